This is an optimization exercise on Yosys and OpenROAD, whose aim is small area, a short achievable clock period and few clock cycles per item, not a production implementation.
Where RTL was checked, it was by simulation tests only, not by an equivalence proof against the original.
Order is by start time. A run may have started before the one above it ended, and the first run may already hold edits.
Not every run is shown, and edits may drop behaviour that the tests do not exercise.
No functional check of the RTL was part of runs 1 to 7, 9 to 11, 13, 15 to 17, 20, 23 to 25, 27, 28, 31, 33, 38 to 40, 42 to 47, 49 and 52.
No activity file was given, so power comes from the tool's default toggle rates.

==> design.v <==
package pn_eval_pkg;
  localparam logic [1:0] OP_ADD = 2'b00;
  localparam logic [1:0] OP_SUB = 2'b01;
  localparam logic [1:0] OP_MUL = 2'b10;
  localparam logic [1:0] OP_RSV = 2'b11;
endpackage
module pn_alu #(
  parameter int DW = 30
) (
  input  logic [DW-1:0] x,
  input  logic [DW-1:0] m,
  input  logic [4:0]  w,
  input  logic        xc,
  output logic [DW-1:0] res
);
  logic one0, two0, neg0, one1, two1, neg1;
  logic [DW-1:0] pp0, pp1, row1, s, c, cv;
  logic [DW:0] sum;
  always_comb begin
    one0 = w[1] ^ w[0];
    two0 = (w[2] & ~w[1] & ~w[0]) | (~w[2] & w[1] & w[0]);
    neg0 = w[2];
    one1 = w[3] ^ w[2];
    two1 = (w[4] & ~w[3] & ~w[2]) | (~w[4] & w[3] & w[2]);
    neg1 = w[4];
    pp0 = (({DW{one0}} & m) | ({DW{two0}} & {m[DW-2:0], 1'b0})) ^ {DW{neg0}};
    pp1 = (({DW{one1}} & m) | ({DW{two1}} & {m[DW-2:0], 1'b0})) ^ {DW{neg1}};
    row1 = {pp1[DW-3:0], neg1, neg1};
    s = x ^ pp0 ^ row1;
    c = (x & pp0) | (x & row1) | (pp0 & row1);
    cv = {c[DW-2:0], neg0 | xc};
    sum = {s, 1'b1} + {cv, neg1};
    res = sum[DW:1];
  end
endmodule
module pn_eval #(
  parameter int DATA_W = 3,
  parameter int OUT_W = 64,
  parameter int MAX_LEN = 20
) (
  input  logic              clk,
  input  logic              rst,
  input  logic              in_valid,
  input  logic [DATA_W-1:0] in,
  input  logic              operator,
  input  logic              mode,
  output logic              out_valid,
  output logic [OUT_W-1:0]  out,
  output logic              err
);
  localparam int VD = 9;    
  localparam int PD = 9;    
  localparam int DW = 30;
  logic active_q, ended_q, ov_q, err_q, errA_q, errF_q, mode_q;
  logic in_iv_q, in_op_q, in_first_q;
  logic [2:0] in_v_q;
  logic [4:0] cnt_q, lvl_q;
  logic [4:0] wc_q, rc_q;
  logic [19:0][3:0] buf_q;
  logic first, ended_now, a_err, fe, fe_cur;
  logic [4:0] a_lvl, a_cnt, n_lvl, n_cnt;
  assign first = in_valid & ~active_q;
  assign ended_now = active_q & ~ended_q & ~in_valid;
  always_comb begin
    a_lvl = in_first_q ? (mode_q ? 5'd0 : 5'd1) : lvl_q;
    a_cnt = in_first_q ? 5'd0 : cnt_q;
    a_err = in_first_q ? 1'b0 : errA_q;
    n_lvl = a_lvl;
    n_cnt = a_cnt;
    if (in_iv_q) begin
      if (a_cnt == 5'd20) a_err = 1'b1;
      n_cnt = a_cnt == 5'd20 ? a_cnt : a_cnt + 5'd1;
      if (in_op_q) begin
        if (in_v_q[1:0] == pn_eval_pkg::OP_RSV) a_err = 1'b1;
        if (mode_q) begin
          if (a_lvl < 5'd2) a_err = 1'b1;
          n_lvl = a_lvl - 5'd1;
        end else begin
          if (a_lvl == 5'd0) a_err = 1'b1;
          n_lvl = a_lvl + 5'd1;
        end
      end else begin
        if (mode_q) n_lvl = a_lvl + 5'd1;
        else begin
          if (a_lvl == 5'd0) a_err = 1'b1;
          n_lvl = a_lvl - 5'd1;
        end
      end
      if (mode_q) begin
        if ({1'b0, a_cnt} + {1'b0, n_lvl} > 6'd20) a_err = 1'b1;
      end else begin
        if ({1'b0, a_cnt} + {1'b0, n_lvl} > 6'd19) a_err = 1'b1;
      end
    end
    fe = a_err | (mode_q ? n_lvl != 5'd1 : n_lvl != 5'd0);
    fe_cur = ended_q ? errF_q : fe;
  end
  logic ctv_q, ct_op_q;
  logic [2:0] ct_v_q;
  logic [DW-1:0] r_q;
  logic rv_q, rs_q;
  logic [VD-1:0][DW-1:0] v_q;
  logic [VD-1:0] vs_q;
  logic [PD-1:0] pv_q, pl_q;
  logic [PD-1:0][1:0] po_q;
  logic pend_q, mb_q;
  logic [16:0] q_q;
  logic [DW-1:0] t, x, m, res;
  logic [4:0] w;
  logic xc;
  logic do_tok, do_pend, cfg_tr, cfg_rv, consume, load, avail;
  logic [1:0] op;
  logic fr4, fq, swapq, single;
  logic fin_ok, fin_err, idle_next;
  logic [DW-1:0] r_d;
  logic rv_d, rs_d;
  logic [VD-1:0][DW-1:0] v_d;
  logic [VD-1:0] vs_d;
  logic [PD-1:0] pv_d, pl_d;
  logic [PD-1:0][1:0] po_d;
  logic pend_d, mb_d, ctv_d;
  logic [16:0] q_d;
  assign t = v_q[0];
  pn_alu #(.DW(DW)) u_alu (.x(x), .m(m), .w(w), .xc(xc), .res(res));
  always_comb begin
    do_pend = ~mb_q & pend_q;
    do_tok = ~mb_q & ~pend_q & ctv_q;
    cfg_tr = do_pend | (do_tok & mode_q & ct_op_q);
    cfg_rv = do_tok & ~mode_q & ~ct_op_q & pv_q[0] & pl_q[0];
    op = cfg_tr & ~do_pend ? ct_v_q[1:0] : po_q[0];
    fr4 = r_q[DW-1:3] == '0 || r_q[DW-1:3] == '1;
    single = rs_q | vs_q[0] | fr4;
    swapq = ((t[DW-1:7] == '0 || t[DW-1:7] == '1) && !(r_q[DW-1:7] == '0 || r_q[DW-1:7] == '1)) ||
            ((t[DW-1:11] == '0 || t[DW-1:11] == '1) && !(r_q[DW-1:11] == '0 || r_q[DW-1:11] == '1)) ||
            ((t[DW-1:15] == '0 || t[DW-1:15] == '1) && !(r_q[DW-1:15] == '0 || r_q[DW-1:15] == '1));
    fq = q_q[16:4] == '0 || q_q[16:4] == '1;
    x = '0;
    m = r_q;
    w = 5'b00010;
    xc = 1'b0;
    if (mb_q) begin
      x = r_q;
      m = t;
      w = q_q[4:0];
    end else if (cfg_tr) begin
      if (op == pn_eval_pkg::OP_MUL) begin
        if (vs_q[0] & ~rs_q) begin
          m = r_q;
          w = {t[3:0], 1'b0};
        end else begin
          m = t;
          w = {r_q[3:0], 1'b0};
        end
      end else begin
        x = t;
        w = op == pn_eval_pkg::OP_SUB ? 5'b11110 : 5'b00010;
      end
    end else begin
      if (op == pn_eval_pkg::OP_MUL) w = {1'b0, ct_v_q, 1'b0};
      else if (op == pn_eval_pkg::OP_SUB) begin
        x = {{(DW-3){1'b1}}, ~ct_v_q};
        xc = 1'b1;
      end else x = {{(DW-3){1'b0}}, ct_v_q};
    end
    r_d = r_q;
    rv_d = rv_q;
    rs_d = rs_q;
    v_d = v_q;
    vs_d = vs_q;
    pv_d = pv_q;
    pl_d = pl_q;
    po_d = po_q;
    pend_d = pend_q;
    mb_d = mb_q;
    q_d = q_q;
    consume = do_tok;
    begin : core
      logic pop_v, push_v, pop_p, land;
      pop_v = 1'b0;
      push_v = 1'b0;
      pop_p = 1'b0;
      land = 1'b0;
      if (mb_q) begin
        r_d = res;
        rs_d = 1'b0;
        v_d[0] = {t[DW-5:0], 4'b0};
        q_d = {{4{q_q[16]}}, q_q[16:4]};
        if (fq) begin
          mb_d = 1'b0;
          pop_v = 1'b1;
          if (!mode_q) land = 1'b1;
        end
      end else if (cfg_tr) begin
        if (op != pn_eval_pkg::OP_MUL || single) begin
          r_d = res;
          rs_d = 1'b0;
          pop_v = 1'b1;
          if (do_pend) land = 1'b1;
        end else begin
          r_d = '0;
          rs_d = 1'b0;
          mb_d = 1'b1;
          q_d = swapq ? {t[15:0], 1'b0} : {r_q[15:0], 1'b0};
          v_d[0] = swapq ? r_q : t;
        end
      end else if (do_tok) begin
        if (mode_q) begin
          push_v = rv_q;
          r_d = {{(DW-3){1'b0}}, ct_v_q};
          rs_d = 1'b1;
          rv_d = 1'b1;
        end else if (ct_op_q) begin
          for (int i = PD - 1; i > 0; i--) begin
            pv_d[i] = pv_q[i-1];
            pl_d[i] = pl_q[i-1];
            po_d[i] = po_q[i-1];
          end
          pv_d[0] = 1'b1;
          pl_d[0] = 1'b0;
          po_d[0] = ct_v_q[1:0];
        end else if (pv_q[0] & pl_q[0]) begin
          r_d = res;
          rs_d = 1'b0;
          land = 1'b1;
        end else begin
          push_v = rv_q & pv_q[0];
          r_d = {{(DW-3){1'b0}}, ct_v_q};
          rs_d = 1'b1;
          rv_d = 1'b1;
          pl_d[0] = 1'b1;
        end
      end
      if (pop_v) begin
        for (int i = 0; i < VD - 1; i++) begin
          v_d[i] = v_q[i+1];
          vs_d[i] = vs_q[i+1];
        end
      end
      if (push_v) begin
        for (int i = VD - 1; i > 0; i--) begin
          v_d[i] = v_q[i-1];
          vs_d[i] = vs_q[i-1];
        end
        v_d[0] = r_q;
        vs_d[0] = rs_q;
      end
      if (land) begin
        for (int i = 0; i < PD - 1; i++) begin
          pv_d[i] = pv_q[i+1];
          pl_d[i] = pl_q[i+1];
          po_d[i] = po_q[i+1];
        end
        pv_d[PD-1] = 1'b0;
        pl_d[PD-1] = 1'b0;
        pend_d = pv_q[1] & pl_q[1];
        pl_d[0] = pv_q[1];
      end
    end
    avail = rc_q < wc_q || (rc_q == wc_q && in_valid && wc_q != 5'd20);
    load = (~ctv_q | consume) & avail;
    ctv_d = load | (ctv_q & ~consume);
    idle_next = ~ctv_d & ~pend_d & ~mb_d & ~(rc_q + 5'(load) < wc_q);
    fin_ok = active_q & ~ov_q & (ended_now | ended_q) & ~fe_cur & idle_next;
    fin_err = active_q & ~ov_q & ended_q & errF_q;
    if (fin_err) r_d = '0;
  end
  always_ff @(posedge clk) begin
    r_q <= r_d;
    v_q <= v_d;
    vs_q <= vs_d;
    q_q <= q_d;
    po_q <= po_d;
    rs_q <= rs_d;
    if (wc_q != 5'd20) buf_q[wc_q] <= {operator, in};
    if (load) begin
      {ct_op_q, ct_v_q} <= rc_q < wc_q ? buf_q[rc_q] : {operator, in};
    end
    in_op_q <= operator;
    in_v_q <= in;
    if (first) mode_q <= mode;
    if (in_iv_q) begin
      lvl_q <= n_lvl;
      cnt_q <= n_cnt;
    end
    err_q <= fin_err;
    if (rst || ov_q) begin
      active_q <= 1'b0;
      ended_q <= 1'b0;
      ov_q <= 1'b0;
      errA_q <= 1'b0;
      errF_q <= 1'b0;
      in_iv_q <= 1'b0;
      in_first_q <= 1'b0;
      wc_q <= '0;
      rc_q <= '0;
      ctv_q <= 1'b0;
      rv_q <= 1'b0;
      pv_q <= '0;
      pl_q <= '0;
      pend_q <= 1'b0;
      mb_q <= 1'b0;
    end else begin
      active_q <= active_q | in_valid;
      if (ended_now) begin
        ended_q <= 1'b1;
        errF_q <= fe;
      end
      ov_q <= fin_ok | fin_err;
      errA_q <= a_err;
      in_iv_q <= in_valid;
      in_first_q <= first;
      if (in_valid && wc_q != 5'd20) wc_q <= wc_q + 5'd1;
      rc_q <= rc_q + 5'(load);
      ctv_q <= ctv_d;
      rv_q <= rv_d;
      pv_q <= pv_d;
      pl_q <= pl_d;
      pend_q <= pend_d;
      mb_q <= mb_d;
    end
  end
  assign out_valid = ov_q;
  assign err = err_q;
  assign out = {{(OUT_W-DW){r_q[DW-1]}}, r_q};
endmodule
==> run.sh <==
#!/bin/bash
# synth_recipe.tcl (not shown) runs the flow's synth.tcl, then flattens the netlist and writes it again
# the make line also repeats each setting of config.mk as NAME=value (left out here)
make -C /OpenROAD-flow-scripts/flow DESIGN_CONFIG=/design/flow/config.mk WORK_HOME=/design/flow/orfs CLKGATE_MAP_FILE= SYNTH_SCRIPT=/design/flow/synth_recipe.tcl finish
==> config.mk <==
export PLATFORM = sky130hd
export DESIGN_NAME = pn_eval
export DESIGN_NICKNAME = pn_eval
export VERILOG_FILES = /design/flow/design.v
export SDC_FILE = /design/flow/constraint.sdc
export NUM_CORES = 8
export LEC_CHECK = 0
export CAP_MARGIN = 20
export CORE_MARGIN = 2
export CORE_UTILIZATION = 40
export SETUP_SLACK_MARGIN = 1.0
export SLEW_MARGIN = 20
==> constraint.sdc <==
create_clock -name core_clock -period 16.0 [get_ports {clk}]
set_input_delay 3.2000 -clock core_clock [delete_from_list [all_inputs] [get_ports {clk}]]
set_output_delay 3.2000 -clock core_clock [all_outputs]
set_load 0.01 [all_outputs]
==> qor.txt, run 1 <==
RUN STATUS
---------------------------------------------------------------------------
Status                                             timing/DRC/antenna clean

TIMING
---------------------------------------------------------------------------
Top achievable clock speed                                        0.135 GHz
Accumulated negative setup slack                                       0 ns
Final min period                                                    7.39 ns
Final cycle utilization of the critical path                          46.2%
Slew at the pin with the worst max-slew slack                       1.08 ns
Slew margin rel.                                                      27.4%
Endpoints failing setup                                                   0
Setup repair after global routing missed its margin                   false
Worst setup slack after layout                                      8.61 ns
Max-slew violation total from the final report                            0
Hold Violations, Final                                                    0
Final Skew                                                        0.0266 ns

LOGIC SYNTHESIS
---------------------------------------------------------------------------
Sequential area share after synthesis                                 51.3%
Register bit count reported by yosys                                    483
Number of instances in the synthesized netlist                         2722
Fraction of registers with async set/reset                               0%
Count of flip-flops with a built-in enable after synthesis              409
Post-Synthesis Mean Instance Area                                9.86 sq um
Count of yosys warnings during synthesis                                  2
Primary flip-flop cell chosen by synthesis mapping                 edfxtp_1
Count of different cell masters after synthesis                          76
Synthesized cell area                                           26800 sq um

DIE
---------------------------------------------------------------------------
Die area                                                        69200 sq um
Number of rows created at floorplan                                      94
I/O pin count                                                            74
Die span in y                                                        263 um
Horizontal die dimension                                             263 um
Starting density of the core                                          40.6%
Core Region                                                     66100 sq um

ROUTE
---------------------------------------------------------------------------
Number of vias after detailed routing                                 19.8k
Number of DRC violations after detailed routing                           0
Detailed Routing Iterations Pass 1                                        5
Final routed wire length divided by cell count                      18.2 um
Vias per cell                                                          5.52
Remaining antenna violation count                                         0
Final routed wirelength across all metal layers                     65.4 mm
First-iteration detailed-routing DRC count                             1972

FINISH
---------------------------------------------------------------------------
Number of inserted filler cells in the final layout                    6210
Area occupied by registers                                      13800 sq um
Area taken by multi-input logic gates                           11900 sq um
Fraction of layout instances using a drive strength above 1           8.44%
Most used cells in the layout excluding fill and tap cells     823 x nand2_1, 409 x edfxtp_1, 156 x nor2_1, 103 x a21oi_1, 84 x inv_1
Area growth from synthesis to final layout                            10.8%
Antenna cell count                                                        0
Final std cell area, no fill                                    29700 sq um
Most common cell after layout, fill and taps aside                  nand2_1
Final #Nets                                                            2779

PLACED DESIGN
---------------------------------------------------------------------------
Cell Area, Placed                                               28100 sq um
IO buf count                                                             73
Pre-CTS worst setup slack                                           8.69 ns
Estimated wirelength of the detail-placed design                    43.8 mm
Placer Congestion                                                     0.874

CRITICAL PATH
---------------------------------------------------------------------------
Kind of start point of the critical path                          flip-flop
CP Max Fanout                                                            67
Destination of the worst register-to-register timing path           r_q[29]
Cell breakdown of the critical path                            buf_4, clkinv_1, nand3_1, nand3_1, nor2_1, buf_4, or3_4, nand3_1, o22ai_1, a21oi_1, fa_1, inv_1, ha_1, and2_1, nand3_1, a21oi_1, o2111ai_1, a221o_1, and3_2, o21ai_2, a311o_1, a2111oi_2, a211o_1
Worst-case reg-to-reg path depth                                         23
Worst path arrival time                                             7.89 ns
CP endpoint kind                                                  flip-flop
Crit path required time                                            16.50 ns
Minimum setup slack among reg-to-reg paths                          8.61 ns
Master of the slowest instance on the critical path                 nand3_1
Worst setup path category                                        reg -> reg
Critical Path Max Stage Delay                                       0.82 ns
Critical path's top delay family                               simple AND/OR/NAND/NOR gates
Most frequent cell on the critical path                             nand3_1
Buffers plus inverters on the worst setup path                            4
Reg-to-reg critical path startpoint                                    mb_q

GLOBAL ROUTE
---------------------------------------------------------------------------
Total grt overflow                                                        0
Maximum number of pins on one net before global-route repair            162
Wire length of the first global-routing pass                         105 mm
Initial antenna violation count                                           0
GRT Util Overall                                                      18.4%
Number of global-route vias before repair                             18.9k

CLOCK NETWORK
---------------------------------------------------------------------------
Bufs on Longest Clock Path                                                3
CTS tree                                                               done
Number of hold buffers added after cts                                    0
CTS buffer count                                                         52
Clock transition at the registers of the reported paths             0.06 ns
Buffers inserted during post-CTS setup optimization                       0
CTS root buf                                                      clkbuf_16
Latest clock arrival within the worst-skew pair                     0.63 ns
Post-cts resize count                                                     0
Count of clock tree sinks                                               483
H-tree depth reported by CTS                                              2

PWR
---------------------------------------------------------------------------
Leakage power summed over all cells                                 11.3 nW
Power per cell area                                             179 nW/um^2
VDD IR-drop max                                                  0.000102 V

HOLD PATH
---------------------------------------------------------------------------
WHS Path Cells                                                            0
Worst min-delay path endpoint                                      v_q[260]
Critical hold path startpoint                                      v_q[230]
HP Class                                                         reg -> reg

JOB
---------------------------------------------------------------------------
Max_cap viols                                                             0

## area by class of cell
| type | instances | area share [%] |
|---|---|---|
| flip-flops and latches | 483 | 46.3 |
| multi-input cells | 1959 | 40.1 |
| clock buffers | 69 | 4.73 |
| well taps | 864 | 3.63 |
| repair buffers | 102 | 3.23 |
| inverters | 89 | 1.15 |
| clock inverters | 22 | 0.883 |
## where the power goes
| part | switching [mW] | leakage (nW) | internal (mW) | total (mW) |
|---|---|---|---|---|
| clock network | 0.513 | 0.800 | 0.671 | 1.18 |
| registers | 0.223 | 4.36 | 1.64 | 1.86 |
| logic | 1.35 | 6.12 | 0.925 | 2.27 |
## cell families (layout without fill, tap and decap cells)
family                   count (synthesis)  count (layout)  share of synthesized area (%)
AND/OR/NAND/NOR                       1158            1158                           17.8
multiplexers                           145             145                           6.90
AO/OA/AOI/OAI                          485             485                           12.0
XOR/XNOR                                87              87                           2.84
buffers and inverters                  280             282                           4.47
flip-flops                             483             483                           51.3
adder cells (fa/ha/maj)                 84              84                           4.75
## state kept, by name (all words and copies together), names as in the netlist, 2 cells and up
register,flops
po_q,18
in_v_q,2
pl_q,9
q_q,17
buf_q,80
r_q,30
rc_q,5
v_q,270
lvl_q,5
pv_q,9
wc_q,5
vs_q,9
ct_v_q,3
cnt_q,5
## Yosys cell counts, types with 4 or more instances
library cell | n | share of area (%)
nor2_1 | 158 | 2.2
nor4_1 | 20 | 0.47
nand2_1 | 824 | 12
a221o_1 | 6 | 0.22
a211oi_1 | 6 | 0.17
fa_1 | 30 | 2.2
a22o_1 | 17 | 0.55
o21ai_1 | 4 | 0.075
o21ai_0 | 76 | 1.4
dfxtp_1 | 74 | 5.5
clkbuf_1 | 142 | 2.0
a221oi_1 | 25 | 0.82
buf_4 | 35 | 0.98
ha_1 | 54 | 2.5
nor2b_1 | 20 | 0.47
xor2_1 | 19 | 0.62
a31oi_1 | 12 | 0.28
buf_1 | 5 | 0.070
and2_1 | 16 | 0.37
a22oi_1 | 52 | 1.5
o31ai_1 | 6 | 0.17
mux4_2 | 24 | 2.0
buf_2 | 8 | 0.15
a21oi_1 | 104 | 1.9
o211ai_1 | 4 | 0.11
edfxtp_1 | 409 | 46
o221ai_1 | 4 | 0.13
xnor2_1 | 68 | 2.2
a21o_1 | 35 | 0.98
and3_1 | 7 | 0.16
o21bai_1 | 5 | 0.14
mux2_2 | 81 | 3.4
inv_1 | 85 | 1.2
nor3_1 | 19 | 0.35
nand4_1 | 25 | 0.58
nand2b_1 | 16 | 0.37
mux2i_1 | 40 | 1.5
o21a_1 | 8 | 0.22
nand3_1 | 31 | 0.58
o22ai_1 | 84 | 2.0
and4_1 | 7 | 0.23
## per-layer routing
layer	track usage (%)	vias up	share of wire, %	wire [um]
met2	27.8	537	43	28400
met5	0	-	0	0
li1	-	9550	-	-
met1	27.7	9615	49	32100
met3	2.43	88	5.3	3500
met4	5.11	0	2.1	1370
## stage by stage
stage          util, %  hold WS [ns]  power [mW]  std cells
2_1_floorplan        -         0.426        3.50       2722
3_3_place_gp      42.5         0.430        4.12       3497
3_5_place_dp      42.5         0.433        4.13       3497
4_1_cts           45.0         0.435        5.34       3588
5_1_grt           45.0         0.446        5.68       3588
6_report          45.0         0.434        5.32       3588
## worst max-delay path by stage
stage	from	endpoint	slack, ns	cells past startpoint
2_1_floorplan	r_q[29]	v_q[100]	8.07	9
3_5_place_dp	mb_q	r_q[28]	8.69	21
3_3_place_gp	mb_q	r_q[28]	8.79	21
5_1_grt	mb_q	r_q[29]	8.12	23
6_report	mb_q	r_q[29]	8.61	23
4_1_cts	mb_q	r_q[28]	8.71	21
==> inputs of run 2 (changes only) <==
==> design.v (replaced) <==
package pn_eval_pkg;
  localparam logic [1:0] OP_ADD = 2'b00;
  localparam logic [1:0] OP_SUB = 2'b01;
  localparam logic [1:0] OP_MUL = 2'b10;
  localparam logic [1:0] OP_RSV = 2'b11;
endpackage
module pn_alu #(
  parameter int DW = 30
) (
  input  logic [DW-1:0] x,
  input  logic [DW-1:0] m,
  input  logic [4:0]    w,
  input  logic          zsel,
  input  logic [DW-1:0] z,
  input  logic          zc,
  output logic [DW-1:0] res
);
  logic one0, two0, neg0, one1, two1, neg1;
  logic [DW-1:0] pp0, pp1, row1, s, c, cv;
  logic [DW:0] sum;
  always_comb begin
    one0 = w[1] ^ w[0];
    two0 = (w[2] & ~w[1] & ~w[0]) | (~w[2] & w[1] & w[0]);
    neg0 = w[2];
    one1 = w[3] ^ w[2];
    two1 = (w[4] & ~w[3] & ~w[2]) | (~w[4] & w[3] & w[2]);
    neg1 = w[4];
    pp0 = (({DW{one0}} & m) | ({DW{two0}} & {m[DW-2:0], 1'b0})) ^ {DW{neg0}};
    pp1 = (({DW{one1}} & m) | ({DW{two1}} & {m[DW-2:0], 1'b0})) ^ {DW{neg1}};
    row1 = zsel ? z : {pp1[DW-3:0], neg1, neg1};
    s = x ^ pp0 ^ row1;
    c = (x & pp0) | (x & row1) | (pp0 & row1);
    cv = {c[DW-2:0], neg0};
    sum = {s, 1'b1} + {cv, zsel ? zc : neg1};
    res = sum[DW:1];
  end
endmodule
module pn_eval #(
  parameter int DATA_W = 3,
  parameter int OUT_W = 64,
  parameter int MAX_LEN = 20
) (
  input  logic              clk,
  input  logic              rst,
  input  logic              in_valid,
  input  logic [DATA_W-1:0] in,
  input  logic              operator,
  input  logic              mode,
  output logic              out_valid,
  output logic [OUT_W-1:0]  out,
  output logic              err
);
  localparam int VD = 9;    
  localparam int PD = 9;    
  localparam int BD = 8;    
  localparam int DW = 30;
  function automatic integer vw(input integer j);
    case (j)
      0: vw = 30;   
      1: vw = 24;
      2: vw = 21;
      3: vw = 18;
      4: vw = 16;
      5: vw = 13;
      6: vw = 10;
      7: vw = 7;
      default: vw = 4;
    endcase
  endfunction
  logic active_q, ended_q, ov_q, err_q, errA_q, errF_q, mode_q;
  logic in_iv_q, in_op_q, in_first_q;
  logic [2:0] in_v_q;
  logic [4:0] cnt_q, lvl_q;
  logic [3:0] wp_q, rp_q;
  logic [BD-1:0][3:0] buf_q;
  logic first, a_err, fe;
  logic [4:0] a_lvl, a_cnt, n_lvl, n_cnt;
  assign first = in_valid & ~active_q;
  always_comb begin
    a_lvl = in_first_q ? (mode_q ? 5'd0 : 5'd1) : lvl_q;
    a_cnt = in_first_q ? 5'd0 : cnt_q;
    a_err = in_first_q ? 1'b0 : errA_q;
    n_lvl = a_lvl;
    n_cnt = a_cnt;
    if (in_iv_q) begin
      if (a_cnt == 5'd20) a_err = 1'b1;
      n_cnt = a_cnt == 5'd20 ? a_cnt : a_cnt + 5'd1;
      if (in_op_q) begin
        if (in_v_q[1:0] == pn_eval_pkg::OP_RSV) a_err = 1'b1;
        if (mode_q) begin
          if (a_lvl < 5'd2) a_err = 1'b1;
          n_lvl = a_lvl - 5'd1;
        end else begin
          if (a_lvl == 5'd0) a_err = 1'b1;
          n_lvl = a_lvl + 5'd1;
        end
      end else begin
        if (mode_q) n_lvl = a_lvl + 5'd1;
        else begin
          if (a_lvl == 5'd0) a_err = 1'b1;
          n_lvl = a_lvl - 5'd1;
        end
      end
      if (mode_q) begin
        if ({1'b0, a_cnt} + {1'b0, n_lvl} > 6'd20) a_err = 1'b1;
      end else begin
        if ({1'b0, a_cnt} + {1'b0, n_lvl} > 6'd19) a_err = 1'b1;
      end
    end
    fe = a_err | (mode_q ? n_lvl != 5'd1 : n_lvl != 5'd0);
  end
  logic ctv_q, ct_op_q;
  logic [2:0] ct_v_q;
  logic [DW-1:0] r_q;
  logic rv_q, rs_q;
  logic [VD-1:0][DW-1:0] v_q;    
  logic [VD-1:0] vs_q;
  logic [PD-1:0] pv_q, pl_q;
  logic [PD-1:0][1:0] po_q;
  logic pend_q, mb_q;
  logic [16:0] q_q;
  logic xt_q, xr_q, mt_q, wq_q, wt_q, wr_q, zs_q, zc_q;
  logic [4:0] wp5_q;
  logic [DW-1:0] t, x, m, z, res;
  logic [4:0] w;
  logic [DW-1:0] r_d;
  logic rv_d, rs_d;
  logic [VD-1:0][DW-1:0] v_d;
  logic [VD-1:0] vs_d;
  logic [PD-1:0] pv_d, pl_d;
  logic [PD-1:0][1:0] po_d;
  logic pend_d, mb_d, ctv_d, ct_op_d, mode_d;
  logic [2:0] ct_v_d;
  logic [16:0] q_d;
  logic xt_d, xr_d, mt_d, wq_d, wt_d, wr_d, zs_d, zc_d;
  logic [4:0] wp5_d;
  logic consume, load, avail, clr, fin_a, fin_b, fin_err;
  assign t = v_q[0];
  always_comb begin
    x = ({DW{xt_q}} & t) | ({DW{xr_q}} & r_q);
    m = mt_q ? t : r_q;
    w = wq_q ? q_q[4:0] : wt_q ? {t[3:0], 1'b0} : wr_q ? {r_q[3:0], 1'b0} : wp5_q;
    z = {{(DW-3){zc_q}}, ct_v_q ^ {3{zc_q}}};
  end
  pn_alu #(.DW(DW)) u_alu (.x(x), .m(m), .w(w), .zsel(zs_q), .z(z), .zc(zc_q), .res(res));
  logic a_step, a_tr, a_rv, a_fuse, a_ppush, a_fpush, a_lpush;
  logic [1:0] a_op;
  logic n_step, n_tr, n_rv, n_fuse;
  logic [1:0] n_op;
  logic [3:0] rp_n;
  assign a_step = mb_q;
  assign a_tr = ~mb_q & (pend_q | (ctv_q & mode_q & ct_op_q));
  assign a_rv = ~mb_q & ~pend_q & ctv_q & ~mode_q & ~ct_op_q & pv_q[0] & pl_q[0];
  assign a_fuse = a_rv & pv_q[1] & pl_q[1] & ~po_q[1][1];
  assign a_ppush = ~mb_q & ~pend_q & ctv_q & mode_q & ~ct_op_q;
  assign a_fpush = ~mb_q & ~pend_q & ctv_q & ~mode_q & ct_op_q;
  assign a_lpush = ~mb_q & ~pend_q & ctv_q & ~mode_q & ~ct_op_q & ~(pv_q[0] & pl_q[0]);
  assign a_op = (~pend_q & mode_q) ? ct_v_q[1:0] : po_q[0];
  assign n_step = mb_d;
  assign n_tr = ~mb_d & (pend_d | (ctv_d & mode_d & ct_op_d));
  assign n_rv = ~mb_d & ~pend_d & ctv_d & ~mode_d & ~ct_op_d & pv_d[0] & pl_d[0];
  assign n_fuse = n_rv & pv_d[1] & pl_d[1] & ~po_d[1][1];
  assign n_op = (~pend_d & mode_d) ? ct_v_d[1:0] : po_d[0];
  always_comb begin
    logic fr4, fq, swapq, single, mul;
    logic pop_v, push_v, land, land2, idle_next;
    mul = a_op == pn_eval_pkg::OP_MUL;
    fr4 = r_q[DW-1:3] == '0 || r_q[DW-1:3] == '1;
    single = rs_q | vs_q[0] | fr4;
    swapq = ((t[DW-1:7] == '0 || t[DW-1:7] == '1) && !(r_q[DW-1:7] == '0 || r_q[DW-1:7] == '1)) ||
            ((t[DW-1:11] == '0 || t[DW-1:11] == '1) && !(r_q[DW-1:11] == '0 || r_q[DW-1:11] == '1)) ||
            ((t[DW-1:15] == '0 || t[DW-1:15] == '1) && !(r_q[DW-1:15] == '0 || r_q[DW-1:15] == '1));
    fq = q_q[16:4] == '0 || q_q[16:4] == '1;
    r_d = r_q;
    rv_d = rv_q;
    rs_d = rs_q;
    v_d = v_q;
    vs_d = vs_q;
    pv_d = pv_q;
    pl_d = pl_q;
    po_d = po_q;
    pend_d = pend_q;
    mb_d = mb_q;
    q_d = q_q;
    consume = ctv_q & ~mb_q & ~pend_q;
    pop_v = 1'b0;
    push_v = 1'b0;
    land = 1'b0;
    land2 = 1'b0;
    if (a_step) begin
      r_d = res;
      rs_d = 1'b0;
      v_d[0] = {t[DW-5:0], 4'b0};
      q_d = {{4{q_q[16]}}, q_q[16:4]};
      if (fq) begin
        mb_d = 1'b0;
        pop_v = 1'b1;
        if (!mode_q) land = 1'b1;
      end
    end
    if (a_tr) begin
      if (!mul || single) begin
        r_d = res;
        rs_d = 1'b0;
        pop_v = 1'b1;
        if (pend_q) land = 1'b1;
      end else begin
        r_d = '0;
        rs_d = 1'b0;
        mb_d = 1'b1;
        q_d = swapq ? {t[15:0], 1'b0} : {r_q[15:0], 1'b0};
        v_d[0] = swapq ? r_q : t;
      end
    end
    if (a_rv) begin
      r_d = res;
      rs_d = 1'b0;
      if (a_fuse) begin
        land2 = 1'b1;
        pop_v = 1'b1;
      end else land = 1'b1;
    end
    if (a_ppush | a_lpush) begin
      push_v = rv_q & (mode_q | pv_q[0]);
      r_d = {{(DW-3){1'b0}}, ct_v_q};
      rs_d = 1'b1;
      rv_d = 1'b1;
      if (!mode_q) pl_d[0] = 1'b1;
    end
    if (a_fpush) begin
      for (int i = PD - 1; i > 0; i--) begin
        pv_d[i] = pv_q[i-1];
        pl_d[i] = pl_q[i-1];
        po_d[i] = po_q[i-1];
      end
      pv_d[0] = 1'b1;
      pl_d[0] = 1'b0;
      po_d[0] = ct_v_q[1:0];
    end
    if (pop_v) begin
      for (int i = 0; i < VD - 1; i++) begin
        v_d[i] = v_q[i+1];
        vs_d[i] = vs_q[i+1];
      end
    end
    if (push_v) begin
      for (int i = VD - 1; i > 0; i--) begin
        v_d[i] = v_q[i-1];
        vs_d[i] = vs_q[i-1];
      end
      v_d[0] = r_q;
      vs_d[0] = rs_q;
    end
    if (land) begin
      for (int i = 0; i < PD - 1; i++) begin
        pv_d[i] = pv_q[i+1];
        pl_d[i] = pl_q[i+1];
        po_d[i] = po_q[i+1];
      end
      pv_d[PD-1] = 1'b0;
      pl_d[PD-1] = 1'b0;
      pend_d = pv_q[1] & pl_q[1];
      pl_d[0] = pv_q[1];
    end
    if (land2) begin
      for (int i = 0; i < PD - 2; i++) begin
        pv_d[i] = pv_q[i+2];
        pl_d[i] = pl_q[i+2];
        po_d[i] = po_q[i+2];
      end
      pv_d[PD-1] = 1'b0;
      pl_d[PD-1] = 1'b0;
      pv_d[PD-2] = 1'b0;
      pl_d[PD-2] = 1'b0;
      pend_d = pv_q[2] & pl_q[2];
      pl_d[0] = pv_q[2];
    end
    avail = rp_q != wp_q || in_valid;
    load = (~ctv_q | consume) & avail;
    ctv_d = load | (ctv_q & ~consume);
    if (load) {ct_op_d, ct_v_d} = rp_q != wp_q ? buf_q[rp_q[2:0]] : {operator, in};
    else {ct_op_d, ct_v_d} = {ct_op_q, ct_v_q};
    rp_n = rp_q + 4'(load);
    mode_d = first ? mode : mode_q;
    idle_next = ~(ctv_q & ~consume) & ~(rp_q != wp_q) & ~pend_d & ~mb_d;
    fin_a = active_q & ~ov_q & ~ended_q & ~fe & idle_next;   
    fin_b = active_q & ~ov_q & ended_q & ~errF_q & idle_next;
    fin_err = active_q & ~ov_q & ended_q & errF_q;
    if (fin_err) r_d = '0;
    clr = rst | ov_q;
    if (clr) begin
      ctv_d = 1'b0;
      mb_d = 1'b0;
      pend_d = 1'b0;
      pv_d = '0;
      pl_d = '0;
      rv_d = 1'b0;
    end
    xt_d = (n_tr & n_op != pn_eval_pkg::OP_MUL) | n_fuse;
    xr_d = n_step;
    wq_d = n_step;
    wt_d = n_tr & n_op == pn_eval_pkg::OP_MUL & vs_d[0] & ~rs_d;
    wr_d = n_tr & n_op == pn_eval_pkg::OP_MUL & ~(vs_d[0] & ~rs_d);
    mt_d = n_step | wr_d;
    zs_d = n_rv & n_op != pn_eval_pkg::OP_MUL;
    zc_d = n_fuse ? po_d[1][0] ^ n_op[0] : n_op[0];
    if (n_rv & n_op == pn_eval_pkg::OP_MUL)
      wp5_d = n_fuse & po_d[1][0] ? {4'd0 - {1'b0, ct_v_d}, 1'b0} : {1'b0, ct_v_d, 1'b0};
    else if (n_rv)
      wp5_d = n_fuse & po_d[1][0] ? 5'b11110 : 5'b00010;
    else
      wp5_d = n_op == pn_eval_pkg::OP_SUB ? 5'b11110 : 5'b00010;
  end
  for (genvar j = 0; j < VD; j++) begin : g_v
    localparam int WJ = vw(j);
    logic [WJ-1:0] st_q;
    always_ff @(posedge clk) st_q <= v_d[j][WJ-1:0];
    assign v_q[j] = {{(DW-WJ){st_q[WJ-1]}}, st_q};
  end
  always_ff @(posedge clk) begin
    r_q <= r_d;
    vs_q <= vs_d;
    q_q <= q_d;
    po_q <= po_d;
    rs_q <= rs_d;
    {ct_op_q, ct_v_q} <= {ct_op_d, ct_v_d};
    mode_q <= mode_d;
    if (in_valid) buf_q[wp_q[2:0]] <= {operator, in};
    in_op_q <= operator;
    in_v_q <= in;
    if (in_iv_q) begin
      lvl_q <= n_lvl;
      cnt_q <= n_cnt;
    end
    err_q <= fin_err;
    {xt_q, xr_q, mt_q, wq_q, wt_q, wr_q, zs_q, zc_q, wp5_q} <=
      {xt_d, xr_d, mt_d, wq_d, wt_d, wr_d, zs_d, zc_d, wp5_d};
    ctv_q <= ctv_d;
    mb_q <= mb_d;
    pend_q <= pend_d;
    pv_q <= pv_d;
    pl_q <= pl_d;
    rv_q <= rv_d;
    if (clr) begin
      active_q <= 1'b0;
      ended_q <= 1'b0;
      ov_q <= 1'b0;
      errA_q <= 1'b0;
      errF_q <= 1'b0;
      in_iv_q <= 1'b0;
      in_first_q <= 1'b0;
      wp_q <= '0;
      rp_q <= '0;
    end else begin
      active_q <= active_q | in_valid;
      if (active_q & ~ended_q & ~in_valid) begin
        ended_q <= 1'b1;
        errF_q <= fe;
      end
      ov_q <= (~in_valid & fin_a) | fin_b | fin_err;
      errA_q <= a_err;
      in_iv_q <= in_valid;
      in_first_q <= first;
      wp_q <= wp_q + 4'(in_valid);
      rp_q <= rp_n;
    end
  end
  assign out_valid = ov_q;
  assign err = err_q;
  assign out = {{(OUT_W-DW){r_q[DW-1]}}, r_q};
endmodule
==> qor.txt, run 2 <==
RUN STATUS
---------------------------------------------------------------------------
Status                                             timing/DRC/antenna clean

CLOCK NETWORK
---------------------------------------------------------------------------
H-tree depth reported by CTS                                              2
CTS buffer count                                                         38
CTS tree                                                               done
Post-cts resize count                                                     0
Buffers inserted during post-CTS setup optimization                       0
Clock transition at the registers of the reported paths             0.08 ns
CTS root buf                                                      clkbuf_16
Latest clock arrival within the worst-skew pair                     0.58 ns
Count of clock tree sinks                                               316
Bufs on Longest Clock Path                                                3
Number of hold buffers added after cts                                    0

FINISH
---------------------------------------------------------------------------
Most common cell after layout, fill and taps aside                  nand2_1
Antenna cell count                                                        0
Flip-flop count of the largest register after layout                    143
Fraction of layout instances using a drive strength above 1           6.83%
Reg with most FFs                                                  g_v.st_q
Most used cells in the layout excluding fill and tap cells     405 x nand2_1, 208 x edfxtp_1, 155 x a21oi_1, 133 x nor2_1, 106 x dfxtp_1
Final #Nets                                                            2286
Area growth from synthesis to final layout                            10.9%
Number of inserted filler cells in the final layout                    4747

CRITICAL PATH
---------------------------------------------------------------------------
Crit path required time                                            16.46 ns
Cell breakdown of the critical path                            nand2_1, o21ai_4, buf_4, nand2_1, buf_4, o22ai_1, o21ai_0, a21oi_1, fa_1, inv_1, ha_1, a21o_1, a21o_1, a21o_1, a21o_1, a31oi_1, o31ai_1, a2111oi_0, o31ai_1, xor2_1, a22o_1
Critical path's top delay family                               compound AO/OA/AOI/OAI gates
CP Max Fanout                                                            82
CP endpoint kind                                                  flip-flop
Kind of start point of the critical path                          flip-flop
Worst path arrival time                                             6.97 ns
Master of the slowest instance on the critical path                 dfxtp_4
Critical Path Max Stage Delay                                       0.75 ns
Buffers plus inverters on the worst setup path                            3
Most frequent cell on the critical path                              a21o_1
Worst setup path category                                        reg -> reg

LOGIC SYNTHESIS
---------------------------------------------------------------------------
Synthesized cell area                                           20400 sq um
Count of different cell masters after synthesis                          84
Largest cells by area after synthesis                          edfxtp_1 31%, dfxtp_1 11%, nand2_1 7.5%, mux2i_1 4.0%, a21oi_1 3.9%
Primary flip-flop cell chosen by synthesis mapping                 edfxtp_1
Most numerous cell in the Yosys netlist                             nand2_1
Number of instances in the synthesized netlist                         2242
Fraction of registers with async set/reset                               0%
Register bit count reported by yosys                                    316
Sequential area share after synthesis                                 41.3%
Largest area contributor in the synthesized netlist                edfxtp_1
Share of the synthesized area in the top cell type                    30.7%
Count of flip-flops with a built-in enable after synthesis              208
Post-Synthesis Mean Instance Area                                9.09 sq um
Top cell types by occurrence after synthesis                   406 x nand2_1, 208 x edfxtp_1, 159 x a21oi_1
Count of yosys warnings during synthesis                                  2

GLOBAL ROUTE
---------------------------------------------------------------------------
GRT Util Overall                                                      20.5%
Total grt overflow                                                        0
Initial antenna violation count                                           0
Wire length of the first global-routing pass                        88.0 mm
Maximum number of pins on one net before global-route repair             92
Number of global-route vias before repair                             15.7k

ROUTE
---------------------------------------------------------------------------
First-iteration detailed-routing DRC count                             1730
Detailed Routing Iterations Pass 1                                        6
Remaining antenna violation count                                         0
Final routed wirelength across all metal layers                     55.3 mm
Vias per cell                                                          5.79
Number of DRC violations after detailed routing                           0
Number of vias after detailed routing                                 16.8k
Final routed wire length divided by cell count                      19.1 um

DIE
---------------------------------------------------------------------------
Starting density of the core                                          40.6%
Core Region                                                     50200 sq um
Die span in y                                                        230 um
Die area                                                        52700 sq um
Horizontal die dimension                                             230 um
I/O pin count                                                            74
Number of rows created at floorplan                                      82

PLACED DESIGN
---------------------------------------------------------------------------
Estimated wirelength of the detail-placed design                    37.5 mm
Placer Congestion                                                     0.893
Pre-CTS worst setup slack                                           9.58 ns
IO buf count                                                             73

TIMING
---------------------------------------------------------------------------
Final min period                                                    6.50 ns
Endpoints failing setup                                                   0
Max-slew violation total from the final report                            0
Accumulated negative setup slack                                       0 ns
Slew margin rel.                                                      29.6%
Setup repair after global routing missed its margin                   false
Hold Violations, Final                                                    0
Top achievable clock speed                                        0.154 GHz
Slew at the pin with the worst max-slew slack                       1.05 ns
Final cycle utilization of the critical path                          40.6%
Worst setup slack after layout                                      9.50 ns
Final Skew                                                        0.0461 ns

HOLD PATH
---------------------------------------------------------------------------
HP Class                                                         reg -> reg

JOB
---------------------------------------------------------------------------
Max_cap viols                                                             0

PWR
---------------------------------------------------------------------------
Leakage power summed over all cells                                 8.51 nW
VDD IR-drop max                                                  0.000128 V
Power per cell area                                             210 nW/um^2

run 2: cell count changes in the layout (fill, tap and decap cells not counted), moves of 31 or more:
cell,previous run,this run
edfxtp_1,409,208
dfxtp_1,73,106
nand2_1,823,405
mux2_2,81,27
mux2i_1,40,82
a21oi_1,103,155
a22o_1,17,48
nand3_1,31,64
run 2: area by class of cell:
type | instances | area [sq um] | area share, %
clock inverter | 16 | 111 | 0.493
inverter | 92 | 348 | 1.54
tap | 672 | 841 | 3.72
timing repair buffer | 101 | 941 | 4.16
clock buffer | 52 | 1120 | 4.94
sequential | 316 | 8410 | 37.2
multi-input combinational | 1649 | 10800 | 47.9
run 2: final timing paths:
path              slack (ns)  cells after the start           start        endpoint
hold reg to reg         0.45                      0  g_v[7].st_q[0]  g_v[8].st_q[0]
hold / removal          0.45                      0  g_v[7].st_q[0]  g_v[8].st_q[0]
setup / recovery        9.50                     21            wq_q         r_q[28]
setup reg to reg        9.50                     21            wq_q         r_q[28]
run 2: power by group:
part / leakage, nW / switching [mW] / internal (mW)
Clock: 0.601 / 0.352 / 0.505
Combinational: 5.06 / 1.47 / 1.02
Sequential: 2.84 / 0.297 / 1.09
Total: 8.51 / 2.12 / 2.62
run 2: stage by stage:
stage                     power (mW)  hold WS [ns]  area [sq um]  instances  utilization [%]
final                           4.74         0.451         22600       2898             45.0
after CTS                       4.73         0.453         22600       2898             45.0
after global placement          3.81         0.432         21400       2830             42.6
after floorplan                 3.14         0.426         20400       2242                -
after global routing            5.08         0.471         22600       2898             45.0
after detailed placement        3.84         0.442         21400       2830             42.6
run 2: cell families after synthesis:
kind of cell / after synthesis / synth area share [%]
xor+xnor: 84 / 3.61
compound gates: 580 / 18.9
simple gates: 761 / 16.7
flops: 316 / 41.3
buf+inv: 277 / 5.85
mux: 116 / 6.30
fa+ha+maj: 108 / 7.43
run 2: per-layer routing:
metal	wire length (um)	share of wire [%]	vias to the layer above	global-route usage, %
li1	-	-	8022	-
met1	26100	47	8145	30.0
met2	24200	44	547	31.0
met3	3840	7.0	69	3.37
met4	1150	2.1	0	6.01
met5	0	0	-	0
==> inputs of run 3 (changes only) <==
==> flow/run.sh (new file) <==
#!/bin/bash
# Standard ORFS layout (standard.sh, unchanged synthesis, floorplan, power grid and
# routing), with repair_timing asked to keep a larger setup margin than the 16 ns clock needs,
# so that it sizes and buffers the design for speed. Each step's full log stays in orfs/logs.
set -euo pipefail
bash standard.sh SETUP_SLACK_MARGIN=11.5 finish > standard_flow.log 2>&1
==> standard.sh (new file) <==
#!/bin/bash
# synth_recipe.tcl (not shown) runs the flow's synth.tcl, then flattens the netlist and writes it again
# the make line also repeats each setting of config.mk as NAME=value (left out here)
make -C /OpenROAD-flow-scripts/flow DESIGN_CONFIG=/design/flow/config.mk WORK_HOME=/design/flow/orfs CLKGATE_MAP_FILE= SYNTH_SCRIPT=/design/flow/synth_recipe.tcl "${@:-finish}"
removed: run.sh
==> qor.txt, run 3 <==
TIMING
---------------------------------------------------------------------------
Final min period                                                    4.83 ns
Max-slew violation total from the final report                            0
Slew at the pin with the worst max-slew slack                       1.12 ns
Worst Hold Margin                                                  0.452 ns
Slew margin rel.                                                      25.1%
Accumulated negative setup slack                                       0 ns
Final cycle utilization of the critical path                          30.2%
Endpoints failing setup                                                   0
Worst setup slack after layout                                     11.17 ns
Top achievable clock speed                                        0.207 GHz
Final Skew                                                        0.0283 ns
Setup repair after global routing missed its margin                    true
Hold Violations, Final                                                    0

DIE
---------------------------------------------------------------------------
Horizontal die dimension                                             230 um
Core Region                                                     50200 sq um
Die area                                                        52700 sq um
Die span in y                                                        230 um
I/O pin count                                                            74
Number of rows created at floorplan                                      82
Starting density of the core                                          40.6%

FINISH
---------------------------------------------------------------------------
Reg with most FFs                                                  g_v.st_q
Final std cell area, no fill                                    25600 sq um
Most common cell after layout, fill and taps aside                  nand2_1
Number of inserted filler cells in the final layout                    4410
Non-Filler Instances                                                   3028
Fraction of layout instances using a drive strength above 1           22.8%
Most used cells in the layout excluding fill and tap cells     402 x nand2_1, 208 x edfxtp_1, 122 x nor2_1, 115 x a21oi_1, 92 x buf_4
Area growth from synthesis to final layout                            25.4%
Flip-flop count of the largest register after layout                    143
Utilization after layout                                              50.9%
Final #Nets                                                            2415

LOGIC SYNTHESIS
---------------------------------------------------------------------------
Synthesized cell area                                           20400 sq um
Count of different cell masters after synthesis                          84
Sequential area share after synthesis                                 41.3%
Count of flip-flops with a built-in enable after synthesis              208
Number of instances in the synthesized netlist                         2242
Largest area contributor in the synthesized netlist                edfxtp_1
Fraction of registers with async set/reset                               0%
Top cell types by occurrence after synthesis                   406 x nand2_1, 208 x edfxtp_1, 159 x a21oi_1
Most numerous cell in the Yosys netlist                             nand2_1
Largest cells by area after synthesis                          edfxtp_1 31%, dfxtp_1 11%, nand2_1 7.5%, mux2i_1 4.0%, a21oi_1 3.9%
Share of the synthesized area in the top cell type                    30.7%
Post-Synthesis Mean Instance Area                                9.09 sq um
Primary flip-flop cell chosen by synthesis mapping                 edfxtp_1
Register bit count reported by yosys                                    316
Count of yosys warnings during synthesis                                  2

CLOCK NETWORK
---------------------------------------------------------------------------
Clock transition at the registers of the reported paths             0.06 ns
Bufs on Longest Clock Path                                                3
H-tree depth reported by CTS                                              2
Number of hold buffers added after cts                                    0
Latest clock arrival within the worst-skew pair                     0.54 ns
CTS root buf                                                      clkbuf_16
Count of clock tree sinks                                               316
CTS buffer count                                                         36
CTS tree                                                               done

ROUTE
---------------------------------------------------------------------------
Remaining antenna violation count                                         0
Number of DRC violations after detailed routing                           0
Number of vias after detailed routing                                 18.0k
Final routed wirelength across all metal layers                     62.3 mm
Vias per cell                                                          5.93
Final routed wire length divided by cell count                      20.6 um
First-iteration detailed-routing DRC count                             1745
Detailed Routing Iterations Pass 1                                        5

GLOBAL ROUTE
---------------------------------------------------------------------------
GRT Util Overall                                                      22.3%
Number of global-route vias before repair                             16.8k
Wire length of the first global-routing pass                        95.6 mm
Maximum number of pins on one net before global-route repair             86
Initial antenna violation count                                           0
Total grt overflow                                                        0

CRITICAL PATH
---------------------------------------------------------------------------
Critical path's top delay family                               compound AO/OA/AOI/OAI gates
Crit path required time                                            16.42 ns
Buffers plus inverters on the worst setup path                            3
Most frequent cell on the critical path                              a21o_1
Kind of start point of the critical path                          flip-flop
Worst path arrival time                                             5.25 ns
Minimum setup slack among reg-to-reg paths                         11.17 ns
Cell breakdown of the critical path                            mux2_4, mux2i_4, o21ai_4, buf_6, buf_16, o311ai_1, o21ai_1, a21oi_2, fa_1, inv_2, ha_4, a21o_1, a21o_1, a21o_1, a31oi_4, o31ai_4, a21o_1, a221oi_2, xnor2_1, a22o_1
Worst-case reg-to-reg path depth                                         20
CP Max Fanout                                                             5
Master of the slowest instance on the critical path                    fa_1
Critical Path Max Stage Delay                                       0.46 ns
CP endpoint kind                                                  flip-flop
Worst setup path category                                        reg -> reg
Critical Path Stages                                                     20

PLACED DESIGN
---------------------------------------------------------------------------
Cell Area, Placed                                               21500 sq um
Number of placed cells counting well taps                              2828
Placer Congestion                                                     0.899
Pre-CTS worst setup slack                                           9.91 ns
IO buf count                                                             73
Estimated wirelength of the detail-placed design                    37.1 mm

JOB
---------------------------------------------------------------------------
Max_cap viols                                                             0

PWR
---------------------------------------------------------------------------
Total Power                                                         5.63 mW
Leakage power summed over all cells                                 9.87 nW
Power per cell area                                             220 nW/um^2
VDD IR-drop max                                                  0.000118 V

RUN STATUS
---------------------------------------------------------------------------
Status                                             timing/DRC/antenna clean

HOLD PATH
---------------------------------------------------------------------------
WHS Path Cells                                                            0
HP Class                                                         reg -> reg

-- run 3: cell counts after synthesis --
No cell type changed its count.
-- run 3: power by group --
group          total (mW)  switching [mW]  internal, mW
clock               0.783           0.337         0.447
sequential           1.40           0.294          1.11
combinational        3.44            1.89          1.55
-- run 3: cell type report --
cell class,instances,area (sq um),share of cell area [%]
Timing Repair Buffer,229,2770,10.9
Timing Repair inverter,1,8.76,0.0343
Multi-Input combinational cell,1651,11900,46.6
Clock inverter,17,93.8,0.367
Tap cell,672,841,3.29
Sequential cell,316,8530,33.4
Inverter,92,374,1.46
Antenna cell,2,5.00,0.0196
Clock buffer,48,1010,3.96
-- run 3: routing by layer --
metal	vias to the layer above	wire [um]	GRT usage, %
met3	161	4640	3.36
met2	800	27200	33.6
met5	-	0	0
met4	0	2080	7.89
li1	8320	-	-
met1	8679	28400	32.4
-- run 3: final timing paths --
kind,from,endpoint
max reg2reg,wr_q,r_q[22]
max,wr_q,r_q[22]
min,g_v[7].st_q[3],g_v[8].st_q[3]
min reg2reg,g_v[7].st_q[3],g_v[8].st_q[3]
-- run 3: kinds of logic after synthesis --
group / Yosys count / synth area share, %
simple gates: 761 / 16.7
compound gates: 580 / 18.9
flops: 316 / 41.3
buf+inv: 277 / 5.85
mux: 116 / 6.30
fa+ha+maj: 108 / 7.43
xor+xnor: 84 / 3.61
-- run 3: what timing repair did --
action,4_1_cts,5_1_grt
setup buffers,67,39
gates resized for setup,465,129
pin swaps,77,96
endpoints found under the setup margin,188,127
endpoints found under the hold margin,0,0
gates cloned,24,2
==> inputs of run 4 (changes only) <==
--- a/design.v
+++ b/design.v
@@ -11,3 +11,3 @@
   input  logic [DW-1:0] m,
-  input  logic [4:0]    w,
+  input  logic [5:0]    bd,    
   input  logic          zsel,
@@ -17,3 +17,2 @@
 );
-  logic one0, two0, neg0, one1, two1, neg1;
   logic [DW-1:0] pp0, pp1, row1, s, c, cv;
@@ -21,15 +20,9 @@
   always_comb begin
-    one0 = w[1] ^ w[0];
-    two0 = (w[2] & ~w[1] & ~w[0]) | (~w[2] & w[1] & w[0]);
-    neg0 = w[2];
-    one1 = w[3] ^ w[2];
-    two1 = (w[4] & ~w[3] & ~w[2]) | (~w[4] & w[3] & w[2]);
-    neg1 = w[4];
-    pp0 = (({DW{one0}} & m) | ({DW{two0}} & {m[DW-2:0], 1'b0})) ^ {DW{neg0}};
-    pp1 = (({DW{one1}} & m) | ({DW{two1}} & {m[DW-2:0], 1'b0})) ^ {DW{neg1}};
-    row1 = zsel ? z : {pp1[DW-3:0], neg1, neg1};
+    pp0 = (({DW{bd[0]}} & m) | ({DW{bd[1]}} & {m[DW-2:0], 1'b0})) ^ {DW{bd[2]}};
+    pp1 = (({DW{bd[3]}} & m) | ({DW{bd[4]}} & {m[DW-2:0], 1'b0})) ^ {DW{bd[5]}};
+    row1 = zsel ? z : {pp1[DW-3:0], bd[5], bd[5]};
     s = x ^ pp0 ^ row1;
     c = (x & pp0) | (x & row1) | (pp0 & row1);
-    cv = {c[DW-2:0], neg0};
-    sum = {s, 1'b1} + {cv, zsel ? zc : neg1};
+    cv = {c[DW-2:0], bd[2]};
+    sum = {s, 1'b1} + {cv, zsel ? zc : bd[5]};
     res = sum[DW:1];
@@ -37,2 +30,15 @@
 endmodule
+module pn_booth (
+  input  logic [4:0] w,
+  output logic [5:0] bd
+);
+  always_comb begin
+    bd[0] = w[1] ^ w[0];
+    bd[1] = (w[2] & ~w[1] & ~w[0]) | (~w[2] & w[1] & w[0]);
+    bd[2] = w[2];
+    bd[3] = w[3] ^ w[2];
+    bd[4] = (w[4] & ~w[3] & ~w[2]) | (~w[4] & w[3] & w[2]);
+    bd[5] = w[4];
+  end
+endmodule
 module pn_eval #(
@@ -121,6 +127,7 @@
   logic [16:0] q_q;
-  logic xt_q, xr_q, mt_q, wq_q, wt_q, wr_q, zs_q, zc_q;
-  logic [4:0] wp5_q;
+  logic xt_q, xr_q, mt_q, zs_q, zc_q;
+  logic [5:0] bd_q;
   logic [DW-1:0] t, x, m, z, res;
-  logic [4:0] w;
+  logic [4:0] w_d;
+  logic [5:0] bd_d;
   logic [DW-1:0] r_d;
@@ -134,4 +141,3 @@
   logic [16:0] q_d;
-  logic xt_d, xr_d, mt_d, wq_d, wt_d, wr_d, zs_d, zc_d;
-  logic [4:0] wp5_d;
+  logic xt_d, xr_d, mt_d, wt_d, wr_d, zs_d, zc_d;
   logic consume, load, avail, clr, fin_a, fin_b, fin_err;
@@ -141,6 +147,6 @@
     m = mt_q ? t : r_q;
-    w = wq_q ? q_q[4:0] : wt_q ? {t[3:0], 1'b0} : wr_q ? {r_q[3:0], 1'b0} : wp5_q;
     z = {{(DW-3){zc_q}}, ct_v_q ^ {3{zc_q}}};
   end
-  pn_alu #(.DW(DW)) u_alu (.x(x), .m(m), .w(w), .zsel(zs_q), .z(z), .zc(zc_q), .res(res));
+  pn_alu #(.DW(DW)) u_alu (.x(x), .m(m), .bd(bd_q), .zsel(zs_q), .z(z), .zc(zc_q), .res(res));
+  pn_booth u_booth (.w(w_d), .bd(bd_d));
   logic a_step, a_tr, a_rv, a_fuse, a_ppush, a_fpush, a_lpush;
@@ -300,3 +306,2 @@
     xr_d = n_step;
-    wq_d = n_step;
     wt_d = n_tr & n_op == pn_eval_pkg::OP_MUL & vs_d[0] & ~rs_d;
@@ -306,8 +311,11 @@
     zc_d = n_fuse ? po_d[1][0] ^ n_op[0] : n_op[0];
-    if (n_rv & n_op == pn_eval_pkg::OP_MUL)
-      wp5_d = n_fuse & po_d[1][0] ? {4'd0 - {1'b0, ct_v_d}, 1'b0} : {1'b0, ct_v_d, 1'b0};
+    if (n_step) w_d = q_d[4:0];
+    else if (wt_d) w_d = {v_d[0][3:0], 1'b0};
+    else if (wr_d) w_d = {r_d[3:0], 1'b0};
+    else if (n_rv & n_op == pn_eval_pkg::OP_MUL)
+      w_d = n_fuse & po_d[1][0] ? {4'd0 - {1'b0, ct_v_d}, 1'b0} : {1'b0, ct_v_d, 1'b0};
     else if (n_rv)
-      wp5_d = n_fuse & po_d[1][0] ? 5'b11110 : 5'b00010;
+      w_d = n_fuse & po_d[1][0] ? 5'b11110 : 5'b00010;
     else
-      wp5_d = n_op == pn_eval_pkg::OP_SUB ? 5'b11110 : 5'b00010;
+      w_d = n_op == pn_eval_pkg::OP_SUB ? 5'b11110 : 5'b00010;
   end
@@ -335,4 +343,3 @@
     err_q <= fin_err;
-    {xt_q, xr_q, mt_q, wq_q, wt_q, wr_q, zs_q, zc_q, wp5_q} <=
-      {xt_d, xr_d, mt_d, wq_d, wt_d, wr_d, zs_d, zc_d, wp5_d};
+    {xt_q, xr_q, mt_q, zs_q, zc_q, bd_q} <= {xt_d, xr_d, mt_d, zs_d, zc_d, bd_d};
     ctv_q <= ctv_d;
==> run.sh (new file) <==
#!/bin/bash
# synth_recipe.tcl (not shown) runs the flow's synth.tcl, then flattens the netlist and writes it again
# the make line also repeats each setting of config.mk as NAME=value (left out here)
make -C /OpenROAD-flow-scripts/flow DESIGN_CONFIG=/design/flow/config.mk WORK_HOME=/design/flow/orfs CLKGATE_MAP_FILE= SYNTH_SCRIPT=/design/flow/synth_recipe.tcl finish
removed: flow/run.sh
removed: standard.sh
==> qor.txt, run 4 <==
LOGIC SYNTHESIS
---------------------------------------------------------------------------
Register bit count reported by yosys                                    316
Number of instances in the synthesized netlist                         2159
Share of the synthesized area in the top cell type                    31.0%
Count of flip-flops with a built-in enable after synthesis              204
Post-Synthesis Mean Instance Area                                9.16 sq um
Most numerous cell in the Yosys netlist                             nand2_1
Primary flip-flop cell chosen by synthesis mapping                 edfxtp_1
Synthesized cell area                                           19800 sq um
Fraction of registers with async set/reset                               0%
Count of different cell masters after synthesis                          90
Top cell types by occurrence after synthesis                   464 x nand2_1, 204 x edfxtp_1, 140 x nor2_1
Count of yosys warnings during synthesis                                  3
Largest area contributor in the synthesized netlist                edfxtp_1
Largest cells by area after synthesis                          edfxtp_1 31%, dfxtp_1 11%, nand2_1 8.8%, a22oi_1 4.3%, fa_1 3.1%
Sequential area share after synthesis                                 42.3%

TIMING
---------------------------------------------------------------------------
Top achievable clock speed                                        0.161 GHz
Endpoints failing setup                                                   0
Worst setup slack after layout                                      9.78 ns
Final Skew                                                        0.0231 ns
Worst Hold Margin                                                  0.451 ns
Max-slew violation total from the final report                            0
Final min period                                                    6.22 ns
Final cycle utilization of the critical path                          38.9%
Slew at the pin with the worst max-slew slack                       1.11 ns
Hold Violations, Final                                                    0
Slew margin rel.                                                      25.7%
Setup repair after global routing missed its margin                   false
Accumulated negative setup slack                                       0 ns

DIE
---------------------------------------------------------------------------
Horizontal die dimension                                             226 um
Starting density of the core                                          40.5%
Core Region                                                     48800 sq um
Die span in y                                                        226 um
Die area                                                        51200 sq um
I/O pin count                                                            74
Number of rows created at floorplan                                      81

FINISH
---------------------------------------------------------------------------
Non-Filler Instances                                                   2822
Antenna cell count                                                        0
Flip-flop count of the largest register after layout                    143
Final std cell area, no fill                                    21900 sq um
Area occupied by registers                                       8370 sq um
Most common cell after layout, fill and taps aside                  nand2_1
Number of inserted filler cells in the final layout                    4682
Utilization after layout                                              44.9%
Reg with most FFs                                                  g_v.st_q
Most used cells in the layout excluding fill and tap cells     463 x nand2_1, 204 x edfxtp_1, 140 x nor2_1, 114 x a22oi_1, 109 x dfxtp_1
Final #Nets                                                            2218
Area growth from synthesis to final layout                            10.9%
Fraction of layout instances using a drive strength above 1           7.00%
Area taken by multi-input logic gates                           10300 sq um

PWR
---------------------------------------------------------------------------
Net switching power                                                 1.74 mW
Power per cell area                                             191 nW/um^2
Internal power                                                      2.45 mW
Sequential share of power                                             33.2%
Total Power                                                         4.19 mW
VDD IR-drop max                                                 0.0000631 V
Leakage power summed over all cells                                 8.80 nW
Sw Share                                                              41.6%
Clock share of power                                                  19.5%
Combinational Power Share                                             47.4%

CRITICAL PATH
---------------------------------------------------------------------------
Buffers plus inverters on the worst setup path                            3
Cell breakdown of the critical path                            clkdlybuf4s50_1, buf_4, o21ai_1, a22oi_1, inv_2, nor4_1, a31o_2, nor3_1, or4_1, a21o_1, mux2_4
Worst path arrival time                                             6.67 ns
CP Max Fanout                                                            40
Master of the slowest instance on the critical path                   or4_1
Kind of start point of the critical path                          input pin
Critical path's top delay family                               compound AO/OA/AOI/OAI gates
Worst setup path category                                         in -> reg
Crit path required time                                            16.45 ns
CP endpoint kind                                                  flip-flop
Critical Path Max Stage Delay                                       0.50 ns

ROUTE
---------------------------------------------------------------------------
Vias per cell                                                          5.54
Met2 routed wirelength                                              20.8 mm
Routed length on met3                                               2.83 mm
Number of vias after detailed routing                                 15.6k
Final routed wirelength across all metal layers                     49.7 mm
Top layer reached by signal wires                                      met4
Detailed Routing Iterations Pass 1                                        5
First-iteration detailed-routing DRC count                             1486
Remaining antenna violation count                                         0
Number of DRC violations after detailed routing                           0
Met1 wire length                                                    24.8 mm
Final routed wire length divided by cell count                      17.6 um

PLACED DESIGN
---------------------------------------------------------------------------
Pre-CTS worst setup slack                                           9.23 ns
Number of placed cells counting well taps                              2756
Estimated wirelength of the detail-placed design                    33.9 mm
Placer Congestion                                                     0.902
IO buf count                                                             73
Cell Area, Placed                                               20800 sq um

CLOCK NETWORK
---------------------------------------------------------------------------
Count of clock tree sinks                                               316
CTS buffer count                                                         36
Clock transition at the registers of the reported paths             0.06 ns
Post-cts resize count                                                     0
CTS root buf                                                      clkbuf_16
H-tree depth reported by CTS                                              2
Bufs on Longest Clock Path                                                3
Number of hold buffers added after cts                                    0
Buffers inserted during post-CTS setup optimization                       0
CTS tree                                                               done
Latest clock arrival within the worst-skew pair                     0.56 ns

GLOBAL ROUTE
---------------------------------------------------------------------------
Wire length of the first global-routing pass                        80.9 mm
GRT Util Overall                                                      19.4%
Total grt overflow                                                        0
Maximum number of pins on one net before global-route repair             87
Initial antenna violation count                                           0
Number of global-route vias before repair                             14.9k

RUN STATUS
---------------------------------------------------------------------------
Status                                             timing/DRC/antenna clean

HOLD PATH
---------------------------------------------------------------------------
HP Class                                                         reg -> reg

JOB
---------------------------------------------------------------------------
Max_cap viols                                                             0

==> run 4: cell count changes in the layout (fill, tap and decap cells not counted), sizes merged, moves of 28 or more <==
| cell | change |
|---|---|
| buf | -165 |
| a21oi | -73 |
| o22ai | -73 |
| clkdlybuf4s50 | +72 |
| a22oi | +61 |
| nand2 | +58 |
| xor2 | +54 |
| dlygate4sd2 | -32 |
| maj3 | -28 |
==> run 4: cell type report <==
type / count / share of cell area, %
well taps: 664 / 3.79
flip-flops and latches: 316 / 38.2
clock buffers: 52 / 4.85
multi-input cells: 1583 / 47.0
clock inverters: 13 / 0.405
repair buffers: 91 / 3.98
inverters: 103 / 1.77
==> run 4: power groups by stage <==
stage	clock network, mW	registers (mW)	logic [mW]
2_1_floorplan	0	1.25	1.60
3_3_place_gp	0	1.40	1.92
3_5_place_dp	0	1.40	1.96
4_1_cts	0.838	1.38	1.98
5_1_grt	0.863	1.42	2.24
6_report	0.816	1.39	1.98
==> run 4: worst reg2reg max path, stage by stage, from the launching register on <==
cell	delay [ns]
dfxtp_1	0.32
buf_4	0.34
and2_1	0.85
nor2_1	0.17
fa_1	0.53
inv_1	0.05
ha_1	0.35
a21o_1	0.18
a21o_1	0.17
a21oi_1	0.22
o21ai_0	0.24
o311ai_0	0.40
nand2_1	0.19
a221oi_1	0.50
a211o_1	0.23
o21ai_0	0.16
or3_1	0.34
a32o_1	0.25
==> run 4: path summary, 6_finish.rpt <==
check / from / end / slack, ns / depth (start not counted)
min: g_v[7].st_q[0] / g_v[8].st_q[0] / 0.45 / 0
max: in_valid / bd_q[1] / 9.78 / 11
max reg2reg: zs_q / r_q[26] / 10.40 / 17
min reg2reg: g_v[7].st_q[0] / g_v[8].st_q[0] / 0.45 / 0
==> run 4: logic make-up (layout without fill, tap and decap cells) <==
| kind of cell | Yosys count | count (layout) | share of synthesized area, % |
|---|---|---|---|
| XOR/XNOR | 112 | 112 | 4.96 |
| AO/OA/AOI/OAI | 444 | 444 | 15.8 |
| flip-flops | 316 | 316 | 42.3 |
| buffers and inverters | 260 | 259 | 5.65 |
| multiplexers | 102 | 102 | 5.90 |
| AND/OR/NAND/NOR | 846 | 846 | 19.2 |
| adder cells (fa/ha/maj) | 79 | 79 | 6.17 |
==> run 4: per-layer routing <==
metal	vias up	track usage, %
met5	-	0
met4	0	6.54
met3	70	3.14
met2	453	28.1
met1	7514	29.2
li1	7610	-
==> inputs of run 5 (changes only) <==
==> flow/run.sh (new file) <==
#!/bin/bash
# Standard ORFS layout (standard.sh, unchanged synthesis, floorplan, power grid and
# routing), with repair_timing asked to keep a larger setup margin than the 16 ns clock needs,
# so that it sizes and buffers the design for speed. Each step's full log stays in orfs/logs.
set -euo pipefail
bash standard.sh SETUP_SLACK_MARGIN=11.4 finish > standard_flow.log 2>&1
==> standard.sh (new file) <==
#!/bin/bash
# synth_recipe.tcl (not shown) runs the flow's synth.tcl, then flattens the netlist and writes it again
# the make line also repeats each setting of config.mk as NAME=value (left out here)
make -C /OpenROAD-flow-scripts/flow DESIGN_CONFIG=/design/flow/config.mk WORK_HOME=/design/flow/orfs CLKGATE_MAP_FILE= SYNTH_SCRIPT=/design/flow/synth_recipe.tcl "${@:-finish}"
removed: run.sh
==> qor.txt, run 5 <==
LOGIC SYNTHESIS
---------------------------------------------------------------------------
Fraction of registers with async set/reset                               0%
Largest area contributor in the synthesized netlist                edfxtp_1
Count of yosys warnings during synthesis                                  3
Post-Synthesis Mean Instance Area                                9.16 sq um
Register bit count reported by yosys                                    316
Most numerous cell in the Yosys netlist                             nand2_1
Count of different cell masters after synthesis                          90
Count of flip-flops with a built-in enable after synthesis              204
Share of the synthesized area in the top cell type                    31.0%
Top cell types by occurrence after synthesis                   464 x nand2_1, 204 x edfxtp_1, 140 x nor2_1
Synthesized cell area                                           19800 sq um
Number of instances in the synthesized netlist                         2159
Sequential area share after synthesis                                 42.3%
Primary flip-flop cell chosen by synthesis mapping                 edfxtp_1
Largest cells by area after synthesis                          edfxtp_1 31%, dfxtp_1 11%, nand2_1 8.8%, a22oi_1 4.3%, fa_1 3.1%

GLOBAL ROUTE
---------------------------------------------------------------------------
Wire length of the first global-routing pass                        82.9 mm
GRT Util Overall                                                      20.1%
Number of global-route vias before repair                             14.9k
Initial antenna violation count                                           0
Maximum number of pins on one net before global-route repair            102
Total grt overflow                                                        0

CLOCK NETWORK
---------------------------------------------------------------------------
Clock transition at the registers of the reported paths             0.06 ns
Bufs on Longest Clock Path                                                3
CTS buffer count                                                         38
H-tree depth reported by CTS                                              2
Number of hold buffers added after cts                                    0
Latest clock arrival within the worst-skew pair                     0.57 ns
CTS root buf                                                      clkbuf_16
CTS tree                                                               done
Count of clock tree sinks                                               316

CRITICAL PATH
---------------------------------------------------------------------------
CP endpoint kind                                                  flip-flop
Crit path required time                                            16.45 ns
Worst path arrival time                                             5.65 ns
Reg-to-reg critical path startpoint                               ct_v_q[1]
Worst setup path category                                         in -> reg
Destination of the worst register-to-register timing path           bd_q[1]
Minimum setup slack among reg-to-reg paths                         11.10 ns
Kind of start point of the critical path                          input pin
Worst-case reg-to-reg path depth                                         13
CP Max Fanout                                                             5

PLACED DESIGN
---------------------------------------------------------------------------
IO buf count                                                             73
Cell Area, Placed                                               20800 sq um
Estimated wirelength of the detail-placed design                    34.0 mm
Placer Congestion                                                     0.895
Pre-CTS worst setup slack                                           9.16 ns

TIMING
---------------------------------------------------------------------------
Max-slew violation total from the final report                            0
Worst Hold Margin                                                  0.449 ns
Endpoints failing setup                                                   0
Worst setup slack after layout                                     10.80 ns
Slew at the pin with the worst max-slew slack                       1.06 ns
Top achievable clock speed                                        0.192 GHz
Setup repair after global routing missed its margin                    true
Final Skew                                                        0.0218 ns
Final cycle utilization of the critical path                          32.5%
Final min period                                                    5.20 ns
Slew margin rel.                                                      29.3%
Accumulated negative setup slack                                       0 ns
Hold Violations, Final                                                    0

ROUTE
---------------------------------------------------------------------------
Detailed Routing Iterations Pass 1                                        5
Final routed wire length divided by cell count                      18.3 um
Number of vias after detailed routing                                 16.0k
Final routed wirelength across all metal layers                     52.6 mm
Remaining antenna violation count                                         0
Vias per cell                                                          5.56
First-iteration detailed-routing DRC count                             1671
Number of DRC violations after detailed routing                           0

DIE
---------------------------------------------------------------------------
Core Region                                                     48800 sq um
Die area                                                        51200 sq um
I/O pin count                                                            74
Starting density of the core                                          40.5%
Horizontal die dimension                                             226 um
Die span in y                                                        226 um
Number of rows created at floorplan                                      81

PWR
---------------------------------------------------------------------------
VDD IR-drop max                                                 0.0000807 V
Leakage power summed over all cells                                 9.33 nW
Power per cell area                                             193 nW/um^2

HOLD PATH
---------------------------------------------------------------------------
WHS Path Cells                                                            0
HP Class                                                         reg -> reg
Worst min-delay path endpoint                                  g_v[8].st_q[2]
Critical hold path startpoint                                  g_v[7].st_q[2]

FINISH
---------------------------------------------------------------------------
Fraction of layout instances using a drive strength above 1           14.2%
Area occupied by registers                                       8490 sq um
Area growth from synthesis to final layout                            15.2%
Number of inserted filler cells in the final layout                    4634
Final #Nets                                                            2264
Reg with most FFs                                                  g_v.st_q
Flip-flop count of the largest register after layout                    143
Area taken by multi-input logic gates                           10700 sq um
Utilization after layout                                              46.7%
Final std cell area, no fill                                    22800 sq um
Most used cells in the layout excluding fill and tap cells     459 x nand2_1, 204 x edfxtp_1, 138 x nor2_1, 105 x a22oi_1, 94 x inv_1
Most common cell after layout, fill and taps aside                  nand2_1
Antenna cell count                                                        0

RUN STATUS
---------------------------------------------------------------------------
Status                                             timing/DRC/antenna clean

JOB
---------------------------------------------------------------------------
Max_cap viols                                                             0

## run 5: cell types whose count changed in the layout (fill, tap and decap cells not counted), sizes merged, moves of 2 or more
cell           delta
clkinvlp          +2
clkbuf            +4
dlygate4sd2      +28
clkinv            +8
clkdlybuf4s50    -71
buf              +60
inv               -4
bufbuf            +3
clkdlybuf4s15    +15
## run 5: area by class of cell
type                       instances  area share (%)
inverter                         103            1.72
clock buffer                      49            4.53
sequential                       316            37.2
tap                              664            3.65
multi-input combinational       1585            46.9
clock inverter                    20           0.758
timing repair buffer             133            5.23
## run 5: worst max path at each step
stage / startpoint / end / slack (ns) / cells past startpoint
6_report: in_valid / bd_q[1] / 10.80 / 14
3_3_place_gp: in_valid / bd_q[1] / 9.20 / 12
5_1_grt: in_valid / bd_q[1] / 10.76 / 13
2_1_floorplan: in[0] / bd_q[1] / 10.49 / 11
3_5_place_dp: in_valid / bd_q[1] / 9.16 / 12
4_1_cts: mode / bd_q[1] / 10.86 / 10
## run 5: stage by stage
| stage | total power, mW | std cells |
|---|---|---|
| after floorplan | 2.88 | 2159 |
| after global placement | 3.35 | 2758 |
| after detailed placement | 3.39 | 2758 |
| after CTS | 4.31 | 2855 |
| after global routing | 4.73 | 2870 |
| final | 4.39 | 2870 |
## run 5: cells by family after synthesis
group	after synthesis	synth area share [%]
AO/OA/AOI/OAI	444	15.8
buffers and inverters	260	5.65
adder cells (fa/ha/maj)	79	6.17
multiplexers	102	5.90
XOR/XNOR	112	4.96
flip-flops	316	42.3
AND/OR/NAND/NOR	846	19.2
## run 5: timing repair
action                                  4_1_cts  5_1_grt
gates resized for setup                     249       63
setup buffers                                23       13
pin swaps                                    22       19
cloned                                        5        2
endpoints found under the setup margin      137      103
## run 5: power by group
group / internal, mW / total (mW) / leakage [nW] / switching (mW)
combinational: 0.969 / 2.16 / 5.85 / 1.19
sequential: 1.10 / 1.39 / 2.90 / 0.288
clock: 0.477 / 0.837 / 0.583 / 0.360
## run 5: critical path, stage by stage
cell        delay, ns
buf_8            0.08
buf_12           0.11
clkinvlp_4       0.14
nor2_4           0.14
mux2i_2          0.25
buf_4            0.17
inv_2            0.06
nand3_1          0.11
nand2_1          0.09
nand2_2          0.12
nor3_2           0.09
or4_4            0.55
a21o_4           0.24
mux2_4           0.29
## run 5: per-layer routing
layer	up-vias	wire length (um)	track usage [%]
li1	7700	-	-
met1	7628	25700	30.4
met2	536	22100	28.6
met3	91	3300	2.93
met4	0	1560	7.81
met5	-	0	0
==> inputs of run 6 (changes only) <==
--- a/flow/run.sh
+++ b/flow/run.sh
@@ -5,2 +5,2 @@
 set -euo pipefail
-bash standard.sh SETUP_SLACK_MARGIN=11.4 finish > standard_flow.log 2>&1
+bash standard.sh SETUP_SLACK_MARGIN=11.0 finish > standard_flow.log 2>&1
==> qor.txt, run 6 <==
RUN STATUS
---------------------------------------------------------------------------
Status                                             timing/DRC/antenna clean

HOLD PATH
---------------------------------------------------------------------------
Critical hold path startpoint                                  g_v[7].st_q[3]
HP Class                                                         reg -> reg

PLACED DESIGN
---------------------------------------------------------------------------
Cell Area, Placed                                               20800 sq um
Placer Congestion                                                     0.874
Estimated wirelength of the detail-placed design                    33.6 mm
IO buf count                                                             73
Number of placed cells counting well taps                              2755

CLOCK NETWORK
---------------------------------------------------------------------------
Bufs on Longest Clock Path                                                3
Number of hold buffers added after cts                                    0
Count of clock tree sinks                                               316
CTS buffer count                                                         38
Latest clock arrival within the worst-skew pair                     0.56 ns
Clock transition at the registers of the reported paths             0.06 ns
CTS root buf                                                      clkbuf_16
H-tree depth reported by CTS                                              2
CTS tree                                                               done

LOGIC SYNTHESIS
---------------------------------------------------------------------------
Count of flip-flops with a built-in enable after synthesis              204
Count of different cell masters after synthesis                          90
Top cell types by occurrence after synthesis                   464 x nand2_1, 204 x edfxtp_1, 140 x nor2_1
Number of instances in the synthesized netlist                         2159
Fraction of registers with async set/reset                               0%
Primary flip-flop cell chosen by synthesis mapping                 edfxtp_1
Share of the synthesized area in the top cell type                    31.0%
Largest cells by area after synthesis                          edfxtp_1 31%, dfxtp_1 11%, nand2_1 8.8%, a22oi_1 4.3%, fa_1 3.1%
Largest area contributor in the synthesized netlist                edfxtp_1
Post-Synthesis Mean Instance Area                                9.16 sq um
Register bit count reported by yosys                                    316
Sequential area share after synthesis                                 42.3%
Most numerous cell in the Yosys netlist                             nand2_1
Count of yosys warnings during synthesis                                  3
Synthesized cell area                                           19800 sq um

GLOBAL ROUTE
---------------------------------------------------------------------------
Initial antenna violation count                                           0
Total grt overflow                                                        0
GRT Util Overall                                                      19.5%
Wire length of the first global-routing pass                        80.9 mm
Number of global-route vias before repair                             14.7k
Maximum number of pins on one net before global-route repair             76

TIMING
---------------------------------------------------------------------------
Slew at the pin with the worst max-slew slack                      0.965 ns
Final Skew                                                        0.0196 ns
Slew margin rel.                                                      35.5%
Final min period                                                    5.23 ns
Hold Violations, Final                                                    0
Accumulated negative setup slack                                       0 ns
Final cycle utilization of the critical path                          32.7%
Endpoints failing setup                                                   0
Setup repair after global routing missed its margin                    true
Top achievable clock speed                                        0.191 GHz
Max-slew violation total from the final report                            0

FINISH
---------------------------------------------------------------------------
Fraction of layout instances using a drive strength above 1           10.7%
Final #Nets                                                            2244
Flip-flop count of the largest register after layout                    143
Most common cell after layout, fill and taps aside                  nand2_1
Utilization after layout                                              46.4%
Reg with most FFs                                                  g_v.st_q
Most used cells in the layout excluding fill and tap cells     460 x nand2_1, 204 x edfxtp_1, 137 x nor2_1, 111 x a22oi_1, 96 x inv_1
Non-Filler Instances                                                   2851
Antenna cell count                                                        0
Area growth from synthesis to final layout                            14.5%
Number of inserted filler cells in the final layout                    4615
Final std cell area, no fill                                    22700 sq um

PWR
---------------------------------------------------------------------------
VDD IR-drop max                                                 0.0000725 V
Power per cell area                                             192 nW/um^2
Leakage power summed over all cells                                 9.08 nW

ROUTE
---------------------------------------------------------------------------
Final routed wirelength across all metal layers                     50.7 mm
Met1 wire length                                                    24.9 mm
Final routed wire length divided by cell count                      17.8 um
Vias per cell                                                          5.52
Number of DRC violations after detailed routing                           0
Detailed Routing Iterations Pass 1                                        6
Remaining antenna violation count                                         0
First-iteration detailed-routing DRC count                             1374
Met2 routed wirelength                                              21.8 mm
Number of vias after detailed routing                                 15.7k
Routed length on met3                                               2.99 mm
Top layer reached by signal wires                                      met4

DIE
---------------------------------------------------------------------------
Starting density of the core                                          40.5%
Core Region                                                     48800 sq um
I/O pin count                                                            74
Die area                                                        51200 sq um
Number of rows created at floorplan                                      81
Die span in y                                                        226 um
Horizontal die dimension                                             226 um

CRITICAL PATH
---------------------------------------------------------------------------
Worst setup path category                                         in -> reg
CP endpoint kind                                                  flip-flop
Crit path required time                                            16.44 ns
CP Max Fanout                                                             4
Critical Path Start                                                in_valid
Worst path arrival time                                             5.67 ns
Reg-to-reg critical path startpoint                                    mt_q
Kind of start point of the critical path                          input pin

JOB
---------------------------------------------------------------------------
Max_cap viols                                                             0

[run 6: cell counts after synthesis]
No cell type changed its count.
[run 6: stage by stage]
stage	setup slack, ns	hold slack, ns	power (mW)
6_report	10.77	0.450	4.36
5_1_grt	10.70	0.458	4.68
4_1_cts	10.82	0.451	4.30
3_5_place_dp	9.15	0.437	3.35
3_3_place_gp	9.19	0.429	3.31
2_1_floorplan	10.49	0.426	2.85
[run 6: worst max-delay path, stage by stage]
cell        delay (ns)
buf_8             0.10
buf_12            0.13
clkinvlp_4        0.10
nor2_2            0.05
mux2i_2           0.17
buf_4             0.20
nor4_4            0.38
a31o_2            0.23
nor3_4            0.06
or4_4             0.50
a21o_4            0.25
mux2_4            0.29
[run 6: report_power, final]
| group | leakage [nW] | switching, mW | internal, mW |
|---|---|---|---|
| clock network | 0.597 | 0.351 | 0.512 |
| logic | 5.60 | 1.14 | 0.956 |
| registers | 2.88 | 0.300 | 1.10 |
| total | 9.08 | 1.80 | 2.56 |
[run 6: per-layer routing]
metal / GRT usage, % / vias to the layer above
met4: 5.37 / 0
met5: 0 / -
met3: 2.89 / 63
met2: 29.6 / 473
li1: - / 7665
met1: 28.8 / 7528
[run 6: worst paths after layout]
check / endpoint / slack, ns / depth (start not counted)
worst max-delay path: bd_q[1] / 10.77 / 12
worst min register to register: g_v[8].st_q[3] / 0.45 / 0
worst max register to register: r_q[21] / 11.18 / 19
worst min-delay path: g_v[8].st_q[3] / 0.45 / 0
[run 6: cell families after synthesis]
logic type / share of synthesized area [%]
buf+inv: 5.65
mux: 5.90
flops: 42.3
fa+ha+maj: 6.17
simple gates: 19.2
xor+xnor: 4.96
compound gates: 15.8
[run 6: cell type report]
class | instances | area, sq um | share of cell area (%)
Clock inverter | 12 | 139 | 0.613
Inverter | 103 | 393 | 1.73
Clock buffer | 58 | 1100 | 4.85
Sequential cell | 316 | 8400 | 37.1
Tap cell | 664 | 831 | 3.67
Timing Repair Buffer | 114 | 1190 | 5.24
Multi-Input combinational cell | 1584 | 10600 | 46.8
[run 6: repair_timing]
action,in CTS,in global routing
setup endpoints to repair,131,34
pin swaps,11,14
resized for setup,74,35
setup buffers,17,5
cloned,4,0
==> inputs of run 7 (changes only) <==
--- a/design.v
+++ b/design.v
@@ -120,6 +120,5 @@
   logic [DW-1:0] r_q;
-  logic rv_q, rs_q;
+  logic rv_q;
   logic [VD-1:0][DW-1:0] v_q;    
-  logic [VD-1:0] vs_q;
-  logic [PD-1:0] pv_q, pl_q;
+  logic [PD-1:0] pv_q, pl_q;    
   logic [PD-1:0][1:0] po_q;
@@ -127,3 +126,3 @@
   logic [16:0] q_q;
-  logic xt_q, xr_q, mt_q, zs_q, zc_q;
+  logic xt_q, xr_q, mt_q, wt_q, zs_q, zc_q;
   logic [5:0] bd_q;
@@ -133,5 +132,4 @@
   logic [DW-1:0] r_d;
-  logic rv_d, rs_d;
+  logic rv_d;
   logic [VD-1:0][DW-1:0] v_d;
-  logic [VD-1:0] vs_d;
   logic [PD-1:0] pv_d, pl_d;
@@ -141,5 +139,9 @@
   logic [16:0] q_d;
-  logic xt_d, xr_d, mt_d, wt_d, wr_d, zs_d, zc_d;
+  logic xt_d, xr_d, mt_d, wt_d, wr_d, zs_d, zc_d, t4_d;
   logic consume, load, avail, clr, fin_a, fin_b, fin_err;
   assign t = v_q[0];
+  for (genvar i = 0; i < PD; i++) begin : g_pv
+    assign pv_q[i] = po_q[i] != 2'b11;
+    assign pv_d[i] = po_d[i] != 2'b11;
+  end
   always_comb begin
@@ -153,4 +155,4 @@
   logic [1:0] a_op;
-  logic n_step, n_tr, n_rv, n_fuse;
-  logic [1:0] n_op;
+  logic fz, trn, mul_n;
+  logic [1:0] op_n;
   logic [3:0] rp_n;
@@ -164,7 +166,2 @@
   assign a_op = (~pend_q & mode_q) ? ct_v_q[1:0] : po_q[0];
-  assign n_step = mb_d;
-  assign n_tr = ~mb_d & (pend_d | (ctv_d & mode_d & ct_op_d));
-  assign n_rv = ~mb_d & ~pend_d & ctv_d & ~mode_d & ~ct_op_d & pv_d[0] & pl_d[0];
-  assign n_fuse = n_rv & pv_d[1] & pl_d[1] & ~po_d[1][1];
-  assign n_op = (~pend_d & mode_d) ? ct_v_d[1:0] : po_d[0];
   always_comb begin
@@ -174,3 +171,3 @@
     fr4 = r_q[DW-1:3] == '0 || r_q[DW-1:3] == '1;
-    single = rs_q | vs_q[0] | fr4;
+    single = wt_q | fr4;
     swapq = ((t[DW-1:7] == '0 || t[DW-1:7] == '1) && !(r_q[DW-1:7] == '0 || r_q[DW-1:7] == '1)) ||
@@ -181,6 +178,3 @@
     rv_d = rv_q;
-    rs_d = rs_q;
     v_d = v_q;
-    vs_d = vs_q;
-    pv_d = pv_q;
     pl_d = pl_q;
@@ -197,3 +191,2 @@
       r_d = res;
-      rs_d = 1'b0;
       v_d[0] = {t[DW-5:0], 4'b0};
@@ -209,3 +202,2 @@
         r_d = res;
-        rs_d = 1'b0;
         pop_v = 1'b1;
@@ -214,3 +206,2 @@
         r_d = '0;
-        rs_d = 1'b0;
         mb_d = 1'b1;
@@ -222,3 +213,2 @@
       r_d = res;
-      rs_d = 1'b0;
       if (a_fuse) begin
@@ -231,3 +221,2 @@
       r_d = {{(DW-3){1'b0}}, ct_v_q};
-      rs_d = 1'b1;
       rv_d = 1'b1;
@@ -237,3 +226,2 @@
       for (int i = PD - 1; i > 0; i--) begin
-        pv_d[i] = pv_q[i-1];
         pl_d[i] = pl_q[i-1];
@@ -241,3 +229,2 @@
       end
-      pv_d[0] = 1'b1;
       pl_d[0] = 1'b0;
@@ -248,3 +235,2 @@
         v_d[i] = v_q[i+1];
-        vs_d[i] = vs_q[i+1];
       end
@@ -254,6 +240,4 @@
         v_d[i] = v_q[i-1];
-        vs_d[i] = vs_q[i-1];
       end
       v_d[0] = r_q;
-      vs_d[0] = rs_q;
     end
@@ -261,3 +245,2 @@
       for (int i = 0; i < PD - 1; i++) begin
-        pv_d[i] = pv_q[i+1];
         pl_d[i] = pl_q[i+1];
@@ -265,3 +248,3 @@
       end
-      pv_d[PD-1] = 1'b0;
+      po_d[PD-1] = 2'b11;
       pl_d[PD-1] = 1'b0;
@@ -272,3 +255,2 @@
       for (int i = 0; i < PD - 2; i++) begin
-        pv_d[i] = pv_q[i+2];
         pl_d[i] = pl_q[i+2];
@@ -276,5 +258,5 @@
       end
-      pv_d[PD-1] = 1'b0;
+      po_d[PD-1] = 2'b11;
       pl_d[PD-1] = 1'b0;
-      pv_d[PD-2] = 1'b0;
+      po_d[PD-2] = 2'b11;
       pl_d[PD-2] = 1'b0;
@@ -286,3 +268,3 @@
     ctv_d = load | (ctv_q & ~consume);
-    if (load) {ct_op_d, ct_v_d} = rp_q != wp_q ? buf_q[rp_q[2:0]] : {operator, in};
+    if (~ctv_q | consume) {ct_op_d, ct_v_d} = rp_q != wp_q ? buf_q[rp_q[2:0]] : {operator, in};
     else {ct_op_d, ct_v_d} = {ct_op_q, ct_v_q};
@@ -300,3 +282,3 @@
       pend_d = 1'b0;
-      pv_d = '0;
+      po_d = '1;
       pl_d = '0;
@@ -304,18 +286,22 @@
     end
-    xt_d = (n_tr & n_op != pn_eval_pkg::OP_MUL) | n_fuse;
-    xr_d = n_step;
-    wt_d = n_tr & n_op == pn_eval_pkg::OP_MUL & vs_d[0] & ~rs_d;
-    wr_d = n_tr & n_op == pn_eval_pkg::OP_MUL & ~(vs_d[0] & ~rs_d);
-    mt_d = n_step | wr_d;
-    zs_d = n_rv & n_op != pn_eval_pkg::OP_MUL;
-    zc_d = n_fuse ? po_d[1][0] ^ n_op[0] : n_op[0];
-    if (n_step) w_d = q_d[4:0];
-    else if (wt_d) w_d = {v_d[0][3:0], 1'b0};
-    else if (wr_d) w_d = {r_d[3:0], 1'b0};
-    else if (n_rv & n_op == pn_eval_pkg::OP_MUL)
-      w_d = n_fuse & po_d[1][0] ? {4'd0 - {1'b0, ct_v_d}, 1'b0} : {1'b0, ct_v_d, 1'b0};
-    else if (n_rv)
-      w_d = n_fuse & po_d[1][0] ? 5'b11110 : 5'b00010;
-    else
-      w_d = n_op == pn_eval_pkg::OP_SUB ? 5'b11110 : 5'b00010;
+    t4_d = v_d[0][DW-1:3] == '0 || v_d[0][DW-1:3] == '1;
+    fz = pv_d[1] & pl_d[1] & ~po_d[1][1];    
+    op_n = (mode_q & ~pend_d) ? ct_v_d[1:0] : po_d[0];
+    trn = pend_d | mode_q;                    
+    mul_n = op_n == pn_eval_pkg::OP_MUL;
+    xr_d = mb_d;
+    xt_d = ~mb_d & (trn ? ~mul_n : fz);
+    wt_d = ~mb_d & trn & mul_n & t4_d;
+    wr_d = ~mb_d & trn & mul_n & ~t4_d;
+    mt_d = mb_d | wr_d;
+    zs_d = ~trn & ~mul_n;
+    zc_d = fz ? po_d[1][0] ^ op_n[0] : op_n[0];
+    if (mb_d) w_d = q_d[4:0];
+    else if (trn) begin
+      if (mul_n) w_d = t4_d ? {v_d[0][3:0], 1'b0} : {r_d[3:0], 1'b0};
+      else w_d = op_n == pn_eval_pkg::OP_SUB ? 5'b11110 : 5'b00010;
+    end else begin
+      if (mul_n) w_d = fz & po_d[1][0] ? {4'd0 - {1'b0, ct_v_d}, 1'b0} : {1'b0, ct_v_d, 1'b0};
+      else w_d = fz & po_d[1][0] ? 5'b11110 : 5'b00010;
+    end
   end
@@ -329,6 +315,4 @@
     r_q <= r_d;
-    vs_q <= vs_d;
     q_q <= q_d;
     po_q <= po_d;
-    rs_q <= rs_d;
     {ct_op_q, ct_v_q} <= {ct_op_d, ct_v_d};
@@ -343,3 +327,3 @@
     err_q <= fin_err;
-    {xt_q, xr_q, mt_q, zs_q, zc_q, bd_q} <= {xt_d, xr_d, mt_d, zs_d, zc_d, bd_d};
+    {xt_q, xr_q, mt_q, wt_q, zs_q, zc_q, bd_q} <= {xt_d, xr_d, mt_d, wt_d, zs_d, zc_d, bd_d};
     ctv_q <= ctv_d;
@@ -347,3 +331,2 @@
     pend_q <= pend_d;
-    pv_q <= pv_d;
     pl_q <= pl_d;
--- a/flow/run.sh
+++ b/flow/run.sh
@@ -5,2 +5,2 @@
 set -euo pipefail
-bash standard.sh SETUP_SLACK_MARGIN=11.0 finish > standard_flow.log 2>&1
+bash standard.sh SETUP_SLACK_MARGIN=11.4 finish > standard_flow.log 2>&1
==> qor.txt, run 7 <==
PLACED DESIGN
---------------------------------------------------------------------------
Number of placed cells counting well taps                              2676
Cell Area, Placed                                               20100 sq um
Placer Congestion                                                     0.917
Estimated wirelength of the detail-placed design                    36.1 mm
IO buf count                                                             73

DIE
---------------------------------------------------------------------------
I/O pin count                                                            74
Horizontal die dimension                                             223 um
Starting density of the core                                          40.4%
Die span in y                                                        223 um
Die area                                                        49900 sq um
Core Region                                                     47600 sq um
Number of rows created at floorplan                                      80

LOGIC SYNTHESIS
---------------------------------------------------------------------------
Primary flip-flop cell chosen by synthesis mapping                 edfxtp_1
Share of the synthesized area in the top cell type                    24.6%
Synthesized cell area                                           19300 sq um
Top cell types by occurrence after synthesis                   446 x nand2_1, 158 x edfxtp_1, 158 x nor2_1
Sequential area share after synthesis                                 39.2%
Fraction of registers with async set/reset                               0%
Register bit count reported by yosys                                    298
Post-Synthesis Mean Instance Area                                9.02 sq um
Number of instances in the synthesized netlist                         2134
Count of different cell masters after synthesis                         104
Largest area contributor in the synthesized netlist                edfxtp_1
Most numerous cell in the Yosys netlist                             nand2_1
Count of yosys warnings during synthesis                                  3
Count of flip-flops with a built-in enable after synthesis              158
Largest cells by area after synthesis                          edfxtp_1 25%, dfxtp_1 15%, nand2_1 8.7%, a22oi_1 4.1%, fa_1 3.2%

CRITICAL PATH
---------------------------------------------------------------------------
Kind of start point of the critical path                          input pin
Worst setup path category                                         in -> reg
Master of the slowest instance on the critical path                   or3_4
CP endpoint kind                                                  flip-flop
CP Max Fanout                                                             4
Crit path required time                                            16.46 ns
Critical Path Max Stage Delay                                       0.38 ns
Most frequent cell on the critical path                              nor2_1
Worst path arrival time                                             5.71 ns
Cell breakdown of the critical path                            dlygate4sd2_1, nor2_1, a211oi_1, a21o_1, inv_2, ha_1, nor2_1, or3_4, a2111oi_4, o31a_1, nor3_2, a21oi_2, buf_4, xnor2_2

CLOCK NETWORK
---------------------------------------------------------------------------
Count of clock tree sinks                                               298
Clock transition at the registers of the reported paths             0.06 ns
CTS tree                                                               done
Number of hold buffers added after cts                                    0
Latest clock arrival within the worst-skew pair                     0.54 ns
CTS buffer count                                                         35
Bufs on Longest Clock Path                                                3
Buffers inserted during post-CTS setup optimization                      19
Post-cts resize count                                                   207
CTS root buf                                                      clkbuf_16
H-tree depth reported by CTS                                              2

GLOBAL ROUTE
---------------------------------------------------------------------------
Maximum number of pins on one net before global-route repair             89
Initial antenna violation count                                           1
Number of global-route vias before repair                             15.3k
Total grt overflow                                                        0
Wire length of the first global-routing pass                        84.7 mm
GRT Util Overall                                                      21.0%

ROUTE
---------------------------------------------------------------------------
Final routed wirelength across all metal layers                     54.2 mm
Vias per cell                                                          5.83
Remaining antenna violation count                                         0
First-iteration detailed-routing DRC count                             1679
Detailed Routing Iterations Pass 1                                        6
Number of vias after detailed routing                                 16.2k
Final routed wire length divided by cell count                      19.6 um
Number of DRC violations after detailed routing                           0

TIMING
---------------------------------------------------------------------------
Max-slew violation total from the final report                            0
Accumulated negative setup slack                                       0 ns
Slew margin rel.                                                      32.9%
Final cycle utilization of the critical path                          32.8%
Setup repair after global routing missed its margin                    true
Slew at the pin with the worst max-slew slack                       1.00 ns
Endpoints failing setup                                                   0
Final Skew                                                        0.0224 ns
Final min period                                                    5.25 ns
Hold Violations, Final                                                    0
Top achievable clock speed                                        0.190 GHz

FINISH
---------------------------------------------------------------------------
Most common cell after layout, fill and taps aside                  nand2_1
Final #Nets                                                            2218
Final std cell area, no fill                                    21800 sq um
Non-Filler Instances                                                   2770
Fraction of layout instances using a drive strength above 1           14.2%
Reg with most FFs                                                  g_v.st_q
Antenna cell count                                                        0
Area occupied by registers                                       7660 sq um
Most used cells in the layout excluding fill and tap cells     444 x nand2_1, 158 x edfxtp_1, 151 x nor2_1, 105 x a22oi_1, 104 x dfxtp_1
Area growth from synthesis to final layout                            13.4%
Number of inserted filler cells in the final layout                    4517
Flip-flop count of the largest register after layout                    143
Area taken by multi-input logic gates                           10700 sq um

PWR
---------------------------------------------------------------------------
Sw Share                                                              45.5%
VDD IR-drop max                                                  0.000132 V
Internal power                                                      2.91 mW
Combinational Power Share                                             60.4%
Clock share of power                                                  14.7%
Total Power                                                         5.33 mW
Net switching power                                                 2.42 mW
Sequential share of power                                             25.0%
Leakage power summed over all cells                                 8.83 nW
Power per cell area                                             244 nW/um^2

RUN STATUS
---------------------------------------------------------------------------
Status                                             timing/DRC/antenna clean

HOLD PATH
---------------------------------------------------------------------------
HP Class                                                         reg -> reg

JOB
---------------------------------------------------------------------------
Max_cap viols                                                             0

[run 7: changes by cell type after synthesis, moves of 9 or more]
cell	before	now
inv_1	100	91
a221o_2	0	10
a221o_1	3	26
nor3_1	45	28
edfxtp_1	204	158
a211oi_1	18	33
a21oi_1	87	70
a22o_1	41	28
dfxtp_1	112	140
mux2i_1	60	45
nand2_1	464	446
nor2_1	140	158
[run 7: logic make-up after synthesis]
logic type / synth area share (%)
and+or+nand+nor: 19.4
AOI/OAI and AO/OA: 18.0
DFF: 39.2
buffers and inverters: 6.59
xor gates and xnor gates: 4.96
muxes: 5.46
adders and majority gates: 6.46
[run 7: per-layer routing]
layer,global-route usage (%),share of wire [%],wire length [um],vias up
met1,29.3,45,24700,7816
li1,-,-,-,7622
met5,0,0,0,-
met4,7.42,3.1,1680,0
met2,32.5,44,23900,597
met3,4.29,7.4,4020,123
[run 7: path summary, 6_finish.rpt]
path                  startpoint             end  slack [ns]  cells after the start
setup / recovery           in[1]         bd_q[3]       10.75                     14
hold / removal    g_v[7].st_q[3]  g_v[8].st_q[3]        0.45                      0
setup reg to reg            mt_q         r_q[29]       10.97                     21
hold reg to reg   g_v[7].st_q[3]  g_v[8].st_q[3]        0.45                      0
[run 7: power groups by stage]
stage / Combinational (mW) / Clock [mW] / Sequential (mW)
after floorplan: 2.49 / 0 / 1.15
after global placement: 2.96 / 0 / 1.32
after detailed placement: 3.01 / 0 / 1.33
after CTS: 3.14 / 0.800 / 1.32
after global routing: 3.57 / 0.831 / 1.35
final: 3.22 / 0.782 / 1.33
[run 7: critical path, delay by kind of cell]
kind                       cells  cell delay, ns
AOI/OAI and AO/OA              5            1.02
buffers and inverters          3            0.56
adders and majority gates      1            0.18
xor gates and xnor gates       1            0.10
and+or+nand+nor                4            0.63
[run 7: area by class of cell]
cell class	instances	share of cell area, %
clock buffers	47	4.41
clock inverters	15	0.607
inverters	95	1.69
multi-input cells	1572	49.1
flip-flops and latches	298	35.1
well taps	615	3.52
repair buffers	128	5.58
[run 7: stage by stage]
| step | setup WS, ns | hold slack (ns) | utilization [%] |
|---|---|---|---|
| 3_3_place_gp | 9.48 | 0.432 | 42.2 |
| 4_1_cts | 10.72 | 0.447 | 45.5 |
| 5_1_grt | 10.65 | 0.452 | 45.8 |
| 6_report | 10.75 | 0.449 | 45.8 |
| 2_1_floorplan | 10.55 | 0.425 | - |
| 3_5_place_dp | 9.40 | 0.432 | 42.2 |
==> inputs of run 8 (changes only) <==
--- a/design.v
+++ b/design.v
@@ -129,3 +129,2 @@
   logic [DW-1:0] t, x, m, z, res;
-  logic [4:0] w_d;
   logic [5:0] bd_d;
@@ -139,3 +138,3 @@
   logic [16:0] q_d;
-  logic xt_d, xr_d, mt_d, wt_d, wr_d, zs_d, zc_d, t4_d;
+  logic xt_d, xr_d, mt_d, wt_d, zs_d, zc_d, t4_d;
   logic consume, load, avail, clr, fin_a, fin_b, fin_err;
@@ -152,7 +151,11 @@
   pn_alu #(.DW(DW)) u_alu (.x(x), .m(m), .bd(bd_q), .zsel(zs_q), .z(z), .zc(zc_q), .res(res));
-  pn_booth u_booth (.w(w_d), .bd(bd_d));
+  pn_booth u_bq (.w(q_d[4:0]), .bd(bq));
+  pn_booth u_bt (.w({v_d[0][3:0], 1'b0}), .bd(bt));
+  pn_booth u_br (.w({r_d[3:0], 1'b0}), .bd(br));
   logic a_step, a_tr, a_rv, a_fuse, a_ppush, a_fpush, a_lpush;
   logic [1:0] a_op;
-  logic fz, trn, mul_n;
-  logic [1:0] op_n;
+  logic fz, sg, xt_p, mt_p, wt_p;
+  logic [5:0] bq, bt, br, bm, bd_p, bpv;
+  localparam logic [5:0] BD_ADD = 6'b000001;    
+  localparam logic [5:0] BD_SUB = 6'b100101;    
   logic [3:0] rp_n;
@@ -288,19 +291,36 @@
     fz = pv_d[1] & pl_d[1] & ~po_d[1][1];    
-    op_n = (mode_q & ~pend_d) ? ct_v_d[1:0] : po_d[0];
-    trn = pend_d | mode_q;                    
-    mul_n = op_n == pn_eval_pkg::OP_MUL;
+    sg = fz & po_d[1][0];                     
+    bm = t4_d ? bt : br;
+    case (pend_d ? po_d[0] : ct_v_d[1:0])
+      pn_eval_pkg::OP_MUL: {xt_p, mt_p, wt_p, bd_p} = {1'b0, ~t4_d, t4_d, bm};
+      pn_eval_pkg::OP_SUB: {xt_p, mt_p, wt_p, bd_p} = {3'b100, BD_SUB};
+      default: {xt_p, mt_p, wt_p, bd_p} = {3'b100, BD_ADD};
+    endcase
+    case ({sg, ct_v_d})
+      4'b0000: bpv = 6'b000000;
+      4'b0001: bpv = 6'b000001;
+      4'b0010: bpv = 6'b001110;
+      4'b0011: bpv = 6'b001101;
+      4'b0100: bpv = 6'b001000;
+      4'b0101: bpv = 6'b001001;
+      4'b0110: bpv = 6'b010110;
+      4'b0111: bpv = 6'b010101;
+      4'b1000: bpv = 6'b000000;
+      4'b1001: bpv = 6'b100101;
+      4'b1010: bpv = 6'b100110;
+      4'b1011: bpv = 6'b101001;
+      4'b1100: bpv = 6'b101000;
+      4'b1101: bpv = 6'b101101;
+      4'b1110: bpv = 6'b101110;
+      default: bpv = 6'b110001;
+    endcase
     xr_d = mb_d;
-    xt_d = ~mb_d & (trn ? ~mul_n : fz);
-    wt_d = ~mb_d & trn & mul_n & t4_d;
-    wr_d = ~mb_d & trn & mul_n & ~t4_d;
-    mt_d = mb_d | wr_d;
-    zs_d = ~trn & ~mul_n;
-    zc_d = fz ? po_d[1][0] ^ op_n[0] : op_n[0];
-    if (mb_d) w_d = q_d[4:0];
-    else if (trn) begin
-      if (mul_n) w_d = t4_d ? {v_d[0][3:0], 1'b0} : {r_d[3:0], 1'b0};
-      else w_d = op_n == pn_eval_pkg::OP_SUB ? 5'b11110 : 5'b00010;
-    end else begin
-      if (mul_n) w_d = fz & po_d[1][0] ? {4'd0 - {1'b0, ct_v_d}, 1'b0} : {1'b0, ct_v_d, 1'b0};
-      else w_d = fz & po_d[1][0] ? 5'b11110 : 5'b00010;
+    zs_d = 1'b0;
+    zc_d = sg ^ po_d[0][0];
+    if (mb_d) {xt_d, mt_d, wt_d, bd_d} = {3'b010, bq};
+    else if (pend_d | mode_q) {xt_d, mt_d, wt_d, bd_d} = {xt_p, mt_p, wt_p, bd_p};
+    else begin
+      zs_d = po_d[0] != pn_eval_pkg::OP_MUL;
+      {xt_d, mt_d, wt_d} = {fz, 2'b00};
+      bd_d = po_d[0] == pn_eval_pkg::OP_MUL ? bpv : sg ? BD_SUB : BD_ADD;
     end
==> qor.txt, run 8 <==
ROUTE
---------------------------------------------------------------------------
Vias per cell                                                          5.85
Final routed wirelength across all metal layers                     56.2 mm
Number of DRC violations after detailed routing                           0
Number of vias after detailed routing                                 16.5k
Detailed Routing Iterations Pass 1                                        6
Final routed wire length divided by cell count                      19.9 um
Remaining antenna violation count                                         0
First-iteration detailed-routing DRC count                             1545

TIMING
---------------------------------------------------------------------------
Slew at the pin with the worst max-slew slack                       1.02 ns
Setup repair after global routing missed its margin                    true
Slew margin rel.                                                      31.8%
Hold Violations, Final                                                    0
Worst Hold Margin                                                  0.463 ns
Final cycle utilization of the critical path                          29.1%
Accumulated negative setup slack                                       0 ns
Final Skew                                                        0.0312 ns
Final min period                                                    4.66 ns
Max-slew violation total from the final report                            0
Top achievable clock speed                                        0.215 GHz
Endpoints failing setup                                                   0

CLOCK NETWORK
---------------------------------------------------------------------------
Number of hold buffers added after cts                                    0
Count of clock tree sinks                                               298
CTS root buf                                                      clkbuf_16
Clock transition at the registers of the reported paths             0.06 ns
CTS buffer count                                                         36
H-tree depth reported by CTS                                              2
Latest clock arrival within the worst-skew pair                     0.57 ns
CTS tree                                                               done
Bufs on Longest Clock Path                                                3

CRITICAL PATH
---------------------------------------------------------------------------
Worst path arrival time                                             5.12 ns
Critical Path Max Stage Delay                                       0.49 ns
CP Max Fanout                                                             5
Master of the slowest instance on the critical path                    fa_1
Crit path required time                                            16.46 ns
Worst setup path category                                        reg -> reg
Kind of start point of the critical path                          flip-flop
Cell breakdown of the critical path                            buf_12, mux2_4, a22oi_2, xor2_1, nor2_1, nor2_1, fa_1, inv_1, ha_4, nand3_4, o2111ai_4, nand3_2, a41o_4, o21a_1, o21a_1, o21bai_1, a21oi_2, nand2b_4, o31a_1, buf_4, xnor2_1, a22o_1
Buffers plus inverters on the worst setup path                            3
CP endpoint kind                                                  flip-flop
Critical path's top delay family                               compound AO/OA/AOI/OAI gates
Minimum setup slack among reg-to-reg paths                         11.34 ns

LOGIC SYNTHESIS
---------------------------------------------------------------------------
Primary flip-flop cell chosen by synthesis mapping                 edfxtp_1
Most numerous cell in the Yosys netlist                             nand2_1
Synthesized cell area                                           19300 sq um
Sequential area share after synthesis                                 39.1%
Count of flip-flops with a built-in enable after synthesis              158
Post-Synthesis Mean Instance Area                                8.85 sq um
Top cell types by occurrence after synthesis                   444 x nand2_1, 165 x nor2_1, 158 x edfxtp_1
Register bit count reported by yosys                                    298
Largest cells by area after synthesis                          edfxtp_1 25%, dfxtp_1 15%, nand2_1 8.6%, a22oi_1 4.3%, mux2i_1 3.4%
Largest area contributor in the synthesized netlist                edfxtp_1
Fraction of registers with async set/reset                               0%
Share of the synthesized area in the top cell type                    24.6%
Count of different cell masters after synthesis                          82
Number of instances in the synthesized netlist                         2180
Count of yosys warnings during synthesis                                  3

GLOBAL ROUTE
---------------------------------------------------------------------------
Total grt overflow                                                        0
Maximum number of pins on one net before global-route repair            114
Wire length of the first global-routing pass                        88.1 mm
GRT Util Overall                                                      21.9%
Initial antenna violation count                                           0
Number of global-route vias before repair                             15.7k

FINISH
---------------------------------------------------------------------------
Number of inserted filler cells in the final layout                    4459
Area taken by multi-input logic gates                           11200 sq um
Antenna cell count                                                        0
Area occupied by registers                                       7680 sq um
Reg with most FFs                                                  g_v.st_q
Most used cells in the layout excluding fill and tap cells     438 x nand2_1, 163 x nor2_1, 158 x edfxtp_1, 101 x a22oi_1, 93 x dfxtp_1
Final #Nets                                                            2269
Area growth from synthesis to final layout                            16.7%
Most common cell after layout, fill and taps aside                  nand2_1
Fraction of layout instances using a drive strength above 1           15.4%
Flip-flop count of the largest register after layout                    143

PLACED DESIGN
---------------------------------------------------------------------------
IO buf count                                                             73
Placer Congestion                                                     0.893
Estimated wirelength of the detail-placed design                    36.9 mm

DIE
---------------------------------------------------------------------------
Horizontal die dimension                                             224 um
Die span in y                                                        224 um
Core Region                                                     47600 sq um
I/O pin count                                                            74
Number of rows created at floorplan                                      80
Starting density of the core                                          40.5%
Die area                                                        50000 sq um

RUN STATUS
---------------------------------------------------------------------------
Status                                             timing/DRC/antenna clean

JOB
---------------------------------------------------------------------------
Max_cap viols                                                             0

PWR
---------------------------------------------------------------------------
Power per cell area                                             209 nW/um^2
Leakage power summed over all cells                                 9.24 nW
VDD IR-drop max                                                 0.0000968 V

HOLD PATH
---------------------------------------------------------------------------
HP Class                                                         reg -> reg

run 8: metal layers:
metal  vias to the layer above  global-route usage [%]  wire [um]
li1                       7734                       -          -
met1                      7981                    30.4      25300
met2                       647                    34.9      25400
met3                       121                    3.74       3900
met4                         0                    6.92       1710
met5                         -                       0          0
run 8: final timing paths:
path,from,end,cells after the start
max,mt_q,r_q[25],22
min,rv_q,rv_q,2
max reg2reg,mt_q,r_q[25],22
min reg2reg,rv_q,rv_q,2
run 8: what timing repair did:
item / 4_1_cts / 5_1_grt
endpoints found under the setup margin: 173 / 38
gates resized for setup: 232 / 69
pin swaps: 32 / 30
gates cloned: 6 / 1
hold endpoints to repair: 0 / 0
setup buffers: 28 / 10
run 8: cells by family (layout without fill, tap and decap cells):
family / after synthesis / after routing / share of synthesized area, %
AND/OR/NAND/NOR: 822 / 823 / 18.7
AO/OA/AOI/OAI: 469 / 470 / 17.1
flip-flops: 298 / 298 / 39.1
buffers and inverters: 275 / 298 / 6.18
multiplexers: 123 / 123 / 7.22
XOR/XNOR: 110 / 110 / 4.99
adder cells (fa/ha/maj): 83 / 83 / 6.59
run 8: cell type report:
cell class / count / share of cell area, %
inverters: 94 / 1.60
well taps: 615 / 3.42
flip-flops and latches: 298 / 34.1
repair buffers: 138 / 6.00
clock buffers: 51 / 4.62
repair inverters: 1 / 0.0222
clock inverters: 14 / 0.567
multi-input cells: 1609 / 49.7
run 8: report_power, final:
| part | total (mW) | internal [mW] | switching, mW |
|---|---|---|---|
| logic | 2.58 | 1.15 | 1.43 |
| clock network | 0.815 | 0.474 | 0.341 |
| registers | 1.31 | 1.02 | 0.290 |
run 8: stage by stage:
stage                     power, mW  util, %  setup slack [ns]  cell area [sq um]  std cells
after floorplan                2.86        -             10.95              19400       2180
after global placement         3.42     42.5              9.59              20200       2710
after detailed placement       3.45     42.5              9.43              20200       2710
after CTS                      4.54     46.6             11.25              22200       2809
after global routing           5.02     47.2             11.15              22500       2820
final                          4.71     47.2             11.34              22500       2820
Testbench counts for the RTL of run 8, summed over its fixed seeds: cycles 4,812, items 384.
==> inputs of run 9 (changes only) <==
--- a/design.v
+++ b/design.v
@@ -7,23 +7,28 @@
 module pn_alu #(
-  parameter int DW = 30
+  parameter int N = 16
 ) (
-  input  logic [DW-1:0] x,
-  input  logic [DW-1:0] m,
-  input  logic [5:0]    bd,    
-  input  logic          zsel,
-  input  logic [DW-1:0] z,
-  input  logic          zc,
-  output logic [DW-1:0] res
+  input  logic [N-1:0] x,
+  input  logic [N+2:0] mm,
+  input  logic [5:0]   bd,    
+  input  logic         zsel,
+  input  logic [N-1:0] z,
+  input  logic         c0,
+  input  logic         ci,
+  output logic [N-1:0] res,
+  output logic         cs,
+  output logic         co
 );
-  logic [DW-1:0] pp0, pp1, row1, s, c, cv;
-  logic [DW:0] sum;
+  logic [N-1:0] pp0, pp1, row1, s, c, cv;
+  logic [N+1:0] sum;
   always_comb begin
-    pp0 = (({DW{bd[0]}} & m) | ({DW{bd[1]}} & {m[DW-2:0], 1'b0})) ^ {DW{bd[2]}};
-    pp1 = (({DW{bd[3]}} & m) | ({DW{bd[4]}} & {m[DW-2:0], 1'b0})) ^ {DW{bd[5]}};
-    row1 = zsel ? z : {pp1[DW-3:0], bd[5], bd[5]};
+    pp0 = (({N{bd[0]}} & mm[N+2:3]) | ({N{bd[1]}} & mm[N+1:2])) ^ {N{bd[2]}};
+    pp1 = (({N{bd[3]}} & mm[N:1]) | ({N{bd[4]}} & mm[N-1:0])) ^ {N{bd[5]}};
+    row1 = zsel ? z : pp1;
     s = x ^ pp0 ^ row1;
     c = (x & pp0) | (x & row1) | (pp0 & row1);
-    cv = {c[DW-2:0], bd[2]};
-    sum = {s, 1'b1} + {cv, zsel ? zc : bd[5]};
-    res = sum[DW:1];
+    cv = {c[N-2:0], c0};
+    cs = c[N-1];
+    sum = {1'b0, s, 1'b1} + {1'b0, cv, ci};
+    res = sum[N:1];
+    co = sum[N+1];
   end
@@ -62,2 +67,3 @@
   localparam int DW = 30;
+  localparam int N = 16;
   function automatic integer vw(input integer j);
@@ -128,3 +134,8 @@
   logic [5:0] bd_q;
-  logic [DW-1:0] t, x, m, z, res;
+  logic p2_q;                    
+  logic [4:0] sv_q;              
+  logic [DW-1:0] t, x, m, res;
+  logic [N-1:0] xs, zs, res16;
+  logic [N+2:0] mm;
+  logic cs, co, narrow, p1wide;
   logic [5:0] bd_d;
@@ -148,5 +159,19 @@
     m = mt_q ? t : r_q;
-    z = {{(DW-3){zc_q}}, ct_v_q ^ {3{zc_q}}};
+    if (p2_q) begin
+      xs = {{(2*N-DW){x[DW-1]}}, x[DW-1:N]};
+      mm = {{(2*N-DW){m[DW-1]}}, m[DW-1:N], sv_q[2:0]};
+      zs = {N{zc_q}};
+    end else begin
+      xs = x[N-1:0];
+      mm = {m[N-1:0], 3'b000};
+      zs = {{(N-3){zc_q}}, ct_v_q ^ {3{zc_q}}};
+    end
+    res = p2_q ? {res16[DW-N-1:0], r_q[N-1:0]} : {{(DW-N){res16[N-1]}}, res16};
+    narrow = (~xt_q | t[DW-1:11] == '0 | t[DW-1:11] == '1) &
+             (~xr_q | r_q[DW-1:11] == '0 | r_q[DW-1:11] == '1) &
+             (mt_q ? t[DW-1:11] == '0 | t[DW-1:11] == '1 : r_q[DW-1:11] == '0 | r_q[DW-1:11] == '1);
   end
-  pn_alu #(.DW(DW)) u_alu (.x(x), .m(m), .bd(bd_q), .zsel(zs_q), .z(z), .zc(zc_q), .res(res));
+  pn_alu #(.N(N)) u_alu (.x(xs), .mm(mm), .bd(bd_q), .zsel(zs_q), .z(zs),
+                         .c0(p2_q ? sv_q[4] : bd_q[2]), .ci(p2_q ? sv_q[3] : zs_q ? zc_q : bd_q[5]),
+                         .res(res16), .cs(cs), .co(co));
   pn_booth u_bq (.w(q_d[4:0]), .bd(bq));
@@ -174,3 +199,3 @@
     fr4 = r_q[DW-1:3] == '0 || r_q[DW-1:3] == '1;
-    single = wt_q | fr4;
+    single = wt_q | fr4 | p2_q;    
     swapq = ((t[DW-1:7] == '0 || t[DW-1:7] == '1) && !(r_q[DW-1:7] == '0 || r_q[DW-1:7] == '1)) ||
@@ -187,3 +212,4 @@
     q_d = q_q;
-    consume = ctv_q & ~mb_q & ~pend_q;
+    p1wide = ~p2_q & ~narrow & (a_step | (a_tr & (~mul | single)) | a_rv);
+    consume = ctv_q & ~mb_q & ~pend_q & ~p1wide;
     pop_v = 1'b0;
@@ -192,3 +218,3 @@
     land2 = 1'b0;
-    if (a_step) begin
+    if (a_step & ~p1wide) begin
       r_d = res;
@@ -202,3 +228,3 @@
     end
-    if (a_tr) begin
+    if (a_tr & ~p1wide) begin
       if (!mul || single) begin
@@ -214,3 +240,3 @@
     end
-    if (a_rv) begin
+    if (a_rv & ~p1wide) begin
       r_d = res;
@@ -268,2 +294,3 @@
     end
+    if (p1wide) r_d = {r_q[DW-1:N], res16};
     avail = rp_q != wp_q || in_valid;
@@ -326,2 +353,5 @@
     end
+    if (p1wide) begin
+      {xt_d, xr_d, mt_d, wt_d, zs_d, zc_d, bd_d} = {xt_q, xr_q, mt_q, wt_q, zs_q, zc_q, bd_q};
+    end
   end
@@ -348,2 +378,4 @@
     {xt_q, xr_q, mt_q, wt_q, zs_q, zc_q, bd_q} <= {xt_d, xr_d, mt_d, wt_d, zs_d, zc_d, bd_d};
+    sv_q <= {cs, co, m[N-1:N-3]};
+    p2_q <= p1wide & ~clr;
     ctv_q <= ctv_d;
--- a/config.mk
+++ b/config.mk
@@ -9,3 +9,3 @@
 export CORE_MARGIN = 2
-export CORE_UTILIZATION = 40
+export CORE_UTILIZATION = 60
 export SETUP_SLACK_MARGIN = 1.0
==> qor.txt, run 9 <==
RUN STATUS
---------------------------------------------------------------------------
Status                                             timing/DRC/antenna clean

GLOBAL ROUTE
---------------------------------------------------------------------------
Met1 Resource Use GR                                                  48.9%
Number of global-route vias before repair                             15.4k
M2 GR Usage                                                           51.2%
Most crowded layer after global routing                                met2
Met3 track demand over resource                                       5.43%
Initial antenna violation count                                           1
Wire length of the first global-routing pass                        85.1 mm
GRT Util Overall                                                      34.1%
Total grt overflow                                                        0
Maximum number of pins on one net before global-route repair             93

FINISH
---------------------------------------------------------------------------
Max-area cell class                                            multi-input gates
Final #Nets                                                            2223
Area taken by multi-input logic gates                           10000 sq um
Number of inserted filler cells in the final layout                    2301
Count of inverters other than clock inverters in the layout              72
Reg with most FFs                                                  g_v.st_q
Most common cell after layout, fill and taps aside                  nand2_1
Multi-input gate share of the layout cell area                        46.3%
Clock buffer count in the final layout                                   48
Flip-flop count of the largest register after layout                    143
Fraction of area in clock buffers and inverters                       4.82%
Buffers outside the clock class                                         201
Fraction of layout instances using a drive strength above 1           16.3%
Comb_multi_in                                                          1543
Non-clock buffer share of cell area                                   8.69%
Most used cells in the layout excluding fill and tap cells     518 x nand2_1, 170 x edfxtp_1, 166 x nor2_1, 103 x dfxtp_1, 96 x buf_4
Sequential cells                                                        305
Sequential share of cell area                                         36.6%
Area growth from synthesis to final layout                            18.2%
Area occupied by registers                                       7910 sq um

TIMING
---------------------------------------------------------------------------
Endpoints failing setup                                                   0
Final Skew                                                        0.0210 ns
Top achievable clock speed                                        0.203 GHz
Accumulated negative setup slack                                       0 ns
Slew margin rel.                                                      30.3%
Slew at the pin with the worst max-slew slack                       1.05 ns
Hold Violations, Final                                                    0
Max-slew violation total from the final report                            0
Final cycle utilization of the critical path                          30.8%
Setup repair after global routing missed its margin                    true

PLACED DESIGN
---------------------------------------------------------------------------
Pre-CTS worst setup slack                                           9.91 ns
Estimated wirelength of the detail-placed design                    35.3 mm
IO buf count                                                             73
Placer Congestion                                                     0.968

CLOCK NETWORK
---------------------------------------------------------------------------
H-tree depth reported by CTS                                              2
Latest clock arrival within the worst-skew pair                     0.53 ns
Clock transition at the registers of the reported paths             0.06 ns
CTS buffer count                                                         34
Count of clock tree sinks                                               305
Bufs on Longest Clock Path                                                3
CTS root buf                                                      clkbuf_16
CTS tree                                                               done

LOGIC SYNTHESIS
---------------------------------------------------------------------------
Count of yosys warnings during synthesis                                  3
Primary flip-flop cell chosen by synthesis mapping                 edfxtp_1
Synthesized cell area                                           18300 sq um
Count of different cell masters after synthesis                          79
Most numerous cell in the Yosys netlist                             nand2_1
Count of flip-flops with a built-in enable after synthesis              170
Post-Synthesis Mean Instance Area                                8.79 sq um
Share of the synthesized area in the top cell type                    27.9%
Sequential area share after synthesis                                 42.6%
Register bit count reported by yosys                                    305
Fraction of registers with async set/reset                               0%
Number of instances in the synthesized netlist                         2083
Top cell types by occurrence after synthesis                   518 x nand2_1, 173 x nor2_1, 170 x edfxtp_1
Largest area contributor in the synthesized netlist                edfxtp_1
Largest cells by area after synthesis                          edfxtp_1 28%, dfxtp_1 15%, nand2_1 11%, nor2_1 3.5%, ha_1 2.7%

CRITICAL PATH
---------------------------------------------------------------------------
Critical Path Start                                                    mt_q
Cell breakdown of the critical path                            mux4_2, a32oi_2, xor2_1, fa_1, inv_2, fa_2, a21o_1, a21oi_2, o21ai_2, a21oi_2, o21bai_1, a21oi_2, nor2b_1, o21a_1, o41ai_4, o21ai_2, nand2_1, mux2_4, o21a_4, a22o_1
CP Max Fanout                                                             6
Reg-to-reg critical path startpoint                                    mt_q
Critical Path Max Stage Delay                                       0.59 ns
Worst setup path category                                        reg -> reg
Master of the slowest instance on the critical path                  mux4_2
Crit path required time                                            16.41 ns
Worst path arrival time                                             5.34 ns
Most frequent cell on the critical path                             a21oi_2
Kind of start point of the critical path                          flip-flop

PWR
---------------------------------------------------------------------------
VDD IR-drop max                                                  0.000153 V
Leakage power summed over all cells                                 8.97 nW
Power per cell area                                             219 nW/um^2
Total Power                                                         4.74 mW

DIE
---------------------------------------------------------------------------
Starting density of the core                                          61.3%
Die span in y                                                        179 um
Horizontal die dimension                                             179 um
Tap cells                                                               390
Core Region                                                     29900 sq um
Number of rows created at floorplan                                      63
Die area                                                        31900 sq um

ROUTE
---------------------------------------------------------------------------
Final routed wire length divided by cell count                      21.9 um
Number of vias after detailed routing                                 16.6k
Remaining antenna violation count                                         0
Vias per cell                                                          6.45
First-iteration detailed-routing DRC count                             1873
Number of DRC violations after detailed routing                           0
Detailed Routing Iterations Pass 1                                        6
Final routed wirelength across all metal layers                     56.4 mm

HOLD PATH
---------------------------------------------------------------------------
HP Class                                                         reg -> reg
Critical hold path startpoint                                  g_v[7].st_q[3]
WHS Path Cells                                                            0

JOB
---------------------------------------------------------------------------
Max_cap viols                                                             0

[run 9: changes by cell type after synthesis, moves of 17 or more]
| cell | before | now |
|---|---|---|
| mux2i_1 | 66 | 18 |
| o21ai_0 | 53 | 90 |
| o221ai_1 | 0 | 17 |
| a22oi_1 | 111 | 39 |
| nand2_1 | 444 | 518 |
| a31oi_1 | 5 | 27 |
| xor2_1 | 72 | 37 |
| a21oi_1 | 94 | 72 |
| mux2_2 | 48 | 12 |
| inv_1 | 91 | 68 |
[run 9: power breakdown]
| part | internal (mW) | switching (mW) | total (mW) |
|---|---|---|---|
| clock | 0.419 | 0.325 | 0.744 |
| sequential | 1.03 | 0.286 | 1.32 |
| combinational | 1.19 | 1.49 | 2.68 |
| total | 2.64 | 2.10 | 4.74 |
[run 9: worst max-delay path: cells and delay by family, from the launching register on]
family	cells	cell delay, ns
AO/OA/AOI/OAI	12	2.20
XOR/XNOR	1	0.11
adder cells (fa/ha/maj)	2	0.90
buffers and inverters	1	0.05
flip-flops	1	0.46
multiplexers	2	0.93
AND/OR/NAND/NOR	2	0.16
[run 9: what timing repair did]
item,CTS,global route
pin swaps,38,68
setup buffers,52,46
cloned,7,4
gates resized for setup,189,88
setup endpoints to repair,102,35
endpoints found under the hold margin,0,0
[run 9: worst paths after layout]
check | endpoint | slack [ns]
worst min register to register | g_v[8].st_q[3] | 0.45
worst max-delay path | r_q[19] | 11.07
worst max register to register | r_q[19] | 11.07
worst min-delay path | g_v[8].st_q[3] | 0.45
[run 9: cell families (layout without fill, tap and decap cells)]
family | Yosys count | in the layout | synth area share (%)
compound gates | 453 | 454 | 17.6
xor+xnor | 68 | 68 | 3.25
fa+ha+maj | 58 | 58 | 4.70
buf+inv | 239 | 334 | 5.80
flops | 305 | 305 | 42.6
mux | 51 | 51 | 4.31
simple gates | 909 | 912 | 21.7
[run 9: metrics by stage]
step / util [%] / cells / hold WS [ns] / area [sq um]
finish: 72.4 / 2572 / 0.450 / 21600
global route: 72.4 / 2572 / 0.462 / 21600
CTS: 69.8 / 2521 / 0.454 / 20800
detailed placement: 63.5 / 2401 / 0.440 / 19000
global placement: 63.5 / 2401 / 0.430 / 19000
floorplan: - / 2083 / 0.426 / 18400
[run 9: metal layers]
layer	part of all wire (%)	vias to the layer above
met2	44	897
met5	0	-
met4	4.9	0
met3	9.9	207
li1	-	7564
met1	41	7912
==> inputs of run 10 (changes only) <==
--- a/config.mk
+++ b/config.mk
@@ -9,3 +9,3 @@
 export CORE_MARGIN = 2
-export CORE_UTILIZATION = 60
+export CORE_UTILIZATION = 70
 export SETUP_SLACK_MARGIN = 1.0
==> qor.txt, run 10 <==
RUN STATUS
---------------------------------------------------------------------------
Status                                             timing/DRC/antenna clean

LOGIC SYNTHESIS
---------------------------------------------------------------------------
Largest cells by area after synthesis                          edfxtp_1 28%, dfxtp_1 15%, nand2_1 11%, nor2_1 3.5%, ha_1 2.7%
Largest area contributor in the synthesized netlist                edfxtp_1
Sequential area share after synthesis                                 42.6%
Fraction of registers with async set/reset                               0%
Synthesized cell area                                           18300 sq um
Count of flip-flops with a built-in enable after synthesis              170
Post-Synthesis Mean Instance Area                                8.79 sq um
Primary flip-flop cell chosen by synthesis mapping                 edfxtp_1
Count of yosys warnings during synthesis                                  3
Number of instances in the synthesized netlist                         2083
Register bit count reported by yosys                                    305
Count of different cell masters after synthesis                          79
Top cell types by occurrence after synthesis                   518 x nand2_1, 173 x nor2_1, 170 x edfxtp_1
Share of the synthesized area in the top cell type                    27.9%
Most numerous cell in the Yosys netlist                             nand2_1

GLOBAL ROUTE
---------------------------------------------------------------------------
Total grt overflow                                                        0
Number of global-route vias before repair                             16.3k
Maximum number of pins on one net before global-route repair             85
Wire length of the first global-routing pass                        89.3 mm
Initial antenna violation count                                           0
GRT Util Overall                                                      40.2%

TIMING
---------------------------------------------------------------------------
Worst setup slack after layout                                     11.01 ns
Slew at the pin with the worst max-slew slack                       1.02 ns
Slew margin rel.                                                      31.7%
Endpoints failing setup                                                   0
Final min period                                                    4.99 ns
Setup repair after global routing missed its margin                    true
Top achievable clock speed                                        0.201 GHz
Final cycle utilization of the critical path                          31.2%
Final Skew                                                        0.0171 ns
Max-slew violation total from the final report                            0
Hold Violations, Final                                                    0
Accumulated negative setup slack                                       0 ns

PWR
---------------------------------------------------------------------------
Combinational Power Share                                             55.3%
Total Power                                                         4.72 mW
Clock share of power                                                  16.5%
Sw Share                                                              45.6%
Power per cell area                                             221 nW/um^2
Leakage power summed over all cells                                 8.84 nW
Sequential share of power                                             28.2%
Net switching power                                                 2.15 mW
Internal power                                                      2.57 mW
VDD IR-drop max                                                  0.000380 V

FINISH
---------------------------------------------------------------------------
Antenna cell count                                                        0
Reg with most FFs                                                  g_v.st_q
Non-Filler Instances                                                   2496
Area growth from synthesis to final layout                            16.5%
Flip-flop count of the largest register after layout                    143
Fraction of layout instances using a drive strength above 1           15.4%
Most common cell after layout, fill and taps aside                  nand2_1
Most used cells in the layout excluding fill and tap cells     518 x nand2_1, 170 x edfxtp_1, 163 x nor2_1, 104 x dfxtp_1, 84 x buf_4
Final #Nets                                                            2202

CLOCK NETWORK
---------------------------------------------------------------------------
Latest clock arrival within the worst-skew pair                     0.53 ns
Bufs on Longest Clock Path                                                3
H-tree depth reported by CTS                                              2
CTS buffer count                                                         34
CTS root buf                                                      clkbuf_16
Clock transition at the registers of the reported paths             0.07 ns
Number of hold buffers added after cts                                    0
Count of clock tree sinks                                               305
CTS tree                                                               done

CRITICAL PATH
---------------------------------------------------------------------------
Cell breakdown of the critical path                            buf_6, mux4_2, a32oi_2, xor2_1, fa_1, inv_2, fa_2, a21o_1, a21oi_2, o21ai_2, a21oi_2, o21bai_1, a21oi_2, nor2b_1, o21a_1, o41ai_4, o21ai_2, nand2_1, mux2_4, o21a_4, a22o_1
Master of the slowest instance on the critical path                  mux4_2
Critical Path Max Stage Delay                                       0.58 ns
Most frequent cell on the critical path                             a21oi_2
Worst-case reg-to-reg path depth                                         21
Worst path arrival time                                             5.40 ns
Destination of the worst register-to-register timing path           r_q[17]
Kind of start point of the critical path                          flip-flop
Minimum setup slack among reg-to-reg paths                         11.01 ns
Worst setup path category                                        reg -> reg
CP Max Fanout                                                             6
Reg-to-reg critical path startpoint                                    mt_q
CP endpoint kind                                                  flip-flop
Crit path required time                                            16.41 ns
Critical Path Start                                                    mt_q

HOLD PATH
---------------------------------------------------------------------------
WHS Path Cells                                                            0
HP Class                                                         reg -> reg
Critical hold path startpoint                                  g_v[7].st_q[2]
Worst min-delay path endpoint                                  g_v[8].st_q[2]

DIE
---------------------------------------------------------------------------
Horizontal die dimension                                             166 um
Starting density of the core                                          70.9%
Die area                                                        27500 sq um
Number of rows created at floorplan                                      59
I/O pin count                                                            74
Die span in y                                                        166 um
Core Region                                                     25800 sq um

PLACED DESIGN
---------------------------------------------------------------------------
Placer Congestion                                                      1.02
Number of placed cells counting well taps                              2337
Pre-CTS worst setup slack                                           9.85 ns
Estimated wirelength of the detail-placed design                    34.6 mm
IO buf count                                                             73

ROUTE
---------------------------------------------------------------------------
Detailed Routing Iterations Pass 1                                        9
Remaining antenna violation count                                         0
Number of vias after detailed routing                                 17.3k
Final routed wire length divided by cell count                      22.9 um
First-iteration detailed-routing DRC count                             2845
Vias per cell                                                          6.94
Number of DRC violations after detailed routing                           0
Final routed wirelength across all metal layers                     57.1 mm

JOB
---------------------------------------------------------------------------
Max_cap viols                                                             0

## run 10: power by group through the flow
stage	sequential, mW	combinational (mW)	clock, mW
global route	1.33	2.82	0.808
finish	1.33	2.61	0.779
detailed placement	1.34	2.06	0
CTS	1.31	2.36	0.778
floorplan	1.14	1.65	0
global placement	1.33	2.00	0
## run 10: how the worst max path moves through the flow
stage	end	slack (ns)
final	r_q[17]	11.01
after floorplan	bd_q[2]	10.33
after global routing	r_q[17]	10.90
after CTS	r_q[25]	11.13
after global placement	bd_q[0]	9.99
after detailed placement	bd_q[2]	9.85
## run 10: logic make-up (layout without fill, tap and decap cells)
group,count (synthesis),after routing,synth area share (%)
multiplexers,51,51,4.31
buffers and inverters,239,311,5.80
AND/OR/NAND/NOR,909,913,21.7
flip-flops,305,305,42.6
XOR/XNOR,68,68,3.25
adder cells (fa/ha/maj),58,58,4.70
AO/OA/AOI/OAI,453,455,17.6
## run 10: area by class of cell
| type | instances | area (sq um) |
|---|---|---|
| clock inverter | 16 | 154 |
| tap | 335 | 419 |
| multi-input combinational | 1545 | 9970 |
| sequential | 305 | 7910 |
| fill | 1571 | 4510 |
| timing repair buffer | 178 | 1650 |
| timing repair inverter | 1 | 5.00 |
| inverter | 71 | 295 |
| clock buffer | 45 | 933 |
## run 10: worst max-delay path, delay by kind of cell (launching register included)
kind	cells	cell delay (ns)
compound gates	12	2.21
mux	2	0.93
fa+ha+maj	2	0.89
flops	1	0.36
buf+inv	2	0.19
simple gates	2	0.17
xor+xnor	1	0.11
## run 10: routing by layer
metal	part of all wire (%)	global-route usage, %	wire length (um)	up-vias
met5	0	0	0	-
met4	5.7	19.0	3230	0
met3	13	11.4	7400	321
met2	44	60.5	25100	1343
met1	37	54.1	21400	8135
li1	-	-	-	7529
## run 10: what timing repair did
item / 4_1_cts / 5_1_grt
pin swaps: 36 / 20
gates cloned: 10 / 0
setup buffers: 66 / 21
gates resized for setup: 185 / 52
setup endpoints to repair: 106 / 52
## run 10: metrics by stage
stage	area, sq um	util, %	hold slack (ns)
CTS	21000	81.1	0.461
global route	21300	82.6	0.475
floorplan	18400	-	0.426
global placement	18800	72.9	0.434
finish	21300	82.6	0.462
detailed placement	18800	72.9	0.439
==> inputs of run 11 (changes only) <==
--- a/config.mk
+++ b/config.mk
@@ -9,3 +9,4 @@
 export CORE_MARGIN = 2
-export CORE_UTILIZATION = 70
+export CORE_UTILIZATION = 60
+export CTS_BUF_LIST = sky130_fd_sc_hd__clkbuf_8
 export SETUP_SLACK_MARGIN = 1.0
==> qor.txt, run 11 <==
RUN STATUS
---------------------------------------------------------------------------
Status                                             timing/DRC/antenna clean

LOGIC SYNTHESIS
---------------------------------------------------------------------------
Most numerous cell in the Yosys netlist                             nand2_1
Synthesized-area fraction occupied by xor and xnor cells              3.25%
Largest cells by area after synthesis                          edfxtp_1 28%, dfxtp_1 15%, nand2_1 11%, nor2_1 3.5%, ha_1 2.7%
Count of flip-flops with a built-in enable after synthesis              170
Fraction of registers with async set/reset                               0%
Simple-gate share of the synthesized area                             21.7%
Register bit count reported by yosys                                    305
Share of the synthesized area in the top cell type                    27.9%
Sequential area share after synthesis                                 42.6%
Top cell types by occurrence after synthesis                   518 x nand2_1, 173 x nor2_1, 170 x edfxtp_1
Count of yosys warnings during synthesis                                  3
Adder and majority cell fraction of the synthesized area              4.70%
Largest family of logic cells by synthesized area              simple AND/OR/NAND/NOR gates
Count of different cell masters after synthesis                          79
Number of instances in the synthesized netlist                         2083
Post-Synthesis Mean Instance Area                                8.79 sq um
Area fraction in compound gates after synthesis                       17.6%
Fraction of synthesized area in multiplexers                          4.31%
Largest area contributor in the synthesized netlist                edfxtp_1
Synthesized cell area                                           18300 sq um
Primary flip-flop cell chosen by synthesis mapping                 edfxtp_1

CRITICAL PATH
---------------------------------------------------------------------------
Destination of the worst register-to-register timing path           r_q[19]
Reg-to-reg critical path startpoint                                    mt_q
Worst-case reg-to-reg path depth                                         20
Minimum setup slack among reg-to-reg paths                         11.07 ns
Crit path required time                                            16.52 ns
Worst setup path category                                        reg -> reg
CP Max Fanout                                                             6
CP endpoint kind                                                  flip-flop
Kind of start point of the critical path                          flip-flop
Worst path arrival time                                             5.45 ns

ROUTE
---------------------------------------------------------------------------
Number of DRC violations after detailed routing                           0
Vias per cell                                                          6.43
Detailed Routing Iterations Pass 1                                        6
Number of vias after detailed routing                                 16.6k
Final routed wire length divided by cell count                      21.5 um
First-iteration detailed-routing DRC count                             1785
Remaining antenna violation count                                         0
Final routed wirelength across all metal layers                     55.6 mm

PLACED DESIGN
---------------------------------------------------------------------------
Estimated wirelength of the detail-placed design                    35.3 mm
IO buf count                                                             73
Placer Congestion                                                     0.968

GLOBAL ROUTE
---------------------------------------------------------------------------
Wire length of the first global-routing pass                        85.5 mm
GRT Util Overall                                                      34.3%
Maximum number of pins on one net before global-route repair             93
Initial antenna violation count                                           2
Number of global-route vias before repair                             15.5k
Total grt overflow                                                        0

TIMING
---------------------------------------------------------------------------
Max-slew violation total from the final report                            0
Final cycle utilization of the critical path                          30.8%
Slew margin rel.                                                      30.9%
Top achievable clock speed                                        0.203 GHz
Hold Violations, Final                                                    0
Worst Hold Margin                                                  0.451 ns
Final Skew                                                        0.0484 ns
Setup repair after global routing missed its margin                    true
Accumulated negative setup slack                                       0 ns
Slew at the pin with the worst max-slew slack                       1.04 ns
Final min period                                                    4.93 ns
Endpoints failing setup                                                   0

PWR
---------------------------------------------------------------------------
Leakage power summed over all cells                                 8.81 nW
Internal power                                                      2.55 mW
VDD IR-drop max                                                  0.000155 V
Net switching power                                                 2.08 mW
Clock share of power                                                  15.7%
Sequential share of power                                             28.3%
Combinational Power Share                                             56.0%
Power per cell area                                             217 nW/um^2
Sw Share                                                              44.9%

HOLD PATH
---------------------------------------------------------------------------
Worst min-delay path endpoint                                  g_v[8].st_q[3]
Critical hold path startpoint                                  g_v[7].st_q[3]
HP Class                                                         reg -> reg
WHS Path Cells                                                            0

FINISH
---------------------------------------------------------------------------
Most used cells in the layout excluding fill and tap cells     517 x nand2_1, 170 x edfxtp_1, 166 x nor2_1, 105 x dfxtp_1, 82 x inv_1
Antenna cell count                                                        0
Area growth from synthesis to final layout                            16.6%
Reg with most FFs                                                  g_v.st_q
Final #Nets                                                            2217
Most common cell after layout, fill and taps aside                  nand2_1
Utilization after layout                                              71.5%
Flip-flop count of the largest register after layout                    143
Fraction of layout instances using a drive strength above 1           17.7%

CLOCK NETWORK
---------------------------------------------------------------------------
Bufs on Longest Clock Path                                                3
CTS tree                                                               done
CTS root buf                                                       clkbuf_8
Count of clock tree sinks                                               305
Number of hold buffers added after cts                                    0
H-tree depth reported by CTS                                              2
CTS buffer count                                                         51
Clock transition at the registers of the reported paths             0.07 ns
Latest clock arrival within the worst-skew pair                     0.64 ns

DIE
---------------------------------------------------------------------------
Die area                                                        31900 sq um
Die span in y                                                        179 um
I/O pin count                                                            74
Horizontal die dimension                                             179 um
Number of rows created at floorplan                                      63
Core Region                                                     29900 sq um
Starting density of the core                                          61.3%

JOB
---------------------------------------------------------------------------
Max_cap viols                                                             0

run 11: cell counts after synthesis:
Identical to the previous run, type by type.
run 11: kinds of logic after synthesis:
kind of cell,count (synthesis)
compound gates,453
xor+xnor,68
fa+ha+maj,58
buf+inv,239
flops,305
mux,51
simple gates,909
run 11: power groups by stage:
stage | sequential, mW | combinational, mW | clock [mW]
4_1_cts | 1.29 | 2.29 | 0.733
2_1_floorplan | 1.14 | 1.65 | 0
6_report | 1.31 | 2.60 | 0.729
3_5_place_dp | 1.33 | 2.03 | 0
3_3_place_gp | 1.33 | 1.98 | 0
5_1_grt | 1.32 | 2.83 | 0.764
run 11: how the worst max path moves through the flow:
stage              end    start
3_5_place_dp   bd_q[3]    in[0]
5_1_grt        r_q[29]     mt_q
3_3_place_gp   bd_q[0]    in[0]
2_1_floorplan  bd_q[2]  r_q[29]
4_1_cts        r_q[29]     mt_q
6_report       r_q[19]     mt_q
run 11: layer usage:
metal	global-route usage (%)	vias up	routed length (um)
met5	0	-	13
met4	16.0	2	2660
met2	50.6	937	24000
met1	48.4	7903	23200
met3	7.08	207	5700
li1	-	7565	-
run 11: worst max-delay path, stage by stage (launching register included):
cell and delay [ns]:
edfxtp_1 0.47, mux4_2 0.59, a22oi_2 0.23, xor2_1 0.11
fa_1 0.54, inv_1 0.04, ha_1 0.32, a21o_1 0.21
a21oi_2 0.17, o21ai_2 0.09, a21oi_2 0.16, o21bai_1 0.10
a21oi_2 0.16, nor2b_1 0.06, o21a_1 0.22, o41ai_4 0.36
o21ai_2 0.12, nand2_1 0.10, mux2_4 0.34, o21a_4 0.24
a22o_1 0.19
run 11: area by class of cell:
type                            instances  area (sq um)
Clock buffer                           61           840
Timing Repair inverter                  1          5.00
Tap cell                              390           488
Multi-Input combinational cell       1542          9930
Timing Repair Buffer                  179          1670
Sequential cell                       305          7910
Fill cell                            2345          8520
Clock inverter                         35           216
Inverter                               71           294
run 11: what timing repair did:
item | in CTS | in global routing
endpoints found under the setup margin | 102 | 64
pin swaps | 30 | 25
gates cloned | 8 | 1
gates resized for setup | 279 | 83
setup buffers | 58 | 19
run 11: metrics by stage:
step / instance area [sq um] / power [mW] / cells / setup WS, ns
final: 21400 / 4.64 / 2584 / 11.07
after global routing: 21400 / 4.91 / 2584 / 10.93
after CTS: 21000 / 4.31 / 2563 / 11.21
after detailed placement: 19000 / 3.36 / 2401 / 9.91
after global placement: 19000 / 3.31 / 2401 / 9.93
after floorplan: 18400 / 2.79 / 2083 / 10.33
==> inputs of run 12 (changes only) <==
==> design.v: back to that of run 8 <==
==> qor.txt, run 12 <==
RUN STATUS
---------------------------------------------------------------------------
Status                                             timing/DRC/antenna clean

ROUTE
---------------------------------------------------------------------------
Remaining antenna violation count                                         0
Final routed wirelength across all metal layers                     55.2 mm
Number of vias after detailed routing                                 16.8k
Number of DRC violations after detailed routing                           0
Detailed Routing Iterations Pass 1                                        6
First-iteration detailed-routing DRC count                             1649
Vias per cell                                                          6.32
Final routed wire length divided by cell count                      20.8 um

FINISH
---------------------------------------------------------------------------
Area occupied by registers                                       7690 sq um
Area taken by multi-input logic gates                           11200 sq um
Most common cell after layout, fill and taps aside                  nand2_1
Non-Filler Instances                                                   2656
Final std cell area, no fill                                    22300 sq um
Antenna cell count                                                        0
Flip-flop count of the largest register after layout                    143
Final #Nets                                                            2305
Fraction of layout instances using a drive strength above 1           18.3%
Most used cells in the layout excluding fill and tap cells     439 x nand2_1, 161 x nor2_1, 158 x edfxtp_1, 107 x inv_1, 98 x a22oi_1
Area growth from synthesis to final layout                            15.6%
Utilization after layout                                              70.5%
Number of inserted filler cells in the final layout                    2527
Reg with most FFs                                                  g_v.st_q

TIMING
---------------------------------------------------------------------------
Final min period                                                    4.68 ns
Final cycle utilization of the critical path                          29.2%
Hold Violations, Final                                                    0
Max-slew violation total from the final report                            0
Slew at the pin with the worst max-slew slack                      0.908 ns
Worst Hold Margin                                                  0.459 ns
Worst setup slack after layout                                     11.32 ns
Endpoints failing setup                                                   0
Accumulated negative setup slack                                       0 ns
Slew margin rel.                                                      38.6%
Top achievable clock speed                                        0.214 GHz
Final Skew                                                        0.0399 ns
Setup repair after global routing missed its margin                    true

CRITICAL PATH
---------------------------------------------------------------------------
CP Max Fanout                                                             6
Worst setup path category                                        reg -> out
Master of the slowest instance on the critical path                 dfxtp_4
Kind of start point of the critical path                          flip-flop
Worst path arrival time                                             1.48 ns
Crit path required time                                            12.80 ns
CP endpoint kind                                               primary output
Most frequent cell on the critical path                               buf_6
Buffers plus inverters on the worst setup path                            4
Critical Path Max Stage Delay                                       0.36 ns
Cell breakdown of the critical path                            buf_6, buf_6, buf_8, buf_6
Critical path's top delay family                               buffers and inverters

LOGIC SYNTHESIS
---------------------------------------------------------------------------
Number of instances in the synthesized netlist                         2180
Largest family of logic cells by synthesized area              simple AND/OR/NAND/NOR gates
Area fraction in compound gates after synthesis                       17.1%
Largest cells by area after synthesis                          edfxtp_1 25%, dfxtp_1 15%, nand2_1 8.6%, a22oi_1 4.3%, mux2i_1 3.4%
Post-Synthesis Mean Instance Area                                8.85 sq um
Count of flip-flops with a built-in enable after synthesis              158
Synthesized-area fraction occupied by xor and xnor cells              4.99%
Sequential area share after synthesis                                 39.1%
Synthesized cell area                                           19300 sq um
Fraction of registers with async set/reset                               0%
Adder and majority cell fraction of the synthesized area              6.59%
Top cell types by occurrence after synthesis                   444 x nand2_1, 165 x nor2_1, 158 x edfxtp_1
Largest area contributor in the synthesized netlist                edfxtp_1
Register bit count reported by yosys                                    298
Fraction of synthesized area in multiplexers                          7.22%
Primary flip-flop cell chosen by synthesis mapping                 edfxtp_1
Most numerous cell in the Yosys netlist                             nand2_1
Share of the synthesized area in the top cell type                    24.6%
Count of yosys warnings during synthesis                                  3
Count of different cell masters after synthesis                          82
Simple-gate share of the synthesized area                             18.7%

HOLD PATH
---------------------------------------------------------------------------
HP Class                                                         reg -> reg

PWR
---------------------------------------------------------------------------
Pwr top                                                        combinational logic
Total Power                                                         4.60 mW
Combinational Power Share                                             56.1%
Sequential share of power                                             28.9%
Power per cell area                                             206 nW/um^2
VDD IR-drop max                                                  0.000124 V
Leakage power summed over all cells                                 9.36 nW
Net switching power                                                 2.05 mW
Sw Share                                                              44.5%
Comb. pwr                                                           2.58 mW
Internal power                                                      2.55 mW
Clock share of power                                                  15.0%
Seq. pwr                                                            1.33 mW
Clock net power                                                      688 uW

DIE
---------------------------------------------------------------------------
Core Region                                                     31600 sq um
Horizontal die dimension                                             183 um
Die area                                                        33600 sq um
Die span in y                                                        183 um
I/O pin count                                                            74
Starting density of the core                                          61.0%
Number of rows created at floorplan                                      65

CLOCK NETWORK
---------------------------------------------------------------------------
Bufs on Longest Clock Path                                                3
Clock transition at the registers of the reported paths             0.06 ns
Latest clock arrival within the worst-skew pair                     0.65 ns
CTS tree                                                               done
Count of clock tree sinks                                               298
H-tree depth reported by CTS                                              2
Number of hold buffers added after cts                                    0
CTS root buf                                                       clkbuf_8
CTS buffer count                                                         50

PLACED DESIGN
---------------------------------------------------------------------------
Pre-CTS worst setup slack                                           9.61 ns
Number of placed cells counting well taps                              2495
Cell Area, Placed                                               19900 sq um
Placer Congestion                                                     0.940
IO buf count                                                             73
Estimated wirelength of the detail-placed design                    35.7 mm

JOB
---------------------------------------------------------------------------
Max_cap viols                                                             0

GLOBAL ROUTE
---------------------------------------------------------------------------
Wire length of the first global-routing pass                        85.4 mm
GRT Util Overall                                                      31.9%
Number of global-route vias before repair                             15.8k
Maximum number of pins on one net before global-route repair             85
Total grt overflow                                                        0
Initial antenna violation count                                           0

[run 12: cell count changes after synthesis, sizes merged, moves of 16 or more]
cell	change
a21oi	+16
mux2i	+48
o21ai	-31
nor3	+16
o221ai	-17
a31oi	-23
nand2	-75
xor2	+35
a22oi	+72
mux2	+37
inv	+22
[run 12: worst reg2reg max path, cell delays in order, from the launching register on]
cell,delay [ns]
dfxtp_4,0.40
buf_12,0.13
mux2_4,0.33
a22oi_2,0.17
xor2_1,0.09
nor2_1,0.13
nor2_1,0.08
fa_1,0.52
inv_2,0.05
ha_4,0.29
nand3_4,0.08
o2111ai_4,0.22
nand3_2,0.13
a41o_1,0.24
o21a_1,0.22
o21a_1,0.20
o21bai_2,0.17
a21oi_2,0.09
nand2b_4,0.16
o31a_1,0.31
a21oi_2,0.18
xnor2_1,0.08
a22o_1,0.20
[run 12: cell families (layout without fill, tap and decap cells)]
group / count (synthesis) / count (layout)
AND/OR/NAND/NOR: 822 / 825
AO/OA/AOI/OAI: 469 / 470
flip-flops: 298 / 298
buffers and inverters: 275 / 345
multiplexers: 123 / 123
XOR/XNOR: 110 / 110
adder cells (fa/ha/maj): 83 / 83
[run 12: area by class of cell]
type / instances / area share, %
well taps: 402 / 2.26
flip-flops and latches: 298 / 34.5
multi-input cells: 1611 / 50.2
clock buffers: 57 / 3.52
clock inverters: 35 / 0.993
repair inverters: 2 / 0.0561
repair buffers: 157 / 6.87
inverters: 94 / 1.66
[run 12: metal layers]
| layer | vias to the layer above | GRT usage (%) | wire length, um |
|---|---|---|---|
| met2 | 781 | 48.8 | 24400 |
| met3 | 127 | 6.77 | 4710 |
| met4 | 0 | 11.2 | 1630 |
| met5 | - | 0 | 0 |
| li1 | 7819 | - | - |
| met1 | 8068 | 45.0 | 24500 |
[run 12: path summary, 6_finish.rpt]
check	startpoint	to	slack, ns	cells past startpoint
setup / recovery	r_q[29]	out[62]	11.32	4
hold / removal	g_v[7].st_q[0]	g_v[8].st_q[0]	0.46	0
setup reg to reg	mt_q	r_q[29]	11.41	22
hold reg to reg	g_v[7].st_q[0]	g_v[8].st_q[0]	0.46	0
[run 12: timing repair]
action | 4_1_cts | 5_1_grt
endpoints found under the setup margin | 199 | 54
setup buffers | 35 | 22
resized for setup | 302 | 109
gates cloned | 7 | 5
hold endpoints to repair | 0 | 0
pin swaps | 28 | 38
Testbench counts for the RTL of run 12, summed over its fixed seeds: cycles 4,812, items 384.
==> inputs of run 13 (changes only) <==
--- a/design.v
+++ b/design.v
@@ -7,23 +7,28 @@
 module pn_alu #(
-  parameter int DW = 30
+  parameter int N = 16
 ) (
-  input  logic [DW-1:0] x,
-  input  logic [DW-1:0] m,
-  input  logic [5:0]    bd,    
-  input  logic          zsel,
-  input  logic [DW-1:0] z,
-  input  logic          zc,
-  output logic [DW-1:0] res
+  input  logic [N-1:0] x,
+  input  logic [N+2:0] mm,
+  input  logic [5:0]   bd,    
+  input  logic         zsel,
+  input  logic [N-1:0] z,
+  input  logic         c0,
+  input  logic         ci,
+  output logic [N-1:0] res,
+  output logic         cs,
+  output logic         co
 );
-  logic [DW-1:0] pp0, pp1, row1, s, c, cv;
-  logic [DW:0] sum;
+  logic [N-1:0] pp0, pp1, row1, s, c, cv;
+  logic [N+1:0] sum;
   always_comb begin
-    pp0 = (({DW{bd[0]}} & m) | ({DW{bd[1]}} & {m[DW-2:0], 1'b0})) ^ {DW{bd[2]}};
-    pp1 = (({DW{bd[3]}} & m) | ({DW{bd[4]}} & {m[DW-2:0], 1'b0})) ^ {DW{bd[5]}};
-    row1 = zsel ? z : {pp1[DW-3:0], bd[5], bd[5]};
+    pp0 = (({N{bd[0]}} & mm[N+2:3]) | ({N{bd[1]}} & mm[N+1:2])) ^ {N{bd[2]}};
+    pp1 = (({N{bd[3]}} & mm[N:1]) | ({N{bd[4]}} & mm[N-1:0])) ^ {N{bd[5]}};
+    row1 = zsel ? z : pp1;
     s = x ^ pp0 ^ row1;
     c = (x & pp0) | (x & row1) | (pp0 & row1);
-    cv = {c[DW-2:0], bd[2]};
-    sum = {s, 1'b1} + {cv, zsel ? zc : bd[5]};
-    res = sum[DW:1];
+    cv = {c[N-2:0], c0};
+    cs = c[N-1];
+    sum = {1'b0, s, 1'b1} + {1'b0, cv, ci};
+    res = sum[N:1];
+    co = sum[N+1];
   end
@@ -62,2 +67,3 @@
   localparam int DW = 30;
+  localparam int N = 16;
   function automatic integer vw(input integer j);
@@ -128,3 +134,8 @@
   logic [5:0] bd_q;
-  logic [DW-1:0] t, x, m, z, res;
+  logic p2_q;                    
+  logic [4:0] sv_q;              
+  logic [DW-1:0] t, x, m, res;
+  logic [N-1:0] xs, zs, res16;
+  logic [N+2:0] mm;
+  logic cs, co, narrow, p1wide;
   logic [5:0] bd_d;
@@ -148,8 +159,22 @@
     m = mt_q ? t : r_q;
-    z = {{(DW-3){zc_q}}, ct_v_q ^ {3{zc_q}}};
+    if (p2_q) begin
+      xs = {{(2*N-DW){x[DW-1]}}, x[DW-1:N]};
+      mm = {{(2*N-DW){m[DW-1]}}, m[DW-1:N], sv_q[2:0]};
+      zs = {N{zc_q}};
+    end else begin
+      xs = x[N-1:0];
+      mm = {m[N-1:0], 3'b000};
+      zs = {{(N-3){zc_q}}, ct_v_q ^ {3{zc_q}}};
+    end
+    res = p2_q ? {res16[DW-N-1:0], r_q[N-1:0]} : {{(DW-N){res16[N-1]}}, res16};
+    narrow = (~xt_q | t[DW-1:11] == '0 | t[DW-1:11] == '1) &
+             (~xr_q | r_q[DW-1:11] == '0 | r_q[DW-1:11] == '1) &
+             (mt_q ? t[DW-1:11] == '0 | t[DW-1:11] == '1 : r_q[DW-1:11] == '0 | r_q[DW-1:11] == '1);
   end
-  pn_alu #(.DW(DW)) u_alu (.x(x), .m(m), .bd(bd_q), .zsel(zs_q), .z(z), .zc(zc_q), .res(res));
+  pn_alu #(.N(N)) u_alu (.x(xs), .mm(mm), .bd(bd_q), .zsel(zs_q), .z(zs),
+                         .c0(p2_q ? sv_q[4] : bd_q[2]), .ci(p2_q ? sv_q[3] : zs_q ? zc_q : bd_q[5]),
+                         .res(res16), .cs(cs), .co(co));
   pn_booth u_bq (.w(q_d[4:0]), .bd(bq));
   pn_booth u_bt (.w({v_d[0][3:0], 1'b0}), .bd(bt));
-  pn_booth u_br (.w({r_d[3:0], 1'b0}), .bd(br));
+  pn_booth u_br (.w({p1wide ? r_q[3:0] : r_d[3:0], 1'b0}), .bd(br));
   logic a_step, a_tr, a_rv, a_fuse, a_ppush, a_fpush, a_lpush;
@@ -174,3 +199,3 @@
     fr4 = r_q[DW-1:3] == '0 || r_q[DW-1:3] == '1;
-    single = wt_q | fr4;
+    single = wt_q | fr4 | p2_q;    
     swapq = ((t[DW-1:7] == '0 || t[DW-1:7] == '1) && !(r_q[DW-1:7] == '0 || r_q[DW-1:7] == '1)) ||
@@ -187,3 +212,4 @@
     q_d = q_q;
-    consume = ctv_q & ~mb_q & ~pend_q;
+    p1wide = ~p2_q & ~narrow & (a_step | (a_tr & (~mul | single)) | a_rv);
+    consume = ctv_q & ~mb_q & ~pend_q & ~p1wide;
     pop_v = 1'b0;
@@ -192,3 +218,3 @@
     land2 = 1'b0;
-    if (a_step) begin
+    if (a_step & ~p1wide) begin
       r_d = res;
@@ -202,3 +228,3 @@
     end
-    if (a_tr) begin
+    if (a_tr & ~p1wide) begin
       if (!mul || single) begin
@@ -214,3 +240,3 @@
     end
-    if (a_rv) begin
+    if (a_rv & ~p1wide) begin
       r_d = res;
@@ -268,2 +294,3 @@
     end
+    if (p1wide) r_d = {r_q[DW-1:N], res16};
     avail = rp_q != wp_q || in_valid;
@@ -348,2 +375,4 @@
     {xt_q, xr_q, mt_q, wt_q, zs_q, zc_q, bd_q} <= {xt_d, xr_d, mt_d, wt_d, zs_d, zc_d, bd_d};
+    sv_q <= {cs, co, m[N-1:N-3]};
+    p2_q <= p1wide & ~clr;
     ctv_q <= ctv_d;
==> qor.txt, run 13 <==
FINISH
---------------------------------------------------------------------------
Antenna cell count                                                        0
Area occupied by registers                                       7790 sq um
Flip-flop count of the largest register after layout                    143
Number of inserted filler cells in the final layout                    2366
Area growth from synthesis to final layout                            12.7%
Most used cells in the layout excluding fill and tap cells     406 x nand2_1, 178 x nor2_1, 158 x edfxtp_1, 104 x dfxtp_1, 98 x a21oi_1
Fraction of layout instances using a drive strength above 1           15.1%
Final #Nets                                                            2137
Non-Filler Instances                                                   2498
Area taken by multi-input logic gates                           10000 sq um
Reg with most FFs                                                  g_v.st_q
Most common cell after layout, fill and taps aside                  nand2_1

LOGIC SYNTHESIS
---------------------------------------------------------------------------
Top cell types by occurrence after synthesis                   410 x nand2_1, 185 x nor2_1, 158 x edfxtp_1
Largest cells by area after synthesis                          edfxtp_1 26%, dfxtp_1 16%, nand2_1 8.4%, nor2_1 3.8%, a21oi_1 3.0%
Count of different cell masters after synthesis                          83
Primary flip-flop cell chosen by synthesis mapping                 edfxtp_1
Count of yosys warnings during synthesis                                  3
Register bit count reported by yosys                                    304
Largest area contributor in the synthesized netlist                edfxtp_1
Share of the synthesized area in the top cell type                    25.9%
Count of flip-flops with a built-in enable after synthesis              158
Number of instances in the synthesized netlist                         2048
Post-Synthesis Mean Instance Area                                8.93 sq um
Most numerous cell in the Yosys netlist                             nand2_1
Synthesized cell area                                           18300 sq um
Fraction of registers with async set/reset                               0%
Sequential area share after synthesis                                 41.9%

DIE
---------------------------------------------------------------------------
Number of rows created at floorplan                                      63
Horizontal die dimension                                             179 um
I/O pin count                                                            74
Starting density of the core                                          61.4%
Core Region                                                     29800 sq um
Die area                                                        31900 sq um
Die span in y                                                        179 um

GLOBAL ROUTE
---------------------------------------------------------------------------
M2 GR Usage                                                           50.6%
Wire length of the first global-routing pass                        83.9 mm
Met1 Resource Use GR                                                  48.6%
Most crowded layer after global routing                                met2
Number of global-route vias before repair                             15.1k
Met3 track demand over resource                                       6.20%
Maximum number of pins on one net before global-route repair             99
Initial antenna violation count                                           0
GRT Util Overall                                                      33.6%
Total grt overflow                                                        0

CLOCK NETWORK
---------------------------------------------------------------------------
CTS tree                                                               done
Count of clock tree sinks                                               304
CTS root buf                                                       clkbuf_8
Clock transition at the registers of the reported paths             0.06 ns
Latest clock arrival within the worst-skew pair                     0.59 ns
Bufs on Longest Clock Path                                                3
CTS buffer count                                                         51
H-tree depth reported by CTS                                              2

CRITICAL PATH
---------------------------------------------------------------------------
Destination of the worst register-to-register timing path           r_q[26]
Cell breakdown of the critical path                            mux4_2, a32oi_2, xor2_1, fa_1, inv_2, fa_2, a21o_1, a21oi_2, o21bai_1, a21oi_2, o21bai_1, a21oi_2, nor2b_1, o21a_1, o41ai_4, o211ai_1, mux2i_1, nand2_1, o211a_4, a22o_1
Kind of start point of the critical path                          flip-flop
Worst setup path category                                        reg -> reg
Worst-case reg-to-reg path depth                                         20
Worst path arrival time                                             5.61 ns
Most frequent cell on the critical path                             a21oi_2
CP endpoint kind                                                  flip-flop
Crit path required time                                            16.47 ns
Minimum setup slack among reg-to-reg paths                         10.86 ns
CP Max Fanout                                                             7
Reg-to-reg critical path startpoint                            g_v[0].st_q[16]
Master of the slowest instance on the critical path                    fa_1
Critical Path Max Stage Delay                                       0.54 ns

PWR
---------------------------------------------------------------------------
VDD IR-drop max                                                  0.000126 V
Power per cell area                                             205 nW/um^2
Leakage power summed over all cells                                 8.29 nW

TIMING
---------------------------------------------------------------------------
Setup repair after global routing missed its margin                    true
Final Skew                                                        0.0389 ns
Final cycle utilization of the critical path                          32.1%
Worst setup slack after layout                                     10.86 ns
Accumulated negative setup slack                                       0 ns
Endpoints failing setup                                                   0
Slew margin rel.                                                      30.0%
Max-slew violation total from the final report                            0
Hold Violations, Final                                                    0
Slew at the pin with the worst max-slew slack                       1.05 ns
Top achievable clock speed                                        0.195 GHz
Final min period                                                    5.14 ns

HOLD PATH
---------------------------------------------------------------------------
HP Class                                                         reg -> reg
Worst min-delay path endpoint                                  g_v[8].st_q[2]
Critical hold path startpoint                                  g_v[7].st_q[2]
WHS Path Cells                                                            0

ROUTE
---------------------------------------------------------------------------
Met2 routed wirelength                                              23.3 mm
Number of vias after detailed routing                                 16.3k
Number of DRC violations after detailed routing                           0
First-iteration detailed-routing DRC count                             1718
Detailed Routing Iterations Pass 1                                        8
Met1 wire length                                                    23.2 mm
Routed length on met3                                               5.28 mm
Remaining antenna violation count                                         0
Final routed wirelength across all metal layers                     53.7 mm
Vias per cell                                                          6.51
Top layer reached by signal wires                                      met4
Final routed wire length divided by cell count                      21.5 um

PLACED DESIGN
---------------------------------------------------------------------------
IO buf count                                                             73
Number of placed cells counting well taps                              2360
Pre-CTS worst setup slack                                          10.20 ns
Placer Congestion                                                     0.949
Estimated wirelength of the detail-placed design                    35.2 mm

RUN STATUS
---------------------------------------------------------------------------
Status                                             timing/DRC/antenna clean

JOB
---------------------------------------------------------------------------
Max_cap viols                                                             0

## run 13: cell count changes in the layout (fill, tap and decap cells not counted), sizes merged, moves of 15 or more
cell	change
a22oi	-59
buf	-57
xor2	-33
a22o	+30
mux2	-29
nand2	-29
o21ai	+25
o221ai	+24
inv	-23
nor2	+21
nor3	-20
clkbuf	+19
mux2i	-19
a21oi	+15
## run 13: repair_timing
item / CTS / global route
pin swaps: 29 / 18
gates resized for setup: 208 / 71
endpoints found under the setup margin: 98 / 66
hold buffers: 0 / 0
cloned: 10 / 0
setup buffers: 31 / 7
## run 13: stage by stage
stage / hold slack, ns / utilization (%) / cell area [sq um] / power [mW]
after floorplan: 0.426 / - / 18500 / 2.65
after global placement: 0.435 / 63.6 / 19000 / 3.21
after detailed placement: 0.440 / 63.6 / 19000 / 3.25
after CTS: 0.458 / 68.9 / 20500 / 4.00
after global routing: 0.478 / 69.2 / 20600 / 4.46
final: 0.455 / 69.2 / 20600 / 4.22
## run 13: area by class of cell
type / count / share of cell area (%)
multi-input combinational: 1510 / 48.5
clock inverter: 33 / 0.679
tap: 390 / 2.37
clock buffer: 57 / 3.80
sequential: 304 / 37.8
timing repair buffer: 130 / 5.45
inverter: 74 / 1.46
## run 13: worst max-delay path: cells and delay by family (launching register included)
kind            cells  cell delay (ns)
compound gates     12             2.56
fa+ha+maj           2             0.90
mux                 2             0.75
flops               1             0.40
simple gates        2             0.24
xor+xnor            1             0.11
buf+inv             1             0.05
## run 13: cells by family after synthesis
| family | Yosys count | share of synthesized area, % |
|---|---|---|
| AOI/OAI and AO/OA | 480 | 18.3 |
| xor gates and xnor gates | 66 | 3.16 |
| adders and majority gates | 58 | 4.70 |
| and+or+nand+nor | 812 | 19.7 |
| buffers and inverters | 241 | 5.94 |
| DFF | 304 | 41.9 |
| muxes | 87 | 6.35 |
## run 13: where the power goes
group | switching (mW) | internal (mW)
Sequential | 0.315 | 1.02
Clock | 0.320 | 0.325
Combinational | 1.29 | 0.956
## run 13: worst max-delay path by stage
stage | startpoint | to | slack (ns) | depth (start not counted)
floorplan | in[1] | bd_q[5] | 11.03 | 10
global placement | in[1] | bd_q[5] | 10.28 | 11
detailed placement | in[1] | bd_q[5] | 10.20 | 11
CTS | mt_q | r_q[20] | 11.10 | 20
global route | mt_q | r_q[26] | 10.75 | 20
finish | g_v[0].st_q[16] | r_q[26] | 10.86 | 20
==> inputs of run 14 (changes only) <==
==> design.v: back to that of run 8 <==
--- a/config.mk
+++ b/config.mk
@@ -10,3 +10,2 @@
 export CORE_UTILIZATION = 60
-export CTS_BUF_LIST = sky130_fd_sc_hd__clkbuf_8
 export SETUP_SLACK_MARGIN = 1.0
==> qor.txt, run 14 <==
CRITICAL PATH
---------------------------------------------------------------------------
Critical path's top delay family                               compound AO/OA/AOI/OAI gates
Worst setup path category                                        reg -> reg
Crit path required time                                            16.42 ns
Worst-case reg-to-reg path depth                                         22
Destination of the worst register-to-register timing path           r_q[29]
Minimum setup slack among reg-to-reg paths                         11.43 ns
Worst path arrival time                                             4.99 ns
Reg-to-reg critical path startpoint                                    mt_q
CP endpoint kind                                                  flip-flop
Master of the slowest instance on the critical path                    fa_1
Buffers plus inverters on the worst setup path                            2
Critical Path Max Stage Delay                                       0.50 ns
CP Max Fanout                                                            12
Cell breakdown of the critical path                            buf_12, mux2_4, a22oi_2, xor2_1, nor2_1, nor2_1, fa_1, inv_1, ha_4, nand3_4, o2111ai_4, nand3_2, a41o_1, o21a_1, o21a_1, o21bai_2, a21oi_2, nand2b_4, o31a_1, a21oi_2, xnor2_1, a22o_1
Kind of start point of the critical path                          flip-flop

FINISH
---------------------------------------------------------------------------
Reg with most FFs                                                  g_v.st_q
Most common cell after layout, fill and taps aside                  nand2_1
Antenna cell count                                                        0
Non-Filler Instances                                                   2602
Flip-flop count of the largest register after layout                    143
Final #Nets                                                            2265
Most used cells in the layout excluding fill and tap cells     437 x nand2_1, 159 x nor2_1, 158 x edfxtp_1, 104 x a22oi_1, 91 x dfxtp_1
Area growth from synthesis to final layout                            15.0%
Fraction of layout instances using a drive strength above 1           15.5%

LOGIC SYNTHESIS
---------------------------------------------------------------------------
Simple-gate share of the synthesized area                             18.7%
Largest family of logic cells by synthesized area              simple AND/OR/NAND/NOR gates
Fraction of synthesized area in multiplexers                          7.22%
Top cell types by occurrence after synthesis                   444 x nand2_1, 165 x nor2_1, 158 x edfxtp_1
Largest area contributor in the synthesized netlist                edfxtp_1
Most numerous cell in the Yosys netlist                             nand2_1
Synthesized-area fraction occupied by xor and xnor cells              4.99%
Adder and majority cell fraction of the synthesized area              6.59%
Sequential area share after synthesis                                 39.1%
Post-Synthesis Mean Instance Area                                8.85 sq um
Primary flip-flop cell chosen by synthesis mapping                 edfxtp_1
Register bit count reported by yosys                                    298
Number of instances in the synthesized netlist                         2180
Largest cells by area after synthesis                          edfxtp_1 25%, dfxtp_1 15%, nand2_1 8.6%, a22oi_1 4.3%, mux2i_1 3.4%
Synthesized cell area                                           19300 sq um
Count of flip-flops with a built-in enable after synthesis              158
Count of yosys warnings during synthesis                                  3
Area fraction in compound gates after synthesis                       17.1%
Share of the synthesized area in the top cell type                    24.6%

CLOCK NETWORK
---------------------------------------------------------------------------
CTS root buf                                                      clkbuf_16
CTS tree                                                               done
Count of clock tree sinks                                               298
H-tree depth reported by CTS                                              2
CTS buffer count                                                         35
Number of hold buffers added after cts                                    0
Bufs on Longest Clock Path                                                3
Clock transition at the registers of the reported paths             0.06 ns
Latest clock arrival within the worst-skew pair                     0.54 ns

PWR
---------------------------------------------------------------------------
Sw Share                                                              43.5%
Clock share of power                                                  18.4%
Internal power                                                      2.62 mW
Net switching power                                                 2.01 mW
Power per cell area                                             209 nW/um^2
VDD IR-drop max                                                  0.000129 V
Combinational Power Share                                             52.9%
Leakage power summed over all cells                                 9.28 nW
Sequential share of power                                             28.7%

ROUTE
---------------------------------------------------------------------------
Vias per cell                                                          6.32
Number of DRC violations after detailed routing                           0
Number of vias after detailed routing                                 16.5k
Remaining antenna violation count                                         0
First-iteration detailed-routing DRC count                             1718
Detailed Routing Iterations Pass 1                                        7
Final routed wirelength across all metal layers                     53.9 mm
Final routed wire length divided by cell count                      20.7 um

DIE
---------------------------------------------------------------------------
Horizontal die dimension                                             183 um
Core Region                                                     31600 sq um
Number of rows created at floorplan                                      65
Die span in y                                                        183 um
I/O pin count                                                            74
Die area                                                        33600 sq um
Starting density of the core                                          61.0%

HOLD PATH
---------------------------------------------------------------------------
WHS Path Cells                                                            0
Worst min-delay path endpoint                                  g_v[8].st_q[2]
Critical hold path startpoint                                  g_v[7].st_q[2]
HP Class                                                         reg -> reg

TIMING
---------------------------------------------------------------------------
Accumulated negative setup slack                                       0 ns
Slew margin rel.                                                      35.2%
Slew at the pin with the worst max-slew slack                      0.958 ns
Final Skew                                                        0.0124 ns
Final min period                                                    4.57 ns
Max-slew violation total from the final report                            0
Top achievable clock speed                                        0.219 GHz
Worst Hold Margin                                                  0.458 ns
Final cycle utilization of the critical path                          28.6%
Setup repair after global routing missed its margin                    true
Endpoints failing setup                                                   0

PLACED DESIGN
---------------------------------------------------------------------------
IO buf count                                                             73
Number of placed cells counting well taps                              2495
Placer Congestion                                                     0.940

GLOBAL ROUTE
---------------------------------------------------------------------------
Number of global-route vias before repair                             15.6k
Total grt overflow                                                        0
Initial antenna violation count                                           0
Maximum number of pins on one net before global-route repair             85
GRT Util Overall                                                      31.6%
Wire length of the first global-routing pass                        85.1 mm

RUN STATUS
---------------------------------------------------------------------------
Status                                             timing/DRC/antenna clean

JOB
---------------------------------------------------------------------------
Max_cap viols                                                             0

-- run 14: cell types whose count changed in the layout (fill, tap and decap cells not counted), moves of 30 or more --
cell | before | now
clkbuf_16 | 0 | 35
clkbuf_8 | 57 | 6
o21ai_0 | 82 | 44
a22oi_1 | 50 | 104
nand2_1 | 406 | 437
a22o_1 | 60 | 30
xor2_1 | 39 | 72
-- run 14: per-layer routing --
metal | up-vias | global-route usage (%) | part of all wire, %
li1 | 7743 | - | -
met1 | 7900 | 45.4 | 45
met2 | 688 | 48.9 | 44
met3 | 125 | 5.44 | 8.0
met4 | 0 | 10.1 | 2.8
met5 | - | 0 | 0
-- run 14: metrics by stage --
stage | setup WS [ns] | utilization [%] | power, mW | instance area (sq um)
global placement | 9.73 | 63.0 | 3.37 | 19900
finish | 11.43 | 70.1 | 4.63 | 22200
global route | 11.21 | 70.1 | 4.95 | 22200
floorplan | 10.95 | - | 2.86 | 19400
CTS | 11.26 | 68.8 | 4.43 | 21800
detailed placement | 9.61 | 63.0 | 3.41 | 19900
-- run 14: final cells by class --
cell class                      instances  area [sq um]
Inverter                               94           377
Timing Repair inverter                  2          12.5
Timing Repair Buffer                  132          1200
Tap cell                              402           503
Fill cell                            2533          9460
Clock inverter                         18           243
Multi-Input combinational cell       1611         11200
Clock buffer                           45           973
Sequential cell                       298          7690
-- run 14: power by group through the flow --
stage | logic [mW] | registers (mW) | clock network [mW]
floorplan | 1.73 | 1.13 | 0
global placement | 2.05 | 1.32 | 0
detailed placement | 2.09 | 1.32 | 0
CTS | 2.25 | 1.31 | 0.863
global route | 2.71 | 1.34 | 0.894
finish | 2.45 | 1.33 | 0.851
-- run 14: repair_timing --
| item | 4_1_cts | 5_1_grt |
|---|---|---|
| gates resized for setup | 212 | 75 |
| setup buffers | 24 | 13 |
| pin swaps | 17 | 28 |
| gates cloned | 4 | 3 |
| setup endpoints to repair | 198 | 26 |
-- run 14: worst max path at each step --
stage	startpoint	depth (start not counted)	end	slack (ns)
floorplan	r_q[29]	15	bd_q[0]	10.95
global placement	xr_q	16	bd_q[0]	9.73
detailed placement	xr_q	16	bd_q[0]	9.61
CTS	g_v[0].st_q[17]	14	bd_q[0]	11.26
global route	mt_q	20	r_q[27]	11.21
finish	mt_q	22	r_q[29]	11.43
-- run 14: cell families after synthesis --
kind of cell,count (synthesis)
buf+inv,275
flops,298
compound gates,469
simple gates,822
fa+ha+maj,83
mux,123
xor+xnor,110
Testbench counts for the RTL of run 14, summed over its fixed seeds: cycles 4,812, items 384.
==> inputs of run 15 (changes only) <==
--- a/design.v
+++ b/design.v
@@ -7,24 +7,38 @@
 module pn_alu #(
-  parameter int DW = 30
+  parameter int N = 16
 ) (
-  input  logic [DW-1:0] x,
-  input  logic [DW-1:0] m,
-  input  logic [5:0]    bd,    
-  input  logic          zsel,
-  input  logic [DW-1:0] z,
-  input  logic          zc,
-  output logic [DW-1:0] res
+  input  logic [N-1:0] x,
+  input  logic [N+2:0] mm,
+  input  logic [5:0]   bd,    
+  input  logic         zsel,
+  input  logic [N-1:0] z,
+  input  logic         c0,
+  input  logic         ci,
+  output logic [N-1:0] res,
+  output logic         cs,
+  output logic         co
 );
-  logic [DW-1:0] pp0, pp1, row1, s, c, cv;
-  logic [DW:0] sum;
+  logic [N-1:0] pp0, pp1, row1, s, c, cv;
+  logic [N+1:0] sum;
   always_comb begin
-    pp0 = (({DW{bd[0]}} & m) | ({DW{bd[1]}} & {m[DW-2:0], 1'b0})) ^ {DW{bd[2]}};
-    pp1 = (({DW{bd[3]}} & m) | ({DW{bd[4]}} & {m[DW-2:0], 1'b0})) ^ {DW{bd[5]}};
-    row1 = zsel ? z : {pp1[DW-3:0], bd[5], bd[5]};
+    pp0 = (({N{bd[0]}} & mm[N+2:3]) | ({N{bd[1]}} & mm[N+1:2])) ^ {N{bd[2]}};
+    pp1 = (({N{bd[3]}} & mm[N:1]) | ({N{bd[4]}} & mm[N-1:0])) ^ {N{bd[5]}};
+    row1 = zsel ? z : pp1;
     s = x ^ pp0 ^ row1;
     c = (x & pp0) | (x & row1) | (pp0 & row1);
-    cv = {c[DW-2:0], bd[2]};
-    sum = {s, 1'b1} + {cv, zsel ? zc : bd[5]};
-    res = sum[DW:1];
+    cv = {c[N-2:0], c0};
+    cs = c[N-1];
   end
+  pn_add #(.W(N + 2)) u_add (.a({1'b0, s, 1'b1}), .b({1'b0, cv, ci}), .y(sum));
+  assign res = sum[N:1];
+  assign co = sum[N+1];
+endmodule
+module pn_add #(
+  parameter int W = 18
+) (
+  input  logic [W-1:0] a,
+  input  logic [W-1:0] b,
+  output logic [W-1:0] y
+);
+  assign y = a + b;
 endmodule
@@ -62,2 +76,3 @@
   localparam int DW = 30;
+  localparam int N = 16;
   function automatic integer vw(input integer j);
@@ -128,3 +143,8 @@
   logic [5:0] bd_q;
-  logic [DW-1:0] t, x, m, z, res;
+  logic p2_q;                    
+  logic [4:0] sv_q;              
+  logic [DW-1:0] t, x, m, res;
+  logic [N-1:0] xs, zs, res16;
+  logic [N+2:0] mm;
+  logic cs, co, narrow, p1wide;
   logic [5:0] bd_d;
@@ -148,8 +168,22 @@
     m = mt_q ? t : r_q;
-    z = {{(DW-3){zc_q}}, ct_v_q ^ {3{zc_q}}};
+    if (p2_q) begin
+      xs = {{(2*N-DW){x[DW-1]}}, x[DW-1:N]};
+      mm = {{(2*N-DW){m[DW-1]}}, m[DW-1:N], sv_q[2:0]};
+      zs = {N{zc_q}};
+    end else begin
+      xs = x[N-1:0];
+      mm = {m[N-1:0], 3'b000};
+      zs = {{(N-3){zc_q}}, ct_v_q ^ {3{zc_q}}};
+    end
+    res = p2_q ? {res16[DW-N-1:0], r_q[N-1:0]} : {{(DW-N){res16[N-1]}}, res16};
+    narrow = (~xt_q | t[DW-1:11] == '0 | t[DW-1:11] == '1) &
+             (~xr_q | r_q[DW-1:11] == '0 | r_q[DW-1:11] == '1) &
+             (mt_q ? t[DW-1:11] == '0 | t[DW-1:11] == '1 : r_q[DW-1:11] == '0 | r_q[DW-1:11] == '1);
   end
-  pn_alu #(.DW(DW)) u_alu (.x(x), .m(m), .bd(bd_q), .zsel(zs_q), .z(z), .zc(zc_q), .res(res));
+  pn_alu #(.N(N)) u_alu (.x(xs), .mm(mm), .bd(bd_q), .zsel(zs_q), .z(zs),
+                         .c0(p2_q ? sv_q[4] : bd_q[2]), .ci(p2_q ? sv_q[3] : zs_q ? zc_q : bd_q[5]),
+                         .res(res16), .cs(cs), .co(co));
   pn_booth u_bq (.w(q_d[4:0]), .bd(bq));
   pn_booth u_bt (.w({v_d[0][3:0], 1'b0}), .bd(bt));
-  pn_booth u_br (.w({r_d[3:0], 1'b0}), .bd(br));
+  pn_booth u_br (.w({p1wide ? r_q[3:0] : r_d[3:0], 1'b0}), .bd(br));
   logic a_step, a_tr, a_rv, a_fuse, a_ppush, a_fpush, a_lpush;
@@ -174,3 +208,3 @@
     fr4 = r_q[DW-1:3] == '0 || r_q[DW-1:3] == '1;
-    single = wt_q | fr4;
+    single = wt_q | fr4 | p2_q;    
     swapq = ((t[DW-1:7] == '0 || t[DW-1:7] == '1) && !(r_q[DW-1:7] == '0 || r_q[DW-1:7] == '1)) ||
@@ -187,3 +221,4 @@
     q_d = q_q;
-    consume = ctv_q & ~mb_q & ~pend_q;
+    p1wide = ~p2_q & ~narrow & (a_step | (a_tr & (~mul | single)) | a_rv);
+    consume = ctv_q & ~mb_q & ~pend_q & ~p1wide;
     pop_v = 1'b0;
@@ -192,3 +227,3 @@
     land2 = 1'b0;
-    if (a_step) begin
+    if (a_step & ~p1wide) begin
       r_d = res;
@@ -202,3 +237,3 @@
     end
-    if (a_tr) begin
+    if (a_tr & ~p1wide) begin
       if (!mul || single) begin
@@ -214,3 +249,3 @@
     end
-    if (a_rv) begin
+    if (a_rv & ~p1wide) begin
       r_d = res;
@@ -268,2 +303,3 @@
     end
+    if (p1wide) r_d = {r_q[DW-1:N], res16};
     avail = rp_q != wp_q || in_valid;
@@ -348,2 +384,4 @@
     {xt_q, xr_q, mt_q, wt_q, zs_q, zc_q, bd_q} <= {xt_d, xr_d, mt_d, wt_d, zs_d, zc_d, bd_d};
+    sv_q <= {cs, co, m[N-1:N-3]};
+    p2_q <= p1wide & ~clr;
     ctv_q <= ctv_d;
--- a/config.mk
+++ b/config.mk
@@ -10,3 +10,5 @@
 export CORE_UTILIZATION = 60
+export CTS_BUF_LIST = sky130_fd_sc_hd__clkbuf_8
 export SETUP_SLACK_MARGIN = 1.0
 export SLEW_MARGIN = 20
+export SYNTH_HIERARCHICAL = 1
==> qor.txt, run 15 <==
RUN STATUS
---------------------------------------------------------------------------
Status                                             timing/DRC/antenna clean

LOGIC SYNTHESIS
---------------------------------------------------------------------------
Largest area contributor in the synthesized netlist                edfxtp_1
Primary flip-flop cell chosen by synthesis mapping                 edfxtp_1
Sequential area share after synthesis                                 40.5%
Share of the synthesized area in the top cell type                    25.1%
Synthesized cell area                                           18900 sq um
Count of different cell masters after synthesis                          91
Fraction of registers with async set/reset                               0%
Largest cells by area after synthesis                          edfxtp_1 25%, dfxtp_1 15%, nand2_1 8.5%, ha_1 2.9%, a21oi_1 2.9%
Post-Synthesis Mean Instance Area                                9.09 sq um
Count of flip-flops with a built-in enable after synthesis              158
Most numerous cell in the Yosys netlist                             nand2_1
Register bit count reported by yosys                                    304
Count of yosys warnings during synthesis                                  9
Number of instances in the synthesized netlist                         2083
Top cell types by occurrence after synthesis                   430 x nand2_1, 158 x edfxtp_1, 146 x dfxtp_1

HOLD PATH
---------------------------------------------------------------------------
WHS Path Cells                                                            0
HP Class                                                         reg -> reg

FINISH
---------------------------------------------------------------------------
Fraction of layout instances using a drive strength above 1           20.8%
Most used cells in the layout excluding fill and tap cells     428 x nand2_1, 158 x edfxtp_1, 106 x nor2_1, 104 x buf_4, 100 x a21oi_1
Flip-flop count of the largest register after layout                    143
Area growth from synthesis to final layout                            18.5%
Antenna cell count                                                        0
Number of inserted filler cells in the final layout                    2356
Most common cell after layout, fill and taps aside                  nand2_1
Utilization after layout                                              71.6%
Reg with most FFs                                                  g_v.st_q
Final #Nets                                                            2251

GLOBAL ROUTE
---------------------------------------------------------------------------
Wire length of the first global-routing pass                        89.0 mm
Total grt overflow                                                        0
Number of global-route vias before repair                             16.1k
GRT Util Overall                                                      34.1%
Initial antenna violation count                                           0
Maximum number of pins on one net before global-route repair             91

TIMING
---------------------------------------------------------------------------
Hold Violations, Final                                                    0
Final Skew                                                        0.0627 ns
Final cycle utilization of the critical path                          29.7%
Final min period                                                    4.75 ns
Setup repair after global routing missed its margin                    true
Worst setup slack after layout                                     11.25 ns
Accumulated negative setup slack                                       0 ns
Slew margin rel.                                                      26.0%
Top achievable clock speed                                        0.210 GHz
Endpoints failing setup                                                   0
Slew at the pin with the worst max-slew slack                       1.11 ns
Max-slew violation total from the final report                            0

CRITICAL PATH
---------------------------------------------------------------------------
Cell breakdown of the critical path                            buf_6, buf_8, buf_12, buf_6
Critical Path Stages                                                      4
Worst setup path category                                        reg -> out
Critical Path Max Stage Delay                                       0.38 ns
Master of the slowest instance on the critical path                 dfxtp_4
CP endpoint kind                                               primary output
Kind of start point of the critical path                          flip-flop
Crit path required time                                            12.80 ns
Most frequent cell on the critical path                               buf_6
Worst-case reg-to-reg path depth                                         21
CP Max Fanout                                                             5
Worst path arrival time                                             1.55 ns
Critical path's top delay family                               buffers and inverters
Buffers plus inverters on the worst setup path                            4

JOB
---------------------------------------------------------------------------
Max_cap viols                                                             0

PLACED DESIGN
---------------------------------------------------------------------------
Estimated wirelength of the detail-placed design                    36.3 mm
Pre-CTS worst setup slack                                          10.08 ns
Placer Congestion                                                     0.950
IO buf count                                                             73

ROUTE
---------------------------------------------------------------------------
Vias per cell                                                          6.51
Number of vias after detailed routing                                 17.1k
Final routed wire length divided by cell count                      22.2 um
Final routed wirelength across all metal layers                     58.3 mm
Remaining antenna violation count                                         0
Detailed Routing Iterations Pass 1                                        6
Number of DRC violations after detailed routing                           0
First-iteration detailed-routing DRC count                             2239

CLOCK NETWORK
---------------------------------------------------------------------------
Clock transition at the registers of the reported paths             0.06 ns
CTS tree                                                               done
CTS root buf                                                       clkbuf_8
Bufs on Longest Clock Path                                                3
Number of hold buffers added after cts                                    0
Count of clock tree sinks                                               304
Latest clock arrival within the worst-skew pair                     0.68 ns
H-tree depth reported by CTS                                              2
CTS buffer count                                                         53

PWR
---------------------------------------------------------------------------
Sw Share                                                              45.8%
Clock net power                                                      718 uW
Seq. pwr                                                            1.32 mW
Clock share of power                                                  15.4%
Net switching power                                                 2.14 mW
Combinational Power Share                                             56.5%
Pwr top                                                        combinational logic
Internal power                                                      2.54 mW
Comb. pwr                                                           2.64 mW
Power per cell area                                             209 nW/um^2
Sequential share of power                                             28.2%
VDD IR-drop max                                                  0.000164 V
Leakage power summed over all cells                                 8.94 nW

DIE
---------------------------------------------------------------------------
Die area                                                        33000 sq um
Number of rows created at floorplan                                      65
Starting density of the core                                          60.4%
Horizontal die dimension                                             182 um
I/O pin count                                                            74
Die span in y                                                        182 um
Core Region                                                     31300 sq um

==> run 15: cell count changes after synthesis, sizes merged, moves of 21 or more <==
cell	delta
mux2i	-27
a221o	+21
inv	-38
mux2	-30
a22oi	-37
xor2	-35
nor2	-55
o21ai	+49
==> run 15: final timing paths <==
check	slack, ns	to	start
worst max-delay path	11.25	out[34]	r_q[29]
worst min-delay path	0.45	g_v[8].st_q[3]	g_v[7].st_q[3]
worst max register to register	11.31	bd_q[5]	r_q[29]
worst min register to register	0.45	g_v[8].st_q[3]	g_v[7].st_q[3]
==> run 15: repair_timing <==
item / CTS / global route
cloned: 9 / 2
setup buffers: 76 / 34
pin swaps: 18 / 33
gates resized for setup: 347 / 109
endpoints found under the setup margin: 160 / 93
==> run 15: per-module statistics from Yosys, one instance, submodules excluded, excerpt <==
module    cell area (sq um)  copies in the design  flops+latches  cells inside
pn_eval               16600                     1            304          1795
pn_booth               67.6                     3              0            10
==> run 15: cell type report <==
| class | count | area (sq um) | area share (%) |
|---|---|---|---|
| Clock buffer | 63 | 867 | 3.87 |
| Clock inverter | 37 | 198 | 0.882 |
| Inverter | 56 | 235 | 1.05 |
| Multi-Input combinational cell | 1550 | 10600 | 47.5 |
| Sequential cell | 304 | 7800 | 34.8 |
| Tap cell | 402 | 503 | 2.24 |
| Timing Repair Buffer | 215 | 2170 | 9.67 |
| Timing Repair inverter | 1 | 5.00 | 0.0223 |
==> run 15: logic make-up (layout without fill, tap and decap cells) <==
kind of cell             Yosys count  after routing  synth area share [%]
AO/OA/AOI/OAI                    547            549                  20.6
other                              3              9                0.0595
multiplexers                      79             79                  5.71
flip-flops                       304            304                  40.5
XOR/XNOR                          78             78                  3.61
AND/OR/NAND/NOR                  772            773                  18.5
adder cells (fa/ha/maj)           62             62                  4.81
buffers and inverters            238            372                  6.19
==> run 15: metrics by stage <==
stage          hold slack, ns  cells  power [mW]  area, sq um
6_report                0.453   2628        4.68        22400
5_1_grt                 0.464   2628        4.90        22400
4_1_cts                 0.455   2592        4.33        21600
3_5_place_dp            0.444   2407        3.39        19500
3_3_place_gp            0.433   2407        3.36        19500
2_1_floorplan           0.426   2089        2.77        19000
==> run 15: routing by layer <==
layer / wire, um / global-route usage (%)
met1: 23900 / 45.7
met2: 26000 / 53.5
met3: 5620 / 7.34
met5: 0 / 0
met4: 2870 / 15.5
==> inputs of run 16 (changes only) <==
--- a/design.v
+++ b/design.v
@@ -30,15 +30,6 @@
     cs = c[N-1];
+    sum = {1'b0, s, 1'b1} + {1'b0, cv, ci};
+    res = sum[N:1];
+    co = sum[N+1];
   end
-  pn_add #(.W(N + 2)) u_add (.a({1'b0, s, 1'b1}), .b({1'b0, cv, ci}), .y(sum));
-  assign res = sum[N:1];
-  assign co = sum[N+1];
-endmodule
-module pn_add #(
-  parameter int W = 18
-) (
-  input  logic [W-1:0] a,
-  input  logic [W-1:0] b,
-  output logic [W-1:0] y
-);
-  assign y = a + b;
 endmodule
--- a/config.mk
+++ b/config.mk
@@ -7,2 +7,3 @@
 export LEC_CHECK = 0
+export ABC_AREA = 1
 export CAP_MARGIN = 20
@@ -13,2 +14 @@
 export SLEW_MARGIN = 20
-export SYNTH_HIERARCHICAL = 1
==> qor.txt, run 16 <==
FINISH
---------------------------------------------------------------------------
Number of inserted filler cells in the final layout                    2832
Area growth from synthesis to final layout                            15.6%
Fraction of layout instances using a drive strength above 1           13.9%
Most used cells in the layout excluding fill and tap cells     886 x nand2_1, 286 x inv_1, 213 x o21ai_0, 170 x nor2_1, 158 x edfxtp_1
Final #Nets                                                            2899
Reg with most FFs                                                  g_v.st_q
Flip-flop count of the largest register after layout                    143
Utilization after layout                                              70.3%
Antenna cell count                                                        0
Non-Filler Instances                                                   3319
Most common cell after layout, fill and taps aside                  nand2_1

ROUTE
---------------------------------------------------------------------------
Detailed Routing Iterations Pass 1                                        8
Vias per cell                                                          5.94
Remaining antenna violation count                                         0
Final routed wire length divided by cell count                      19.2 um
First-iteration detailed-routing DRC count                             2491
Number of vias after detailed routing                                 19.7k
Final routed wirelength across all metal layers                     63.8 mm
Number of DRC violations after detailed routing                           0

DIE
---------------------------------------------------------------------------
Die area                                                        34400 sq um
I/O pin count                                                            74
Horizontal die dimension                                             186 um
Core Region                                                     32500 sq um
Die span in y                                                        186 um
Starting density of the core                                          60.8%
Number of rows created at floorplan                                      66

HOLD PATH
---------------------------------------------------------------------------
Worst min-delay path endpoint                                  g_v[8].st_q[2]
WHS Path Cells                                                            0
Critical hold path startpoint                                  g_v[7].st_q[2]
HP Class                                                         reg -> reg

LOGIC SYNTHESIS
---------------------------------------------------------------------------
Post-Synthesis Mean Instance Area                                7.14 sq um
Count of yosys warnings during synthesis                                  3
Share of the synthesized area in the top cell type                    24.0%
Count of different cell masters after synthesis                          65
Number of instances in the synthesized netlist                         2771
Largest cells by area after synthesis                          edfxtp_1 24%, nand2_1 17%, dfxtp_1 15%, o21ai_0 6.1%, inv_1 5.4%
Register bit count reported by yosys                                    304
Count of flip-flops with a built-in enable after synthesis              158
Largest area contributor in the synthesized netlist                edfxtp_1
Primary flip-flop cell chosen by synthesis mapping                 edfxtp_1
Sequential area share after synthesis                                 38.8%
Fraction of registers with async set/reset                               0%
Most numerous cell in the Yosys netlist                             nand2_1
Synthesized cell area                                           19800 sq um
Top cell types by occurrence after synthesis                   900 x nand2_1, 284 x inv_1, 241 x o21ai_0

PWR
---------------------------------------------------------------------------
VDD IR-drop max                                                  0.000185 V
Leakage power summed over all cells                                 10.4 nW
Power per cell area                                             210 nW/um^2
Total Power                                                         4.81 mW

GLOBAL ROUTE
---------------------------------------------------------------------------
Maximum number of pins on one net before global-route repair            114
Initial antenna violation count                                           1
Wire length of the first global-routing pass                        96.6 mm
Total grt overflow                                                        0
GRT Util Overall                                                      36.0%
Number of global-route vias before repair                             18.1k

PLACED DESIGN
---------------------------------------------------------------------------
Estimated wirelength of the detail-placed design                    41.6 mm
Placer Congestion                                                     0.989
IO buf count                                                             73
Number of placed cells counting well taps                              3139

CRITICAL PATH
---------------------------------------------------------------------------
Minimum setup slack among reg-to-reg paths                         11.38 ns
CP endpoint kind                                                  flip-flop
Worst path arrival time                                             5.13 ns
Critical Path Max Stage Delay                                       0.60 ns
Crit path required time                                            16.51 ns
Worst setup path category                                        reg -> reg
Critical Path Stages                                                     26
CP Max Fanout                                                            29
Reg-to-reg critical path startpoint                                    xr_q
Buffers plus inverters on the worst setup path                            5
Destination of the worst register-to-register timing path           r_q[17]
Worst-case reg-to-reg path depth                                         26
Master of the slowest instance on the critical path                    fa_1
Most frequent cell on the critical path                             nand2_2
Kind of start point of the critical path                          flip-flop
Critical path's top delay family                               compound AO/OA/AOI/OAI gates

TIMING
---------------------------------------------------------------------------
Endpoints failing setup                                                   0
Final min period                                                    4.62 ns
Final cycle utilization of the critical path                          28.9%
Top achievable clock speed                                        0.216 GHz
Setup repair after global routing missed its margin                    true
Slew at the pin with the worst max-slew slack                      0.988 ns
Hold Violations, Final                                                    0
Slew margin rel.                                                      34.1%
Max-slew violation total from the final report                            0
Final Skew                                                        0.0542 ns
Accumulated negative setup slack                                       0 ns

CLOCK NETWORK
---------------------------------------------------------------------------
CTS buffer count                                                         53
CTS root buf                                                       clkbuf_8
Number of hold buffers added after cts                                    0
Bufs on Longest Clock Path                                                3
Clock transition at the registers of the reported paths             0.06 ns
CTS tree                                                               done
Count of clock tree sinks                                               304
H-tree depth reported by CTS                                              2
Latest clock arrival within the worst-skew pair                     0.68 ns

JOB
---------------------------------------------------------------------------
Max_cap viols                                                             0

RUN STATUS
---------------------------------------------------------------------------
Status                                             timing/DRC/antenna clean

==> run 16: cell types whose count changed after synthesis, moves of 29 or more <==
cell and delta:
xnor2_1 -29, a22oi_1 -54, a22o_1 -38, inv_1 +232, o21ai_0 +149, nor2_1 +66
nand2_1 +470, nand3_1 +100, mux2i_1 -38, o22ai_1 +46
==> run 16: final cells by class <==
| class | instances | area (sq um) | area share [%] |
|---|---|---|---|
| well taps | 442 | 553 | 2.42 |
| clock inverters | 39 | 267 | 1.17 |
| multi-input cells | 2005 | 10500 | 46.0 |
| clock buffers | 60 | 826 | 3.61 |
| repair buffers | 161 | 1700 | 7.44 |
| flip-flops and latches | 304 | 7770 | 34.0 |
| repair inverters | 5 | 38.8 | 0.170 |
| inverters | 303 | 1190 | 5.22 |
==> run 16: what timing repair did <==
action,in CTS,in global routing
resized for setup,271,130
pin swaps,10,29
endpoints found under the setup margin,97,81
setup buffers,20,40
cloned,12,9
==> run 16: worst max-delay path by stage <==
stage,end,from
after global routing,r_q[19],xr_q
after floorplan,bd_q[3],rst
after global placement,bd_q[3],rst
after CTS,bd_q[3],rst
final,r_q[17],xr_q
after detailed placement,bd_q[2],rst
==> run 16: where the power goes <==
part,total [mW],switching [mW],internal (mW)
clock,0.744,0.348,0.396
combinational,2.81,1.73,1.08
sequential,1.25,0.215,1.04
==> run 16: stage by stage <==
stage	area, sq um	worst slack, ns	hold WS [ns]
3_5_place_dp	20400	10.25	0.436
3_3_place_gp	20400	10.34	0.432
4_1_cts	22000	11.35	0.451
5_1_grt	22900	11.12	0.468
6_report	22900	11.38	0.453
2_1_floorplan	19800	11.39	0.427
==> run 16: kinds of logic (layout without fill, tap and decap cells) <==
| logic type | count (synthesis) | count (layout) | synth area share, % |
|---|---|---|---|
| mux | 1 | 1 | 0.0506 |
| xor+xnor | 47 | 47 | 2.08 |
| compound gates | 553 | 554 | 16.0 |
| fa+ha+maj | 58 | 58 | 4.35 |
| buf+inv | 467 | 568 | 10.1 |
| simple gates | 1341 | 1345 | 28.6 |
| flops | 304 | 304 | 38.8 |
==> run 16: routing by layer <==
| metal | GRT usage (%) | share of wire, % |
|---|---|---|
| met4 | 20.8 | 5.9 |
| met5 | 0 | 0.022 |
| met2 | 57.9 | 45 |
| met1 | 45.0 | 39 |
| met3 | 7.34 | 9.3 |
==> inputs of run 17 (changes only) <==
==> flow/run.sh (replaced) <==
#!/bin/bash
# The standard ORFS layout (standard.sh) with two changes: repair_timing keeps a larger setup
# margin than the 16 ns clock needs, so it sizes and buffers for speed; and Yosys's ABC pass maps
# the logic with flow/abc_speed.script (classic delay-driven "map") instead of ORFS's default
# script. Flip-flops are mapped before ABC runs, so the registers are the standard synthesis's.
# Each step's full log stays in orfs/logs; make's output is in standard_flow.log.
set -euo pipefail
rm -rf scripts_abc
cp -r "$FLOW_HOME/scripts" scripts_abc
cp flow/abc_speed.script scripts_abc/abc_speed.script
bash standard.sh SCRIPTS_DIR="$PWD/scripts_abc" SETUP_SLACK_MARGIN=11.4 finish > standard_flow.log 2>&1
==> flow/abc_speed.script (new file) <==
strash
dch
map -D 2500
topo
stime -c
buffer -c
upsize -c -D 2500
dnsize -c -D 2500
--- a/config.mk
+++ b/config.mk
@@ -7,3 +7,2 @@
 export LEC_CHECK = 0
-export ABC_AREA = 1
 export CAP_MARGIN = 20
==> qor.txt, run 17 <==
DIE
---------------------------------------------------------------------------
Core Region                                                     30500 sq um
I/O pin count                                                            74
Horizontal die dimension                                             180 um
Die span in y                                                        180 um
Die area                                                        32400 sq um
Starting density of the core                                          60.8%
Number of rows created at floorplan                                      64

LOGIC SYNTHESIS
---------------------------------------------------------------------------
Largest cells by area after synthesis                          edfxtp_1 26%, dfxtp_1 16%, nand2_1 11%, o21ai_0 7.4%, inv_1 4.8%
Share of the synthesized area in the top cell type                    25.6%
Post-Synthesis Mean Instance Area                                7.71 sq um
Number of instances in the synthesized netlist                         2407
Count of different cell masters after synthesis                          66
Most numerous cell in the Yosys netlist                             nand2_1
Synthesized cell area                                           18600 sq um
Fraction of registers with async set/reset                               0%
Primary flip-flop cell chosen by synthesis mapping                 edfxtp_1
Largest area contributor in the synthesized netlist                edfxtp_1
Top cell types by occurrence after synthesis                   545 x nand2_1, 276 x o21ai_0, 237 x inv_1
Count of flip-flops with a built-in enable after synthesis              158
Count of yosys warnings during synthesis                                  3
Sequential area share after synthesis                                 41.3%
Register bit count reported by yosys                                    304

CRITICAL PATH
---------------------------------------------------------------------------
CP Max Fanout                                                             5
Reg-to-reg critical path startpoint                                 r_q[29]
Critical Path Start                                                 r_q[29]
CP endpoint kind                                               primary output
Critical Path Max Stage Delay                                       0.44 ns
Kind of start point of the critical path                          flip-flop
Minimum setup slack among reg-to-reg paths                         11.34 ns
Crit path required time                                            12.80 ns
Most frequent cell on the critical path                               buf_6
Master of the slowest instance on the critical path                 dfxtp_4
Worst path arrival time                                             1.57 ns
Cell breakdown of the critical path                            buf_12, buf_6, buf_6, buf_6
Worst setup path category                                        reg -> out

PLACED DESIGN
---------------------------------------------------------------------------
Placer Congestion                                                      1.02
Number of placed cells counting well taps                              2732
Pre-CTS worst setup slack                                           9.65 ns
IO buf count                                                             73
Estimated wirelength of the detail-placed design                    38.2 mm
Cell Area, Placed                                               19200 sq um

PWR
---------------------------------------------------------------------------
VDD IR-drop max                                                  0.000197 V
Leakage power summed over all cells                                 9.33 nW
Total Power                                                         4.70 mW
Power per cell area                                             212 nW/um^2

TIMING
---------------------------------------------------------------------------
Slew margin rel.                                                      24.2%
Setup repair after global routing missed its margin                    true
Worst setup slack after layout                                     11.23 ns
Slew at the pin with the worst max-slew slack                       1.14 ns
Hold Violations, Final                                                    0
Endpoints failing setup                                                   0
Final cycle utilization of the critical path                          29.8%
Accumulated negative setup slack                                       0 ns
Worst Hold Margin                                                  0.413 ns
Max-slew violation total from the final report                            0
Top achievable clock speed                                        0.210 GHz
Final min period                                                    4.77 ns
Final Skew                                                        0.0482 ns

CLOCK NETWORK
---------------------------------------------------------------------------
CTS root buf                                                       clkbuf_8
Count of clock tree sinks                                               304
Clock transition at the registers of the reported paths             0.07 ns
Latest clock arrival within the worst-skew pair                     0.64 ns
CTS tree                                                               done
Bufs on Longest Clock Path                                                3
H-tree depth reported by CTS                                              2
CTS buffer count                                                         51

ROUTE
---------------------------------------------------------------------------
Final routed wirelength across all metal layers                     59.8 mm
Number of DRC violations after detailed routing                           0
Detailed Routing Iterations Pass 1                                        7
Final routed wire length divided by cell count                      20.4 um
Vias per cell                                                          6.25
Number of vias after detailed routing                                 18.3k
Remaining antenna violation count                                         0
First-iteration detailed-routing DRC count                             2116

HOLD PATH
---------------------------------------------------------------------------
HP Class                                                         reg -> reg
Critical hold path startpoint                                  g_v[7].st_q[1]

FINISH
---------------------------------------------------------------------------
Reg with most FFs                                                  g_v.st_q
Final #Nets                                                            2555
Most used cells in the layout excluding fill and tap cells     532 x nand2_1, 250 x o21ai_0, 239 x inv_1, 163 x a21oi_1, 158 x edfxtp_1
Fraction of layout instances using a drive strength above 1           17.1%
Non-Filler Instances                                                   2927
Utilization after layout                                              72.6%
Antenna cell count                                                        0
Area growth from synthesis to final layout                            19.4%
Flip-flop count of the largest register after layout                    143
Final std cell area, no fill                                    22200 sq um
Most common cell after layout, fill and taps aside                  nand2_1

GLOBAL ROUTE
---------------------------------------------------------------------------
Initial antenna violation count                                           0
Maximum number of pins on one net before global-route repair             82
Wire length of the first global-routing pass                        90.2 mm
Total grt overflow                                                        0
GRT Util Overall                                                      34.4%
Number of global-route vias before repair                             16.8k

RUN STATUS
---------------------------------------------------------------------------
Status                                             timing/DRC/antenna clean

JOB
---------------------------------------------------------------------------
Max_cap viols                                                             0

==> run 17: cell types whose count changed after synthesis, moves of 13 or more <==
| cell | delta |
|---|---|
| a22oi_1 | +13 |
| nor4_1 | +18 |
| nor2_1 | -32 |
| inv_1 | -47 |
| o21ai_0 | +35 |
| nand2_2 | -19 |
| nand3_1 | -76 |
| clkbuf_1 | +16 |
| a21oi_1 | +48 |
| o211ai_1 | +43 |
| nand2_1 | -355 |
==> run 17: area by class of cell <==
class                   count  area, sq um
clock buffers              61          840
clock inverters            34          288
fillers                  2460         8360
inverters                 262         1010
multi-input cells        1684         9790
flip-flops and latches    304         7720
well taps                 396          495
repair buffers            184         2000
repair inverters            2         10.0
==> run 17: power breakdown <==
| group | total (mW) | internal, mW | switching [mW] | leakage (nW) |
|---|---|---|---|---|
| clock network | 0.761 | 0.429 | 0.332 | 0.643 |
| logic | 2.71 | 1.02 | 1.69 | 6.00 |
| registers | 1.22 | 1.03 | 0.195 | 2.69 |
==> run 17: layer usage <==
| layer | routed length, um | share of wire [%] | GRT usage [%] |
|---|---|---|---|
| met1 | 23100 | 39 | 44.1 |
| met2 | 27200 | 46 | 55.9 |
| met3 | 5790 | 9.7 | 6.26 |
| met4 | 3690 | 6.2 | 17.9 |
| met5 | 0 | 0 | 0 |
==> run 17: repair_timing <==
| item | CTS | global route |
|---|---|---|
| setup buffers | 42 | 39 |
| gates cloned | 10 | 9 |
| hold buffers | 0 | 0 |
| endpoints found under the setup margin | 176 | 61 |
| endpoints found under the hold margin | 0 | 0 |
| pin swaps | 21 | 39 |
| gates resized for setup | 238 | 192 |
==> run 17: cell families after synthesis <==
kind of cell	after synthesis	share of synthesized area (%)
AO/OA/AOI/OAI	720	23.0
XOR/XNOR	43	2.03
adder cells (fa/ha/maj)	58	4.64
buffers and inverters	425	9.53
flip-flops	304	41.3
multiplexers	1	0.0539
AND/OR/NAND/NOR	856	19.5
==> run 17: path summary, 6_finish.rpt <==
kind              depth (start not counted)             end
hold reg to reg                           0  g_v[8].st_q[1]
setup / recovery                          4         out[34]
hold / removal                            0  g_v[8].st_q[1]
setup reg to reg                         30         bd_q[0]
==> run 17: worst max-delay path, delay by kind of cell, from the launching register on <==
family,cells,cell delay (ns)
flip-flops,1,0.44
buffers and inverters,4,0.50
==> inputs of run 18 (changes only) <==
==> design.v: back to that of run 8 <==
==> flow/run.sh (replaced) <==
#!/bin/bash
# Standard ORFS layout (standard.sh, unchanged synthesis, floorplan, power grid and
# routing), with repair_timing asked to keep a larger setup margin than the 16 ns clock needs,
# so that it sizes and buffers the design for speed. Each step's full log stays in orfs/logs.
set -euo pipefail
bash standard.sh SETUP_SLACK_MARGIN=11.4 finish > standard_flow.log 2>&1
--- a/config.mk
+++ b/config.mk
@@ -10,3 +10,4 @@
 export CORE_UTILIZATION = 60
-export CTS_BUF_LIST = sky130_fd_sc_hd__clkbuf_8
+export CTS_CLUSTER_DIAMETER = 80
+export CTS_CLUSTER_SIZE = 30
 export SETUP_SLACK_MARGIN = 1.0
removed: flow/abc_speed.script
==> qor.txt, run 18 <==
CRITICAL PATH
---------------------------------------------------------------------------
Worst setup path category                                        reg -> reg
Minimum setup slack among reg-to-reg paths                         11.36 ns
CP endpoint kind                                                  flip-flop
Crit path required time                                            16.42 ns
Worst path arrival time                                             5.06 ns
Cell breakdown of the critical path                            buf_12, mux2_4, a22oi_2, xor2_1, nor2_1, nor2_1, fa_1, inv_2, ha_4, nand3_4, o2111ai_4, nand3_2, a41o_1, o21a_1, o21a_1, o21bai_2, a21oi_2, nand2b_4, o31a_1, a21oi_2, xnor2_1, a22o_1
CP Max Fanout                                                             6
Kind of start point of the critical path                          flip-flop
Critical Path Max Stage Delay                                       0.54 ns
Master of the slowest instance on the critical path                    fa_1

GLOBAL ROUTE
---------------------------------------------------------------------------
M2 GR Usage                                                           48.7%
Met1 Resource Use GR                                                  45.2%
GRT Util Overall                                                      31.2%
Most crowded layer after global routing                                met2
Total grt overflow                                                        0
Number of global-route vias before repair                             15.6k
Maximum number of pins on one net before global-route repair             85
Initial antenna violation count                                           0
Met3 track demand over resource                                       4.75%
Wire length of the first global-routing pass                        84.5 mm

FINISH
---------------------------------------------------------------------------
Area growth from synthesis to final layout                            13.2%
Fraction of layout instances using a drive strength above 1           15.3%
Reg with most FFs                                                  g_v.st_q
Final #Nets                                                            2262
Most used cells in the layout excluding fill and tap cells     439 x nand2_1, 160 x nor2_1, 158 x edfxtp_1, 100 x a22oi_1, 90 x dfxtp_1
Most common cell after layout, fill and taps aside                  nand2_1
Flip-flop count of the largest register after layout                    143
Final std cell area, no fill                                    21800 sq um
Antenna cell count                                                        0

ROUTE
---------------------------------------------------------------------------
Met1 wire length                                                    24.2 mm
Final routed wirelength across all metal layers                     53.5 mm
Final routed wire length divided by cell count                      20.7 um
Number of vias after detailed routing                                 16.4k
First-iteration detailed-routing DRC count                             1727
Met2 routed wirelength                                              23.7 mm
Vias per cell                                                          6.35
Detailed Routing Iterations Pass 1                                        8
Routed length on met3                                               4.10 mm
Number of DRC violations after detailed routing                           0
Remaining antenna violation count                                         0
Top layer reached by signal wires                                      met4

LOGIC SYNTHESIS
---------------------------------------------------------------------------
Synthesized cell area                                           19300 sq um
Fraction of synthesized area in multiplexers                          7.22%
Share of the synthesized area in the top cell type                    24.6%
Number of instances in the synthesized netlist                         2180
Most numerous cell in the Yosys netlist                             nand2_1
Synthesized-area fraction occupied by xor and xnor cells              4.99%
Largest area contributor in the synthesized netlist                edfxtp_1
Count of flip-flops with a built-in enable after synthesis              158
Count of different cell masters after synthesis                          82
Largest family of logic cells by synthesized area              simple AND/OR/NAND/NOR gates
Top cell types by occurrence after synthesis                   444 x nand2_1, 165 x nor2_1, 158 x edfxtp_1
Simple-gate share of the synthesized area                             18.7%
Count of yosys warnings during synthesis                                  3
Primary flip-flop cell chosen by synthesis mapping                 edfxtp_1
Sequential area share after synthesis                                 39.1%
Fraction of registers with async set/reset                               0%
Area fraction in compound gates after synthesis                       17.1%
Register bit count reported by yosys                                    298
Post-Synthesis Mean Instance Area                                8.85 sq um
Largest cells by area after synthesis                          edfxtp_1 25%, dfxtp_1 15%, nand2_1 8.6%, a22oi_1 4.3%, mux2i_1 3.4%
Adder and majority cell fraction of the synthesized area              6.59%

JOB
---------------------------------------------------------------------------
Max_cap viols                                                             0

PLACED DESIGN
---------------------------------------------------------------------------
Placer Congestion                                                     0.940
IO buf count                                                             73
Cell Area, Placed                                               19900 sq um
Estimated wirelength of the detail-placed design                    35.7 mm

DIE
---------------------------------------------------------------------------
Starting density of the core                                          61.0%
I/O pin count                                                            74
Die span in y                                                        183 um
Horizontal die dimension                                             183 um
Core Region                                                     31600 sq um
Die area                                                        33600 sq um
Number of rows created at floorplan                                      65

CLOCK NETWORK
---------------------------------------------------------------------------
Clock transition at the registers of the reported paths             0.10 ns
CTS tree                                                               done
Count of clock tree sinks                                               298
H-tree depth reported by CTS                                              1
CTS buffer count                                                         19
Latest clock arrival within the worst-skew pair                     0.55 ns
Bufs on Longest Clock Path                                                3
CTS root buf                                                      clkbuf_16

TIMING
---------------------------------------------------------------------------
Final min period                                                    4.64 ns
Top achievable clock speed                                        0.215 GHz
Slew at the pin with the worst max-slew slack                      0.947 ns
Slew margin rel.                                                      36.0%
Final cycle utilization of the critical path                          29.0%
Accumulated negative setup slack                                       0 ns
Hold Violations, Final                                                    0
Endpoints failing setup                                                   0
Max-slew violation total from the final report                            0
Setup repair after global routing missed its margin                    true
Final Skew                                                        0.0371 ns

HOLD PATH
---------------------------------------------------------------------------
HP Class                                                         reg -> reg

PWR
---------------------------------------------------------------------------
Leakage power summed over all cells                                 9.07 nW
VDD IR-drop max                                                  0.000125 V
Power per cell area                                             204 nW/um^2

RUN STATUS
---------------------------------------------------------------------------
Status                                             timing/DRC/antenna clean

-- run 18: cell types whose count changed after synthesis, sizes merged, moves of 21 or more --
cell    delta
nand2    -108
o21ai    -236
o22ai     -49
a22oi     +93
mux2i     +65
o211ai    -55
a21oi     -85
nand3     -37
nor2      +21
inv      -167
mux2      +49
a22o      +30
xnor2     +28
xor2      +39
-- run 18: worst paths after layout --
kind,from,to,depth (start not counted)
min,g_v[7].st_q[0],g_v[8].st_q[0],0
max reg2reg,mt_q,r_q[29],22
max,mt_q,r_q[29],22
min reg2reg,g_v[7].st_q[0],g_v[8].st_q[0],0
-- run 18: through the flow --
step	setup slack [ns]	power, mW	hold WS (ns)	instances	utilization (%)
final	11.36	4.45	0.471	2586	69.0
after global routing	11.23	4.76	0.482	2586	69.0
after CTS	11.27	4.18	0.471	2569	67.6
after detailed placement	9.61	3.41	0.446	2495	63.0
after global placement	9.73	3.37	0.440	2495	63.0
after floorplan	10.95	2.86	0.426	2180	-
-- run 18: where the power goes --
part,internal [mW],switching [mW],leakage [nW]
Sequential,1.02,0.298,2.65
Combinational,1.16,1.42,6.09
Clock,0.242,0.311,0.322
-- run 18: critical path, delay by kind of cell (launching register included) --
| kind | cells | cell delay, ns |
|---|---|---|
| adder cells (fa/ha/maj) | 2 | 0.83 |
| XOR/XNOR | 2 | 0.18 |
| flip-flops | 1 | 0.39 |
| multiplexers | 1 | 0.33 |
| AO/OA/AOI/OAI | 10 | 2.04 |
| AND/OR/NAND/NOR | 5 | 0.58 |
| buffers and inverters | 2 | 0.17 |
-- run 18: cell type report --
cell class | instances | area [sq um]
Timing Repair Buffer | 147 | 1360
Sequential cell | 298 | 7690
Fill cell | 2555 | 9810
Clock buffer | 21 | 483
Tap cell | 402 | 503
Timing Repair inverter | 2 | 12.5
Multi-Input combinational cell | 1609 | 11200
Inverter | 94 | 373
Clock inverter | 13 | 181
-- run 18: kinds of logic (layout without fill, tap and decap cells) --
group / count (synthesis) / count (layout)
AND/OR/NAND/NOR: 822 / 824
adder cells (fa/ha/maj): 83 / 83
multiplexers: 123 / 123
XOR/XNOR: 110 / 110
flip-flops: 298 / 298
buffers and inverters: 275 / 277
AO/OA/AOI/OAI: 469 / 469
-- run 18: what timing repair did --
action | 4_1_cts | 5_1_grt
gates cloned | 5 | 1
resized for setup | 219 | 74
setup buffers | 35 | 16
hold buffers | 0 | 0
pin swaps | 29 | 24
endpoints found under the setup margin | 198 | 25
Testbench counts for the RTL of run 18, summed over its fixed seeds: cycles 4,812, items 384.
==> inputs of run 19 (changes only) <==
--- a/config.mk
+++ b/config.mk
@@ -10,4 +10,4 @@
 export CORE_UTILIZATION = 60
-export CTS_CLUSTER_DIAMETER = 80
-export CTS_CLUSTER_SIZE = 30
+export CTS_CLUSTER_DIAMETER = 60
+export CTS_CLUSTER_SIZE = 24
 export SETUP_SLACK_MARGIN = 1.0
==> qor.txt, run 19 <==
LOGIC SYNTHESIS
---------------------------------------------------------------------------
Count of different cell masters after synthesis                          82
Largest family of logic cells by synthesized area              simple AND/OR/NAND/NOR gates
Fraction of registers with async set/reset                               0%
Synthesized cell area                                           19300 sq um
Number of instances in the synthesized netlist                         2180
Synthesized-area fraction occupied by xor and xnor cells              4.99%
Top cell types by occurrence after synthesis                   444 x nand2_1, 165 x nor2_1, 158 x edfxtp_1
Adder and majority cell fraction of the synthesized area              6.59%
Most numerous cell in the Yosys netlist                             nand2_1
Fraction of synthesized area in multiplexers                          7.22%
Share of the synthesized area in the top cell type                    24.6%
Sequential area share after synthesis                                 39.1%
Count of flip-flops with a built-in enable after synthesis              158
Count of yosys warnings during synthesis                                  3
Largest area contributor in the synthesized netlist                edfxtp_1
Simple-gate share of the synthesized area                             18.7%
Largest cells by area after synthesis                          edfxtp_1 25%, dfxtp_1 15%, nand2_1 8.6%, a22oi_1 4.3%, mux2i_1 3.4%
Post-Synthesis Mean Instance Area                                8.85 sq um
Primary flip-flop cell chosen by synthesis mapping                 edfxtp_1
Register bit count reported by yosys                                    298

FINISH
---------------------------------------------------------------------------
Flip-flop count of the largest register after layout                    143
Most common cell after layout, fill and taps aside                  nand2_1
Area growth from synthesis to final layout                            14.8%
Final #Nets                                                            2279
Fraction of layout instances using a drive strength above 1           17.1%
Utilization after layout                                              70.0%
Antenna cell count                                                        0

ROUTE
---------------------------------------------------------------------------
First-iteration detailed-routing DRC count                             1609
Detailed Routing Iterations Pass 1                                       10
Number of DRC violations after detailed routing                           0
Remaining antenna violation count                                         0
Final routed wirelength across all metal layers                     54.1 mm
Number of vias after detailed routing                                 16.6k
Vias per cell                                                          6.36
Final routed wire length divided by cell count                      20.7 um

CRITICAL PATH
---------------------------------------------------------------------------
Worst-case reg-to-reg path depth                                         22
Critical Path Stages                                                      2
CP Max Fanout                                                            11
Crit path required time                                            12.80 ns
Critical path's top delay family                                 flip-flops
CP endpoint kind                                               primary output
Worst setup path endpoint                                           out[36]
Critical Path Start                                                 r_q[29]
Worst setup path category                                        reg -> out
Critical Path Max Stage Delay                                       0.42 ns
Buffers plus inverters on the worst setup path                            2
Kind of start point of the critical path                          flip-flop
Minimum setup slack among reg-to-reg paths                         11.40 ns
Master of the slowest instance on the critical path                 dfxtp_4
Worst path arrival time                                             1.42 ns
Reg-to-reg critical path startpoint                                    mt_q

GLOBAL ROUTE
---------------------------------------------------------------------------
Number of global-route vias before repair                             15.6k
Met3 track demand over resource                                       5.40%
Maximum number of pins on one net before global-route repair             85
M2 GR Usage                                                           48.3%
GRT Util Overall                                                      31.1%
Total grt overflow                                                        0
Most crowded layer after global routing                                met2
Met1 Resource Use GR                                                  44.5%
Wire length of the first global-routing pass                        84.3 mm

CLOCK NETWORK
---------------------------------------------------------------------------
CTS tree                                                               done
Clock transition at the registers of the reported paths             0.07 ns
Count of clock tree sinks                                               298
CTS root buf                                                      clkbuf_16
Bufs on Longest Clock Path                                                3
H-tree depth reported by CTS                                              1
CTS buffer count                                                         29
Latest clock arrival within the worst-skew pair                     0.60 ns

TIMING
---------------------------------------------------------------------------
Accumulated negative setup slack                                       0 ns
Final cycle utilization of the critical path                          28.9%
Slew margin rel.                                                      38.4%
Slew at the pin with the worst max-slew slack                      0.912 ns
Worst setup slack after layout                                     11.38 ns
Top achievable clock speed                                        0.216 GHz
Endpoints failing setup                                                   0
Hold Violations, Final                                                    0
Max-slew violation total from the final report                            0
Final Skew                                                        0.0293 ns

HOLD PATH
---------------------------------------------------------------------------
HP Class                                                         reg -> reg
Critical hold path startpoint                                  g_v[7].st_q[2]
WHS Path Cells                                                            0
Worst min-delay path endpoint                                  g_v[8].st_q[2]

PWR
---------------------------------------------------------------------------
Internal power                                                      2.56 mW
VDD IR-drop max                                                  0.000132 V
Sw Share                                                              44.8%
Clock share of power                                                  15.8%
Leakage power summed over all cells                                 9.20 nW
Combinational Power Share                                             55.6%
Power per cell area                                             209 nW/um^2
Sequential share of power                                             28.6%
Net switching power                                                 2.07 mW

DIE
---------------------------------------------------------------------------
Die area                                                        33600 sq um
Horizontal die dimension                                             183 um
Die span in y                                                        183 um
Number of rows created at floorplan                                      65
I/O pin count                                                            74

RUN STATUS
---------------------------------------------------------------------------
Status                                             timing/DRC/antenna clean

PLACED DESIGN
---------------------------------------------------------------------------
Pre-CTS worst setup slack                                           9.61 ns
IO buf count                                                             73
Placer Congestion                                                     0.940
Estimated wirelength of the detail-placed design                    35.7 mm

JOB
---------------------------------------------------------------------------
Max_cap viols                                                             0

==> run 19: cell count changes in the layout (fill, tap and decap cells not counted), sizes merged <==
| cell | previous run | this run |
|---|---|---|
| buf | 75 | 77 |
| bufinv | 0 | 1 |
| dlygate4sd2 | 61 | 38 |
| clkdlybuf4s15 | 5 | 12 |
| o21a | 14 | 15 |
| clkinv | 8 | 9 |
| clkbuf | 22 | 51 |
| clkinvlp | 3 | 4 |
| inv | 98 | 105 |
| or2 | 6 | 7 |
| clkdlybuf4s50 | 4 | 3 |
==> run 19: power by group through the flow <==
stage,combinational [mW],sequential [mW],clock (mW)
2_1_floorplan,1.73,1.13,0
3_3_place_gp,2.05,1.32,0
3_5_place_dp,2.09,1.32,0
4_1_cts,2.26,1.30,0.742
5_1_grt,2.83,1.34,0.769
6_report,2.57,1.32,0.732
==> run 19: worst reg2reg max path: stages, from the launching register on <==
cell and delay, ns:
dfxtp_4 0.39, buf_12 0.13, mux2_4 0.33, a22oi_2 0.17, xor2_1 0.09, nor2_1 0.12
nor2_1 0.07, fa_1 0.53, inv_2 0.05, ha_4 0.30, nand3_4 0.09, o2111ai_4 0.22
nand3_2 0.13, a41o_1 0.28, o21a_1 0.21, o21a_1 0.20, o21bai_2 0.17, a21oi_2 0.10
nand2b_4 0.16, o31a_1 0.31, a21oi_2 0.16, xnor2_1 0.08, a22o_1 0.20
==> run 19: timing repair <==
item	in CTS	in global routing
setup endpoints to repair	199	40
hold buffers	0	0
pin swaps	16	46
resized for setup	227	105
setup buffers	26	29
gates cloned	4	5
==> run 19: per-stage QoR <==
| step | area [sq um] | hold slack [ns] | std cells |
|---|---|---|---|
| finish | 22100 | 0.462 | 2612 |
| global route | 22100 | 0.473 | 2612 |
| CTS | 21600 | 0.462 | 2578 |
| detailed placement | 19900 | 0.446 | 2495 |
| global placement | 19900 | 0.440 | 2495 |
| floorplan | 19400 | 0.426 | 2180 |
==> run 19: per-layer routing <==
metal	share of wire, %	vias to the layer above
met5	0	-
met4	3.0	0
met3	8.6	114
met2	44	749
met1	44	7994
li1	-	7768
==> run 19: area by class of cell <==
type,count,area (sq um)
Clock buffer,30,729
Clock inverter,23,294
Fill cell,2521,9500
Inverter,94,373
Multi-Input combinational cell,1611,11200
Sequential cell,298,7690
Tap cell,402,503
Timing Repair Buffer,152,1330
Timing Repair inverter,2,12.5
==> inputs of run 20 (changes only) <==
==> design.v: back to that of run 13 <==
==> flow/run.sh (replaced) <==
#!/bin/bash
# The standard ORFS layout (standard.sh: the standard synthesis, floorplan, power grid, CTS
# and routing), with two changes in how it is made: the port buffers are buf_2 cells (the default
# choice is a slow delay buffer), and repair_timing keeps a larger setup margin than the 16 ns
# clock needs, so that it sizes and buffers the design for speed. Each step's full log stays in
# orfs/logs; make's output is in standard_flow.log.
set -euo pipefail
bash standard.sh "BUFFER_PORTS_ARGS=-buffer_cell sky130_fd_sc_hd__buf_2" SETUP_SLACK_MARGIN=11.4 finish > standard_flow.log 2>&1
--- a/config.mk
+++ b/config.mk
@@ -10,4 +10,2 @@
 export CORE_UTILIZATION = 60
-export CTS_CLUSTER_DIAMETER = 60
-export CTS_CLUSTER_SIZE = 24
 export SETUP_SLACK_MARGIN = 1.0
==> qor.txt, run 20 <==
LOGIC SYNTHESIS
---------------------------------------------------------------------------
Fraction of registers with async set/reset                               0%
Fraction of synthesized area in multiplexers                          6.35%
Synthesized-area fraction occupied by xor and xnor cells              3.16%
Most numerous cell in the Yosys netlist                             nand2_1
Largest cells by area after synthesis                          edfxtp_1 26%, dfxtp_1 16%, nand2_1 8.4%, nor2_1 3.8%, a21oi_1 3.0%
Area fraction in compound gates after synthesis                       18.3%
Sequential area share after synthesis                                 41.9%
Synthesized cell area                                           18300 sq um
Simple-gate share of the synthesized area                             19.7%
Primary flip-flop cell chosen by synthesis mapping                 edfxtp_1
Count of flip-flops with a built-in enable after synthesis              158
Adder and majority cell fraction of the synthesized area              4.70%
Largest family of logic cells by synthesized area              simple AND/OR/NAND/NOR gates
Count of different cell masters after synthesis                          83
Post-Synthesis Mean Instance Area                                8.93 sq um
Count of yosys warnings during synthesis                                  3
Top cell types by occurrence after synthesis                   410 x nand2_1, 185 x nor2_1, 158 x edfxtp_1
Share of the synthesized area in the top cell type                    25.9%
Number of instances in the synthesized netlist                         2048
Largest area contributor in the synthesized netlist                edfxtp_1
Register bit count reported by yosys                                    304

ROUTE
---------------------------------------------------------------------------
Vias per cell                                                          6.46
Final routed wirelength across all metal layers                     54.4 mm
Remaining antenna violation count                                         0
Detailed Routing Iterations Pass 1                                        7
Number of vias after detailed routing                                 16.1k
Final routed wire length divided by cell count                      21.8 um
Number of DRC violations after detailed routing                           0
First-iteration detailed-routing DRC count                             1608

PWR
---------------------------------------------------------------------------
Leakage power summed over all cells                                 8.43 nW
VDD IR-drop max                                                  0.000153 V
Power per cell area                                             210 nW/um^2

CRITICAL PATH
---------------------------------------------------------------------------
Crit path required time                                            16.41 ns
CP endpoint kind                                                  flip-flop
Critical path's top delay family                               compound AO/OA/AOI/OAI gates
Cell breakdown of the critical path                            mux4_2, a32oi_2, xor2_1, fa_1, inv_2, fa_2, a21o_1, a21oi_2, o21bai_1, a21oi_2, o21bai_1, a21oi_2, nor2b_1, o21a_1, o41ai_4, o211ai_1, mux2i_1, nand2_1, o211a_4, a22o_1
Worst setup path category                                        reg -> reg
Critical Path Start                                                    mt_q
Master of the slowest instance on the critical path                  mux4_2
Kind of start point of the critical path                          flip-flop
Critical Path Max Stage Delay                                       0.55 ns
Minimum setup slack among reg-to-reg paths                         11.01 ns
Worst path arrival time                                             5.40 ns
Reg-to-reg critical path startpoint                                    mt_q
Buffers plus inverters on the worst setup path                            1
Most frequent cell on the critical path                             a21oi_2
CP Max Fanout                                                             6

HOLD PATH
---------------------------------------------------------------------------
Critical hold path startpoint                                  g_v[7].st_q[3]
HP Class                                                         reg -> reg

PLACED DESIGN
---------------------------------------------------------------------------
IO buf count                                                             73
Pre-CTS worst setup slack                                          10.38 ns
Placer Congestion                                                     0.946
Estimated wirelength of the detail-placed design                    35.3 mm

TIMING
---------------------------------------------------------------------------
Setup repair after global routing missed its margin                    true
Slew margin rel.                                                      34.6%
Worst setup slack after layout                                     11.01 ns
Top achievable clock speed                                        0.200 GHz
Hold Violations, Final                                                    0
Accumulated negative setup slack                                       0 ns
Final min period                                                    4.99 ns
Max-slew violation total from the final report                            0
Final cycle utilization of the critical path                          31.2%
Slew at the pin with the worst max-slew slack                      0.978 ns
Endpoints failing setup                                                   0
Final Skew                                                        0.0185 ns

FINISH
---------------------------------------------------------------------------
Flip-flop count of the largest register after layout                    143
Utilization after layout                                              70.5%
Area growth from synthesis to final layout                            14.7%
Fraction of layout instances using a drive strength above 1           18.6%
Most common cell after layout, fill and taps aside                  nand2_1
Most used cells in the layout excluding fill and tap cells     406 x nand2_1, 179 x nor2_1, 158 x edfxtp_1, 114 x dfxtp_1, 98 x a21oi_1
Final #Nets                                                            2148
Antenna cell count                                                        0
Reg with most FFs                                                  g_v.st_q

DIE
---------------------------------------------------------------------------
Die area                                                        31900 sq um
Die span in y                                                        179 um
I/O pin count                                                            74
Starting density of the core                                          61.4%
Core Region                                                     29800 sq um
Horizontal die dimension                                             179 um
Number of rows created at floorplan                                      63

GLOBAL ROUTE
---------------------------------------------------------------------------
Total grt overflow                                                        0
Initial antenna violation count                                           0
Maximum number of pins on one net before global-route repair             90
Wire length of the first global-routing pass                        81.9 mm
GRT Util Overall                                                      32.9%
Number of global-route vias before repair                             14.8k

CLOCK NETWORK
---------------------------------------------------------------------------
H-tree depth reported by CTS                                              2
CTS root buf                                                      clkbuf_16
CTS buffer count                                                         35
Latest clock arrival within the worst-skew pair                     0.53 ns
Bufs on Longest Clock Path                                                3
CTS tree                                                               done
Count of clock tree sinks                                               304
Clock transition at the registers of the reported paths             0.06 ns

JOB
---------------------------------------------------------------------------
Max_cap viols                                                             0

RUN STATUS
---------------------------------------------------------------------------
Status                                             timing/DRC/antenna clean

run 20: changes by cell type in the layout (fill, tap and decap cells not counted), sizes merged, moves of 28 or more:
| cell | before | now |
|---|---|---|
| buf | 77 | 154 |
| inv | 105 | 73 |
| nand2 | 444 | 416 |
| mux2 | 49 | 20 |
| xor2 | 72 | 39 |
| a22oi | 111 | 52 |
| dlygate4sd2 | 38 | 0 |
| a22o | 30 | 60 |
run 20: cells by family (layout without fill, tap and decap cells):
kind of cell,count (synthesis),after routing
AND/OR/NAND/NOR,812,817
AO/OA/AOI/OAI,480,481
flip-flops,304,304
buffers and inverters,241,295
multiplexers,87,88
XOR/XNOR,66,66
adder cells (fa/ha/maj),58,58
run 20: timing repair:
item,CTS,global route
endpoints found under the setup margin,66,37
gates cloned,8,3
resized for setup,77,80
setup buffers,31,31
pin swaps,26,46
hold buffers,0,0
run 20: path summary, 6_finish.rpt:
path	cells past startpoint	endpoint
setup / recovery	20	r_q[23]
hold / removal	0	g_v[8].st_q[3]
setup reg to reg	20	r_q[23]
hold reg to reg	0	g_v[8].st_q[3]
run 20: per-stage QoR:
step / instances / hold slack, ns / power, mW / cell area, sq um
6_report: 2499 / 0.457 / 4.42 / 21000
5_1_grt: 2499 / 0.467 / 4.65 / 21000
4_1_cts: 2465 / 0.458 / 4.14 / 20300
3_5_place_dp: 2362 / 0.443 / 3.18 / 18600
3_3_place_gp: 2362 / 0.434 / 3.15 / 18600
2_1_floorplan: 2048 / 0.426 / 2.65 / 18500
run 20: power breakdown:
| group | total, mW | switching, mW | internal [mW] |
|---|---|---|---|
| sequential | 1.33 | 0.321 | 1.01 |
| combinational | 2.29 | 1.29 | 0.999 |
| clock | 0.790 | 0.331 | 0.460 |
run 20: final cells by class:
cell class | instances | area [sq um]
sequential | 304 | 7740
timing repair inverter | 1 | 8.76
clock inverter | 16 | 168
timing repair buffer | 156 | 1140
tap | 390 | 488
clock buffer | 48 | 965
inverter | 74 | 310
fill | 2300 | 8800
multi-input combinational | 1510 | 10200
run 20: per-layer routing:
| layer | GRT usage [%] | vias to the layer above | part of all wire, % |
|---|---|---|---|
| met3 | 5.73 | 171 | 9.0 |
| met4 | 12.8 | 0 | 3.8 |
| met2 | 48.7 | 859 | 43 |
| li1 | - | 7426 | - |
| met5 | 0 | - | 0 |
| met1 | 48.0 | 7692 | 44 |
==> inputs of run 21 (changes only) <==
==> design.v: back to that of run 8 <==
==> qor.txt, run 21 <==
LOGIC SYNTHESIS
---------------------------------------------------------------------------
Primary flip-flop cell chosen by synthesis mapping                 edfxtp_1
Top cell types by occurrence after synthesis                   444 x nand2_1, 165 x nor2_1, 158 x edfxtp_1
Largest area contributor in the synthesized netlist                edfxtp_1
Share of the synthesized area in the top cell type                    24.6%
Number of instances in the synthesized netlist                         2180
Sequential area share after synthesis                                 39.1%
Register bit count reported by yosys                                    298
Count of yosys warnings during synthesis                                  3
Largest cells by area after synthesis                          edfxtp_1 25%, dfxtp_1 15%, nand2_1 8.6%, a22oi_1 4.3%, mux2i_1 3.4%
Count of different cell masters after synthesis                          82
Most numerous cell in the Yosys netlist                             nand2_1
Fraction of registers with async set/reset                               0%
Count of flip-flops with a built-in enable after synthesis              158
Post-Synthesis Mean Instance Area                                8.85 sq um
Synthesized cell area                                           19300 sq um

CRITICAL PATH
---------------------------------------------------------------------------
Critical Path Stages                                                     20
Master of the slowest instance on the critical path                 dfxtp_1
CP Max Fanout                                                             8
Critical path's top delay family                               compound AO/OA/AOI/OAI gates
Kind of start point of the critical path                          flip-flop
Buffers plus inverters on the worst setup path                            1
Critical Path Max Stage Delay                                       0.66 ns
Worst path arrival time                                             5.00 ns
Worst-case reg-to-reg path depth                                         20
Worst setup path category                                        reg -> reg
Crit path required time                                            16.41 ns
CP endpoint kind                                                  flip-flop
Cell breakdown of the critical path                            mux2_2, a22oi_2, xor2_1, nor2_1, nor2_1, fa_1, inv_1, ha_4, nand2_1, nand2_2, nor3_1, a21oi_2, o41ai_4, o311a_1, a211o_1, a211oi_4, a211oi_4, o31ai_2, xor2_1, a22o_1

TIMING
---------------------------------------------------------------------------
Worst setup slack after layout                                     11.41 ns
Setup repair after global routing missed its margin                    true
Max-slew violation total from the final report                            0
Final min period                                                    4.59 ns
Endpoints failing setup                                                   0
Slew margin rel.                                                      30.5%
Hold Violations, Final                                                    0
Slew at the pin with the worst max-slew slack                       1.04 ns
Worst Hold Margin                                                  0.458 ns
Final Skew                                                        0.0127 ns
Top achievable clock speed                                        0.218 GHz
Final cycle utilization of the critical path                          28.7%
Accumulated negative setup slack                                       0 ns

PLACED DESIGN
---------------------------------------------------------------------------
IO buf count                                                             73
Placer Congestion                                                     0.933
Estimated wirelength of the detail-placed design                    35.3 mm
Number of placed cells counting well taps                              2496
Cell Area, Placed                                               19600 sq um
Pre-CTS worst setup slack                                          10.16 ns

ROUTE
---------------------------------------------------------------------------
Number of vias after detailed routing                                 16.6k
Detailed Routing Iterations Pass 1                                        5
Final routed wire length divided by cell count                      20.8 um
Number of DRC violations after detailed routing                           0
Remaining antenna violation count                                         0
First-iteration detailed-routing DRC count                             1891
Final routed wirelength across all metal layers                     54.0 mm
Vias per cell                                                          6.39

CLOCK NETWORK
---------------------------------------------------------------------------
Clock transition at the registers of the reported paths             0.06 ns
Number of hold buffers added after cts                                    0
CTS tree                                                               done
H-tree depth reported by CTS                                              2
Count of clock tree sinks                                               298
Latest clock arrival within the worst-skew pair                     0.52 ns
Bufs on Longest Clock Path                                                3
CTS buffer count                                                         35
CTS root buf                                                      clkbuf_16

PWR
---------------------------------------------------------------------------
Total Power                                                         4.51 mW
Power per cell area                                             208 nW/um^2
Leakage power summed over all cells                                 9.05 nW
VDD IR-drop max                                                  0.000129 V

FINISH
---------------------------------------------------------------------------
Non-Filler Instances                                                   2599
Utilization after layout                                              68.5%
Flip-flop count of the largest register after layout                    143
Final #Nets                                                            2262
Reg with most FFs                                                  g_v.st_q
Final std cell area, no fill                                    21700 sq um
Antenna cell count                                                        0
Area occupied by registers                                       7610 sq um
Most used cells in the layout excluding fill and tap cells     439 x nand2_1, 161 x nor2_1, 158 x edfxtp_1, 102 x a22oi_1, 102 x dfxtp_1
Fraction of layout instances using a drive strength above 1           17.3%
Area growth from synthesis to final layout                            12.3%
Number of inserted filler cells in the final layout                    2567
Most common cell after layout, fill and taps aside                  nand2_1
Area taken by multi-input logic gates                           11100 sq um

DIE
---------------------------------------------------------------------------
Starting density of the core                                          61.0%
Core Region                                                     31600 sq um
Die area                                                        33600 sq um
I/O pin count                                                            74
Number of rows created at floorplan                                      65
Horizontal die dimension                                             183 um
Die span in y                                                        183 um

GLOBAL ROUTE
---------------------------------------------------------------------------
GRT Util Overall                                                      31.3%
Initial antenna violation count                                           0
Wire length of the first global-routing pass                        84.4 mm
Number of global-route vias before repair                             15.1k
Maximum number of pins on one net before global-route repair             90
Total grt overflow                                                        0

HOLD PATH
---------------------------------------------------------------------------
WHS Path Cells                                                            0
HP Class                                                         reg -> reg

RUN STATUS
---------------------------------------------------------------------------
Status                                             timing/DRC/antenna clean

JOB
---------------------------------------------------------------------------
Max_cap viols                                                             0

## run 21: cell types whose count changed after synthesis, sizes merged, moves of 14 or more
cell | previous run | this run
a22o | 60 | 30
nor3 | 25 | 45
o221ai | 24 | 0
mux2i | 47 | 66
inv | 73 | 92
o21ai | 90 | 65
nor2 | 186 | 165
mux2 | 19 | 49
nand2 | 412 | 444
xor2 | 39 | 72
a22oi | 52 | 111
a21oi | 108 | 94
## run 21: what timing repair did
| item | 4_1_cts | 5_1_grt |
|---|---|---|
| setup buffers | 19 | 14 |
| endpoints found under the hold margin | 0 | 0 |
| cloned | 5 | 2 |
| resized for setup | 70 | 84 |
| pin swaps | 17 | 32 |
| endpoints found under the setup margin | 108 | 24 |
## run 21: power by group
group	internal, mW	leakage, nW	switching (mW)	total, mW
combinational	1.05	5.86	1.35	2.39
clock	0.458	0.549	0.325	0.783
sequential	1.02	2.64	0.316	1.33
## run 21: per-layer routing
layer,vias up,part of all wire (%),global-route usage [%]
met5,-,0,0
met1,7991,45,46.5
met4,0,3.0,9.25
met3,114,8.4,4.83
met2,772,43,47.4
li1,7731,-,-
## run 21: cell families after synthesis
| logic type | after synthesis | synth area share [%] |
|---|---|---|
| buffers and inverters | 275 | 6.18 |
| adders and majority gates | 83 | 6.59 |
| DFF | 298 | 39.1 |
| and+or+nand+nor | 822 | 18.7 |
| AOI/OAI and AO/OA | 469 | 17.1 |
| muxes | 123 | 7.22 |
| xor gates and xnor gates | 110 | 4.99 |
## run 21: final timing paths
kind | from | end | slack [ns]
setup / recovery | g_v[0].st_q[7] | r_q[28] | 11.41
hold / removal | g_v[7].st_q[0] | g_v[8].st_q[0] | 0.46
setup reg to reg | g_v[0].st_q[7] | r_q[28] | 11.41
hold reg to reg | g_v[7].st_q[0] | g_v[8].st_q[0] | 0.46
## run 21: cell type report
class,count,area share [%]
multi-input combinational,1610,51.3
sequential,298,35.1
clock buffer,47,4.43
timing repair buffer,131,4.39
tap,402,2.32
inverter,94,1.73
clock inverter,16,0.710
timing repair inverter,1,0.0231
## run 21: worst register-to-register path, delay by kind of cell, from the launching register on
family | cells | cell delay [ns]
buf+inv | 1 | 0.07
flops | 1 | 0.66
compound gates | 9 | 1.93
xor+xnor | 2 | 0.27
mux | 1 | 0.33
fa+ha+maj | 2 | 0.79
simple gates | 5 | 0.43
Testbench counts for the RTL of run 21, summed over its fixed seeds: cycles 4,812, items 384.
==> inputs of run 22 (changes only) <==
==> flow/run.sh (replaced) <==
#!/bin/bash
# The standard ORFS layout (standard.sh), with three changes in how it is made:
#  - Yosys's ABC pass maps the logic with flow/abc_speed.script (the classic delay-driven "map"
#    script) in place of ORFS's default; flip-flops are mapped before ABC runs, so the registers
#    are exactly the standard synthesis's;
#  - the port buffers are buf_2 cells (the default choice is a slow delay buffer);
#  - repair_timing keeps a larger setup margin than the 16 ns clock needs, so that it sizes and
#    buffers the design for speed.
# Each step's full log stays in orfs/logs; make's output is in standard_flow.log.
set -euo pipefail
rm -rf scripts_abc
cp -r "$FLOW_HOME/scripts" scripts_abc
cp flow/abc_speed.script scripts_abc/abc_speed.script
bash standard.sh SCRIPTS_DIR="$PWD/scripts_abc" "BUFFER_PORTS_ARGS=-buffer_cell sky130_fd_sc_hd__buf_2" \
  SETUP_SLACK_MARGIN=11.4 finish > standard_flow.log 2>&1
==> flow/abc_speed.script (new file) <==
strash
dch
map -D 2500
topo
stime -c
buffer -c
upsize -c -D 2500
dnsize -c -D 2500
==> qor.txt, run 22 <==
RUN STATUS
---------------------------------------------------------------------------
Status                                             timing/DRC/antenna clean

DIE
---------------------------------------------------------------------------
Core Region                                                     31300 sq um
Horizontal die dimension                                             182 um
Die area                                                        33000 sq um
Number of rows created at floorplan                                      65
Die span in y                                                        182 um
I/O pin count                                                            74
Starting density of the core                                          60.5%

PWR
---------------------------------------------------------------------------
Clock net power                                                      758 uW
Leakage power summed over all cells                                 9.09 nW
Pwr top                                                        combinational logic
VDD IR-drop max                                                  0.000147 V
Comb. pwr                                                           3.01 mW
Internal power                                                      2.56 mW
Clock share of power                                                  15.2%
Net switching power                                                 2.43 mW
Combinational Power Share                                             60.2%
Sw Share                                                              48.7%
Power per cell area                                             232 nW/um^2
Total Power                                                         5.00 mW
Seq. pwr                                                            1.23 mW
Sequential share of power                                             24.6%

GLOBAL ROUTE
---------------------------------------------------------------------------
Number of global-route vias before repair                             16.6k
Total grt overflow                                                        0
Maximum number of pins on one net before global-route repair             96
GRT Util Overall                                                      32.6%
Wire length of the first global-routing pass                        87.2 mm
Initial antenna violation count                                           0

CRITICAL PATH
---------------------------------------------------------------------------
CP endpoint kind                                                  flip-flop
Worst setup path category                                        reg -> reg
CP Max Fanout                                                             8
Worst path arrival time                                             5.28 ns
Kind of start point of the critical path                          flip-flop
Worst-case reg-to-reg path depth                                         24
Crit path required time                                            16.39 ns

LOGIC SYNTHESIS
---------------------------------------------------------------------------
Sequential area share after synthesis                                 39.8%
Share of the synthesized area in the top cell type                    25.1%
Largest area contributor in the synthesized netlist                edfxtp_1
Largest cells by area after synthesis                          edfxtp_1 25%, dfxtp_1 15%, nand2_1 8.7%, o21ai_0 7.3%, inv_1 5.5%
Fraction of registers with async set/reset                               0%
Most numerous cell in the Yosys netlist                             nand2_1
Primary flip-flop cell chosen by synthesis mapping                 edfxtp_1
Register bit count reported by yosys                                    298
Count of different cell masters after synthesis                          66
Number of instances in the synthesized netlist                         2431
Post-Synthesis Mean Instance Area                                7.79 sq um
Count of yosys warnings during synthesis                                  3
Top cell types by occurrence after synthesis                   441 x nand2_1, 280 x inv_1, 276 x o21ai_0
Count of flip-flops with a built-in enable after synthesis              158
Synthesized cell area                                           18900 sq um

CLOCK NETWORK
---------------------------------------------------------------------------
Number of hold buffers added after cts                                    0
CTS root buf                                                      clkbuf_16
CTS tree                                                               done
Latest clock arrival within the worst-skew pair                     0.53 ns
Clock transition at the registers of the reported paths             0.07 ns
Count of clock tree sinks                                               298
Bufs on Longest Clock Path                                                3
CTS buffer count                                                         34
H-tree depth reported by CTS                                              2

ROUTE
---------------------------------------------------------------------------
Vias per cell                                                          6.24
Final routed wire length divided by cell count                      19.7 um
First-iteration detailed-routing DRC count                             2150
Number of DRC violations after detailed routing                           0
Number of vias after detailed routing                                 18.0k
Detailed Routing Iterations Pass 1                                        9
Remaining antenna violation count                                         0
Final routed wirelength across all metal layers                     57.0 mm

TIMING
---------------------------------------------------------------------------
Slew margin rel.                                                      37.2%
Final cycle utilization of the critical path                          30.6%
Slew at the pin with the worst max-slew slack                      0.936 ns
Final Skew                                                        0.0120 ns
Worst Hold Margin                                                  0.450 ns
Final min period                                                    4.90 ns
Hold Violations, Final                                                    0
Setup repair after global routing missed its margin                    true
Max-slew violation total from the final report                            0
Top achievable clock speed                                        0.204 GHz
Accumulated negative setup slack                                       0 ns
Worst setup slack after layout                                     11.10 ns
Endpoints failing setup                                                   0

HOLD PATH
---------------------------------------------------------------------------
WHS Path Cells                                                            0
HP Class                                                         reg -> reg

PLACED DESIGN
---------------------------------------------------------------------------
Placer Congestion                                                     0.956
Estimated wirelength of the detail-placed design                    38.3 mm
IO buf count                                                             73
Pre-CTS worst setup slack                                          10.43 ns

FINISH
---------------------------------------------------------------------------
Final #Nets                                                            2552
Most used cells in the layout excluding fill and tap cells     436 x nand2_1, 266 x inv_1, 257 x o21ai_0, 199 x a21oi_1, 176 x nor2_1
Reg with most FFs                                                  g_v.st_q
Number of inserted filler cells in the final layout                    2590
Most common cell after layout, fill and taps aside                  nand2_1
Fraction of layout instances using a drive strength above 1           13.3%
Area growth from synthesis to final layout                            13.7%
Antenna cell count                                                        0
Flip-flop count of the largest register after layout                    143

JOB
---------------------------------------------------------------------------
Max_cap viols                                                             0

-- run 22: kinds of logic after synthesis --
kind of cell    count (synthesis)  synth area share (%)
simple gates                  780                  17.1
compound gates                765                  23.8
buf+inv                       447                  9.86
flops                         298                  39.8
fa+ha+maj                      83                  6.71
xor+xnor                       55                  2.54
mux                             3                 0.159
-- run 22: path summary, 6_finish.rpt --
check,to,from,slack [ns]
worst max-delay path,r_q[28],mt_q,11.10
worst min-delay path,g_v[8].st_q[1],g_v[7].st_q[1],0.45
worst max register to register,r_q[28],mt_q,11.10
worst min register to register,g_v[8].st_q[1],g_v[7].st_q[1],0.45
-- run 22: routing by layer --
layer | up-vias | wire, um | track usage [%]
met3 | 207 | 4080 | 4.23
met4 | 0 | 2830 | 16.3
met1 | 8479 | 22400 | 40.8
met5 | - | 0 | 0
met2 | 842 | 27700 | 55.8
li1 | 8509 | - | -
-- run 22: final cells by class --
| class | instances | area (sq um) | share of cell area (%) |
|---|---|---|---|
| Sequential cell | 298 | 7580 | 35.2 |
| Multi-Input combinational cell | 1690 | 10100 | 46.9 |
| Tap cell | 402 | 503 | 2.34 |
| Timing Repair inverter | 6 | 33.8 | 0.157 |
| Clock buffer | 43 | 915 | 4.25 |
| Timing Repair Buffer | 141 | 1090 | 5.04 |
| Clock inverter | 19 | 175 | 0.814 |
| Inverter | 290 | 1140 | 5.31 |
-- run 22: per-stage QoR --
| stage | instances | utilization, % | instance area, sq um |
|---|---|---|---|
| 2_1_floorplan | 2431 | - | 19100 |
| 3_3_place_gp | 2765 | 61.5 | 19200 |
| 3_5_place_dp | 2765 | 61.5 | 19200 |
| 4_1_cts | 2839 | 66.0 | 20700 |
| 5_1_grt | 2889 | 68.8 | 21500 |
| 6_report | 2889 | 68.8 | 21500 |
-- run 22: worst max-delay path: stages, from the launching register on --
cell,delay [ns]
dfxtp_4,0.37
buf_12,0.15
nand2_1,0.11
o21ai_4,0.09
nor2_1,0.19
o221ai_2,0.15
fa_1,0.54
inv_1,0.08
ha_4,0.30
nand4_1,0.11
nor3_2,0.23
o21ai_1,0.11
nand2_1,0.09
a21oi_2,0.07
o21ai_2,0.21
a21oi_2,0.09
inv_1,0.09
a41oi_2,0.14
or3_4,0.43
o311ai_4,0.32
a21boi_2,0.12
o41ai_2,0.42
a21boi_1,0.13
o21ai_1,0.13
a21oi_1,0.09
-- run 22: timing repair --
action	CTS	global route
resized for setup	52	104
gates cloned	7	9
setup endpoints to repair	19	28
setup buffers	5	39
pin swaps	2	39
==> inputs of run 23 (changes only) <==
--- a/design.v
+++ b/design.v
@@ -79,3 +79,3 @@
   logic [4:0] cnt_q, lvl_q;
-  logic [3:0] wp_q, rp_q;
+  logic [2:0] wp_q, rp_q;        
   logic [BD-1:0][3:0] buf_q;
@@ -160,3 +160,3 @@
   localparam logic [5:0] BD_SUB = 6'b100101;    
-  logic [3:0] rp_n;
+  logic [2:0] rp_n;
   assign a_step = mb_q;
@@ -271,5 +271,5 @@
     ctv_d = load | (ctv_q & ~consume);
-    if (~ctv_q | consume) {ct_op_d, ct_v_d} = rp_q != wp_q ? buf_q[rp_q[2:0]] : {operator, in};
+    if (~ctv_q | consume) {ct_op_d, ct_v_d} = rp_q != wp_q ? buf_q[rp_q] : {operator, in};
     else {ct_op_d, ct_v_d} = {ct_op_q, ct_v_q};
-    rp_n = rp_q + 4'(load);
+    rp_n = rp_q + 3'(load);
     mode_d = first ? mode : mode_q;
@@ -339,3 +339,3 @@
     mode_q <= mode_d;
-    if (in_valid) buf_q[wp_q[2:0]] <= {operator, in};
+    buf_q[wp_q] <= {operator, in};
     in_op_q <= operator;
@@ -373,3 +373,3 @@
       in_first_q <= first;
-      wp_q <= wp_q + 4'(in_valid);
+      wp_q <= wp_q + 3'(in_valid);
       rp_q <= rp_n;
==> qor.txt, run 23 <==
RUN STATUS
---------------------------------------------------------------------------
Status                                             timing/DRC/antenna clean

LOGIC SYNTHESIS
---------------------------------------------------------------------------
Top cell types by occurrence after synthesis                   463 x nand2_1, 296 x o21ai_0, 280 x inv_1
Count of different cell masters after synthesis                          66
Primary flip-flop cell chosen by synthesis mapping                  dfxtp_1
Synthesized cell area                                           18600 sq um
Count of flip-flops with a built-in enable after synthesis              126
Count of yosys warnings during synthesis                                  3
Post-Synthesis Mean Instance Area                                7.65 sq um
Most numerous cell in the Yosys netlist                             nand2_1
Sequential area share after synthesis                                 38.6%
Register bit count reported by yosys                                    296
Share of the synthesized area in the top cell type                    20.3%
Number of instances in the synthesized netlist                         2434
Fraction of registers with async set/reset                               0%
Largest cells by area after synthesis                          edfxtp_1 20%, dfxtp_1 18%, nand2_1 9.3%, o21ai_0 8.0%, inv_1 5.6%
Largest area contributor in the synthesized netlist                edfxtp_1

TIMING
---------------------------------------------------------------------------
Setup repair after global routing missed its margin                    true
Top achievable clock speed                                        0.213 GHz
Final Skew                                                        0.0153 ns
Slew margin rel.                                                      35.5%
Slew at the pin with the worst max-slew slack                      0.962 ns
Final cycle utilization of the critical path                          29.3%
Accumulated negative setup slack                                       0 ns
Max-slew violation total from the final report                            0
Worst setup slack after layout                                     11.31 ns
Final min period                                                    4.69 ns
Hold Violations, Final                                                    0
Endpoints failing setup                                                   0

PLACED DESIGN
---------------------------------------------------------------------------
Pre-CTS worst setup slack                                          10.65 ns
Placer Congestion                                                     0.929
IO buf count                                                             73
Estimated wirelength of the detail-placed design                    36.1 mm
Cell Area, Placed                                               18900 sq um

FINISH
---------------------------------------------------------------------------
Most common cell after layout, fill and taps aside                  nand2_1
Most used cells in the layout excluding fill and tap cells     453 x nand2_1, 277 x o21ai_0, 260 x inv_1, 174 x nor2_1, 146 x a21oi_1
Antenna cell count                                                        0
Utilization after layout                                              69.1%
Area taken by multi-input logic gates                           10100 sq um
Area growth from synthesis to final layout                            13.5%
Final std cell area, no fill                                    21100 sq um
Flip-flop count of the largest register after layout                    143
Final #Nets                                                            2544
Reg with most FFs                                                  g_v.st_q
Area occupied by registers                                       7240 sq um
Fraction of layout instances using a drive strength above 1           14.0%
Number of inserted filler cells in the final layout                    2545

DIE
---------------------------------------------------------------------------
Die span in y                                                        180 um
I/O pin count                                                            74
Starting density of the core                                          60.9%
Core Region                                                     30600 sq um
Number of rows created at floorplan                                      64
Die area                                                        32500 sq um
Horizontal die dimension                                             180 um

CLOCK NETWORK
---------------------------------------------------------------------------
Clock transition at the registers of the reported paths             0.06 ns
Count of clock tree sinks                                               296
CTS tree                                                               done
Bufs on Longest Clock Path                                                3
CTS buffer count                                                         35
Latest clock arrival within the worst-skew pair                     0.52 ns
CTS root buf                                                      clkbuf_16
H-tree depth reported by CTS                                              2
Number of hold buffers added after cts                                    0

ROUTE
---------------------------------------------------------------------------
First-iteration detailed-routing DRC count                             1909
Detailed Routing Iterations Pass 1                                        6
Final routed wirelength across all metal layers                     53.5 mm
Vias per cell                                                          6.19
Remaining antenna violation count                                         0
Number of DRC violations after detailed routing                           0
Number of vias after detailed routing                                 17.8k
Final routed wire length divided by cell count                      18.6 um

CRITICAL PATH
---------------------------------------------------------------------------
Worst path arrival time                                             5.08 ns
CP Max Fanout                                                             6
Crit path required time                                            16.38 ns
Worst-case reg-to-reg path depth                                         30
CP endpoint kind                                                  flip-flop
Master of the slowest instance on the critical path                    fa_1
Kind of start point of the critical path                          flip-flop
Buffers plus inverters on the worst setup path                            4
Critical Path Stages                                                     30
Worst setup path category                                        reg -> reg
Critical Path Max Stage Delay                                       0.45 ns
Critical path's top delay family                               compound AO/OA/AOI/OAI gates

GLOBAL ROUTE
---------------------------------------------------------------------------
Wire length of the first global-routing pass                        83.5 mm
Maximum number of pins on one net before global-route repair            128
GRT Util Overall                                                      31.1%
Number of global-route vias before repair                             15.5k
Total grt overflow                                                        0
Initial antenna violation count                                           0

PWR
---------------------------------------------------------------------------
Power per cell area                                             252 nW/um^2
VDD IR-drop max                                                  0.000144 V
Leakage power summed over all cells                                 8.88 nW

JOB
---------------------------------------------------------------------------
Max_cap viols                                                             0

HOLD PATH
---------------------------------------------------------------------------
HP Class                                                         reg -> reg
WHS Path Cells                                                            0

## run 23: cell types whose count changed in the layout (fill, tap and decap cells not counted), sizes merged, moves of 6 or more
cell / before / now
a21boi: 14 / 2
a21oi: 206 / 152
a22oi: 44 / 59
a311oi: 14 / 1
clkbuf: 47 / 53
clkinv: 25 / 12
dfxtp: 140 / 170
edfxtp: 158 / 126
inv: 278 / 284
nand2: 443 / 464
nand3: 57 / 50
o21ai: 286 / 320
o221ai: 15 / 28
o22ai: 80 / 86
## run 23: layout make-up
type                            count  share of cell area [%]
Clock buffer                       51                    4.93
Clock inverter                     12                   0.639
Inverter                          293                    5.45
Multi-Input combinational cell   1686                    47.8
Sequential cell                   296                    34.2
Tap cell                          396                    2.34
Timing Repair Buffer              132                    4.46
Timing Repair inverter              6                   0.142
## run 23: layer usage
| metal | track usage (%) | part of all wire [%] |
|---|---|---|
| met5 | 0 | 0 |
| met4 | 5.61 | 1.4 |
| met3 | 5.50 | 11 |
| met2 | 44.8 | 43 |
| met1 | 49.1 | 45 |
## run 23: cell families (layout without fill, tap and decap cells)
kind of cell | after synthesis | after routing | share of synthesized area (%)
xor+xnor | 57 | 57 | 2.68
simple gates | 789 | 790 | 17.6
buf+inv | 453 | 494 | 10.1
flops | 296 | 296 | 38.6
compound gates | 752 | 752 | 24.0
mux | 1 | 1 | 0.0537
fa+ha+maj | 86 | 86 | 7.03
## run 23: path summary, 6_finish.rpt
check                 startpoint        endpoint  slack [ns]
setup / recovery         bd_q[0]         r_q[29]       11.31
setup reg to reg         bd_q[0]         r_q[29]       11.31
hold reg to reg   g_v[7].st_q[0]  g_v[8].st_q[0]        0.45
hold / removal    g_v[7].st_q[0]  g_v[8].st_q[0]        0.45
## run 23: repair_timing
item | CTS | global route
pin swaps | 4 | 30
endpoints found under the setup margin | 91 | 23
gates cloned | 6 | 4
setup buffers | 12 | 31
resized for setup | 46 | 122
## run 23: through the flow
stage                     hold WS, ns  instances  power [mW]
after global routing            0.477       2872        5.74
after CTS                       0.449       2837        4.81
final                           0.448       2872        5.32
after global placement          0.431       2755        3.89
after detailed placement        0.433       2756        3.91
after floorplan                 0.426       2434        3.29
## run 23: power breakdown
part	total, mW	internal [mW]	switching (mW)	leakage (nW)
sequential	1.28	1.03	0.254	2.57
clock	0.811	0.488	0.323	0.581
combinational	3.22	1.24	1.98	5.73
==> inputs of run 24 (changes only) <==
==> flow/run.sh (replaced) <==
#!/bin/bash
# The standard ORFS layout (standard.sh: the standard synthesis, floorplan, power grid, CTS
# and routing), with two changes in how it is made: the port buffers are buf_2 cells (the default
# choice is a slow delay buffer), and repair_timing keeps a larger setup margin than the 16 ns
# clock needs, so that it sizes and buffers the design for speed. Each step's full log stays in
# orfs/logs; make's output is in standard_flow.log.
set -euo pipefail
bash standard.sh "BUFFER_PORTS_ARGS=-buffer_cell sky130_fd_sc_hd__buf_2" SETUP_SLACK_MARGIN=11.4 finish > standard_flow.log 2>&1
removed: flow/abc_speed.script
==> qor.txt, run 24 <==
RUN STATUS
---------------------------------------------------------------------------
Status                                             timing/DRC/antenna clean

TIMING
---------------------------------------------------------------------------
Top achievable clock speed                                        0.217 GHz
Endpoints failing setup                                                   0
Slew margin rel.                                                      29.8%
Final min period                                                    4.61 ns
Max-slew violation total from the final report                            0
Hold Violations, Final                                                    0
Final cycle utilization of the critical path                          28.8%
Worst Hold Margin                                                  0.446 ns
Accumulated negative setup slack                                       0 ns
Setup repair after global routing missed its margin                    true
Slew at the pin with the worst max-slew slack                       1.05 ns
Final Skew                                                        0.0182 ns

FINISH
---------------------------------------------------------------------------
Number of inserted filler cells in the final layout                    2525
Antenna cell count                                                        0
Most common cell after layout, fill and taps aside                  nand2_1
Most used cells in the layout excluding fill and tap cells     445 x nand2_1, 204 x nor2_1, 146 x dfxtp_1, 126 x edfxtp_1, 119 x a22oi_1
Reg with most FFs                                                  g_v.st_q
Area growth from synthesis to final layout                            12.2%
Fraction of layout instances using a drive strength above 1           16.3%
Flip-flop count of the largest register after layout                    143
Final #Nets                                                            2236

PWR
---------------------------------------------------------------------------
Power per cell area                                             213 nW/um^2
Leakage power summed over all cells                                 8.80 nW
VDD IR-drop max                                                  0.000111 V

LOGIC SYNTHESIS
---------------------------------------------------------------------------
Sequential area share after synthesis                                 38.4%
Count of flip-flops with a built-in enable after synthesis              126
Synthesized cell area                                           18700 sq um
Count of yosys warnings during synthesis                                  3
Fraction of registers with async set/reset                               0%
Top cell types by occurrence after synthesis                   448 x nand2_1, 208 x nor2_1, 170 x dfxtp_1
Count of different cell masters after synthesis                          79
Primary flip-flop cell chosen by synthesis mapping                  dfxtp_1
Post-Synthesis Mean Instance Area                                8.69 sq um
Largest area contributor in the synthesized netlist                edfxtp_1
Most numerous cell in the Yosys netlist                             nand2_1
Number of instances in the synthesized netlist                         2151
Largest cells by area after synthesis                          edfxtp_1 20%, dfxtp_1 18%, nand2_1 9.0%, a22oi_1 5.0%, nor2_1 4.2%
Share of the synthesized area in the top cell type                    20.2%
Register bit count reported by yosys                                    296

PLACED DESIGN
---------------------------------------------------------------------------
Estimated wirelength of the detail-placed design                    33.7 mm
IO buf count                                                             73
Placer Congestion                                                     0.925

CRITICAL PATH
---------------------------------------------------------------------------
CP Max Fanout                                                            22
Worst path arrival time                                             1.41 ns
Kind of start point of the critical path                          flip-flop
Crit path required time                                            12.80 ns
CP endpoint kind                                               primary output
Worst setup path category                                        reg -> out

CLOCK NETWORK
---------------------------------------------------------------------------
CTS buffer count                                                         34
Latest clock arrival within the worst-skew pair                     0.53 ns
Clock transition at the registers of the reported paths             0.06 ns
Number of hold buffers added after cts                                    0
CTS root buf                                                      clkbuf_16
CTS tree                                                               done
H-tree depth reported by CTS                                              2
Bufs on Longest Clock Path                                                3
Count of clock tree sinks                                               296

DIE
---------------------------------------------------------------------------
I/O pin count                                                            74
Horizontal die dimension                                             181 um
Die area                                                        32600 sq um
Starting density of the core                                          61.0%
Core Region                                                     30700 sq um
Number of rows created at floorplan                                      64
Die span in y                                                        181 um

ROUTE
---------------------------------------------------------------------------
Detailed Routing Iterations Pass 1                                        6
Number of vias after detailed routing                                 16.1k
Number of DRC violations after detailed routing                           0
Final routed wire length divided by cell count                      19.9 um
Final routed wirelength across all metal layers                     51.1 mm
First-iteration detailed-routing DRC count                             1797
Remaining antenna violation count                                         0
Vias per cell                                                          6.30

GLOBAL ROUTE
---------------------------------------------------------------------------
Total grt overflow                                                        0
Number of global-route vias before repair                             14.8k
Initial antenna violation count                                           1
GRT Util Overall                                                      29.5%
Maximum number of pins on one net before global-route repair            106
Wire length of the first global-routing pass                        78.8 mm

HOLD PATH
---------------------------------------------------------------------------
HP Class                                                         reg -> reg

JOB
---------------------------------------------------------------------------
Max_cap viols                                                             0

run 24: logic make-up (layout without fill, tap and decap cells):
| logic type | Yosys count | count (layout) | synth area share [%] |
|---|---|---|---|
| and+or+nand+nor | 860 | 867 | 20.1 |
| AOI/OAI and AO/OA | 453 | 455 | 17.8 |
| DFF | 296 | 296 | 38.4 |
| buffers and inverters | 262 | 269 | 6.24 |
| xor gates and xnor gates | 112 | 112 | 5.25 |
| adders and majority gates | 86 | 86 | 7.00 |
| muxes | 82 | 82 | 5.19 |
run 24: layout make-up:
cell class	instances	area [sq um]	area share, %
clock inverter	9	128	0.609
inverter	91	354	1.69
sequential	296	7220	34.4
timing repair buffer	117	812	3.87
multi-input combinational	1602	11000	52.3
tap	396	495	2.36
clock buffer	52	990	4.72
run 24: path summary, 6_finish.rpt:
check                      start             end  slack, ns  cells after the start
hold reg to reg   g_v[7].st_q[1]  g_v[8].st_q[1]       0.45                      0
setup reg to reg         r_q[24]         bd_q[4]      11.48                     14
hold / removal    g_v[7].st_q[1]  g_v[8].st_q[1]       0.45                      0
setup / recovery         r_q[29]         out[51]      11.39                      2
run 24: through the flow:
stage                     power, mW  cells  worst slack, ns  utilization (%)  cell area, sq um
after floorplan                2.89   2151            11.01                -             18800
after global placement         3.36   2466            10.34             61.8             19000
after detailed placement       3.40   2466            10.23             61.8             19000
after CTS                      4.25   2538            11.37             66.5             20400
after global routing           4.76   2563            11.29             68.4             21000
final                          4.47   2563            11.39             68.4             21000
run 24: power breakdown:
group	total [mW]	switching, mW	internal, mW
combinational	2.31	1.29	1.02
clock	0.792	0.316	0.476
sequential	1.37	0.346	1.02
total	4.47	1.95	2.52
run 24: routing by layer:
layer | track usage (%) | share of wire (%) | up-vias
met5 | 0 | 0 | -
met4 | 9.55 | 2.7 | 0
met3 | 5.09 | 8.7 | 118
met2 | 45.1 | 44 | 728
met1 | 42.7 | 45 | 7715
li1 | - | - | 7587
run 24: critical path, stage by stage, from the launching register on:
cell	delay, ns
dfxtp_4	0.48
buf_6	0.23
buf_2	0.16
run 24: repair_timing:
item                       in CTS  in global routing
setup endpoints to repair      55                 22
pin swaps                      10                 29
setup buffers                   5                 18
gates resized for setup        52                 79
cloned                          6                  7
==> inputs of run 25 (changes only) <==
--- a/design.v
+++ b/design.v
@@ -76,42 +76,21 @@
   logic active_q, ended_q, ov_q, err_q, errA_q, errF_q, mode_q;
-  logic in_iv_q, in_op_q, in_first_q;
-  logic [2:0] in_v_q;
-  logic [4:0] cnt_q, lvl_q;
+  logic [4:0] lvl_q, bud_q;
   logic [2:0] wp_q, rp_q;        
   logic [BD-1:0][3:0] buf_q;
-  logic first, a_err, fe;
-  logic [4:0] a_lvl, a_cnt, n_lvl, n_cnt;
+  logic first, a_err, fe, a_md, up;
+  logic [4:0] a_lvl, a_bud, n_lvl;
+  logic [5:0] n_bud;
   assign first = in_valid & ~active_q;
   always_comb begin
-    a_lvl = in_first_q ? (mode_q ? 5'd0 : 5'd1) : lvl_q;
-    a_cnt = in_first_q ? 5'd0 : cnt_q;
-    a_err = in_first_q ? 1'b0 : errA_q;
-    n_lvl = a_lvl;
-    n_cnt = a_cnt;
-    if (in_iv_q) begin
-      if (a_cnt == 5'd20) a_err = 1'b1;
-      n_cnt = a_cnt == 5'd20 ? a_cnt : a_cnt + 5'd1;
-      if (in_op_q) begin
-        if (in_v_q[1:0] == pn_eval_pkg::OP_RSV) a_err = 1'b1;
-        if (mode_q) begin
-          if (a_lvl < 5'd2) a_err = 1'b1;
-          n_lvl = a_lvl - 5'd1;
-        end else begin
-          if (a_lvl == 5'd0) a_err = 1'b1;
-          n_lvl = a_lvl + 5'd1;
-        end
-      end else begin
-        if (mode_q) n_lvl = a_lvl + 5'd1;
-        else begin
-          if (a_lvl == 5'd0) a_err = 1'b1;
-          n_lvl = a_lvl - 5'd1;
-        end
-      end
-      if (mode_q) begin
-        if ({1'b0, a_cnt} + {1'b0, n_lvl} > 6'd20) a_err = 1'b1;
-      end else begin
-        if ({1'b0, a_cnt} + {1'b0, n_lvl} > 6'd19) a_err = 1'b1;
-      end
-    end
-    fe = a_err | (mode_q ? n_lvl != 5'd1 : n_lvl != 5'd0);
+    a_md = first ? mode : mode_q;
+    a_lvl = first ? (a_md ? 5'd0 : 5'd1) : lvl_q;
+    a_bud = first ? (a_md ? 5'd21 : 5'd19) : bud_q;
+    a_err = first ? 1'b0 : errA_q;
+    up = a_md ^ operator;
+    n_lvl = up ? a_lvl + 5'd1 : a_lvl - 5'd1;
+    n_bud = up ? {1'b0, a_bud} - 6'd2 : {1'b0, a_bud};
+    if (operator && in[1:0] == pn_eval_pkg::OP_RSV) a_err = 1'b1;
+    if (a_md ? operator && a_lvl < 5'd2 : a_lvl == 5'd0) a_err = 1'b1;
+    if (n_bud[5]) a_err = 1'b1;
+    fe = errA_q | (mode_q ? lvl_q != 5'd1 : lvl_q != 5'd0);
   end
@@ -175,5 +154,3 @@
     single = wt_q | fr4;
-    swapq = ((t[DW-1:7] == '0 || t[DW-1:7] == '1) && !(r_q[DW-1:7] == '0 || r_q[DW-1:7] == '1)) ||
-            ((t[DW-1:11] == '0 || t[DW-1:11] == '1) && !(r_q[DW-1:11] == '0 || r_q[DW-1:11] == '1)) ||
-            ((t[DW-1:15] == '0 || t[DW-1:15] == '1) && !(r_q[DW-1:15] == '0 || r_q[DW-1:15] == '1));
+    swapq = !(r_q[DW-1:15] == '0 || r_q[DW-1:15] == '1);
     fq = q_q[16:4] == '0 || q_q[16:4] == '1;
@@ -340,7 +317,5 @@
     buf_q[wp_q] <= {operator, in};
-    in_op_q <= operator;
-    in_v_q <= in;
-    if (in_iv_q) begin
+    if (in_valid) begin
       lvl_q <= n_lvl;
-      cnt_q <= n_cnt;
+      bud_q <= n_bud[4:0];
     end
@@ -359,4 +334,2 @@
       errF_q <= 1'b0;
-      in_iv_q <= 1'b0;
-      in_first_q <= 1'b0;
       wp_q <= '0;
@@ -370,5 +343,3 @@
       ov_q <= (~in_valid & fin_a) | fin_b | fin_err;
-      errA_q <= a_err;
-      in_iv_q <= in_valid;
-      in_first_q <= first;
+      if (in_valid) errA_q <= a_err;
       wp_q <= wp_q + 3'(in_valid);
==> qor.txt, run 25 <==
GLOBAL ROUTE
---------------------------------------------------------------------------
Initial antenna violation count                                           0
Maximum number of pins on one net before global-route repair            137
Number of global-route vias before repair                             15.4k
GRT Util Overall                                                      31.7%
Wire length of the first global-routing pass                        83.7 mm
Total grt overflow                                                        0

LOGIC SYNTHESIS
---------------------------------------------------------------------------
Register bit count reported by yosys                                    290
Number of instances in the synthesized netlist                         2154
Post-Synthesis Mean Instance Area                                8.57 sq um
Top cell types by occurrence after synthesis                   479 x nand2_1, 171 x nor2_1, 166 x dfxtp_1
Count of different cell masters after synthesis                          88
Count of yosys warnings during synthesis                                  3
Synthesized cell area                                           18500 sq um
Most numerous cell in the Yosys netlist                             nand2_1
Share of the synthesized area in the top cell type                    20.2%
Primary flip-flop cell chosen by synthesis mapping                  dfxtp_1
Fraction of registers with async set/reset                               0%
Largest cells by area after synthesis                          edfxtp_1 20%, dfxtp_1 18%, nand2_1 9.7%, a22oi_1 4.4%, nor2_1 3.5%
Count of flip-flops with a built-in enable after synthesis              124
Sequential area share after synthesis                                 38.2%
Largest area contributor in the synthesized netlist                edfxtp_1

CLOCK NETWORK
---------------------------------------------------------------------------
CTS buffer count                                                         34
Number of hold buffers added after cts                                    0
Bufs on Longest Clock Path                                                3
CTS tree                                                               done
Count of clock tree sinks                                               290
CTS root buf                                                      clkbuf_16
Latest clock arrival within the worst-skew pair                     0.53 ns
Clock transition at the registers of the reported paths             0.06 ns
H-tree depth reported by CTS                                              2

TIMING
---------------------------------------------------------------------------
Final Skew                                                        0.0217 ns
Endpoints failing setup                                                   0
Worst setup slack after layout                                     11.24 ns
Worst Hold Margin                                                  0.450 ns
Max-slew violation total from the final report                            0
Hold Violations, Final                                                    0
Accumulated negative setup slack                                       0 ns
Setup repair after global routing missed its margin                    true
Slew at the pin with the worst max-slew slack                       1.08 ns
Slew margin rel.                                                      28.3%
Final min period                                                    4.76 ns
Final cycle utilization of the critical path                          29.7%
Top achievable clock speed                                        0.210 GHz

PWR
---------------------------------------------------------------------------
Combinational Power Share                                             58.4%
Leakage power summed over all cells                                 8.65 nW
Power per cell area                                             240 nW/um^2
Net switching power                                                 2.26 mW
Comb. pwr                                                           2.93 mW
Sequential share of power                                             25.4%
Clock net power                                                      810 uW
Pwr top                                                        combinational logic
Sw Share                                                              45.2%
Clock share of power                                                  16.2%
Internal power                                                      2.75 mW
Seq. pwr                                                            1.27 mW
VDD IR-drop max                                                  0.000127 V

PLACED DESIGN
---------------------------------------------------------------------------
Placer Congestion                                                     0.944
IO buf count                                                             73
Estimated wirelength of the detail-placed design                    35.7 mm
Pre-CTS worst setup slack                                          10.46 ns

ROUTE
---------------------------------------------------------------------------
Vias per cell                                                          6.31
Number of vias after detailed routing                                 16.3k
Final routed wire length divided by cell count                      20.8 um
Final routed wirelength across all metal layers                     53.5 mm
First-iteration detailed-routing DRC count                             1439
Number of DRC violations after detailed routing                           0
Detailed Routing Iterations Pass 1                                        6
Remaining antenna violation count                                         0

FINISH
---------------------------------------------------------------------------
Fraction of layout instances using a drive strength above 1           15.8%
Number of inserted filler cells in the final layout                    2531
Utilization after layout                                              68.6%
Area growth from synthesis to final layout                            13.0%
Most common cell after layout, fill and taps aside                  nand2_1
Most used cells in the layout excluding fill and tap cells     475 x nand2_1, 167 x nor2_1, 153 x dfxtp_1, 124 x edfxtp_1, 96 x inv_1
Antenna cell count                                                        0
Reg with most FFs                                                  g_v.st_q
Flip-flop count of the largest register after layout                    143
Final #Nets                                                            2244

CRITICAL PATH
---------------------------------------------------------------------------
Worst setup path category                                         in -> reg
CP endpoint kind                                                  flip-flop
Crit path required time                                            16.46 ns
Reg-to-reg critical path startpoint                                    mt_q
Worst path arrival time                                             5.22 ns
CP Max Fanout                                                             5
Critical Path Start                                                     rst
Kind of start point of the critical path                          input pin

DIE
---------------------------------------------------------------------------
I/O pin count                                                            74
Core Region                                                     30400 sq um
Horizontal die dimension                                             179 um
Number of rows created at floorplan                                      64
Die span in y                                                        179 um
Starting density of the core                                          60.7%
Die area                                                        32200 sq um

HOLD PATH
---------------------------------------------------------------------------
Critical hold path startpoint                                  g_v[7].st_q[2]
HP Class                                                         reg -> reg

JOB
---------------------------------------------------------------------------
Max_cap viols                                                             0

RUN STATUS
---------------------------------------------------------------------------
Status                                             timing/DRC/antenna clean

==> run 25: cell count changes after synthesis, moves of 14 or more <==
cell      before  now
nor2_1       208  171
xor2_1        72   37
and3_1         8   24
a22o_1        44   21
a22oi_1      124  108
clkbuf_1     100   86
nand2_1      448  479
a21oi_1       76   97
mux2i_1       34   51
xnor2_1       40   65
nor3_1        35   20
o22ai_1        5   21
==> run 25: worst paths after layout <==
| path | to | slack (ns) | cells past startpoint |
|---|---|---|---|
| max | bd_q[1] | 11.24 | 10 |
| min | g_v[8].st_q[2] | 0.45 | 0 |
| min reg2reg | g_v[8].st_q[2] | 0.45 | 0 |
| max reg2reg | r_q[28] | 11.45 | 20 |
==> run 25: per-layer routing <==
metal / global-route usage, % / vias up / routed length, um
met5: 0 / - / 0
met4: 13.0 / 0 / 2220
met3: 4.42 / 145 / 3920
met2: 50.7 / 684 / 24400
met1: 43.6 / 7826 / 22900
li1: - / 7602 / -
==> run 25: cell families (layout without fill, tap and decap cells) <==
group                    after synthesis  in the layout  synth area share [%]
AND/OR/NAND/NOR                      854            855                  20.2
flip-flops                           290            290                  38.2
buffers and inverters                262            287                  6.26
AO/OA/AOI/OAI                        468            468                  17.7
adder cells (fa/ha/maj)               82             82                  6.82
multiplexers                          96             96                  6.00
XOR/XNOR                             102            102                  4.84
==> run 25: what timing repair did <==
action	CTS	global route
gates cloned	1	3
setup buffers	9	15
pin swaps	13	30
gates resized for setup	44	87
setup endpoints to repair	58	27
==> run 25: through the flow <==
| stage | instance area (sq um) | cells | power, mW |
|---|---|---|---|
| 6_report | 20900 | 2576 | 5.01 |
| 5_1_grt | 20900 | 2576 | 5.34 |
| 4_1_cts | 20300 | 2558 | 4.76 |
| 3_5_place_dp | 18900 | 2486 | 3.82 |
| 3_3_place_gp | 18900 | 2486 | 3.78 |
| 2_1_floorplan | 18600 | 2154 | 3.15 |
==> run 25: critical path, stage by stage <==
cell and delay, ns:
buf_8 0.10, or2_4 0.28, a21oi_2 0.12, o211ai_1 0.13, o22ai_2 0.21, buf_4 0.15
ha_4 0.21, or3_4 0.44, nor4b_2 0.21, or3_1 0.15
==> run 25: area by class of cell <==
cell class | instances | area, sq um | share of cell area, %
clock inverter | 20 | 231 | 1.11
multi-input combinational | 1603 | 10900 | 52.1
inverter | 103 | 403 | 1.93
timing repair buffer | 122 | 871 | 4.17
sequential | 290 | 7070 | 33.9
tap | 396 | 495 | 2.37
clock buffer | 42 | 933 | 4.47
==> inputs of run 26 (changes only) <==
--- a/design.v
+++ b/design.v
@@ -154,3 +154,5 @@
     single = wt_q | fr4;
-    swapq = !(r_q[DW-1:15] == '0 || r_q[DW-1:15] == '1);
+    swapq = ((t[DW-1:7] == '0 || t[DW-1:7] == '1) && !(r_q[DW-1:7] == '0 || r_q[DW-1:7] == '1)) ||
+            ((t[DW-1:11] == '0 || t[DW-1:11] == '1) && !(r_q[DW-1:11] == '0 || r_q[DW-1:11] == '1)) ||
+            ((t[DW-1:15] == '0 || t[DW-1:15] == '1) && !(r_q[DW-1:15] == '0 || r_q[DW-1:15] == '1));
     fq = q_q[16:4] == '0 || q_q[16:4] == '1;
==> qor.txt, run 26 <==
ROUTE
---------------------------------------------------------------------------
Met2 routed wirelength                                              21.8 mm
Final routed wire length divided by cell count                      19.8 um
Top layer reached by signal wires                                      met5
Remaining antenna violation count                                         0
Vias per cell                                                          6.18
Met1 wire length                                                    22.2 mm
First-iteration detailed-routing DRC count                             1352
Number of DRC violations after detailed routing                           0
Final routed wirelength across all metal layers                     49.1 mm
Detailed Routing Iterations Pass 1                                        6
Number of vias after detailed routing                                 15.3k
Routed length on met3                                               3.54 mm

FINISH
---------------------------------------------------------------------------
Final #Nets                                                            2152
Antenna cell count                                                        0
Utilization after layout                                              69.3%
Most common cell after layout, fill and taps aside                  nand2_1
Most used cells in the layout excluding fill and tap cells     435 x nand2_1, 148 x nor2_1, 129 x dfxtp_1, 124 x edfxtp_1, 90 x a22oi_1
Flip-flop count of the largest register after layout                    143
Area growth from synthesis to final layout                            13.3%
Number of inserted filler cells in the final layout                    2412
Reg with most FFs                                                  g_v.st_q
Fraction of layout instances using a drive strength above 1           18.2%

TIMING
---------------------------------------------------------------------------
Top achievable clock speed                                        0.217 GHz
Setup repair after global routing missed its margin                    true
Endpoints failing setup                                                   0
Slew at the pin with the worst max-slew slack                      0.815 ns
Max-slew violation total from the final report                            0
Hold Violations, Final                                                    0
Final Skew                                                        0.0249 ns
Slew margin rel.                                                      45.6%
Final min period                                                    4.61 ns
Accumulated negative setup slack                                       0 ns
Final cycle utilization of the critical path                          28.8%

GLOBAL ROUTE
---------------------------------------------------------------------------
Total grt overflow                                                        0
Maximum number of pins on one net before global-route repair             85
Initial antenna violation count                                           0
Wire length of the first global-routing pass                        75.7 mm
Number of global-route vias before repair                             14.0k
GRT Util Overall                                                      29.9%

CRITICAL PATH
---------------------------------------------------------------------------
Worst path arrival time                                             1.41 ns
CP Max Fanout                                                             9
Worst setup path category                                        reg -> out
Kind of start point of the critical path                          flip-flop
CP endpoint kind                                               primary output
Master of the slowest instance on the critical path                 dfxtp_1
Crit path required time                                            12.80 ns
Critical path's top delay family                                 flip-flops
Critical Path Max Stage Delay                                       0.66 ns
Buffers plus inverters on the worst setup path                            1
Cell breakdown of the critical path                                   buf_2

DIE
---------------------------------------------------------------------------
Core Region                                                     29700 sq um
Horizontal die dimension                                             178 um
Die span in y                                                        178 um
Starting density of the core                                          61.1%
Die area                                                        31700 sq um
Number of rows created at floorplan                                      63
I/O pin count                                                            74

JOB
---------------------------------------------------------------------------
Max_cap viols                                                             0

LOGIC SYNTHESIS
---------------------------------------------------------------------------
Primary flip-flop cell chosen by synthesis mapping                  dfxtp_1
Number of instances in the synthesized netlist                         2062
Synthesized cell area                                           18200 sq um
Post-Synthesis Mean Instance Area                                8.81 sq um
Largest area contributor in the synthesized netlist                edfxtp_1
Largest cells by area after synthesis                          edfxtp_1 20%, dfxtp_1 18%, nand2_1 9.2%, a22oi_1 4.3%, ha_1 3.5%
Sequential area share after synthesis                                 38.8%
Count of different cell masters after synthesis                          80
Share of the synthesized area in the top cell type                    20.5%
Fraction of registers with async set/reset                               0%
Top cell types by occurrence after synthesis                   443 x nand2_1, 166 x dfxtp_1, 152 x nor2_1
Register bit count reported by yosys                                    290
Count of flip-flops with a built-in enable after synthesis              124
Count of yosys warnings during synthesis                                  3
Most numerous cell in the Yosys netlist                             nand2_1

CLOCK NETWORK
---------------------------------------------------------------------------
CTS root buf                                                      clkbuf_16
Clock transition at the registers of the reported paths             0.06 ns
Latest clock arrival within the worst-skew pair                     0.53 ns
CTS tree                                                               done
Count of clock tree sinks                                               290
Bufs on Longest Clock Path                                                3
CTS buffer count                                                         34
H-tree depth reported by CTS                                              2

HOLD PATH
---------------------------------------------------------------------------
HP Class                                                         reg -> reg

RUN STATUS
---------------------------------------------------------------------------
Status                                             timing/DRC/antenna clean

PWR
---------------------------------------------------------------------------
Power per cell area                                             212 nW/um^2
VDD IR-drop max                                                  0.000126 V
Leakage power summed over all cells                                 8.65 nW

PLACED DESIGN
---------------------------------------------------------------------------
Estimated wirelength of the detail-placed design                    32.0 mm
IO buf count                                                             73
Placer Congestion                                                     0.945

==> run 26: changes by cell type after synthesis, sizes merged, moves of 21 or more <==
cell   before  now
a21oi      99   77
xnor2      65   44
a22o       21   42
nand2     481  443
o21ai      69   48
xor2       37   64
==> run 26: what timing repair did <==
item,in CTS,in global routing
hold buffers,0,0
endpoints found under the setup margin,61,19
setup buffers,15,19
gates cloned,3,4
resized for setup,65,92
pin swaps,11,32
==> run 26: cell families after synthesis <==
logic type | Yosys count | share of synthesized area (%)
buffers and inverters | 260 | 6.36
muxes | 110 | 6.89
xor gates and xnor gates | 108 | 5.21
AOI/OAI and AO/OA | 429 | 16.9
DFF | 290 | 38.8
adders and majority gates | 82 | 6.93
and+or+nand+nor | 783 | 18.9
==> run 26: cell type report <==
class / instances / area [sq um] / share of cell area, %
multi-input combinational: 1516 / 10600 / 51.6
sequential: 290 / 7110 / 34.5
timing repair buffer: 128 / 915 / 4.44
clock buffer: 39 / 890 / 4.32
tap: 390 / 488 / 2.37
inverter: 92 / 370 / 1.80
clock inverter: 22 / 189 / 0.918
==> run 26: path summary, 6_finish.rpt <==
check                  from             end  slack, ns  depth (start not counted)
min reg2reg  g_v[7].st_q[2]  g_v[8].st_q[2]       0.46                          0
max                  r_q[3]          out[3]      11.39                          1
max reg2reg          r_q[3]         r_q[28]      11.43                         21
min          g_v[7].st_q[2]  g_v[8].st_q[2]       0.46                          0
==> run 26: power by group <==
part           total (mW)  internal [mW]  leakage, nW  switching (mW)
Clock               0.754          0.436        0.533           0.318
Combinational        2.34           1.07         5.60            1.27
Sequential           1.28          0.982         2.52           0.297
Total                4.37           2.49         8.65            1.88
==> run 26: routing by layer <==
metal | vias to the layer above | GRT usage [%]
li1 | 7273 | -
met1 | 7347 | 43.0
met2 | 589 | 45.8
met3 | 108 | 5.43
met4 | 2 | 9.29
met5 | - | 0.962
==> run 26: metrics by stage <==
stage	worst slack, ns	hold slack (ns)	instance area (sq um)	total power, mW	instances
finish	11.39	0.459	20600	4.37	2477
CTS	11.40	0.457	20000	4.19	2454
floorplan	11.13	0.426	18400	2.80	2062
global placement	10.34	0.435	18500	3.25	2375
detailed placement	10.25	0.442	18500	3.27	2375
global route	11.30	0.476	20600	4.67	2477
Testbench counts for the RTL of run 26, summed over its fixed seeds: cycles 4,812, items 384.
==> inputs of run 27 (changes only) <==
--- a/design.v
+++ b/design.v
@@ -259,13 +259,4 @@
     if (fin_err) r_d = '0;
-    clr = rst | ov_q;
-    if (clr) begin
-      ctv_d = 1'b0;
-      mb_d = 1'b0;
-      pend_d = 1'b0;
-      po_d = '1;
-      pl_d = '0;
-      rv_d = 1'b0;
-    end
     t4_d = v_d[0][DW-1:3] == '0 || v_d[0][DW-1:3] == '1;
-    fz = pv_d[1] & pl_d[1] & ~po_d[1][1];    
+    fz = po_d[1] != 2'b11 & pl_d[1] & ~po_d[1][1];    
     sg = fz & po_d[1][0];                     
@@ -305,2 +296,11 @@
     end
+    clr = rst | ov_q;
+    if (clr) begin
+      ctv_d = 1'b0;
+      mb_d = 1'b0;
+      pend_d = 1'b0;
+      po_d = '1;
+      pl_d = '0;
+      rv_d = 1'b0;
+    end
   end
==> qor.txt, run 27 <==
TIMING
---------------------------------------------------------------------------
Slew at the pin with the worst max-slew slack                       1.00 ns
Top achievable clock speed                                        0.214 GHz
Endpoints failing setup                                                   0
Setup repair after global routing missed its margin                    true
Final cycle utilization of the critical path                          29.3%
Final Skew                                                        0.0145 ns
Hold Violations, Final                                                    0
Max-slew violation total from the final report                            0
Final min period                                                    4.68 ns
Accumulated negative setup slack                                       0 ns
Slew margin rel.                                                      33.0%

LOGIC SYNTHESIS
---------------------------------------------------------------------------
Register bit count reported by yosys                                    291
Simple-gate share of the synthesized area                             20.6%
Share of the synthesized area in the top cell type                    20.1%
Most numerous cell in the Yosys netlist                             nand2_1
Fraction of synthesized area in multiplexers                          3.62%
Adder and majority cell fraction of the synthesized area              6.79%
Top cell types by occurrence after synthesis                   436 x nand2_1, 175 x nor2_1, 167 x dfxtp_1
Post-Synthesis Mean Instance Area                                8.67 sq um
Count of different cell masters after synthesis                          83
Count of yosys warnings during synthesis                                  3
Synthesized-area fraction occupied by xor and xnor cells              4.96%
Count of flip-flops with a built-in enable after synthesis              124
Synthesized cell area                                           18500 sq um
Sequential area share after synthesis                                 38.1%
Largest family of logic cells by synthesized area              simple AND/OR/NAND/NOR gates
Fraction of registers with async set/reset                               0%
Largest cells by area after synthesis                          edfxtp_1 20%, dfxtp_1 18%, nand2_1 8.8%, a22oi_1 5.3%, nor2_1 3.5%
Number of instances in the synthesized netlist                         2138
Primary flip-flop cell chosen by synthesis mapping                  dfxtp_1
Area fraction in compound gates after synthesis                       19.3%
Largest area contributor in the synthesized netlist                edfxtp_1

CRITICAL PATH
---------------------------------------------------------------------------
Critical Path Max Stage Delay                                       0.47 ns
CP Max Fanout                                                             6
Kind of start point of the critical path                          input pin
Worst setup path category                                         in -> reg
Minimum setup slack among reg-to-reg paths                         11.44 ns
Master of the slowest instance on the critical path                  or4b_1
Crit path required time                                            16.41 ns
Cell breakdown of the critical path                            buf_12, nor2_4, a211oi_2, a21o_1, mux2_4, ha_4, or3_4, or4b_1, o311ai_1
Worst path arrival time                                             5.10 ns
CP endpoint kind                                                  flip-flop

FINISH
---------------------------------------------------------------------------
Area occupied by registers                                       7100 sq um
Most used cells in the layout excluding fill and tap cells     435 x nand2_1, 169 x nor2_1, 146 x dfxtp_1, 124 x edfxtp_1, 113 x a22oi_1
Non-Filler Instances                                                   2566
Fraction of layout instances using a drive strength above 1           18.3%
Utilization after layout                                              69.6%
Reg with most FFs                                                  g_v.st_q
Antenna cell count                                                        0
Most common cell after layout, fill and taps aside                  nand2_1
Final #Nets                                                            2234
Flip-flop count of the largest register after layout                    143
Number of inserted filler cells in the final layout                    2401
Area taken by multi-input logic gates                           11000 sq um
Area growth from synthesis to final layout                            14.5%

DIE
---------------------------------------------------------------------------
Number of rows created at floorplan                                      64
Core Region                                                     30500 sq um
Die area                                                        32300 sq um
Starting density of the core                                          60.8%
Die span in y                                                        180 um
Horizontal die dimension                                             180 um
I/O pin count                                                            74

ROUTE
---------------------------------------------------------------------------
Vias per cell                                                          6.46
First-iteration detailed-routing DRC count                             1843
Final routed wirelength across all metal layers                     54.2 mm
Number of DRC violations after detailed routing                           0
Final routed wire length divided by cell count                      21.1 um
Number of vias after detailed routing                                 16.6k
Detailed Routing Iterations Pass 1                                        8
Remaining antenna violation count                                         0

GLOBAL ROUTE
---------------------------------------------------------------------------
Wire length of the first global-routing pass                        83.7 mm
Maximum number of pins on one net before global-route repair             86
Number of global-route vias before repair                             15.3k
Initial antenna violation count                                           0
Total grt overflow                                                        0
GRT Util Overall                                                      31.5%

RUN STATUS
---------------------------------------------------------------------------
Status                                             timing/DRC/antenna clean

PWR
---------------------------------------------------------------------------
Leakage power summed over all cells                                 8.71 nW
VDD IR-drop max                                                  0.000113 V
Power per cell area                                             227 nW/um^2

CLOCK NETWORK
---------------------------------------------------------------------------
Latest clock arrival within the worst-skew pair                     0.52 ns
Bufs on Longest Clock Path                                                3
Count of clock tree sinks                                               291
Clock transition at the registers of the reported paths             0.06 ns
H-tree depth reported by CTS                                              2
CTS root buf                                                      clkbuf_16
CTS buffer count                                                         35
CTS tree                                                               done
Number of hold buffers added after cts                                    0

PLACED DESIGN
---------------------------------------------------------------------------
Number of placed cells counting well taps                              2446
IO buf count                                                             73
Placer Congestion                                                     0.957
Estimated wirelength of the detail-placed design                    34.9 mm

HOLD PATH
---------------------------------------------------------------------------
HP Class                                                         reg -> reg

JOB
---------------------------------------------------------------------------
Max_cap viols                                                             0

[run 27: cell count changes after synthesis, sizes merged, moves of 19 or more]
cell / previous run / this run
mux2i: 61 / 13
nor3: 25 / 54
a21oi: 77 / 50
a22oi: 103 / 130
nor2: 152 / 175
clkbuf: 94 / 113
[run 27: worst max-delay path, delay by kind of cell]
family | cells | cell delay, ns
and+or+nand+nor | 3 | 0.87
AOI/OAI and AO/OA | 3 | 0.37
muxes | 1 | 0.30
adders and majority gates | 1 | 0.24
buffers and inverters | 1 | 0.11
[run 27: routing by layer]
layer | vias to the layer above | global-route usage, % | wire length (um)
met3 | 125 | 5.73 | 4980
met5 | - | 0 | 0
met1 | 7964 | 46.6 | 23800
li1 | 7640 | - | -
met4 | 0 | 9.76 | 1480
met2 | 841 | 47.1 | 23900
[run 27: area by class of cell]
class	instances	share of cell area, %
inverters	98	1.87
clock buffers	44	4.38
clock inverters	19	0.878
repair buffers	146	5.31
well taps	396	2.33
multi-input cells	1572	51.8
flip-flops and latches	291	33.5
[run 27: path summary, 6_finish.rpt]
| kind | start | endpoint | cells after the start |
|---|---|---|---|
| setup / recovery | in[1] | bd_q[1] | 9 |
| hold / removal | g_v[7].st_q[3] | g_v[8].st_q[3] | 0 |
| setup reg to reg | mt_q | r_q[28] | 21 |
| hold reg to reg | g_v[7].st_q[3] | g_v[8].st_q[3] | 0 |
[run 27: cells by family (layout without fill, tap and decap cells)]
family / count (synthesis) / after routing
buffers and inverters: 279 / 307
flip-flops: 291 / 291
AO/OA/AOI/OAI: 470 / 470
AND/OR/NAND/NOR: 858 / 862
XOR/XNOR: 105 / 105
multiplexers: 53 / 53
adder cells (fa/ha/maj): 82 / 82
[run 27: where the power goes]
group | switching, mW | internal [mW] | total (mW)
clock | 0.321 | 0.463 | 0.784
combinational | 1.52 | 1.22 | 2.74
sequential | 0.304 | 0.999 | 1.30
total | 2.14 | 2.68 | 4.82
[run 27: through the flow]
step           worst slack (ns)  area (sq um)  hold slack [ns]  power (mW)
2_1_floorplan             10.80         18700            0.426        2.94
3_3_place_gp              10.33         18900            0.435        3.48
3_5_place_dp              10.25         18900            0.439        3.51
4_1_cts                   11.30         20500            0.452        4.46
5_1_grt                   11.26         21200            0.468        5.15
6_report                  11.32         21200            0.451        4.82
[run 27: timing repair]
action	CTS	global route
endpoints found under the hold margin	0	0
cloned	4	5
setup buffers	15	32
resized for setup	70	106
pin swaps	14	63
endpoints found under the setup margin	24	53
==> inputs of run 28 (changes only) <==
--- a/flow/run.sh
+++ b/flow/run.sh
@@ -7,2 +7,2 @@
 set -euo pipefail
-bash standard.sh "BUFFER_PORTS_ARGS=-buffer_cell sky130_fd_sc_hd__buf_2" SETUP_SLACK_MARGIN=11.4 finish > standard_flow.log 2>&1
+bash standard.sh "BUFFER_PORTS_ARGS=-buffer_cell sky130_fd_sc_hd__buf_2" SETUP_SLACK_MARGIN=11.6 finish > standard_flow.log 2>&1
==> qor.txt, run 28 <==
CLOCK NETWORK
---------------------------------------------------------------------------
Count of clock tree sinks                                               291
H-tree depth reported by CTS                                              2
CTS root buf                                                      clkbuf_16
Number of hold buffers added after cts                                    0
Clock transition at the registers of the reported paths             0.06 ns
Latest clock arrival within the worst-skew pair                     0.53 ns
CTS tree                                                               done
CTS buffer count                                                         35
Bufs on Longest Clock Path                                                3

LOGIC SYNTHESIS
---------------------------------------------------------------------------
Simple-gate share of the synthesized area                             20.6%
Fraction of registers with async set/reset                               0%
Sequential area share after synthesis                                 38.1%
Post-Synthesis Mean Instance Area                                8.67 sq um
Fraction of synthesized area in multiplexers                          3.62%
Register bit count reported by yosys                                    291
Synthesized cell area                                           18500 sq um
Adder and majority cell fraction of the synthesized area              6.79%
Count of flip-flops with a built-in enable after synthesis              124
Largest area contributor in the synthesized netlist                edfxtp_1
Largest cells by area after synthesis                          edfxtp_1 20%, dfxtp_1 18%, nand2_1 8.8%, a22oi_1 5.3%, nor2_1 3.5%
Area fraction in compound gates after synthesis                       19.3%
Top cell types by occurrence after synthesis                   436 x nand2_1, 175 x nor2_1, 167 x dfxtp_1
Synthesized-area fraction occupied by xor and xnor cells              4.96%
Number of instances in the synthesized netlist                         2138
Count of different cell masters after synthesis                          83
Largest family of logic cells by synthesized area              simple AND/OR/NAND/NOR gates
Most numerous cell in the Yosys netlist                             nand2_1
Share of the synthesized area in the top cell type                    20.1%
Primary flip-flop cell chosen by synthesis mapping                  dfxtp_1
Count of yosys warnings during synthesis                                  3

FINISH
---------------------------------------------------------------------------
Area growth from synthesis to final layout                            16.5%
Final #Nets                                                            2236
Non-Filler Instances                                                   2569
Reg with most FFs                                                  g_v.st_q
Utilization after layout                                              70.8%
Flip-flop count of the largest register after layout                    143
Number of inserted filler cells in the final layout                    2422
Final std cell area, no fill                                    21600 sq um
Fraction of layout instances using a drive strength above 1           19.5%
Most common cell after layout, fill and taps aside                  nand2_1
Antenna cell count                                                        0
Most used cells in the layout excluding fill and tap cells     436 x nand2_1, 169 x nor2_1, 124 x dfxtp_1, 124 x edfxtp_1, 116 x a22oi_1

TIMING
---------------------------------------------------------------------------
Worst setup slack after layout                                     11.31 ns
Slew at the pin with the worst max-slew slack                       1.12 ns
Accumulated negative setup slack                                       0 ns
Endpoints failing setup                                                   0
Top achievable clock speed                                        0.213 GHz
Final Skew                                                        0.0149 ns
Final cycle utilization of the critical path                          29.3%
Hold Violations, Final                                                    0
Worst Hold Margin                                                  0.458 ns
Max-slew violation total from the final report                            0
Final min period                                                    4.69 ns
Slew margin rel.                                                      25.0%
Setup repair after global routing missed its margin                    true

PLACED DESIGN
---------------------------------------------------------------------------
Estimated wirelength of the detail-placed design                    34.7 mm
Placer Congestion                                                     0.985
IO buf count                                                             73
Number of placed cells counting well taps                              2445
Pre-CTS worst setup slack                                          10.11 ns
Cell Area, Placed                                               18900 sq um

GLOBAL ROUTE
---------------------------------------------------------------------------
Total grt overflow                                                        0
Initial antenna violation count                                           0
Number of global-route vias before repair                             15.5k
Maximum number of pins on one net before global-route repair             95
GRT Util Overall                                                      32.1%
Wire length of the first global-routing pass                        84.5 mm

HOLD PATH
---------------------------------------------------------------------------
HP Class                                                         reg -> reg
WHS Path Cells                                                            0

DIE
---------------------------------------------------------------------------
Core Region                                                     30500 sq um
Number of rows created at floorplan                                      64
Die span in y                                                        180 um
Die area                                                        32300 sq um
Horizontal die dimension                                             180 um
I/O pin count                                                            74
Starting density of the core                                          60.8%

ROUTE
---------------------------------------------------------------------------
Number of vias after detailed routing                                 16.6k
Final routed wire length divided by cell count                      21.5 um
Final routed wirelength across all metal layers                     55.3 mm
Vias per cell                                                          6.46
Detailed Routing Iterations Pass 1                                        7
Number of DRC violations after detailed routing                           0
Remaining antenna violation count                                         0
First-iteration detailed-routing DRC count                             1948

CRITICAL PATH
---------------------------------------------------------------------------
CP Max Fanout                                                             5
CP endpoint kind                                                  flip-flop
Worst setup path category                                         in -> reg
Worst-case reg-to-reg path depth                                         19
Worst path arrival time                                             5.12 ns
Kind of start point of the critical path                          input pin
Crit path required time                                            16.43 ns

PWR
---------------------------------------------------------------------------
Power per cell area                                             225 nW/um^2
VDD IR-drop max                                                  0.000110 V
Sw Share                                                              44.8%
Leakage power summed over all cells                                 8.86 nW
Combinational Power Share                                             56.8%
Net switching power                                                 2.18 mW
Total Power                                                         4.87 mW
Clock share of power                                                  16.3%
Sequential share of power                                             27.0%
Internal power                                                      2.69 mW

RUN STATUS
---------------------------------------------------------------------------
Status                                             timing/DRC/antenna clean

JOB
---------------------------------------------------------------------------
Max_cap viols                                                             0

==> run 28: changes by cell type in the layout (fill, tap and decap cells not counted), sizes merged <==
cell,delta
inv,-1
buf,+1
clkbuf,-3
bufinv,-1
clkinv,+6
bufbuf,+1
==> run 28: what timing repair did <==
action,4_1_cts,5_1_grt
pin swaps,42,33
setup endpoints to repair,92,62
resized for setup,136,98
setup buffers,40,9
gates cloned,6,5
==> run 28: cell families (layout without fill, tap and decap cells) <==
logic type / Yosys count / count (layout)
buf+inv: 279 / 310
mux: 53 / 53
simple gates: 858 / 862
flops: 291 / 291
fa+ha+maj: 82 / 82
compound gates: 470 / 470
xor+xnor: 105 / 105
==> run 28: worst max-delay path, cell delays in order <==
cell	delay, ns
buf_12	0.11
nor2_4	0.07
a211oi_2	0.05
a21o_1	0.22
mux2_4	0.29
ha_4	0.22
or3_4	0.38
or4b_4	0.48
o311ai_2	0.09
==> run 28: power groups by stage <==
stage                     clock network [mW]  logic (mW)  registers (mW)
final                                  0.792        2.76            1.31
after global routing                   0.830        3.01            1.32
after CTS                              0.801        2.54            1.29
after detailed placement                   0        2.22            1.30
after global placement                     0        2.18            1.30
after floorplan                            0        1.82            1.14
==> run 28: layout make-up <==
class / instances / area, sq um / share of cell area (%)
clock inverters: 23 / 210 / 0.973
repair buffers: 148 / 1440 / 6.67
inverters: 98 / 395 / 1.83
well taps: 396 / 495 / 2.29
clock buffers: 41 / 941 / 4.36
flip-flops and latches: 291 / 7150 / 33.1
multi-input cells: 1572 / 11000 / 50.8
==> run 28: routing by layer <==
metal | track usage [%] | up-vias | routed length (um)
li1 | - | 7658 | -
met1 | 45.9 | 7898 | 23700
met3 | 6.77 | 147 | 5600
met4 | 10.3 | 2 | 1650
met2 | 48.9 | 885 | 24300
met5 | 0 | - | 35
==> run 28: worst paths after layout <==
| path | start | endpoint | slack (ns) |
|---|---|---|---|
| setup / recovery | in[1] | bd_q[1] | 11.31 |
| hold / removal | g_v[7].st_q[3] | g_v[8].st_q[3] | 0.46 |
| setup reg to reg | mt_q | r_q[28] | 11.42 |
| hold reg to reg | g_v[7].st_q[3] | g_v[8].st_q[3] | 0.46 |
==> inputs of run 29 (changes only) <==
--- a/design.v
+++ b/design.v
@@ -259,4 +259,13 @@
     if (fin_err) r_d = '0;
+    clr = rst | ov_q;
+    if (clr) begin
+      ctv_d = 1'b0;
+      mb_d = 1'b0;
+      pend_d = 1'b0;
+      po_d = '1;
+      pl_d = '0;
+      rv_d = 1'b0;
+    end
     t4_d = v_d[0][DW-1:3] == '0 || v_d[0][DW-1:3] == '1;
-    fz = po_d[1] != 2'b11 & pl_d[1] & ~po_d[1][1];    
+    fz = pv_d[1] & pl_d[1] & ~po_d[1][1];    
     sg = fz & po_d[1][0];                     
@@ -296,11 +305,2 @@
     end
-    clr = rst | ov_q;
-    if (clr) begin
-      ctv_d = 1'b0;
-      mb_d = 1'b0;
-      pend_d = 1'b0;
-      po_d = '1;
-      pl_d = '0;
-      rv_d = 1'b0;
-    end
   end
--- a/flow/run.sh
+++ b/flow/run.sh
@@ -7,2 +7,2 @@
 set -euo pipefail
-bash standard.sh "BUFFER_PORTS_ARGS=-buffer_cell sky130_fd_sc_hd__buf_2" SETUP_SLACK_MARGIN=11.6 finish > standard_flow.log 2>&1
+bash standard.sh "BUFFER_PORTS_ARGS=-buffer_cell sky130_fd_sc_hd__buf_2" SETUP_SLACK_MARGIN=11.25 finish > standard_flow.log 2>&1
==> qor.txt, run 29 <==
TIMING
---------------------------------------------------------------------------
Worst setup slack after layout                                     11.32 ns
Slew margin rel.                                                      37.7%
Final Skew                                                        0.0245 ns
Setup repair after global routing missed its margin                    true
Max-slew violation total from the final report                            0
Slew at the pin with the worst max-slew slack                      0.935 ns
Final cycle utilization of the critical path                          29.2%
Endpoints failing setup                                                   0
Final min period                                                    4.68 ns
Top achievable clock speed                                        0.214 GHz
Accumulated negative setup slack                                       0 ns
Hold Violations, Final                                                    0

LOGIC SYNTHESIS
---------------------------------------------------------------------------
Largest area contributor in the synthesized netlist                edfxtp_1
Synthesized cell area                                           18200 sq um
Share of the synthesized area in the top cell type                    20.5%
Primary flip-flop cell chosen by synthesis mapping                  dfxtp_1
Largest cells by area after synthesis                          edfxtp_1 20%, dfxtp_1 18%, nand2_1 9.2%, a22oi_1 4.3%, ha_1 3.5%
Count of flip-flops with a built-in enable after synthesis              124
Register bit count reported by yosys                                    290
Fraction of registers with async set/reset                               0%
Post-Synthesis Mean Instance Area                                8.81 sq um
Sequential area share after synthesis                                 38.8%
Number of instances in the synthesized netlist                         2062
Top cell types by occurrence after synthesis                   443 x nand2_1, 166 x dfxtp_1, 152 x nor2_1
Count of different cell masters after synthesis                          80
Most numerous cell in the Yosys netlist                             nand2_1
Count of yosys warnings during synthesis                                  3

ROUTE
---------------------------------------------------------------------------
Number of DRC violations after detailed routing                           0
Remaining antenna violation count                                         0
First-iteration detailed-routing DRC count                             1299
Met2 routed wirelength                                              21.5 mm
Top layer reached by signal wires                                      met4
Met1 wire length                                                    21.6 mm
Detailed Routing Iterations Pass 1                                        8
Final routed wirelength across all metal layers                     47.8 mm
Routed length on met3                                               3.65 mm
Number of vias after detailed routing                                 15.1k
Vias per cell                                                          6.16
Final routed wire length divided by cell count                      19.4 um

PWR
---------------------------------------------------------------------------
Sw Share                                                              42.9%
Power per cell area                                             212 nW/um^2
Clock share of power                                                  18.2%
Comb. pwr                                                           2.24 mW
Internal power                                                      2.45 mW
Clock net power                                                      782 uW
Combinational Power Share                                             52.2%
Net switching power                                                 1.84 mW
Leakage power summed over all cells                                 8.48 nW
VDD IR-drop max                                                  0.000132 V
Sequential share of power                                             29.6%
Seq. pwr                                                            1.27 mW
Pwr top                                                        combinational logic

PLACED DESIGN
---------------------------------------------------------------------------
IO buf count                                                             73
Placer Congestion                                                     0.933
Pre-CTS worst setup slack                                          10.25 ns
Estimated wirelength of the detail-placed design                    32.5 mm

GLOBAL ROUTE
---------------------------------------------------------------------------
Wire length of the first global-routing pass                        76.1 mm
Maximum number of pins on one net before global-route repair             95
GRT Util Overall                                                      30.1%
Total grt overflow                                                        0
Initial antenna violation count                                           1
Number of global-route vias before repair                             14.4k

DIE
---------------------------------------------------------------------------
Starting density of the core                                          61.1%
Die span in y                                                        178 um
Horizontal die dimension                                             178 um
I/O pin count                                                            74
Core Region                                                     29700 sq um
Die area                                                        31700 sq um
Number of rows created at floorplan                                      63

HOLD PATH
---------------------------------------------------------------------------
HP Class                                                         reg -> reg

CRITICAL PATH
---------------------------------------------------------------------------
Master of the slowest instance on the critical path                 dfxtp_1
Kind of start point of the critical path                          flip-flop
CP Max Fanout                                                            36
Worst path arrival time                                             1.48 ns
Cell breakdown of the critical path                            buf_8, buf_2
Worst setup path category                                        reg -> out
CP endpoint kind                                               primary output
Crit path required time                                            12.80 ns
Critical Path Max Stage Delay                                       0.52 ns

CLOCK NETWORK
---------------------------------------------------------------------------
CTS buffer count                                                         34
H-tree depth reported by CTS                                              2
Clock transition at the registers of the reported paths             0.06 ns
Count of clock tree sinks                                               290
CTS root buf                                                      clkbuf_16
Bufs on Longest Clock Path                                                3
Latest clock arrival within the worst-skew pair                     0.54 ns
CTS tree                                                               done

FINISH
---------------------------------------------------------------------------
Number of inserted filler cells in the final layout                    2491
Most common cell after layout, fill and taps aside                  nand2_1
Flip-flop count of the largest register after layout                    143
Area growth from synthesis to final layout                            11.3%
Reg with most FFs                                                  g_v.st_q
Final #Nets                                                            2133
Fraction of layout instances using a drive strength above 1           15.7%
Most used cells in the layout excluding fill and tap cells     439 x nand2_1, 149 x nor2_1, 141 x dfxtp_1, 124 x edfxtp_1, 96 x a22oi_1
Antenna cell count                                                        0

RUN STATUS
---------------------------------------------------------------------------
Status                                             timing/DRC/antenna clean

JOB
---------------------------------------------------------------------------
Max_cap viols                                                             0

==> run 29: cell types whose count changed in the layout (fill, tap and decap cells not counted), sizes merged, moves of 14 or more <==
cell	change
buf	-33
o41ai	-16
nor2	-23
nand3	-19
a311oi	-15
nor3	-29
a21oi	+27
o2bb2ai	+14
mux2i	+48
a31oi	-18
a22oi	-27
==> run 29: logic make-up after synthesis <==
| kind of cell | share of synthesized area (%) |
|---|---|
| compound gates | 16.9 |
| xor+xnor | 5.21 |
| fa+ha+maj | 6.93 |
| buf+inv | 6.36 |
| flops | 38.8 |
| mux | 6.89 |
| simple gates | 18.9 |
==> run 29: area by class of cell <==
| cell class | count | area [sq um] | area share [%] |
|---|---|---|---|
| Clock buffer | 47 | 960 | 4.75 |
| Clock inverter | 14 | 170 | 0.842 |
| Inverter | 92 | 373 | 1.84 |
| Multi-Input combinational cell | 1513 | 10400 | 51.4 |
| Sequential cell | 290 | 7090 | 35.1 |
| Tap cell | 390 | 488 | 2.41 |
| Timing Repair Buffer | 112 | 747 | 3.69 |
==> run 29: critical path, delay by kind of cell, from the launching register on <==
family | cells | cell delay [ns]
buffers and inverters | 2 | 0.41
DFF | 1 | 0.52
==> run 29: what timing repair did <==
item,CTS,global route
pin swaps,7,15
endpoints found under the hold margin,0,0
resized for setup,39,64
setup buffers,10,8
setup endpoints to repair,20,20
hold buffers,0,0
cloned,1,2
==> run 29: metal layers <==
metal	up-vias	GRT usage (%)
met1	7260	42.4
li1	7221	-
met4	0	9.26
met5	-	0
met3	88	6.22
met2	564	46.7
==> run 29: path summary, 6_finish.rpt <==
path | cells past startpoint | from | slack, ns | to
worst max register to register | 20 | g_v[0].st_q[4] | 11.34 | r_q[28]
worst max-delay path | 2 | r_q[29] | 11.32 | out[29]
worst min register to register | 0 | g_v[7].st_q[3] | 0.46 | g_v[8].st_q[3]
worst min-delay path | 0 | g_v[7].st_q[3] | 0.46 | g_v[8].st_q[3]
==> run 29: metrics by stage <==
stage	util (%)	instances	power, mW	area (sq um)	hold slack (ns)
2_1_floorplan	-	2062	2.79	18400	0.426
3_3_place_gp	62.3	2376	3.24	18500	0.429
3_5_place_dp	62.3	2376	3.27	18500	0.439
4_1_cts	66.9	2448	4.15	19900	0.463
5_1_grt	68.0	2458	4.60	20200	0.469
6_report	68.0	2458	4.30	20200	0.460
Testbench counts for the RTL of run 29, summed over its fixed seeds: cycles 4,812, items 384.
==> inputs of run 30 (changes only) <==
--- a/flow/run.sh
+++ b/flow/run.sh
@@ -7,2 +7,2 @@
 set -euo pipefail
-bash standard.sh "BUFFER_PORTS_ARGS=-buffer_cell sky130_fd_sc_hd__buf_2" SETUP_SLACK_MARGIN=11.25 finish > standard_flow.log 2>&1
+bash standard.sh "BUFFER_PORTS_ARGS=-buffer_cell sky130_fd_sc_hd__buf_2" SETUP_SLACK_MARGIN=11.1 finish > standard_flow.log 2>&1
==> qor.txt, run 30 <==
PLACED DESIGN
---------------------------------------------------------------------------
Number of placed cells counting well taps                              2376
Estimated wirelength of the detail-placed design                    32.0 mm
Placer Congestion                                                     0.908
IO buf count                                                             73

DIE
---------------------------------------------------------------------------
Horizontal die dimension                                             178 um
Core Region                                                     29700 sq um
Number of rows created at floorplan                                      63
Die area                                                        31700 sq um
Die span in y                                                        178 um
I/O pin count                                                            74
Starting density of the core                                          61.1%

CLOCK NETWORK
---------------------------------------------------------------------------
CTS tree                                                               done
Clock transition at the registers of the reported paths             0.06 ns
H-tree depth reported by CTS                                              1
Latest clock arrival within the worst-skew pair                     0.58 ns
CTS buffer count                                                         31
Bufs on Longest Clock Path                                                3
Count of clock tree sinks                                               290
CTS root buf                                                      clkbuf_16
Number of hold buffers added after cts                                    0

GLOBAL ROUTE
---------------------------------------------------------------------------
Number of global-route vias before repair                             13.9k
Total grt overflow                                                        0
Maximum number of pins on one net before global-route repair             89
Initial antenna violation count                                           0
Wire length of the first global-routing pass                        74.7 mm
GRT Util Overall                                                      29.2%

LOGIC SYNTHESIS
---------------------------------------------------------------------------
Synthesized cell area                                           18200 sq um
Count of yosys warnings during synthesis                                  3
Count of different cell masters after synthesis                          80
Fraction of registers with async set/reset                               0%
Largest cells by area after synthesis                          edfxtp_1 20%, dfxtp_1 18%, nand2_1 9.2%, a22oi_1 4.3%, ha_1 3.5%
Primary flip-flop cell chosen by synthesis mapping                  dfxtp_1
Number of instances in the synthesized netlist                         2062
Post-Synthesis Mean Instance Area                                8.81 sq um
Count of flip-flops with a built-in enable after synthesis              124
Most numerous cell in the Yosys netlist                             nand2_1
Largest area contributor in the synthesized netlist                edfxtp_1
Sequential area share after synthesis                                 38.8%
Register bit count reported by yosys                                    290
Share of the synthesized area in the top cell type                    20.5%
Top cell types by occurrence after synthesis                   443 x nand2_1, 166 x dfxtp_1, 152 x nor2_1

FINISH
---------------------------------------------------------------------------
Most common cell after layout, fill and taps aside                  nand2_1
Most used cells in the layout excluding fill and tap cells     440 x nand2_1, 152 x dfxtp_1, 150 x nor2_1, 124 x edfxtp_1, 97 x a22oi_1
Final #Nets                                                            2116
Non-Filler Instances                                                   2441
Number of inserted filler cells in the final layout                    2526
Antenna cell count                                                        0
Area growth from synthesis to final layout                            9.22%
Flip-flop count of the largest register after layout                    143
Fraction of layout instances using a drive strength above 1           13.3%
Reg with most FFs                                                  g_v.st_q

TIMING
---------------------------------------------------------------------------
Final Skew                                                        0.0190 ns
Slew at the pin with the worst max-slew slack                       1.08 ns
Setup repair after global routing missed its margin                    true
Slew margin rel.                                                      27.8%
Top achievable clock speed                                        0.209 GHz
Endpoints failing setup                                                   0
Accumulated negative setup slack                                       0 ns
Max-slew violation total from the final report                            0
Final cycle utilization of the critical path                          29.9%
Final min period                                                    4.78 ns
Hold Violations, Final                                                    0

CRITICAL PATH
---------------------------------------------------------------------------
Crit path required time                                            12.80 ns
Critical Path Stages                                                      2
Worst-case reg-to-reg path depth                                         15
CP endpoint kind                                               primary output
Worst setup path category                                        reg -> out
Kind of start point of the critical path                          flip-flop
CP Max Fanout                                                            36
Critical path's top delay family                               buffers and inverters
Cell breakdown of the critical path                            buf_4, buf_2
Worst path arrival time                                             1.58 ns
Buffers plus inverters on the worst setup path                            2
Critical Path Max Stage Delay                                       0.47 ns
Master of the slowest instance on the critical path                 dfxtp_1

PWR
---------------------------------------------------------------------------
Leakage power summed over all cells                                 8.34 nW
VDD IR-drop max                                                  0.000123 V
Power per cell area                                             209 nW/um^2

RUN STATUS
---------------------------------------------------------------------------
Status                                             timing/DRC/antenna clean

HOLD PATH
---------------------------------------------------------------------------
WHS Path Cells                                                            0
HP Class                                                         reg -> reg

ROUTE
---------------------------------------------------------------------------
Number of DRC violations after detailed routing                           0
Final routed wire length divided by cell count                      19.1 um
Vias per cell                                                          6.13
Final routed wirelength across all metal layers                     46.7 mm
First-iteration detailed-routing DRC count                             1391
Detailed Routing Iterations Pass 1                                        8
Remaining antenna violation count                                         0
Number of vias after detailed routing                                 15.0k

JOB
---------------------------------------------------------------------------
Max_cap viols                                                             0

==> run 30: cell types whose count changed in the layout (fill, tap and decap cells not counted), moves of 3 or more <==
| cell | change |
|---|---|
| buf_4 | -10 |
| clkbuf_16 | -3 |
| a221oi_1 | +3 |
| dfxtp_1 | +11 |
| dfxtp_2 | -11 |
| mux2_4 | -4 |
| clkinvlp_4 | -4 |
| clkinv_1 | +3 |
| mux2_2 | +4 |
| clkinv_8 | -3 |
| a221oi_2 | -3 |
| ha_1 | +4 |
==> run 30: area by class of cell <==
cell class	count	area (sq um)	area share, %
Clock buffer	44	865	4.36
Clock inverter	14	191	0.965
Inverter	92	353	1.78
Multi-Input combinational cell	1512	10300	51.7
Sequential cell	290	7070	35.7
Tap cell	390	488	2.46
Timing Repair Buffer	99	613	3.09
==> run 30: stage by stage <==
step	cell area, sq um	hold WS (ns)	power, mW	utilization (%)	worst slack (ns)
3_5_place_dp	18500	0.437	3.26	62.2	10.40
6_report	19800	0.450	4.15	66.8	11.22
4_1_cts	19600	0.454	4.04	66.0	11.08
2_1_floorplan	18300	0.426	2.79	-	11.11
3_3_place_gp	18500	0.429	3.23	62.2	10.46
5_1_grt	19800	0.479	4.46	66.8	11.01
==> run 30: what timing repair did <==
item,CTS,global route
resized for setup,18,42
cloned,0,1
pin swaps,2,10
setup buffers,2,4
endpoints found under the setup margin,15,18
==> run 30: metal layers <==
metal	GRT usage, %	vias to the layer above	part of all wire [%]
met2	45.2	557	45
li1	-	7190	-
met1	43.0	7162	46
met4	7.00	0	2.1
met5	0	-	0
met3	4.58	65	7.1
==> run 30: power by group <==
group          leakage [nW]  switching, mW  total (mW)  internal [mW]
registers              2.51          0.285        1.26          0.978
clock network         0.513          0.301       0.742          0.442
logic                  5.32           1.19        2.14          0.952
total                  8.34           1.77        4.15           2.37
==> run 30: worst paths after layout <==
kind                          to  slack (ns)             from
hold / removal    g_v[8].st_q[1]        0.45   g_v[7].st_q[1]
setup reg to reg         bd_q[1]       11.29  g_v[0].st_q[17]
setup / recovery         out[29]       11.22          r_q[29]
hold reg to reg   g_v[8].st_q[1]        0.45   g_v[7].st_q[1]
==> run 30: cells by family after synthesis <==
kind of cell	share of synthesized area [%]
adder cells (fa/ha/maj)	6.93
flip-flops	38.8
buffers and inverters	6.36
AND/OR/NAND/NOR	18.9
AO/OA/AOI/OAI	16.9
multiplexers	6.89
XOR/XNOR	5.21
==> inputs of run 31 (changes only) <==
--- a/design.v
+++ b/design.v
@@ -7,23 +7,28 @@
 module pn_alu #(
-  parameter int DW = 30
+  parameter int N = 16
 ) (
-  input  logic [DW-1:0] x,
-  input  logic [DW-1:0] m,
-  input  logic [5:0]    bd,    
-  input  logic          zsel,
-  input  logic [DW-1:0] z,
-  input  logic          zc,
-  output logic [DW-1:0] res
+  input  logic [N-1:0] x,
+  input  logic [N+2:0] mm,
+  input  logic [5:0]   bd,    
+  input  logic         zsel,
+  input  logic [N-1:0] z,
+  input  logic         c0,
+  input  logic         ci,
+  output logic [N-1:0] res,
+  output logic         cs,
+  output logic         co
 );
-  logic [DW-1:0] pp0, pp1, row1, s, c, cv;
-  logic [DW:0] sum;
+  logic [N-1:0] pp0, pp1, row1, s, c, cv;
+  logic [N+1:0] sum;
   always_comb begin
-    pp0 = (({DW{bd[0]}} & m) | ({DW{bd[1]}} & {m[DW-2:0], 1'b0})) ^ {DW{bd[2]}};
-    pp1 = (({DW{bd[3]}} & m) | ({DW{bd[4]}} & {m[DW-2:0], 1'b0})) ^ {DW{bd[5]}};
-    row1 = zsel ? z : {pp1[DW-3:0], bd[5], bd[5]};
+    pp0 = (({N{bd[0]}} & mm[N+2:3]) | ({N{bd[1]}} & mm[N+1:2])) ^ {N{bd[2]}};
+    pp1 = (({N{bd[3]}} & mm[N:1]) | ({N{bd[4]}} & mm[N-1:0])) ^ {N{bd[5]}};
+    row1 = zsel ? z : pp1;
     s = x ^ pp0 ^ row1;
     c = (x & pp0) | (x & row1) | (pp0 & row1);
-    cv = {c[DW-2:0], bd[2]};
-    sum = {s, 1'b1} + {cv, zsel ? zc : bd[5]};
-    res = sum[DW:1];
+    cv = {c[N-2:0], c0};
+    cs = c[N-1];
+    sum = {1'b0, s, 1'b1} + {1'b0, cv, ci};
+    res = sum[N:1];
+    co = sum[N+1];
   end
@@ -62,2 +67,3 @@
   localparam int DW = 30;
+  localparam int N = 16;
   function automatic integer vw(input integer j);
@@ -107,3 +113,7 @@
   logic [5:0] bd_q;
-  logic [DW-1:0] t, x, m, z, res;
+  logic p2_q;                    
+  logic [4:0] sv_q;              
+  logic [DW-1:0] t, x, m, res;
+  logic [N-1:0] zs, res16;
+  logic cs, co, narrow, p1wide;
   logic [5:0] bd_d;
@@ -127,8 +137,15 @@
     m = mt_q ? t : r_q;
-    z = {{(DW-3){zc_q}}, ct_v_q ^ {3{zc_q}}};
+    zs = p2_q ? {N{zc_q}} : {{(N-3){zc_q}}, ct_v_q ^ {3{zc_q}}};
+    res = p2_q ? {res16[DW-N-1:0], r_q[DW-1:DW-N]} : {{(DW-N){res16[N-1]}}, res16};
+    narrow = (~xt_q | t[DW-1:11] == '0 | t[DW-1:11] == '1) &
+             (~xr_q | r_q[DW-1:11] == '0 | r_q[DW-1:11] == '1) &
+             (mt_q ? t[DW-1:11] == '0 | t[DW-1:11] == '1 : r_q[DW-1:11] == '0 | r_q[DW-1:11] == '1);
   end
-  pn_alu #(.DW(DW)) u_alu (.x(x), .m(m), .bd(bd_q), .zsel(zs_q), .z(z), .zc(zc_q), .res(res));
+  pn_alu #(.N(N)) u_alu (.x(x[N-1:0]), .mm({m[N-1:0], sv_q[2:0] & {3{p2_q}}}), .bd(bd_q),
+                         .zsel(zs_q), .z(zs),
+                         .c0(p2_q ? sv_q[4] : bd_q[2]), .ci(p2_q ? sv_q[3] : zs_q ? zc_q : bd_q[5]),
+                         .res(res16), .cs(cs), .co(co));
   pn_booth u_bq (.w(q_d[4:0]), .bd(bq));
-  pn_booth u_bt (.w({v_d[0][3:0], 1'b0}), .bd(bt));
-  pn_booth u_br (.w({r_d[3:0], 1'b0}), .bd(br));
+  pn_booth u_bt (.w({p1wide ? t[3:0] : v_d[0][3:0], 1'b0}), .bd(bt));
+  pn_booth u_br (.w({p1wide ? r_q[3:0] : r_d[3:0], 1'b0}), .bd(br));
   logic a_step, a_tr, a_rv, a_fuse, a_ppush, a_fpush, a_lpush;
@@ -153,3 +170,3 @@
     fr4 = r_q[DW-1:3] == '0 || r_q[DW-1:3] == '1;
-    single = wt_q | fr4;
+    single = wt_q | fr4 | p2_q;    
     swapq = ((t[DW-1:7] == '0 || t[DW-1:7] == '1) && !(r_q[DW-1:7] == '0 || r_q[DW-1:7] == '1)) ||
@@ -166,3 +183,4 @@
     q_d = q_q;
-    consume = ctv_q & ~mb_q & ~pend_q;
+    p1wide = ~p2_q & ~narrow & (a_step | (a_tr & (~mul | single)) | a_rv);
+    consume = ctv_q & ~mb_q & ~pend_q & ~p1wide;
     pop_v = 1'b0;
@@ -171,5 +189,9 @@
     land2 = 1'b0;
-    if (a_step) begin
+    if (p1wide) begin
+      r_d = {res16, r_q[DW-1:N]};
+      if (xt_q | mt_q) v_d[0] = {t[N-1:0], t[DW-1:N]};
+    end
+    if (a_step & ~p1wide) begin
       r_d = res;
-      v_d[0] = {t[DW-5:0], 4'b0};
+      v_d[0] = p2_q ? {t[DW-N-5:0], t[DW-1:DW-N], 4'b0} : {t[DW-5:0], 4'b0};
       q_d = {{4{q_q[16]}}, q_q[16:4]};
@@ -181,3 +203,3 @@
     end
-    if (a_tr) begin
+    if (a_tr & ~p1wide) begin
       if (!mul || single) begin
@@ -193,3 +215,3 @@
     end
-    if (a_rv) begin
+    if (a_rv & ~p1wide) begin
       r_d = res;
@@ -268,3 +290,3 @@
     end
-    t4_d = v_d[0][DW-1:3] == '0 || v_d[0][DW-1:3] == '1;
+    t4_d = p1wide ? t[DW-1:3] == '0 || t[DW-1:3] == '1 : v_d[0][DW-1:3] == '0 || v_d[0][DW-1:3] == '1;
     fz = pv_d[1] & pl_d[1] & ~po_d[1][1];    
@@ -325,2 +347,4 @@
     {xt_q, xr_q, mt_q, wt_q, zs_q, zc_q, bd_q} <= {xt_d, xr_d, mt_d, wt_d, zs_d, zc_d, bd_d};
+    sv_q <= {cs, co, m[N-1:N-3]};
+    p2_q <= p1wide & ~clr;
     ctv_q <= ctv_d;
--- a/flow/run.sh
+++ b/flow/run.sh
@@ -7,2 +7,2 @@
 set -euo pipefail
-bash standard.sh "BUFFER_PORTS_ARGS=-buffer_cell sky130_fd_sc_hd__buf_2" SETUP_SLACK_MARGIN=11.1 finish > standard_flow.log 2>&1
+bash standard.sh "BUFFER_PORTS_ARGS=-buffer_cell sky130_fd_sc_hd__buf_2" SETUP_SLACK_MARGIN=11.4 finish > standard_flow.log 2>&1
==> qor.txt, run 31 <==
TIMING
---------------------------------------------------------------------------
Final Skew                                                        0.0198 ns
Max-slew violation total from the final report                            0
Final cycle utilization of the critical path                          30.4%
Hold Violations, Final                                                    0
Top achievable clock speed                                        0.206 GHz
Slew margin rel.                                                      30.9%
Worst Hold Margin                                                  0.445 ns
Setup repair after global routing missed its margin                    true
Final min period                                                    4.86 ns
Endpoints failing setup                                                   0
Slew at the pin with the worst max-slew slack                       1.03 ns
Accumulated negative setup slack                                       0 ns

PLACED DESIGN
---------------------------------------------------------------------------
Placer Congestion                                                      1.05
Number of placed cells counting well taps                              2547
Estimated wirelength of the detail-placed design                    43.5 mm
IO buf count                                                             73

LOGIC SYNTHESIS
---------------------------------------------------------------------------
Synthesized cell area                                           19000 sq um
Largest cells by area after synthesis                          edfxtp_1 20%, dfxtp_1 18%, nand2_1 8.6%, nor2_1 3.2%, clkbuf_1 3.0%
Sequential area share after synthesis                                 37.8%
Count of different cell masters after synthesis                          93
Share of the synthesized area in the top cell type                    19.6%
Top cell types by occurrence after synthesis                   436 x nand2_1, 172 x dfxtp_1, 163 x nor2_1
Largest area contributor in the synthesized netlist                edfxtp_1
Post-Synthesis Mean Instance Area                                8.38 sq um
Fraction of registers with async set/reset                               0%
Primary flip-flop cell chosen by synthesis mapping                  dfxtp_1
Count of yosys warnings during synthesis                                  3
Most numerous cell in the Yosys netlist                             nand2_1
Register bit count reported by yosys                                    296
Count of flip-flops with a built-in enable after synthesis              124
Number of instances in the synthesized netlist                         2263

ROUTE
---------------------------------------------------------------------------
Number of DRC violations after detailed routing                           0
Remaining antenna violation count                                         0
Vias per cell                                                          6.93
First-iteration detailed-routing DRC count                             2662
Final routed wirelength across all metal layers                     68.2 mm
Met2 routed wirelength                                              29.2 mm
Detailed Routing Iterations Pass 1                                       10
Top layer reached by signal wires                                      met4
Final routed wire length divided by cell count                      25.4 um
Routed length on met3                                               7.91 mm
Met1 wire length                                                    26.4 mm
Number of vias after detailed routing                                 18.6k

CLOCK NETWORK
---------------------------------------------------------------------------
Clock transition at the registers of the reported paths             0.06 ns
CTS buffer count                                                         34
CTS tree                                                               done
Number of hold buffers added after cts                                    0
Latest clock arrival within the worst-skew pair                     0.54 ns
CTS root buf                                                      clkbuf_16
H-tree depth reported by CTS                                              2
Count of clock tree sinks                                               296
Bufs on Longest Clock Path                                                3

CRITICAL PATH
---------------------------------------------------------------------------
Crit path required time                                            16.42 ns
Destination of the worst register-to-register timing path           bd_q[3]
Minimum setup slack among reg-to-reg paths                         11.14 ns
CP Max Fanout                                                            29
Kind of start point of the critical path                          flip-flop
Cell breakdown of the critical path                            nand4_1, o22a_1, o32a_4, nand2_1, buf_12, mux2_2, a22oi_2, o211ai_1, or4_1, nor2_4, a21o_4, mux2_1, a311o_1
Worst setup path category                                        reg -> reg
Critical path's top delay family                               compound AO/OA/AOI/OAI gates
Critical Path Max Stage Delay                                       0.78 ns
Worst-case reg-to-reg path depth                                         13
CP endpoint kind                                                  flip-flop
Buffers plus inverters on the worst setup path                            1
Worst path arrival time                                             5.28 ns
Reg-to-reg critical path startpoint                            g_v[0].st_q[13]
Master of the slowest instance on the critical path                 dfxtp_1

HOLD PATH
---------------------------------------------------------------------------
Critical hold path startpoint                                      buf_q[6]
HP Class                                                         reg -> reg
WHS Path Cells                                                            2
Worst min-delay path endpoint                                      buf_q[6]

PWR
---------------------------------------------------------------------------
Power per cell area                                             240 nW/um^2
VDD IR-drop max                                                  0.000170 V
Leakage power summed over all cells                                 8.74 nW

FINISH
---------------------------------------------------------------------------
Fraction of layout instances using a drive strength above 1           21.1%
Flip-flop count of the largest register after layout                    143
Final #Nets                                                            2321
Antenna cell count                                                        0
Reg with most FFs                                                  g_v.st_q
Most used cells in the layout excluding fill and tap cells     435 x nand2_1, 159 x nor2_1, 124 x edfxtp_1, 115 x dfxtp_1, 95 x buf_4
Non-Filler Instances                                                   2687
Most common cell after layout, fill and taps aside                  nand2_1
Area growth from synthesis to final layout                            15.8%

DIE
---------------------------------------------------------------------------
Die span in y                                                        182 um
Die area                                                        33000 sq um
Core Region                                                     31300 sq um
Starting density of the core                                          60.6%
Horizontal die dimension                                             182 um
I/O pin count                                                            74
Number of rows created at floorplan                                      65

JOB
---------------------------------------------------------------------------
Max_cap viols                                                             0

GLOBAL ROUTE
---------------------------------------------------------------------------
GRT Util Overall                                                      39.9%
Number of global-route vias before repair                             17.4k
Most crowded layer after global routing                                met2
M2 GR Usage                                                           60.3%
Initial antenna violation count                                           0
Maximum number of pins on one net before global-route repair             94
Met3 track demand over resource                                       9.49%
Total grt overflow                                                        0
Wire length of the first global-routing pass                         102 mm
Met1 Resource Use GR                                                  53.0%

RUN STATUS
---------------------------------------------------------------------------
Status                                             timing/DRC/antenna clean

-- run 31: cell count changes after synthesis, moves of 15 or more --
cell	previous run	this run
a31oi_1	8	43
o31ai_1	3	20
ha_1	51	35
xor2_1	64	38
mux2i_1	61	37
nand4_1	22	50
o21ai_0	46	90
a222oi_1	0	15
clkbuf_1	93	151
a22oi_1	103	54
xnor2_1	44	24
nand3_1	22	58
-- run 31: tightest hold or removal path, delay by kind of cell, from the launching register on --
family           cells  cell delay [ns]
flip-flops           1             0.31
AND/OR/NAND/NOR      2             0.09
-- run 31: power by group --
part / switching (mW) / leakage (nW) / internal [mW] / total (mW)
combinational: 1.88 / 5.60 / 1.22 / 3.10
clock: 0.336 / 0.571 / 0.484 / 0.820
sequential: 0.337 / 2.57 / 1.01 / 1.35
total: 2.55 / 8.74 / 2.72 / 5.27
-- run 31: area by class of cell --
class	count	area (sq um)
sequential	296	7290
tap	402	503
timing repair inverter	2	32.5
timing repair buffer	186	1450
clock inverter	20	240
inverter	91	382
fill	2423	9360
clock buffer	41	927
multi-input combinational	1649	11100
-- run 31: what timing repair did --
| action | in CTS | in global routing |
|---|---|---|
| setup buffers | 47 | 24 |
| pin swaps | 26 | 26 |
| resized for setup | 139 | 75 |
| setup endpoints to repair | 84 | 30 |
| gates cloned | 6 | 2 |
-- run 31: stage by stage --
stage / power [mW] / utilization [%] / setup slack, ns / area (sq um)
final: 5.27 / 70.1 / 11.14 / 22000
after global routing: 5.50 / 70.1 / 11.04 / 22000
after CTS: 4.92 / 68.3 / 11.27 / 21400
after detailed placement: 3.84 / 61.5 / 9.99 / 19300
after global placement: 3.80 / 61.5 / 10.06 / 19300
after floorplan: 3.10 / - / 10.91 / 19200
-- run 31: how the worst max path moves through the flow --
stage,from,endpoint,depth (start not counted)
after global routing,mode_q,bd_q[3],14
final,g_v[0].st_q[13],bd_q[3],13
after CTS,r_q[17],bd_q[3],14
after detailed placement,r_q[29],bd_q[3],15
after global placement,r_q[29],bd_q[3],15
after floorplan,rst,bd_q[0],11
-- run 31: cells by family (layout without fill, tap and decap cells) --
kind of cell / after synthesis / in the layout / share of synthesized area (%)
and+or+nand+nor: 878 / 880 / 21.0
AOI/OAI and AO/OA: 562 / 562 / 21.1
buffers and inverters: 320 / 340 / 7.35
DFF: 296 / 296 / 37.8
muxes: 92 / 92 / 5.69
xor gates and xnor gates: 62 / 62 / 2.86
adders and majority gates: 53 / 53 / 4.21
==> inputs of run 32 (changes only) <==
==> design.v: back to that of run 26 <==
--- a/config.mk
+++ b/config.mk
@@ -10,2 +10,4 @@
 export CORE_UTILIZATION = 60
+export CTS_CLUSTER_DIAMETER = 80
+export CTS_CLUSTER_SIZE = 30
 export SETUP_SLACK_MARGIN = 1.0
==> qor.txt, run 32 <==
TIMING
---------------------------------------------------------------------------
Worst Hold Margin                                                  0.465 ns
Final cycle utilization of the critical path                          29.1%
Final Skew                                                        0.0420 ns
Setup repair after global routing missed its margin                    true
Final min period                                                    4.66 ns
Hold Violations, Final                                                    0
Slew margin rel.                                                      42.1%
Accumulated negative setup slack                                       0 ns
Slew at the pin with the worst max-slew slack                      0.866 ns
Endpoints failing setup                                                   0
Max-slew violation total from the final report                            0
Top achievable clock speed                                        0.215 GHz

LOGIC SYNTHESIS
---------------------------------------------------------------------------
Count of different cell masters after synthesis                          80
Sequential area share after synthesis                                 38.8%
Post-Synthesis Mean Instance Area                                8.81 sq um
Fraction of registers with async set/reset                               0%
Synthesized cell area                                           18200 sq um
Largest family of logic cells by synthesized area              simple AND/OR/NAND/NOR gates
Simple-gate share of the synthesized area                             18.9%
Register bit count reported by yosys                                    290
Primary flip-flop cell chosen by synthesis mapping                  dfxtp_1
Largest area contributor in the synthesized netlist                edfxtp_1
Number of instances in the synthesized netlist                         2062
Adder and majority cell fraction of the synthesized area              6.93%
Area fraction in compound gates after synthesis                       16.9%
Most numerous cell in the Yosys netlist                             nand2_1
Share of the synthesized area in the top cell type                    20.5%
Synthesized-area fraction occupied by xor and xnor cells              5.21%
Top cell types by occurrence after synthesis                   443 x nand2_1, 166 x dfxtp_1, 152 x nor2_1
Count of yosys warnings during synthesis                                  3
Largest cells by area after synthesis                          edfxtp_1 20%, dfxtp_1 18%, nand2_1 9.2%, a22oi_1 4.3%, ha_1 3.5%
Fraction of synthesized area in multiplexers                          6.89%
Count of flip-flops with a built-in enable after synthesis              124

PWR
---------------------------------------------------------------------------
Sw Share                                                              45.0%
Seq. pwr                                                            1.27 mW
Clock share of power                                                  12.1%
Power per cell area                                             209 nW/um^2
Clock net power                                                      509 uW
Leakage power summed over all cells                                 8.44 nW
Comb. pwr                                                           2.44 mW
Net switching power                                                 1.90 mW
Combinational Power Share                                             57.8%
Internal power                                                      2.32 mW
VDD IR-drop max                                                  0.000110 V
Pwr top                                                        combinational logic
Sequential share of power                                             30.1%

ROUTE
---------------------------------------------------------------------------
Number of DRC violations after detailed routing                           0
Number of vias after detailed routing                                 15.2k
Remaining antenna violation count                                         0
First-iteration detailed-routing DRC count                             1315
Detailed Routing Iterations Pass 1                                        5
Vias per cell                                                          6.19
Final routed wirelength across all metal layers                     48.4 mm
Final routed wire length divided by cell count                      19.7 um

DIE
---------------------------------------------------------------------------
I/O pin count                                                            74
Core Region                                                     29700 sq um
Die area                                                        31700 sq um
Die span in y                                                        178 um
Starting density of the core                                          61.1%
Number of rows created at floorplan                                      63
Horizontal die dimension                                             178 um

CLOCK NETWORK
---------------------------------------------------------------------------
CTS buffer count                                                         17
H-tree depth reported by CTS                                              1
CTS tree                                                               done
Clock transition at the registers of the reported paths             0.12 ns
CTS root buf                                                      clkbuf_16
Latest clock arrival within the worst-skew pair                     0.55 ns
Bufs on Longest Clock Path                                                3
Number of hold buffers added after cts                                    0
Count of clock tree sinks                                               290

CRITICAL PATH
---------------------------------------------------------------------------
Worst path arrival time                                             5.06 ns
Worst setup path category                                        reg -> reg
CP endpoint kind                                                  flip-flop
Crit path required time                                            16.40 ns
Kind of start point of the critical path                          flip-flop
CP Max Fanout                                                             8

FINISH
---------------------------------------------------------------------------
Final #Nets                                                            2143
Area growth from synthesis to final layout                            11.3%
Most used cells in the layout excluding fill and tap cells     436 x nand2_1, 147 x nor2_1, 129 x dfxtp_1, 124 x edfxtp_1, 87 x a22oi_1
Flip-flop count of the largest register after layout                    143
Reg with most FFs                                                  g_v.st_q
Antenna cell count                                                        0
Most common cell after layout, fill and taps aside                  nand2_1
Fraction of layout instances using a drive strength above 1           18.1%

GLOBAL ROUTE
---------------------------------------------------------------------------
Initial antenna violation count                                           0
Wire length of the first global-routing pass                        76.0 mm
GRT Util Overall                                                      29.7%
Number of global-route vias before repair                             13.9k
Maximum number of pins on one net before global-route repair             85
Total grt overflow                                                        0

PLACED DESIGN
---------------------------------------------------------------------------
Estimated wirelength of the detail-placed design                    32.0 mm
Placer Congestion                                                     0.945
IO buf count                                                             73

HOLD PATH
---------------------------------------------------------------------------
HP Class                                                         reg -> reg

RUN STATUS
---------------------------------------------------------------------------
Status                                             timing/DRC/antenna clean

JOB
---------------------------------------------------------------------------
Max_cap viols                                                             0

## run 32: through the flow
stage	utilization, %	power [mW]	cells	instance area (sq um)	worst slack (ns)
after floorplan	-	2.80	2062	18400	11.13
after global placement	62.3	3.25	2375	18500	10.34
after detailed placement	62.3	3.27	2375	18500	10.25
after CTS	66.3	4.02	2428	19700	11.37
after global routing	68.0	4.53	2454	20200	11.11
final	68.0	4.23	2454	20200	11.34
## run 32: cell type report
class	instances	area, sq um
Clock buffer	20	437
Timing Repair Buffer	137	997
Tap cell	390	488
Clock inverter	10	160
Inverter	92	370
Fill cell	2438	9510
Sequential cell	290	7110
Multi-Input combinational cell	1515	10700
## run 32: final timing paths
path | from | to | slack, ns | cells after the start
worst max register to register | mt_q | r_q[16] | 11.34 | 27
worst min-delay path | g_v[7].st_q[1] | g_v[8].st_q[1] | 0.47 | 0
worst min register to register | g_v[7].st_q[1] | g_v[8].st_q[1] | 0.47 | 0
worst max-delay path | mt_q | r_q[16] | 11.34 | 27
## run 32: what timing repair did
action | in CTS | in global routing
pin swaps | 20 | 23
gates resized for setup | 92 | 79
setup buffers | 19 | 24
endpoints found under the setup margin | 64 | 22
cloned | 4 | 2
## run 32: cells by family (layout without fill, tap and decap cells)
kind of cell	after synthesis	count (layout)
buf+inv	260	259
simple gates	783	786
xor+xnor	108	108
mux	110	110
compound gates	429	429
flops	290	290
fa+ha+maj	82	82
## run 32: worst max-delay path, stage by stage, from the launching register on
cell and delay (ns):
dfxtp_4 0.39, buf_12 0.13, buf_16 0.14, mux2_4 0.33, a22oi_2 0.15, xor2_1 0.10, nor2_1 0.11, nor2_1 0.06
fa_1 0.49, inv_1 0.04, ha_2 0.34, and3_1 0.28, a21oi_4 0.11, nor2_2 0.15, o211ai_1 0.14, buf_4 0.16
buf_4 0.12, buf_4 0.12, buf_4 0.13, buf_4 0.12, buf_4 0.12, buf_4 0.12, buf_4 0.12, nor2_2 0.14
nor3_2 0.07, xnor2_1 0.12, a22oi_1 0.16, nor2_1 0.06
## run 32: layer usage
metal / track usage, % / vias up / part of all wire, %
met2: 46.0 / 564 / 45
li1: - / 7245 / -
met1: 43.4 / 7274 / 46
met3: 4.54 / 94 / 6.9
met4: 7.89 / 2 / 2.4
met5: 0.962 / - / 0.083
Testbench counts for the RTL of run 32, summed over its fixed seeds: cycles 4,812, items 384.
==> inputs of run 33 (changes only) <==
--- a/design.v
+++ b/design.v
@@ -99,3 +99,2 @@
   logic [DW-1:0] r_q;
-  logic rv_q;
   logic [VD-1:0][DW-1:0] v_q;    
@@ -110,3 +109,2 @@
   logic [DW-1:0] r_d;
-  logic rv_d;
   logic [VD-1:0][DW-1:0] v_d;
@@ -154,8 +152,5 @@
     single = wt_q | fr4;
-    swapq = ((t[DW-1:7] == '0 || t[DW-1:7] == '1) && !(r_q[DW-1:7] == '0 || r_q[DW-1:7] == '1)) ||
-            ((t[DW-1:11] == '0 || t[DW-1:11] == '1) && !(r_q[DW-1:11] == '0 || r_q[DW-1:11] == '1)) ||
-            ((t[DW-1:15] == '0 || t[DW-1:15] == '1) && !(r_q[DW-1:15] == '0 || r_q[DW-1:15] == '1));
+    swapq = !(r_q[DW-1:15] == '0 || r_q[DW-1:15] == '1);
     fq = q_q[16:4] == '0 || q_q[16:4] == '1;
     r_d = r_q;
-    rv_d = rv_q;
     v_d = v_q;
@@ -201,5 +196,4 @@
     if (a_ppush | a_lpush) begin
-      push_v = rv_q & (mode_q | pv_q[0]);
+      push_v = mode_q | pv_q[0];
       r_d = {{(DW-3){1'b0}}, ct_v_q};
-      rv_d = 1'b1;
       if (!mode_q) pl_d[0] = 1'b1;
@@ -259,13 +253,4 @@
     if (fin_err) r_d = '0;
-    clr = rst | ov_q;
-    if (clr) begin
-      ctv_d = 1'b0;
-      mb_d = 1'b0;
-      pend_d = 1'b0;
-      po_d = '1;
-      pl_d = '0;
-      rv_d = 1'b0;
-    end
     t4_d = v_d[0][DW-1:3] == '0 || v_d[0][DW-1:3] == '1;
-    fz = pv_d[1] & pl_d[1] & ~po_d[1][1];    
+    fz = po_d[1] != 2'b11 & pl_d[1] & ~po_d[1][1];    
     sg = fz & po_d[1][0];                     
@@ -305,2 +290,10 @@
     end
+    clr = rst | ov_q;
+    if (clr) begin
+      ctv_d = 1'b0;
+      mb_d = 1'b0;
+      pend_d = 1'b0;
+      po_d = '1;
+      pl_d = '0;
+    end
   end
@@ -329,3 +322,2 @@
     pl_q <= pl_d;
-    rv_q <= rv_d;
     if (clr) begin
==> qor.txt, run 33 <==
RUN STATUS
---------------------------------------------------------------------------
Status                                             timing/DRC/antenna clean

TIMING
---------------------------------------------------------------------------
Worst Hold Margin                                                  0.458 ns
Final Skew                                                        0.0327 ns
Final min period                                                    4.72 ns
Slew at the pin with the worst max-slew slack                       1.02 ns
Hold Violations, Final                                                    0
Slew margin rel.                                                      32.1%
Worst setup slack after layout                                     11.28 ns
Endpoints failing setup                                                   0
Accumulated negative setup slack                                       0 ns
Max-slew violation total from the final report                            0
Setup repair after global routing missed its margin                    true
Top achievable clock speed                                        0.212 GHz
Final cycle utilization of the critical path                          29.5%

ROUTE
---------------------------------------------------------------------------
Number of vias after detailed routing                                 16.2k
Remaining antenna violation count                                         0
Vias per cell                                                          6.42
First-iteration detailed-routing DRC count                             1826
Detailed Routing Iterations Pass 1                                        6
Final routed wirelength across all metal layers                     51.9 mm
Number of DRC violations after detailed routing                           0
Final routed wire length divided by cell count                      20.6 um

LOGIC SYNTHESIS
---------------------------------------------------------------------------
Count of yosys warnings during synthesis                                  3
Share of the synthesized area in the top cell type                    20.0%
Fraction of synthesized area in multiplexers                          4.36%
Synthesized-area fraction occupied by xor and xnor cells              4.94%
Fraction of registers with async set/reset                               0%
Largest area contributor in the synthesized netlist                edfxtp_1
Largest family of logic cells by synthesized area              compound AO/OA/AOI/OAI gates
Simple-gate share of the synthesized area                             19.7%
Post-Synthesis Mean Instance Area                                8.73 sq um
Synthesized cell area                                           18600 sq um
Most numerous cell in the Yosys netlist                             nand2_1
Adder and majority cell fraction of the synthesized area              6.76%
Largest cells by area after synthesis                          edfxtp_1 20%, dfxtp_1 18%, nand2_1 8.9%, a22oi_1 4.2%, xor2_1 3.5%
Top cell types by occurrence after synthesis                   443 x nand2_1, 166 x dfxtp_1, 156 x nor2_1
Register bit count reported by yosys                                    290
Count of flip-flops with a built-in enable after synthesis              124
Primary flip-flop cell chosen by synthesis mapping                  dfxtp_1
Count of different cell masters after synthesis                         104
Number of instances in the synthesized netlist                         2132
Area fraction in compound gates after synthesis                       19.9%
Sequential area share after synthesis                                 37.9%

FINISH
---------------------------------------------------------------------------
Utilization after layout                                              67.3%
Area taken by multi-input logic gates                           11000 sq um
Area occupied by registers                                       7100 sq um
Most used cells in the layout excluding fill and tap cells     439 x nand2_1, 153 x nor2_1, 137 x dfxtp_1, 124 x edfxtp_1, 89 x a22oi_1
Fraction of layout instances using a drive strength above 1           17.1%
Number of inserted filler cells in the final layout                    2488
Final #Nets                                                            2201
Most common cell after layout, fill and taps aside                  nand2_1
Area growth from synthesis to final layout                            10.6%
Reg with most FFs                                                  g_v.st_q
Antenna cell count                                                        0
Flip-flop count of the largest register after layout                    143

PLACED DESIGN
---------------------------------------------------------------------------
Estimated wirelength of the detail-placed design                    35.7 mm
IO buf count                                                             73
Pre-CTS worst setup slack                                          10.48 ns
Placer Congestion                                                     0.929

CRITICAL PATH
---------------------------------------------------------------------------
Master of the slowest instance on the critical path                    fa_1
Cell breakdown of the critical path                            buf_12, mux2_4, a22oi_2, xor2_1, nor2_1, nor2_1, fa_1, inv_2, ha_4, a21o_1, a21o_1, a221oi_2, o22ai_2, a2111oi_4, o21ai_2, nand2_2, o31ai_4, or4_1, a31oi_1, xor2_1, o21ai_1
Critical Path Max Stage Delay                                       0.45 ns
CP Max Fanout                                                             7
Crit path required time                                            16.39 ns
Kind of start point of the critical path                          flip-flop
CP endpoint kind                                                  flip-flop
Worst setup path category                                        reg -> reg
Worst path arrival time                                             5.10 ns

PWR
---------------------------------------------------------------------------
Total Power                                                         4.75 mW
Power per cell area                                             231 nW/um^2
Leakage power summed over all cells                                 8.42 nW
VDD IR-drop max                                                  0.000143 V

DIE
---------------------------------------------------------------------------
Core Region                                                     30600 sq um
Horizontal die dimension                                             180 um
Die span in y                                                        180 um
Starting density of the core                                          60.8%
Number of rows created at floorplan                                      64
Die area                                                        32400 sq um
I/O pin count                                                            74

CLOCK NETWORK
---------------------------------------------------------------------------
CTS tree                                                               done
Bufs on Longest Clock Path                                                3
Number of hold buffers added after cts                                    0
Latest clock arrival within the worst-skew pair                     0.55 ns
CTS root buf                                                      clkbuf_16
H-tree depth reported by CTS                                              1
CTS buffer count                                                         19
Clock transition at the registers of the reported paths             0.11 ns
Count of clock tree sinks                                               290

GLOBAL ROUTE
---------------------------------------------------------------------------
GRT Util Overall                                                      31.0%
Wire length of the first global-routing pass                        82.8 mm
Number of global-route vias before repair                             15.3k
Initial antenna violation count                                           0
Maximum number of pins on one net before global-route repair             99
Total grt overflow                                                        0

HOLD PATH
---------------------------------------------------------------------------
HP Class                                                         reg -> reg

JOB
---------------------------------------------------------------------------
Max_cap viols                                                             0

## run 33: changes by cell type in the layout (fill, tap and decap cells not counted), sizes merged, moves of 12 or more
cell / change
nand2b: +20
a22o: -19
o2bb2ai: -12
a211oi: +19
mux2i: -35
xnor2: -13
a31oi: +17
o21ai: +24
o221ai: +13
## run 33: area by class of cell
| cell class | instances | share of cell area (%) |
|---|---|---|
| flip-flops and latches | 290 | 34.5 |
| clock inverters | 11 | 1.13 |
| well taps | 396 | 2.41 |
| inverters | 94 | 1.80 |
| repair buffers | 130 | 4.49 |
| clock buffers | 22 | 2.36 |
| multi-input cells | 1576 | 53.3 |
## run 33: cells by family (layout without fill, tap and decap cells)
logic type               count (synthesis)  count (layout)
AND/OR/NAND/NOR                        818             818
AO/OA/AOI/OAI                          504             504
flip-flops                             290             290
buffers and inverters                  266             257
XOR/XNOR                               105             105
adder cells (fa/ha/maj)                 82              82
multiplexers                            67              67
## run 33: final timing paths
check,startpoint,to,slack [ns],cells past startpoint
setup / recovery,mt_q,r_q[26],11.28,21
hold reg to reg,buf_q[10],buf_q[10],0.46,2
setup reg to reg,mt_q,r_q[26],11.28,21
hold / removal,buf_q[10],buf_q[10],0.46,2
## run 33: metrics by stage
stage	std cells	instance area, sq um
after CTS	2498	20000
after global placement	2447	18900
final	2519	20600
after detailed placement	2447	18900
after floorplan	2132	18700
after global routing	2519	20600
## run 33: power breakdown
| group | internal (mW) | switching, mW |
|---|---|---|
| clock | 0.251 | 0.320 |
| sequential | 1.05 | 0.321 |
| combinational | 1.23 | 1.58 |
## run 33: layer usage
layer  vias up  track usage [%]  wire length (um)
li1       7515                -                 -
met1      7843             42.8             22300
met2       677             50.4             24100
met3       146             3.90              3490
met4         0             11.1              2050
met5         -                0                 0
## run 33: what timing repair did
item / CTS / global route
gates resized for setup: 67 / 88
setup buffers: 17 / 20
cloned: 1 / 1
pin swaps: 11 / 40
setup endpoints to repair: 72 / 66
hold endpoints to repair: 0 / 0
## run 33: worst max-delay path, delay by kind of cell (launching register included)
kind	cells	cell delay, ns
muxes	1	0.32
xor gates and xnor gates	2	0.35
AOI/OAI and AO/OA	10	1.89
and+or+nand+nor	4	0.72
adders and majority gates	2	0.65
DFF	1	0.40
buffers and inverters	2	0.21
==> inputs of run 34 (changes only) <==
--- a/design.v
+++ b/design.v
@@ -99,2 +99,3 @@
   logic [DW-1:0] r_q;
+  logic rv_q;
   logic [VD-1:0][DW-1:0] v_q;    
@@ -109,2 +110,3 @@
   logic [DW-1:0] r_d;
+  logic rv_d;
   logic [VD-1:0][DW-1:0] v_d;
@@ -152,5 +154,8 @@
     single = wt_q | fr4;
-    swapq = !(r_q[DW-1:15] == '0 || r_q[DW-1:15] == '1);
+    swapq = ((t[DW-1:7] == '0 || t[DW-1:7] == '1) && !(r_q[DW-1:7] == '0 || r_q[DW-1:7] == '1)) ||
+            ((t[DW-1:11] == '0 || t[DW-1:11] == '1) && !(r_q[DW-1:11] == '0 || r_q[DW-1:11] == '1)) ||
+            ((t[DW-1:15] == '0 || t[DW-1:15] == '1) && !(r_q[DW-1:15] == '0 || r_q[DW-1:15] == '1));
     fq = q_q[16:4] == '0 || q_q[16:4] == '1;
     r_d = r_q;
+    rv_d = rv_q;
     v_d = v_q;
@@ -196,4 +201,5 @@
     if (a_ppush | a_lpush) begin
-      push_v = mode_q | pv_q[0];
+      push_v = rv_q & (mode_q | pv_q[0]);
       r_d = {{(DW-3){1'b0}}, ct_v_q};
+      rv_d = 1'b1;
       if (!mode_q) pl_d[0] = 1'b1;
@@ -253,4 +259,13 @@
     if (fin_err) r_d = '0;
+    clr = rst | ov_q;
+    if (clr) begin
+      ctv_d = 1'b0;
+      mb_d = 1'b0;
+      pend_d = 1'b0;
+      po_d = '1;
+      pl_d = '0;
+      rv_d = 1'b0;
+    end
     t4_d = v_d[0][DW-1:3] == '0 || v_d[0][DW-1:3] == '1;
-    fz = po_d[1] != 2'b11 & pl_d[1] & ~po_d[1][1];    
+    fz = pv_d[1] & pl_d[1] & ~po_d[1][1];    
     sg = fz & po_d[1][0];                     
@@ -290,10 +305,2 @@
     end
-    clr = rst | ov_q;
-    if (clr) begin
-      ctv_d = 1'b0;
-      mb_d = 1'b0;
-      pend_d = 1'b0;
-      po_d = '1;
-      pl_d = '0;
-    end
   end
@@ -322,2 +329,3 @@
     pl_q <= pl_d;
+    rv_q <= rv_d;
     if (clr) begin
--- a/flow/run.sh
+++ b/flow/run.sh
@@ -7,2 +7,2 @@
 set -euo pipefail
-bash standard.sh "BUFFER_PORTS_ARGS=-buffer_cell sky130_fd_sc_hd__buf_2" SETUP_SLACK_MARGIN=11.4 finish > standard_flow.log 2>&1
+bash standard.sh "BUFFER_PORTS_ARGS=-buffer_cell sky130_fd_sc_hd__buf_2" SETUP_SLACK_MARGIN=11.6 finish > standard_flow.log 2>&1
--- a/config.mk
+++ b/config.mk
@@ -10,4 +10,2 @@
 export CORE_UTILIZATION = 60
-export CTS_CLUSTER_DIAMETER = 80
-export CTS_CLUSTER_SIZE = 30
 export SETUP_SLACK_MARGIN = 1.0
==> qor.txt, run 34 <==
RUN STATUS
---------------------------------------------------------------------------
Status                                             timing/DRC/antenna clean

LOGIC SYNTHESIS
---------------------------------------------------------------------------
Largest cells by area after synthesis                          edfxtp_1 20%, dfxtp_1 18%, nand2_1 9.2%, a22oi_1 4.3%, ha_1 3.5%
Synthesized cell area                                           18200 sq um
Fraction of registers with async set/reset                               0%
Sequential area share after synthesis                                 38.8%
Post-Synthesis Mean Instance Area                                8.81 sq um
Most numerous cell in the Yosys netlist                             nand2_1
Primary flip-flop cell chosen by synthesis mapping                  dfxtp_1
Count of yosys warnings during synthesis                                  3
Top cell types by occurrence after synthesis                   443 x nand2_1, 166 x dfxtp_1, 152 x nor2_1
Number of instances in the synthesized netlist                         2062
Share of the synthesized area in the top cell type                    20.5%
Register bit count reported by yosys                                    290
Count of different cell masters after synthesis                          80
Count of flip-flops with a built-in enable after synthesis              124
Largest area contributor in the synthesized netlist                edfxtp_1

FINISH
---------------------------------------------------------------------------
Most used cells in the layout excluding fill and tap cells     434 x nand2_1, 145 x nor2_1, 124 x edfxtp_1, 120 x dfxtp_1
Fraction of layout instances using a drive strength above 1           22.4%
Reg with most FFs                                                  g_v.st_q
Antenna cell count                                                        0
Final #Nets                                                            2198
Flip-flop count of the largest register after layout                    143
Non-Filler Instances                                                   2524
Most common cell after layout, fill and taps aside                  nand2_1
Area growth from synthesis to final layout                            19.0%

PWR
---------------------------------------------------------------------------
Power per cell area                                             218 nW/um^2
VDD IR-drop max                                                  0.000114 V
Leakage power summed over all cells                                 9.00 nW

DIE
---------------------------------------------------------------------------
Horizontal die dimension                                             178 um
I/O pin count                                                            74
Die span in y                                                        178 um
Core Region                                                     29700 sq um
Starting density of the core                                          61.1%
Die area                                                        31700 sq um
Number of rows created at floorplan                                      63

TIMING
---------------------------------------------------------------------------
Setup repair after global routing missed its margin                    true
Final min period                                                    4.62 ns
Hold Violations, Final                                                    0
Worst setup slack after layout                                     11.38 ns
Final Skew                                                        0.0137 ns
Accumulated negative setup slack                                       0 ns
Slew at the pin with the worst max-slew slack                      0.952 ns
Top achievable clock speed                                        0.217 GHz
Endpoints failing setup                                                   0
Final cycle utilization of the critical path                          28.9%
Slew margin rel.                                                      36.5%
Max-slew violation total from the final report                            0

JOB
---------------------------------------------------------------------------
Max_cap viols                                                             0

ROUTE
---------------------------------------------------------------------------
Final routed wire length divided by cell count                      20.5 um
Number of vias after detailed routing                                 15.8k
Remaining antenna violation count                                         0
Vias per cell                                                          6.27
First-iteration detailed-routing DRC count                             1610
Number of DRC violations after detailed routing                           0
Final routed wirelength across all metal layers                     51.8 mm
Detailed Routing Iterations Pass 1                                        6

CLOCK NETWORK
---------------------------------------------------------------------------
Number of hold buffers added after cts                                    0
CTS tree                                                               done
CTS root buf                                                      clkbuf_16
Bufs on Longest Clock Path                                                3
Count of clock tree sinks                                               290
Latest clock arrival within the worst-skew pair                     0.53 ns
CTS buffer count                                                         34
Clock transition at the registers of the reported paths             0.06 ns
H-tree depth reported by CTS                                              2

GLOBAL ROUTE
---------------------------------------------------------------------------
GRT Util Overall                                                      31.4%
Maximum number of pins on one net before global-route repair             95
Total grt overflow                                                        0
Initial antenna violation count                                           0
Wire length of the first global-routing pass                        79.3 mm
Number of global-route vias before repair                             14.9k

PLACED DESIGN
---------------------------------------------------------------------------
Number of placed cells counting well taps                              2375
Estimated wirelength of the detail-placed design                    31.7 mm
Pre-CTS worst setup slack                                          10.22 ns
Placer Congestion                                                     0.900
IO buf count                                                             73

CRITICAL PATH
---------------------------------------------------------------------------
Kind of start point of the critical path                          flip-flop
Crit path required time                                            16.41 ns
Worst path arrival time                                             5.03 ns
CP Max Fanout                                                             8
Worst setup path category                                        reg -> reg
CP endpoint kind                                                  flip-flop

HOLD PATH
---------------------------------------------------------------------------
HP Class                                                         reg -> reg

run 34: critical path, stage by stage, from the launching register on:
cell	delay, ns
dfxtp_4	0.38
buf_6	0.11
buf_16	0.13
buf_4	0.12
mux2_2	0.36
a22oi_2	0.21
xor2_1	0.12
fa_1	0.52
inv_1	0.04
ha_2	0.20
or4_4	0.55
nor2_4	0.16
o2111ai_4	0.13
a31o_2	0.24
a21o_1	0.22
a31oi_4	0.22
o21bai_2	0.11
a41oi_2	0.23
o2bb2ai_2	0.14
xnor2_1	0.09
a22o_1	0.21
run 34: kinds of logic (layout without fill, tap and decap cells):
family	after synthesis	after routing	share of synthesized area [%]
xor gates and xnor gates	108	108	5.21
muxes	110	110	6.89
AOI/OAI and AO/OA	429	429	16.9
and+or+nand+nor	783	787	18.9
DFF	290	290	38.8
buffers and inverters	260	328	6.36
adders and majority gates	82	82	6.93
run 34: area by class of cell:
class	instances	area, sq um
Multi-Input combinational cell	1516	10900
Clock buffer	40	915
Sequential cell	290	7140
Inverter	92	383
Tap cell	390	488
Timing Repair Buffer	174	1670
Clock inverter	22	155
Fill cell	2228	8110
run 34: path summary, 6_finish.rpt:
check	end	startpoint	slack (ns)	cells past startpoint
worst max register to register	r_q[29]	mt_q	11.38	20
worst min-delay path	g_v[8].st_q[1]	g_v[7].st_q[1]	0.45	0
worst max-delay path	r_q[29]	mt_q	11.38	20
worst min register to register	g_v[8].st_q[1]	g_v[7].st_q[1]	0.45	0
run 34: metal layers:
metal	part of all wire, %	vias to the layer above	global-route usage (%)
met3	8.0	131	5.16
met5	0	-	0
li1	-	7376	-
met4	3.1	0	10.5
met1	44	7609	45.1
met2	45	713	48.1
run 34: through the flow:
stage	hold WS (ns)	power, mW	utilization [%]	area [sq um]
4_1_cts	0.452	4.38	69.8	20800
2_1_floorplan	0.426	2.82	-	18500
3_3_place_gp	0.430	3.26	62.5	18600
3_5_place_dp	0.433	3.29	62.5	18600
5_1_grt	0.463	5.00	72.7	21600
6_report	0.451	4.71	72.7	21600
run 34: power breakdown:
group	internal, mW	switching, mW	total (mW)
registers	0.986	0.298	1.28
logic	1.27	1.41	2.68
clock network	0.417	0.330	0.747
run 34: what timing repair did:
action | 4_1_cts | 5_1_grt
setup endpoints to repair | 94 | 63
gates resized for setup | 149 | 130
cloned | 7 | 4
setup buffers | 55 | 21
pin swaps | 44 | 47
Testbench counts for the RTL of run 34, summed over its fixed seeds: cycles 4,812, items 384.
==> inputs of run 35 (changes only) <==
--- a/flow/run.sh
+++ b/flow/run.sh
@@ -7,2 +7,2 @@
 set -euo pipefail
-bash standard.sh "BUFFER_PORTS_ARGS=-buffer_cell sky130_fd_sc_hd__buf_2" SETUP_SLACK_MARGIN=11.6 finish > standard_flow.log 2>&1
+bash standard.sh "BUFFER_PORTS_ARGS=-buffer_cell sky130_fd_sc_hd__buf_2" SETUP_SLACK_MARGIN=11.4 finish > standard_flow.log 2>&1
--- a/config.mk
+++ b/config.mk
@@ -10,2 +10,3 @@
 export CORE_UTILIZATION = 60
+export PLACE_DENSITY_LB_ADDON = 0.2
 export SETUP_SLACK_MARGIN = 1.0
==> qor.txt, run 35 <==
CLOCK NETWORK
---------------------------------------------------------------------------
Bufs on Longest Clock Path                                                3
Latest clock arrival within the worst-skew pair                     0.59 ns
CTS root buf                                                      clkbuf_16
H-tree depth reported by CTS                                              1
Count of clock tree sinks                                               290
CTS tree                                                               done
Clock transition at the registers of the reported paths             0.06 ns
CTS buffer count                                                         31
Number of hold buffers added after cts                                    0

LOGIC SYNTHESIS
---------------------------------------------------------------------------
Post-Synthesis Mean Instance Area                                8.81 sq um
Number of instances in the synthesized netlist                         2062
Count of flip-flops with a built-in enable after synthesis              124
Register bit count reported by yosys                                    290
Sequential area share after synthesis                                 38.8%
Synthesized cell area                                           18200 sq um
Largest cells by area after synthesis                          edfxtp_1 20%, dfxtp_1 18%, nand2_1 9.2%, a22oi_1 4.3%, ha_1 3.5%
Largest area contributor in the synthesized netlist                edfxtp_1
Primary flip-flop cell chosen by synthesis mapping                  dfxtp_1
Count of different cell masters after synthesis                          80
Most numerous cell in the Yosys netlist                             nand2_1
Top cell types by occurrence after synthesis                   443 x nand2_1, 166 x dfxtp_1, 152 x nor2_1
Count of yosys warnings during synthesis                                  3
Fraction of registers with async set/reset                               0%

TIMING
---------------------------------------------------------------------------
Worst Hold Margin                                                  0.457 ns
Slew at the pin with the worst max-slew slack                      0.767 ns
Top achievable clock speed                                        0.219 GHz
Final cycle utilization of the critical path                          28.6%
Slew margin rel.                                                      48.9%
Final Skew                                                        0.0133 ns
Final min period                                                    4.57 ns
Setup repair after global routing missed its margin                    true
Max-slew violation total from the final report                            0
Worst setup slack after layout                                     11.43 ns

HOLD PATH
---------------------------------------------------------------------------
WHS Path Cells                                                            0
Worst min-delay path endpoint                                  g_v[8].st_q[0]
HP Class                                                         reg -> reg
Critical hold path startpoint                                  g_v[7].st_q[0]

PWR
---------------------------------------------------------------------------
Leakage power summed over all cells                                 8.63 nW
Sequential share of power                                             28.8%
VDD IR-drop max                                                  0.000119 V
Sw Share                                                              42.8%
Power per cell area                                             216 nW/um^2
Combinational Power Share                                             54.5%
Clock share of power                                                  16.7%
Net switching power                                                 1.90 mW
Total Power                                                         4.45 mW
Internal power                                                      2.55 mW

GLOBAL ROUTE
---------------------------------------------------------------------------
Maximum number of pins on one net before global-route repair            112
Most crowded layer after global routing                                met2
Initial antenna violation count                                           0
Met1 Resource Use GR                                                  42.3%
GRT Util Overall                                                      29.1%
Wire length of the first global-routing pass                        74.1 mm
M2 GR Usage                                                           42.9%
Total grt overflow                                                        0
Number of global-route vias before repair                             14.0k
Met3 track demand over resource                                       5.52%

CRITICAL PATH
---------------------------------------------------------------------------
Buffers plus inverters on the worst setup path                            2
CP endpoint kind                                                  flip-flop
Worst-case reg-to-reg path depth                                         22
Worst path arrival time                                             5.06 ns
Critical path's top delay family                               compound AO/OA/AOI/OAI gates
Critical Path Max Stage Delay                                       0.46 ns
Crit path required time                                            16.48 ns
Reg-to-reg critical path startpoint                                    mt_q
Minimum setup slack among reg-to-reg paths                         11.43 ns
Master of the slowest instance on the critical path                   or4_4
Destination of the worst register-to-register timing path           r_q[28]
Critical Path Stages                                                     22
CP Max Fanout                                                             8

ROUTE
---------------------------------------------------------------------------
Detailed Routing Iterations Pass 1                                        6
Vias per cell                                                          6.23
Final routed wire length divided by cell count                      19.5 um
Final routed wirelength across all metal layers                     48.2 mm
Remaining antenna violation count                                         0

FINISH
---------------------------------------------------------------------------
Final std cell area, no fill                                    20600 sq um
Non-Filler Instances                                                   2473
Utilization after layout                                              69.2%
Fraction of layout instances using a drive strength above 1           18.1%
Area taken by multi-input logic gates                           10600 sq um
Number of inserted filler cells in the final layout                    2271
Flip-flop count of the largest register after layout                    143
Most used cells in the layout excluding fill and tap cells     436 x nand2_1, 148 x nor2_1, 124 x edfxtp_1, 123 x dfxtp_1, 92 x a22oi_1
Area occupied by registers                                       7120 sq um
Most common cell after layout, fill and taps aside                  nand2_1
Final #Nets                                                            2148
Area growth from synthesis to final layout                            13.2%
Antenna cell count                                                        0

PLACED DESIGN
---------------------------------------------------------------------------
Number of placed cells counting well taps                              2374
Estimated wirelength of the detail-placed design                    31.7 mm
Placer Congestion                                                     0.933
Pre-CTS worst setup slack                                          10.27 ns
Cell Area, Placed                                               18500 sq um
IO buf count                                                             73

DIE
---------------------------------------------------------------------------
Core Region                                                     29700 sq um
I/O pin count                                                            74
Starting density of the core                                          61.1%
Die span in y                                                        178 um
Number of rows created at floorplan                                      63
Horizontal die dimension                                             178 um

JOB
---------------------------------------------------------------------------
Max_cap viols                                                             0

RUN STATUS
---------------------------------------------------------------------------
Status                                             timing/DRC/antenna clean

==> run 35: cell counts after synthesis <==
No cell type changed its count.
==> run 35: how the worst max path moves through the flow <==
| stage | start | end | slack [ns] |
|---|---|---|---|
| final | mt_q | r_q[28] | 11.43 |
| after global routing | mt_q | r_q[28] | 11.27 |
| after CTS | mt_q | r_q[29] | 11.34 |
| after detailed placement | in_valid | lvl_q[4] | 10.27 |
| after global placement | in_valid | lvl_q[4] | 10.35 |
| after floorplan | in[1] | bd_q[5] | 11.13 |
==> run 35: timing repair <==
action | CTS | global route
hold endpoints to repair | 0 | 0
gates resized for setup | 63 | 104
cloned | 3 | 3
pin swaps | 10 | 38
endpoints found under the setup margin | 67 | 60
setup buffers | 9 | 25
==> run 35: cells by family (layout without fill, tap and decap cells) <==
kind of cell,count (synthesis),in the layout,share of synthesized area (%)
AO/OA/AOI/OAI,429,429,16.9
XOR/XNOR,108,108,5.21
adder cells (fa/ha/maj),82,82,6.93
buffers and inverters,260,278,6.36
flip-flops,290,290,38.8
multiplexers,110,110,6.89
AND/OR/NAND/NOR,783,786,18.9
==> run 35: cell type report <==
| cell class | instances | share of cell area, % |
|---|---|---|
| well taps | 390 | 2.37 |
| clock inverters | 15 | 0.803 |
| clock buffers | 43 | 4.29 |
| flip-flops and latches | 290 | 34.6 |
| repair buffers | 128 | 4.64 |
| multi-input cells | 1515 | 51.5 |
| inverters | 92 | 1.77 |
==> run 35: routing by layer <==
metal,vias to the layer above,part of all wire (%)
met3,126,8.2
met4,2,3.4
met2,690,44
li1,7265,-
met5,-,0.095
met1,7313,44
==> run 35: power by group through the flow <==
| stage | Combinational (mW) | Clock (mW) | Sequential (mW) |
|---|---|---|---|
| finish | 2.43 | 0.742 | 1.28 |
| global route | 2.66 | 0.776 | 1.30 |
| CTS | 2.13 | 0.750 | 1.25 |
| detailed placement | 2.00 | 0 | 1.26 |
| global placement | 1.96 | 0 | 1.25 |
| floorplan | 1.70 | 0 | 1.10 |
==> run 35: worst reg2reg max path: cells and delay by family, from the launching register on <==
family,cells,cell delay (ns)
AO/OA/AOI/OAI,9,1.63
XOR/XNOR,2,0.24
adder cells (fa/ha/maj),2,0.67
buffers and inverters,2,0.24
flip-flops,1,0.41
multiplexers,1,0.34
AND/OR/NAND/NOR,6,0.95
==> inputs of run 36 (changes only) <==
--- a/config.mk
+++ b/config.mk
@@ -9,4 +9,4 @@
 export CORE_MARGIN = 2
-export CORE_UTILIZATION = 60
-export PLACE_DENSITY_LB_ADDON = 0.2
+export CORE_UTILIZATION = 66
+export GPL_ROUTABILITY_DRIVEN = 0
 export SETUP_SLACK_MARGIN = 1.0
==> qor.txt, run 36 <==
CLOCK NETWORK
---------------------------------------------------------------------------
CTS tree                                                               done
Number of hold buffers added after cts                                    0
H-tree depth reported by CTS                                              1
Count of clock tree sinks                                               290
CTS root buf                                                      clkbuf_16
Clock transition at the registers of the reported paths             0.06 ns
Bufs on Longest Clock Path                                                3
CTS buffer count                                                         31
Latest clock arrival within the worst-skew pair                     0.59 ns

LOGIC SYNTHESIS
---------------------------------------------------------------------------
Register bit count reported by yosys                                    290
Largest area contributor in the synthesized netlist                edfxtp_1
Post-Synthesis Mean Instance Area                                8.81 sq um
Share of the synthesized area in the top cell type                    20.5%
Count of yosys warnings during synthesis                                  3
Sequential area share after synthesis                                 38.8%
Number of instances in the synthesized netlist                         2062
Largest cells by area after synthesis                          edfxtp_1 20%, dfxtp_1 18%, nand2_1 9.2%, a22oi_1 4.3%, ha_1 3.5%
Top cell types by occurrence after synthesis                   443 x nand2_1, 166 x dfxtp_1, 152 x nor2_1
Synthesized cell area                                           18200 sq um
Fraction of registers with async set/reset                               0%
Count of flip-flops with a built-in enable after synthesis              124
Primary flip-flop cell chosen by synthesis mapping                  dfxtp_1
Count of different cell masters after synthesis                          80
Most numerous cell in the Yosys netlist                             nand2_1

HOLD PATH
---------------------------------------------------------------------------
Critical hold path startpoint                                  g_v[7].st_q[0]
WHS Path Cells                                                            0
HP Class                                                         reg -> reg
Worst min-delay path endpoint                                  g_v[8].st_q[0]

DIE
---------------------------------------------------------------------------
Horizontal die dimension                                             170 um
I/O pin count                                                            74
Number of rows created at floorplan                                      60
Core Region                                                     27000 sq um
Starting density of the core                                          67.2%
Die span in y                                                        170 um
Die area                                                        28900 sq um

FINISH
---------------------------------------------------------------------------
Area growth from synthesis to final layout                            13.7%
Antenna cell count                                                        0
Reg with most FFs                                                  g_v.st_q
Final std cell area, no fill                                    20700 sq um
Most used cells in the layout excluding fill and tap cells     436 x nand2_1, 148 x nor2_1, 133 x dfxtp_1, 124 x edfxtp_1, 86 x a22oi_1
Flip-flop count of the largest register after layout                    143
Final #Nets                                                            2161
Fraction of layout instances using a drive strength above 1           18.8%
Utilization after layout                                              76.4%
Most common cell after layout, fill and taps aside                  nand2_1

TIMING
---------------------------------------------------------------------------
Max-slew violation total from the final report                            0
Slew at the pin with the worst max-slew slack                      0.838 ns
Setup repair after global routing missed its margin                    true
Worst setup slack after layout                                     11.42 ns
Endpoints failing setup                                                   0
Hold Violations, Final                                                    0
Final cycle utilization of the critical path                          28.6%
Accumulated negative setup slack                                       0 ns
Top achievable clock speed                                        0.218 GHz
Final Skew                                                        0.0170 ns
Slew margin rel.                                                      44.0%
Final min period                                                    4.58 ns

CRITICAL PATH
---------------------------------------------------------------------------
Master of the slowest instance on the critical path                 dfxtp_1
CP Max Fanout                                                             8
Crit path required time                                            12.80 ns
Worst path arrival time                                             1.38 ns
Buffers plus inverters on the worst setup path                            1
Worst-case reg-to-reg path depth                                         18
Minimum setup slack among reg-to-reg paths                         11.44 ns
Worst setup path category                                        reg -> out
CP endpoint kind                                               primary output
Reg-to-reg critical path startpoint                                 bd_q[4]
Cell breakdown of the critical path                                   buf_2
Critical path's top delay family                                 flip-flops
Kind of start point of the critical path                          flip-flop
Critical Path Max Stage Delay                                       0.58 ns
Destination of the worst register-to-register timing path           r_q[28]

ROUTE
---------------------------------------------------------------------------
Remaining antenna violation count                                         0
Number of DRC violations after detailed routing                           0
Vias per cell                                                          6.42
Final routed wire length divided by cell count                      20.1 um
First-iteration detailed-routing DRC count                             1387
Detailed Routing Iterations Pass 1                                        9
Final routed wirelength across all metal layers                     48.9 mm
Number of vias after detailed routing                                 15.6k

PLACED DESIGN
---------------------------------------------------------------------------
Cell Area, Placed                                               18500 sq um
IO buf count                                                             73
Pre-CTS worst setup slack                                          10.34 ns
Estimated wirelength of the detail-placed design                    31.5 mm

GLOBAL ROUTE
---------------------------------------------------------------------------
Number of global-route vias before repair                             14.2k
Total grt overflow                                                        0
GRT Util Overall                                                      32.3%
Wire length of the first global-routing pass                        75.1 mm
Initial antenna violation count                                           0
Maximum number of pins on one net before global-route repair            112

PWR
---------------------------------------------------------------------------
Leakage power summed over all cells                                 8.69 nW
Power per cell area                                             217 nW/um^2
VDD IR-drop max                                                  0.000124 V

RUN STATUS
---------------------------------------------------------------------------
Status                                             timing/DRC/antenna clean

JOB
---------------------------------------------------------------------------
Max_cap viols                                                             0

## run 36: cell types whose count changed in the layout (fill, tap and decap cells not counted), moves of 4 or more
cell,before,now
buf_4,41,56
dfxtp_1,123,133
dfxtp_2,37,30
a22oi_1,92,86
a22oi_2,11,17
mux2_2,32,26
mux2_4,8,14
a221oi_1,10,6
a221oi_2,0,4
clkbuf_8,4,8
## run 36: layout make-up
cell class                 instances  area [sq um]
clock buffer                      48           920
clock inverter                    10           103
fill                            1932          6370
inverter                          92           364
multi-input combinational       1517         10800
sequential                       290          7100
tap                              341           427
timing repair buffer             139          1000
## run 36: per-stage QoR
stage	power, mW	hold WS, ns	std cells
6_report	4.49	0.458	2437
5_1_grt	4.78	0.474	2437
4_1_cts	4.15	0.462	2399
3_5_place_dp	3.27	0.444	2327
3_3_place_gp	3.22	0.442	2327
2_1_floorplan	2.80	0.426	2062
## run 36: power by group
| part | leakage [nW] | internal, mW | total (mW) | switching, mW |
|---|---|---|---|---|
| clock | 0.498 | 0.413 | 0.716 | 0.303 |
| combinational | 5.68 | 1.15 | 2.49 | 1.35 |
| sequential | 2.51 | 0.981 | 1.28 | 0.295 |
## run 36: logic make-up (layout without fill, tap and decap cells)
group                    count (synthesis)  count (layout)  synth area share [%]
AO/OA/AOI/OAI                          429             429                  16.9
XOR/XNOR                               108             108                  5.21
adder cells (fa/ha/maj)                 82              82                  6.93
buffers and inverters                  260             289                  6.36
flip-flops                             290             290                  38.8
multiplexers                           110             110                  6.89
AND/OR/NAND/NOR                        783             788                  18.9
## run 36: how the worst max path moves through the flow
stage,slack (ns),to,from,cells past startpoint
global placement,10.39,lvl_q[4],in_valid,11
finish,11.42,out[9],r_q[9],1
global route,11.26,r_q[28],bd_q[4],18
floorplan,11.13,bd_q[5],in[1],9
detailed placement,10.34,lvl_q[4],in_valid,11
CTS,11.35,r_q[28],mt_q,22
## run 36: timing repair
action                     CTS  global route
pin swaps                   20            42
setup endpoints to repair   65            58
cloned                       4             3
resized for setup           63           107
setup buffers               10            34
## run 36: per-layer routing
metal | share of wire, % | wire length, um | GRT usage [%]
met1 | 43 | 21100 | 46.1
met2 | 45 | 21800 | 50.6
met3 | 9.4 | 4580 | 5.91
met4 | 3.0 | 1450 | 9.18
met5 | 0 | 0 | 0
==> inputs of run 37 (changes only) <==
--- a/config.mk
+++ b/config.mk
@@ -9,4 +9,5 @@
 export CORE_MARGIN = 2
-export CORE_UTILIZATION = 66
+export CORE_UTILIZATION = 60
 export GPL_ROUTABILITY_DRIVEN = 0
+export PLACE_DENSITY_LB_ADDON = 0.2
 export SETUP_SLACK_MARGIN = 1.0
==> qor.txt, run 37 <==
FINISH
---------------------------------------------------------------------------
Area occupied by registers                                       7100 sq um
Fraction of layout instances using a drive strength above 1           17.6%
Antenna cell count                                                        0
Number of inserted filler cells in the final layout                    2282
Flip-flop count of the largest register after layout                    143
Final #Nets                                                            2154
Most used cells in the layout excluding fill and tap cells     437 x nand2_1, 147 x nor2_1, 134 x dfxtp_1, 124 x edfxtp_1, 92 x a22oi_1
Area taken by multi-input logic gates                           10600 sq um
Most common cell after layout, fill and taps aside                  nand2_1
Area growth from synthesis to final layout                            12.6%
Final std cell area, no fill                                    20500 sq um
Reg with most FFs                                                  g_v.st_q
Utilization after layout                                              68.8%

PWR
---------------------------------------------------------------------------
Net switching power                                                 1.91 mW
VDD IR-drop max                                                  0.000113 V
Leakage power summed over all cells                                 8.58 nW
Sw Share                                                              42.9%
Internal power                                                      2.54 mW
Combinational Power Share                                             55.7%
Clock share of power                                                  15.7%
Power per cell area                                             218 nW/um^2
Sequential share of power                                             28.6%
Total Power                                                         4.45 mW

TIMING
---------------------------------------------------------------------------
Final Skew                                                        0.0172 ns
Top achievable clock speed                                        0.218 GHz
Final min period                                                    4.60 ns
Setup repair after global routing missed its margin                    true
Accumulated negative setup slack                                       0 ns
Slew at the pin with the worst max-slew slack                      0.931 ns
Hold Violations, Final                                                    0
Max-slew violation total from the final report                            0
Worst Hold Margin                                                  0.454 ns
Endpoints failing setup                                                   0
Slew margin rel.                                                      37.9%
Final cycle utilization of the critical path                          28.7%

CRITICAL PATH
---------------------------------------------------------------------------
Kind of start point of the critical path                          flip-flop
Critical path's top delay family                                 flip-flops
Worst path arrival time                                             1.40 ns
Critical Path Max Stage Delay                                       0.60 ns
CP Max Fanout                                                             8
Worst setup path category                                        reg -> out
Master of the slowest instance on the critical path                 dfxtp_1
CP endpoint kind                                               primary output
Cell breakdown of the critical path                                   buf_2
Buffers plus inverters on the worst setup path                            1
Worst-case reg-to-reg path depth                                         15
Critical Path Stages                                                      1
Crit path required time                                            12.80 ns

PLACED DESIGN
---------------------------------------------------------------------------
Estimated wirelength of the detail-placed design                    31.2 mm
Cell Area, Placed                                               18500 sq um
IO buf count                                                             73

LOGIC SYNTHESIS
---------------------------------------------------------------------------
Sequential area share after synthesis                                 38.8%
Most numerous cell in the Yosys netlist                             nand2_1
Number of instances in the synthesized netlist                         2062
Primary flip-flop cell chosen by synthesis mapping                  dfxtp_1
Count of different cell masters after synthesis                          80
Count of flip-flops with a built-in enable after synthesis              124
Post-Synthesis Mean Instance Area                                8.81 sq um
Largest cells by area after synthesis                          edfxtp_1 20%, dfxtp_1 18%, nand2_1 9.2%, a22oi_1 4.3%, ha_1 3.5%
Register bit count reported by yosys                                    290
Largest area contributor in the synthesized netlist                edfxtp_1
Count of yosys warnings during synthesis                                  3
Fraction of registers with async set/reset                               0%
Synthesized cell area                                           18200 sq um
Top cell types by occurrence after synthesis                   443 x nand2_1, 166 x dfxtp_1, 152 x nor2_1
Share of the synthesized area in the top cell type                    20.5%

CLOCK NETWORK
---------------------------------------------------------------------------
CTS buffer count                                                         31
H-tree depth reported by CTS                                              1
CTS root buf                                                      clkbuf_16
CTS tree                                                               done
Count of clock tree sinks                                               290
Number of hold buffers added after cts                                    0
Clock transition at the registers of the reported paths             0.07 ns
Latest clock arrival within the worst-skew pair                     0.58 ns
Bufs on Longest Clock Path                                                3

HOLD PATH
---------------------------------------------------------------------------
WHS Path Cells                                                            0
HP Class                                                         reg -> reg

DIE
---------------------------------------------------------------------------
Die span in y                                                        178 um
I/O pin count                                                            74
Die area                                                        31700 sq um
Horizontal die dimension                                             178 um
Core Region                                                     29700 sq um
Starting density of the core                                          61.1%
Number of rows created at floorplan                                      63

RUN STATUS
---------------------------------------------------------------------------
Status                                             timing/DRC/antenna clean

ROUTE
---------------------------------------------------------------------------
Final routed wire length divided by cell count                      19.2 um
Number of vias after detailed routing                                 15.5k
Final routed wirelength across all metal layers                     47.7 mm
First-iteration detailed-routing DRC count                             1559
Vias per cell                                                          6.25
Detailed Routing Iterations Pass 1                                        6
Remaining antenna violation count                                         0
Number of DRC violations after detailed routing                           0

GLOBAL ROUTE
---------------------------------------------------------------------------
Initial antenna violation count                                           0
GRT Util Overall                                                      29.2%
Maximum number of pins on one net before global-route repair             95
Number of global-route vias before repair                             14.4k
Total grt overflow                                                        0
Wire length of the first global-routing pass                        75.1 mm

JOB
---------------------------------------------------------------------------
Max_cap viols                                                             0

## run 37: what timing repair did
item,CTS,global route
setup buffers,22,19
setup endpoints to repair,58,61
pin swaps,13,31
cloned,4,1
gates resized for setup,64,82
endpoints found under the hold margin,0,0
## run 37: cell type report
| class | count | share of cell area, % |
|---|---|---|
| multi-input cells | 1514 | 51.6 |
| flip-flops and latches | 290 | 34.7 |
| repair buffers | 135 | 4.76 |
| clock buffers | 44 | 4.25 |
| well taps | 390 | 2.39 |
| inverters | 92 | 1.80 |
| clock inverters | 14 | 0.514 |
## run 37: cell families after synthesis
kind of cell / synth area share [%]
AO/OA/AOI/OAI: 16.9
XOR/XNOR: 5.21
adder cells (fa/ha/maj): 6.93
buffers and inverters: 6.36
flip-flops: 38.8
multiplexers: 6.89
AND/OR/NAND/NOR: 18.9
## run 37: metal layers
layer	vias to the layer above	GRT usage, %	wire length, um
li1	7280	-	-
met1	7436	41.8	21100
met2	676	44.5	21100
met3	112	5.67	4180
met4	0	9.53	1400
met5	-	0	0
## run 37: power by group through the flow
| stage | combinational [mW] | clock (mW) | sequential (mW) |
|---|---|---|---|
| 6_report | 2.48 | 0.699 | 1.27 |
| 5_1_grt | 2.72 | 0.736 | 1.29 |
| 4_1_cts | 2.23 | 0.706 | 1.25 |
| 3_5_place_dp | 2.00 | 0 | 1.25 |
| 3_3_place_gp | 1.95 | 0 | 1.25 |
| 2_1_floorplan | 1.70 | 0 | 1.10 |
## run 37: through the flow
stage,instances,setup WS [ns]
finish,2479,11.40
global route,2479,11.31
CTS,2459,11.38
detailed placement,2375,10.35
global placement,2375,10.41
floorplan,2062,11.13
## run 37: final timing paths
path                   startpoint        endpoint  slack, ns
hold reg to reg    g_v[7].st_q[1]  g_v[8].st_q[1]       0.45
setup / recovery           r_q[7]          out[7]      11.40
hold / removal     g_v[7].st_q[1]  g_v[8].st_q[1]       0.45
setup reg to reg  g_v[0].st_q[18]         bd_q[2]      11.42
==> inputs of run 38 (changes only) <==
--- a/design.v
+++ b/design.v
@@ -226,10 +226,18 @@
     if (land) begin
-      for (int i = 0; i < PD - 1; i++) begin
-        pl_d[i] = pl_q[i+1];
-        po_d[i] = po_q[i+1];
+      if ((mb_q | pend_q) & pv_q[1] & ~pl_q[1] & ctv_q & ct_op_q & ~mode_q) begin
+        po_d[0] = ct_v_q[1:0];
+        pl_d[0] = 1'b0;
+        pl_d[1] = 1'b1;
+        pend_d = 1'b0;
+        consume = 1'b1;
+      end else begin
+        for (int i = 0; i < PD - 1; i++) begin
+          pl_d[i] = pl_q[i+1];
+          po_d[i] = po_q[i+1];
+        end
+        po_d[PD-1] = 2'b11;
+        pl_d[PD-1] = 1'b0;
+        pend_d = pv_q[1] & pl_q[1];
+        pl_d[0] = pv_q[1];
       end
-      po_d[PD-1] = 2'b11;
-      pl_d[PD-1] = 1'b0;
-      pend_d = pv_q[1] & pl_q[1];
-      pl_d[0] = pv_q[1];
     end
--- a/config.mk
+++ b/config.mk
@@ -10,4 +10,2 @@
 export CORE_UTILIZATION = 60
-export GPL_ROUTABILITY_DRIVEN = 0
-export PLACE_DENSITY_LB_ADDON = 0.2
 export SETUP_SLACK_MARGIN = 1.0
==> qor.txt, run 38 <==
TIMING
---------------------------------------------------------------------------
Slew margin rel.                                                      37.1%
Max-slew violation total from the final report                            0
Worst Hold Margin                                                  0.455 ns
Top achievable clock speed                                        0.216 GHz
Endpoints failing setup                                                   0
Slew at the pin with the worst max-slew slack                      0.943 ns
Final min period                                                    4.64 ns
Worst setup slack after layout                                     11.36 ns
Final cycle utilization of the critical path                          29.0%
Final Skew                                                        0.0309 ns
Setup repair after global routing missed its margin                    true
Hold Violations, Final                                                    0
Accumulated negative setup slack                                       0 ns

FINISH
---------------------------------------------------------------------------
Most common cell after layout, fill and taps aside                  nand2_1
Final #Nets                                                            2247
Antenna cell count                                                        0
Fraction of layout instances using a drive strength above 1           16.1%
Area growth from synthesis to final layout                            12.6%
Utilization after layout                                              68.8%
Reg with most FFs                                                  g_v.st_q
Most used cells in the layout excluding fill and tap cells     414 x nand2_1, 155 x nor2_1, 144 x dfxtp_1, 124 x edfxtp_1, 109 x inv_1
Flip-flop count of the largest register after layout                    143

PWR
---------------------------------------------------------------------------
Leakage power summed over all cells                                 8.76 nW
VDD IR-drop max                                                  0.000119 V
Total Power                                                         4.79 mW
Power per cell area                                             227 nW/um^2

DIE
---------------------------------------------------------------------------
Die area                                                        32600 sq um
Die span in y                                                        181 um
Core Region                                                     30700 sq um
Horizontal die dimension                                             181 um
Number of rows created at floorplan                                      64
I/O pin count                                                            74
Starting density of the core                                          61.0%

GLOBAL ROUTE
---------------------------------------------------------------------------
Maximum number of pins on one net before global-route repair             93
Number of global-route vias before repair                             15.2k
Wire length of the first global-routing pass                        83.4 mm
Initial antenna violation count                                           0
Total grt overflow                                                        0
GRT Util Overall                                                      31.4%

CLOCK NETWORK
---------------------------------------------------------------------------
CTS root buf                                                      clkbuf_16
H-tree depth reported by CTS                                              2
Count of clock tree sinks                                               290
Latest clock arrival within the worst-skew pair                     0.54 ns
CTS buffer count                                                         34
CTS tree                                                               done
Bufs on Longest Clock Path                                                3
Clock transition at the registers of the reported paths             0.06 ns

LOGIC SYNTHESIS
---------------------------------------------------------------------------
Register bit count reported by yosys                                    290
Number of instances in the synthesized netlist                         2161
Post-Synthesis Mean Instance Area                                8.66 sq um
Count of flip-flops with a built-in enable after synthesis              124
Primary flip-flop cell chosen by synthesis mapping                  dfxtp_1
Count of different cell masters after synthesis                          85
Count of yosys warnings during synthesis                                  3
Simple-gate share of the synthesized area                             18.8%
Top cell types by occurrence after synthesis                   415 x nand2_1, 166 x dfxtp_1, 160 x nor2_1
Share of the synthesized area in the top cell type                    19.9%
Fraction of registers with async set/reset                               0%
Largest area contributor in the synthesized netlist                edfxtp_1
Most numerous cell in the Yosys netlist                             nand2_1
Sequential area share after synthesis                                 37.6%
Fraction of synthesized area in multiplexers                          6.66%
Synthesized-area fraction occupied by xor and xnor cells              4.96%
Synthesized cell area                                           18700 sq um
Area fraction in compound gates after synthesis                       18.6%
Largest family of logic cells by synthesized area              simple AND/OR/NAND/NOR gates
Adder and majority cell fraction of the synthesized area              6.52%
Largest cells by area after synthesis                          edfxtp_1 20%, dfxtp_1 18%, nand2_1 8.3%, a22oi_1 4.5%, mux2i_1 3.5%

ROUTE
---------------------------------------------------------------------------
Detailed Routing Iterations Pass 1                                        8
Final routed wire length divided by cell count                      20.4 um
First-iteration detailed-routing DRC count                             1847
Number of DRC violations after detailed routing                           0
Vias per cell                                                          6.29
Number of vias after detailed routing                                 16.2k
Final routed wirelength across all metal layers                     52.7 mm
Remaining antenna violation count                                         0

CRITICAL PATH
---------------------------------------------------------------------------
Critical Path Stages                                                     20
Minimum setup slack among reg-to-reg paths                         11.36 ns
Master of the slowest instance on the critical path                    fa_1
Crit path required time                                            16.42 ns
Worst path arrival time                                             5.06 ns
Critical path's top delay family                               compound AO/OA/AOI/OAI gates
Worst setup path endpoint                                           r_q[28]
Worst-case reg-to-reg path depth                                         20
Critical Path Start                                                    mt_q
Reg-to-reg critical path startpoint                                    mt_q
CP endpoint kind                                                  flip-flop
Destination of the worst register-to-register timing path           r_q[28]
Kind of start point of the critical path                          flip-flop
CP Max Fanout                                                             5
Buffers plus inverters on the worst setup path                            2
Cell breakdown of the critical path                            buf_12, mux2_2, a22oi_1, xor2_1, nor2_1, nor2_1, fa_1, inv_1, ha_1, nor2b_4, a2111oi_4, o31ai_4, o311ai_2, nand3_1, a311oi_2, o21bai_1, a31o_2, a21oi_2, xor2_1, o21ai_1
Critical Path Max Stage Delay                                       0.49 ns
Worst setup path category                                        reg -> reg

PLACED DESIGN
---------------------------------------------------------------------------
Pre-CTS worst setup slack                                          10.07 ns
IO buf count                                                             73
Placer Congestion                                                     0.943
Estimated wirelength of the detail-placed design                    34.7 mm

HOLD PATH
---------------------------------------------------------------------------
HP Class                                                         reg -> reg

JOB
---------------------------------------------------------------------------
Max_cap viols                                                             0

RUN STATUS
---------------------------------------------------------------------------
Status                                             timing/DRC/antenna clean

==> run 38: cell count changes after synthesis, moves of 10 or more <==
cell / before / now
o21ai_0: 46 / 82
nand2_1: 443 / 415
a211oi_1: 12 / 23
or3_1: 7 / 22
o2bb2ai_1: 14 / 1
a221o_1: 18 / 3
clkbuf_1: 93 / 109
inv_1: 90 / 114
nand3_1: 22 / 32
xnor2_1: 44 / 34
==> run 38: worst reg2reg max path: stages, from the launching register on <==
cell       delay (ns)
dfxtp_4          0.39
buf_12           0.13
mux2_2           0.37
a22oi_1          0.22
xor2_1           0.09
nor2_1           0.10
nor2_1           0.06
fa_1             0.49
inv_1            0.04
ha_1             0.32
nor2b_4          0.16
a2111oi_4        0.39
o31ai_4          0.15
o311ai_2         0.31
nand3_1          0.16
a311oi_2         0.39
o21bai_1         0.14
a31o_2           0.26
a21oi_2          0.13
xor2_1           0.15
o21ai_1          0.07
==> run 38: layout make-up <==
cell class,count,area [sq um]
tap,396,495
multi-input combinational,1580,10900
clock buffer,46,906
timing repair buffer,139,1040
inverter,115,457
clock inverter,13,181
sequential,290,7080
fill,2507,9580
==> run 38: worst min-delay path by stage <==
stage                               from             end  depth (start not counted)
after floorplan                 buf_q[6]        buf_q[6]                          2
final                     g_v[7].st_q[2]  g_v[8].st_q[2]                          0
after detailed placement        buf_q[6]        buf_q[6]                          2
after CTS                       buf_q[6]        buf_q[6]                          2
after global routing      g_v[7].st_q[1]  g_v[8].st_q[1]                          0
after global placement          buf_q[6]        buf_q[6]                          2
==> run 38: layer usage <==
layer,up-vias,GRT usage (%),routed length (um)
li1,7653,-,-
met1,7725,45.4,23700
met2,712,48.0,23300
met3,126,4.91,4160
met4,0,10.6,1540
met5,-,0,0
==> run 38: report_power, final <==
group          internal [mW]  switching [mW]  total (mW)
Combinational           1.21            1.52        2.73
Clock                  0.449           0.317       0.767
Sequential             0.991           0.302        1.29
Total                   2.65            2.14        4.79
==> run 38: stage by stage <==
stage               cells  cell area [sq um]
floorplan            2161              19000
global placement     2474              19200
detailed placement   2474              19200
CTS                  2556              20700
global route         2579              21100
finish               2579              21100
==> run 38: repair_timing <==
action / 4_1_cts / 5_1_grt
pin swaps: 17 / 34
endpoints found under the setup margin: 28 / 26
resized for setup: 48 / 53
setup buffers: 16 / 21
hold buffers: 0 / 0
gates cloned: 7 / 2
==> inputs of run 39 (changes only) <==
--- a/config.mk
+++ b/config.mk
@@ -10,2 +10,3 @@
 export CORE_UTILIZATION = 60
+export GPL_ROUTABILITY_DRIVEN = 0
 export SETUP_SLACK_MARGIN = 1.0
==> qor.txt, run 39 <==
LOGIC SYNTHESIS
---------------------------------------------------------------------------
Register bit count reported by yosys                                    290
Largest cells by area after synthesis                          edfxtp_1 20%, dfxtp_1 18%, nand2_1 8.3%, a22oi_1 4.5%, mux2i_1 3.5%
Share of the synthesized area in the top cell type                    19.9%
Count of flip-flops with a built-in enable after synthesis              124
Largest area contributor in the synthesized netlist                edfxtp_1
Sequential area share after synthesis                                 37.6%
Number of instances in the synthesized netlist                         2161
Synthesized cell area                                           18700 sq um
Count of yosys warnings during synthesis                                  3
Primary flip-flop cell chosen by synthesis mapping                  dfxtp_1
Top cell types by occurrence after synthesis                   415 x nand2_1, 166 x dfxtp_1, 160 x nor2_1
Fraction of registers with async set/reset                               0%
Most numerous cell in the Yosys netlist                             nand2_1
Post-Synthesis Mean Instance Area                                8.66 sq um
Count of different cell masters after synthesis                          85

PWR
---------------------------------------------------------------------------
Leakage power summed over all cells                                 8.72 nW
VDD IR-drop max                                                  0.000116 V
Sw Share                                                              45.0%
Combinational Power Share                                             56.8%
Sequential share of power                                             28.0%
Clock share of power                                                  15.3%
Internal power                                                      2.59 mW
Power per cell area                                             224 nW/um^2
Net switching power                                                 2.12 mW

CRITICAL PATH
---------------------------------------------------------------------------
Destination of the worst register-to-register timing path           r_q[28]
Critical Path Start                                                    mt_q
CP Max Fanout                                                             5
Crit path required time                                            16.47 ns
Worst setup path endpoint                                           r_q[28]
Worst-case reg-to-reg path depth                                         21
Worst path arrival time                                             5.21 ns
Reg-to-reg critical path startpoint                                    mt_q
Minimum setup slack among reg-to-reg paths                         11.25 ns
Worst setup path category                                        reg -> reg
Kind of start point of the critical path                          flip-flop
CP endpoint kind                                                  flip-flop

FINISH
---------------------------------------------------------------------------
Most common cell after layout, fill and taps aside                  nand2_1
Area growth from synthesis to final layout                            12.2%
Number of inserted filler cells in the final layout                    2554
Fraction of layout instances using a drive strength above 1           16.4%
Final #Nets                                                            2231
Reg with most FFs                                                  g_v.st_q
Most used cells in the layout excluding fill and tap cells     413 x nand2_1, 155 x nor2_1, 135 x dfxtp_1, 124 x edfxtp_1, 108 x inv_1
Flip-flop count of the largest register after layout                    143

DIE
---------------------------------------------------------------------------
Die span in y                                                        181 um
Die area                                                        32600 sq um
Horizontal die dimension                                             181 um
Starting density of the core                                          61.0%
I/O pin count                                                            74
Core Region                                                     30700 sq um
Number of rows created at floorplan                                      64

CLOCK NETWORK
---------------------------------------------------------------------------
CTS tree                                                               done
Post-cts resize count                                                    58
CTS buffer count                                                         31
Number of hold buffers added after cts                                    0
Latest clock arrival within the worst-skew pair                     0.59 ns
Count of clock tree sinks                                               290
Bufs on Longest Clock Path                                                3
H-tree depth reported by CTS                                              1
Buffers inserted during post-CTS setup optimization                      13
Clock transition at the registers of the reported paths             0.06 ns
CTS root buf                                                      clkbuf_16

GLOBAL ROUTE
---------------------------------------------------------------------------
Number of global-route vias before repair                             15.0k
Wire length of the first global-routing pass                        80.6 mm
Total grt overflow                                                        0
Maximum number of pins on one net before global-route repair             82
Initial antenna violation count                                           0
GRT Util Overall                                                      30.1%

JOB
---------------------------------------------------------------------------
Max_cap viols                                                             0

TIMING
---------------------------------------------------------------------------
Final cycle utilization of the critical path                          29.7%
Worst Hold Margin                                                  0.457 ns
Final min period                                                    4.75 ns
Top achievable clock speed                                        0.211 GHz
Slew margin rel.                                                      45.3%
Final Skew                                                       0.00884 ns
Max-slew violation total from the final report                            0
Setup repair after global routing missed its margin                    true
Endpoints failing setup                                                   0
Accumulated negative setup slack                                       0 ns
Hold Violations, Final                                                    0
Slew at the pin with the worst max-slew slack                      0.821 ns

HOLD PATH
---------------------------------------------------------------------------
HP Class                                                         reg -> reg
Critical hold path startpoint                                      buf_q[6]
Worst min-delay path endpoint                                      buf_q[6]
WHS Path Cells                                                            2

PLACED DESIGN
---------------------------------------------------------------------------
Estimated wirelength of the detail-placed design                    34.0 mm
IO buf count                                                             73

ROUTE
---------------------------------------------------------------------------
Number of vias after detailed routing                                 16.2k
Remaining antenna violation count                                         0
Final routed wirelength across all metal layers                     51.7 mm
Number of DRC violations after detailed routing                           0
Final routed wire length divided by cell count                      20.2 um
Detailed Routing Iterations Pass 1                                        8
Vias per cell                                                          6.32
First-iteration detailed-routing DRC count                             1715

RUN STATUS
---------------------------------------------------------------------------
Status                                             timing/DRC/antenna clean

run 39: cell counts after synthesis:
Identical to the previous run, type by type.
run 39: critical path: stages, from the launching register on:
cell       delay [ns]
dfxtp_4          0.38
buf_12           0.13
mux2_4           0.33
a22oi_2          0.18
xor2_1           0.17
nor2_1           0.05
nor2_1           0.16
fa_1             0.45
inv_2            0.08
ha_4             0.21
a21oi_4          0.14
nor2b_4          0.07
a2111oi_4        0.40
o31ai_4          0.13
o311ai_2         0.33
nand3_1          0.19
a311oi_2         0.40
o21bai_1         0.15
a31o_2           0.27
a21oi_2          0.15
xor2_1           0.19
o21ai_1          0.07
run 39: kinds of logic (layout without fill, tap and decap cells):
kind of cell             count (synthesis)  count (layout)  synth area share (%)
AND/OR/NAND/NOR                        790             792                  18.8
AO/OA/AOI/OAI                          490             492                  18.6
buffers and inverters                  296             300                  6.81
flip-flops                             290             290                  37.6
multiplexers                           110             110                  6.66
XOR/XNOR                               106             106                  4.96
adder cells (fa/ha/maj)                 79              79                  6.52
other                                    0               1                     0
run 39: final cells by class:
cell class | count | area, sq um | share of cell area (%)
diodes | 1 | 2.50 | 0.0119
clock buffers | 46 | 882 | 4.20
clock inverters | 12 | 121 | 0.578
inverters | 115 | 465 | 2.22
multi-input cells | 1579 | 11000 | 52.1
flip-flops and latches | 290 | 7100 | 33.8
well taps | 396 | 495 | 2.36
repair buffers | 127 | 985 | 4.69
run 39: layer usage:
metal	GRT usage (%)	part of all wire (%)	up-vias
met4	9.19	3.0	0
met1	43.5	45	7743
met5	0	0	-
li1	-	-	7613
met3	4.63	7.9	118
met2	46.6	44	744
run 39: power by group through the flow:
| stage | registers (mW) | clock network, mW | logic, mW |
|---|---|---|---|
| 2_1_floorplan | 1.13 | 0 | 2.01 |
| 3_3_place_gp | 1.29 | 0 | 2.35 |
| 3_5_place_dp | 1.30 | 0 | 2.38 |
| 4_1_cts | 1.29 | 0.729 | 2.51 |
| 5_1_grt | 1.33 | 0.755 | 2.94 |
| 6_report | 1.32 | 0.719 | 2.68 |
run 39: per-stage QoR:
stage          cells  cell area [sq um]  util (%)  setup slack [ns]  total power [mW]
2_1_floorplan   2161              19000         -             11.08              3.14
3_3_place_gp    2470              19100      62.4              10.0              3.64
3_5_place_dp    2471              19200      62.5              9.86              3.68
4_1_cts         2546              20600      67.0             11.28              4.53
5_1_grt         2565              21000      68.5             11.14              5.02
6_report        2566              21000      68.5             11.25              4.71
==> inputs of run 40 (changes only) <==
--- a/design.v
+++ b/design.v
@@ -26,5 +26,14 @@
     cv = {c[DW-2:0], bd[2]};
-    sum = {s, 1'b1} + {cv, zsel ? zc : bd[5]};
-    res = sum[DW:1];
   end
+  pn_add #(.W(DW + 1)) u_add (.a({s, 1'b1}), .b({cv, zsel ? zc : bd[5]}), .y(sum));
+  assign res = sum[DW:1];
+endmodule
+module pn_add #(
+  parameter int W = 31
+) (
+  input  logic [W-1:0] a,
+  input  logic [W-1:0] b,
+  output logic [W-1:0] y
+);
+  assign y = a + b;
 endmodule
@@ -226,18 +235,10 @@
     if (land) begin
-      if ((mb_q | pend_q) & pv_q[1] & ~pl_q[1] & ctv_q & ct_op_q & ~mode_q) begin
-        po_d[0] = ct_v_q[1:0];
-        pl_d[0] = 1'b0;
-        pl_d[1] = 1'b1;
-        pend_d = 1'b0;
-        consume = 1'b1;
-      end else begin
-        for (int i = 0; i < PD - 1; i++) begin
-          pl_d[i] = pl_q[i+1];
-          po_d[i] = po_q[i+1];
-        end
-        po_d[PD-1] = 2'b11;
-        pl_d[PD-1] = 1'b0;
-        pend_d = pv_q[1] & pl_q[1];
-        pl_d[0] = pv_q[1];
-      end
+      for (int i = 0; i < PD - 1; i++) begin
+        pl_d[i] = pl_q[i+1];
+        po_d[i] = po_q[i+1];
+      end
+      po_d[PD-1] = 2'b11;
+      pl_d[PD-1] = 1'b0;
+      pend_d = pv_q[1] & pl_q[1];
+      pl_d[0] = pv_q[1];
     end
--- a/config.mk
+++ b/config.mk
@@ -10,4 +10,4 @@
 export CORE_UTILIZATION = 60
-export GPL_ROUTABILITY_DRIVEN = 0
 export SETUP_SLACK_MARGIN = 1.0
 export SLEW_MARGIN = 20
+export SYNTH_HIERARCHICAL = 1
==> qor.txt, run 40 <==
CRITICAL PATH
---------------------------------------------------------------------------
Kind of start point of the critical path                          input pin
Crit path required time                                            16.46 ns
Worst-case reg-to-reg path depth                                         13
Worst setup path category                                         in -> reg
Worst path arrival time                                             5.08 ns
Minimum setup slack among reg-to-reg paths                         11.53 ns
Destination of the worst register-to-register timing path              wt_q
CP endpoint kind                                                  flip-flop
Reg-to-reg critical path startpoint                                    mb_q
CP Max Fanout                                                             4

CLOCK NETWORK
---------------------------------------------------------------------------
H-tree depth reported by CTS                                              2
CTS tree                                                               done
CTS root buf                                                      clkbuf_16
Bufs on Longest Clock Path                                                3
CTS buffer count                                                         34
Clock transition at the registers of the reported paths             0.06 ns
Count of clock tree sinks                                               290
Number of hold buffers added after cts                                    0
Latest clock arrival within the worst-skew pair                     0.52 ns

PLACED DESIGN
---------------------------------------------------------------------------
Pre-CTS worst setup slack                                          10.25 ns
Cell Area, Placed                                               19300 sq um
Estimated wirelength of the detail-placed design                    37.3 mm
Number of placed cells counting well taps                              2456
IO buf count                                                             73
Placer Congestion                                                     0.916

LOGIC SYNTHESIS
---------------------------------------------------------------------------
Share of the synthesized area in the top cell type                    19.5%
Count of different cell masters after synthesis                         100
Synthesized cell area                                           19100 sq um
Count of flip-flops with a built-in enable after synthesis              124
Adder and majority cell fraction of the synthesized area              6.45%
Largest area contributor in the synthesized netlist                edfxtp_1
Post-Synthesis Mean Instance Area                                8.94 sq um
Synthesized-area fraction occupied by xor and xnor cells              4.94%
Area fraction in compound gates after synthesis                       18.9%
Simple-gate share of the synthesized area                             19.0%
Largest cells by area after synthesis                          edfxtp_1 19%, dfxtp_1 17%, nand2_1 9.0%, mux2i_1 3.7%, fa_1 3.2%
Count of yosys warnings during synthesis                                  9
Largest family of logic cells by synthesized area              simple AND/OR/NAND/NOR gates
Register bit count reported by yosys                                    290
Primary flip-flop cell chosen by synthesis mapping                  dfxtp_1
Number of instances in the synthesized netlist                         2141
Fraction of synthesized area in multiplexers                          7.54%
Top cell types by occurrence after synthesis                   458 x nand2_1, 166 x dfxtp_1, 128 x nor2_1
Fraction of registers with async set/reset                               0%
Sequential area share after synthesis                                 36.8%
Most numerous cell in the Yosys netlist                             nand2_1

ROUTE
---------------------------------------------------------------------------
First-iteration detailed-routing DRC count                             1450
Detailed Routing Iterations Pass 1                                        6
Remaining antenna violation count                                         0
Final routed wire length divided by cell count                      21.7 um
Vias per cell                                                          6.48
Number of DRC violations after detailed routing                           0
Final routed wirelength across all metal layers                     55.5 mm
Number of vias after detailed routing                                 16.5k

PWR
---------------------------------------------------------------------------
VDD IR-drop max                                                  0.000118 V
Total Power                                                         4.95 mW
Leakage power summed over all cells                                 8.55 nW
Power per cell area                                             237 nW/um^2

HOLD PATH
---------------------------------------------------------------------------
WHS Path Cells                                                            0
Critical hold path startpoint                                  g_v[7].st_q[3]
HP Class                                                         reg -> reg
Worst min-delay path endpoint                                  g_v[8].st_q[3]

FINISH
---------------------------------------------------------------------------
Area growth from synthesis to final layout                            9.37%
Fraction of layout instances using a drive strength above 1           16.3%
Utilization after layout                                              66.5%
Most common cell after layout, fill and taps aside                  nand2_1
Antenna cell count                                                        0
Number of inserted filler cells in the final layout                    2567
Reg with most FFs                                                  g_v.st_q
Final #Nets                                                            2212
Final std cell area, no fill                                    20900 sq um
Flip-flop count of the largest register after layout                    143
Most used cells in the layout excluding fill and tap cells     455 x nand2_1, 160 x dfxtp_1, 124 x edfxtp_1, 121 x nor2_1
Non-Filler Instances                                                   2551

DIE
---------------------------------------------------------------------------
Number of rows created at floorplan                                      65
Starting density of the core                                          60.8%
Die span in y                                                        183 um
I/O pin count                                                            74
Die area                                                        33300 sq um
Core Region                                                     31500 sq um
Horizontal die dimension                                             183 um

TIMING
---------------------------------------------------------------------------
Max-slew violation total from the final report                            0
Final cycle utilization of the critical path                          28.9%
Accumulated negative setup slack                                       0 ns
Slew margin rel.                                                      32.0%
Endpoints failing setup                                                   0
Final min period                                                    4.62 ns
Hold Violations, Final                                                    0
Final Skew                                                        0.0209 ns
Worst setup slack after layout                                     11.38 ns
Top achievable clock speed                                        0.216 GHz
Setup repair after global routing missed its margin                    true
Slew at the pin with the worst max-slew slack                       1.02 ns
Worst Hold Margin                                                  0.442 ns

GLOBAL ROUTE
---------------------------------------------------------------------------
Maximum number of pins on one net before global-route repair             95
Total grt overflow                                                        0
Wire length of the first global-routing pass                        86.9 mm
Number of global-route vias before repair                             15.6k
Initial antenna violation count                                           0
GRT Util Overall                                                      32.7%

RUN STATUS
---------------------------------------------------------------------------
Status                                             timing/DRC/antenna clean

JOB
---------------------------------------------------------------------------
Max_cap viols                                                             0

==> run 40: cell types whose count changed after synthesis, moves of 27 or more <==
cell,delta
a22oi_1,-41
o21ai_1,+28
inv_1,-76
xnor2_1,+27
nor2_1,-32
nand2_1,+43
==> run 40: cell type report <==
type | instances | area (sq um) | share of cell area (%)
timing repair inverter | 2 | 21.3 | 0.102
timing repair buffer | 125 | 816 | 3.90
inverter | 40 | 181 | 0.867
multi-input combinational | 1631 | 11200 | 53.7
clock inverter | 16 | 141 | 0.676
sequential | 290 | 7060 | 33.7
tap | 402 | 503 | 2.40
clock buffer | 45 | 963 | 4.60
==> run 40: power breakdown <==
part	switching, mW	internal [mW]
clock	0.315	0.457
sequential	0.309	1.02
combinational	1.71	1.15
==> run 40: cell families (layout without fill, tap and decap cells) <==
| kind of cell | count (synthesis) | count (layout) |
|---|---|---|
| simple gates | 811 | 813 |
| compound gates | 494 | 495 |
| flops | 290 | 290 |
| buf+inv | 228 | 228 |
| mux | 128 | 128 |
| xor+xnor | 108 | 108 |
| fa+ha+maj | 80 | 80 |
| other cells | 2 | 7 |
==> run 40: worst max-delay path, stage by stage <==
cell and delay [ns]:
buf_6 0.10, or2_4 0.28, a21oi_4 0.15, nand2_2 0.08
o22a_1 0.28, ha_4 0.27, nor2_4 0.09, o21ai_2 0.07
or4_1 0.47, nand3_1 0.08
==> run 40: timing repair <==
action,in CTS,in global routing
resized for setup,27,36
setup buffers,17,10
gates cloned,4,3
endpoints found under the setup margin,52,27
pin swaps,9,12
==> run 40: metal layers <==
layer / wire length, um / GRT usage [%]
met1: 22400 / 41.7
met2: 26400 / 54.4
met3: 4150 / 5.05
met4: 2500 / 15.7
met5: 0 / 0
==> run 40: worst max path at each step <==
| stage | endpoint | startpoint | depth (start not counted) |
|---|---|---|---|
| floorplan | bd_q[2] | rst | 10 |
| global placement | lvl_q[4] | in_valid | 11 |
| detailed placement | lvl_q[4] | in_valid | 11 |
| CTS | bd_q[2] | rst | 10 |
| global route | bd_q[5] | rst | 10 |
| finish | bd_q[2] | rst | 10 |
==> run 40: modules after synthesis, one instance, submodules excluded, excerpt <==
module | cells | times used | cell area (sq um)
pn_booth | 10 | 3 | 67.6
pn_eval | 1599 | 1 | 14900
==> inputs of run 41 (changes only) <==
--- a/design.v
+++ b/design.v
@@ -26,14 +26,5 @@
     cv = {c[DW-2:0], bd[2]};
+    sum = {s, 1'b1} + {cv, zsel ? zc : bd[5]};
+    res = sum[DW:1];
   end
-  pn_add #(.W(DW + 1)) u_add (.a({s, 1'b1}), .b({cv, zsel ? zc : bd[5]}), .y(sum));
-  assign res = sum[DW:1];
-endmodule
-module pn_add #(
-  parameter int W = 31
-) (
-  input  logic [W-1:0] a,
-  input  logic [W-1:0] b,
-  output logic [W-1:0] y
-);
-  assign y = a + b;
 endmodule
--- a/config.mk
+++ b/config.mk
@@ -10,4 +10,4 @@
 export CORE_UTILIZATION = 60
+export GPL_ROUTABILITY_DRIVEN = 0
 export SETUP_SLACK_MARGIN = 1.0
 export SLEW_MARGIN = 20
-export SYNTH_HIERARCHICAL = 1
==> qor.txt, run 41 <==
PLACED DESIGN
---------------------------------------------------------------------------
Pre-CTS worst setup slack                                          10.29 ns
Cell Area, Placed                                               18500 sq um
IO buf count                                                             73
Estimated wirelength of the detail-placed design                    31.8 mm
Number of placed cells counting well taps                              2375

JOB
---------------------------------------------------------------------------
Max_cap viols                                                             0

GLOBAL ROUTE
---------------------------------------------------------------------------
Number of global-route vias before repair                             14.1k
Initial antenna violation count                                           0
GRT Util Overall                                                      29.7%
Wire length of the first global-routing pass                        75.3 mm
Maximum number of pins on one net before global-route repair             92
Total grt overflow                                                        0

CLOCK NETWORK
---------------------------------------------------------------------------
CTS buffer count                                                         31
Count of clock tree sinks                                               290
CTS root buf                                                      clkbuf_16
H-tree depth reported by CTS                                              1
Bufs on Longest Clock Path                                                3
CTS tree                                                               done
Clock transition at the registers of the reported paths             0.06 ns
Latest clock arrival within the worst-skew pair                     0.60 ns

LOGIC SYNTHESIS
---------------------------------------------------------------------------
Area fraction in compound gates after synthesis                       16.9%
Largest area contributor in the synthesized netlist                edfxtp_1
Simple-gate share of the synthesized area                             18.9%
Adder and majority cell fraction of the synthesized area              6.93%
Most numerous cell in the Yosys netlist                             nand2_1
Post-Synthesis Mean Instance Area                                8.81 sq um
Count of yosys warnings during synthesis                                  3
Number of instances in the synthesized netlist                         2062
Share of the synthesized area in the top cell type                    20.5%
Synthesized-area fraction occupied by xor and xnor cells              5.21%
Fraction of synthesized area in multiplexers                          6.89%
Sequential area share after synthesis                                 38.8%
Fraction of registers with async set/reset                               0%
Count of different cell masters after synthesis                          80
Count of flip-flops with a built-in enable after synthesis              124
Primary flip-flop cell chosen by synthesis mapping                  dfxtp_1
Register bit count reported by yosys                                    290
Top cell types by occurrence after synthesis                   443 x nand2_1, 166 x dfxtp_1, 152 x nor2_1
Largest cells by area after synthesis                          edfxtp_1 20%, dfxtp_1 18%, nand2_1 9.2%, a22oi_1 4.3%, ha_1 3.5%
Largest family of logic cells by synthesized area              simple AND/OR/NAND/NOR gates
Synthesized cell area                                           18200 sq um

TIMING
---------------------------------------------------------------------------
Slew at the pin with the worst max-slew slack                      0.908 ns
Worst setup slack after layout                                     11.41 ns
Accumulated negative setup slack                                       0 ns
Final cycle utilization of the critical path                          28.7%
Setup repair after global routing missed its margin                    true
Top achievable clock speed                                        0.218 GHz
Endpoints failing setup                                                   0
Final Skew                                                        0.0176 ns
Hold Violations, Final                                                    0
Worst Hold Margin                                                  0.459 ns
Max-slew violation total from the final report                            0
Final min period                                                    4.59 ns
Slew margin rel.                                                      39.5%

CRITICAL PATH
---------------------------------------------------------------------------
Master of the slowest instance on the critical path                 dfxtp_1
Buffers plus inverters on the worst setup path                            1
Cell breakdown of the critical path                                   buf_2
Kind of start point of the critical path                          flip-flop
Worst path arrival time                                             1.39 ns
Worst setup path category                                        reg -> out
Crit path required time                                            12.80 ns
CP endpoint kind                                               primary output
CP Max Fanout                                                             6
Critical Path Max Stage Delay                                       0.58 ns
Critical path's top delay family                                 flip-flops

FINISH
---------------------------------------------------------------------------
Non-Filler Instances                                                   2476
Flip-flop count of the largest register after layout                    143
Antenna cell count                                                        0
Most used cells in the layout excluding fill and tap cells     435 x nand2_1, 148 x nor2_1, 127 x dfxtp_1, 124 x edfxtp_1, 94 x a22oi_1
Utilization after layout                                              68.6%
Final #Nets                                                            2151
Area growth from synthesis to final layout                            12.2%
Reg with most FFs                                                  g_v.st_q
Most common cell after layout, fill and taps aside                  nand2_1
Fraction of layout instances using a drive strength above 1           17.6%
Final std cell area, no fill                                    20400 sq um

PWR
---------------------------------------------------------------------------
Leakage power summed over all cells                                 8.55 nW
Clock share of power                                                  16.2%
VDD IR-drop max                                                  0.000125 V
Net switching power                                                 1.89 mW
Internal power                                                      2.50 mW
Power per cell area                                             215 nW/um^2
Sw Share                                                              43.0%
Sequential share of power                                             29.0%
Combinational Power Share                                             54.8%
Total Power                                                         4.39 mW

DIE
---------------------------------------------------------------------------
I/O pin count                                                            74
Core Region                                                     29700 sq um
Number of rows created at floorplan                                      63
Horizontal die dimension                                             178 um
Die span in y                                                        178 um
Die area                                                        31700 sq um
Starting density of the core                                          61.1%

ROUTE
---------------------------------------------------------------------------
Remaining antenna violation count                                         0
Number of vias after detailed routing                                 15.3k
Final routed wirelength across all metal layers                     48.5 mm
Final routed wire length divided by cell count                      19.6 um
Detailed Routing Iterations Pass 1                                        5
Vias per cell                                                          6.17
Number of DRC violations after detailed routing                           0
First-iteration detailed-routing DRC count                             1379

HOLD PATH
---------------------------------------------------------------------------
HP Class                                                         reg -> reg

RUN STATUS
---------------------------------------------------------------------------
Status                                             timing/DRC/antenna clean

==> run 41: cell types whose count changed after synthesis, sizes merged, moves of 13 or more <==
cell     before  now
nand2       458  443
xor2         47   64
o21ai        98   48
buf          89   74
a32o         17    0
nand3        42   22
nor2        129  152
o2bb2ai       1   14
xnor2        61   44
inv          38   91
==> run 41: path summary, 6_finish.rpt <==
check                                    start  slack [ns]             end  depth (start not counted)
worst min register to register  g_v[7].st_q[0]        0.46  g_v[8].st_q[0]                          0
worst max register to register            mt_q       11.43         r_q[28]                         22
worst max-delay path                    r_q[2]       11.41          out[2]                          1
worst min-delay path            g_v[7].st_q[0]        0.46  g_v[8].st_q[0]                          0
==> run 41: cell families (layout without fill, tap and decap cells) <==
group	after synthesis	count (layout)
flip-flops	290	290
buffers and inverters	260	280
multiplexers	110	110
AO/OA/AOI/OAI	429	429
AND/OR/NAND/NOR	783	787
adder cells (fa/ha/maj)	82	82
XOR/XNOR	108	108
==> run 41: repair_timing <==
item / in CTS / in global routing
pin swaps: 13 / 16
hold buffers: 0 / 0
setup endpoints to repair: 69 / 26
resized for setup: 53 / 81
gates cloned: 3 / 3
setup buffers: 19 / 18
==> run 41: layer usage <==
layer | vias to the layer above | track usage [%] | routed length [um]
li1 | 7279 | - | -
met1 | 7288 | 42.7 | 21700
met2 | 623 | 45.1 | 21300
met3 | 98 | 6.03 | 4030
met4 | 0 | 9.39 | 1440
met5 | - | 0 | 0
==> run 41: power groups by stage <==
stage | logic (mW) | registers (mW) | clock network (mW)
3_5_place_dp | 2.01 | 1.26 | 0
6_report | 2.41 | 1.27 | 0.713
3_3_place_gp | 1.98 | 1.26 | 0
5_1_grt | 2.64 | 1.29 | 0.749
2_1_floorplan | 1.70 | 1.10 | 0
4_1_cts | 2.18 | 1.25 | 0.720
==> run 41: final cells by class <==
| cell class | instances | area [sq um] |
|---|---|---|
| clock buffers | 47 | 886 |
| clock inverters | 11 | 109 |
| fillers | 2375 | 9350 |
| inverters | 92 | 368 |
| multi-input cells | 1516 | 10500 |
| flip-flops and latches | 290 | 7100 |
| well taps | 390 | 488 |
| repair buffers | 130 | 872 |
Testbench counts for the RTL of run 41, summed over its fixed seeds: cycles 4,812, items 384.
==> inputs of run 42 (changes only) <==
--- a/design.v
+++ b/design.v
@@ -146,2 +146,8 @@
   assign a_fpush = ~mb_q & ~pend_q & ctv_q & ~mode_q & ct_op_q;
+  function automatic logic mergeable(input logic [1:0] o0, o1, input logic v0, l0, v1, l1);
+    mergeable = v0 & l0 & v1 & l1 & ((~o0[1] & ~o1[1]) |
+                (o0 == pn_eval_pkg::OP_MUL & o1 == pn_eval_pkg::OP_MUL));
+  endfunction
+  logic a_mrg, n_mrg;
+  assign a_mrg = a_fpush & mergeable(po_q[0], po_q[1], pv_q[0], pl_q[0], pv_q[1], pl_q[1]);
   assign a_lpush = ~mb_q & ~pend_q & ctv_q & ~mode_q & ~ct_op_q & ~(pv_q[0] & pl_q[0]);
@@ -206,3 +212,10 @@
     end
-    if (a_fpush) begin
+    if (a_mrg & (~po_q[1][1] | single)) begin
+      r_d = res;
+      pop_v = 1'b1;
+      po_d[0] = ct_v_q[1:0];
+      pl_d[0] = 1'b0;
+      po_d[1] = po_q[1][1] ? pn_eval_pkg::OP_MUL : {1'b0, po_q[0][0] ^ po_q[1][0]};
+      pl_d[1] = 1'b1;
+    end else if (a_fpush) begin
       for (int i = PD - 1; i > 0; i--) begin
@@ -272,3 +285,4 @@
     bm = t4_d ? bt : br;
-    case (pend_d ? po_d[0] : ct_v_d[1:0])
+    n_mrg = ct_op_d & mergeable(po_d[0], po_d[1], pv_d[0], pl_d[0], pv_d[1], pl_d[1]);
+    case (pend_d ? po_d[0] : mode_q ? ct_v_d[1:0] : po_d[1])
       pn_eval_pkg::OP_MUL: {xt_p, mt_p, wt_p, bd_p} = {1'b0, ~t4_d, t4_d, bm};
@@ -299,3 +313,3 @@
     if (mb_d) {xt_d, mt_d, wt_d, bd_d} = {3'b010, bq};
-    else if (pend_d | mode_q) {xt_d, mt_d, wt_d, bd_d} = {xt_p, mt_p, wt_p, bd_p};
+    else if (pend_d | mode_q | n_mrg) {xt_d, mt_d, wt_d, bd_d} = {xt_p, mt_p, wt_p, bd_p};
     else begin
--- a/config.mk
+++ b/config.mk
@@ -10,3 +10,2 @@
 export CORE_UTILIZATION = 60
-export GPL_ROUTABILITY_DRIVEN = 0
 export SETUP_SLACK_MARGIN = 1.0
==> qor.txt, run 42 <==
RUN STATUS
---------------------------------------------------------------------------
Status                                             timing/DRC/antenna clean

ROUTE
---------------------------------------------------------------------------
Top layer reached by signal wires                                      met4
Detailed Routing Iterations Pass 1                                        8
Routed length on met3                                               5.61 mm
Met2 routed wirelength                                              23.4 mm
Number of vias after detailed routing                                 16.4k
First-iteration detailed-routing DRC count                             1957
Remaining antenna violation count                                         0
Number of DRC violations after detailed routing                           0
Final routed wirelength across all metal layers                     54.7 mm
Met1 wire length                                                    23.8 mm
Final routed wire length divided by cell count                      21.3 um
Vias per cell                                                          6.38

FINISH
---------------------------------------------------------------------------
Most used cells in the layout excluding fill and tap cells     414 x nand2_1, 184 x nor2_1, 138 x dfxtp_1, 123 x edfxtp_1, 92 x a22oi_1
Most common cell after layout, fill and taps aside                  nand2_1
Area taken by multi-input logic gates                           11000 sq um
Number of inserted filler cells in the final layout                    2418
Reg with most FFs                                                  g_v.st_q
Area occupied by registers                                       7090 sq um
Final std cell area, no fill                                    21300 sq um
Antenna cell count                                                        0
Non-Filler Instances                                                   2566
Area growth from synthesis to final layout                            15.0%
Final #Nets                                                            2235
Flip-flop count of the largest register after layout                    143
Fraction of layout instances using a drive strength above 1           19.4%
Utilization after layout                                              69.9%

CRITICAL PATH
---------------------------------------------------------------------------
Minimum setup slack among reg-to-reg paths                         11.34 ns
Worst path arrival time                                             5.21 ns
Cell breakdown of the critical path                            buf_8, or2_4, or3_4, nor4_2, or4_4, and2_4, or3b_4, o221ai_2
Critical Path Max Stage Delay                                       0.43 ns
Critical path's top delay family                               simple AND/OR/NAND/NOR gates
CP Max Fanout                                                             6
Worst setup path category                                         in -> reg
Kind of start point of the critical path                          input pin
CP endpoint kind                                                  flip-flop
Master of the slowest instance on the critical path                   or3_4
Crit path required time                                            16.51 ns
Buffers plus inverters on the worst setup path                            1

DIE
---------------------------------------------------------------------------
I/O pin count                                                            74
Number of rows created at floorplan                                      64
Starting density of the core                                          60.7%
Die area                                                        32300 sq um
Horizontal die dimension                                             180 um
Die span in y                                                        180 um
Core Region                                                     30500 sq um

HOLD PATH
---------------------------------------------------------------------------
HP Class                                                         reg -> reg

CLOCK NETWORK
---------------------------------------------------------------------------
Count of clock tree sinks                                               290
CTS tree                                                               done
Number of hold buffers added after cts                                    0
H-tree depth reported by CTS                                              1
CTS root buf                                                      clkbuf_16
Bufs on Longest Clock Path                                                3
Latest clock arrival within the worst-skew pair                     0.59 ns
CTS buffer count                                                         31
Clock transition at the registers of the reported paths             0.06 ns

LOGIC SYNTHESIS
---------------------------------------------------------------------------
Count of different cell masters after synthesis                          96
Fraction of registers with async set/reset                               0%
Sequential area share after synthesis                                 38.0%
Largest area contributor in the synthesized netlist                edfxtp_1
Post-Synthesis Mean Instance Area                                8.71 sq um
Synthesized cell area                                           18500 sq um
Primary flip-flop cell chosen by synthesis mapping                  dfxtp_1
Top cell types by occurrence after synthesis                   415 x nand2_1, 191 x nor2_1, 167 x dfxtp_1
Largest cells by area after synthesis                          edfxtp_1 20%, dfxtp_1 18%, nand2_1 8.4%, a22oi_1 4.3%, nor2_1 3.9%
Count of flip-flops with a built-in enable after synthesis              123
Number of instances in the synthesized netlist                         2128
Register bit count reported by yosys                                    290
Most numerous cell in the Yosys netlist                             nand2_1
Count of yosys warnings during synthesis                                  3
Share of the synthesized area in the top cell type                    19.9%

TIMING
---------------------------------------------------------------------------
Setup repair after global routing missed its margin                    true
Top achievable clock speed                                        0.213 GHz
Hold Violations, Final                                                    0
Slew at the pin with the worst max-slew slack                       1.11 ns
Accumulated negative setup slack                                       0 ns
Max-slew violation total from the final report                            0
Worst Hold Margin                                                  0.456 ns
Endpoints failing setup                                                   0
Final min period                                                    4.70 ns
Final cycle utilization of the critical path                          29.4%
Slew margin rel.                                                      25.3%
Worst setup slack after layout                                     11.30 ns
Final Skew                                                        0.0157 ns

PWR
---------------------------------------------------------------------------
Total Power                                                         5.02 mW
Leakage power summed over all cells                                 8.94 nW
VDD IR-drop max                                                  0.000115 V
Power per cell area                                             235 nW/um^2

GLOBAL ROUTE
---------------------------------------------------------------------------
Initial antenna violation count                                           0
GRT Util Overall                                                      31.9%
Total grt overflow                                                        0
Number of global-route vias before repair                             15.0k
Maximum number of pins on one net before global-route repair            102
Wire length of the first global-routing pass                        84.3 mm

PLACED DESIGN
---------------------------------------------------------------------------
Cell Area, Placed                                               18800 sq um
Pre-CTS worst setup slack                                          10.23 ns
Placer Congestion                                                      1.06
IO buf count                                                             73
Number of placed cells counting well taps                              2445
Estimated wirelength of the detail-placed design                    35.8 mm

JOB
---------------------------------------------------------------------------
Max_cap viols                                                             0

[run 42: cell types whose count changed in the layout (fill, tap and decap cells not counted), sizes merged, moves of 11 or more]
cell,previous run,this run
nor3,25,44
o21ai,48,59
a21oi,77,89
mux2i,61,36
nand2,445,417
buf,128,150
o2bb2ai,14,1
xnor2,44,31
nor2,152,193
[run 42: cell type report]
cell class	instances	share of cell area (%)
timing repair inverter	2	0.106
multi-input combinational	1569	51.7
sequential	290	33.3
clock inverter	16	0.963
clock buffer	42	4.02
tap	396	2.32
timing repair buffer	154	5.60
inverter	97	2.00
[run 42: worst reg2reg max path, cell delays in order, from the launching register on]
cell      delay (ns)
dfxtp_2         0.42
or4b_2          0.76
or3_4           0.65
clkinv_8        0.30
buf_16          0.36
a21oi_1         0.18
nand3_1         0.11
o221ai_1        0.30
nor4_2          0.38
nand4_1         0.20
nor3_4          0.32
nor2_4          0.11
mux2_1          0.35
o221ai_2        0.16
[run 42: final timing paths]
path	start	endpoint	cells past startpoint
setup reg to reg	xr_q	bd_q[1]	13
hold / removal	g_v[7].st_q[3]	g_v[8].st_q[3]	0
hold reg to reg	g_v[7].st_q[3]	g_v[8].st_q[3]	0
setup / recovery	rst	bd_q[3]	8
[run 42: report_power, final]
part,internal (mW),switching [mW]
Clock,0.442,0.315
Combinational,1.29,1.63
Sequential,0.998,0.336
[run 42: timing repair]
action	4_1_cts	5_1_grt
setup buffers	27	29
gates cloned	3	4
pin swaps	28	65
endpoints found under the setup margin	67	25
gates resized for setup	100	106
[run 42: logic make-up after synthesis]
kind of cell | synth area share, %
muxes | 5.06
and+or+nand+nor | 20.3
buffers and inverters | 6.58
DFF | 38.0
AOI/OAI and AO/OA | 18.4
adders and majority gates | 6.79
xor gates and xnor gates | 4.87
[run 42: routing by layer]
layer,up-vias,GRT usage [%]
met3,150,6.08
met4,0,9.56
met5,-,0
li1,7589,-
met2,874,47.0
met1,7748,47.7
==> inputs of run 43 (changes only) <==
--- a/config.mk
+++ b/config.mk
@@ -10,2 +10,3 @@
 export CORE_UTILIZATION = 60
+export GPL_ROUTABILITY_DRIVEN = 0
 export SETUP_SLACK_MARGIN = 1.0
==> qor.txt, run 43 <==
LOGIC SYNTHESIS
---------------------------------------------------------------------------
Synthesized-area fraction occupied by xor and xnor cells              4.87%
Register bit count reported by yosys                                    290
Primary flip-flop cell chosen by synthesis mapping                  dfxtp_1
Top cell types by occurrence after synthesis                   415 x nand2_1, 191 x nor2_1, 167 x dfxtp_1
Area fraction in compound gates after synthesis                       18.4%
Fraction of synthesized area in multiplexers                          5.06%
Count of different cell masters after synthesis                          96
Largest family of logic cells by synthesized area              simple AND/OR/NAND/NOR gates
Simple-gate share of the synthesized area                             20.3%
Count of flip-flops with a built-in enable after synthesis              123
Largest cells by area after synthesis                          edfxtp_1 20%, dfxtp_1 18%, nand2_1 8.4%, a22oi_1 4.3%, nor2_1 3.9%
Largest area contributor in the synthesized netlist                edfxtp_1
Share of the synthesized area in the top cell type                    19.9%
Most numerous cell in the Yosys netlist                             nand2_1
Sequential area share after synthesis                                 38.0%
Synthesized cell area                                           18500 sq um
Fraction of registers with async set/reset                               0%
Post-Synthesis Mean Instance Area                                8.71 sq um
Number of instances in the synthesized netlist                         2128
Adder and majority cell fraction of the synthesized area              6.79%
Count of yosys warnings during synthesis                                  3

DIE
---------------------------------------------------------------------------
Number of rows created at floorplan                                      64
Starting density of the core                                          60.7%
I/O pin count                                                            74
Core Region                                                     30500 sq um
Die span in y                                                        180 um
Horizontal die dimension                                             180 um
Die area                                                        32300 sq um

TIMING
---------------------------------------------------------------------------
Final cycle utilization of the critical path                          30.6%
Slew margin rel.                                                      34.7%
Final Skew                                                        0.0205 ns
Max-slew violation total from the final report                            0
Endpoints failing setup                                                   0
Final min period                                                    4.89 ns
Slew at the pin with the worst max-slew slack                      0.978 ns
Top achievable clock speed                                        0.204 GHz
Accumulated negative setup slack                                       0 ns
Hold Violations, Final                                                    0
Setup repair after global routing missed its margin                    true

CRITICAL PATH
---------------------------------------------------------------------------
Critical path's top delay family                               simple AND/OR/NAND/NOR gates
Cell breakdown of the critical path                            buf_8, or2_4, a221oi_2, o21a_2, buf_6, nor4_4, or4_4, or3_4, o21ai_2, a31oi_1
Master of the slowest instance on the critical path                   or4_4
Buffers plus inverters on the worst setup path                            2
CP Max Fanout                                                             6
Worst setup path category                                         in -> reg
CP endpoint kind                                                  flip-flop
Critical Path Max Stage Delay                                       0.56 ns
Kind of start point of the critical path                          input pin
Crit path required time                                            16.41 ns
Worst path arrival time                                             5.31 ns

GLOBAL ROUTE
---------------------------------------------------------------------------
Total grt overflow                                                        0
Maximum number of pins on one net before global-route repair             94
Wire length of the first global-routing pass                        83.5 mm
Number of global-route vias before repair                             15.2k
GRT Util Overall                                                      31.5%
Initial antenna violation count                                           1

PWR
---------------------------------------------------------------------------
Leakage power summed over all cells                                 8.82 nW
Net switching power                                                 2.22 mW
Sequential share of power                                             27.3%
VDD IR-drop max                                                  0.000121 V
Combinational Power Share                                             56.8%
Internal power                                                      2.64 mW
Power per cell area                                             231 nW/um^2
Clock share of power                                                  15.9%
Sw Share                                                              45.7%

ROUTE
---------------------------------------------------------------------------
Final routed wirelength across all metal layers                     53.0 mm
Final routed wire length divided by cell count                      20.8 um
Vias per cell                                                          6.37
Remaining antenna violation count                                         0
Detailed Routing Iterations Pass 1                                        8
Number of DRC violations after detailed routing                           0
Number of vias after detailed routing                                 16.3k
First-iteration detailed-routing DRC count                             2277

CLOCK NETWORK
---------------------------------------------------------------------------
CTS root buf                                                      clkbuf_16
CTS tree                                                               done
Clock transition at the registers of the reported paths             0.06 ns
Bufs on Longest Clock Path                                                3
CTS buffer count                                                         34
Count of clock tree sinks                                               290
H-tree depth reported by CTS                                              2
Latest clock arrival within the worst-skew pair                     0.53 ns

RUN STATUS
---------------------------------------------------------------------------
Status                                             timing/DRC/antenna clean

PLACED DESIGN
---------------------------------------------------------------------------
IO buf count                                                             73
Cell Area, Placed                                               18800 sq um
Number of placed cells counting well taps                              2447
Estimated wirelength of the detail-placed design                    35.4 mm

FINISH
---------------------------------------------------------------------------
Fraction of layout instances using a drive strength above 1           18.1%
Number of inserted filler cells in the final layout                    2389
Non-Filler Instances                                                   2554
Most used cells in the layout excluding fill and tap cells     413 x nand2_1, 185 x nor2_1, 146 x dfxtp_1, 123 x edfxtp_1, 96 x a22oi_1
Reg with most FFs                                                  g_v.st_q
Final #Nets                                                            2222
Most common cell after layout, fill and taps aside                  nand2_1
Flip-flop count of the largest register after layout                    143
Final std cell area, no fill                                    21000 sq um
Area growth from synthesis to final layout                            13.6%

JOB
---------------------------------------------------------------------------
Max_cap viols                                                             0

HOLD PATH
---------------------------------------------------------------------------
HP Class                                                         reg -> reg

-- run 43: cells by family (layout without fill, tap and decap cells) --
group | Yosys count | count (layout)
AO/OA/AOI/OAI | 469 | 469
XOR/XNOR | 103 | 103
adder cells (fa/ha/maj) | 82 | 82
buffers and inverters | 270 | 298
flip-flops | 290 | 290
multiplexers | 79 | 79
other | 0 | 1
AND/OR/NAND/NOR | 835 | 836
-- run 43: power groups by stage --
stage	Combinational, mW	Sequential (mW)	Clock, mW
2_1_floorplan	1.93	1.15	0
3_3_place_gp	2.35	1.30	0
3_5_place_dp	2.36	1.31	0
4_1_cts	2.55	1.30	0.784
5_1_grt	3.04	1.34	0.811
6_report	2.76	1.32	0.773
-- run 43: area by class of cell --
cell class | instances | area [sq um] | area share (%)
multi-input cells | 1569 | 10900 | 51.9
flip-flops and latches | 290 | 7070 | 33.6
repair buffers | 139 | 1040 | 4.96
clock buffers | 41 | 917 | 4.36
well taps | 396 | 495 | 2.35
inverters | 97 | 389 | 1.85
clock inverters | 20 | 194 | 0.922
repair inverters | 1 | 8.76 | 0.0416
diodes | 1 | 2.50 | 0.0119
-- run 43: final timing paths --
| check | depth (start not counted) | start | slack (ns) | endpoint |
|---|---|---|---|---|
| setup / recovery | 10 | rst | 11.11 | bd_q[0] |
| hold reg to reg | 0 | g_v[7].st_q[0] | 0.46 | g_v[8].st_q[0] |
| hold / removal | 0 | g_v[7].st_q[0] | 0.46 | g_v[8].st_q[0] |
| setup reg to reg | 17 | mode_q | 11.27 | bd_q[1] |
-- run 43: per-stage QoR --
step | total power, mW | worst slack, ns | util [%] | hold WS [ns]
floorplan | 3.08 | 10.84 | - | 0.426
global placement | 3.65 | 10.16 | 61.7 | 0.434
detailed placement | 3.67 | 10.07 | 61.7 | 0.441
CTS | 4.63 | 11.17 | 67.5 | 0.460
global route | 5.19 | 11.04 | 69.0 | 0.464
finish | 4.86 | 11.11 | 69.0 | 0.458
-- run 43: metal layers --
layer	global-route usage (%)	share of wire [%]	vias up
met5	0	0	-
met4	10.6	3.1	0
met3	6.60	10	138
met2	46.6	43	873
met1	46.1	44	7700
li1	-	-	7556
-- run 43: timing repair --
action,4_1_cts,5_1_grt
hold buffers,0,0
resized for setup,95,76
pin swaps,24,51
endpoints found under the hold margin,0,0
setup buffers,23,17
endpoints found under the setup margin,46,19
gates cloned,3,1
==> inputs of run 44 (changes only) <==
--- a/design.v
+++ b/design.v
@@ -131,3 +131,4 @@
   pn_booth u_bq (.w(q_d[4:0]), .bd(bq));
-  pn_booth u_bt (.w({v_d[0][3:0], 1'b0}), .bd(bt));
+  logic [3:0] tn_d;    
+  pn_booth u_bt (.w({tn_d, 1'b0}), .bd(bt));
   pn_booth u_br (.w({r_d[3:0], 1'b0}), .bd(br));
@@ -281,3 +282,5 @@
     end
-    t4_d = v_d[0][DW-1:3] == '0 || v_d[0][DW-1:3] == '1;
+    t4_d = push_v ? fr4 : pop_v ? v_q[1][DW-1:3] == '0 || v_q[1][DW-1:3] == '1 :
+                                  t[DW-1:3] == '0 || t[DW-1:3] == '1;
+    tn_d = push_v ? r_q[3:0] : pop_v ? v_q[1][3:0] : t[3:0];
     fz = pv_d[1] & pl_d[1] & ~po_d[1][1];    
==> qor.txt, run 44 <==
RUN STATUS
---------------------------------------------------------------------------
Status                                             timing/DRC/antenna clean

FINISH
---------------------------------------------------------------------------
Final #Nets                                                            2150
Most used cells in the layout excluding fill and tap cells     406 x nand2_1, 153 x edfxtp_1, 146 x nor2_1, 134 x dfxtp_1, 100 x a22oi_1
Flip-flop count of the largest register after layout                    143
Antenna cell count                                                        0
Utilization after layout                                              67.3%
Reg with most FFs                                                  g_v.st_q
Most common cell after layout, fill and taps aside                  nand2_1
Fraction of layout instances using a drive strength above 1           14.9%
Area growth from synthesis to final layout                            10.8%

DIE
---------------------------------------------------------------------------
Die area                                                        32300 sq um
Horizontal die dimension                                             180 um
Number of rows created at floorplan                                      64
Die span in y                                                        180 um
I/O pin count                                                            74
Core Region                                                     30500 sq um
Starting density of the core                                          60.8%

CRITICAL PATH
---------------------------------------------------------------------------
CP endpoint kind                                                  flip-flop
Worst setup path category                                         in -> reg
Destination of the worst register-to-register timing path           bd_q[3]
Reg-to-reg critical path startpoint                                 r_q[29]
Worst-case reg-to-reg path depth                                         12
Kind of start point of the critical path                          input pin
Minimum setup slack among reg-to-reg paths                         11.50 ns
Crit path required time                                            16.44 ns
CP Max Fanout                                                             5
Worst path arrival time                                             5.10 ns

PWR
---------------------------------------------------------------------------
Power per cell area                                             217 nW/um^2
VDD IR-drop max                                                  0.000136 V
Leakage power summed over all cells                                 8.38 nW
Total Power                                                         4.45 mW

ROUTE
---------------------------------------------------------------------------
First-iteration detailed-routing DRC count                             1432
Number of vias after detailed routing                                 15.7k
Final routed wirelength across all metal layers                     49.9 mm
Vias per cell                                                          6.33
Final routed wire length divided by cell count                      20.1 um
Detailed Routing Iterations Pass 1                                        6
Remaining antenna violation count                                         0
Number of DRC violations after detailed routing                           0

TIMING
---------------------------------------------------------------------------
Final min period                                                    4.66 ns
Max-slew violation total from the final report                            0
Slew margin rel.                                                      24.7%
Endpoints failing setup                                                   0
Slew at the pin with the worst max-slew slack                       1.13 ns
Setup repair after global routing missed its margin                    true
Final Skew                                                        0.0149 ns
Final cycle utilization of the critical path                          29.1%
Worst setup slack after layout                                     11.34 ns
Hold Violations, Final                                                    0
Top achievable clock speed                                        0.214 GHz
Worst Hold Margin                                                  0.452 ns
Accumulated negative setup slack                                       0 ns

HOLD PATH
---------------------------------------------------------------------------
WHS Path Cells                                                            0
HP Class                                                         reg -> reg
Critical hold path startpoint                                  g_v[7].st_q[2]
Worst min-delay path endpoint                                  g_v[8].st_q[2]

LOGIC SYNTHESIS
---------------------------------------------------------------------------
Largest area contributor in the synthesized netlist                edfxtp_1
Count of yosys warnings during synthesis                                  3
Count of flip-flops with a built-in enable after synthesis              153
Primary flip-flop cell chosen by synthesis mapping                 edfxtp_1
Most numerous cell in the Yosys netlist                             nand2_1
Top cell types by occurrence after synthesis                   407 x nand2_1, 153 x edfxtp_1, 151 x nor2_1
Fraction of registers with async set/reset                               0%
Number of instances in the synthesized netlist                         2057
Largest cells by area after synthesis                          edfxtp_1 25%, dfxtp_1 15%, nand2_1 8.2%, a22oi_1 4.0%, fa_1 3.3%
Sequential area share after synthesis                                 39.6%
Register bit count reported by yosys                                    290
Post-Synthesis Mean Instance Area                                9.01 sq um
Share of the synthesized area in the top cell type                    24.8%
Count of different cell masters after synthesis                          86
Synthesized cell area                                           18500 sq um

CLOCK NETWORK
---------------------------------------------------------------------------
Clock transition at the registers of the reported paths             0.06 ns
CTS root buf                                                      clkbuf_16
CTS tree                                                               done
Latest clock arrival within the worst-skew pair                     0.52 ns
Bufs on Longest Clock Path                                                3
CTS buffer count                                                         34
H-tree depth reported by CTS                                              2
Number of hold buffers added after cts                                    0
Count of clock tree sinks                                               290

GLOBAL ROUTE
---------------------------------------------------------------------------
Number of global-route vias before repair                             14.7k
Wire length of the first global-routing pass                        79.4 mm
GRT Util Overall                                                      29.9%
Maximum number of pins on one net before global-route repair            109
Total grt overflow                                                        0
Initial antenna violation count                                           0

PLACED DESIGN
---------------------------------------------------------------------------
Pre-CTS worst setup slack                                          10.33 ns
IO buf count                                                             73
Estimated wirelength of the detail-placed design                    33.2 mm

JOB
---------------------------------------------------------------------------
Max_cap viols                                                             0

==> run 44: where the power goes <==
part           internal, mW  switching (mW)  total [mW]
combinational          1.05            1.34        2.40
sequential             1.02           0.290        1.31
clock                 0.431           0.315       0.746
total                  2.50            1.95        4.45
==> run 44: repair_timing <==
| item | in CTS | in global routing |
|---|---|---|
| pin swaps | 19 | 20 |
| setup endpoints to repair | 29 | 22 |
| setup buffers | 16 | 11 |
| gates cloned | 1 | 1 |
| resized for setup | 31 | 36 |
==> run 44: worst max-delay path: stages <==
cell and delay (ns):
buf_8 0.10, or2_4 0.26, a211oi_1 0.22, mux2i_1 0.15, o221a_2 0.33, inv_2 0.08, ha_4 0.16, a21oi_1 0.05
or3_1 0.38, a31oi_1 0.17
==> run 44: cell families (layout without fill, tap and decap cells) <==
logic type / after synthesis / after routing / synth area share [%]
AOI/OAI and AO/OA: 453 / 453 / 17.4
xor gates and xnor gates: 101 / 101 / 4.77
adders and majority gates: 79 / 79 / 6.59
buffers and inverters: 251 / 279 / 5.90
DFF: 290 / 290 / 39.6
muxes: 109 / 109 / 6.81
and+or+nand+nor: 774 / 775 / 19.0
==> run 44: worst max path at each step <==
stage,from,cells after the start,endpoint,slack [ns]
after floorplan,rst,8,bd_q[3],10.87
after global placement,in_valid,10,lvl_q[4],10.39
after detailed placement,in_valid,10,lvl_q[4],10.33
after CTS,rst,10,bd_q[3],11.32
after global routing,rst,12,bd_q[4],11.27
final,rst,10,bd_q[5],11.34
==> run 44: stage by stage <==
step                      instances  area [sq um]
after CTS                      2469         20300
final                          2482         20500
after global routing           2482         20500
after floorplan                2057         18700
after detailed placement       2393         19000
after global placement         2393         19000
==> run 44: metal layers <==
layer / wire, um / vias up / GRT usage [%]
met5: 0 / - / 0
met4: 1390 / 0 / 9.92
met3: 3820 / 99 / 4.03
met2: 22200 / 671 / 45.3
met1: 22500 / 7545 / 44.4
li1: - / 7389 / -
==> run 44: cell type report <==
| cell class | instances | area (sq um) |
|---|---|---|
| Tap cell | 396 | 495 |
| Fill cell | 2547 | 9970 |
| Timing Repair Buffer | 128 | 882 |
| Clock inverter | 17 | 161 |
| Multi-Input combinational cell | 1517 | 10400 |
| Sequential cell | 290 | 7340 |
| Inverter | 92 | 358 |
| Clock buffer | 42 | 891 |
==> inputs of run 45 (changes only) <==
--- a/config.mk
+++ b/config.mk
@@ -10,3 +10,2 @@
 export CORE_UTILIZATION = 60
-export GPL_ROUTABILITY_DRIVEN = 0
 export SETUP_SLACK_MARGIN = 1.0
==> qor.txt, run 45 <==
TIMING
---------------------------------------------------------------------------
Final min period                                                    4.66 ns
Top achievable clock speed                                        0.214 GHz
Final cycle utilization of the critical path                          29.1%
Endpoints failing setup                                                   0
Worst setup slack after layout                                     11.34 ns
Max-slew violation total from the final report                            0
Slew margin rel.                                                      24.7%
Setup repair after global routing missed its margin                    true
Final Skew                                                        0.0149 ns
Slew at the pin with the worst max-slew slack                       1.13 ns
Hold Violations, Final                                                    0
Accumulated negative setup slack                                       0 ns

LOGIC SYNTHESIS
---------------------------------------------------------------------------
Share of the synthesized area in the top cell type                    24.8%
Count of yosys warnings during synthesis                                  3
Sequential area share after synthesis                                 39.6%
Top cell types by occurrence after synthesis                   407 x nand2_1, 153 x edfxtp_1, 151 x nor2_1
Count of flip-flops with a built-in enable after synthesis              153
Largest area contributor in the synthesized netlist                edfxtp_1
Largest cells by area after synthesis                          edfxtp_1 25%, dfxtp_1 15%, nand2_1 8.2%, a22oi_1 4.0%, fa_1 3.3%
Most numerous cell in the Yosys netlist                             nand2_1
Number of instances in the synthesized netlist                         2057
Primary flip-flop cell chosen by synthesis mapping                 edfxtp_1
Synthesized cell area                                           18500 sq um
Fraction of registers with async set/reset                               0%
Count of different cell masters after synthesis                          86
Register bit count reported by yosys                                    290
Post-Synthesis Mean Instance Area                                9.01 sq um

ROUTE
---------------------------------------------------------------------------
Final routed wire length divided by cell count                      20.1 um
Final routed wirelength across all metal layers                     49.9 mm
First-iteration detailed-routing DRC count                             1432
Number of DRC violations after detailed routing                           0
Detailed Routing Iterations Pass 1                                        6
Remaining antenna violation count                                         0
Vias per cell                                                          6.33
Number of vias after detailed routing                                 15.7k

CLOCK NETWORK
---------------------------------------------------------------------------
CTS tree                                                               done
H-tree depth reported by CTS                                              2
CTS buffer count                                                         34
Bufs on Longest Clock Path                                                3
Clock transition at the registers of the reported paths             0.06 ns
Count of clock tree sinks                                               290
Number of hold buffers added after cts                                    0
CTS root buf                                                      clkbuf_16
Latest clock arrival within the worst-skew pair                     0.52 ns

FINISH
---------------------------------------------------------------------------
Utilization after layout                                              67.3%
Non-Filler Instances                                                   2482
Reg with most FFs                                                  g_v.st_q
Flip-flop count of the largest register after layout                    143
Fraction of layout instances using a drive strength above 1           14.9%
Area growth from synthesis to final layout                            10.8%
Most common cell after layout, fill and taps aside                  nand2_1
Antenna cell count                                                        0
Final #Nets                                                            2150
Most used cells in the layout excluding fill and tap cells     406 x nand2_1, 153 x edfxtp_1, 146 x nor2_1, 134 x dfxtp_1, 100 x a22oi_1

CRITICAL PATH
---------------------------------------------------------------------------
Buffers plus inverters on the worst setup path                            2
Crit path required time                                            16.44 ns
Master of the slowest instance on the critical path                   or3_1
CP Max Fanout                                                             5
Cell breakdown of the critical path                            buf_8, or2_4, a211oi_1, mux2i_1, o221a_2, inv_2, ha_4, a21oi_1, or3_1, a31oi_1
Reg-to-reg critical path startpoint                                 r_q[29]
Kind of start point of the critical path                          input pin
Worst-case reg-to-reg path depth                                         12
Critical Path Max Stage Delay                                       0.38 ns
CP endpoint kind                                                  flip-flop
Worst path arrival time                                             5.10 ns
Destination of the worst register-to-register timing path           bd_q[3]
Minimum setup slack among reg-to-reg paths                         11.50 ns
Worst setup path category                                         in -> reg
Critical path's top delay family                               compound AO/OA/AOI/OAI gates

PLACED DESIGN
---------------------------------------------------------------------------
Number of placed cells counting well taps                              2393
IO buf count                                                             73
Estimated wirelength of the detail-placed design                    33.2 mm
Pre-CTS worst setup slack                                          10.33 ns
Placer Congestion                                                     0.893

HOLD PATH
---------------------------------------------------------------------------
Worst min-delay path endpoint                                  g_v[8].st_q[2]
HP Class                                                         reg -> reg
WHS Path Cells                                                            0
Critical hold path startpoint                                  g_v[7].st_q[2]

RUN STATUS
---------------------------------------------------------------------------
Status                                             timing/DRC/antenna clean

GLOBAL ROUTE
---------------------------------------------------------------------------
Maximum number of pins on one net before global-route repair            109
GRT Util Overall                                                      29.9%
Number of global-route vias before repair                             14.7k
Wire length of the first global-routing pass                        79.4 mm
Initial antenna violation count                                           0
Total grt overflow                                                        0

PWR
---------------------------------------------------------------------------
Sw Share                                                              43.8%
Combinational Power Share                                             53.8%
Total Power                                                         4.45 mW
Internal power                                                      2.50 mW
Power per cell area                                             217 nW/um^2
Clock share of power                                                  16.8%
Sequential share of power                                             29.4%
Leakage power summed over all cells                                 8.38 nW
VDD IR-drop max                                                  0.000136 V
Net switching power                                                 1.95 mW

DIE
---------------------------------------------------------------------------
Horizontal die dimension                                             180 um
Number of rows created at floorplan                                      64
Starting density of the core                                          60.8%
Die area                                                        32300 sq um
I/O pin count                                                            74
Die span in y                                                        180 um
Core Region                                                     30500 sq um

JOB
---------------------------------------------------------------------------
Max_cap viols                                                             0

[run 45: cell counts after synthesis]
No cell type changed its count.
[run 45: worst max path at each step]
stage	to	startpoint	depth (start not counted)	slack [ns]
after global routing	bd_q[4]	rst	12	11.27
final	bd_q[5]	rst	10	11.34
after global placement	lvl_q[4]	in_valid	10	10.39
after CTS	bd_q[3]	rst	10	11.32
after detailed placement	lvl_q[4]	in_valid	10	10.33
after floorplan	bd_q[3]	rst	8	10.87
[run 45: power groups by stage]
stage	registers (mW)	clock network, mW	logic (mW)
after floorplan	1.18	0	1.81
after global placement	1.30	0	2.18
after detailed placement	1.31	0	2.22
after CTS	1.29	0.760	2.28
after global routing	1.33	0.788	2.65
final	1.31	0.746	2.40
[run 45: cell type report]
cell class | instances | area [sq um]
tap | 396 | 495
fill | 2547 | 9970
multi-input combinational | 1517 | 10400
clock inverter | 17 | 161
inverter | 92 | 358
sequential | 290 | 7340
timing repair buffer | 128 | 882
clock buffer | 42 | 891
[run 45: per-stage QoR]
step | hold slack [ns] | area [sq um]
floorplan | 0.426 | 18700
global placement | 0.431 | 19000
detailed placement | 0.449 | 19000
CTS | 0.458 | 20300
global route | 0.471 | 20500
finish | 0.452 | 20500
[run 45: worst reg2reg max path: stages, from the launching register on]
cell and delay, ns:
dfxtp_1 0.29, buf_4 0.22, nor3_1 0.28, and4_1 0.35, nand4_1 0.52, a311oi_2 0.57, or2_1 0.47, buf_4 0.35
mux2i_1 0.31, nand4_1 0.16, o211a_4 0.29, or3_4 0.36, o31ai_2 0.23
[run 45: what timing repair did]
item                       CTS  global route
setup buffers               16            11
cloned                       1             1
pin swaps                   19            20
setup endpoints to repair   29            22
gates resized for setup     31            36
[run 45: logic make-up (layout without fill, tap and decap cells)]
family	Yosys count	in the layout	synth area share, %
AO/OA/AOI/OAI	453	453	17.4
AND/OR/NAND/NOR	774	775	19.0
buffers and inverters	251	279	5.90
flip-flops	290	290	39.6
XOR/XNOR	101	101	4.77
multiplexers	109	109	6.81
adder cells (fa/ha/maj)	79	79	6.59
[run 45: routing by layer]
layer  routed length, um  up-vias  GRT usage [%]
met3                3820       99           4.03
met1               22500     7545           44.4
met2               22200      671           45.3
li1                    -     7389              -
met4                1390        0           9.92
met5                   0        -              0
==> inputs of run 46 (changes only) <==
--- a/design.v
+++ b/design.v
@@ -273,11 +273,2 @@
     if (fin_err) r_d = '0;
-    clr = rst | ov_q;
-    if (clr) begin
-      ctv_d = 1'b0;
-      mb_d = 1'b0;
-      pend_d = 1'b0;
-      po_d = '1;
-      pl_d = '0;
-      rv_d = 1'b0;
-    end
     t4_d = push_v ? fr4 : pop_v ? v_q[1][DW-1:3] == '0 || v_q[1][DW-1:3] == '1 :
@@ -285,6 +276,6 @@
     tn_d = push_v ? r_q[3:0] : pop_v ? v_q[1][3:0] : t[3:0];
-    fz = pv_d[1] & pl_d[1] & ~po_d[1][1];    
+    fz = po_d[1] != 2'b11 & pl_d[1] & ~po_d[1][1];    
     sg = fz & po_d[1][0];                     
     bm = t4_d ? bt : br;
-    n_mrg = ct_op_d & mergeable(po_d[0], po_d[1], pv_d[0], pl_d[0], pv_d[1], pl_d[1]);
+    n_mrg = ct_op_d & mergeable(po_d[0], po_d[1], po_d[0] != 2'b11, pl_d[0], po_d[1] != 2'b11, pl_d[1]);
     case (pend_d ? po_d[0] : mode_q ? ct_v_d[1:0] : po_d[1])
@@ -322,2 +313,11 @@
     end
+    clr = rst | ov_q;
+    if (clr) begin
+      ctv_d = 1'b0;
+      mb_d = 1'b0;
+      pend_d = 1'b0;
+      po_d = '1;
+      pl_d = '0;
+      rv_d = 1'b0;
+    end
   end
==> qor.txt, run 46 <==
RUN STATUS
---------------------------------------------------------------------------
Status                                             timing/DRC/antenna clean

CLOCK NETWORK
---------------------------------------------------------------------------
CTS root buf                                                      clkbuf_16
Clock transition at the registers of the reported paths             0.06 ns
Bufs on Longest Clock Path                                                3
CTS buffer count                                                         34
Latest clock arrival within the worst-skew pair                     0.53 ns
H-tree depth reported by CTS                                              2
Count of clock tree sinks                                               291
CTS tree                                                               done

TIMING
---------------------------------------------------------------------------
Hold Violations, Final                                                    0
Final Skew                                                        0.0214 ns
Final min period                                                    4.65 ns
Slew margin rel.                                                      36.8%
Top achievable clock speed                                        0.215 GHz
Accumulated negative setup slack                                       0 ns
Max-slew violation total from the final report                            0
Slew at the pin with the worst max-slew slack                      0.939 ns
Endpoints failing setup                                                   0
Setup repair after global routing missed its margin                    true
Final cycle utilization of the critical path                          29.1%

LOGIC SYNTHESIS
---------------------------------------------------------------------------
Sequential area share after synthesis                                 39.6%
Post-Synthesis Mean Instance Area                                8.99 sq um
Largest cells by area after synthesis                          edfxtp_1 25%, dfxtp_1 15%, nand2_1 8.0%, a22oi_1 4.2%, nor2_1 3.4%
Area fraction in compound gates after synthesis                       17.8%
Number of instances in the synthesized netlist                         2066
Top cell types by occurrence after synthesis                   396 x nand2_1, 170 x nor2_1, 153 x edfxtp_1
Count of yosys warnings during synthesis                                  3
Register bit count reported by yosys                                    291
Largest family of logic cells by synthesized area              simple AND/OR/NAND/NOR gates
Simple-gate share of the synthesized area                             18.3%
Most numerous cell in the Yosys netlist                             nand2_1
Synthesized cell area                                           18600 sq um
Largest area contributor in the synthesized netlist                edfxtp_1
Share of the synthesized area in the top cell type                    24.7%
Fraction of registers with async set/reset                               0%
Fraction of synthesized area in multiplexers                          6.63%
Synthesized-area fraction occupied by xor and xnor cells              5.23%
Adder and majority cell fraction of the synthesized area              6.58%
Count of flip-flops with a built-in enable after synthesis              153
Count of different cell masters after synthesis                          79
Primary flip-flop cell chosen by synthesis mapping                 edfxtp_1

FINISH
---------------------------------------------------------------------------
Flip-flop count of the largest register after layout                    143
Fraction of layout instances using a drive strength above 1           15.1%
Final #Nets                                                            2156
Reg with most FFs                                                  g_v.st_q
Antenna cell count                                                        0
Most used cells in the layout excluding fill and tap cells     394 x nand2_1, 165 x nor2_1, 153 x edfxtp_1, 126 x dfxtp_1, 104 x a22oi_1
Final std cell area, no fill                                    20600 sq um
Area growth from synthesis to final layout                            11.0%
Most common cell after layout, fill and taps aside                  nand2_1

CRITICAL PATH
---------------------------------------------------------------------------
Minimum setup slack among reg-to-reg paths                         11.58 ns
Worst setup path category                                         in -> reg
CP endpoint kind                                                  flip-flop
Worst path arrival time                                             4.90 ns
CP Max Fanout                                                             4
Crit path required time                                            16.26 ns
Kind of start point of the critical path                          input pin

GLOBAL ROUTE
---------------------------------------------------------------------------
Maximum number of pins on one net before global-route repair             83
Total grt overflow                                                        0
Number of global-route vias before repair                             14.6k
Initial antenna violation count                                           0
GRT Util Overall                                                      29.6%
Wire length of the first global-routing pass                        79.0 mm

ROUTE
---------------------------------------------------------------------------
Vias per cell                                                          6.22
Final routed wirelength across all metal layers                     49.0 mm
Detailed Routing Iterations Pass 1                                        6
Remaining antenna violation count                                         0
Number of DRC violations after detailed routing                           0
Final routed wire length divided by cell count                      19.7 um
First-iteration detailed-routing DRC count                             1697
Number of vias after detailed routing                                 15.5k

DIE
---------------------------------------------------------------------------
Horizontal die dimension                                             180 um
Die area                                                        32400 sq um
I/O pin count                                                            74
Starting density of the core                                          60.9%
Number of rows created at floorplan                                      64
Core Region                                                     30500 sq um
Die span in y                                                        180 um

PLACED DESIGN
---------------------------------------------------------------------------
Estimated wirelength of the detail-placed design                    33.0 mm
IO buf count                                                             73
Cell Area, Placed                                               18900 sq um
Placer Congestion                                                     0.891

PWR
---------------------------------------------------------------------------
VDD IR-drop max                                                  0.000110 V
Power per cell area                                             234 nW/um^2
Leakage power summed over all cells                                 8.49 nW

JOB
---------------------------------------------------------------------------
Max_cap viols                                                             0

HOLD PATH
---------------------------------------------------------------------------
HP Class                                                         reg -> reg

-- run 46: cell types whose count changed in the layout (fill, tap and decap cells not counted), moves of 9 or more --
cell	before	now
nor2_1	146	165
a21oi_1	77	89
nand2_1	406	394
o21ai_0	44	33
a22o_1	35	44
dfxtp_2	2	11
-- run 46: path summary, 6_finish.rpt --
kind                  startpoint             end  depth (start not counted)
setup / recovery        in_valid        lvl_q[4]                         13
hold / removal    g_v[7].st_q[2]  g_v[8].st_q[2]                          0
setup reg to reg  g_v[0].st_q[4]         r_q[28]                         19
hold reg to reg   g_v[7].st_q[2]  g_v[8].st_q[2]                          0
-- run 46: logic make-up after synthesis --
family          Yosys count
mux                     106
fa+ha+maj                79
simple gates            767
buf+inv                 251
xor+xnor                111
compound gates          461
flops                   291
-- run 46: timing repair --
| action | in CTS | in global routing |
|---|---|---|
| gates resized for setup | 44 | 35 |
| setup buffers | 12 | 17 |
| setup endpoints to repair | 39 | 89 |
| cloned | 0 | 2 |
| pin swaps | 8 | 13 |
| hold buffers | 0 | 0 |
-- run 46: metal layers --
layer	part of all wire (%)	vias to the layer above	GRT usage, %
li1	-	7386	-
met1	47	7475	44.2
met2	44	545	44.2
met3	7.2	73	5.39
met4	2.1	0	7.97
met5	0	-	0
-- run 46: metrics by stage --
step	util [%]	instances	hold slack (ns)	setup WS, ns	total power, mW
detailed placement	62.1	2398	0.442	10.11	3.84
floorplan	-	2066	0.426	10.97	3.27
global placement	62.1	2398	0.429	10.22	3.79
global route	67.6	2489	0.467	11.30	5.20
finish	67.6	2489	0.454	11.35	4.83
CTS	66.5	2470	0.457	11.34	4.68
-- run 46: final cells by class --
class | instances | area, sq um
clock inverters | 20 | 184
repair buffers | 123 | 852
clock buffers | 40 | 915
multi-input cells | 1524 | 10400
fillers | 2524 | 9890
well taps | 396 | 495
inverters | 95 | 374
flip-flops and latches | 291 | 7370
-- run 46: worst max-delay path: stages --
cell	delay (ns)
buf_16	0.12
inv_12	0.05
nor2_4	0.03
and2_4	0.18
a21oi_4	0.18
xnor2_4	0.17
buf_6	0.14
fa_2	0.19
inv_2	0.03
a21o_1	0.16
a21oi_2	0.14
xor2_1	0.20
xnor2_1	0.10
-- run 46: where the power goes --
part	internal (mW)	switching, mW
registers	1.04	0.332
logic	1.19	1.50
clock network	0.445	0.320
==> inputs of run 47 (changes only) <==
--- a/design.v
+++ b/design.v
@@ -194,6 +194,12 @@
       end else begin
-        r_d = '0;
         mb_d = 1'b1;
-        q_d = swapq ? {t[15:0], 1'b0} : {r_q[15:0], 1'b0};
-        v_d[0] = swapq ? r_q : t;
+        if (swapq) begin
+          r_d = '0;
+          q_d = {t[15:0], 1'b0};
+          v_d[0] = r_q;
+        end else begin
+          r_d = res;
+          q_d = {{4{r_q[15]}}, r_q[15:3]};
+          v_d[0] = {t[DW-5:0], 4'b0};
+        end
       end
@@ -240,10 +246,18 @@
     if (land) begin
-      for (int i = 0; i < PD - 1; i++) begin
-        pl_d[i] = pl_q[i+1];
-        po_d[i] = po_q[i+1];
+      if ((mb_q | pend_q) & pv_q[1] & ~pl_q[1] & ctv_q & ct_op_q & ~mode_q) begin
+        po_d[0] = ct_v_q[1:0];
+        pl_d[0] = 1'b0;
+        pl_d[1] = 1'b1;
+        pend_d = 1'b0;
+        consume = 1'b1;
+      end else begin
+        for (int i = 0; i < PD - 1; i++) begin
+          pl_d[i] = pl_q[i+1];
+          po_d[i] = po_q[i+1];
+        end
+        po_d[PD-1] = 2'b11;
+        pl_d[PD-1] = 1'b0;
+        pend_d = pv_q[1] & pl_q[1];
+        pl_d[0] = pv_q[1];
       end
-      po_d[PD-1] = 2'b11;
-      pl_d[PD-1] = 1'b0;
-      pend_d = pv_q[1] & pl_q[1];
-      pl_d[0] = pv_q[1];
     end
==> qor.txt, run 47 <==
TIMING
---------------------------------------------------------------------------
Accumulated negative setup slack                                       0 ns
Max-slew violation total from the final report                            0
Worst Hold Margin                                                  0.465 ns
Slew at the pin with the worst max-slew slack                       1.02 ns
Top achievable clock speed                                        0.217 GHz
Final Skew                                                        0.0114 ns
Hold Violations, Final                                                    0
Slew margin rel.                                                      32.2%
Final min period                                                    4.60 ns
Worst setup slack after layout                                     11.40 ns
Endpoints failing setup                                                   0
Setup repair after global routing missed its margin                    true
Final cycle utilization of the critical path                          28.7%

LOGIC SYNTHESIS
---------------------------------------------------------------------------
Primary flip-flop cell chosen by synthesis mapping                  dfxtp_1
Largest area contributor in the synthesized netlist                edfxtp_1
Count of different cell masters after synthesis                          96
Fraction of registers with async set/reset                               0%
Count of yosys warnings during synthesis                                  3
Most numerous cell in the Yosys netlist                             nand2_1
Synthesized cell area                                           18600 sq um
Number of instances in the synthesized netlist                         2139
Count of flip-flops with a built-in enable after synthesis              123
Register bit count reported by yosys                                    291
Share of the synthesized area in the top cell type                    19.9%
Post-Synthesis Mean Instance Area                                8.69 sq um
Top cell types by occurrence after synthesis                   417 x nand2_1, 182 x nor2_1, 168 x dfxtp_1
Sequential area share after synthesis                                 37.9%
Largest cells by area after synthesis                          edfxtp_1 20%, dfxtp_1 18%, nand2_1 8.4%, a22oi_1 4.2%, nor2_1 3.7%

CRITICAL PATH
---------------------------------------------------------------------------
Critical Path Max Stage Delay                                       0.27 ns
Master of the slowest instance on the critical path                 xnor2_2
Kind of start point of the critical path                          input pin
CP endpoint kind                                                  flip-flop
Crit path required time                                            16.28 ns
Most frequent cell on the critical path                             a21oi_2
Cell breakdown of the critical path                            buf_12, nand2b_4, nor2_4, a21oi_2, xnor2_2, buf_4, fa_2, inv_1, a21o_1, a21oi_2, xor2_1, xnor2_1
Worst setup path category                                         in -> reg
Reg-to-reg critical path startpoint                                    mt_q
CP Max Fanout                                                            10
Worst path arrival time                                             4.88 ns
Critical Path Start                                                in_valid

PWR
---------------------------------------------------------------------------
Internal power                                                      2.40 mW
Total Power                                                         4.25 mW
Combinational Power Share                                             51.5%
Leakage power summed over all cells                                 8.62 nW
VDD IR-drop max                                                  0.000115 V
Clock share of power                                                  18.0%
Sequential share of power                                             30.4%
Sw Share                                                              43.5%
Power per cell area                                             207 nW/um^2
Net switching power                                                 1.85 mW

FINISH
---------------------------------------------------------------------------
Area taken by multi-input logic gates                           10700 sq um
Reg with most FFs                                                  g_v.st_q
Final std cell area, no fill                                    20600 sq um
Flip-flop count of the largest register after layout                    143
Final #Nets                                                            2209
Most used cells in the layout excluding fill and tap cells     415 x nand2_1, 179 x nor2_1, 159 x dfxtp_1, 123 x edfxtp_1, 95 x a22oi_1
Most common cell after layout, fill and taps aside                  nand2_1
Number of inserted filler cells in the final layout                    2518
Fraction of layout instances using a drive strength above 1           15.0%
Antenna cell count                                                        0
Utilization after layout                                              67.2%
Non-Filler Instances                                                   2542
Area growth from synthesis to final layout                            10.6%
Area occupied by registers                                       7070 sq um

GLOBAL ROUTE
---------------------------------------------------------------------------
Wire length of the first global-routing pass                        77.2 mm
Initial antenna violation count                                           0
GRT Util Overall                                                      28.7%
Maximum number of pins on one net before global-route repair            112
Number of global-route vias before repair                             14.5k
Total grt overflow                                                        0

ROUTE
---------------------------------------------------------------------------
Remaining antenna violation count                                         0
Number of DRC violations after detailed routing                           0
Final routed wirelength across all metal layers                     47.8 mm
Vias per cell                                                          6.09
First-iteration detailed-routing DRC count                             1174
Final routed wire length divided by cell count                      18.8 um
Number of vias after detailed routing                                 15.5k
Detailed Routing Iterations Pass 1                                        5

CLOCK NETWORK
---------------------------------------------------------------------------
Clock transition at the registers of the reported paths             0.06 ns
Number of hold buffers added after cts                                    0
CTS buffer count                                                         34
Count of clock tree sinks                                               291
Latest clock arrival within the worst-skew pair                     0.53 ns
Bufs on Longest Clock Path                                                3
CTS tree                                                               done
H-tree depth reported by CTS                                              2
CTS root buf                                                      clkbuf_16

DIE
---------------------------------------------------------------------------
I/O pin count                                                            74
Horizontal die dimension                                             180 um
Starting density of the core                                          60.8%
Number of rows created at floorplan                                      64
Core Region                                                     30600 sq um
Die area                                                        32400 sq um
Die span in y                                                        180 um

HOLD PATH
---------------------------------------------------------------------------
Critical hold path startpoint                                  g_v[7].st_q[2]
HP Class                                                         reg -> reg

PLACED DESIGN
---------------------------------------------------------------------------
Pre-CTS worst setup slack                                          10.28 ns
Cell Area, Placed                                               19000 sq um
Estimated wirelength of the detail-placed design                    32.4 mm
IO buf count                                                             73
Number of placed cells counting well taps                              2456
Placer Congestion                                                     0.922

RUN STATUS
---------------------------------------------------------------------------
Status                                             timing/DRC/antenna clean

JOB
---------------------------------------------------------------------------
Max_cap viols                                                             0

run 47: cell count changes after synthesis, sizes merged, moves of 12 or more:
cell | previous run | this run
a221o | 23 | 2
edfxtp | 153 | 123
a211oi | 23 | 37
xnor2 | 70 | 34
xor2 | 41 | 72
nor3 | 25 | 48
mux2i | 42 | 57
clkbuf | 97 | 110
nand2 | 397 | 417
mux2 | 56 | 38
o21ai | 42 | 66
nor2 | 170 | 182
dfxtp | 138 | 168
run 47: what timing repair did:
item	in CTS	in global routing
endpoints found under the setup margin	51	12
resized for setup	36	37
pin swaps	9	24
cloned	1	0
setup buffers	11	13
run 47: final timing paths:
kind         cells after the start             end  slack (ns)
max reg2reg                     18         r_q[28]       11.51
max                             12        lvl_q[4]       11.40
min                              0  g_v[8].st_q[2]        0.46
min reg2reg                      0  g_v[8].st_q[2]        0.46
run 47: layout make-up:
| class | count | area share (%) |
|---|---|---|
| Tap cell | 396 | 2.41 |
| Clock buffer | 41 | 4.36 |
| Sequential cell | 291 | 34.4 |
| Clock inverter | 19 | 0.937 |
| Timing Repair Buffer | 121 | 3.92 |
| Multi-Input combinational cell | 1579 | 52.2 |
| Inverter | 95 | 1.75 |
run 47: critical path: cells and delay by family:
kind                       cells  cell delay [ns]
AOI/OAI and AO/OA              3             0.37
xor gates and xnor gates       3             0.56
buffers and inverters          3             0.31
adders and majority gates      1             0.20
and+or+nand+nor                2             0.22
run 47: cells by family after synthesis:
kind of cell	Yosys count	share of synthesized area, %
AOI/OAI and AO/OA	480	18.4
adders and majority gates	79	6.57
DFF	291	37.9
and+or+nand+nor	811	19.6
muxes	103	6.41
buffers and inverters	269	6.17
xor gates and xnor gates	106	4.99
run 47: metal layers:
| metal | up-vias | global-route usage (%) | routed length [um] |
|---|---|---|---|
| li1 | 7548 | - | - |
| met1 | 7269 | 44.0 | 22600 |
| met2 | 602 | 42.1 | 20500 |
| met3 | 64 | 4.51 | 3660 |
| met4 | 0 | 7.65 | 995 |
| met5 | - | 0 | 0 |
run 47: power by group through the flow:
stage	logic (mW)	registers, mW	clock network [mW]
after floorplan	1.66	1.12	0
after CTS	2.08	1.28	0.778
final	2.19	1.29	0.767
after detailed placement	2.00	1.29	0
after global placement	1.97	1.29	0
after global routing	2.45	1.32	0.805
==> inputs of run 48 (changes only) <==
--- a/design.v
+++ b/design.v
@@ -194,12 +194,6 @@
       end else begin
+        r_d = '0;
         mb_d = 1'b1;
-        if (swapq) begin
-          r_d = '0;
-          q_d = {t[15:0], 1'b0};
-          v_d[0] = r_q;
-        end else begin
-          r_d = res;
-          q_d = {{4{r_q[15]}}, r_q[15:3]};
-          v_d[0] = {t[DW-5:0], 4'b0};
-        end
+        q_d = swapq ? {t[15:0], 1'b0} : {r_q[15:0], 1'b0};
+        v_d[0] = swapq ? r_q : t;
       end
==> qor.txt, run 48 <==
LOGIC SYNTHESIS
---------------------------------------------------------------------------
Fraction of registers with async set/reset                               0%
Top cell types by occurrence after synthesis                   410 x nand2_1, 170 x nor2_1, 153 x edfxtp_1
Synthesized cell area                                           18900 sq um
Count of yosys warnings during synthesis                                  3
Share of the synthesized area in the top cell type                    24.3%
Number of instances in the synthesized netlist                         2127
Count of different cell masters after synthesis                          88
Sequential area share after synthesis                                 38.9%
Largest area contributor in the synthesized netlist                edfxtp_1
Primary flip-flop cell chosen by synthesis mapping                 edfxtp_1
Largest cells by area after synthesis                          edfxtp_1 24%, dfxtp_1 15%, nand2_1 8.1%, a22oi_1 4.1%, mux2_2 3.5%
Count of flip-flops with a built-in enable after synthesis              153
Post-Synthesis Mean Instance Area                                8.90 sq um
Register bit count reported by yosys                                    291
Most numerous cell in the Yosys netlist                             nand2_1

CRITICAL PATH
---------------------------------------------------------------------------
Critical Path Max Stage Delay                                       0.58 ns
Cell breakdown of the critical path                                   buf_2
CP endpoint kind                                               primary output
Critical Path Start                                                  r_q[9]
Critical path's top delay family                                 flip-flops
Reg-to-reg critical path startpoint                                    mt_q
Kind of start point of the critical path                          flip-flop
Worst path arrival time                                             1.38 ns
Crit path required time                                            12.80 ns
CP Max Fanout                                                             8
Master of the slowest instance on the critical path                 dfxtp_1
Worst setup path category                                        reg -> out
Buffers plus inverters on the worst setup path                            1

FINISH
---------------------------------------------------------------------------
Area growth from synthesis to final layout                            8.49%
Area taken by multi-input logic gates                           10600 sq um
Most used cells in the layout excluding fill and tap cells     407 x nand2_1, 166 x nor2_1, 153 x edfxtp_1, 112 x dfxtp_1, 104 x a22oi_1
Area occupied by registers                                       7390 sq um
Reg with most FFs                                                  g_v.st_q
Most common cell after layout, fill and taps aside                  nand2_1
Fraction of layout instances using a drive strength above 1           14.0%
Number of inserted filler cells in the final layout                    2644
Flip-flop count of the largest register after layout                    143
Antenna cell count                                                        0
Final #Nets                                                            2193

TIMING
---------------------------------------------------------------------------
Max-slew violation total from the final report                            0
Final min period                                                    4.58 ns
Endpoints failing setup                                                   0
Slew at the pin with the worst max-slew slack                       1.01 ns
Hold Violations, Final                                                    0
Top achievable clock speed                                        0.218 GHz
Final cycle utilization of the critical path                          28.7%
Final Skew                                                        0.0196 ns
Setup repair after global routing missed its margin                    true
Slew margin rel.                                                      32.0%
Accumulated negative setup slack                                       0 ns

JOB
---------------------------------------------------------------------------
Max_cap viols                                                             0

CLOCK NETWORK
---------------------------------------------------------------------------
Count of clock tree sinks                                               291
CTS root buf                                                      clkbuf_16
CTS tree                                                               done
Bufs on Longest Clock Path                                                3
Number of hold buffers added after cts                                    0
H-tree depth reported by CTS                                              1
Latest clock arrival within the worst-skew pair                     0.60 ns
CTS buffer count                                                         31
Clock transition at the registers of the reported paths             0.06 ns

PWR
---------------------------------------------------------------------------
Power per cell area                                             236 nW/um^2
Leakage power summed over all cells                                 8.22 nW
VDD IR-drop max                                                  0.000127 V
Total Power                                                         4.84 mW

HOLD PATH
---------------------------------------------------------------------------
HP Class                                                         reg -> reg
Critical hold path startpoint                                  g_v[7].st_q[2]

DIE
---------------------------------------------------------------------------
Number of rows created at floorplan                                      65
I/O pin count                                                            74
Horizontal die dimension                                             182 um
Die span in y                                                        182 um
Core Region                                                     31300 sq um
Die area                                                        33000 sq um
Starting density of the core                                          60.5%

ROUTE
---------------------------------------------------------------------------
First-iteration detailed-routing DRC count                             1389
Detailed Routing Iterations Pass 1                                        6
Number of vias after detailed routing                                 15.7k
Remaining antenna violation count                                         0
Number of DRC violations after detailed routing                           0
Vias per cell                                                          6.19
Final routed wirelength across all metal layers                     48.9 mm
Final routed wire length divided by cell count                      19.3 um

GLOBAL ROUTE
---------------------------------------------------------------------------
GRT Util Overall                                                      29.1%
Maximum number of pins on one net before global-route repair            103
Wire length of the first global-routing pass                        78.3 mm
Met3 track demand over resource                                       4.37%
Total grt overflow                                                        0
Most crowded layer after global routing                                met1
Initial antenna violation count                                           0
Number of global-route vias before repair                             14.3k
M2 GR Usage                                                           42.4%
Met1 Resource Use GR                                                  45.5%

PLACED DESIGN
---------------------------------------------------------------------------
Placer Congestion                                                     0.901
IO buf count                                                             73
Estimated wirelength of the detail-placed design                    33.6 mm

RUN STATUS
---------------------------------------------------------------------------
Status                                             timing/DRC/antenna clean

## run 48: cell types whose count changed after synthesis, moves of 8 or more
cell / before / now
edfxtp_1: 123 / 153
o21ai_0: 60 / 47
dfxtp_1: 168 / 138
clkbuf_1: 109 / 94
a31oi_1: 10 / 19
mux2_2: 38 / 59
a21oi_1: 85 / 100
nand3_1: 21 / 34
o211ai_1: 3 / 14
nor2_1: 182 / 170
nor3_1: 46 / 25
o22a_1: 1 / 9
## run 48: repair_timing
action,in CTS,in global routing
resized for setup,20,38
setup buffers,3,9
setup endpoints to repair,60,31
hold endpoints to repair,0,0
pin swaps,2,6
cloned,0,1
## run 48: cells by family (layout without fill, tap and decap cells)
| logic type | Yosys count | count (layout) | share of synthesized area, % |
|---|---|---|---|
| fa+ha+maj | 79 | 79 | 6.45 |
| xor+xnor | 110 | 110 | 5.09 |
| mux | 128 | 128 | 7.69 |
| flops | 291 | 291 | 38.9 |
| simple gates | 805 | 805 | 19.1 |
| compound gates | 464 | 464 | 17.0 |
| buf+inv | 250 | 253 | 5.82 |
## run 48: cell type report
cell class	instances	share of cell area, %
timing repair buffer	104	3.19
clock buffer	48	4.53
clock inverter	9	0.299
inverter	92	1.69
multi-input combinational	1586	51.8
sequential	291	36.0
tap	402	2.45
## run 48: stage by stage
step	cells	util (%)	hold slack, ns	cell area, sq um	setup WS [ns]
2_1_floorplan	2127	-	0.426	19000	10.97
3_3_place_gp	2462	61.5	0.439	19300	10.38
3_5_place_dp	2462	61.5	0.437	19300	10.32
4_1_cts	2522	64.9	0.466	20300	11.35
5_1_grt	2532	65.6	0.486	20500	11.32
6_report	2532	65.6	0.463	20500	11.42
## run 48: final timing paths
| kind | to | slack, ns | cells past startpoint |
|---|---|---|---|
| max | out[9] | 11.42 | 1 |
| max reg2reg | r_q[26] | 11.59 | 19 |
| min reg2reg | g_v[8].st_q[2] | 0.46 | 0 |
| min | g_v[8].st_q[2] | 0.46 | 0 |
## run 48: layer usage
layer  up-vias  wire length, um
li1       7513                -
met1      7421            23400
met2       656            20500
met3        74             3960
met4         0             1100
met5         -                0
## run 48: report_power, final
group,leakage [nW],internal [mW],total (mW),switching [mW]
Sequential,2.58,1.03,1.37,0.341
Clock,0.491,0.398,0.699,0.300
Combinational,5.15,1.24,2.77,1.53
Testbench counts for the RTL of run 48, summed over its fixed seeds: cycles 4,712, items 384.
==> inputs of run 49 (changes only) <==
--- a/design.v
+++ b/design.v
@@ -194,6 +194,12 @@
       end else begin
-        r_d = '0;
         mb_d = 1'b1;
-        q_d = swapq ? {t[15:0], 1'b0} : {r_q[15:0], 1'b0};
-        v_d[0] = swapq ? r_q : t;
+        if (swapq) begin
+          r_d = '0;
+          q_d = {t[15:0], 1'b0};
+          v_d[0] = r_q;
+        end else begin
+          r_d = res;
+          q_d = {{4{r_q[15]}}, r_q[15:3]};
+          v_d[0] = {t[DW-5:0], 4'b0};
+        end
       end
--- a/config.mk
+++ b/config.mk
@@ -10,2 +10,3 @@
 export CORE_UTILIZATION = 60
+export GPL_ROUTABILITY_DRIVEN = 0
 export SETUP_SLACK_MARGIN = 1.0
==> qor.txt, run 49 <==
ROUTE
---------------------------------------------------------------------------
First-iteration detailed-routing DRC count                             1272
Number of DRC violations after detailed routing                           0
Number of vias after detailed routing                                 15.7k
Final routed wire length divided by cell count                      18.8 um
Detailed Routing Iterations Pass 1                                        6
Vias per cell                                                          6.14
Final routed wirelength across all metal layers                     48.1 mm
Remaining antenna violation count                                         0

DIE
---------------------------------------------------------------------------
I/O pin count                                                            74
Tap cells                                                               396
Core Region                                                     30600 sq um
Starting density of the core                                          60.8%
Number of rows created at floorplan                                      64
Die area                                                        32400 sq um
Horizontal die dimension                                             180 um
Die span in y                                                        180 um

LOGIC SYNTHESIS
---------------------------------------------------------------------------
Largest area contributor in the synthesized netlist                edfxtp_1
Number of instances in the synthesized netlist                         2139
Count of yosys warnings during synthesis                                  3
Count of flip-flops with a built-in enable after synthesis              123
Largest cells by area after synthesis                          edfxtp_1 20%, dfxtp_1 18%, nand2_1 8.4%, a22oi_1 4.2%, nor2_1 3.7%
Most numerous cell in the Yosys netlist                             nand2_1
Largest family of logic cells by synthesized area              simple AND/OR/NAND/NOR gates
Top cell types by occurrence after synthesis                   417 x nand2_1, 182 x nor2_1, 168 x dfxtp_1
Fraction of registers with async set/reset                               0%
Register bit count reported by yosys                                    291
Primary flip-flop cell chosen by synthesis mapping                  dfxtp_1
Synthesized cell area                                           18600 sq um
Simple-gate share of the synthesized area                             19.6%
Share of the synthesized area in the top cell type                    19.9%
Adder and majority cell fraction of the synthesized area              6.57%
Fraction of synthesized area in multiplexers                          6.41%
Sequential area share after synthesis                                 37.9%
Count of different cell masters after synthesis                          96
Area fraction in compound gates after synthesis                       18.4%
Post-Synthesis Mean Instance Area                                8.69 sq um
Synthesized-area fraction occupied by xor and xnor cells              4.99%

CLOCK NETWORK
---------------------------------------------------------------------------
Latest clock arrival within the worst-skew pair                     0.52 ns
CTS tree                                                               done
CTS root buf                                                      clkbuf_16
Bufs on Longest Clock Path                                                3
Clock transition at the registers of the reported paths             0.06 ns
H-tree depth reported by CTS                                              2
CTS buffer count                                                         34
Count of clock tree sinks                                               291
Number of hold buffers added after cts                                    0

FINISH
---------------------------------------------------------------------------
Sequential share of cell area                                         33.9%
Most used cells in the layout excluding fill and tap cells     415 x nand2_1, 179 x nor2_1, 159 x dfxtp_1, 123 x edfxtp_1, 97 x a22oi_1
Max-area cell class                                            multi-input gates
Non-clock buffer share of cell area                                   4.72%
Non-Filler Instances                                                   2559
Buffers outside the clock class                                         137
Flip-flop count of the largest register after layout                    143
Clock buffer count in the final layout                                   45
Final #Nets                                                            2225
Area growth from synthesis to final layout                            12.4%
Fraction of layout instances using a drive strength above 1           16.3%
Count of inverters other than clock inverters in the layout              95
Reg with most FFs                                                  g_v.st_q
Most common cell after layout, fill and taps aside                  nand2_1
Area taken by multi-input logic gates                           10900 sq um
Area occupied by registers                                       7080 sq um
Number of inserted filler cells in the final layout                    2505
Sequential cells                                                        291
Fraction of area in clock buffers and inverters                       5.38%
Multi-input gate share of the layout cell area                        51.9%
Comb_multi_in                                                          1579
Antenna cell count                                                        0
Final std cell area, no fill                                    20900 sq um

GLOBAL ROUTE
---------------------------------------------------------------------------
Initial antenna violation count                                           0
GRT Util Overall                                                      28.5%
Number of global-route vias before repair                             14.5k
Maximum number of pins on one net before global-route repair            115
Wire length of the first global-routing pass                        76.9 mm
Total grt overflow                                                        0

HOLD PATH
---------------------------------------------------------------------------
HP Class                                                         reg -> reg

PLACED DESIGN
---------------------------------------------------------------------------
IO buf count                                                             73
Cell Area, Placed                                               19000 sq um
Estimated wirelength of the detail-placed design                    32.3 mm
Number of placed cells counting well taps                              2453

CRITICAL PATH
---------------------------------------------------------------------------
Worst setup path category                                         in -> reg
Worst path arrival time                                             5.06 ns
Kind of start point of the critical path                          input pin
CP Max Fanout                                                             6
CP endpoint kind                                                  flip-flop
Crit path required time                                            16.44 ns

PWR
---------------------------------------------------------------------------
VDD IR-drop max                                                  0.000103 V
Power per cell area                                             207 nW/um^2
Leakage power summed over all cells                                 8.76 nW

TIMING
---------------------------------------------------------------------------
Hold Violations, Final                                                    0
Final Skew                                                        0.0163 ns
Slew margin rel.                                                      33.3%
Final cycle utilization of the critical path                          28.9%
Max-slew violation total from the final report                            0
Endpoints failing setup                                                   0
Accumulated negative setup slack                                       0 ns
Setup repair after global routing missed its margin                    true
Top achievable clock speed                                        0.216 GHz
Slew at the pin with the worst max-slew slack                       1.00 ns
Final min period                                                    4.62 ns

JOB
---------------------------------------------------------------------------
Max_cap viols                                                             0

RUN STATUS
---------------------------------------------------------------------------
Status                                             timing/DRC/antenna clean

-- run 49: cell count changes in the layout (fill, tap and decap cells not counted), sizes merged, moves of 16 or more --
cell    previous run  this run
buf              102       133
dfxtp            138       168
edfxtp           153       123
mux2              60        38
nor3              27        48
a21oi            103        87
o21ai             50        66
-- run 49: final timing paths --
| path | startpoint | endpoint | slack [ns] | depth (start not counted) |
|---|---|---|---|---|
| max | in[1] | bd_q[3] | 11.38 | 11 |
| min | g_v[7].st_q[0] | g_v[8].st_q[0] | 0.45 | 0 |
| max reg2reg | mt_q | r_q[28] | 11.49 | 20 |
| min reg2reg | g_v[7].st_q[0] | g_v[8].st_q[0] | 0.45 | 0 |
-- run 49: kinds of logic (layout without fill, tap and decap cells) --
logic type / after synthesis / after routing
xor gates and xnor gates: 106 / 106
muxes: 103 / 103
DFF: 291 / 291
buffers and inverters: 269 / 293
and+or+nand+nor: 811 / 811
AOI/OAI and AO/OA: 480 / 480
adders and majority gates: 79 / 79
-- run 49: critical path: stages --
cell       delay [ns]
buf_12           0.10
nand2_4          0.04
o21ai_2          0.06
mux2i_2          0.09
mux2_4           0.29
mux2i_4          0.17
ha_4             0.17
nand3b_1         0.13
a2bb2oi_1        0.17
or4b_1           0.55
o221ai_2         0.08
-- run 49: metal layers --
metal  vias to the layer above  track usage [%]  share of wire, %
li1                       7551                -                 -
met1                      7486             43.8                48
met2                       604             42.4                43
met3                        66             3.96               7.3
met4                         0             7.06               1.7
met5                         -                0                 0
-- run 49: what timing repair did --
action	CTS	global route
gates cloned	1	2
setup endpoints to repair	52	26
resized for setup	38	55
pin swaps	9	29
setup buffers	14	27
-- run 49: metrics by stage --
step | worst slack, ns | total power [mW] | hold WS, ns | util, %
4_1_cts | 11.39 | 4.15 | 0.450 | 66.6
2_1_floorplan | 10.91 | 2.78 | 0.426 | -
6_report | 11.38 | 4.32 | 0.452 | 68.3
3_5_place_dp | 10.28 | 3.28 | 0.434 | 62.0
3_3_place_gp | 10.39 | 3.25 | 0.430 | 62.0
5_1_grt | 11.30 | 4.63 | 0.470 | 68.3
-- run 49: power breakdown --
part | leakage, nW | internal [mW] | switching [mW]
sequential | 2.51 | 0.977 | 0.325
clock | 0.557 | 0.457 | 0.315
combinational | 5.69 | 1.02 | 1.23
total | 8.76 | 2.45 | 1.87
==> inputs of run 50 (changes only) <==
--- a/design.v
+++ b/design.v
@@ -194,12 +194,6 @@
       end else begin
+        r_d = '0;
         mb_d = 1'b1;
-        if (swapq) begin
-          r_d = '0;
-          q_d = {t[15:0], 1'b0};
-          v_d[0] = r_q;
-        end else begin
-          r_d = res;
-          q_d = {{4{r_q[15]}}, r_q[15:3]};
-          v_d[0] = {t[DW-5:0], 4'b0};
-        end
+        q_d = swapq ? {t[15:0], 1'b0} : {r_q[15:0], 1'b0};
+        v_d[0] = swapq ? r_q : t;
       end
==> qor.txt, run 50 <==
ROUTE
---------------------------------------------------------------------------
Final routed wire length divided by cell count                      19.1 um
Vias per cell                                                          6.21
First-iteration detailed-routing DRC count                             1411
Final routed wirelength across all metal layers                     48.4 mm
Number of vias after detailed routing                                 15.7k
Remaining antenna violation count                                         0
Number of DRC violations after detailed routing                           0
Detailed Routing Iterations Pass 1                                        5

LOGIC SYNTHESIS
---------------------------------------------------------------------------
Largest family of logic cells by synthesized area              simple AND/OR/NAND/NOR gates
Fraction of synthesized area in multiplexers                          7.69%
Simple-gate share of the synthesized area                             19.1%
Largest cells by area after synthesis                          edfxtp_1 24%, dfxtp_1 15%, nand2_1 8.1%, a22oi_1 4.1%, mux2_2 3.5%
Area fraction in compound gates after synthesis                       17.0%
Share of the synthesized area in the top cell type                    24.3%
Largest area contributor in the synthesized netlist                edfxtp_1
Count of yosys warnings during synthesis                                  3
Sequential area share after synthesis                                 38.9%
Adder and majority cell fraction of the synthesized area              6.45%
Register bit count reported by yosys                                    291
Primary flip-flop cell chosen by synthesis mapping                 edfxtp_1
Synthesized cell area                                           18900 sq um
Most numerous cell in the Yosys netlist                             nand2_1
Number of instances in the synthesized netlist                         2127
Count of flip-flops with a built-in enable after synthesis              153
Top cell types by occurrence after synthesis                   410 x nand2_1, 170 x nor2_1, 153 x edfxtp_1
Synthesized-area fraction occupied by xor and xnor cells              5.09%
Post-Synthesis Mean Instance Area                                8.90 sq um
Count of different cell masters after synthesis                          88
Fraction of registers with async set/reset                               0%

TIMING
---------------------------------------------------------------------------
Accumulated negative setup slack                                       0 ns
Top achievable clock speed                                        0.218 GHz
Endpoints failing setup                                                   0
Setup repair after global routing missed its margin                   false
Worst setup slack after layout                                     11.41 ns
Slew at the pin with the worst max-slew slack                       1.12 ns
Max-slew violation total from the final report                            0
Slew margin rel.                                                      24.8%
Final Skew                                                        0.0282 ns
Hold Violations, Final                                                    0
Final min period                                                    4.59 ns
Final cycle utilization of the critical path                          28.7%

CRITICAL PATH
---------------------------------------------------------------------------
Master of the slowest instance on the critical path                 dfxtp_1
Kind of start point of the critical path                          flip-flop
CP Max Fanout                                                             7
Worst setup path category                                        reg -> out
Critical path's top delay family                                 flip-flops
CP endpoint kind                                               primary output
Critical Path Max Stage Delay                                       0.59 ns
Buffers plus inverters on the worst setup path                            1
Worst path arrival time                                             1.39 ns
Minimum setup slack among reg-to-reg paths                         11.64 ns
Crit path required time                                            12.80 ns
Cell breakdown of the critical path                                   buf_2

FINISH
---------------------------------------------------------------------------
Antenna cell count                                                        0
Area taken by multi-input logic gates                           10700 sq um
Number of inserted filler cells in the final layout                    2619
Reg with most FFs                                                  g_v.st_q
Fraction of layout instances using a drive strength above 1           14.1%
Flip-flop count of the largest register after layout                    143
Final #Nets                                                            2191
Area occupied by registers                                       7390 sq um
Area growth from synthesis to final layout                            8.73%
Most used cells in the layout excluding fill and tap cells     408 x nand2_1, 166 x nor2_1, 153 x edfxtp_1, 115 x dfxtp_1, 104 x a22oi_1
Most common cell after layout, fill and taps aside                  nand2_1

DIE
---------------------------------------------------------------------------
Die area                                                        33000 sq um
Starting density of the core                                          60.5%
Die span in y                                                        182 um
Horizontal die dimension                                             182 um
Number of rows created at floorplan                                      65
Core Region                                                     31300 sq um
I/O pin count                                                            74

JOB
---------------------------------------------------------------------------
Max_cap viols                                                             0

CLOCK NETWORK
---------------------------------------------------------------------------
Latest clock arrival within the worst-skew pair                     0.60 ns
Count of clock tree sinks                                               291
Clock transition at the registers of the reported paths             0.06 ns
H-tree depth reported by CTS                                              1
CTS tree                                                               done
CTS root buf                                                      clkbuf_16
CTS buffer count                                                         31
Bufs on Longest Clock Path                                                3

PLACED DESIGN
---------------------------------------------------------------------------
IO buf count                                                             73
Pre-CTS worst setup slack                                          10.31 ns
Estimated wirelength of the detail-placed design                    33.1 mm

RUN STATUS
---------------------------------------------------------------------------
Status                                             timing/DRC/antenna clean

GLOBAL ROUTE
---------------------------------------------------------------------------
GRT Util Overall                                                      28.9%
Maximum number of pins on one net before global-route repair             91
Wire length of the first global-routing pass                        78.0 mm
Total grt overflow                                                        0
Initial antenna violation count                                           0
Number of global-route vias before repair                             14.3k

HOLD PATH
---------------------------------------------------------------------------
HP Class                                                         reg -> reg

PWR
---------------------------------------------------------------------------
Power per cell area                                             237 nW/um^2
Leakage power summed over all cells                                 8.25 nW
VDD IR-drop max                                                  0.000149 V

run 50: changes by cell type after synthesis, sizes merged, moves of 12 or more:
cell / change
dfxtp: -30
edfxtp: +30
mux2: +22
nor3: -21
a21oi: +16
clkbuf: -16
o21ai: -16
nand3: +14
nor2: -12
run 50: where the power goes:
part	switching, mW	internal, mW
sequential	0.347	1.03
clock	0.311	0.419
combinational	1.53	1.25
total	2.18	2.70
run 50: worst paths after layout:
check | startpoint | end | depth (start not counted)
max | r_q[20] | out[20] | 1
min | g_v[7].st_q[0] | g_v[8].st_q[0] | 0
max reg2reg | mt_q | r_q[26] | 19
min reg2reg | g_v[7].st_q[0] | g_v[8].st_q[0] | 0
run 50: logic make-up (layout without fill, tap and decap cells):
group	after synthesis	count (layout)
AO/OA/AOI/OAI	464	464
XOR/XNOR	110	110
adder cells (fa/ha/maj)	79	79
buffers and inverters	250	252
flip-flops	291	291
multiplexers	128	128
AND/OR/NAND/NOR	805	805
run 50: layout make-up:
cell class / instances / area share (%)
tap: 402 / 2.44
sequential: 291 / 35.9
timing repair buffer: 102 / 3.13
multi-input combinational: 1586 / 51.8
inverter: 92 / 1.69
clock inverter: 14 / 0.584
clock buffer: 44 / 4.47
run 50: timing repair:
item | 4_1_cts | 5_1_grt
setup buffers | 2 | 9
pin swaps | 1 | 4
cloned | 0 | 1
gates resized for setup | 20 | 35
endpoints found under the setup margin | 53 | 26
hold buffers | 0 | 0
run 50: per-stage QoR:
| step | utilization [%] | power, mW | instances | hold slack (ns) | area (sq um) |
|---|---|---|---|---|---|
| floorplan | - | 3.41 | 2127 | 0.426 | 19000 |
| global placement | 61.5 | 3.97 | 2461 | 0.436 | 19300 |
| detailed placement | 61.5 | 4.00 | 2461 | 0.449 | 19300 |
| CTS | 65.0 | 4.77 | 2521 | 0.458 | 20400 |
| global route | 65.7 | 5.28 | 2531 | 0.477 | 20600 |
| finish | 65.7 | 4.89 | 2531 | 0.457 | 20600 |
run 50: per-layer routing:
metal  share of wire [%]  wire, um  track usage [%]
met1                  48     23100             44.6
met2                  42     20200             41.8
met3                 7.9      3850             4.61
met4                 2.6      1260             8.23
met5                   0         0                0
Testbench counts for the RTL of run 50, summed over its fixed seeds: cycles 4,712, items 384.
==> inputs of run 51 (changes only) <==
==> run.sh (new file) <==
#!/bin/bash
# synth_recipe.tcl (not shown) runs the flow's synth.tcl, then flattens the netlist and writes it again
# the make line also repeats each setting of config.mk as NAME=value (left out here)
make -C /OpenROAD-flow-scripts/flow DESIGN_CONFIG=/design/flow/config.mk WORK_HOME=/design/flow/orfs CLKGATE_MAP_FILE= SYNTH_SCRIPT=/design/flow/synth_recipe.tcl finish
--- a/config.mk
+++ b/config.mk
@@ -10,4 +10,3 @@
 export CORE_UTILIZATION = 60
-export GPL_ROUTABILITY_DRIVEN = 0
-export SETUP_SLACK_MARGIN = 1.0
+export SETUP_SLACK_MARGIN = 5
 export SLEW_MARGIN = 20
removed: flow/run.sh
removed: standard.sh
==> qor.txt, run 51 <==
PWR
---------------------------------------------------------------------------
Leakage power summed over all cells                                 8.10 nW
Sw Share                                                              44.2%
VDD IR-drop max                                                  0.000123 V
Clock share of power                                                  15.6%
Power per cell area                                             237 nW/um^2
Net switching power                                                 2.17 mW
Internal power                                                      2.74 mW
Sequential share of power                                             28.0%
Combinational Power Share                                             56.4%

CLOCK NETWORK
---------------------------------------------------------------------------
Latest clock arrival within the worst-skew pair                     0.53 ns
Count of clock tree sinks                                               291
Number of hold buffers added after cts                                    0
CTS root buf                                                      clkbuf_16
Buffers inserted during post-CTS setup optimization                       0
CTS tree                                                               done
Clock transition at the registers of the reported paths             0.06 ns
CTS buffer count                                                         35
H-tree depth reported by CTS                                              2
Post-cts resize count                                                     0
Bufs on Longest Clock Path                                                3

FINISH
---------------------------------------------------------------------------
Most used cells in the layout excluding fill and tap cells     409 x nand2_1, 169 x nor2_1, 153 x edfxtp_1, 134 x dfxtp_1, 104 x a22oi_1
Area occupied by registers                                       7360 sq um
Area taken by multi-input logic gates                           10500 sq um
Final #Nets                                                            2183
Flip-flop count of the largest register after layout                    143
Most common cell after layout, fill and taps aside                  nand2_1
Utilization after layout                                              66.0%
Number of inserted filler cells in the final layout                    2625
Antenna cell count                                                        0
Area growth from synthesis to final layout                            9.14%
Fraction of layout instances using a drive strength above 1           7.59%
Reg with most FFs                                                  g_v.st_q

LOGIC SYNTHESIS
---------------------------------------------------------------------------
Top cell types by occurrence after synthesis                   410 x nand2_1, 170 x nor2_1, 153 x edfxtp_1
Share of the synthesized area in the top cell type                    24.3%
Largest cells by area after synthesis                          edfxtp_1 24%, dfxtp_1 15%, nand2_1 8.1%, a22oi_1 4.1%, mux2_2 3.5%
Fraction of registers with async set/reset                               0%
Count of flip-flops with a built-in enable after synthesis              153
Sequential area share after synthesis                                 38.9%
Count of yosys warnings during synthesis                                  3
Number of instances in the synthesized netlist                         2127
Largest area contributor in the synthesized netlist                edfxtp_1
Synthesized cell area                                           18900 sq um
Register bit count reported by yosys                                    291
Post-Synthesis Mean Instance Area                                8.90 sq um
Most numerous cell in the Yosys netlist                             nand2_1
Count of different cell masters after synthesis                          88
Primary flip-flop cell chosen by synthesis mapping                 edfxtp_1

PLACED DESIGN
---------------------------------------------------------------------------
Estimated wirelength of the detail-placed design                    33.7 mm
IO buf count                                                             73
Placer Congestion                                                     0.893
Pre-CTS worst setup slack                                           8.88 ns

GLOBAL ROUTE
---------------------------------------------------------------------------
Wire length of the first global-routing pass                        79.3 mm
Maximum number of pins on one net before global-route repair            106
Initial antenna violation count                                           0
GRT Util Overall                                                      29.5%
Number of global-route vias before repair                             14.7k
Total grt overflow                                                        0

DIE
---------------------------------------------------------------------------
Number of rows created at floorplan                                      65
I/O pin count                                                            74
Die span in y                                                        182 um
Die area                                                        33000 sq um
Core Region                                                     31300 sq um
Starting density of the core                                          60.5%
Horizontal die dimension                                             182 um

ROUTE
---------------------------------------------------------------------------
Final routed wire length divided by cell count                      19.3 um
Remaining antenna violation count                                         0
Vias per cell                                                          6.19
Number of vias after detailed routing                                 15.6k
Number of DRC violations after detailed routing                           0
First-iteration detailed-routing DRC count                             1669
Final routed wirelength across all metal layers                     48.7 mm
Detailed Routing Iterations Pass 1                                        6

CRITICAL PATH
---------------------------------------------------------------------------
Destination of the worst register-to-register timing path           r_q[26]
Worst path arrival time                                             6.87 ns
Worst setup path category                                         in -> reg
Reg-to-reg critical path startpoint                                    zs_q
Kind of start point of the critical path                          input pin
Crit path required time                                            16.25 ns
Worst-case reg-to-reg path depth                                         16
Minimum setup slack among reg-to-reg paths                         10.99 ns
CP endpoint kind                                                  flip-flop
CP Max Fanout                                                            15

TIMING
---------------------------------------------------------------------------
Accumulated negative setup slack                                       0 ns
Worst Hold Margin                                                  0.460 ns
Final cycle utilization of the critical path                          41.3%
Top achievable clock speed                                        0.151 GHz
Hold Violations, Final                                                    0
Final Skew                                                        0.0217 ns
Final min period                                                    6.61 ns
Max-slew violation total from the final report                            0
Endpoints failing setup                                                   0
Slew margin rel.                                                      24.4%
Slew at the pin with the worst max-slew slack                       1.13 ns
Worst setup slack after layout                                      9.39 ns
Setup repair after global routing missed its margin                   false

HOLD PATH
---------------------------------------------------------------------------
Critical hold path startpoint                                  g_v[7].st_q[0]
HP Class                                                         reg -> reg
Worst min-delay path endpoint                                  g_v[8].st_q[0]
WHS Path Cells                                                            0

JOB
---------------------------------------------------------------------------
Max_cap viols                                                             0

RUN STATUS
---------------------------------------------------------------------------
Status                                             timing/DRC/antenna clean

==> run 51: cell counts after synthesis <==
No cell type changed its count.
==> run 51: worst max-delay path, stage by stage <==
cell and delay, ns:
clkdlybuf4s50_1 0.89, nand2b_1 0.45, nor2_1 0.30, a21oi_1 0.10
xnor2_1 0.70, inv_1 0.21, ha_1 0.39, a21o_1 0.17
a21oi_1 0.18, xor2_1 0.19, xnor2_1 0.08
==> run 51: power groups by stage <==
stage	Clock, mW	Sequential, mW	Combinational (mW)
2_1_floorplan	0	1.21	2.19
3_3_place_gp	0	1.37	2.67
3_5_place_dp	0	1.37	2.72
4_1_cts	0.776	1.35	2.74
5_1_grt	0.804	1.40	3.11
6_report	0.764	1.37	2.77
==> run 51: metrics by stage <==
step	instance area (sq um)	instances	power [mW]
2_1_floorplan	18900	2127	3.40
3_3_place_gp	19600	2461	4.04
3_5_place_dp	19600	2461	4.09
4_1_cts	20700	2523	4.87
5_1_grt	20700	2523	5.31
6_report	20700	2523	4.91
==> run 51: cell families after synthesis <==
group                      share of synthesized area (%)
adders and majority gates                           6.45
buffers and inverters                               5.82
xor gates and xnor gates                            5.09
muxes                                               7.69
AOI/OAI and AO/OA                                   17.0
DFF                                                 38.9
and+or+nand+nor                                     19.1
==> run 51: worst max-delay path by stage <==
stage,start,to,slack [ns],depth (start not counted)
2_1_floorplan,in_valid,lvl_q[4],10.56,10
3_3_place_gp,in_valid,lvl_q[4],9.06,11
3_5_place_dp,in_valid,lvl_q[4],8.88,11
4_1_cts,in_valid,lvl_q[4],9.42,11
5_1_grt,in_valid,lvl_q[4],9.09,11
6_report,in_valid,lvl_q[4],9.39,11
==> run 51: final cells by class <==
class                      count  share of cell area, %
clock buffer                  43                   4.48
inverter                      92                   1.68
clock inverter                19                  0.818
sequential                   291                   35.6
timing repair buffer          90                   4.15
multi-input combinational   1586                   50.8
tap                          402                   2.43
==> run 51: metal layers <==
layer / track usage, % / wire length, um / up-vias / part of all wire (%)
met2: 43.5 / 20500 / 632 / 42
li1: - / - / 7486 / -
met4: 6.99 / 943 / 0 / 1.9
met5: 0 / 0 / - / 0
met1: 45.0 / 22900 / 7429 / 47
met3: 5.44 / 4260 / 74 / 8.7
==> inputs of run 52 (changes only) <==
--- a/design.v
+++ b/design.v
@@ -99,3 +99,2 @@
   logic [DW-1:0] r_q;
-  logic rv_q;
   logic [VD-1:0][DW-1:0] v_q;    
@@ -110,3 +109,2 @@
   logic [DW-1:0] r_d;
-  logic rv_d;
   logic [VD-1:0][DW-1:0] v_d;
@@ -161,8 +159,5 @@
     single = wt_q | fr4;
-    swapq = ((t[DW-1:7] == '0 || t[DW-1:7] == '1) && !(r_q[DW-1:7] == '0 || r_q[DW-1:7] == '1)) ||
-            ((t[DW-1:11] == '0 || t[DW-1:11] == '1) && !(r_q[DW-1:11] == '0 || r_q[DW-1:11] == '1)) ||
-            ((t[DW-1:15] == '0 || t[DW-1:15] == '1) && !(r_q[DW-1:15] == '0 || r_q[DW-1:15] == '1));
+    swapq = !(r_q[DW-1:15] == '0 || r_q[DW-1:15] == '1);
     fq = q_q[16:4] == '0 || q_q[16:4] == '1;
     r_d = r_q;
-    rv_d = rv_q;
     v_d = v_q;
@@ -208,5 +203,4 @@
     if (a_ppush | a_lpush) begin
-      push_v = rv_q & (mode_q | pv_q[0]);
+      push_v = mode_q | pv_q[0];
       r_d = {{(DW-3){1'b0}}, ct_v_q};
-      rv_d = 1'b1;
       if (!mode_q) pl_d[0] = 1'b1;
@@ -328,3 +322,2 @@
       pl_d = '0;
-      rv_d = 1'b0;
     end
@@ -354,3 +347,2 @@
     pl_q <= pl_d;
-    rv_q <= rv_d;
     if (clr) begin
==> flow/run.sh (new file) <==
#!/bin/bash
# The standard ORFS layout (standard.sh: the standard synthesis, floorplan, power grid, CTS
# and routing), with two changes in how it is made: the port buffers are buf_2 cells (the default
# choice is a slow delay buffer), and repair_timing keeps a larger setup margin than the 16 ns
# clock needs, so that it sizes and buffers the design for speed. Each step's full log stays in
# orfs/logs; make's output is in standard_flow.log.
set -euo pipefail
bash standard.sh "BUFFER_PORTS_ARGS=-buffer_cell sky130_fd_sc_hd__buf_2" SETUP_SLACK_MARGIN=11.4 finish > standard_flow.log 2>&1
==> standard.sh (new file) <==
#!/bin/bash
# synth_recipe.tcl (not shown) runs the flow's synth.tcl, then flattens the netlist and writes it again
# the make line also repeats each setting of config.mk as NAME=value (left out here)
make -C /OpenROAD-flow-scripts/flow DESIGN_CONFIG=/design/flow/config.mk WORK_HOME=/design/flow/orfs CLKGATE_MAP_FILE= SYNTH_SCRIPT=/design/flow/synth_recipe.tcl "${@:-finish}"
--- a/config.mk
+++ b/config.mk
@@ -10,3 +10,3 @@
 export CORE_UTILIZATION = 60
-export SETUP_SLACK_MARGIN = 5
+export SETUP_SLACK_MARGIN = 1.0
 export SLEW_MARGIN = 20
removed: run.sh
==> qor.txt, run 52 <==
RUN STATUS
---------------------------------------------------------------------------
Status                                             timing/DRC/antenna clean

FINISH
---------------------------------------------------------------------------
Reg with most FFs                                                  g_v.st_q
Final #Nets                                                            2217
Antenna cell count                                                        0
Fraction of layout instances using a drive strength above 1           15.9%
Most used cells in the layout excluding fill and tap cells     393 x nand2_1, 176 x nor2_1, 153 x edfxtp_1, 130 x dfxtp_1, 104 x a21oi_1
Most common cell after layout, fill and taps aside                  nand2_1
Area growth from synthesis to final layout                            11.7%
Flip-flop count of the largest register after layout                    143
Number of inserted filler cells in the final layout                    2530

DIE
---------------------------------------------------------------------------
Horizontal die dimension                                             181 um
Starting density of the core                                          61.2%
Die area                                                        32700 sq um
Die span in y                                                        181 um
Core Region                                                     30700 sq um
Number of rows created at floorplan                                      64
I/O pin count                                                            74

CLOCK NETWORK
---------------------------------------------------------------------------
CTS root buf                                                      clkbuf_16
Latest clock arrival within the worst-skew pair                     0.53 ns
Count of clock tree sinks                                               290
CTS buffer count                                                         35
Number of hold buffers added after cts                                    0
CTS tree                                                               done
Clock transition at the registers of the reported paths             0.06 ns
Bufs on Longest Clock Path                                                3
H-tree depth reported by CTS                                              2

LOGIC SYNTHESIS
---------------------------------------------------------------------------
Largest area contributor in the synthesized netlist                edfxtp_1
Largest cells by area after synthesis                          edfxtp_1 24%, dfxtp_1 15%, nand2_1 7.9%, a22oi_1 4.1%, nor2_1 3.6%
Register bit count reported by yosys                                    290
Most numerous cell in the Yosys netlist                             nand2_1
Synthesized-area fraction occupied by xor and xnor cells              5.04%
Post-Synthesis Mean Instance Area                                8.87 sq um
Primary flip-flop cell chosen by synthesis mapping                 edfxtp_1
Synthesized cell area                                           18800 sq um
Sequential area share after synthesis                                 39.1%
Simple-gate share of the synthesized area                             18.8%
Number of instances in the synthesized netlist                         2117
Largest family of logic cells by synthesized area              simple AND/OR/NAND/NOR gates
Fraction of registers with async set/reset                               0%
Count of yosys warnings during synthesis                                  3
Adder and majority cell fraction of the synthesized area              6.50%
Top cell types by occurrence after synthesis                   395 x nand2_1, 181 x nor2_1, 153 x edfxtp_1
Area fraction in compound gates after synthesis                       16.7%
Count of different cell masters after synthesis                          82
Share of the synthesized area in the top cell type                    24.5%
Count of flip-flops with a built-in enable after synthesis              153
Fraction of synthesized area in multiplexers                          7.79%

GLOBAL ROUTE
---------------------------------------------------------------------------
GRT Util Overall                                                      29.9%
Total grt overflow                                                        0
Wire length of the first global-routing pass                        80.0 mm
Number of global-route vias before repair                             14.8k
Maximum number of pins on one net before global-route repair            107
Initial antenna violation count                                           0

HOLD PATH
---------------------------------------------------------------------------
HP Class                                                         reg -> reg
WHS Path Cells                                                            2

PWR
---------------------------------------------------------------------------
Leakage power summed over all cells                                 8.78 nW
Power per cell area                                             237 nW/um^2
Total Power                                                         4.97 mW
VDD IR-drop max                                                  0.000139 V

TIMING
---------------------------------------------------------------------------
Endpoints failing setup                                                   0
Worst Hold Margin                                                  0.456 ns
Max-slew violation total from the final report                            0
Final Skew                                                        0.0158 ns
Hold Violations, Final                                                    0
Final min period                                                    4.57 ns
Top achievable clock speed                                        0.219 GHz
Slew margin rel.                                                      32.1%
Slew at the pin with the worst max-slew slack                       1.02 ns
Accumulated negative setup slack                                       0 ns
Setup repair after global routing missed its margin                    true
Final cycle utilization of the critical path                          28.6%

PLACED DESIGN
---------------------------------------------------------------------------
Placer Congestion                                                     0.904
Estimated wirelength of the detail-placed design                    33.5 mm
IO buf count                                                             73

ROUTE
---------------------------------------------------------------------------
Number of vias after detailed routing                                 16.0k
First-iteration detailed-routing DRC count                             1365
Final routed wirelength across all metal layers                     50.9 mm
Number of DRC violations after detailed routing                           0
Vias per cell                                                          6.27
Remaining antenna violation count                                         0
Final routed wire length divided by cell count                      20.0 um
Detailed Routing Iterations Pass 1                                        6

CRITICAL PATH
---------------------------------------------------------------------------
Worst-case reg-to-reg path depth                                         19
Critical Path Max Stage Delay                                       0.63 ns
CP endpoint kind                                               primary output
Minimum setup slack among reg-to-reg paths                         11.60 ns
Master of the slowest instance on the critical path                 dfxtp_1
Cell breakdown of the critical path                                   buf_2
Kind of start point of the critical path                          flip-flop
Crit path required time                                            12.80 ns
Critical path's top delay family                                 flip-flops
Worst path arrival time                                             1.37 ns
Worst setup path category                                        reg -> out
CP Max Fanout                                                             8
Buffers plus inverters on the worst setup path                            1
Critical Path Stages                                                      1

JOB
---------------------------------------------------------------------------
Max_cap viols                                                             0

-- run 52: cell count changes after synthesis, moves of 8 or more --
cell,delta
a22o_1,-9
nor3_1,+8
o22a_1,-9
a21oi_1,+14
nand2_1,-15
nor2b_1,-9
a21o_1,+8
nor2_1,+11
-- run 52: kinds of logic (layout without fill, tap and decap cells) --
| kind of cell | Yosys count | in the layout |
|---|---|---|
| mux | 129 | 129 |
| flops | 290 | 290 |
| simple gates | 792 | 793 |
| fa+ha+maj | 79 | 79 |
| buf+inv | 260 | 299 |
| xor+xnor | 108 | 108 |
| compound gates | 459 | 459 |
-- run 52: layout make-up --
cell class | instances | area (sq um) | share of cell area (%)
Clock buffer | 54 | 1080 | 5.17
Timing Repair Buffer | 138 | 936 | 4.46
Sequential cell | 290 | 7350 | 35.1
Clock inverter | 10 | 70.1 | 0.334
Multi-Input combinational cell | 1568 | 10700 | 50.9
Tap cell | 396 | 495 | 2.36
Inverter | 97 | 368 | 1.75
-- run 52: routing by layer --
layer	vias to the layer above	share of wire [%]	GRT usage [%]
met2	674	43	44.4
met3	103	8.9	5.64
met5	-	0	0
met1	7681	45	44.0
li1	7549	-	-
met4	0	2.6	10.1
-- run 52: what timing repair did --
| item | CTS | global route |
|---|---|---|
| pin swaps | 4 | 26 |
| gates cloned | 0 | 3 |
| endpoints found under the setup margin | 49 | 22 |
| gates resized for setup | 19 | 47 |
| setup buffers | 7 | 36 |
-- run 52: final timing paths --
check	to	from
min reg2reg	buf_q[6]	buf_q[6]
min	buf_q[6]	buf_q[6]
max	out[4]	r_q[4]
max reg2reg	r_q[28]	mt_q
-- run 52: power breakdown --
part,internal [mW],switching (mW)
combinational,1.17,1.65
sequential,1.08,0.291
clock,0.469,0.315
total,2.71,2.26
-- run 52: stage by stage --
step	cell area, sq um	setup WS (ns)	util (%)	cells
2_1_floorplan	18900	11.05	-	2117
3_3_place_gp	19100	10.41	62.4	2443
3_5_place_dp	19100	10.33	62.4	2443
4_1_cts	20400	11.37	66.6	2514
5_1_grt	21000	11.30	68.4	2553
6_report	21000	11.43	68.4	2553

==> afterwards: timing with drivers on the ports <==
The flow's constraints put no driver on any port. The routed layouts listed below were extracted and timed again, unchanged, in two steps.
Step 1 sets driving cells, clkbuf_16 on the clock port and buf_2 on the other inputs (assumed; they add their load-dependent delay and slew).
Step 2 also shifts input and output timing later by t, the mid clock arrival at the registers, as if the neighbouring blocks saw the same clock.
Slacks: ideal ports / drivers / drivers and shift; pairs: ideal ports / drivers.
| run | shift t [ns] | setup slack, ns | clock arrival spread, ns | slew at the worst register clock pin (ns) | cell pins on the clock port's net |
|---|---|---|---|---|---|
| run 1 | 0.670 | 8.611 / 8.611 / 8.611 | 0.032 / 0.032 | 0.07 / 0.07 | 1 |
| run 2 | 0.611 | 9.498 / 9.498 / 9.414 | 0.046 / 0.046 | 0.08 / 0.08 | 1 |
| run 3 | 0.575 | 11.167 / 11.167 / 10.700 | 0.029 / 0.029 | 0.06 / 0.06 | 1 |
| run 4 | 0.611 | 9.776 / 9.810 / 9.200 | 0.023 / 0.023 | 0.07 / 0.07 | 1 |
| run 5 | 0.619 | 10.800 / 10.807 / 10.188 | 0.023 / 0.023 | 0.06 / 0.06 | 1 |
| run 6 | 0.605 | 10.772 / 10.785 / 10.180 | 0.020 / 0.020 | 0.06 / 0.06 | 1 |
| run 7 | 0.592 | 10.746 / 10.788 / 10.196 | 0.023 / 0.022 | 0.07 / 0.07 | 1 |
| run 8 | 0.619 | 11.341 / 11.341 / 10.895 | 0.032 / 0.031 | 0.06 / 0.06 | 1 |
| run 9 | 0.573 | 11.075 / 11.075 / 10.854 | 0.022 / 0.022 | 0.07 / 0.07 | 1 |
| run 10 | 0.573 | 11.014 / 11.014 / 10.741 | 0.021 / 0.021 | 0.07 / 0.07 | 1 |
| run 11 | 0.666 | 11.074 / 11.074 / 10.674 | 0.048 / 0.048 | 0.08 / 0.08 | 1 |
| run 12 | 0.684 | 11.320 / 11.268 / 10.776 | 0.040 / 0.040 | 0.07 / 0.07 | 1 |
| run 13 | 0.625 | 10.862 / 10.862 / 10.761 | 0.039 / 0.039 | 0.08 / 0.08 | 1 |
| run 14 | 0.581 | 11.430 / 11.394 / 10.926 | 0.012 / 0.013 | 0.06 / 0.06 | 1 |
| run 15 | 0.702 | 11.247 / 11.195 / 10.684 | 0.063 / 0.063 | 0.08 / 0.08 | 1 |
| run 16 | 0.707 | 11.375 / 11.338 / 10.868 | 0.055 / 0.055 | 0.07 / 0.07 | 1 |
| run 17 | 0.663 | 11.232 / 11.180 / 10.800 | 0.048 / 0.048 | 0.07 / 0.07 | 1 |
| run 18 | 0.589 | 11.355 / 11.355 / 10.921 | 0.037 / 0.037 | 0.11 / 0.11 | 1 |
| run 19 | 0.640 | 11.381 / 11.325 / 10.841 | 0.030 / 0.030 | 0.09 / 0.09 | 1 |
| run 20 | 0.573 | 11.011 / 11.011 / 10.739 | 0.019 / 0.019 | 0.06 / 0.06 | 1 |
| run 21 | 0.573 | 11.408 / 11.380 / 10.901 | 0.014 / 0.015 | 0.06 / 0.06 | 1 |
| run 22 | 0.576 | 11.102 / 11.102 / 10.916 | 0.012 / 0.012 | 0.07 / 0.07 | 1 |
| run 23 | 0.573 | 11.305 / 11.305 / 10.852 | 0.015 / 0.016 | 0.06 / 0.06 | 1 |
| run 24 | 0.573 | 11.392 / 11.338 / 10.909 | 0.021 / 0.021 | 0.07 / 0.07 | 1 |
| run 25 | 0.575 | 11.243 / 11.255 / 10.680 | 0.022 / 0.021 | 0.07 / 0.07 | 1 |
| run 26 | 0.570 | 11.393 / 11.338 / 10.848 | 0.025 / 0.025 | 0.06 / 0.06 | 1 |
| run 27 | 0.573 | 11.317 / 11.323 / 10.750 | 0.015 / 0.014 | 0.06 / 0.06 | 1 |
| run 28 | 0.581 | 11.306 / 11.295 / 10.714 | 0.015 / 0.015 | 0.06 / 0.06 | 1 |
| run 29 | 0.585 | 11.323 / 11.270 / 10.791 | 0.024 / 0.024 | 0.06 / 0.06 | 1 |
| run 30 | 0.631 | 11.217 / 11.160 / 10.626 | 0.019 / 0.019 | 0.07 / 0.07 | 1 |
| run 31 | 0.585 | 11.139 / 11.139 / 10.634 | 0.020 / 0.020 | 0.07 / 0.07 | 1 |
| run 32 | 0.581 | 11.344 / 11.344 / 10.861 | 0.042 / 0.042 | 0.12 / 0.12 | 1 |
| run 33 | 0.583 | 11.284 / 11.284 / 10.939 | 0.034 / 0.034 | 0.12 / 0.12 | 1 |
| run 34 | 0.577 | 11.383 / 11.383 / 10.851 | 0.014 / 0.014 | 0.06 / 0.06 | 1 |
| run 35 | 0.639 | 11.428 / 11.378 / 10.850 | 0.014 / 0.013 | 0.07 / 0.07 | 1 |
| run 36 | 0.633 | 11.419 / 11.365 / 10.802 | 0.017 / 0.017 | 0.07 / 0.07 | 1 |
| run 37 | 0.627 | 11.404 / 11.350 / 10.853 | 0.017 / 0.017 | 0.07 / 0.07 | 1 |
| run 38 | 0.583 | 11.362 / 11.355 / 10.860 | 0.031 / 0.031 | 0.06 / 0.06 | 1 |
| run 39 | 0.638 | 11.254 / 11.254 / 10.824 | 0.009 / 0.010 | 0.07 / 0.07 | 1 |
| run 40 | 0.562 | 11.378 / 11.380 / 10.834 | 0.022 / 0.021 | 0.06 / 0.06 | 1 |
| run 41 | 0.646 | 11.414 / 11.359 / 10.853 | 0.018 / 0.018 | 0.07 / 0.07 | 1 |
| run 42 | 0.638 | 11.303 / 11.316 / 10.678 | 0.016 / 0.016 | 0.07 / 0.07 | 1 |
| run 43 | 0.579 | 11.106 / 11.123 / 10.544 | 0.021 / 0.020 | 0.06 / 0.06 | 1 |
| run 44 | 0.567 | 11.337 / 11.348 / 10.781 | 0.016 / 0.016 | 0.06 / 0.06 | 1 |
| run 45 | 0.567 | 11.337 / 11.348 / 10.781 | 0.016 / 0.016 | 0.06 / 0.06 | 1 |
| run 46 | 0.573 | 11.352 / 11.336 / 10.763 | 0.021 / 0.022 | 0.06 / 0.06 | 1 |
| run 47 | 0.579 | 11.400 / 11.382 / 10.804 | 0.015 / 0.015 | 0.06 / 0.06 | 1 |
| run 48 | 0.645 | 11.415 / 11.362 / 10.845 | 0.021 / 0.021 | 0.06 / 0.06 | 1 |
| run 49 | 0.575 | 11.378 / 11.342 / 10.767 | 0.018 / 0.018 | 0.06 / 0.06 | 1 |
| run 50 | 0.643 | 11.407 / 11.352 / 10.859 | 0.031 / 0.031 | 0.08 / 0.08 | 1 |
| run 51 | 0.573 | 9.385 / 9.412 / 8.838 | 0.021 / 0.021 | 0.06 / 0.06 | 1 |
| run 52 | 0.571 | 11.427 / 11.374 / 10.877 | 0.015 / 0.016 | 0.06 / 0.06 | 1 |
After both steps setup and hold are still met in every run listed. The setup slack of run 42, which loses most, moves by +0.013 ns with the drivers and by -0.625 ns with both steps.
